This design comes from an exercise in tuning for small area, a short achievable clock period and few clock cycles on the open sky130 flow, not from production work.
At most, simulation tests tie the RTL to the original design; equivalence was not proved.
Order is by start time. A run may have started before the one above it ended, and the first run may already hold edits.
Not every run is shown, and edits may drop behaviour that the tests do not exercise.
Only the layout flow was run in runs 2 to 5, 8 to 13, 15 to 29, 33, 35, 36 and 42; the RTL was not checked for function there.

==> flow/design.v <==
module conv_rescaler #(
    parameter int NB_PIXEL = 19,
    parameter int NB_COUNT = 32,
    parameter int NB_OUT   = 8,
    parameter int NB_FRAC  = 16
) (
    input  logic                clock,
    input  logic                reset,
    input  logic                i_extremesValid,
    input  logic [NB_PIXEL-1:0] i_maxValue,
    input  logic [NB_PIXEL-1:0] i_minValue,
    input  logic [NB_COUNT-1:0] i_imageSize,
    input  logic                i_valid,
    input  logic [NB_PIXEL-1:0] i_convValue,
    output logic                o_ready,
    output logic [NB_OUT-1:0]   o_pixel,
    output logic                o_valid,
    output logic                o_endSignal
);
    localparam int NB_RANGE = NB_PIXEL + 1;
    localparam int NB_SCALE = NB_OUT + NB_FRAC;
    localparam int NB_PROD  = NB_RANGE + NB_SCALE;
    localparam int NB_BIT   = $clog2(NB_SCALE);
    localparam logic [NB_BIT-1:0]   BIT_LAST = NB_BIT'(NB_SCALE - 1);
    localparam logic [NB_SCALE-1:0] DIVIDEND = {{NB_OUT{1'b1}}, {NB_FRAC{1'b0}}};
    localparam logic [NB_PROD:0] ROUND = '0;
    typedef enum logic [1:0] {IDLE, DIVIDE, RUN, DRAIN} state_t;
    state_t                       state_q, state_d;
    logic signed [NB_PIXEL-1:0]   min_q, min_d;
    logic [NB_COUNT-1:0]          size_q, size_d, count_q, count_d;
    logic [NB_RANGE-1:0]          range_q, range_d;
    logic [NB_SCALE-1:0]          scale_q, scale_d;
    logic [NB_RANGE-1:0]          rem_q, rem_d;
    logic [NB_BIT-1:0]            bit_q, bit_d;
    logic                         s1_vld_q, s1_last_q, s2_vld_q, s2_last_q;
    logic [NB_RANGE-1:0]          diff_q, diff_d;
    logic [NB_PROD-1:0]           prod_q;
    logic                         vld_q, end_q;
    logic [NB_OUT-1:0]            pixel_q, pixel_d;
    logic                         accept, last_acc, lone_end;
    logic signed [NB_RANGE-1:0]   span, delta;
    logic [NB_RANGE-1:0]          span_pos;
    logic [NB_RANGE:0]            rem_shift;
    logic [NB_PROD:0]             rounded, shifted;
    assign accept   = i_valid && (state_q == RUN);
    assign last_acc = accept && ((count_q + NB_COUNT'(1)) == size_q);
    assign span     = {i_maxValue[NB_PIXEL-1], i_maxValue} - {i_minValue[NB_PIXEL-1], i_minValue};
    assign span_pos = (span > 0) ? NB_RANGE'(span) : '0;
    assign delta    = {i_convValue[NB_PIXEL-1], i_convValue} - {min_q[NB_PIXEL-1], min_q};
    assign rem_shift = {rem_q, scale_q[NB_SCALE-1]};
    always_comb begin
        diff_d = NB_RANGE'(delta);
        if (delta < 0)
            diff_d = '0;
        else if (NB_RANGE'(delta) > range_q)
            diff_d = range_q;
    end
    always_comb begin
        rounded = {1'b0, prod_q} + ROUND;
        shifted = rounded >> NB_FRAC;
        pixel_d = (|shifted[NB_PROD:NB_OUT]) ? '1 : shifted[NB_OUT-1:0];
    end
    always_comb begin
        state_d  = state_q;
        min_d    = min_q;
        size_d   = size_q;
        count_d  = count_q;
        range_d  = range_q;
        scale_d  = scale_q;
        rem_d    = rem_q;
        bit_d    = bit_q;
        lone_end = 1'b0;
        case (state_q)
            IDLE: begin
                if (i_extremesValid) begin
                    min_d   = i_minValue;
                    size_d  = i_imageSize;
                    range_d = span_pos;
                    count_d = '0;
                    rem_d   = '0;
                    bit_d   = '0;
                    if (i_imageSize == '0) begin
                        lone_end = 1'b1;
                    end else if (span_pos != '0) begin
                        scale_d = DIVIDEND;
                        state_d = DIVIDE;
                    end else begin
                        scale_d = '0;
                        state_d = RUN;
                    end
                end
            end
            DIVIDE: begin
                if (rem_shift >= {1'b0, range_q}) begin
                    rem_d   = NB_RANGE'(rem_shift - {1'b0, range_q});
                    scale_d = {scale_q[NB_SCALE-2:0], 1'b1};
                end else begin
                    rem_d   = NB_RANGE'(rem_shift);
                    scale_d = {scale_q[NB_SCALE-2:0], 1'b0};
                end
                bit_d = bit_q + NB_BIT'(1);
                if (bit_q == BIT_LAST)
                    state_d = RUN;
            end
            RUN: begin
                if (accept)
                    count_d = count_q + NB_COUNT'(1);
                if (last_acc)
                    state_d = DRAIN;
            end
            DRAIN: begin
                if (end_q) begin
                    count_d = '0;
                    state_d = IDLE;
                end
            end
            default: state_d = IDLE;
        endcase
    end
    always_ff @(posedge clock or negedge reset) begin
        if (!reset) begin
            state_q <= IDLE;
            min_q   <= '0;
            size_q  <= '0;
            count_q <= '0;
            range_q <= '0;
            scale_q <= '0;
            rem_q   <= '0;
            bit_q   <= '0;
        end else begin
            state_q <= state_d;
            min_q   <= min_d;
            size_q  <= size_d;
            count_q <= count_d;
            range_q <= range_d;
            scale_q <= scale_d;
            rem_q   <= rem_d;
            bit_q   <= bit_d;
        end
    end
    always_ff @(posedge clock or negedge reset) begin
        if (!reset) begin
            s1_vld_q  <= 1'b0;
            s1_last_q <= 1'b0;
            diff_q    <= '0;
            s2_vld_q  <= 1'b0;
            s2_last_q <= 1'b0;
            prod_q    <= '0;
            vld_q     <= 1'b0;
            end_q     <= 1'b0;
            pixel_q   <= '0;
        end else begin
            s1_vld_q  <= accept;
            s1_last_q <= last_acc;
            if (accept)
                diff_q <= diff_d;
            s2_vld_q  <= s1_vld_q;
            s2_last_q <= s1_last_q;
            if (s1_vld_q)
                prod_q <= NB_PROD'(diff_q) * NB_PROD'(scale_q);
            vld_q     <= s2_vld_q;
            end_q     <= (s2_vld_q && s2_last_q) || lone_end;
            if (s2_vld_q)
                pixel_q <= pixel_d;
        end
    end
    assign o_ready     = (state_q == RUN);
    assign o_pixel     = pixel_q;
    assign o_valid     = vld_q;
    assign o_endSignal = end_q;
endmodule
==> flow/config.mk <==
export PLATFORM = sky130hd
export DESIGN_NAME = conv_rescaler
export DESIGN_NICKNAME = conv_rescaler
export VERILOG_FILES = /design/flow/design.v
export SDC_FILE = /design/flow/constraint.sdc
export NUM_CORES = 4
export LEC_CHECK = 0
export CAP_MARGIN = 20
export CORE_MARGIN = 2
export CORE_UTILIZATION = 40
export SLEW_MARGIN = 20
==> flow/constraint.sdc <==
create_clock -name core_clock -period 9.0 [get_ports {clock}]
set_input_delay 1.8000 -clock core_clock [delete_from_list [all_inputs] [get_ports {clock}]]
set_output_delay 1.8000 -clock core_clock [all_outputs]
set_load 0.01 [all_outputs]
==> flow/run.sh <==
#!/bin/bash
# synth_recipe.tcl (not shown) runs the flow's synth.tcl, then flattens the netlist and writes it again
# the make line also repeats each setting of config.mk as NAME=value (left out here)
make -C /OpenROAD-flow-scripts/flow DESIGN_CONFIG=/design/flow/config.mk WORK_HOME=/design/flow/orfs CLKGATE_MAP_FILE= SYNTH_SCRIPT=/design/flow/synth_recipe.tcl finish
==> results of run 1 <==
-- worst max-delay path, delay by kind of cell, from the launching register on --
kind                       cells  cell delay (ns)
muxes                          1             0.27
xor gates and xnor gates       1             0.10
buffers and inverters          6             0.30
AOI/OAI and AO/OA              8             2.70
DFF                            1             0.87
adders and majority gates      8             3.66
and+or+nand+nor                1             0.25
-- Yosys cell counts, drive strengths merged, types with 21 or more instances --
cell / number
a21o: 45
a21oi: 93
a22o: 22
and2: 266
clkbuf: 151
dfrtp: 216
fa: 394
ha: 236
inv: 520
mux2: 26
mux2i: 36
nand2: 520
nand3: 68
nand4: 24
nor2: 65
nor2b: 21
nor3: 46
o21ai: 121
o31ai: 31
xnor2: 61
xor2: 38
-- metrics by stage --
stage | setup slack, ns | instance area (sq um)
CTS | 0.731 | 31900
detailed placement | 0.756 | 30900
floorplan | 2.07 | 29000
finish | 0.733 | 31900
global placement | 0.879 | 30900
global route | 0.301 | 31900
-- layout make-up --
class	instances	area [sq um]	area share [%]
sequential	216	5410	17.0
clock inverter	14	254	0.797
multi-input combinational	2376	21000	65.8
clock buffer	37	764	2.40
inverter	520	1950	6.12
timing repair buffer	144	1340	4.22
tap	950	1190	3.73
-- sequential cells by signal, indices dropped and copies added, names as in the netlist --
name,flops
scale_q,24
min_q,19
s2_last_q,1
end_q,1
pixel_q,8
state_q,2
s1_vld_q,1
s2_vld_q,1
diff_q,20
prod_q,28
size_q,32
count_q,32
vld_q,1
s1_last_q,1
bit_q,5
rem_q,20
range_q,20
-- metal layers --
metal  vias to the layer above  track usage, %  routed length (um)
met2                       354            32.6               33600
met3                        73            1.80                2420
met1                     11000            28.5               34500
met4                         0            4.26                1370
li1                      10500               -                   -
met5                         -               0                   0
-- how the worst max path moves through the flow --
stage | from | endpoint | depth (start not counted)
6_report | scale_q[9] | prod_q[39] | 25
5_1_grt | diff_q[4] | prod_q[40] | 25
4_1_cts | scale_q[9] | prod_q[39] | 25
3_5_place_dp | scale_q[9] | prod_q[40] | 25
3_3_place_gp | scale_q[9] | prod_q[39] | 25
2_1_floorplan | diff_q[11] | prod_q[40] | 25
-- cell families after synthesis --
group                      count (synthesis)  share of synthesized area, %
and+or+nand+nor                         1133                          19.5
buffers and inverters                    687                          8.98
adders and majority gates                630                          37.4
AOI/OAI and AO/OA                        452                          10.2
DFF                                      216                          18.7
xor gates and xnor gates                  99                          2.99
muxes                                     62                          2.26
==> run summary, run 1 <==
I/O pin total 104; total negative slack 0 ns; Critical Path AT 8.73 ns; GPL Wtd Cong 0.848; MaxCap Viol Count 0; # fillers about 7.1k; Root Driver clkbuf_16; final-report setup violation count 0; sequential element share of the synthesized area a little under a fifth; clock buffer count from CTS 28; most common cell after layout, fill and taps aside inv_1; Worst Min Path Start s1_last_q; Critical Path Sink Type flop; # hold bufs at CTS 0; most frequent cells in the layout 520 x inv_1, 518 x nand2_1, 394 x fa_1, 265 x and2_1, 236 x ha_1; core area between 0.07 and 0.08 sq mm; hold crit path type reg -> reg; asr flop ratio synth 100%; Most used DFF post-synth dfrtp_1; fin cells 4257; final design utilization 44.5%; minimum hold slack between 0.3 and 0.4 ns; post-layout minimum cycle time 8.27 ns; Post-Syn Instances approximately 3.3k; slowest stage delay, CP 0.87 ns; post-CTS sizing 0; Rel. slew slack between 30% and 40%; Initial Util about two fifths; Post-DRT Antenna Nets 0; period utilisation layout just over 90%; vias in the first global route ~23k; slowest CP cell dfrtp_1; crit path kind reg -> reg; RR Startpoint scale_q[9]; post-detail-place hpwl roughly 57000 um; initial antenna violation count 0; first-pass detailed-route iteration total 5; r2r setup slk between 0.7 and 0.8 ns; post-synthesis cell type count 80; post-synth top area share 27.2%; Die X-Extent about 270 um; full die area 0.0746 sq mm; reg2reg end prod_q[39]; #FFs+latches synth 216; Buffers on Ports between 100 and 150; Area contributors post-synth fa_1 27%, dfrtp_1 19%, ha_1 10%; Die Y approximately 270 um; status complete, no violations; htree depth 1; Mapped Area 0.0290 sq mm; antenna cells 0; Hold Path End s2_last_q; fraction of layout cells with a size suffix above 1 between 4 and 5%; Remaining DRCs 0; Slew Viols, Final 0; syn nets 4002; wire length per cell approximately 17 um; clock-pin transition on the worst setup and hold timing paths roughly 0.060 ns; Placed Instances between 4k and 5k; critical-path maximum fanout 22; Post-CTS Setup Bufs 0; Ys Warns 1; final hold vios 0; Clock Skews 0.0183 ns; hold depth 0; final WL just over 70000 um; RSZ-0062 raised after global routing false; Peak Freq around 120 MHz; worst slew pin tran slightly above 1 ns; CP Data Required Time between 9 and 10 ns; CTS tree built; first-pass GRT wire length roughly 120000 um; # clock sinks 216; Vias about 22k; GRT overflow 0; cell taking the most area after synthesis fa_1; routed vias/inst just over 5; Layout area overhead 10.1%; EDFF count, synth 0; startpoint types flop; clk buf depth 3; First DRT Iteration DRCs approximately 1.1k; NumNets Final about 4k; Mapped Avg Cell Area slightly below 9 sq um; worst skew pair latency ~0.6 ns; # rows just under 100; GRT Total Usage ~20%; FF-to-FF path depth 25; largest net degree at the start of global routing ~110; Most common cell on crit path fa_1
Testbench counts, summed over its fixed seeds: cycles 20,912.
Power of run 1 is not shown: the default activity estimate is doubtful for this run.
==> inputs of run 2 (changes only) <==
==> flow/design.v (replaced) <==
module conv_rescaler #(
    parameter int NB_PIXEL = 19,
    parameter int NB_COUNT = 32,
    parameter int NB_OUT   = 8,
    parameter int NB_FRAC  = 16
) (
    input  logic                clock,
    input  logic                reset,
    input  logic                i_extremesValid,
    input  logic [NB_PIXEL-1:0] i_maxValue,
    input  logic [NB_PIXEL-1:0] i_minValue,
    input  logic [NB_COUNT-1:0] i_imageSize,
    input  logic                i_valid,
    input  logic [NB_PIXEL-1:0] i_convValue,
    output logic                o_ready,
    output logic [NB_OUT-1:0]   o_pixel,
    output logic                o_valid,
    output logic                o_endSignal
);
    localparam int NB_R     = NB_PIXEL;
    localparam int NB_SCALE = NB_OUT + NB_FRAC;           
    localparam int NB_POS   = $clog2(NB_SCALE);           
    localparam logic [NB_SCALE-1:0] DIVIDEND = {{NB_OUT{1'b1}}, {NB_FRAC{1'b0}}};
    logic                 init_q, div_q, run_q;
    logic                 v1_q, l1_q, v2_q, e2_q;
    logic signed [NB_PIXEL-1:0] min_q;
    logic [NB_R-1:0]      range_q;
    logic [NB_COUNT-1:0]  count_q;
    logic [NB_SCALE-1:0]  scale_q;
    logic [NB_POS-1:0]    pos_q;
    logic [NB_R-1:0]      w_q;        
    logic [NB_OUT-1:0]    pixel_q;
    logic idle, accept, last_acc, lone_end, start;
    logic signed [NB_PIXEL:0] span, delta;
    logic [NB_R-1:0]      span_pos, d_clamp;
    logic [NB_R:0]        rem_shift, rem_sub;
    logic [NB_R-1:0]      rem_next;
    logic                 q_bit;
    logic [4:0]           blen;       
    logic [NB_POS-1:0]    pos_init;
    logic [NB_R-1:0]      rem_init;
    logic [NB_SCALE-1:0]  prod;
    assign idle     = !(init_q || div_q || run_q);
    assign accept   = i_valid && run_q;
    assign last_acc = accept && (count_q == NB_COUNT'(1));
    assign start    = idle && i_extremesValid;
    assign lone_end = start && (i_imageSize == '0);
    assign span     = {i_maxValue[NB_PIXEL-1], i_maxValue} - {i_minValue[NB_PIXEL-1], i_minValue};
    assign span_pos = (span > 0) ? NB_R'(span) : '0;
    assign delta    = {i_convValue[NB_PIXEL-1], i_convValue} - {min_q[NB_PIXEL-1], min_q};
    always_comb begin
        d_clamp = NB_R'(delta);
        if (delta < 0)
            d_clamp = '0;
        else if (NB_R'(delta) > range_q)
            d_clamp = range_q;
    end
    always_comb begin
        blen = 5'd0;
        for (int i = 0; i < NB_R; i++)
            if (range_q[i]) blen = 5'(i + 1);
    end
    assign pos_init = NB_POS'(NB_SCALE - int'(blen));
    assign rem_init = NB_R'(DIVIDEND >> (NB_SCALE + 1 - int'(blen)));
    assign rem_shift = {w_q, (pos_q >= NB_POS'(NB_FRAC))};
    assign rem_sub   = rem_shift - {1'b0, range_q};
    assign q_bit     = !rem_sub[NB_R];
    assign rem_next  = q_bit ? rem_sub[NB_R-1:0] : rem_shift[NB_R-1:0];
    assign prod = NB_SCALE'(w_q) * scale_q;
    always_ff @(posedge clock or negedge reset) begin
        if (!reset) begin
            init_q <= 1'b0;
            div_q  <= 1'b0;
            run_q  <= 1'b0;
            v1_q   <= 1'b0;
            l1_q   <= 1'b0;
            v2_q   <= 1'b0;
            e2_q   <= 1'b0;
        end else begin
            init_q <= start && !lone_end && (span_pos != '0);
            div_q  <= init_q || (div_q && (pos_q != '0));
            run_q  <= (start && !lone_end && (span_pos == '0)) ||
                      (div_q && (pos_q == '0)) || (run_q && !last_acc);
            v1_q   <= accept;
            l1_q   <= last_acc;
            v2_q   <= v1_q;
            e2_q   <= (v1_q && l1_q) || lone_end;
        end
    end
    always_ff @(posedge clock) begin
        if (idle) begin
            min_q   <= i_minValue;
            range_q <= span_pos;
            count_q <= i_imageSize;
        end else if (accept) begin
            count_q <= count_q - NB_COUNT'(1);
        end
        if (idle)
            scale_q <= '0;
        else if (div_q)
            scale_q <= {scale_q[NB_SCALE-2:0], q_bit};
        if (init_q)
            pos_q <= pos_init;
        else
            pos_q <= pos_q - NB_POS'(1);
        if (init_q)
            w_q <= rem_init;
        else if (div_q)
            w_q <= rem_next;
        else
            w_q <= d_clamp;
        pixel_q <= prod[NB_SCALE-1:NB_FRAC];
    end
    assign o_ready     = run_q;
    assign o_pixel     = pixel_q;
    assign o_valid     = v2_q;
    assign o_endSignal = e2_q;
endmodule
==> run summary, run 2 <==
Initial Util 40.3% (-0.14 points); MaxCap Viol Count 0 (unchanged); Post-DRT Antenna Nets 0 (unchanged); Post-CTS Setup Bufs 0 (unchanged); Post-Syn Instances 2006 (-39%); Mapped Area 0.0177 sq mm (-39%); crit path kind in -> reg; largest net degree at the start of global routing 79 (-31%); most common cell after layout, fill and taps aside inv_1; worst slew pin tran 1.02 ns (-0.00441 ns); Vias 13.6k (-38%); initial antenna violation count 0 (unchanged); most frequent cells in the layout 354 x inv_1, 210 x fa_1, 185 x and2_1, 172 x nand2_1, 144 x ha_1; CP Data Required Time 9.36 ns (-0.10 ns); Top reg by flops count_q; vias in the first global route 14.4k (-36%); Largest register FFs 32; Ys Warns 1 (unchanged); first-pass GRT wire length 73200 um (-39%); Root Driver clkbuf_16; #FFs+latches synth 133 (-38%); first-pass detailed-route iteration total 4 (-1); # hold bufs at CTS 0 (unchanged); Die Y 215 um (-21%); # clock sinks 133 (-38%); GRT Total Usage 19.9% (+0.068 points); period utilisation layout 74.7% (-17 points); cell taking the most area after synthesis fa_1; final-report setup violation count 0 (unchanged); # rows 77 (-21%); Die X-Extent 215 um (-21%); NumNets Final 2507 (-37%); htree depth 4 (+3); Remaining DRCs 0 (unchanged); Layout area overhead 11.9%; Critical Path AT 7.09 ns (-1.64 ns); Rel. slew slack 31.8% (+0.79 points); post-layout minimum cycle time 6.73 ns (-1.54 ns); critical-path maximum fanout 24 (+9.1%); worst skew pair latency 0.49 ns (-0.10 ns); sequential element share of the synthesized area 19.2% (+0.49 points); Area contributors post-synth fa_1 24%, edfxtp_1 12%, ha_1 10%; Slew Viols, Final 0 (unchanged); syn nets 2453 (-39%); Clock Skews 0.0215 ns (+0.00315 ns); post-synthesis cell type count 73 (-8.8%); routed vias/inst 5.11 (-0.98%); final hold vios 0 (unchanged); wire length per cell 16.4 um (-3.0%); post-CTS sizing 0 (unchanged); final design utilization 45.1% (+0.57 points); CP bufs+invs 4 (-2); asr flop ratio synth 5.26% (-95 points); final WL 43600 um (-39%); EDFF count, synth 70 (+70); I/O pin total 104 (unchanged); clk buf depth 2 (-1); # fillers 4316 (-39%); register area 0.00340 sq mm (-37%); slowest CP cell a2111oi_0; total negative slack 0 ns (unchanged); GRT overflow 0 (unchanged); core area 0.0440 sq mm (-39%); biggest regs count_q: 32 flops, scale_q: 24 flops; clock buffer count from CTS 17 (-39%); GPL Wtd Cong 0.873 (+2.9%); fin cells 2665 (-37%); hold crit path type reg -> reg; slowest stage delay, CP 0.48 ns (-0.39 ns); post-detail-place hpwl 34500 um (-39%); post-synth top area share 23.7% (-3.5 points); First DRT Iteration DRCs 671 (-39%); fraction of layout cells with a size suffix above 1 3.33% (-0.78 points); multi-input logic area 0.0127 sq mm (-39%); Most used DFF post-synth edfxtp_1; Placed Instances 2633 (-37%); clock-pin transition on the worst setup and hold timing paths 0.06 ns (about the same); CTS tree built; Critical Path Sink Type flop; Peak Freq 149 MHz (+23%); status complete, no violations; Buffers on Ports 103 (unchanged); RSZ-0062 raised after global routing false; most common cell in the netlist inv_1; full die area 0.0461 sq mm (-38%); delay-heaviest family, CP compound AO/OA/AOI/OAI gates; synth cell count leaders 354 x inv_1, 210 x fa_1, 185 x and2_1, 172 x nand2_1, 144 x ha_1; Mapped Avg Cell Area 8.85 sq um (+0.16%); CP Cell Sequence clkdlybuf4s50_1 > inv_1 > ha_1 > inv_1 > fa_1 > a211oi_1 > o21ai_0 > a2111oi_0 > nor3_1 > a41o_1 > o41ai_1 > xnor2_1 > ha_1 > nand4_1 > or2_2 > nor3_1 > a211o_1 > o41ai_4 > buf_4 > mux2_2 > a221o_1; antenna cells 0 (unchanged); startpoint types input port
## run 2: cell types whose count changed after synthesis, sizes merged, moves of 81 or more
cell,delta
and2,-81
dfrtp,-209
fa,-184
ha,-92
inv,-166
nand2,-348
## run 2: layout make-up
type | instances | share of cell area, %
clock buffer | 18 | 2.16
clock inverter | 14 | 0.637
inverter | 355 | 6.72
multi-input combinational | 1439 | 64.0
sequential | 133 | 17.1
tap | 592 | 3.73
timing repair buffer | 114 | 5.61
## run 2: stage by stage
stage / hold slack (ns) / instance area (sq um) / setup slack [ns]
6_report: 0.394 / 19900 / 2.27
3_5_place_dp: 0.373 / 19300 / 1.78
2_1_floorplan: 0.354 / 17700 / 2.59
5_1_grt: 0.413 / 19900 / 1.94
4_1_cts: 0.395 / 19900 / 2.26
3_3_place_gp: 0.375 / 19300 / 1.89
## run 2: cells by family (layout without fill, tap and decap cells)
kind of cell	Yosys count	in the layout	synth area share, %
muxes	59	59	3.41
DFF	133	133	19.2
AOI/OAI and AO/OA	282	282	10.8
buffers and inverters	434	501	9.28
xor gates and xnor gates	114	114	5.63
and+or+nand+nor	630	630	17.9
adders and majority gates	354	354	33.8
## run 2: routing by layer
metal | share of wire [%] | up-vias | GRT usage, %
met1 | 45 | 6647 | 25.4
met3 | 4.3 | 52 | 3.23
met5 | 0 | - | 0
li1 | - | 6641 | -
met2 | 48 | 275 | 34.3
met4 | 2.6 | 0 | 6.85
## run 2: worst paths after layout
check	endpoint	cells after the start	slack [ns]	startpoint
worst max register to register	pixel_q[7]	21	2.44	w_q[1]
worst max-delay path	w_q[17]	21	2.27	i_convValue[0]
worst min register to register	v2_q	0	0.39	v1_q
worst min-delay path	v2_q	0	0.39	v1_q
min in group asynchronous	div_q	1	1.59	reset
max in group asynchronous	init_q	1	7.16	reset
Power of run 2 is not shown: the default activity estimate is doubtful for this run.
==> inputs of run 3 (changes only) <==
==> flow/design.v (replaced) <==
module conv_rescaler #(
    parameter int NB_PIXEL = 19,
    parameter int NB_COUNT = 32,
    parameter int NB_OUT   = 8,
    parameter int NB_FRAC  = 16
) (
    input  logic                clock,
    input  logic                reset,
    input  logic                i_extremesValid,
    input  logic [NB_PIXEL-1:0] i_maxValue,
    input  logic [NB_PIXEL-1:0] i_minValue,
    input  logic [NB_COUNT-1:0] i_imageSize,
    input  logic                i_valid,
    input  logic [NB_PIXEL-1:0] i_convValue,
    output logic                o_ready,
    output logic [NB_OUT-1:0]   o_pixel,
    output logic                o_valid,
    output logic                o_endSignal
);
    localparam int NB_R     = NB_PIXEL;
    localparam int NB_SCALE = NB_OUT + NB_FRAC;           
    localparam int NB_POS   = $clog2(NB_SCALE);           
    localparam int LC       = 10;                         
    localparam logic [NB_SCALE-1:0] DIVIDEND = {{NB_OUT{1'b1}}, {NB_FRAC{1'b0}}};
    logic                 init_q, div_q, run_q;
    logic                 v1_q, l1_q, v2_q, l2_q, v3_q, e3_q;
    logic [NB_PIXEL-1:0]  min_q;
    logic [NB_R-1:0]      range_q;    
    logic [NB_COUNT-1:0]  count_q;    
    logic [NB_SCALE-1:0]  scale_q;
    logic [NB_POS-1:0]    pos_q;
    logic [NB_R-1:0]      w_q;        
    logic [NB_SCALE-1:LC] psa_q, psb_q;
    logic                 pc_q;
    logic [NB_OUT-1:0]    pixel_q;
    logic idle, accept, last_acc, lone_end, start;
    logic signed [NB_PIXEL:0] span, delta;
    logic                 span_ok;
    logic [NB_R-1:0]      d_clamp;
    logic [NB_R:0]        rem_shift, rem_sub;
    logic [NB_R-1:0]      rem_next;
    logic                 q_bit;
    logic [4:0]           blen;       
    logic [NB_POS-1:0]    pos_init;
    logic [NB_R-1:0]      rem_init;
    logic [NB_SCALE-1:0]  ra, rb;
    logic [LC:0]          lo_sum;
    logic [NB_SCALE-LC:0] hi_sum;
    assign idle     = !(init_q || div_q || run_q);
    assign accept   = i_valid && run_q;
    assign last_acc = accept && (count_q == NB_COUNT'(1));
    assign start    = idle && i_extremesValid;
    assign lone_end = start && (i_imageSize == '0);
    assign span     = {range_q[NB_PIXEL-1], range_q} - {min_q[NB_PIXEL-1], min_q};
    assign span_ok  = !span[NB_PIXEL] && (span[NB_PIXEL-1:0] != '0);
    assign delta    = {i_convValue[NB_PIXEL-1], i_convValue} - {min_q[NB_PIXEL-1], min_q};
    always_comb begin
        d_clamp = NB_R'(delta);
        if (delta < 0)
            d_clamp = '0;
        else if (NB_R'(delta) > range_q)
            d_clamp = range_q;
    end
    always_comb begin
        blen = 5'd0;
        for (int i = 0; i < NB_R; i++)
            if (span[i]) blen = 5'(i + 1);
    end
    assign pos_init = NB_POS'(NB_SCALE - int'(blen));
    assign rem_init = NB_R'(DIVIDEND >> (NB_SCALE + 1 - int'(blen)));
    assign rem_shift = {w_q, (pos_q >= NB_POS'(NB_FRAC))};
    assign rem_sub   = rem_shift - {1'b0, range_q};
    assign q_bit     = !rem_sub[NB_R];
    assign rem_next  = q_bit ? rem_sub[NB_R-1:0] : rem_shift[NB_R-1:0];
    cr_mul u_mul (.a(scale_q), .b(w_q), .ra(ra), .rb(rb));
    assign lo_sum = {1'b0, ra[LC-1:0]} + {1'b0, rb[LC-1:0]};
    assign hi_sum = {1'b0, psa_q} + {1'b0, psb_q} + (NB_SCALE-LC+1)'(pc_q);
    always_ff @(posedge clock or negedge reset) begin
        if (!reset) begin
            init_q <= 1'b0;
            div_q  <= 1'b0;
            run_q  <= 1'b0;
            v1_q   <= 1'b0;
            l1_q   <= 1'b0;
            v2_q   <= 1'b0;
            l2_q   <= 1'b0;
            v3_q   <= 1'b0;
            e3_q   <= 1'b0;
        end else begin
            init_q <= start && !lone_end;
            div_q  <= (init_q && span_ok) || (div_q && (pos_q != '0));
            run_q  <= (init_q && !span_ok) || (div_q && (pos_q == '0)) || (run_q && !last_acc);
            v1_q   <= accept;
            l1_q   <= last_acc;
            v2_q   <= v1_q;
            l2_q   <= v1_q && l1_q;
            v3_q   <= v2_q;
            e3_q   <= l2_q || lone_end;
        end
    end
    always_ff @(posedge clock) begin
        if (idle) begin
            min_q   <= i_minValue;
            range_q <= i_maxValue;
            count_q <= i_imageSize;
        end else if (init_q) begin
            range_q <= span[NB_R-1:0];
        end else if (accept) begin
            count_q <= count_q - NB_COUNT'(1);
        end
        if (init_q)
            scale_q <= '0;
        else if (div_q)
            scale_q <= {scale_q[NB_SCALE-2:0], q_bit};
        if (init_q)
            pos_q <= pos_init;
        else
            pos_q <= pos_q - NB_POS'(1);
        if (init_q)
            w_q <= rem_init;
        else if (div_q)
            w_q <= rem_next;
        else
            w_q <= d_clamp;
        psa_q   <= ra[NB_SCALE-1:LC];
        psb_q   <= rb[NB_SCALE-1:LC];
        pc_q    <= lo_sum[LC];
        pixel_q <= hi_sum[NB_SCALE-LC-1:NB_FRAC-LC];
    end
    assign o_ready     = run_q;
    assign o_pixel     = pixel_q;
    assign o_valid     = v3_q;
    assign o_endSignal = e3_q;
endmodule
module cr_mul (input logic [23:0] a, input logic [18:0] b, output logic [23:0] ra, output logic [23:0] rb);
wire one0;
wire two0;
wire neg0;
wire pp1;
wire pp2;
wire pp3;
wire pp4;
wire pp5;
wire pp6;
wire pp7;
wire pp8;
wire pp9;
wire pp10;
wire pp11;
wire pp12;
wire pp13;
wire pp14;
wire pp15;
wire pp16;
wire pp17;
wire pp18;
wire pp19;
wire pp20;
wire pp21;
wire pp22;
wire pp23;
wire pp24;
wire one1;
wire two1;
wire neg1;
wire pp25;
wire pp26;
wire pp27;
wire pp28;
wire pp29;
wire pp30;
wire pp31;
wire pp32;
wire pp33;
wire pp34;
wire pp35;
wire pp36;
wire pp37;
wire pp38;
wire pp39;
wire pp40;
wire pp41;
wire pp42;
wire pp43;
wire pp44;
wire pp45;
wire pp46;
wire one2;
wire two2;
wire neg2;
wire pp47;
wire pp48;
wire pp49;
wire pp50;
wire pp51;
wire pp52;
wire pp53;
wire pp54;
wire pp55;
wire pp56;
wire pp57;
wire pp58;
wire pp59;
wire pp60;
wire pp61;
wire pp62;
wire pp63;
wire pp64;
wire pp65;
wire pp66;
wire one3;
wire two3;
wire neg3;
wire pp67;
wire pp68;
wire pp69;
wire pp70;
wire pp71;
wire pp72;
wire pp73;
wire pp74;
wire pp75;
wire pp76;
wire pp77;
wire pp78;
wire pp79;
wire pp80;
wire pp81;
wire pp82;
wire pp83;
wire pp84;
wire one4;
wire two4;
wire neg4;
wire pp85;
wire pp86;
wire pp87;
wire pp88;
wire pp89;
wire pp90;
wire pp91;
wire pp92;
wire pp93;
wire pp94;
wire pp95;
wire pp96;
wire pp97;
wire pp98;
wire pp99;
wire pp100;
wire one5;
wire two5;
wire neg5;
wire pp101;
wire pp102;
wire pp103;
wire pp104;
wire pp105;
wire pp106;
wire pp107;
wire pp108;
wire pp109;
wire pp110;
wire pp111;
wire pp112;
wire pp113;
wire pp114;
wire one6;
wire two6;
wire neg6;
wire pp115;
wire pp116;
wire pp117;
wire pp118;
wire pp119;
wire pp120;
wire pp121;
wire pp122;
wire pp123;
wire pp124;
wire pp125;
wire pp126;
wire one7;
wire two7;
wire neg7;
wire pp127;
wire pp128;
wire pp129;
wire pp130;
wire pp131;
wire pp132;
wire pp133;
wire pp134;
wire pp135;
wire pp136;
wire one8;
wire two8;
wire neg8;
wire pp137;
wire pp138;
wire pp139;
wire pp140;
wire pp141;
wire pp142;
wire pp143;
wire pp144;
wire one9;
wire two9;
wire neg9;
wire pp145;
wire pp146;
wire pp147;
wire pp148;
wire pp149;
wire pp150;
wire s151;
wire c152;
wire s153;
wire c154;
wire s155;
wire c156;
wire s157;
wire c158;
wire s159;
wire c160;
wire s161;
wire c162;
wire s163;
wire c164;
wire s165;
wire c166;
wire s167;
wire c168;
wire s169;
wire c170;
wire s171;
wire c172;
wire s173;
wire c174;
wire s175;
wire c176;
wire s177;
wire c178;
wire s179;
wire c180;
wire s181;
wire c182;
wire s183;
wire c184;
wire s185;
wire c186;
wire s187;
wire c188;
wire s189;
wire c190;
wire s191;
wire c192;
wire s193;
wire c194;
wire s195;
wire c196;
wire s197;
wire c198;
wire s199;
wire c200;
wire s201;
wire c202;
wire s203;
wire c204;
wire s205;
wire c206;
wire s207;
wire c208;
wire s209;
wire c210;
wire s211;
wire c212;
wire s213;
wire c214;
wire s215;
wire c216;
wire s217;
wire c218;
wire s219;
wire c220;
wire s221;
wire c222;
wire s223;
wire c224;
wire s225;
wire c226;
wire s227;
wire c228;
wire s229;
wire c230;
wire s231;
wire c232;
wire s233;
wire c234;
wire s235;
wire c236;
wire s237;
wire c238;
wire s239;
wire c240;
wire s241;
wire c242;
wire s243;
wire c244;
wire s245;
wire c246;
wire s247;
wire c248;
wire s249;
wire c250;
wire s251;
wire c252;
wire s253;
wire c254;
wire s255;
wire c256;
wire s257;
wire c258;
wire s259;
wire c260;
wire s261;
wire c262;
wire s263;
wire c264;
wire s265;
wire c266;
wire s267;
wire c268;
wire s269;
wire c270;
wire s271;
wire c272;
wire s273;
wire c274;
wire s275;
wire c276;
wire s277;
wire c278;
wire s279;
wire c280;
wire s281;
wire c282;
wire s283;
wire c284;
wire s285;
wire c286;
wire s287;
wire c288;
wire s289;
wire c290;
wire s291;
wire c292;
wire s293;
wire c294;
wire s295;
wire c296;
wire s297;
wire c298;
wire s299;
wire c300;
wire s301;
wire c302;
wire s303;
wire c304;
wire s305;
wire c306;
wire s307;
wire c308;
wire s309;
wire c310;
wire s311;
wire c312;
wire s313;
wire c314;
wire s315;
wire c316;
wire s317;
wire c318;
wire s319;
wire c320;
wire s321;
wire c322;
wire s323;
wire c324;
wire s325;
wire c326;
wire s327;
wire c328;
wire s329;
wire c330;
wire s331;
wire c332;
wire s333;
wire c334;
wire s335;
wire c336;
wire s337;
wire c338;
wire s339;
wire c340;
wire s341;
wire c342;
wire s343;
wire c344;
wire s345;
wire c346;
wire s347;
wire c348;
wire s349;
wire c350;
wire s351;
wire c352;
wire s353;
wire c354;
wire s355;
wire c356;
wire s357;
wire c358;
wire s359;
wire c360;
wire s361;
wire c362;
wire s363;
wire c364;
wire s365;
wire c366;
wire s367;
wire c368;
wire s369;
wire c370;
wire s371;
wire c372;
wire s373;
wire c374;
wire s375;
wire c376;
wire s377;
wire c378;
wire s379;
wire c380;
wire s381;
wire c382;
wire s383;
wire c384;
wire s385;
wire c386;
wire s387;
wire c388;
wire s389;
wire c390;
assign one0 = b[0] ^ 1'b0;
assign two0 = (b[1] & ~b[0] & ~1'b0) | (~b[1] & b[0] & 1'b0);
assign neg0 = b[1];
assign pp1 = ((one0 & a[0])) ^ neg0;
assign pp2 = ((one0 & a[1]) | (two0 & a[0])) ^ neg0;
assign pp3 = ((one0 & a[2]) | (two0 & a[1])) ^ neg0;
assign pp4 = ((one0 & a[3]) | (two0 & a[2])) ^ neg0;
assign pp5 = ((one0 & a[4]) | (two0 & a[3])) ^ neg0;
assign pp6 = ((one0 & a[5]) | (two0 & a[4])) ^ neg0;
assign pp7 = ((one0 & a[6]) | (two0 & a[5])) ^ neg0;
assign pp8 = ((one0 & a[7]) | (two0 & a[6])) ^ neg0;
assign pp9 = ((one0 & a[8]) | (two0 & a[7])) ^ neg0;
assign pp10 = ((one0 & a[9]) | (two0 & a[8])) ^ neg0;
assign pp11 = ((one0 & a[10]) | (two0 & a[9])) ^ neg0;
assign pp12 = ((one0 & a[11]) | (two0 & a[10])) ^ neg0;
assign pp13 = ((one0 & a[12]) | (two0 & a[11])) ^ neg0;
assign pp14 = ((one0 & a[13]) | (two0 & a[12])) ^ neg0;
assign pp15 = ((one0 & a[14]) | (two0 & a[13])) ^ neg0;
assign pp16 = ((one0 & a[15]) | (two0 & a[14])) ^ neg0;
assign pp17 = ((one0 & a[16]) | (two0 & a[15])) ^ neg0;
assign pp18 = ((one0 & a[17]) | (two0 & a[16])) ^ neg0;
assign pp19 = ((one0 & a[18]) | (two0 & a[17])) ^ neg0;
assign pp20 = ((one0 & a[19]) | (two0 & a[18])) ^ neg0;
assign pp21 = ((one0 & a[20]) | (two0 & a[19])) ^ neg0;
assign pp22 = ((one0 & a[21]) | (two0 & a[20])) ^ neg0;
assign pp23 = ((one0 & a[22]) | (two0 & a[21])) ^ neg0;
assign pp24 = ((one0 & a[23]) | (two0 & a[22])) ^ neg0;
assign one1 = b[2] ^ b[1];
assign two1 = (b[3] & ~b[2] & ~b[1]) | (~b[3] & b[2] & b[1]);
assign neg1 = b[3];
assign pp25 = ((one1 & a[0])) ^ neg1;
assign pp26 = ((one1 & a[1]) | (two1 & a[0])) ^ neg1;
assign pp27 = ((one1 & a[2]) | (two1 & a[1])) ^ neg1;
assign pp28 = ((one1 & a[3]) | (two1 & a[2])) ^ neg1;
assign pp29 = ((one1 & a[4]) | (two1 & a[3])) ^ neg1;
assign pp30 = ((one1 & a[5]) | (two1 & a[4])) ^ neg1;
assign pp31 = ((one1 & a[6]) | (two1 & a[5])) ^ neg1;
assign pp32 = ((one1 & a[7]) | (two1 & a[6])) ^ neg1;
assign pp33 = ((one1 & a[8]) | (two1 & a[7])) ^ neg1;
assign pp34 = ((one1 & a[9]) | (two1 & a[8])) ^ neg1;
assign pp35 = ((one1 & a[10]) | (two1 & a[9])) ^ neg1;
assign pp36 = ((one1 & a[11]) | (two1 & a[10])) ^ neg1;
assign pp37 = ((one1 & a[12]) | (two1 & a[11])) ^ neg1;
assign pp38 = ((one1 & a[13]) | (two1 & a[12])) ^ neg1;
assign pp39 = ((one1 & a[14]) | (two1 & a[13])) ^ neg1;
assign pp40 = ((one1 & a[15]) | (two1 & a[14])) ^ neg1;
assign pp41 = ((one1 & a[16]) | (two1 & a[15])) ^ neg1;
assign pp42 = ((one1 & a[17]) | (two1 & a[16])) ^ neg1;
assign pp43 = ((one1 & a[18]) | (two1 & a[17])) ^ neg1;
assign pp44 = ((one1 & a[19]) | (two1 & a[18])) ^ neg1;
assign pp45 = ((one1 & a[20]) | (two1 & a[19])) ^ neg1;
assign pp46 = ((one1 & a[21]) | (two1 & a[20])) ^ neg1;
assign one2 = b[4] ^ b[3];
assign two2 = (b[5] & ~b[4] & ~b[3]) | (~b[5] & b[4] & b[3]);
assign neg2 = b[5];
assign pp47 = ((one2 & a[0])) ^ neg2;
assign pp48 = ((one2 & a[1]) | (two2 & a[0])) ^ neg2;
assign pp49 = ((one2 & a[2]) | (two2 & a[1])) ^ neg2;
assign pp50 = ((one2 & a[3]) | (two2 & a[2])) ^ neg2;
assign pp51 = ((one2 & a[4]) | (two2 & a[3])) ^ neg2;
assign pp52 = ((one2 & a[5]) | (two2 & a[4])) ^ neg2;
assign pp53 = ((one2 & a[6]) | (two2 & a[5])) ^ neg2;
assign pp54 = ((one2 & a[7]) | (two2 & a[6])) ^ neg2;
assign pp55 = ((one2 & a[8]) | (two2 & a[7])) ^ neg2;
assign pp56 = ((one2 & a[9]) | (two2 & a[8])) ^ neg2;
assign pp57 = ((one2 & a[10]) | (two2 & a[9])) ^ neg2;
assign pp58 = ((one2 & a[11]) | (two2 & a[10])) ^ neg2;
assign pp59 = ((one2 & a[12]) | (two2 & a[11])) ^ neg2;
assign pp60 = ((one2 & a[13]) | (two2 & a[12])) ^ neg2;
assign pp61 = ((one2 & a[14]) | (two2 & a[13])) ^ neg2;
assign pp62 = ((one2 & a[15]) | (two2 & a[14])) ^ neg2;
assign pp63 = ((one2 & a[16]) | (two2 & a[15])) ^ neg2;
assign pp64 = ((one2 & a[17]) | (two2 & a[16])) ^ neg2;
assign pp65 = ((one2 & a[18]) | (two2 & a[17])) ^ neg2;
assign pp66 = ((one2 & a[19]) | (two2 & a[18])) ^ neg2;
assign one3 = b[6] ^ b[5];
assign two3 = (b[7] & ~b[6] & ~b[5]) | (~b[7] & b[6] & b[5]);
assign neg3 = b[7];
assign pp67 = ((one3 & a[0])) ^ neg3;
assign pp68 = ((one3 & a[1]) | (two3 & a[0])) ^ neg3;
assign pp69 = ((one3 & a[2]) | (two3 & a[1])) ^ neg3;
assign pp70 = ((one3 & a[3]) | (two3 & a[2])) ^ neg3;
assign pp71 = ((one3 & a[4]) | (two3 & a[3])) ^ neg3;
assign pp72 = ((one3 & a[5]) | (two3 & a[4])) ^ neg3;
assign pp73 = ((one3 & a[6]) | (two3 & a[5])) ^ neg3;
assign pp74 = ((one3 & a[7]) | (two3 & a[6])) ^ neg3;
assign pp75 = ((one3 & a[8]) | (two3 & a[7])) ^ neg3;
assign pp76 = ((one3 & a[9]) | (two3 & a[8])) ^ neg3;
assign pp77 = ((one3 & a[10]) | (two3 & a[9])) ^ neg3;
assign pp78 = ((one3 & a[11]) | (two3 & a[10])) ^ neg3;
assign pp79 = ((one3 & a[12]) | (two3 & a[11])) ^ neg3;
assign pp80 = ((one3 & a[13]) | (two3 & a[12])) ^ neg3;
assign pp81 = ((one3 & a[14]) | (two3 & a[13])) ^ neg3;
assign pp82 = ((one3 & a[15]) | (two3 & a[14])) ^ neg3;
assign pp83 = ((one3 & a[16]) | (two3 & a[15])) ^ neg3;
assign pp84 = ((one3 & a[17]) | (two3 & a[16])) ^ neg3;
assign one4 = b[8] ^ b[7];
assign two4 = (b[9] & ~b[8] & ~b[7]) | (~b[9] & b[8] & b[7]);
assign neg4 = b[9];
assign pp85 = ((one4 & a[0])) ^ neg4;
assign pp86 = ((one4 & a[1]) | (two4 & a[0])) ^ neg4;
assign pp87 = ((one4 & a[2]) | (two4 & a[1])) ^ neg4;
assign pp88 = ((one4 & a[3]) | (two4 & a[2])) ^ neg4;
assign pp89 = ((one4 & a[4]) | (two4 & a[3])) ^ neg4;
assign pp90 = ((one4 & a[5]) | (two4 & a[4])) ^ neg4;
assign pp91 = ((one4 & a[6]) | (two4 & a[5])) ^ neg4;
assign pp92 = ((one4 & a[7]) | (two4 & a[6])) ^ neg4;
assign pp93 = ((one4 & a[8]) | (two4 & a[7])) ^ neg4;
assign pp94 = ((one4 & a[9]) | (two4 & a[8])) ^ neg4;
assign pp95 = ((one4 & a[10]) | (two4 & a[9])) ^ neg4;
assign pp96 = ((one4 & a[11]) | (two4 & a[10])) ^ neg4;
assign pp97 = ((one4 & a[12]) | (two4 & a[11])) ^ neg4;
assign pp98 = ((one4 & a[13]) | (two4 & a[12])) ^ neg4;
assign pp99 = ((one4 & a[14]) | (two4 & a[13])) ^ neg4;
assign pp100 = ((one4 & a[15]) | (two4 & a[14])) ^ neg4;
assign one5 = b[10] ^ b[9];
assign two5 = (b[11] & ~b[10] & ~b[9]) | (~b[11] & b[10] & b[9]);
assign neg5 = b[11];
assign pp101 = ((one5 & a[0])) ^ neg5;
assign pp102 = ((one5 & a[1]) | (two5 & a[0])) ^ neg5;
assign pp103 = ((one5 & a[2]) | (two5 & a[1])) ^ neg5;
assign pp104 = ((one5 & a[3]) | (two5 & a[2])) ^ neg5;
assign pp105 = ((one5 & a[4]) | (two5 & a[3])) ^ neg5;
assign pp106 = ((one5 & a[5]) | (two5 & a[4])) ^ neg5;
assign pp107 = ((one5 & a[6]) | (two5 & a[5])) ^ neg5;
assign pp108 = ((one5 & a[7]) | (two5 & a[6])) ^ neg5;
assign pp109 = ((one5 & a[8]) | (two5 & a[7])) ^ neg5;
assign pp110 = ((one5 & a[9]) | (two5 & a[8])) ^ neg5;
assign pp111 = ((one5 & a[10]) | (two5 & a[9])) ^ neg5;
assign pp112 = ((one5 & a[11]) | (two5 & a[10])) ^ neg5;
assign pp113 = ((one5 & a[12]) | (two5 & a[11])) ^ neg5;
assign pp114 = ((one5 & a[13]) | (two5 & a[12])) ^ neg5;
assign one6 = b[12] ^ b[11];
assign two6 = (b[13] & ~b[12] & ~b[11]) | (~b[13] & b[12] & b[11]);
assign neg6 = b[13];
assign pp115 = ((one6 & a[0])) ^ neg6;
assign pp116 = ((one6 & a[1]) | (two6 & a[0])) ^ neg6;
assign pp117 = ((one6 & a[2]) | (two6 & a[1])) ^ neg6;
assign pp118 = ((one6 & a[3]) | (two6 & a[2])) ^ neg6;
assign pp119 = ((one6 & a[4]) | (two6 & a[3])) ^ neg6;
assign pp120 = ((one6 & a[5]) | (two6 & a[4])) ^ neg6;
assign pp121 = ((one6 & a[6]) | (two6 & a[5])) ^ neg6;
assign pp122 = ((one6 & a[7]) | (two6 & a[6])) ^ neg6;
assign pp123 = ((one6 & a[8]) | (two6 & a[7])) ^ neg6;
assign pp124 = ((one6 & a[9]) | (two6 & a[8])) ^ neg6;
assign pp125 = ((one6 & a[10]) | (two6 & a[9])) ^ neg6;
assign pp126 = ((one6 & a[11]) | (two6 & a[10])) ^ neg6;
assign one7 = b[14] ^ b[13];
assign two7 = (b[15] & ~b[14] & ~b[13]) | (~b[15] & b[14] & b[13]);
assign neg7 = b[15];
assign pp127 = ((one7 & a[0])) ^ neg7;
assign pp128 = ((one7 & a[1]) | (two7 & a[0])) ^ neg7;
assign pp129 = ((one7 & a[2]) | (two7 & a[1])) ^ neg7;
assign pp130 = ((one7 & a[3]) | (two7 & a[2])) ^ neg7;
assign pp131 = ((one7 & a[4]) | (two7 & a[3])) ^ neg7;
assign pp132 = ((one7 & a[5]) | (two7 & a[4])) ^ neg7;
assign pp133 = ((one7 & a[6]) | (two7 & a[5])) ^ neg7;
assign pp134 = ((one7 & a[7]) | (two7 & a[6])) ^ neg7;
assign pp135 = ((one7 & a[8]) | (two7 & a[7])) ^ neg7;
assign pp136 = ((one7 & a[9]) | (two7 & a[8])) ^ neg7;
assign one8 = b[16] ^ b[15];
assign two8 = (b[17] & ~b[16] & ~b[15]) | (~b[17] & b[16] & b[15]);
assign neg8 = b[17];
assign pp137 = ((one8 & a[0])) ^ neg8;
assign pp138 = ((one8 & a[1]) | (two8 & a[0])) ^ neg8;
assign pp139 = ((one8 & a[2]) | (two8 & a[1])) ^ neg8;
assign pp140 = ((one8 & a[3]) | (two8 & a[2])) ^ neg8;
assign pp141 = ((one8 & a[4]) | (two8 & a[3])) ^ neg8;
assign pp142 = ((one8 & a[5]) | (two8 & a[4])) ^ neg8;
assign pp143 = ((one8 & a[6]) | (two8 & a[5])) ^ neg8;
assign pp144 = ((one8 & a[7]) | (two8 & a[6])) ^ neg8;
assign one9 = b[18] ^ b[17];
assign two9 = (1'b0 & ~b[18] & ~b[17]) | (~1'b0 & b[18] & b[17]);
assign neg9 = 1'b0;
assign pp145 = (one9 & a[0]);
assign pp146 = (one9 & a[1]) | (two9 & a[0]);
assign pp147 = (one9 & a[2]) | (two9 & a[1]);
assign pp148 = (one9 & a[3]) | (two9 & a[2]);
assign pp149 = (one9 & a[4]) | (two9 & a[3]);
assign pp150 = (one9 & a[5]) | (two9 & a[4]);
assign s151 = pp17 ^ pp39;
assign c152 = pp17 & pp39;
assign s153 = pp18 ^ pp40;
assign c154 = pp18 & pp40;
assign s155 = pp19 ^ pp41 ^ pp61;
assign c156 = (pp19 & pp41) | (pp19 & pp61) | (pp41 & pp61);
assign s157 = pp20 ^ pp42 ^ pp62;
assign c158 = (pp20 & pp42) | (pp20 & pp62) | (pp42 & pp62);
assign s159 = pp21 ^ pp43 ^ pp63;
assign c160 = (pp21 & pp43) | (pp21 & pp63) | (pp43 & pp63);
assign s161 = pp22 ^ pp44 ^ pp64;
assign c162 = (pp22 & pp44) | (pp22 & pp64) | (pp44 & pp64);
assign s163 = pp23 ^ pp45 ^ pp65;
assign c164 = (pp23 & pp45) | (pp23 & pp65) | (pp45 & pp65);
assign s165 = pp24 ^ pp46 ^ pp66;
assign c166 = (pp24 & pp46) | (pp24 & pp66) | (pp46 & pp66);
assign s167 = pp11 ^ pp33;
assign c168 = pp11 & pp33;
assign s169 = pp12 ^ pp34;
assign c170 = pp12 & pp34;
assign s171 = pp13 ^ pp35 ^ pp55;
assign c172 = (pp13 & pp35) | (pp13 & pp55) | (pp35 & pp55);
assign s173 = pp73 ^ pp89;
assign c174 = pp73 & pp89;
assign s175 = pp14 ^ pp36 ^ pp56;
assign c176 = (pp14 & pp36) | (pp14 & pp56) | (pp36 & pp56);
assign s177 = pp74 ^ pp90;
assign c178 = pp74 & pp90;
assign s179 = pp15 ^ pp37 ^ pp57;
assign c180 = (pp15 & pp37) | (pp15 & pp57) | (pp37 & pp57);
assign s181 = pp75 ^ pp91 ^ pp105;
assign c182 = (pp75 & pp91) | (pp75 & pp105) | (pp91 & pp105);
assign s183 = pp117 ^ pp127;
assign c184 = pp117 & pp127;
assign s185 = pp16 ^ pp38 ^ pp58;
assign c186 = (pp16 & pp38) | (pp16 & pp58) | (pp38 & pp58);
assign s187 = pp76 ^ pp92 ^ pp106;
assign c188 = (pp76 & pp92) | (pp76 & pp106) | (pp92 & pp106);
assign s189 = pp118 ^ pp128;
assign c190 = pp118 & pp128;
assign s191 = pp59 ^ pp77 ^ pp93;
assign c192 = (pp59 & pp77) | (pp59 & pp93) | (pp77 & pp93);
assign s193 = pp107 ^ pp119 ^ pp129;
assign c194 = (pp107 & pp119) | (pp107 & pp129) | (pp119 & pp129);
assign s195 = pp137 ^ neg8 ^ s151;
assign c196 = (pp137 & neg8) | (pp137 & s151) | (neg8 & s151);
assign s197 = pp60 ^ pp78 ^ pp94;
assign c198 = (pp60 & pp78) | (pp60 & pp94) | (pp78 & pp94);
assign s199 = pp108 ^ pp120 ^ pp130;
assign c200 = (pp108 & pp120) | (pp108 & pp130) | (pp120 & pp130);
assign s201 = pp138 ^ s153 ^ c152;
assign c202 = (pp138 & s153) | (pp138 & c152) | (s153 & c152);
assign s203 = pp79 ^ pp95 ^ pp109;
assign c204 = (pp79 & pp95) | (pp79 & pp109) | (pp95 & pp109);
assign s205 = pp121 ^ pp131 ^ pp139;
assign c206 = (pp121 & pp131) | (pp121 & pp139) | (pp131 & pp139);
assign s207 = pp145 ^ s155 ^ c154;
assign c208 = (pp145 & s155) | (pp145 & c154) | (s155 & c154);
assign s209 = pp80 ^ pp96 ^ pp110;
assign c210 = (pp80 & pp96) | (pp80 & pp110) | (pp96 & pp110);
assign s211 = pp122 ^ pp132 ^ pp140;
assign c212 = (pp122 & pp132) | (pp122 & pp140) | (pp132 & pp140);
assign s213 = pp146 ^ s157 ^ c156;
assign c214 = (pp146 & s157) | (pp146 & c156) | (s157 & c156);
assign s215 = pp81 ^ pp97 ^ pp111;
assign c216 = (pp81 & pp97) | (pp81 & pp111) | (pp97 & pp111);
assign s217 = pp123 ^ pp133 ^ pp141;
assign c218 = (pp123 & pp133) | (pp123 & pp141) | (pp133 & pp141);
assign s219 = pp147 ^ s159 ^ c158;
assign c220 = (pp147 & s159) | (pp147 & c158) | (s159 & c158);
assign s221 = pp82 ^ pp98 ^ pp112;
assign c222 = (pp82 & pp98) | (pp82 & pp112) | (pp98 & pp112);
assign s223 = pp124 ^ pp134 ^ pp142;
assign c224 = (pp124 & pp134) | (pp124 & pp142) | (pp134 & pp142);
assign s225 = pp148 ^ s161 ^ c160;
assign c226 = (pp148 & s161) | (pp148 & c160) | (s161 & c160);
assign s227 = pp83 ^ pp99 ^ pp113;
assign c228 = (pp83 & pp99) | (pp83 & pp113) | (pp99 & pp113);
assign s229 = pp125 ^ pp135 ^ pp143;
assign c230 = (pp125 & pp135) | (pp125 & pp143) | (pp135 & pp143);
assign s231 = pp149 ^ s163 ^ c162;
assign c232 = (pp149 & s163) | (pp149 & c162) | (s163 & c162);
assign s233 = pp84 ^ pp100 ^ pp114;
assign c234 = (pp84 & pp100) | (pp84 & pp114) | (pp100 & pp114);
assign s235 = pp126 ^ pp136 ^ pp144;
assign c236 = (pp126 & pp136) | (pp126 & pp144) | (pp136 & pp144);
assign s237 = pp150 ^ s165 ^ c164;
assign c238 = (pp150 & s165) | (pp150 & c164) | (s165 & c164);
assign s239 = pp7 ^ pp29;
assign c240 = pp7 & pp29;
assign s241 = pp8 ^ pp30;
assign c242 = pp8 & pp30;
assign s243 = pp9 ^ pp31 ^ pp51;
assign c244 = (pp9 & pp31) | (pp9 & pp51) | (pp31 & pp51);
assign s245 = pp69 ^ pp85;
assign c246 = pp69 & pp85;
assign s247 = pp10 ^ pp32 ^ pp52;
assign c248 = (pp10 & pp32) | (pp10 & pp52) | (pp32 & pp52);
assign s249 = pp70 ^ pp86;
assign c250 = pp70 & pp86;
assign s251 = pp53 ^ pp71 ^ pp87;
assign c252 = (pp53 & pp71) | (pp53 & pp87) | (pp71 & pp87);
assign s253 = pp101 ^ neg5 ^ s167;
assign c254 = (pp101 & neg5) | (pp101 & s167) | (neg5 & s167);
assign s255 = pp54 ^ pp72 ^ pp88;
assign c256 = (pp54 & pp72) | (pp54 & pp88) | (pp72 & pp88);
assign s257 = pp102 ^ s169 ^ c168;
assign c258 = (pp102 & s169) | (pp102 & c168) | (s169 & c168);
assign s259 = pp103 ^ pp115 ^ neg6;
assign c260 = (pp103 & pp115) | (pp103 & neg6) | (pp115 & neg6);
assign s261 = s171 ^ s173 ^ c170;
assign c262 = (s171 & s173) | (s171 & c170) | (s173 & c170);
assign s263 = pp104 ^ pp116 ^ s175;
assign c264 = (pp104 & pp116) | (pp104 & s175) | (pp116 & s175);
assign s265 = s177 ^ c172 ^ c174;
assign c266 = (s177 & c172) | (s177 & c174) | (c172 & c174);
assign s267 = neg7 ^ s179 ^ s181;
assign c268 = (neg7 & s179) | (neg7 & s181) | (s179 & s181);
assign s269 = s183 ^ c176 ^ c178;
assign c270 = (s183 & c176) | (s183 & c178) | (c176 & c178);
assign s271 = s185 ^ s187 ^ s189;
assign c272 = (s185 & s187) | (s185 & s189) | (s187 & s189);
assign s273 = c180 ^ c182 ^ c184;
assign c274 = (c180 & c182) | (c180 & c184) | (c182 & c184);
assign s275 = s191 ^ s193 ^ s195;
assign c276 = (s191 & s193) | (s191 & s195) | (s193 & s195);
assign s277 = c186 ^ c188 ^ c190;
assign c278 = (c186 & c188) | (c186 & c190) | (c188 & c190);
assign s279 = s197 ^ s199 ^ s201;
assign c280 = (s197 & s199) | (s197 & s201) | (s199 & s201);
assign s281 = c192 ^ c194 ^ c196;
assign c282 = (c192 & c194) | (c192 & c196) | (c194 & c196);
assign s283 = s203 ^ s205 ^ s207;
assign c284 = (s203 & s205) | (s203 & s207) | (s205 & s207);
assign s285 = c198 ^ c200 ^ c202;
assign c286 = (c198 & c200) | (c198 & c202) | (c200 & c202);
assign s287 = s209 ^ s211 ^ s213;
assign c288 = (s209 & s211) | (s209 & s213) | (s211 & s213);
assign s289 = c204 ^ c206 ^ c208;
assign c290 = (c204 & c206) | (c204 & c208) | (c206 & c208);
assign s291 = s215 ^ s217 ^ s219;
assign c292 = (s215 & s217) | (s215 & s219) | (s217 & s219);
assign s293 = c210 ^ c212 ^ c214;
assign c294 = (c210 & c212) | (c210 & c214) | (c212 & c214);
assign s295 = s221 ^ s223 ^ s225;
assign c296 = (s221 & s223) | (s221 & s225) | (s223 & s225);
assign s297 = c216 ^ c218 ^ c220;
assign c298 = (c216 & c218) | (c216 & c220) | (c218 & c220);
assign s299 = s227 ^ s229 ^ s231;
assign c300 = (s227 & s229) | (s227 & s231) | (s229 & s231);
assign s301 = c222 ^ c224 ^ c226;
assign c302 = (c222 & c224) | (c222 & c226) | (c224 & c226);
assign s303 = s233 ^ s235 ^ s237;
assign c304 = (s233 & s235) | (s233 & s237) | (s235 & s237);
assign s305 = c228 ^ c230 ^ c232;
assign c306 = (c228 & c230) | (c228 & c232) | (c230 & c232);
assign s307 = pp5 ^ pp27;
assign c308 = pp5 & pp27;
assign s309 = pp6 ^ pp28;
assign c310 = pp6 & pp28;
assign s311 = pp49 ^ pp67 ^ neg3;
assign c312 = (pp49 & pp67) | (pp49 & neg3) | (pp67 & neg3);
assign s313 = pp50 ^ pp68 ^ s241;
assign c314 = (pp50 & pp68) | (pp50 & s241) | (pp68 & s241);
assign s315 = neg4 ^ s243 ^ s245;
assign c316 = (neg4 & s243) | (neg4 & s245) | (s243 & s245);
assign s317 = s247 ^ s249 ^ c244;
assign c318 = (s247 & s249) | (s247 & c244) | (s249 & c244);
assign s319 = s251 ^ s253 ^ c248;
assign c320 = (s251 & s253) | (s251 & c248) | (s253 & c248);
assign s321 = s255 ^ s257 ^ c252;
assign c322 = (s255 & s257) | (s255 & c252) | (s257 & c252);
assign s323 = s259 ^ s261 ^ c256;
assign c324 = (s259 & s261) | (s259 & c256) | (s261 & c256);
assign s325 = s263 ^ s265 ^ c260;
assign c326 = (s263 & s265) | (s263 & c260) | (s265 & c260);
assign s327 = s267 ^ s269 ^ c264;
assign c328 = (s267 & s269) | (s267 & c264) | (s269 & c264);
assign s329 = s271 ^ s273 ^ c268;
assign c330 = (s271 & s273) | (s271 & c268) | (s273 & c268);
assign s331 = s275 ^ s277 ^ c272;
assign c332 = (s275 & s277) | (s275 & c272) | (s277 & c272);
assign s333 = s279 ^ s281 ^ c276;
assign c334 = (s279 & s281) | (s279 & c276) | (s281 & c276);
assign s335 = s283 ^ s285 ^ c280;
assign c336 = (s283 & s285) | (s283 & c280) | (s285 & c280);
assign s337 = s287 ^ s289 ^ c284;
assign c338 = (s287 & s289) | (s287 & c284) | (s289 & c284);
assign s339 = s291 ^ s293 ^ c288;
assign c340 = (s291 & s293) | (s291 & c288) | (s293 & c288);
assign s341 = s295 ^ s297 ^ c292;
assign c342 = (s295 & s297) | (s295 & c292) | (s297 & c292);
assign s343 = s299 ^ s301 ^ c296;
assign c344 = (s299 & s301) | (s299 & c296) | (s301 & c296);
assign s345 = s303 ^ s305 ^ c300;
assign c346 = (s303 & s305) | (s303 & c300) | (s305 & c300);
assign s347 = pp3 ^ pp25;
assign c348 = pp3 & pp25;
assign s349 = pp4 ^ pp26;
assign c350 = pp4 & pp26;
assign s351 = pp47 ^ neg2 ^ s307;
assign c352 = (pp47 & neg2) | (pp47 & s307) | (neg2 & s307);
assign s353 = pp48 ^ s309 ^ c308;
assign c354 = (pp48 & s309) | (pp48 & c308) | (s309 & c308);
assign s355 = s239 ^ s311 ^ c310;
assign c356 = (s239 & s311) | (s239 & c310) | (s311 & c310);
assign s357 = c240 ^ s313 ^ c312;
assign c358 = (c240 & s313) | (c240 & c312) | (s313 & c312);
assign s359 = c242 ^ s315 ^ c314;
assign c360 = (c242 & s315) | (c242 & c314) | (s315 & c314);
assign s361 = c246 ^ s317 ^ c316;
assign c362 = (c246 & s317) | (c246 & c316) | (s317 & c316);
assign s363 = c250 ^ s319 ^ c318;
assign c364 = (c250 & s319) | (c250 & c318) | (s319 & c318);
assign s365 = c254 ^ s321 ^ c320;
assign c366 = (c254 & s321) | (c254 & c320) | (s321 & c320);
assign s367 = c258 ^ s323 ^ c322;
assign c368 = (c258 & s323) | (c258 & c322) | (s323 & c322);
assign s369 = c262 ^ s325 ^ c324;
assign c370 = (c262 & s325) | (c262 & c324) | (s325 & c324);
assign s371 = c266 ^ s327 ^ c326;
assign c372 = (c266 & s327) | (c266 & c326) | (s327 & c326);
assign s373 = c270 ^ s329 ^ c328;
assign c374 = (c270 & s329) | (c270 & c328) | (s329 & c328);
assign s375 = c274 ^ s331 ^ c330;
assign c376 = (c274 & s331) | (c274 & c330) | (s331 & c330);
assign s377 = c278 ^ s333 ^ c332;
assign c378 = (c278 & s333) | (c278 & c332) | (s333 & c332);
assign s379 = c282 ^ s335 ^ c334;
assign c380 = (c282 & s335) | (c282 & c334) | (s335 & c334);
assign s381 = c286 ^ s337 ^ c336;
assign c382 = (c286 & s337) | (c286 & c336) | (s337 & c336);
assign s383 = c290 ^ s339 ^ c338;
assign c384 = (c290 & s339) | (c290 & c338) | (s339 & c338);
assign s385 = c294 ^ s341 ^ c340;
assign c386 = (c294 & s341) | (c294 & c340) | (s341 & c340);
assign s387 = c298 ^ s343 ^ c342;
assign c388 = (c298 & s343) | (c298 & c342) | (s343 & c342);
assign s389 = c302 ^ s345 ^ c344;
assign c390 = (c302 & s345) | (c302 & c344) | (s345 & c344);
assign ra = {s389, s387, s385, s383, s381, s379, s377, s375, s373, s371, s369, s367, s365, s363, s361, s359, s357, s355, s353, s351, s349, neg1, pp2, pp1};
assign rb = {c388, c386, c384, c382, c380, c378, c376, c374, c372, c370, c368, c366, c364, c362, c360, c358, c356, c354, c352, c350, c348, s347, 1'b0, neg0};
endmodule
==> run summary, run 3 <==
status complete, no violations; Vias 15.8k (+16%); fraction of layout cells with a size suffix above 1 5.02% (+1.7 points); post-CTS sizing 0 (unchanged); sequential element share of the synthesized area 22.9% (+3.7 points); CP Data Required Time 9.38 ns (+0.02 ns); first-pass GRT wire length 82600 um (+13%); Post-DRT Antenna Nets 0 (unchanged); Die X-Extent 214 um (-0.39%); Slew Viols, Final 0 (unchanged); Root Driver clkbuf_16; Area contributors post-synth edfxtp_1 12%, fa_1 11%, dfxtp_1 9.7%; Remaining DRCs 0 (unchanged); # clock sinks 164 (+23%); NumNets Final 2507 (unchanged); Critical Path AT 6.52 ns (-0.57 ns); startpoint types input port; crit path kind in -> reg; hold crit path type reg -> reg; final hold vios 0 (unchanged); htree depth 4 (unchanged); Post-Syn Instances 2217 (+11%); routed vias/inst 5.66 (+11%); clk buf depth 2 (unchanged); Top reg by flops count_q; final-report setup violation count 0 (unchanged); Post-CTS Setup Bufs 0 (unchanged); syn nets 2524 (+2.9%); First DRT Iteration DRCs 1390 (+110%); Most used DFF post-synth dfxtp_1; Die Y 214 um (-0.39%); worst slew pin tran 1.13 ns (+0.112 ns); Mapped Area 0.0176 sq mm (-0.78%); Ys Warns 1 (unchanged); total negative slack 0 ns (unchanged); CTS tree built; most common cell after layout, fill and taps aside nand2_1; most frequent cells in the layout 342 x nand2_1, 186 x a21oi_1, 172 x nor2_1, 144 x inv_1, 142 x o21ai_0; antenna cells 0 (unchanged); #FFs+latches synth 164 (+23%); Initial Util 40.7% (+0.39 points); GRT overflow 0 (unchanged); Peak Freq 163 MHz (+9.6%); worst skew pair latency 0.49 ns (about the same); biggest regs count_q: 32 flops, scale_q: 24 flops; full die area 0.0457 sq mm (-0.77%); post-detail-place hpwl 37700 um (+9.5%); I/O pin total 104 (unchanged); critical-path maximum fanout 35 (+46%); Critical Path Sink Type flop; period utilisation layout 68.2% (-6.5 points); final WL 51300 um (+18%); first-pass detailed-route iteration total 6 (+2); Largest register FFs 32 (unchanged); vias in the first global route 15.5k (+8.0%); post-synthesis cell type count 97 (+33%); cell taking the most area after synthesis edfxtp_1; wire length per cell 18.3 um (+12%); EDFF count, synth 70 (unchanged); clock buffer count from CTS 17 (unchanged); # hold bufs at CTS 0 (unchanged); Rel. slew slack 24.3% (-7.5 points); Buffers on Ports 103 (unchanged); GPL Wtd Cong 0.917 (+5.1%); Clock Skews 0.0167 ns (-0.00481 ns); Layout area overhead 11.2%; synth cell count leaders 343 x nand2_1, 186 x a21oi_1, 177 x nor2_1, 145 x clkbuf_1, 144 x inv_1; post-synth top area share 11.9% (-12 points); post-layout minimum cycle time 6.14 ns (-0.589 ns); # rows 76 (-1.3%); MaxCap Viol Count 0 (unchanged); asr flop ratio synth 5.49% (+0.22 points); Mapped Avg Cell Area 7.94 sq um (-10%); GRT Total Usage 23.1% (+3.1 points); core area 0.0433 sq mm (-1.7%); clock-pin transition on the worst setup and hold timing paths 0.07 ns (about the same); largest net degree at the start of global routing 81 (+2.5%); RSZ-0062 raised after global routing false; most common cell in the netlist nand2_1; initial antenna violation count 0 (unchanged)
-- run 3: layout make-up --
type / count / area (sq um)
sequential: 164 / 4030
tap: 585 / 732
clock inverter: 13 / 171
inverter: 145 / 544
multi-input combinational: 1740 / 12400
timing repair buffer: 132 / 1250
fill: 4296 / 23700
clock buffer: 19 / 433
-- run 3: cell families after synthesis --
group	after synthesis	synth area share, %
XOR/XNOR	146	7.37
flip-flops	164	22.9
multiplexers	53	3.05
adder cells (fa/ha/maj)	214	19.2
AO/OA/AOI/OAI	631	23.2
AND/OR/NAND/NOR	696	17.5
buffers and inverters	313	6.77
-- run 3: path summary, 6_finish.rpt --
kind | startpoint | to | slack (ns) | depth (start not counted)
max | i_convValue[0] | w_q[2] | 2.86 | 23
min | v2_q | v3_q | 0.36 | 0
max reg2reg | w_q[0] | psa_q[23] | 3.40 | 15
min reg2reg | v2_q | v3_q | 0.36 | 0
max in group asynchronous | reset | div_q | 7.10 | 1
min in group asynchronous | reset | v3_q | 1.60 | 1
-- run 3: layer usage --
metal,track usage (%),routed length (um),up-vias
met5,0,0,-
met4,7.38,1090,0
met3,3.65,2800,61
met2,39.9,25000,499
met1,29.4,22400,7576
li1,-,-,7711
-- run 3: through the flow --
step / area [sq um] / hold WS, ns / worst slack (ns) / cells / util, %
5_1_grt: 19600 / 0.370 / 2.50 / 2798 / 45.2
2_1_floorplan: 17600 / 0.331 / 3.46 / 2217 / -
3_3_place_gp: 19000 / 0.342 / 2.16 / 2765 / 43.8
3_5_place_dp: 19000 / 0.342 / 2.05 / 2766 / 43.8
4_1_cts: 19600 / 0.358 / 2.56 / 2798 / 45.2
6_report: 19600 / 0.355 / 2.86 / 2798 / 45.2
-- run 3: critical path: stages --
cell and delay (ns):
clkdlybuf4s50_1 0.40, inv_1 0.05, ha_1 0.17, inv_1 0.06, fa_1 0.41, a21o_1 0.18, a21oi_1 0.32, o21ai_0 0.19
nand2_1 0.12, o31ai_1 0.12, a31oi_1 0.30, o21ai_0 0.12, a31oi_1 0.21, xnor2_1 0.11, ha_1 0.30, nand2_1 0.09
nor4_1 0.29, nand2_1 0.10, nand2_2 0.49, nor2_1 0.08, a21oi_1 0.14, o22ai_1 0.10, a221o_1 0.36
Power of run 3 is not shown: the default activity estimate is doubtful for this run.
==> inputs of run 4 (changes only) <==
--- a/flow/config.mk
+++ b/flow/config.mk
@@ -6,6 +6,8 @@
 export NUM_CORES = 4
 export LEC_CHECK = 0
+export ABC_CLOCK_PERIOD_IN_PS = 4500
 export CAP_MARGIN = 20
 export CORE_MARGIN = 2
 export CORE_UTILIZATION = 40
+export SETUP_SLACK_MARGIN = 4
 export SLEW_MARGIN = 20
==> run summary, run 4 <==
status complete, no violations; largest net degree at the start of global routing 56 (-31%); critical-path maximum fanout 6 (-83%); sequential element share of the synthesized area 22.9% (unchanged); Clock Skews 0.0206 ns (+0.00398 ns); initial antenna violation count 0 (unchanged); Critical Path AT 5.29 ns (-1.23 ns); Initial Util 40.7% (unchanged); Root Driver clkbuf_16; CTS tree built; # fillers 4230 (-1.5%); Remaining DRCs 0 (unchanged); delay-heaviest family, CP buffers and inverters; GRT Total Usage 23.2% (+0.093 points); wire length per cell 18.5 um (+0.97%); Area contributors post-synth edfxtp_1 12%, fa_1 11%, dfxtp_1 9.7%; clock-pin transition on the worst setup and hold timing paths 0.08 ns (about the same); routed vias/inst 5.68 (+0.32%); period utilisation layout 54.6% (-14 points); Vias 16.2k (+2.2%); Peak Freq 203 MHz (+25%); most common cell after layout, fill and taps aside nand2_1; post-layout minimum cycle time 4.91 ns (-1.22 ns); first-pass GRT wire length 83300 um (+0.76%); final hold vios 0 (unchanged); Stages on worst setup path 22 (-4.3%); worst slew pin tran 1.13 ns (-0.00362 ns); vias in the first global route 15.4k (-0.68%); post-synth top area share 11.9% (unchanged); clock buffer count from CTS 17 (unchanged); reg2reg end w_q[11]; most frequent cells in the layout 333 x nand2_1, 174 x a21oi_1, 165 x nor2_1, 141 x inv_1, 133 x o21ai_0; Post-Syn Instances 2217 (unchanged); syn nets 2524 (unchanged); CP Cell Sequence clkdlybuf4s15_1 > ha_4 > o21a_1 > nor2_1 > nor3b_2 > a21oi_4 > o21ai_4 > a2111oi_4 > buf_4 > buf_4 > buf_4 > buf_4 > buf_4 > buf_4 > buf_4 > buf_4 > buf_4 > o211ai_1 > nand2_4 > nor2_4 > o211ai_1 > o221ai_1; Die Y 214 um (unchanged); RSZ-0062 raised after global routing true; Most common cell on crit path buf_4; MaxCap Viol Count 0 (unchanged); r2r setup slk 4.20 ns (+0.80 ns); # rows 76 (unchanged); CP Data Required Time 9.38 ns (about the same); final WL 52800 um (+2.9%); #FFs+latches synth 164 (unchanged); GPL Wtd Cong 0.921 (+0.36%); slowest stage delay, CP 0.33 ns (-0.16 ns); antenna cells 0 (unchanged); post-detail-place hpwl 37700 um (-0.22%); Slew Viols, Final 0 (unchanged); First DRT Iteration DRCs 1119 (-19%); origin of the worst setup path i_convValue[9]; worst skew pair latency 0.47 ns (-0.02 ns); final-report setup violation count 0 (unchanged); # clock sinks 164 (unchanged); total negative slack 0 ns (unchanged); CP bufs+invs 10 (+7); fraction of layout cells with a size suffix above 1 11.3% (+6.3 points); biggest regs count_q: 32 flops, scale_q: 24 flops; # hold bufs at CTS 0 (unchanged); Top reg by flops count_q; startpoint types input port; Buffers on Ports 103 (unchanged); slowest CP cell o211ai_1; core area 0.0433 sq mm (unchanged); Largest register FFs 32 (unchanged); GRT overflow 0 (unchanged); hold crit path type reg -> reg; crit path kind in -> reg; Mapped Avg Cell Area 7.94 sq um (unchanged); asr flop ratio synth 5.49% (unchanged); Layout area overhead 17.3%; Ys Warns 1 (unchanged); Setup crit end w_q[17]; Most used DFF post-synth dfxtp_1; Mapped Area 0.0176 sq mm (unchanged); Die X-Extent 214 um (unchanged); first-pass detailed-route iteration total 5 (-1); cell taking the most area after synthesis edfxtp_1; htree depth 4 (unchanged); RR Startpoint range_q[0]; NumNets Final 2560 (+2.1%); post-synthesis cell type count 97 (unchanged); I/O pin total 104 (unchanged); Rel. slew slack 24.6% (+0.34 points); synth cell count leaders 343 x nand2_1, 186 x a21oi_1, 177 x nor2_1, 145 x clkbuf_1, 144 x inv_1; FF-to-FF path depth 18 (+3); Post-DRT Antenna Nets 0 (unchanged); full die area 0.0457 sq mm (unchanged); EDFF count, synth 70 (unchanged); clk buf depth 2 (unchanged); most common cell in the netlist nand2_1; Critical Path Sink Type flop
run 4: how the worst min path moves through the flow:
stage,start,cells past startpoint,to
after floorplan,v2_q,0,v3_q
after global placement,v2_q,0,v3_q
after detailed placement,v2_q,0,v3_q
after CTS,v2_q,0,v3_q
after global routing,v2_q,0,v3_q
final,v2_q,0,v3_q
run 4: per-stage QoR:
stage               std cells  hold slack (ns)  worst slack (ns)  util [%]  area [sq um]
floorplan                2217            0.331              4.00         -         17600
global placement         2762            0.342              2.77      43.8         19000
detailed placement       2762            0.342              2.66      43.8         19000
CTS                      2833            0.360              3.99      46.5         20100
global route             2851            0.382              3.93      47.7         20600
finish                   2851            0.359              4.09      47.7         20600
run 4: repair_timing:
item | in CTS | in global routing
gates cloned | 1 | 2
pin swaps | 36 | 55
setup buffers | 38 | 16
endpoints found under the setup margin | 23 | 20
resized for setup | 68 | 88
run 4: per-layer routing:
| layer | GRT usage, % | wire length, um | vias up | part of all wire, % |
|---|---|---|---|---|
| met2 | 40.1 | 26100 | 525 | 49 |
| met1 | 29.6 | 22800 | 7766 | 43 |
| met3 | 3.12 | 2440 | 85 | 4.6 |
| met4 | 7.78 | 1550 | 0 | 2.9 |
| met5 | 0 | 0 | - | 0 |
| li1 | - | - | 7823 | - |
run 4: cells by family after synthesis:
logic type,count (synthesis),synth area share [%]
xor+xnor,146,7.37
flops,164,22.9
fa+ha+maj,214,19.2
buf+inv,313,6.77
simple gates,696,17.5
compound gates,631,23.2
mux,53,3.05
run 4: final cells by class:
cell class | count | area (sq um) | area share, %
clock buffer | 17 | 425 | 2.06
clock inverter | 15 | 185 | 0.897
inverter | 145 | 551 | 2.67
multi-input combinational | 1743 | 13100 | 63.2
sequential | 164 | 4030 | 19.5
tap | 585 | 732 | 3.55
timing repair buffer | 182 | 1660 | 8.06
Power of run 4 is not shown: the default activity estimate is doubtful for this run.
==> inputs of run 5 (changes only) <==
--- a/flow/design.v
+++ b/flow/design.v
@@ -24,7 +24,8 @@
     localparam logic [NB_SCALE-1:0] DIVIDEND = {{NB_OUT{1'b1}}, {NB_FRAC{1'b0}}};
     logic                 init_q, div_q, run_q;
-    logic                 v1_q, l1_q, v2_q, l2_q, v3_q, e3_q;
+    logic                 v0_q, l0_q, v1_q, l1_q, v2_q, l2_q, v3_q, e3_q;
+    logic [NB_PIXEL-1:0]  c_q;        
     logic [NB_PIXEL-1:0]  min_q;
-    logic [NB_R-1:0]      range_q;    
+    logic [NB_R-1:0]      range_q;
     logic [NB_COUNT-1:0]  count_q;    
     logic [NB_SCALE-1:0]  scale_q;
@@ -35,6 +36,6 @@
     logic [NB_OUT-1:0]    pixel_q;
     logic idle, accept, last_acc, lone_end, start;
-    logic signed [NB_PIXEL:0] span, delta;
-    logic                 span_ok;
+    logic [NB_PIXEL:0]    delta;      
+    logic                 d_neg, d_big, span_ok;
     logic [NB_R-1:0]      d_clamp;
     logic [NB_R:0]        rem_shift, rem_sub;
@@ -45,6 +46,10 @@
     logic [NB_R-1:0]      rem_init;
     logic [NB_SCALE-1:0]  ra, rb;
-    logic [LC:0]          lo_sum;
-    logic [NB_SCALE-LC:0] hi_sum;
+    logic [LC-1:0]        lo_sum;
+    logic                 lo_c;
+    logic [NB_SCALE-LC-1:0] hi_sum;
+    logic                 hi_c, big_c, sub_c;
+    logic [NB_COUNT-1:0]  count_dec;
+    logic [NB_COUNT:0]    zb;         
     assign idle     = !(init_q || div_q || run_q);
     assign accept   = i_valid && run_q;
@@ -52,12 +57,16 @@
     assign start    = idle && i_extremesValid;
     assign lone_end = start && (i_imageSize == '0);
-    assign span     = {range_q[NB_PIXEL-1], range_q} - {min_q[NB_PIXEL-1], min_q};
-    assign span_ok  = !span[NB_PIXEL] && (span[NB_PIXEL-1:0] != '0);
-    assign delta    = {i_convValue[NB_PIXEL-1], i_convValue} - {min_q[NB_PIXEL-1], min_q};
+    cr_add #(NB_PIXEL + 1) u_delta (
+        .a({c_q[NB_PIXEL-1], c_q}), .b(~{min_q[NB_PIXEL-1], min_q}), .ci(1'b1),
+        .s(delta), .co());
+    assign d_neg   = delta[NB_PIXEL];
+    assign span_ok = !d_neg && (delta[NB_PIXEL-1:0] != '0);
+    cr_add #(NB_R) u_big (.a(range_q), .b(~delta[NB_R-1:0]), .ci(1'b1), .s(), .co(big_c));
+    assign d_big   = !big_c;
     always_comb begin
-        d_clamp = NB_R'(delta);
-        if (delta < 0)
+        d_clamp = delta[NB_R-1:0];
+        if (d_neg)
             d_clamp = '0;
-        else if (NB_R'(delta) > range_q)
+        else if (d_big)
             d_clamp = range_q;
     end
@@ -65,15 +74,21 @@
         blen = 5'd0;
         for (int i = 0; i < NB_R; i++)
-            if (span[i]) blen = 5'(i + 1);
+            if (delta[i]) blen = 5'(i + 1);
     end
     assign pos_init = NB_POS'(NB_SCALE - int'(blen));
     assign rem_init = NB_R'(DIVIDEND >> (NB_SCALE + 1 - int'(blen)));
     assign rem_shift = {w_q, (pos_q >= NB_POS'(NB_FRAC))};
-    assign rem_sub   = rem_shift - {1'b0, range_q};
-    assign q_bit     = !rem_sub[NB_R];
+    cr_add #(NB_R + 1) u_div (.a(rem_shift), .b(~{1'b0, range_q}), .ci(1'b1), .s(rem_sub), .co(sub_c));
+    assign q_bit     = sub_c;
     assign rem_next  = q_bit ? rem_sub[NB_R-1:0] : rem_shift[NB_R-1:0];
+    always_comb begin
+        zb[0] = 1'b1;
+        for (int i = 0; i < NB_COUNT; i++)
+            zb[i+1] = zb[i] && !count_q[i];
+    end
+    assign count_dec = count_q ^ zb[NB_COUNT-1:0];
     cr_mul u_mul (.a(scale_q), .b(w_q), .ra(ra), .rb(rb));
-    assign lo_sum = {1'b0, ra[LC-1:0]} + {1'b0, rb[LC-1:0]};
-    assign hi_sum = {1'b0, psa_q} + {1'b0, psb_q} + (NB_SCALE-LC+1)'(pc_q);
+    cr_add #(LC) u_lo (.a(ra[LC-1:0]), .b(rb[LC-1:0]), .ci(1'b0), .s(lo_sum), .co(lo_c));
+    cr_add #(NB_SCALE - LC) u_hi (.a(psa_q), .b(psb_q), .ci(pc_q), .s(hi_sum), .co(hi_c));
     always_ff @(posedge clock or negedge reset) begin
         if (!reset) begin
@@ -81,4 +96,6 @@
             div_q  <= 1'b0;
             run_q  <= 1'b0;
+            v0_q   <= 1'b0;
+            l0_q   <= 1'b0;
             v1_q   <= 1'b0;
             l1_q   <= 1'b0;
@@ -91,6 +108,8 @@
             div_q  <= (init_q && span_ok) || (div_q && (pos_q != '0));
             run_q  <= (init_q && !span_ok) || (div_q && (pos_q == '0)) || (run_q && !last_acc);
-            v1_q   <= accept;
-            l1_q   <= last_acc;
+            v0_q   <= accept;
+            l0_q   <= last_acc;
+            v1_q   <= v0_q;
+            l1_q   <= l0_q;
             v2_q   <= v1_q;
             l2_q   <= v1_q && l1_q;
@@ -100,14 +119,14 @@
     end
     always_ff @(posedge clock) begin
+        c_q <= idle ? i_maxValue : i_convValue;
         if (idle) begin
             min_q   <= i_minValue;
-            range_q <= i_maxValue;
             count_q <= i_imageSize;
-        end else if (init_q) begin
-            range_q <= span[NB_R-1:0];
         end else if (accept) begin
-            count_q <= count_q - NB_COUNT'(1);
+            count_q <= count_dec;
         end
         if (init_q)
+            range_q <= delta[NB_R-1:0];
+        if (init_q)
             scale_q <= '0;
         else if (div_q)
@@ -125,5 +144,5 @@
         psa_q   <= ra[NB_SCALE-1:LC];
         psb_q   <= rb[NB_SCALE-1:LC];
-        pc_q    <= lo_sum[LC];
+        pc_q    <= lo_c;
         pixel_q <= hi_sum[NB_SCALE-LC-1:NB_FRAC-LC];
     end
@@ -133,4 +152,40 @@
     assign o_endSignal = e3_q;
 endmodule
+module cr_add #(
+    parameter int W = 8
+) (
+    input  logic [W-1:0] a,
+    input  logic [W-1:0] b,
+    input  logic         ci,
+    output logic [W-1:0] s,
+    output logic         co
+);
+    localparam int L = $clog2(W + 1);
+    localparam int N = 1 << L;
+    logic [N-1:0] g, p, x;
+    always_comb begin
+        x = '0;
+        g = '0;
+        p = '0;
+        x[W-1:0] = a ^ b;
+        g[W-1:0] = a & b;
+        p[W-1:0] = x[W-1:0];
+        g[0] = g[0] | (p[0] & ci);
+        for (int d = 0; d < L; d++)
+            for (int i = (2 << d) - 1; i < N; i += (2 << d)) begin
+                g[i] = g[i] | (p[i] & g[i - (1 << d)]);
+                p[i] = p[i] & p[i - (1 << d)];
+            end
+        for (int d = L - 2; d >= 0; d--)
+            for (int i = 3 * (1 << d) - 1; i < N; i += (2 << d)) begin
+                g[i] = g[i] | (p[i] & g[i - (1 << d)]);
+                p[i] = p[i] & p[i - (1 << d)];
+            end
+        s[0] = x[0] ^ ci;
+        for (int i = 1; i < W; i++)
+            s[i] = x[i] ^ g[i - 1];
+        co = g[W - 1];
+    end
+endmodule
 module cr_mul (input logic [23:0] a, input logic [18:0] b, output logic [23:0] ra, output logic [23:0] rb);
 wire one0;
--- a/flow/config.mk
+++ b/flow/config.mk
@@ -6,8 +6,8 @@
 export NUM_CORES = 4
 export LEC_CHECK = 0
-export ABC_CLOCK_PERIOD_IN_PS = 4500
+export ABC_CLOCK_PERIOD_IN_PS = 4000
 export CAP_MARGIN = 20
 export CORE_MARGIN = 2
 export CORE_UTILIZATION = 40
-export SETUP_SLACK_MARGIN = 4
+export SETUP_SLACK_MARGIN = 5
 export SLEW_MARGIN = 20
==> run summary, run 5 <==
origin of the worst setup path count_q[0]; clock buffer count from CTS 17 (unchanged); core area 0.0411 sq mm (-5.0%); # hold bufs at CTS 0 (unchanged); Peak Freq 182 MHz (-10%); Most used DFF post-synth dfxtp_1; wire length per cell 18.6 um (+0.13%); Worst Min Path Start l0_q; EDFF count, synth 70 (unchanged); Buffers on Ports 103 (unchanged); # fillers 3792 (-10%); slowest CP cell edfxtp_1; RR Startpoint count_q[0]; slowest stage delay, CP 0.35 ns (+0.02 ns); synth cell count leaders 308 x nand2_1, 182 x inv_1, 150 x a21oi_1, 145 x nor2_1, 135 x clkbuf_1; sequential element share of the synthesized area 26.6% (+3.8 points); Ys Warns 5 (+4); largest net degree at the start of global routing 54 (-3.6%); post-synth top area share 13.6% (+1.7 points); status complete, no violations; vias in the first global route 14.7k (-4.9%); most frequent cells in the layout 295 x nand2_1, 175 x inv_1, 135 x a21oi_1, 131 x nor2_1, 105 x fa_1; Post-Syn Instances 1969 (-11%); RSZ-0062 raised after global routing true; mux cell area share after synthesis 4.67% (+1.6 points); final design utilization 50.8% (+3.0 points); full die area 0.0435 sq mm (-4.8%); fin cells 2608 (-8.5%); max layer used met4; biggest regs count_q: 32 flops, scale_q: 24 flops; Clock Skews 0.00842 ns (-0.0122 ns); Rel. slew slack 38.5% (+14 points); CP Data Required Time 9.24 ns (-0.14 ns); worst slew pin tran 0.923 ns (-0.208 ns); # rows 74 (-2.6%); Mapped Area 0.0167 sq mm (-4.9%); final hold vios 0 (unchanged); first-pass detailed-route iteration total 6 (+1); Mapped Avg Cell Area 8.50 sq um (+7.1%); Root Driver clkbuf_16; htree depth 4 (unchanged); Die Y 209 um (-2.4%); Critical Path AT 5.73 ns (+0.44 ns); Slew Viols, Final 0 (unchanged); routed vias/inst 5.68 (about the same); Die X-Extent 209 um (-2.4%); total negative slack 0 ns (unchanged); first-pass GRT wire length 76900 um (-7.7%); worst skew pair latency 0.50 ns (+0.03 ns); xor/xnor cell area share of the yosys netlist 4.21% (-3.2 points); period utilisation layout 61.0% (+6.4 points); Initial Util 40.7% (about the same); post-synthesis cell type count 78 (-20%); Remaining DRCs 0 (unchanged); Critical Path Sink Type flop; largest family of logic cells by synthesized area adder cells; # clock sinks 185 (+13%); MaxCap Viol Count 0 (unchanged); syn nets 2300 (-8.9%); Top reg by flops count_q; met2 wire length 23600 um (-9.5%); initial antenna violation count 0 (unchanged); clk buf depth 2 (unchanged); clock-pin transition on the worst setup and hold timing paths 0.08 ns (about the same); post-layout minimum cycle time 5.49 ns (+0.575 ns); #FFs+latches synth 185 (+13%); Largest register FFs 32 (unchanged); NumNets Final 2394 (-6.5%); CTS tree built; most common cell after layout, fill and taps aside nand2_1; GPL Wtd Cong 0.862 (-6.3%); routed length on met1 19900 um (-13%); startpoint types flop; final WL 48400 um (-8.4%); Vias 14.8k (-8.5%); crit path kind reg -> reg; I/O pin total 104 (unchanged); GRT Total Usage 22.3% (-0.85 points); Placed Instances 2478 (-10%); post-synthesis adder-cell area fraction 22.9% (+3.7 points); First DRT Iteration DRCs 1030 (-8.0%); asr flop ratio synth 5.95% (+0.46 points); metal3 WL 2790 um (+14%); Layout area overhead 24.6%; hold crit path type reg -> reg; GRT overflow 0 (unchanged); critical-path maximum fanout 2 (-4); most common cell in the netlist nand2_1; final-report setup violation count 0 (unchanged); Post-DRT Antenna Nets 0 (unchanged); Area contributors post-synth fa_1 14%, edfxtp_1 13%, dfxtp_1 12%; cell taking the most area after synthesis fa_1; antenna cells 0 (unchanged); Most common cell on crit path ha_4; fraction of layout cells with a size suffix above 1 17.7% (+6.4 points); post-detail-place hpwl 32300 um (-14%); simple-gate area share of the yosys netlist 14.1% (-3.4 points); complex-gate fraction of the synthesized area 19.7% (-3.5 points)
==> run 5: metal layers <==
layer / track usage (%) / vias up
met5: 0 / -
met4: 11.0 / 0
met3: 3.74 / 127
met2: 38.2 / 567
met1: 27.2 / 7140
li1: - / 6984
==> run 5: cell families after synthesis <==
family,Yosys count
flip-flops,185
adder cells (fa/ha/maj),238
AND/OR/NAND/NOR,555
buffers and inverters,343
multiplexers,77
XOR/XNOR,72
AO/OA/AOI/OAI,499
==> run 5: layout make-up <==
cell class	count	area (sq um)	share of cell area [%]
clock buffer	19	453	2.17
inverter	184	703	3.37
sequential	185	4480	21.5
multi-input combinational	1444	12300	58.7
clock inverter	13	124	0.594
tap	532	666	3.19
timing repair buffer	231	2190	10.5
==> run 5: worst paths after layout <==
kind / end / cells past startpoint / slack, ns
max reg2reg: count_q[31] / 33 / 3.51
min in group asynchronous: e3_q / 1 / 1.62
max: count_q[31] / 33 / 3.51
min: l1_q / 0 / 0.35
max in group asynchronous: init_q / 1 / 7.04
min reg2reg: l1_q / 0 / 0.35
==> run 5: stage by stage <==
step / area [sq um] / worst slack (ns) / hold WS (ns)
after floorplan: 17400 / 3.61 / 0.331
after global placement: 18700 / 3.47 / 0.332
after detailed placement: 18700 / 3.42 / 0.336
after CTS: 20300 / 3.49 / 0.355
after global routing: 20900 / 3.36 / 0.361
final: 20900 / 3.51 / 0.352
==> run 5: repair_timing <==
item | CTS | global route
pin swaps | 58 | 50
resized for setup | 129 | 71
setup endpoints to repair | 62 | 57
cloned | 6 | 0
setup buffers | 59 | 33
==> run 5: worst max-delay path: cells and delay by family, from the launching register on <==
family | cells | cell delay, ns
AO/OA/AOI/OAI | 1 | 0.07
buffers and inverters | 1 | 0.05
flip-flops | 1 | 0.35
adder cells (fa/ha/maj) | 30 | 4.61
XOR/XNOR | 1 | 0.11
Power of run 5 is not shown: the default activity estimate is doubtful for this run.
==> inputs of run 6 (changes only) <==
--- a/flow/design.v
+++ b/flow/design.v
@@ -23,5 +23,5 @@
     localparam int LC       = 10;                         
     localparam logic [NB_SCALE-1:0] DIVIDEND = {{NB_OUT{1'b1}}, {NB_FRAC{1'b0}}};
-    logic                 init_q, div_q, run_q;
+    logic                 init_q, div_q, first_q, run_q;
     logic                 v0_q, l0_q, v1_q, l1_q, v2_q, l2_q, v3_q, e3_q;
     logic [NB_PIXEL-1:0]  c_q;        
@@ -51,5 +51,6 @@
     logic                 hi_c, big_c, sub_c;
     logic [NB_COUNT-1:0]  count_dec;
-    logic [NB_COUNT:0]    zb;         
+    logic [NB_PIXEL+1:0]  be_c, be_m, be_r, bcs_s, bcs_c, bsum;
+    logic [NB_POS-1:0]    pos_cur;
     assign idle     = !(init_q || div_q || run_q);
     assign accept   = i_valid && run_q;
@@ -62,6 +63,11 @@
     assign d_neg   = delta[NB_PIXEL];
     assign span_ok = !d_neg && (delta[NB_PIXEL-1:0] != '0);
-    cr_add #(NB_R) u_big (.a(range_q), .b(~delta[NB_R-1:0]), .ci(1'b1), .s(), .co(big_c));
-    assign d_big   = !big_c;
+    assign be_c  = {{2{c_q[NB_PIXEL-1]}}, c_q};
+    assign be_m  = ~{{2{min_q[NB_PIXEL-1]}}, min_q};
+    assign be_r  = ~{2'b00, range_q};
+    assign bcs_s = be_c ^ be_m ^ be_r;
+    assign bcs_c = (be_c & be_m) | (be_c & be_r) | (be_m & be_r);
+    cr_add #(NB_PIXEL + 2) u_big (.a(bcs_s), .b({bcs_c[NB_PIXEL:0], 1'b0}), .ci(1'b1), .s(bsum), .co());
+    assign d_big = !bsum[NB_PIXEL+1];
     always_comb begin
         d_clamp = delta[NB_R-1:0];
@@ -74,18 +80,14 @@
         blen = 5'd0;
         for (int i = 0; i < NB_R; i++)
-            if (delta[i]) blen = 5'(i + 1);
+            if (range_q[i]) blen = 5'(i + 1);
     end
     assign pos_init = NB_POS'(NB_SCALE - int'(blen));
     assign rem_init = NB_R'(DIVIDEND >> (NB_SCALE + 1 - int'(blen)));
-    assign rem_shift = {w_q, (pos_q >= NB_POS'(NB_FRAC))};
+    assign pos_cur   = first_q ? pos_init : pos_q;
+    assign rem_shift = {first_q ? rem_init : w_q, (pos_cur >= NB_POS'(NB_FRAC))};
     cr_add #(NB_R + 1) u_div (.a(rem_shift), .b(~{1'b0, range_q}), .ci(1'b1), .s(rem_sub), .co(sub_c));
     assign q_bit     = sub_c;
     assign rem_next  = q_bit ? rem_sub[NB_R-1:0] : rem_shift[NB_R-1:0];
-    always_comb begin
-        zb[0] = 1'b1;
-        for (int i = 0; i < NB_COUNT; i++)
-            zb[i+1] = zb[i] && !count_q[i];
-    end
-    assign count_dec = count_q ^ zb[NB_COUNT-1:0];
+    cr_add #(NB_COUNT) u_cnt (.a(count_q), .b('1), .ci(1'b0), .s(count_dec), .co());
     cr_mul u_mul (.a(scale_q), .b(w_q), .ra(ra), .rb(rb));
     cr_add #(LC) u_lo (.a(ra[LC-1:0]), .b(rb[LC-1:0]), .ci(1'b0), .s(lo_sum), .co(lo_c));
@@ -95,4 +97,5 @@
             init_q <= 1'b0;
             div_q  <= 1'b0;
+            first_q <= 1'b0;
             run_q  <= 1'b0;
             v0_q   <= 1'b0;
@@ -106,6 +109,7 @@
         end else begin
             init_q <= start && !lone_end;
-            div_q  <= (init_q && span_ok) || (div_q && (pos_q != '0));
-            run_q  <= (init_q && !span_ok) || (div_q && (pos_q == '0)) || (run_q && !last_acc);
+            div_q  <= (init_q && span_ok) || (div_q && (first_q || (pos_q != '0)));
+            first_q <= init_q && span_ok;
+            run_q  <= (init_q && !span_ok) || (div_q && !first_q && (pos_q == '0)) || (run_q && !last_acc);
             v0_q   <= accept;
             l0_q   <= last_acc;
@@ -132,11 +136,6 @@
         else if (div_q)
             scale_q <= {scale_q[NB_SCALE-2:0], q_bit};
-        if (init_q)
-            pos_q <= pos_init;
-        else
-            pos_q <= pos_q - NB_POS'(1);
-        if (init_q)
-            w_q <= rem_init;
-        else if (div_q)
+        pos_q <= pos_cur - NB_POS'(1);
+        if (div_q)
             w_q <= rem_next;
         else
@@ -593,20 +592,20 @@
 wire s373;
 wire c374;
-wire s375;
-wire c376;
-wire s377;
-wire c378;
-wire s379;
-wire c380;
-wire s381;
-wire c382;
-wire s383;
-wire c384;
-wire s385;
-wire c386;
-wire s387;
-wire c388;
-wire s389;
-wire c390;
+wire x375;
+wire x376;
+wire x377;
+wire x378;
+wire x379;
+wire x380;
+wire x381;
+wire x382;
+wire x383;
+wire x384;
+wire x385;
+wire x386;
+wire x387;
+wire x388;
+wire x389;
+wire x390;
 assign one0 = b[0] ^ 1'b0;
 assign two0 = (b[1] & ~b[0] & ~1'b0) | (~b[1] & b[0] & 1'b0);
@@ -803,231 +802,231 @@
 assign s163 = pp23 ^ pp45 ^ pp65;
 assign c164 = (pp23 & pp45) | (pp23 & pp65) | (pp45 & pp65);
-assign s165 = pp24 ^ pp46 ^ pp66;
-assign c166 = (pp24 & pp46) | (pp24 & pp66) | (pp46 & pp66);
-assign s167 = pp11 ^ pp33;
-assign c168 = pp11 & pp33;
-assign s169 = pp12 ^ pp34;
-assign c170 = pp12 & pp34;
-assign s171 = pp13 ^ pp35 ^ pp55;
-assign c172 = (pp13 & pp35) | (pp13 & pp55) | (pp35 & pp55);
-assign s173 = pp73 ^ pp89;
-assign c174 = pp73 & pp89;
-assign s175 = pp14 ^ pp36 ^ pp56;
-assign c176 = (pp14 & pp36) | (pp14 & pp56) | (pp36 & pp56);
-assign s177 = pp74 ^ pp90;
-assign c178 = pp74 & pp90;
-assign s179 = pp15 ^ pp37 ^ pp57;
-assign c180 = (pp15 & pp37) | (pp15 & pp57) | (pp37 & pp57);
-assign s181 = pp75 ^ pp91 ^ pp105;
-assign c182 = (pp75 & pp91) | (pp75 & pp105) | (pp91 & pp105);
-assign s183 = pp117 ^ pp127;
-assign c184 = pp117 & pp127;
-assign s185 = pp16 ^ pp38 ^ pp58;
-assign c186 = (pp16 & pp38) | (pp16 & pp58) | (pp38 & pp58);
-assign s187 = pp76 ^ pp92 ^ pp106;
-assign c188 = (pp76 & pp92) | (pp76 & pp106) | (pp92 & pp106);
-assign s189 = pp118 ^ pp128;
-assign c190 = pp118 & pp128;
-assign s191 = pp59 ^ pp77 ^ pp93;
-assign c192 = (pp59 & pp77) | (pp59 & pp93) | (pp77 & pp93);
-assign s193 = pp107 ^ pp119 ^ pp129;
-assign c194 = (pp107 & pp119) | (pp107 & pp129) | (pp119 & pp129);
-assign s195 = pp137 ^ neg8 ^ s151;
-assign c196 = (pp137 & neg8) | (pp137 & s151) | (neg8 & s151);
-assign s197 = pp60 ^ pp78 ^ pp94;
-assign c198 = (pp60 & pp78) | (pp60 & pp94) | (pp78 & pp94);
-assign s199 = pp108 ^ pp120 ^ pp130;
-assign c200 = (pp108 & pp120) | (pp108 & pp130) | (pp120 & pp130);
-assign s201 = pp138 ^ s153 ^ c152;
-assign c202 = (pp138 & s153) | (pp138 & c152) | (s153 & c152);
-assign s203 = pp79 ^ pp95 ^ pp109;
-assign c204 = (pp79 & pp95) | (pp79 & pp109) | (pp95 & pp109);
-assign s205 = pp121 ^ pp131 ^ pp139;
-assign c206 = (pp121 & pp131) | (pp121 & pp139) | (pp131 & pp139);
-assign s207 = pp145 ^ s155 ^ c154;
-assign c208 = (pp145 & s155) | (pp145 & c154) | (s155 & c154);
-assign s209 = pp80 ^ pp96 ^ pp110;
-assign c210 = (pp80 & pp96) | (pp80 & pp110) | (pp96 & pp110);
-assign s211 = pp122 ^ pp132 ^ pp140;
-assign c212 = (pp122 & pp132) | (pp122 & pp140) | (pp132 & pp140);
-assign s213 = pp146 ^ s157 ^ c156;
-assign c214 = (pp146 & s157) | (pp146 & c156) | (s157 & c156);
-assign s215 = pp81 ^ pp97 ^ pp111;
-assign c216 = (pp81 & pp97) | (pp81 & pp111) | (pp97 & pp111);
-assign s217 = pp123 ^ pp133 ^ pp141;
-assign c218 = (pp123 & pp133) | (pp123 & pp141) | (pp133 & pp141);
-assign s219 = pp147 ^ s159 ^ c158;
-assign c220 = (pp147 & s159) | (pp147 & c158) | (s159 & c158);
-assign s221 = pp82 ^ pp98 ^ pp112;
-assign c222 = (pp82 & pp98) | (pp82 & pp112) | (pp98 & pp112);
-assign s223 = pp124 ^ pp134 ^ pp142;
-assign c224 = (pp124 & pp134) | (pp124 & pp142) | (pp134 & pp142);
-assign s225 = pp148 ^ s161 ^ c160;
-assign c226 = (pp148 & s161) | (pp148 & c160) | (s161 & c160);
-assign s227 = pp83 ^ pp99 ^ pp113;
-assign c228 = (pp83 & pp99) | (pp83 & pp113) | (pp99 & pp113);
-assign s229 = pp125 ^ pp135 ^ pp143;
-assign c230 = (pp125 & pp135) | (pp125 & pp143) | (pp135 & pp143);
-assign s231 = pp149 ^ s163 ^ c162;
-assign c232 = (pp149 & s163) | (pp149 & c162) | (s163 & c162);
-assign s233 = pp84 ^ pp100 ^ pp114;
-assign c234 = (pp84 & pp100) | (pp84 & pp114) | (pp100 & pp114);
-assign s235 = pp126 ^ pp136 ^ pp144;
-assign c236 = (pp126 & pp136) | (pp126 & pp144) | (pp136 & pp144);
-assign s237 = pp150 ^ s165 ^ c164;
-assign c238 = (pp150 & s165) | (pp150 & c164) | (s165 & c164);
-assign s239 = pp7 ^ pp29;
-assign c240 = pp7 & pp29;
-assign s241 = pp8 ^ pp30;
-assign c242 = pp8 & pp30;
-assign s243 = pp9 ^ pp31 ^ pp51;
-assign c244 = (pp9 & pp31) | (pp9 & pp51) | (pp31 & pp51);
-assign s245 = pp69 ^ pp85;
-assign c246 = pp69 & pp85;
-assign s247 = pp10 ^ pp32 ^ pp52;
-assign c248 = (pp10 & pp32) | (pp10 & pp52) | (pp32 & pp52);
-assign s249 = pp70 ^ pp86;
-assign c250 = pp70 & pp86;
-assign s251 = pp53 ^ pp71 ^ pp87;
-assign c252 = (pp53 & pp71) | (pp53 & pp87) | (pp71 & pp87);
-assign s253 = pp101 ^ neg5 ^ s167;
-assign c254 = (pp101 & neg5) | (pp101 & s167) | (neg5 & s167);
-assign s255 = pp54 ^ pp72 ^ pp88;
-assign c256 = (pp54 & pp72) | (pp54 & pp88) | (pp72 & pp88);
-assign s257 = pp102 ^ s169 ^ c168;
-assign c258 = (pp102 & s169) | (pp102 & c168) | (s169 & c168);
-assign s259 = pp103 ^ pp115 ^ neg6;
-assign c260 = (pp103 & pp115) | (pp103 & neg6) | (pp115 & neg6);
-assign s261 = s171 ^ s173 ^ c170;
-assign c262 = (s171 & s173) | (s171 & c170) | (s173 & c170);
-assign s263 = pp104 ^ pp116 ^ s175;
-assign c264 = (pp104 & pp116) | (pp104 & s175) | (pp116 & s175);
-assign s265 = s177 ^ c172 ^ c174;
-assign c266 = (s177 & c172) | (s177 & c174) | (c172 & c174);
-assign s267 = neg7 ^ s179 ^ s181;
-assign c268 = (neg7 & s179) | (neg7 & s181) | (s179 & s181);
-assign s269 = s183 ^ c176 ^ c178;
-assign c270 = (s183 & c176) | (s183 & c178) | (c176 & c178);
-assign s271 = s185 ^ s187 ^ s189;
-assign c272 = (s185 & s187) | (s185 & s189) | (s187 & s189);
-assign s273 = c180 ^ c182 ^ c184;
-assign c274 = (c180 & c182) | (c180 & c184) | (c182 & c184);
-assign s275 = s191 ^ s193 ^ s195;
-assign c276 = (s191 & s193) | (s191 & s195) | (s193 & s195);
-assign s277 = c186 ^ c188 ^ c190;
-assign c278 = (c186 & c188) | (c186 & c190) | (c188 & c190);
-assign s279 = s197 ^ s199 ^ s201;
-assign c280 = (s197 & s199) | (s197 & s201) | (s199 & s201);
-assign s281 = c192 ^ c194 ^ c196;
-assign c282 = (c192 & c194) | (c192 & c196) | (c194 & c196);
-assign s283 = s203 ^ s205 ^ s207;
-assign c284 = (s203 & s205) | (s203 & s207) | (s205 & s207);
-assign s285 = c198 ^ c200 ^ c202;
-assign c286 = (c198 & c200) | (c198 & c202) | (c200 & c202);
-assign s287 = s209 ^ s211 ^ s213;
-assign c288 = (s209 & s211) | (s209 & s213) | (s211 & s213);
-assign s289 = c204 ^ c206 ^ c208;
-assign c290 = (c204 & c206) | (c204 & c208) | (c206 & c208);
-assign s291 = s215 ^ s217 ^ s219;
-assign c292 = (s215 & s217) | (s215 & s219) | (s217 & s219);
-assign s293 = c210 ^ c212 ^ c214;
-assign c294 = (c210 & c212) | (c210 & c214) | (c212 & c214);
-assign s295 = s221 ^ s223 ^ s225;
-assign c296 = (s221 & s223) | (s221 & s225) | (s223 & s225);
-assign s297 = c216 ^ c218 ^ c220;
-assign c298 = (c216 & c218) | (c216 & c220) | (c218 & c220);
-assign s299 = s227 ^ s229 ^ s231;
-assign c300 = (s227 & s229) | (s227 & s231) | (s229 & s231);
-assign s301 = c222 ^ c224 ^ c226;
-assign c302 = (c222 & c224) | (c222 & c226) | (c224 & c226);
-assign s303 = s233 ^ s235 ^ s237;
-assign c304 = (s233 & s235) | (s233 & s237) | (s235 & s237);
-assign s305 = c228 ^ c230 ^ c232;
-assign c306 = (c228 & c230) | (c228 & c232) | (c230 & c232);
-assign s307 = pp5 ^ pp27;
-assign c308 = pp5 & pp27;
-assign s309 = pp6 ^ pp28;
-assign c310 = pp6 & pp28;
-assign s311 = pp49 ^ pp67 ^ neg3;
-assign c312 = (pp49 & pp67) | (pp49 & neg3) | (pp67 & neg3);
-assign s313 = pp50 ^ pp68 ^ s241;
-assign c314 = (pp50 & pp68) | (pp50 & s241) | (pp68 & s241);
-assign s315 = neg4 ^ s243 ^ s245;
-assign c316 = (neg4 & s243) | (neg4 & s245) | (s243 & s245);
-assign s317 = s247 ^ s249 ^ c244;
-assign c318 = (s247 & s249) | (s247 & c244) | (s249 & c244);
-assign s319 = s251 ^ s253 ^ c248;
-assign c320 = (s251 & s253) | (s251 & c248) | (s253 & c248);
-assign s321 = s255 ^ s257 ^ c252;
-assign c322 = (s255 & s257) | (s255 & c252) | (s257 & c252);
-assign s323 = s259 ^ s261 ^ c256;
-assign c324 = (s259 & s261) | (s259 & c256) | (s261 & c256);
-assign s325 = s263 ^ s265 ^ c260;
-assign c326 = (s263 & s265) | (s263 & c260) | (s265 & c260);
-assign s327 = s267 ^ s269 ^ c264;
-assign c328 = (s267 & s269) | (s267 & c264) | (s269 & c264);
-assign s329 = s271 ^ s273 ^ c268;
-assign c330 = (s271 & s273) | (s271 & c268) | (s273 & c268);
-assign s331 = s275 ^ s277 ^ c272;
-assign c332 = (s275 & s277) | (s275 & c272) | (s277 & c272);
-assign s333 = s279 ^ s281 ^ c276;
-assign c334 = (s279 & s281) | (s279 & c276) | (s281 & c276);
-assign s335 = s283 ^ s285 ^ c280;
-assign c336 = (s283 & s285) | (s283 & c280) | (s285 & c280);
-assign s337 = s287 ^ s289 ^ c284;
-assign c338 = (s287 & s289) | (s287 & c284) | (s289 & c284);
-assign s339 = s291 ^ s293 ^ c288;
-assign c340 = (s291 & s293) | (s291 & c288) | (s293 & c288);
-assign s341 = s295 ^ s297 ^ c292;
-assign c342 = (s295 & s297) | (s295 & c292) | (s297 & c292);
-assign s343 = s299 ^ s301 ^ c296;
-assign c344 = (s299 & s301) | (s299 & c296) | (s301 & c296);
-assign s345 = s303 ^ s305 ^ c300;
-assign c346 = (s303 & s305) | (s303 & c300) | (s305 & c300);
-assign s347 = pp3 ^ pp25;
-assign c348 = pp3 & pp25;
-assign s349 = pp4 ^ pp26;
-assign c350 = pp4 & pp26;
-assign s351 = pp47 ^ neg2 ^ s307;
-assign c352 = (pp47 & neg2) | (pp47 & s307) | (neg2 & s307);
-assign s353 = pp48 ^ s309 ^ c308;
-assign c354 = (pp48 & s309) | (pp48 & c308) | (s309 & c308);
-assign s355 = s239 ^ s311 ^ c310;
-assign c356 = (s239 & s311) | (s239 & c310) | (s311 & c310);
-assign s357 = c240 ^ s313 ^ c312;
-assign c358 = (c240 & s313) | (c240 & c312) | (s313 & c312);
-assign s359 = c242 ^ s315 ^ c314;
-assign c360 = (c242 & s315) | (c242 & c314) | (s315 & c314);
-assign s361 = c246 ^ s317 ^ c316;
-assign c362 = (c246 & s317) | (c246 & c316) | (s317 & c316);
-assign s363 = c250 ^ s319 ^ c318;
-assign c364 = (c250 & s319) | (c250 & c318) | (s319 & c318);
-assign s365 = c254 ^ s321 ^ c320;
-assign c366 = (c254 & s321) | (c254 & c320) | (s321 & c320);
-assign s367 = c258 ^ s323 ^ c322;
-assign c368 = (c258 & s323) | (c258 & c322) | (s323 & c322);
-assign s369 = c262 ^ s325 ^ c324;
-assign c370 = (c262 & s325) | (c262 & c324) | (s325 & c324);
-assign s371 = c266 ^ s327 ^ c326;
-assign c372 = (c266 & s327) | (c266 & c326) | (s327 & c326);
-assign s373 = c270 ^ s329 ^ c328;
-assign c374 = (c270 & s329) | (c270 & c328) | (s329 & c328);
-assign s375 = c274 ^ s331 ^ c330;
-assign c376 = (c274 & s331) | (c274 & c330) | (s331 & c330);
-assign s377 = c278 ^ s333 ^ c332;
-assign c378 = (c278 & s333) | (c278 & c332) | (s333 & c332);
-assign s379 = c282 ^ s335 ^ c334;
-assign c380 = (c282 & s335) | (c282 & c334) | (s335 & c334);
-assign s381 = c286 ^ s337 ^ c336;
-assign c382 = (c286 & s337) | (c286 & c336) | (s337 & c336);
-assign s383 = c290 ^ s339 ^ c338;
-assign c384 = (c290 & s339) | (c290 & c338) | (s339 & c338);
-assign s385 = c294 ^ s341 ^ c340;
-assign c386 = (c294 & s341) | (c294 & c340) | (s341 & c340);
-assign s387 = c298 ^ s343 ^ c342;
-assign c388 = (c298 & s343) | (c298 & c342) | (s343 & c342);
-assign s389 = c302 ^ s345 ^ c344;
-assign c390 = (c302 & s345) | (c302 & c344) | (s345 & c344);
-assign ra = {s389, s387, s385, s383, s381, s379, s377, s375, s373, s371, s369, s367, s365, s363, s361, s359, s357, s355, s353, s351, s349, neg1, pp2, pp1};
-assign rb = {c388, c386, c384, c382, c380, c378, c376, c374, c372, c370, c368, c366, c364, c362, c360, c358, c356, c354, c352, c350, c348, s347, 1'b0, neg0};
+assign s165 = pp11 ^ pp33;
+assign c166 = pp11 & pp33;
+assign s167 = pp12 ^ pp34;
+assign c168 = pp12 & pp34;
+assign s169 = pp13 ^ pp35 ^ pp55;
+assign c170 = (pp13 & pp35) | (pp13 & pp55) | (pp35 & pp55);
+assign s171 = pp73 ^ pp89;
+assign c172 = pp73 & pp89;
+assign s173 = pp14 ^ pp36 ^ pp56;
+assign c174 = (pp14 & pp36) | (pp14 & pp56) | (pp36 & pp56);
+assign s175 = pp74 ^ pp90;
+assign c176 = pp74 & pp90;
+assign s177 = pp15 ^ pp37 ^ pp57;
+assign c178 = (pp15 & pp37) | (pp15 & pp57) | (pp37 & pp57);
+assign s179 = pp75 ^ pp91 ^ pp105;
+assign c180 = (pp75 & pp91) | (pp75 & pp105) | (pp91 & pp105);
+assign s181 = pp117 ^ pp127;
+assign c182 = pp117 & pp127;
+assign s183 = pp16 ^ pp38 ^ pp58;
+assign c184 = (pp16 & pp38) | (pp16 & pp58) | (pp38 & pp58);
+assign s185 = pp76 ^ pp92 ^ pp106;
+assign c186 = (pp76 & pp92) | (pp76 & pp106) | (pp92 & pp106);
+assign s187 = pp118 ^ pp128;
+assign c188 = pp118 & pp128;
+assign s189 = pp59 ^ pp77 ^ pp93;
+assign c190 = (pp59 & pp77) | (pp59 & pp93) | (pp77 & pp93);
+assign s191 = pp107 ^ pp119 ^ pp129;
+assign c192 = (pp107 & pp119) | (pp107 & pp129) | (pp119 & pp129);
+assign s193 = pp137 ^ neg8 ^ s151;
+assign c194 = (pp137 & neg8) | (pp137 & s151) | (neg8 & s151);
+assign s195 = pp60 ^ pp78 ^ pp94;
+assign c196 = (pp60 & pp78) | (pp60 & pp94) | (pp78 & pp94);
+assign s197 = pp108 ^ pp120 ^ pp130;
+assign c198 = (pp108 & pp120) | (pp108 & pp130) | (pp120 & pp130);
+assign s199 = pp138 ^ s153 ^ c152;
+assign c200 = (pp138 & s153) | (pp138 & c152) | (s153 & c152);
+assign s201 = pp79 ^ pp95 ^ pp109;
+assign c202 = (pp79 & pp95) | (pp79 & pp109) | (pp95 & pp109);
+assign s203 = pp121 ^ pp131 ^ pp139;
+assign c204 = (pp121 & pp131) | (pp121 & pp139) | (pp131 & pp139);
+assign s205 = pp145 ^ s155 ^ c154;
+assign c206 = (pp145 & s155) | (pp145 & c154) | (s155 & c154);
+assign s207 = pp80 ^ pp96 ^ pp110;
+assign c208 = (pp80 & pp96) | (pp80 & pp110) | (pp96 & pp110);
+assign s209 = pp122 ^ pp132 ^ pp140;
+assign c210 = (pp122 & pp132) | (pp122 & pp140) | (pp132 & pp140);
+assign s211 = pp146 ^ s157 ^ c156;
+assign c212 = (pp146 & s157) | (pp146 & c156) | (s157 & c156);
+assign s213 = pp81 ^ pp97 ^ pp111;
+assign c214 = (pp81 & pp97) | (pp81 & pp111) | (pp97 & pp111);
+assign s215 = pp123 ^ pp133 ^ pp141;
+assign c216 = (pp123 & pp133) | (pp123 & pp141) | (pp133 & pp141);
+assign s217 = pp147 ^ s159 ^ c158;
+assign c218 = (pp147 & s159) | (pp147 & c158) | (s159 & c158);
+assign s219 = pp82 ^ pp98 ^ pp112;
+assign c220 = (pp82 & pp98) | (pp82 & pp112) | (pp98 & pp112);
+assign s221 = pp124 ^ pp134 ^ pp142;
+assign c222 = (pp124 & pp134) | (pp124 & pp142) | (pp134 & pp142);
+assign s223 = pp148 ^ s161 ^ c160;
+assign c224 = (pp148 & s161) | (pp148 & c160) | (s161 & c160);
+assign s225 = pp83 ^ pp99 ^ pp113;
+assign c226 = (pp83 & pp99) | (pp83 & pp113) | (pp99 & pp113);
+assign s227 = pp125 ^ pp135 ^ pp143;
+assign c228 = (pp125 & pp135) | (pp125 & pp143) | (pp135 & pp143);
+assign s229 = pp149 ^ s163 ^ c162;
+assign c230 = (pp149 & s163) | (pp149 & c162) | (s163 & c162);
+assign s231 = pp7 ^ pp29;
+assign c232 = pp7 & pp29;
+assign s233 = pp8 ^ pp30;
+assign c234 = pp8 & pp30;
+assign s235 = pp9 ^ pp31 ^ pp51;
+assign c236 = (pp9 & pp31) | (pp9 & pp51) | (pp31 & pp51);
+assign s237 = pp69 ^ pp85;
+assign c238 = pp69 & pp85;
+assign s239 = pp10 ^ pp32 ^ pp52;
+assign c240 = (pp10 & pp32) | (pp10 & pp52) | (pp32 & pp52);
+assign s241 = pp70 ^ pp86;
+assign c242 = pp70 & pp86;
+assign s243 = pp53 ^ pp71 ^ pp87;
+assign c244 = (pp53 & pp71) | (pp53 & pp87) | (pp71 & pp87);
+assign s245 = pp101 ^ neg5 ^ s165;
+assign c246 = (pp101 & neg5) | (pp101 & s165) | (neg5 & s165);
+assign s247 = pp54 ^ pp72 ^ pp88;
+assign c248 = (pp54 & pp72) | (pp54 & pp88) | (pp72 & pp88);
+assign s249 = pp102 ^ s167 ^ c166;
+assign c250 = (pp102 & s167) | (pp102 & c166) | (s167 & c166);
+assign s251 = pp103 ^ pp115 ^ neg6;
+assign c252 = (pp103 & pp115) | (pp103 & neg6) | (pp115 & neg6);
+assign s253 = s169 ^ s171 ^ c168;
+assign c254 = (s169 & s171) | (s169 & c168) | (s171 & c168);
+assign s255 = pp104 ^ pp116 ^ s173;
+assign c256 = (pp104 & pp116) | (pp104 & s173) | (pp116 & s173);
+assign s257 = s175 ^ c170 ^ c172;
+assign c258 = (s175 & c170) | (s175 & c172) | (c170 & c172);
+assign s259 = neg7 ^ s177 ^ s179;
+assign c260 = (neg7 & s177) | (neg7 & s179) | (s177 & s179);
+assign s261 = s181 ^ c174 ^ c176;
+assign c262 = (s181 & c174) | (s181 & c176) | (c174 & c176);
+assign s263 = s183 ^ s185 ^ s187;
+assign c264 = (s183 & s185) | (s183 & s187) | (s185 & s187);
+assign s265 = c178 ^ c180 ^ c182;
+assign c266 = (c178 & c180) | (c178 & c182) | (c180 & c182);
+assign s267 = s189 ^ s191 ^ s193;
+assign c268 = (s189 & s191) | (s189 & s193) | (s191 & s193);
+assign s269 = c184 ^ c186 ^ c188;
+assign c270 = (c184 & c186) | (c184 & c188) | (c186 & c188);
+assign s271 = s195 ^ s197 ^ s199;
+assign c272 = (s195 & s197) | (s195 & s199) | (s197 & s199);
+assign s273 = c190 ^ c192 ^ c194;
+assign c274 = (c190 & c192) | (c190 & c194) | (c192 & c194);
+assign s275 = s201 ^ s203 ^ s205;
+assign c276 = (s201 & s203) | (s201 & s205) | (s203 & s205);
+assign s277 = c196 ^ c198 ^ c200;
+assign c278 = (c196 & c198) | (c196 & c200) | (c198 & c200);
+assign s279 = s207 ^ s209 ^ s211;
+assign c280 = (s207 & s209) | (s207 & s211) | (s209 & s211);
+assign s281 = c202 ^ c204 ^ c206;
+assign c282 = (c202 & c204) | (c202 & c206) | (c204 & c206);
+assign s283 = s213 ^ s215 ^ s217;
+assign c284 = (s213 & s215) | (s213 & s217) | (s215 & s217);
+assign s285 = c208 ^ c210 ^ c212;
+assign c286 = (c208 & c210) | (c208 & c212) | (c210 & c212);
+assign s287 = s219 ^ s221 ^ s223;
+assign c288 = (s219 & s221) | (s219 & s223) | (s221 & s223);
+assign s289 = c214 ^ c216 ^ c218;
+assign c290 = (c214 & c216) | (c214 & c218) | (c216 & c218);
+assign s291 = s225 ^ s227 ^ s229;
+assign c292 = (s225 & s227) | (s225 & s229) | (s227 & s229);
+assign s293 = c220 ^ c222 ^ c224;
+assign c294 = (c220 & c222) | (c220 & c224) | (c222 & c224);
+assign s295 = pp5 ^ pp27;
+assign c296 = pp5 & pp27;
+assign s297 = pp6 ^ pp28;
+assign c298 = pp6 & pp28;
+assign s299 = pp49 ^ pp67 ^ neg3;
+assign c300 = (pp49 & pp67) | (pp49 & neg3) | (pp67 & neg3);
+assign s301 = pp50 ^ pp68 ^ s233;
+assign c302 = (pp50 & pp68) | (pp50 & s233) | (pp68 & s233);
+assign s303 = neg4 ^ s235 ^ s237;
+assign c304 = (neg4 & s235) | (neg4 & s237) | (s235 & s237);
+assign s305 = s239 ^ s241 ^ c236;
+assign c306 = (s239 & s241) | (s239 & c236) | (s241 & c236);
+assign s307 = s243 ^ s245 ^ c240;
+assign c308 = (s243 & s245) | (s243 & c240) | (s245 & c240);
+assign s309 = s247 ^ s249 ^ c244;
+assign c310 = (s247 & s249) | (s247 & c244) | (s249 & c244);
+assign s311 = s251 ^ s253 ^ c248;
+assign c312 = (s251 & s253) | (s251 & c248) | (s253 & c248);
+assign s313 = s255 ^ s257 ^ c252;
+assign c314 = (s255 & s257) | (s255 & c252) | (s257 & c252);
+assign s315 = s259 ^ s261 ^ c256;
+assign c316 = (s259 & s261) | (s259 & c256) | (s261 & c256);
+assign s317 = s263 ^ s265 ^ c260;
+assign c318 = (s263 & s265) | (s263 & c260) | (s265 & c260);
+assign s319 = s267 ^ s269 ^ c264;
+assign c320 = (s267 & s269) | (s267 & c264) | (s269 & c264);
+assign s321 = s271 ^ s273 ^ c268;
+assign c322 = (s271 & s273) | (s271 & c268) | (s273 & c268);
+assign s323 = s275 ^ s277 ^ c272;
+assign c324 = (s275 & s277) | (s275 & c272) | (s277 & c272);
+assign s325 = s279 ^ s281 ^ c276;
+assign c326 = (s279 & s281) | (s279 & c276) | (s281 & c276);
+assign s327 = s283 ^ s285 ^ c280;
+assign c328 = (s283 & s285) | (s283 & c280) | (s285 & c280);
+assign s329 = s287 ^ s289 ^ c284;
+assign c330 = (s287 & s289) | (s287 & c284) | (s289 & c284);
+assign s331 = s291 ^ s293 ^ c288;
+assign c332 = (s291 & s293) | (s291 & c288) | (s293 & c288);
+assign s333 = pp3 ^ pp25;
+assign c334 = pp3 & pp25;
+assign s335 = pp4 ^ pp26;
+assign c336 = pp4 & pp26;
+assign s337 = pp47 ^ neg2 ^ s295;
+assign c338 = (pp47 & neg2) | (pp47 & s295) | (neg2 & s295);
+assign s339 = pp48 ^ s297 ^ c296;
+assign c340 = (pp48 & s297) | (pp48 & c296) | (s297 & c296);
+assign s341 = s231 ^ s299 ^ c298;
+assign c342 = (s231 & s299) | (s231 & c298) | (s299 & c298);
+assign s343 = c232 ^ s301 ^ c300;
+assign c344 = (c232 & s301) | (c232 & c300) | (s301 & c300);
+assign s345 = c234 ^ s303 ^ c302;
+assign c346 = (c234 & s303) | (c234 & c302) | (s303 & c302);
+assign s347 = c238 ^ s305 ^ c304;
+assign c348 = (c238 & s305) | (c238 & c304) | (s305 & c304);
+assign s349 = c242 ^ s307 ^ c306;
+assign c350 = (c242 & s307) | (c242 & c306) | (s307 & c306);
+assign s351 = c246 ^ s309 ^ c308;
+assign c352 = (c246 & s309) | (c246 & c308) | (s309 & c308);
+assign s353 = c250 ^ s311 ^ c310;
+assign c354 = (c250 & s311) | (c250 & c310) | (s311 & c310);
+assign s355 = c254 ^ s313 ^ c312;
+assign c356 = (c254 & s313) | (c254 & c312) | (s313 & c312);
+assign s357 = c258 ^ s315 ^ c314;
+assign c358 = (c258 & s315) | (c258 & c314) | (s315 & c314);
+assign s359 = c262 ^ s317 ^ c316;
+assign c360 = (c262 & s317) | (c262 & c316) | (s317 & c316);
+assign s361 = c266 ^ s319 ^ c318;
+assign c362 = (c266 & s319) | (c266 & c318) | (s319 & c318);
+assign s363 = c270 ^ s321 ^ c320;
+assign c364 = (c270 & s321) | (c270 & c320) | (s321 & c320);
+assign s365 = c274 ^ s323 ^ c322;
+assign c366 = (c274 & s323) | (c274 & c322) | (s323 & c322);
+assign s367 = c278 ^ s325 ^ c324;
+assign c368 = (c278 & s325) | (c278 & c324) | (s325 & c324);
+assign s369 = c282 ^ s327 ^ c326;
+assign c370 = (c282 & s327) | (c282 & c326) | (s327 & c326);
+assign s371 = c286 ^ s329 ^ c328;
+assign c372 = (c286 & s329) | (c286 & c328) | (s329 & c328);
+assign s373 = c290 ^ s331 ^ c330;
+assign c374 = (c290 & s331) | (c290 & c330) | (s331 & c330);
+assign x375 = pp24 ^ pp46;
+assign x376 = pp66 ^ pp84;
+assign x377 = pp100 ^ pp114;
+assign x378 = pp126 ^ pp136;
+assign x379 = pp144 ^ pp150;
+assign x380 = x375 ^ x376;
+assign x381 = x377 ^ x378;
+assign x382 = x380 ^ x381;
+assign x383 = x382 ^ x379;
+assign x384 = x383 ^ c164;
+assign x385 = x384 ^ c226;
+assign x386 = x385 ^ c228;
+assign x387 = x386 ^ c230;
+assign x388 = x387 ^ c292;
+assign x389 = x388 ^ c294;
+assign x390 = x389 ^ c332;
+assign ra = {x390, s373, s371, s369, s367, s365, s363, s361, s359, s357, s355, s353, s351, s349, s347, s345, s343, s341, s339, s337, s335, neg1, pp2, pp1};
+assign rb = {c374, c372, c370, c368, c366, c364, c362, c360, c358, c356, c354, c352, c350, c348, c346, c344, c342, c340, c338, c336, c334, s333, 1'b0, neg0};
 endmodule
==> run summary, run 6 <==
status complete, no violations; worst skew pair latency 0.47 ns (-0.03 ns); Mapped Avg Cell Area 8.56 sq um (+0.66%); I/O pin total 104 (unchanged); most common cell after layout, fill and taps aside nand2_1; GRT overflow 0 (unchanged); period utilisation layout 50.3% (-11 points); #FFs+latches synth 186 (+0.54%); Slew Viols, Final 0 (unchanged); routed vias/inst 5.65 (-0.62%); MaxCap Viol Count 0 (unchanged); post-synthesis cell type count 71 (-9.0%); Rel. slew slack 37.2% (-1.3 points); mux cell area share after synthesis 5.10% (+0.43 points); # rows 75 (+1.4%); post-detail-place hpwl 34700 um (+7.4%); core area 0.0421 sq mm (+2.5%); # clock sinks 186 (+0.54%); Cell Area, Placed 0.0186 sq mm (-0.25%); cell taking the most area after synthesis fa_1; fraction of layout cells with a size suffix above 1 14.8% (-2.9 points); Largest register FFs 32 (unchanged); Critical Path AT 4.93 ns (-0.80 ns); complex-gate fraction of the synthesized area 19.1% (-0.61 points); most common cell in the netlist nand2_1; Critical Path Sink Type flop; first-pass GRT wire length 77900 um (+1.3%); initial antenna violation count 0 (unchanged); clk buf depth 2 (unchanged); largest family of logic cells by synthesized area adder cells; Ys Warns 6 (+1); largest net degree at the start of global routing 96 (+78%); Post-Syn Instances 2007 (+1.9%); Layout area overhead 20.5%; post-synthesis adder-cell area fraction 23.8% (+0.95 points); # hold bufs at CTS 0 (unchanged); asr flop ratio synth 6.45% (+0.51 points); Root Driver clkbuf_16; antenna cells 0 (unchanged); clock-pin transition on the worst setup and hold timing paths 0.08 ns (about the same); register area 0.00452 sq mm (+0.84%); post-synth top area share 15.6% (+2.0 points); Peak Freq 221 MHz (+21%); total negative slack 0 ns (unchanged); final WL 49400 um (+2.2%); GRT Total Usage 22.2% (-0.057 points); Initial Util 40.8% (+0.043 points); Vias 14.9k (+0.34%); syn nets 2347 (+2.0%); Die X-Extent 211 um (+1.3%); NumNets Final 2421 (+1.1%); final hold vios 0 (unchanged); Top reg by flops count_q; wire length per cell 18.8 um (+1.2%); GPL Wtd Cong 0.915 (+6.1%); htree depth 4 (unchanged); most frequent cells in the layout 337 x nand2_1, 147 x inv_1, 130 x a21oi_1, 119 x fa_1, 112 x o21ai_0; cell area after layout 0.0207 sq mm (-0.83%); Mapped Area 0.0172 sq mm (+2.6%); hold crit path type reg -> reg; r2r setup slk 4.47 ns (+0.96 ns); worst slew pin tran 0.942 ns (+0.0192 ns); first-pass detailed-route iteration total 6 (unchanged); clock buffer count from CTS 17 (unchanged); Post-DRT Antenna Nets 0 (unchanged); Area contributors post-synth fa_1 16%, edfxtp_1 12%, dfxtp_1 12%; # fillers 3924 (+3.5%); startpoint types flop; multi-input logic area 0.0121 sq mm (-0.90%); vias in the first global route 14.3k (-2.6%); crit path kind reg -> reg; critical-path maximum fanout 7 (+5); CTS tree built; full die area 0.0446 sq mm (+2.5%); Buffers on Ports 103 (unchanged); xor/xnor cell area share of the yosys netlist 4.42% (+0.21 points); final-report setup violation count 0 (unchanged); Remaining DRCs 0 (unchanged); CP Data Required Time 9.40 ns (+0.16 ns); sequential element share of the synthesized area 26.1% (-0.53 points); simple-gate area share of the yosys netlist 14.3% (+0.19 points); Die Y 211 um (+1.3%); Clock Skews 0.0187 ns (+0.0103 ns); EDFF count, synth 70 (unchanged); synth cell count leaders 345 x nand2_1, 162 x inv_1, 141 x clkbuf_1, 137 x a21oi_1, 134 x fa_1; RSZ-0062 raised after global routing true; Most used DFF post-synth dfxtp_1; post-layout minimum cycle time 4.53 ns (-0.963 ns); biggest regs count_q: 32 flops, scale_q: 24 flops; First DRT Iteration DRCs 1209 (+17%)
## run 6: changes by cell type in the layout (fill, tap and decap cells not counted), sizes merged, moves of 8 or more
cell,previous run,this run
fa,114,134
ha,124,113
buf,126,104
mux2i,68,80
o21ai,100,128
xor2,23,31
nand2,308,345
inv,192,168
o22ai,0,20
a21oi,151,138
a22oi,85,94
nor2,146,106
## run 6: layout make-up
class                           count  area share [%]
Inverter                          163            2.97
Clock buffer                       19            2.09
Sequential cell                   186            21.8
Tap cell                          539            3.26
Clock inverter                     13            1.11
Timing Repair Buffer              212            10.1
Multi-Input combinational cell   1501            58.7
## run 6: worst max-delay path, stage by stage, from the launching register on
cell and delay, ns:
edfxtp_1 0.49, buf_6 0.17, nor4_4 0.30, o41ai_2 0.13, nand2_1 0.11, nand2_2 0.08
ha_4 0.36, inv_4 0.04, nor2_2 0.07, a32o_2 0.17, nor2_1 0.05, a221o_1 0.31
ha_1 0.31, o21ai_2 0.07, o21ai_2 0.16, nand4_1 0.19, a21oi_4 0.29, o2111ai_4 0.16
o211ai_4 0.35, buf_12 0.18, mux2_4 0.30, o22ai_2 0.15
## run 6: cells by family after synthesis
logic type                 after synthesis
buffers and inverters                  322
muxes                                   86
DFF                                    186
xor gates and xnor gates                85
and+or+nand+nor                        572
adders and majority gates              247
AOI/OAI and AO/OA                      509
## run 6: repair_timing
item                                    in CTS  in global routing
setup buffers                               47                 25
pin swaps                                   47                 56
endpoints found under the setup margin      48                 41
gates resized for setup                    107                102
cloned                                       5                  3
## run 6: path summary, 6_finish.rpt
| path | from | to | cells past startpoint |
|---|---|---|---|
| max in group asynchronous | reset | v3_q | 1 |
| min reg2reg | l0_q | l1_q | 0 |
| min | l0_q | l1_q | 0 |
| max | range_q[9] | w_q[10] | 21 |
| max reg2reg | range_q[9] | w_q[10] | 21 |
| min in group asynchronous | reset | e3_q | 1 |
## run 6: through the flow
| step | utilization (%) | hold WS [ns] | instances | setup slack (ns) |
|---|---|---|---|---|
| floorplan | - | 0.331 | 2007 | 4.82 |
| global placement | 44.2 | 0.333 | 2521 | 3.91 |
| detailed placement | 44.2 | 0.337 | 2521 | 3.70 |
| CTS | 47.7 | 0.354 | 2605 | 4.55 |
| global route | 49.1 | 0.367 | 2633 | 4.33 |
| finish | 49.1 | 0.351 | 2633 | 4.47 |
## run 6: metal layers
layer / share of wire (%) / track usage (%) / routed length (um)
met5: 0 / 0 / 0
met3: 5.8 / 2.69 / 2860
met1: 43 / 29.4 / 21300
met4: 2.7 / 8.09 / 1340
met2: 48 / 37.5 / 24000
Testbench counts for the RTL of run 6, summed over its fixed seeds: cycles 20,296.
Power of run 6 is not shown: the default activity estimate is doubtful for this run.
==> inputs of run 7 (changes only) <==
==> flow/flow/run.sh (new file) <==
#!/bin/bash
# Standard layout, with the port buffers made from the smallest plain buffer.
set -euo pipefail
export BUFFER_PORTS_ARGS="-buffer_cell sky130_fd_sc_hd__buf_1"
bash standard.sh > standard_flow.log 2>&1
==> flow/standard.sh (new file) <==
#!/bin/bash
# synth_recipe.tcl (not shown) runs the flow's synth.tcl, then flattens the netlist and writes it again
# the make line also repeats each setting of config.mk as NAME=value (left out here)
make -C /OpenROAD-flow-scripts/flow DESIGN_CONFIG=/design/flow/config.mk WORK_HOME=/design/flow/orfs CLKGATE_MAP_FILE= SYNTH_SCRIPT=/design/flow/synth_recipe.tcl "${@:-finish}"
removed: flow/run.sh
==> run summary, run 7 <==
Vias 15.0k (+0.75%); Rel. slew slack 40.6% (+3.4 points); Most used DFF post-synth dfxtp_1; most common cell after layout, fill and taps aside nand2_1; full die area 0.0446 sq mm (unchanged); htree depth 4 (unchanged); synth cell count leaders 345 x nand2_1, 162 x inv_1, 141 x clkbuf_1, 137 x a21oi_1, 134 x fa_1; first-pass detailed-route iteration total 6 (unchanged); cell taking the most area after synthesis fa_1; MaxCap Viol Count 0 (unchanged); GRT overflow 0 (unchanged); worst skew pair latency 0.47 ns (about the same); Peak Freq 225 MHz (+1.9%); GPL Wtd Cong 0.959 (+4.9%); Post-Syn Instances 2007 (unchanged); Slew Viols, Final 0 (unchanged); first-pass GRT wire length 78700 um (+1.1%); wire length per cell 18.7 um (-0.50%); Critical Path AT 4.83 ns (-0.10 ns); Ys Warns 6 (unchanged); Mapped Area 0.0172 sq mm (unchanged); clk buf depth 2 (unchanged); sequential element share of the synthesized area 26.1% (unchanged); Cell Area, Placed 0.0180 sq mm (-3.4%); cell area after layout 0.0200 sq mm (-3.4%); asr flop ratio synth 6.45% (unchanged); Layout area overhead 16.4%; post-layout minimum cycle time 4.44 ns (-0.0854 ns); crit path kind reg -> reg; Initial Util 40.8% (unchanged); origin of the worst setup path range_q[10]; FF-to-FF path depth 20 (-4.8%); final WL 49200 um (-0.43%); most common cell in the netlist nand2_1; hold crit path type reg -> reg; routed vias/inst 5.69 (+0.68%); NumNets Final 2423 (+0.083%); post-synth top area share 15.6% (unchanged); Post-DRT Antenna Nets 0 (unchanged); clock buffer count from CTS 17 (unchanged); startpoint types flop; GRT Total Usage 22.5% (+0.28 points); most frequent cells in the layout 338 x nand2_1, 148 x inv_1, 129 x a21oi_1, 122 x fa_1, 113 x o21ai_0; I/O pin total 104 (unchanged); vias in the first global route 14.4k (+0.56%); largest net degree at the start of global routing 96 (unchanged); # clock sinks 186 (unchanged); CP Data Required Time 9.39 ns (about the same); RR Startpoint range_q[10]; First DRT Iteration DRCs 1269 (+5.0%); post-detail-place hpwl 34400 um (-0.84%); Die Y 211 um (unchanged); reg2reg end w_q[14]; # rows 75 (unchanged); antenna cells 0 (unchanged); #FFs+latches synth 186 (unchanged); RSZ-0062 raised after global routing true; Clock Skews 0.0156 ns (-0.00318 ns); CTS tree built; Area contributors post-synth fa_1 16%, edfxtp_1 12%, dfxtp_1 12%; Largest register FFs 32 (unchanged); Root Driver clkbuf_16; initial antenna violation count 0 (unchanged); period utilisation layout 49.3% (-0.95 points); Top reg by flops count_q; total negative slack 0 ns (unchanged); Buffers on Ports 103 (unchanged); Remaining DRCs 0 (unchanged); Critical Path Sink Type flop; r2r setup slk 4.56 ns (+0.09 ns); clock-pin transition on the worst setup and hold timing paths 0.08 ns (about the same); final hold vios 0 (unchanged); post-synthesis cell type count 71 (unchanged); fraction of layout cells with a size suffix above 1 14.2% (-0.59 points); EDFF count, synth 70 (unchanged); hold depth 0 (unchanged); final-report setup violation count 0 (unchanged); core area 0.0421 sq mm (unchanged); Setup crit end w_q[14]; Die X-Extent 211 um (unchanged); Mapped Avg Cell Area 8.56 sq um (unchanged); status complete, no violations; syn nets 2347 (unchanged); worst slew pin tran 0.891 ns (-0.0511 ns); critical-path maximum fanout 7 (unchanged); biggest regs count_q: 32 flops, scale_q: 24 flops
[run 7: worst min-delay path by stage]
stage	start	end	slack (ns)
2_1_floorplan	l0_q	l1_q	0.33
3_3_place_gp	v0_q	v1_q	0.33
3_5_place_dp	v2_q	v3_q	0.34
4_1_cts	v2_q	v3_q	0.36
5_1_grt	v2_q	v3_q	0.36
6_report	v2_q	v3_q	0.35
[run 7: cell families after synthesis]
group           Yosys count  synth area share, %
buf+inv                 322                 7.12
flops                   186                 26.1
fa+ha+maj               247                 23.8
xor+xnor                 85                 4.42
simple gates            572                 14.3
compound gates          509                 19.1
mux                      86                 5.10
[run 7: area by class of cell]
| class | instances | area [sq um] |
|---|---|---|
| multi-input combinational | 1501 | 12100 |
| fill | 3985 | 22100 |
| inverter | 163 | 614 |
| clock inverter | 15 | 185 |
| clock buffer | 17 | 425 |
| timing repair buffer | 214 | 1450 |
| tap | 539 | 674 |
| sequential | 186 | 4510 |
[run 7: layer usage]
layer	track usage, %	wire (um)
met5	0	0
met4	7.92	1430
met2	37.7	23800
met3	3.61	2960
met1	29.5	21100
[run 7: per-stage QoR]
step / hold WS, ns / std cells / setup WS, ns / utilization [%]
after CTS: 0.356 / 2620 / 4.65 / 46.6
after floorplan: 0.331 / 2007 / 4.82 / -
final: 0.352 / 2635 / 4.56 / 47.4
after global routing: 0.357 / 2635 / 4.38 / 47.4
after detailed placement: 0.338 / 2523 / 3.71 / 42.7
after global placement: 0.333 / 2523 / 3.85 / 42.7
[run 7: critical path: stages, from the launching register on]
cell and delay, ns:
edfxtp_1 0.47, buf_6 0.16, nor4_4 0.26, o41ai_2 0.14, nand2_1 0.11, nand2_2 0.08
ha_4 0.32, and3_4 0.18, and2_4 0.17, a221oi_4 0.35, inv_2 0.09, ha_4 0.24
a211oi_4 0.27, o21ai_2 0.10, nand4_1 0.15, a21oi_4 0.11, a21o_1 0.19, a21o_1 0.16
fa_2 0.53, nor2b_2 0.05, o32ai_2 0.23
[run 7: what timing repair did]
item                       CTS  global route
pin swaps                   45            34
gates resized for setup    135            54
setup endpoints to repair   47            36
cloned                       7             0
setup buffers               58            15
hold buffers                 0             0
Power of run 7 is not shown: the default activity estimate is doubtful for this run.
## Run 8: large edit since run 7, in outline
flow/design.v: 1032 -> 987 lines; modules unchanged: 1
  conv_rescaler: edited, 152 -> 167 lines, not shown
  cr_mul: edited, 844 -> 784 lines, shown in part
==> module cr_mul as of run 8, first 67 of 784 lines <==
module cr_mul (input logic [23:0] a, input logic [9:0] one, input logic [9:0] two, input logic [9:0] neg, output logic [23:0] ra, output logic [23:0] rb);
wire pp1;
wire pp2;
wire pp3;
wire pp4;
wire pp5;
wire pp6;
wire pp7;
wire pp8;
wire pp9;
wire pp10;
wire pp11;
wire pp12;
wire pp13;
wire pp14;
wire pp15;
wire pp16;
wire pp17;
wire pp18;
wire pp19;
wire pp20;
wire pp21;
wire pp22;
wire pp23;
wire pp24;
wire pp25;
wire pp26;
wire pp27;
wire pp28;
wire pp29;
wire pp30;
wire pp31;
wire pp32;
wire pp33;
wire pp34;
wire pp35;
wire pp36;
wire pp37;
wire pp38;
wire pp39;
wire pp40;
wire pp41;
wire pp42;
wire pp43;
wire pp44;
wire pp45;
wire pp46;
wire pp47;
wire pp48;
wire pp49;
wire pp50;
wire pp51;
wire pp52;
wire pp53;
wire pp54;
wire pp55;
wire pp56;
wire pp57;
wire pp58;
wire pp59;
wire pp60;
wire pp61;
wire pp62;
wire pp63;
wire pp64;
wire pp65;
wire pp66;
==> run summary, run 8 <==
period utilisation layout 43.4% (-5.9 points); biggest regs count_q: 32 flops, bd_q: 29 flops, scale_q: 24 flops; post-layout minimum cycle time 3.91 ns (-0.534 ns); Remaining DRCs 0 (unchanged); # clock sinks 196 (+5.4%); I/O pin total 104 (unchanged); crit path kind reg -> reg; Initial Util 40.3% (-0.48 points); cell area after layout 0.0187 sq mm (-6.7%); Rel. slew slack 28.3% (-12 points); Most used DFF post-synth dfxtp_1; first-pass detailed-route iteration total 5 (-1); mux cell area share after synthesis 2.59% (-2.5 points); #FFs+latches synth 196 (+5.4%); GPL Wtd Cong 0.935 (-2.6%); Worst Min Path Start l0_q; # hold bufs at CTS 0 (unchanged); xor/xnor cell area share of the yosys netlist 11.5% (+7.1 points); Largest register FFs 32 (unchanged); vias in the first global route 13.8k (-3.9%); cell taking the most area after synthesis fa_1; Critical Path Sink Type flop; EDFF count, synth 70 (unchanged); Area contributors post-synth fa_1 16%, dfxtp_1 14%, edfxtp_1 13%; Die Y 209 um (-1.1%); most common cell after layout, fill and taps aside inv_1; post-synthesis cell type count 74 (+4.2%); Layout area overhead 11.2%; syn nets 2103 (-10%); Mapped Area 0.0168 sq mm (-2.3%); Peak Freq 256 MHz (+14%); post-detail-place hpwl 33800 um (-1.8%); NumNets Final 2166 (-11%); critical-path maximum fanout 3 (-4); status complete, no violations; startpoint types flop; RSZ-0062 raised after global routing true; post-synthesis adder-cell area fraction 24.4% (+0.56 points); antenna cells 0 (unchanged); Mapped Avg Cell Area 9.52 sq um (+11%); worst slew pin tran 1.07 ns (+0.175 ns); Cell Area, Placed 0.0174 sq mm (-3.0%); GRT Total Usage 21.9% (-0.65 points); final hold vios 0 (unchanged); most common cell in the netlist inv_1; Vias 13.4k (-11%); wire length per cell 19.6 um (+5.0%); Slew Viols, Final 0 (unchanged); core area 0.0417 sq mm (-1.1%); Buffers on Ports 103 (unchanged); full die area 0.0436 sq mm (-2.2%); Top reg by flops count_q; Clock Skews 0.0199 ns (+0.00440 ns); routed vias/inst 5.62 (-1.2%); hold crit path type reg -> reg; GRT overflow 0 (unchanged); Post-DRT Antenna Nets 0 (unchanged); Post-Syn Instances 1763 (-12%); simple-gate area share of the yosys netlist 9.91% (-4.4 points); # rows 75 (unchanged); initial antenna violation count 0 (unchanged); worst skew pair latency 0.47 ns (about the same); clock-pin transition on the worst setup and hold timing paths 0.08 ns (about the same); clk buf depth 2 (unchanged); MaxCap Viol Count 0 (unchanged); synth cell count leaders 170 x inv_1, 141 x a22oi_1, 138 x nand2_1, 138 x xnor2_1, 134 x fa_1; Ys Warns 6 (unchanged); final-report setup violation count 0 (unchanged); fraction of layout cells with a size suffix above 1 8.75% (-5.5 points); htree depth 4 (unchanged); Die X-Extent 209 um (-1.1%); First DRT Iteration DRCs 1205 (-5.0%); RR Startpoint min_q[4]; origin of the worst setup path min_q[4]; sequential element share of the synthesized area 27.9% (+1.8 points); first-pass GRT wire length 74900 um (-4.9%); Root Driver clkbuf_16; complex-gate fraction of the synthesized area 16.5% (-2.5 points); CTS tree built; Critical Path AT 4.32 ns (-0.51 ns); post-synth top area share 16.0% (+0.36 points); clock buffer count from CTS 17 (unchanged); asr flop ratio synth 6.12% (-0.33 points); final WL 46700 um (-5.2%); largest family of logic cells by synthesized area adder cells; largest net degree at the start of global routing 72 (-25%); total negative slack 0 ns (unchanged); # fillers 4073 (+2.2%); most frequent cells in the layout 160 x inv_1, 139 x a22oi_1, 136 x nand2_1, 133 x xnor2_1, 131 x fa_1; CP Data Required Time 9.41 ns (+0.02 ns)
==> run 8: cell types whose count changed after synthesis, sizes merged, moves of 48 or more <==
cell / change
clkbuf: -48
a21oi: -66
xor2: +52
o21ai: -68
xnor2: +84
nand2: -207
==> run 8: layer usage <==
metal	vias up	track usage [%]	part of all wire (%)
li1	6206	-	-
met1	6505	27.3	42
met2	539	37.1	49
met3	105	4.33	6.2
met4	0	8.92	3.6
met5	-	0	0
==> run 8: final cells by class <==
class / count / area [sq um] / share of cell area (%)
Clock buffer: 19 / 475 / 2.55
Clock inverter: 13 / 129 / 0.691
Inverter: 171 / 646 / 3.46
Multi-Input combinational cell: 1272 / 11100 / 59.7
Sequential cell: 196 / 4690 / 25.1
Tap cell: 539 / 674 / 3.61
Timing Repair Buffer: 168 / 910 / 4.88
==> run 8: kinds of logic after synthesis <==
group / count (synthesis)
xor+xnor: 221
flops: 196
compound gates: 395
buf+inv: 295
simple gates: 366
fa+ha+maj: 247
mux: 43
==> run 8: path summary, 6_finish.rpt <==
| check | endpoint | slack (ns) | cells past startpoint |
|---|---|---|---|
| worst max-delay path | run_q | 5.09 | 16 |
| worst min-delay path | l1_q | 0.35 | 0 |
| worst max register to register | run_q | 5.09 | 16 |
| worst min register to register | l1_q | 0.35 | 0 |
| max in group asynchronous | v1_q | 7.26 | 1 |
| min in group asynchronous | run_q | 1.32 | 1 |
==> run 8: stage by stage <==
stage | instances | util (%) | hold WS (ns) | setup slack, ns
global placement | 2300 | 41.9 | 0.338 | 4.19
finish | 2378 | 44.8 | 0.346 | 5.09
detailed placement | 2300 | 41.9 | 0.335 | 3.95
global route | 2378 | 44.8 | 0.359 | 4.89
floorplan | 1763 | - | 0.331 | 5.06
CTS | 2361 | 44.1 | 0.344 | 4.93
==> run 8: repair_timing <==
| item | in CTS | in global routing |
|---|---|---|
| resized for setup | 34 | 34 |
| setup endpoints to repair | 42 | 52 |
| setup buffers | 29 | 17 |
| pin swaps | 18 | 15 |
==> run 8: worst max-delay path: stages, from the launching register on <==
cell and delay [ns]:
edfxtp_1 0.39, inv_2 0.07, ha_1 0.24, a21o_1 0.19
a21oi_4 0.18, o31ai_4 0.12, o221a_4 0.29, o31ai_4 0.26
a21oi_2 0.13, a21boi_2 0.18, o21ai_1 0.12, fa_2 0.49
nor4_1 0.27, nand4_1 0.12, or4_4 0.46, o21ai_2 0.18
a221o_1 0.16
Power of run 8 is left out: the tool's default activity adds up to more than one toggle a clock period on the data nets, which glitch-free logic cannot reach.
==> inputs of run 9 (changes only) <==
--- a/flow/design.v
+++ b/flow/design.v
@@ -20,5 +20,4 @@
     localparam int NB_R     = NB_PIXEL;
     localparam int NB_SCALE = NB_OUT + NB_FRAC;           
-    localparam int NB_POS   = $clog2(NB_SCALE);           
     localparam int ND       = (NB_R + 2) / 2;             
     localparam int LC       = 10;                         
@@ -31,5 +30,4 @@
     logic [NB_COUNT-1:0]  count_q;    
     logic [NB_SCALE-1:0]  scale_q;
-    logic [NB_POS-1:0]    pos_q;
     logic [3*ND-2:0]      bd_q;       
     logic [NB_SCALE-1:LC] psa_q, psb_q;
@@ -45,6 +43,5 @@
     logic [NB_R-1:0]      rem_q, rem_next;
     logic                 q_bit;
-    logic [4:0]           blen;       
-    logic [NB_POS-1:0]    pos_init;
+    logic [NB_R-1:0]      lead;       
     logic [NB_R-1:0]      rem_init;
     logic [NB_SCALE-1:0]  ra, rb;
@@ -88,12 +85,17 @@
     end
     always_comb begin
-        blen = 5'd0;
-        for (int i = 0; i < NB_R; i++)
-            if (range_q[i]) blen = 5'(i + 1);
+        for (int i = 0; i < NB_R; i++) begin
+            lead[i] = range_q[i];
+            for (int j = i + 1; j < NB_R; j++)
+                if (range_q[j]) lead[i] = 1'b0;
+        end
+        for (int i = 0; i < NB_R; i++) begin
+            rem_init[i] = 1'b0;
+            for (int j = i + 1; j <= i + NB_OUT && j < NB_R; j++)
+                rem_init[i] = rem_init[i] | lead[j];
+        end
     end
-    assign pos_init = NB_POS'(NB_SCALE - int'(blen));
-    assign rem_init = NB_R'(DIVIDEND >> (NB_SCALE + 1 - int'(blen)));
     assign rem_q     = bd_q[NB_R-1:0];
-    assign rem_shift = {rem_q, (pos_q >= NB_POS'(NB_FRAC))};
+    assign rem_shift = {rem_q, (scale_q[NB_SCALE-1:NB_OUT] == '0)};
     cr_add #(NB_R + 1) u_div (.a(rem_shift), .b(~{1'b0, range_q}), .ci(1'b1), .s(rem_sub), .co(sub_c));
     assign q_bit     = sub_c;
@@ -121,6 +123,6 @@
             init_q <= start && !lone_end;
             prep_q <= init_q && span_ok;
-            div_q  <= prep_q || (div_q && (pos_q != '0));
-            run_q  <= (init_q && !span_ok) || (div_q && (pos_q == '0)) || (run_q && !last_acc);
+            div_q  <= prep_q || (div_q && !scale_q[NB_SCALE-1]);
+            run_q  <= (init_q && !span_ok) || (div_q && scale_q[NB_SCALE-1]) || (run_q && !last_acc);
             v0_q   <= accept;
             l0_q   <= last_acc;
@@ -145,10 +147,8 @@
         if (init_q)
             scale_q <= '0;
+        else if (prep_q)
+            scale_q <= NB_SCALE'(lead);
         else if (div_q)
             scale_q <= {scale_q[NB_SCALE-2:0], q_bit};
-        if (prep_q)
-            pos_q <= pos_init;
-        else
-            pos_q <= pos_q - NB_POS'(1);
         bd_q <= {b_neg[ND-2:0], b_two, b_one};
         if (prep_q)
==> flow/flow/run.sh (replaced) <==
#!/bin/bash
# Standard layout, with the port buffers made from the smallest plain buffer and a clock tree
# of smaller buffers without dummy loads.
set -euo pipefail
export BUFFER_PORTS_ARGS="-buffer_cell sky130_fd_sc_hd__buf_1"
export CTS_ARGS="-sink_clustering_enable -repair_clock_nets -dont_use_dummy_load -buf_list {sky130_fd_sc_hd__clkbuf_4 sky130_fd_sc_hd__clkbuf_8}"
bash standard.sh > standard_flow.log 2>&1
==> run summary, run 9 <==
status complete, no violations; simple-gate area share of the yosys netlist 9.96% (+0.044 points); GPL Wtd Cong 0.930 (-0.45%); total negative slack 0 ns (unchanged); period utilisation layout 43.7% (+0.31 points); mux cell area share after synthesis 3.58% (+0.99 points); RSZ-0062 raised after global routing true; first-pass detailed-route iteration total 5 (unchanged); post-synthesis adder-cell area fraction 24.8% (+0.37 points); EDFF count, synth 70 (unchanged); Critical Path Sink Type flop; CTS tree built; first-pass GRT wire length 71200 um (-4.9%); vias in the first global route 13.1k (-5.4%); antenna cells 0 (unchanged); Post-Syn Instances 1725 (-2.2%); post-synthesis cell type count 72 (-2.7%); final hold vios 0 (unchanged); Rel. slew slack 33.0% (+4.7 points); Post-DRT Antenna Nets 0 (unchanged); clk buf depth 2 (unchanged); Die Y 206 um (-1.2%); worst skew pair latency 0.53 ns (+0.06 ns); sequential element share of the synthesized area 28.0% (+0.071 points); Remaining DRCs 0 (unchanged); largest net degree at the start of global routing 72 (unchanged); # rows 74 (-1.3%); core area 0.0406 sq mm (-2.4%); First DRT Iteration DRCs 1009 (-16%); Peak Freq 254 MHz (-0.70%); Area contributors post-synth fa_1 16%, dfxtp_1 13%, edfxtp_1 13%; htree depth 4 (unchanged); post-detail-place hpwl 33400 um (-1.1%); full die area 0.0426 sq mm (-2.3%); most common cell after layout, fill and taps aside inv_1; Largest register FFs 32 (unchanged); Die X-Extent 206 um (-1.2%); post-layout minimum cycle time 3.93 ns (+0.0276 ns); Mapped Area 0.0164 sq mm (-2.4%); Vias 12.8k (-4.0%); Buffers on Ports 103 (unchanged); largest family of logic cells by synthesized area adder cells; routed vias/inst 5.56 (-0.92%); Initial Util 40.3% (about the same); Top reg by flops count_q; # fillers 4003 (-1.7%); asr flop ratio synth 6.28% (+0.16 points); syn nets 2062 (-1.9%); Mapped Avg Cell Area 9.50 sq um (-0.24%); Slew Viols, Final 0 (unchanged); final-report setup violation count 0 (unchanged); most common cell in the netlist inv_1; GRT Total Usage 21.6% (-0.28 points); clock-pin transition on the worst setup and hold timing paths 0.11 ns (+0.03 ns); post-synth top area share 16.4% (+0.39 points); NumNets Final 2112 (-2.5%); crit path kind reg -> reg; Layout area overhead 8.36%; complex-gate fraction of the synthesized area 15.5% (-1.1 points); # clock sinks 191 (-2.6%); # hold bufs at CTS 0 (unchanged); Ys Warns 6 (unchanged); xor/xnor cell area share of the yosys netlist 11.3% (-0.20 points); hold crit path type reg -> reg; Clock Skews 0.0582 ns (+0.0382 ns); GRT overflow 0 (unchanged); Root Driver clkbuf_8; Critical Path AT 4.36 ns (+0.04 ns); final WL 44100 um (-5.5%); synth cell count leaders 168 x inv_1, 147 x nand2_1, 140 x a22oi_1, 134 x fa_1, 127 x xnor2_1; MaxCap Viol Count 0 (unchanged); Most used DFF post-synth dfxtp_1; worst slew pin tran 1.00 ns (-0.0624 ns); initial antenna violation count 0 (unchanged); fraction of layout cells with a size suffix above 1 6.82% (-1.9 points); CP Data Required Time 9.42 ns (about the same); critical-path maximum fanout 13 (+10); startpoint types flop; wire length per cell 19.1 um (-2.5%); #FFs+latches synth 191 (-2.6%); clock buffer count from CTS 17 (unchanged); cell taking the most area after synthesis fa_1; I/O pin total 104 (unchanged); most frequent cells in the layout 163 x inv_1, 146 x nand2_1, 139 x a22oi_1, 131 x fa_1, 123 x xnor2_1; biggest regs count_q: 32 flops, bd_q: 29 flops, scale_q: 24 flops
[run 9: metrics by stage]
step | cells | setup WS, ns | hold WS [ns] | cell area [sq um] | utilization (%)
2_1_floorplan | 1725 | 5.10 | 0.331 | 16400 | -
3_3_place_gp | 2262 | 4.35 | 0.333 | 17200 | 42.2
3_5_place_dp | 2262 | 4.25 | 0.342 | 17200 | 42.2
4_1_cts | 2292 | 4.87 | 0.383 | 17600 | 43.2
5_1_grt | 2305 | 4.80 | 0.387 | 17800 | 43.7
6_report | 2305 | 5.07 | 0.372 | 17800 | 43.7
[run 9: timing repair]
action                                  in CTS  in global routing
setup buffers                               13                 13
resized for setup                           15                 26
cloned                                       0                  0
endpoints found under the setup margin      72                 57
pin swaps                                    3                  3
hold endpoints to repair                     0                  0
[run 9: path summary, 6_finish.rpt]
check / start / slack [ns] / depth (start not counted) / endpoint
worst min-delay path: v2_q / 0.37 / 0 / v3_q
worst min register to register: v2_q / 0.37 / 0 / v3_q
worst max-delay path: scale_q[14] / 5.07 / 13 / bd_q[17]
max in group asynchronous: reset / 7.32 / 1 / l1_q
worst max register to register: scale_q[14] / 5.07 / 13 / bd_q[17]
min in group asynchronous: reset / 1.25 / 1 / run_q
[run 9: metal layers]
metal | vias up | track usage (%) | share of wire [%] | wire length, um
li1 | 6025 | - | - | -
met1 | 6316 | 27.9 | 44 | 19300
met2 | 413 | 36.5 | 48 | 21400
met3 | 72 | 3.60 | 5.2 | 2270
met4 | 0 | 7.68 | 2.7 | 1190
met5 | - | 0 | 0 | 0
[run 9: kinds of logic (layout without fill, tap and decap cells)]
| group | count (synthesis) | after routing |
|---|---|---|
| AOI/OAI and AO/OA | 355 | 355 |
| xor gates and xnor gates | 212 | 212 |
| adders and majority gates | 244 | 244 |
| buffers and inverters | 296 | 344 |
| DFF | 191 | 191 |
| muxes | 57 | 57 |
| and+or+nand+nor | 370 | 370 |
[run 9: final cells by class]
cell class | instances | area (sq um) | area share [%]
clock buffer | 17 | 234 | 1.32
timing repair buffer | 153 | 781 | 4.40
multi-input combinational | 1238 | 10800 | 61.0
inverter | 174 | 657 | 3.70
tap | 532 | 666 | 3.75
sequential | 191 | 4590 | 25.9
[run 9: critical path: stages (launching register included)]
cell     delay (ns)
dfxtp_1        0.45
nor4_1         0.37
nand4_1        0.21
ha_1           0.25
fa_1           0.41
nor2b_1        0.20
o31ai_2        0.10
a21oi_1        0.19
o21ai_1        0.19
o31a_1         0.35
fa_1           0.38
xnor2_1        0.13
mux2_1         0.29
a221o_1        0.31
Power of run 9 is left out for the same reason.
==> inputs of run 10 (changes only) <==
==> flow/flow/run.sh (replaced) <==
#!/bin/bash
# Standard layout, with the port buffers made from the smallest plain buffer.
set -euo pipefail
export BUFFER_PORTS_ARGS="-buffer_cell sky130_fd_sc_hd__buf_1"
bash standard.sh > standard_flow.log 2>&1
==> run summary, run 10 <==
status complete, no violations; Critical Path Sink Type flop; Mapped Area 0.0164 sq mm (unchanged); Mapped Avg Cell Area 9.50 sq um (unchanged); post-synth top area share 16.4% (unchanged); antenna cells 0 (unchanged); Rel. slew slack 31.8% (-1.3 points); Post-DRT Antenna Nets 0 (unchanged); syn nets 2062 (unchanged); final WL 44300 um (+0.56%); biggest regs count_q: 32 flops, bd_q: 29 flops, scale_q: 24 flops; synth cell count leaders 168 x inv_1, 147 x nand2_1, 140 x a22oi_1, 134 x fa_1, 127 x xnor2_1; EDFF count, synth 70 (unchanged); CTS tree built; clock buffer count from CTS 17 (unchanged); most common cell after layout, fill and taps aside inv_1; wire length per cell 19.0 um (-0.48%); Clock Skews 0.0220 ns (-0.0361 ns); vias in the first global route 13.1k (+0.41%); Largest register FFs 32 (unchanged); # rows 74 (unchanged); final hold vios 0 (unchanged); #FFs+latches synth 191 (unchanged); First DRT Iteration DRCs 1028 (+1.9%); post-detail-place hpwl 33400 um (unchanged); period utilisation layout 43.3% (-0.44 points); CP Data Required Time 9.35 ns (-0.07 ns); htree depth 4 (unchanged); Layout area overhead 11.0%; most frequent cells in the layout 162 x inv_1, 146 x nand2_1, 139 x a22oi_1, 131 x fa_1, 124 x xnor2_1; Area contributors post-synth fa_1 16%, dfxtp_1 13%, edfxtp_1 13%; fraction of layout cells with a size suffix above 1 8.29% (+1.5 points); clock-pin transition on the worst setup and hold timing paths 0.09 ns (-0.02 ns); critical-path maximum fanout 7 (-6); cell taking the most area after synthesis fa_1; most common cell in the netlist inv_1; final-report setup violation count 0 (unchanged); Slew Viols, Final 0 (unchanged); startpoint types flop; core area 0.0406 sq mm (unchanged); GRT overflow 0 (unchanged); hold crit path type reg -> reg; post-layout minimum cycle time 3.89 ns (-0.0397 ns); Remaining DRCs 0 (unchanged); Most used DFF post-synth dfxtp_1; NumNets Final 2121 (+0.43%); Die Y 206 um (unchanged); initial antenna violation count 0 (unchanged); clk buf depth 2 (unchanged); sequential element share of the synthesized area 28.0% (unchanged); Post-Syn Instances 1725 (unchanged); Die X-Extent 206 um (unchanged); slowest stage delay, CP 0.54 ns (+0.09 ns); routed vias/inst 5.53 (-0.59%); full die area 0.0426 sq mm (unchanged); crit path kind reg -> reg; CP bufs+invs 2 (+2); total negative slack 0 ns (unchanged); RR Startpoint range_q[4]; first-pass GRT wire length 71700 um (+0.71%); delay-heaviest family, CP compound AO/OA/AOI/OAI gates; origin of the worst setup path range_q[4]; Ys Warns 6 (unchanged); worst slew pin tran 1.02 ns (+0.0207 ns); worst skew pair latency 0.48 ns (-0.05 ns); asr flop ratio synth 6.28% (unchanged); GRT Total Usage 21.8% (+0.17 points); slowest CP cell edfxtp_1; post-synthesis cell type count 72 (unchanged); CP Cell Sequence inv_1 > fa_1 > ha_1 > a2111oi_2 > o21ai_1 > o211a_1 > o41ai_4 > buf_4 > xnor2_1 > nor2_1 > a211oi_2 > ha_1 > a21oi_1 > o21ai_1; MaxCap Viol Count 0 (unchanged); # fillers 3961 (-1.0%); Top reg by flops count_q; first-pass detailed-route iteration total 6 (+1); largest net degree at the start of global routing 72 (unchanged); Buffers on Ports 103 (unchanged); Root Driver clkbuf_16; RSZ-0062 raised after global routing true; # hold bufs at CTS 0 (unchanged); Peak Freq 257 MHz (+1.0%); # clock sinks 191 (unchanged); Worst Min Path Start l0_q; I/O pin total 104 (unchanged); Initial Util 40.3% (unchanged); GPL Wtd Cong 0.930 (unchanged); Vias 12.9k (+0.44%); Critical Path AT 4.24 ns (-0.12 ns)
==> run 10: kinds of logic after synthesis <==
kind of cell / share of synthesized area [%]
xor+xnor: 11.3
compound gates: 15.5
mux: 3.58
fa+ha+maj: 24.8
buf+inv: 6.89
flops: 28.0
simple gates: 9.96
==> run 10: final timing paths <==
path                       slack (ns)       to  depth (start not counted)
hold / removal                   0.36     l1_q                          0
setup reg to reg                 5.11  bd_q[9]                         14
min in group asynchronous        1.32   prep_q                          1
hold reg to reg                  0.36     l1_q                          0
max in group asynchronous        7.26     v2_q                          1
setup / recovery                 5.11  bd_q[9]                         14
==> run 10: metrics by stage <==
stage | utilization [%] | hold slack [ns] | instance area, sq um | setup slack [ns] | cells
floorplan | - | 0.331 | 16400 | 5.10 | 1725
global placement | 42.2 | 0.333 | 17200 | 4.35 | 2262
detailed placement | 42.2 | 0.342 | 17200 | 4.25 | 2262
CTS | 44.2 | 0.367 | 18000 | 4.80 | 2310
global route | 44.7 | 0.368 | 18200 | 4.92 | 2329
finish | 44.7 | 0.361 | 18200 | 5.11 | 2329
==> run 10: timing repair <==
action	CTS	global route
setup buffers	16	19
endpoints found under the setup margin	72	24
resized for setup	26	21
pin swaps	17	18
gates cloned	0	0
==> run 10: cell type report <==
type	count	area (sq um)	area share (%)
multi-input cells	1238	10900	59.7
flip-flops and latches	191	4590	25.3
repair buffers	162	861	4.73
well taps	532	666	3.66
inverters	174	657	3.61
clock buffers	18	429	2.36
clock inverters	14	124	0.681
==> run 10: per-layer routing <==
layer / wire length, um / track usage, %
met2: 21600 / 36.8
met4: 1210 / 7.81
met5: 0 / 0
met3: 2340 / 3.58
met1: 19200 / 28.0
Power of run 10 is left out for the same reason.
==> inputs of run 11 (changes only) <==
--- a/flow/design.v
+++ b/flow/design.v
@@ -36,5 +36,5 @@
     logic idle, accept, last_acc, lone_end, start;
     logic [NB_PIXEL:0]    delta;      
-    logic                 d_neg, d_big, span_ok;
+    logic                 d_neg, d_big, span_ok;   
     logic [NB_R-1:0]      d_clamp;
     logic [NB_R+1:0]      dx;         
@@ -61,5 +61,5 @@
         .s(delta), .co());
     assign d_neg   = delta[NB_PIXEL];
-    assign span_ok = !d_neg && (delta[NB_PIXEL-1:0] != '0);
+    assign span_ok = (range_q != '0);
     assign be_c  = {{2{c_q[NB_PIXEL-1]}}, c_q};
     assign be_m  = ~{{2{min_q[NB_PIXEL-1]}}, min_q};
@@ -122,7 +122,7 @@
         end else begin
             init_q <= start && !lone_end;
-            prep_q <= init_q && span_ok;
-            div_q  <= prep_q || (div_q && !scale_q[NB_SCALE-1]);
-            run_q  <= (init_q && !span_ok) || (div_q && scale_q[NB_SCALE-1]) || (run_q && !last_acc);
+            prep_q <= init_q;
+            div_q  <= (prep_q && span_ok) || (div_q && !scale_q[NB_SCALE-1]);
+            run_q  <= (prep_q && !span_ok) || (div_q && scale_q[NB_SCALE-1]) || (run_q && !last_acc);
             v0_q   <= accept;
             l0_q   <= last_acc;
@@ -144,9 +144,7 @@
         end
         if (init_q)
-            range_q <= delta[NB_R-1:0];
-        if (init_q)
-            scale_q <= '0;
-        else if (prep_q)
-            scale_q <= NB_SCALE'(lead);
+            range_q <= d_neg ? '0 : delta[NB_R-1:0];    
+        if (prep_q)
+            scale_q <= NB_SCALE'(lead);            
         else if (div_q)
             scale_q <= {scale_q[NB_SCALE-2:0], q_bit};
==> flow/flow/run.sh (replaced) <==
#!/bin/bash
# Standard layout, with the port buffers made from the smallest plain buffer and a clock tree
# of smaller buffers without dummy loads.
set -euo pipefail
export BUFFER_PORTS_ARGS="-buffer_cell sky130_fd_sc_hd__buf_1"
export CTS_ARGS="-sink_clustering_enable -repair_clock_nets -dont_use_dummy_load -buf_list {sky130_fd_sc_hd__clkbuf_4 sky130_fd_sc_hd__clkbuf_8}"
bash standard.sh > standard_flow.log 2>&1
==> run summary, run 11 <==
cell taking the most area after synthesis fa_1; Area contributors post-synth fa_1 17%, edfxtp_1 17%, dfxtp_1 11%; hold crit path type reg -> reg; Worst Min Path Start v2_q; total negative slack 0 ns (unchanged); CP bufs+invs 3 (+1); CP Cell Sequence inv_1 > fa_1 > ha_1 > a211oi_1 > nor2_1 > nor4_2 > a21oi_1 > mux2i_4 > buf_8 > nor2_1 > a211oi_2 > ha_1 > inv_1 > o32a_1 > o21ai_1; biggest regs count_q: 32 flops, bd_q: 29 flops, scale_q: 24 flops; #FFs+latches synth 191 (unchanged); largest family of logic cells by synthesized area adder cells; post-detail-place hpwl 29700 um (-11%); crit path kind reg -> reg; htree depth 4 (unchanged); Top reg by flops count_q; Peak Freq 257 MHz (about the same); core area 0.0397 sq mm (-2.3%); post-layout minimum cycle time 3.89 ns (-0.000210 ns); # rows 73 (-1.4%); GPL Wtd Cong 0.919 (-1.2%); slowest stage delay, CP 0.53 ns (about the same); simple-gate area share of the yosys netlist 10.1% (+0.12 points); Initial Util 40.5% (+0.18 points); Layout area overhead 7.88%; Buffers on Ports 103 (unchanged); # hold bufs at CTS 0 (unchanged); post-synth top area share 16.7% (+0.30 points); most common cell in the netlist inv_1; post-synthesis cell type count 67 (-6.9%); Rel. slew slack 35.5% (+3.8 points); NumNets Final 2042 (-3.7%); GRT overflow 0 (unchanged); Most used DFF post-synth dfxtp_1; antenna cells 0 (unchanged); FF-to-FF path depth 15 (+1); GRT Total Usage 19.9% (-1.9 points); RSZ-0062 raised after global routing true; Post-Syn Instances 1657 (-3.9%); First DRT Iteration DRCs 892 (-13%); CP Data Required Time 9.39 ns (+0.04 ns); clock buffer count from CTS 17 (unchanged); hold depth 0 (unchanged); Mapped Avg Cell Area 9.71 sq um (+2.2%); Mapped Area 0.0161 sq mm (-1.8%); I/O pin total 104 (unchanged); critical-path maximum fanout 56 (+49); largest net degree at the start of global routing 59 (-18%); asr flop ratio synth 6.28% (unchanged); Post-DRT Antenna Nets 0 (unchanged); routed vias/inst 5.44 (-1.6%); xor/xnor cell area share of the yosys netlist 11.5% (+0.15 points); final WL 39600 um (-11%); minimum hold slack 0.359 ns (-0.00180 ns); Die Y 205 um (-0.89%); initial antenna violation count 0 (unchanged); clock-pin transition on the worst setup and hold timing paths 0.11 ns (+0.02 ns); wire length per cell 17.8 um (-6.6%); CTS tree built; Critical Path Sink Type flop; EDFF count, synth 89 (+27%); final hold vios 0 (unchanged); syn nets 1994 (-3.3%); most frequent cells in the layout 160 x inv_1, 147 x nand2_1, 139 x a22oi_1, 134 x fa_1, 121 x xnor2_1; Slew Viols, Final 0 (unchanged); fraction of layout cells with a size suffix above 1 6.17% (-2.1 points); complex-gate fraction of the synthesized area 15.0% (-0.53 points); Root Driver clkbuf_8; reg2reg end bd_q[9]; # clock sinks 191 (unchanged); period utilisation layout 43.3% (about the same); vias in the first global route 12.2k (-7.0%); final design utilization 43.7% (-1.0 points); synth cell count leaders 160 x inv_1, 148 x nand2_1, 139 x a22oi_1, 134 x fa_1, 123 x xnor2_1; Ys Warns 6 (unchanged); worst skew pair latency 0.53 ns (+0.05 ns); mux cell area share after synthesis 1.89% (-1.7 points); startpoint types flop; Largest register FFs 32 (unchanged); delay-heaviest family, CP adder cells; post-synthesis adder-cell area fraction 25.2% (+0.45 points); most common cell after layout, fill and taps aside inv_1; Hold Path End v3_q; Die X-Extent 205 um (-0.89%); sequential element share of the synthesized area 29.7% (+1.7 points); MaxCap Viol Count 0 (unchanged); r2r setup slk 5.11 ns (about the same); clk buf depth 2 (unchanged); final-report setup violation count 0 (unchanged); worst slew pin tran 0.967 ns (-0.0566 ns); RR Startpoint range_q[13]; first-pass detailed-route iteration total 5 (-1); Remaining DRCs 0 (unchanged); Vias 12.1k (-5.9%); slowest CP cell edfxtp_1; first-pass GRT wire length 65400 um (-8.8%); status complete, no violations; full die area 0.0418 sq mm (-1.8%); Clock Skews 0.0493 ns (+0.0273 ns); Critical Path AT 4.28 ns (+0.04 ns)
[run 11: metrics by stage]
step | cell area (sq um) | std cells | setup WS [ns]
global placement | 16800 | 2184 | 4.63
CTS | 17100 | 2201 | 4.92
detailed placement | 16800 | 2184 | 4.60
finish | 17400 | 2228 | 5.11
floorplan | 16100 | 1657 | 5.24
global route | 17400 | 2228 | 4.87
[run 11: logic make-up (layout without fill, tap and decap cells)]
family | Yosys count | after routing
compound gates | 338 | 338
xor+xnor | 211 | 211
fa+ha+maj | 244 | 244
buf+inv | 283 | 329
flops | 191 | 191
mux | 29 | 29
simple gates | 361 | 361
[run 11: how the worst max path moves through the flow]
stage	startpoint	endpoint	slack, ns	cells after the start
after floorplan	c_q[0]	bd_q[9]	5.24	20
after global placement	prep_q	count_q[21]	4.63	7
after detailed placement	prep_q	count_q[20]	4.60	7
after CTS	c_q[0]	bd_q[9]	4.92	19
after global routing	c_q[0]	bd_q[9]	4.87	19
final	range_q[13]	bd_q[9]	5.11	15
[run 11: area by class of cell]
cell class              count  area, sq um
fillers                  3856        22400
multi-input cells        1183        10300
inverters                 162          608
repair buffers            150          767
clock buffers              17          234
flip-flops and latches    191         4780
well taps                 525          657
[run 11: routing by layer]
metal	global-route usage (%)	wire (um)
met1	25.8	17300
met2	33.4	19100
met5	0	0
met4	7.51	1160
met3	2.97	2050
[run 11: what timing repair did]
action	4_1_cts	5_1_grt
setup buffers	0	27
pin swaps	0	4
resized for setup	9	9
endpoints found under the setup margin	41	53
Power of run 11 is not shown: the default activity estimate is doubtful for this run.
==> inputs of run 12 (changes only) <==
==> flow/flow/run.sh (replaced) <==
#!/bin/bash
# Standard layout, with the port buffers made from the smallest plain buffer, a clock tree
# of smaller buffers without dummy loads, and timing repair aiming 3.4 ns below the clock period.
set -euo pipefail
export BUFFER_PORTS_ARGS="-buffer_cell sky130_fd_sc_hd__buf_1"
export CTS_ARGS="-sink_clustering_enable -repair_clock_nets -dont_use_dummy_load -buf_list {sky130_fd_sc_hd__clkbuf_4 sky130_fd_sc_hd__clkbuf_8}"
export SETUP_SLACK_MARGIN=5.6
bash standard.sh > standard_flow.log 2>&1
--- a/flow/config.mk
+++ b/flow/config.mk
@@ -6,8 +6,7 @@
 export NUM_CORES = 4
 export LEC_CHECK = 0
-export ABC_CLOCK_PERIOD_IN_PS = 4000
+export ABC_CLOCK_PERIOD_IN_PS = 3500
 export CAP_MARGIN = 20
 export CORE_MARGIN = 2
 export CORE_UTILIZATION = 40
-export SETUP_SLACK_MARGIN = 5
 export SLEW_MARGIN = 20
==> run summary, run 12 <==
Root Driver clkbuf_8; RSZ-0062 raised after global routing true; full die area 0.0418 sq mm (unchanged); Die X-Extent 205 um (unchanged); most common cell in the netlist inv_1; # rows 73 (unchanged); largest net degree at the start of global routing 57 (-3.4%); initial antenna violation count 0 (unchanged); worst skew pair latency 0.52 ns (about the same); startpoint types flop; First DRT Iteration DRCs 1061 (+19%); GRT Total Usage 20.2% (+0.36 points); antenna cells 0 (unchanged); crit path kind reg -> reg; Largest register FFs 32 (unchanged); synth cell count leaders 160 x inv_1, 148 x nand2_1, 139 x a22oi_1, 134 x fa_1, 123 x xnor2_1; critical-path maximum fanout 3 (-95%); CP Data Required Time 9.44 ns (+0.05 ns); Ys Warns 6 (unchanged); core area 0.0397 sq mm (unchanged); status complete, no violations; worst slew pin tran 0.944 ns (-0.0232 ns); routed vias/inst 5.41 (-0.62%); Critical Path Sink Type flop; #FFs+latches synth 191 (unchanged); period utilisation layout 41.0% (-2.2 points); Vias 12.4k (+1.9%); Critical Path AT 4.14 ns (-0.14 ns); fraction of layout cells with a size suffix above 1 14.0% (+7.9 points); EDFF count, synth 89 (unchanged); post-synth top area share 16.7% (unchanged); syn nets 1994 (unchanged); GPL Wtd Cong 0.910 (-1.0%); post-synthesis cell type count 67 (unchanged); cell taking the most area after synthesis fa_1; Cell Area, Placed 0.0169 sq mm (+0.52%); MaxCap Viol Count 0 (unchanged); Top reg by flops count_q; asr flop ratio synth 6.28% (unchanged); Rel. slew slack 37.1% (+1.5 points); Peak Freq 271 MHz (+5.4%); vias in the first global route 12.6k (+3.0%); biggest regs count_q: 32 flops, bd_q: 29 flops, scale_q: 24 flops; Mapped Area 0.0161 sq mm (unchanged); clock buffer count from CTS 17 (unchanged); wire length per cell 18.0 um (+1.2%); CTS tree built; cell area after layout 0.0184 sq mm (+6.0%); final-report setup violation count 0 (unchanged); Layout area overhead 14.4%; Hold Path End v1_q; GRT overflow 0 (unchanged); Post-DRT Antenna Nets 0 (unchanged); r2r setup slk 5.31 ns (+0.20 ns); clock-pin transition on the worst setup and hold timing paths 0.11 ns (about the same); htree depth 4 (unchanged); Die Y 205 um (unchanged); Worst Min Path Start v0_q; Buffers on Ports 103 (unchanged); Remaining DRCs 0 (unchanged); # clock sinks 191 (unchanged); I/O pin total 104 (unchanged); final WL 41100 um (+3.8%); reg2reg end psa_q[21]; Most used DFF post-synth dfxtp_1; total negative slack 0 ns (unchanged); post-layout minimum cycle time 3.69 ns (-0.200 ns); Mapped Avg Cell Area 9.71 sq um (unchanged); Clock Skews 0.0403 ns (-0.00906 ns); most common cell after layout, fill and taps aside inv_1; first-pass detailed-route iteration total 6 (+1); Slew Viols, Final 0 (unchanged); most frequent cells in the layout 151 x inv_1, 147 x nand2_1, 119 x a22oi_1, 117 x fa_1, 116 x xnor2_1; Post-Syn Instances 1657 (unchanged); hold depth 0 (unchanged); Area contributors post-synth fa_1 17%, edfxtp_1 17%, dfxtp_1 11%; NumNets Final 2099 (+2.8%); clk buf depth 2 (unchanged); post-detail-place hpwl 29200 um (-1.4%); Initial Util 40.5% (unchanged); sequential element share of the synthesized area 29.7% (unchanged); hold crit path type reg -> reg; FF-to-FF path depth 10 (-5); RR Startpoint scale_q[18]; final hold vios 0 (unchanged); first-pass GRT wire length 66900 um (+2.3%)
[run 12: changes by cell type in the layout (fill, tap and decap cells not counted), moves of 9 or more]
cell,delta
fa_1,-17
dfxtp_1,-11
buf_4,+26
a22oi_1,-20
fa_2,+17
inv_1,-9
a22oi_2,+20
buf_6,+17
[run 12: kinds of logic (layout without fill, tap and decap cells)]
group	Yosys count	after routing	share of synthesized area, %
simple gates	361	363	10.1
compound gates	338	338	15.0
buf+inv	283	384	6.69
fa+ha+maj	244	244	25.2
xor+xnor	211	211	11.5
flops	191	191	29.7
mux	29	29	1.89
[run 12: worst max path at each step]
stage,start,endpoint,slack (ns)
CTS,min_q[0],bd_q[9],5.26
global placement,prep_q,count_q[21],4.65
detailed placement,prep_q,count_q[21],4.61
finish,scale_q[18],psa_q[21],5.31
floorplan,min_q[0],bd_q[9],5.54
global route,min_q[0],bd_q[9],5.09
[run 12: layout make-up]
cell class,instances,area [sq um]
timing repair buffer,205,1410
inverter,162,613
fill,3704,21300
sequential,191,4800
multi-input combinational,1185,10700
tap,525,657
clock buffer,17,234
[run 12: stage by stage]
| stage | instances | hold slack [ns] | setup slack (ns) | util (%) |
|---|---|---|---|---|
| after floorplan | 1657 | 0.331 | 5.54 | - |
| after global placement | 2184 | 0.333 | 4.65 | 42.6 |
| after detailed placement | 2184 | 0.335 | 4.61 | 42.6 |
| after CTS | 2261 | 0.359 | 5.26 | 45.4 |
| after global routing | 2285 | 0.365 | 5.09 | 46.3 |
| final | 2285 | 0.356 | 5.31 | 46.3 |
[run 12: worst max-delay path: stages (launching register included)]
cell	delay, ns
edfxtp_1	0.45
buf_6	0.15
buf_6	0.11
a22oi_2	0.15
xor2_1	0.19
fa_1	0.49
fa_2	0.57
fa_2	0.44
fa_1	0.50
inv_2	0.04
fa_2	0.51
[run 12: timing repair]
action	CTS	global route
hold buffers	0	0
setup endpoints to repair	159	138
gates cloned	4	2
resized for setup	93	34
pin swaps	55	23
setup buffers	56	22
[run 12: metal layers]
layer / part of all wire, % / vias to the layer above / GRT usage, % / wire length [um]
met5: 0 / - / 0 / 0
met4: 2.0 / 0 / 6.83 / 838
met3: 5.0 / 53 / 2.94 / 2060
met2: 49 / 381 / 34.1 / 20100
met1: 44 / 6063 / 26.5 / 18200
li1: - / 5859 / - / -
Power of run 12 is not shown: the default activity estimate is doubtful for this run.
==> run 13: too many edits to list; what changed since run 12 <==
flow/design.v: 985 -> 958 lines; modules unchanged: 1
  conv_rescaler: edited, 165 -> 165 lines, not shown
  cr_mul: edited, 784 -> 757 lines, shown in part
==> module cr_mul, changes in run 13, first 16 of 618 lines <==
@@ -1,3 +1,6 @@
-module cr_mul (input logic [23:0] a, input logic [9:0] one, input logic [9:0] two, input logic [9:0] neg, output logic [23:0] ra, output logic [23:0] rb);
+module cr_mul (input logic [23:0] a, input logic [18:0] b, output logic [23:0] ra, output logic [23:0] rb, output logic [23:0] rc);
+wire one0;
+wire two0;
+wire neg0;
 wire pp1;
 wire pp2;
@@ -24,4 +27,7 @@
 wire pp23;
 wire pp24;
+wire one1;
+wire two1;
+wire neg1;
 wire pp25;
 wire pp26;
==> flow/flow/run.sh (replaced) <==
#!/bin/bash
# Standard layout, with the port buffers made from the smallest plain buffer, a clock tree
# of clkbuf_8 buffers without dummy loads, and timing repair aiming 3.5 ns below the clock period.
set -euo pipefail
export BUFFER_PORTS_ARGS="-buffer_cell sky130_fd_sc_hd__buf_1"
export CTS_ARGS="-sink_clustering_enable -repair_clock_nets -dont_use_dummy_load -buf_list {sky130_fd_sc_hd__clkbuf_8}"
export SETUP_SLACK_MARGIN=5.5
bash standard.sh > standard_flow.log 2>&1
==> run summary, run 13 <==
cell taking the most area after synthesis edfxtp_1; #FFs+latches synth 198 (+3.7%); largest net degree at the start of global routing 96 (+68%); status complete, no violations; asr flop ratio synth 6.57% (+0.28 points); biggest regs count_q: 32 flops, scale_q: 24 flops, c_q: 20 flops; EDFF count, synth 89 (unchanged); most common cell after layout, fill and taps aside nor2_1; antenna cells 0 (unchanged); RSZ-0062 raised after global routing true; # rows 74 (+1.4%); origin of the worst setup path min_q[1]; Buffers on Ports 103 (unchanged); final WL 51300 um (+25%); Post-Syn Instances 1906 (+15%); Critical Path AT 4.07 ns (-0.07 ns); fraction of layout cells with a size suffix above 1 14.6% (+0.61 points); post-synth top area share 16.0% (-0.71 points); CTS tree built; routed vias/inst 5.74 (+6.2%); Area contributors post-synth edfxtp_1 16%, fa_1 16%, dfxtp_1 11%; final-report setup violation count 0 (unchanged); worst skew pair latency 0.52 ns (about the same); post-detail-place hpwl 33700 um (+15%); Peak Freq 269 MHz (-0.52%); Mapped Area 0.0167 sq mm (+4.0%); htree depth 4 (unchanged); Layout area overhead 15.9%; post-synthesis cell type count 71 (+6.0%); post-layout minimum cycle time 3.71 ns (+0.0191 ns); Clock Skews 0.0520 ns (+0.0118 ns); Die Y 209 um (+2.0%); GRT overflow 0 (unchanged); # hold bufs at CTS 0 (unchanged); Critical Path Sink Type flop; core area 0.0411 sq mm (+3.5%); Ys Warns 6 (unchanged); period utilisation layout 41.3% (+0.21 points); Slew Viols, Final 0 (unchanged); initial antenna violation count 0 (unchanged); vias in the first global route 13.8k (+9.8%); # clock sinks 198 (+3.7%); CP Data Required Time 9.36 ns (-0.08 ns); I/O pin total 104 (unchanged); clk buf depth 2 (unchanged); critical-path maximum fanout 7 (+4); Mapped Avg Cell Area 8.78 sq um (-9.6%); Initial Util 40.7% (+0.22 points); Rel. slew slack 25.1% (-12 points); syn nets 2220 (+11%); Worst Min Path Start v2_q; Die X-Extent 209 um (+2.0%); Top reg by flops count_q; most frequent cells in the layout 199 x nor2_1, 162 x inv_1, 149 x nand2_1, 124 x fa_1, 108 x o21ai_0; clock-pin transition on the worst setup and hold timing paths 0.10 ns (about the same); worst slew pin tran 1.11 ns (+0.170 ns); hold crit path type reg -> reg; first-pass GRT wire length 78200 um (+17%); synth cell count leaders 230 x nor2_1, 171 x inv_1, 153 x nand2_1, 134 x clkbuf_1, 133 x fa_1; wire length per cell 20.2 um (+12%); NumNets Final 2317 (+10%); crit path kind reg -> reg; MaxCap Viol Count 0 (unchanged); Root Driver clkbuf_8; Remaining DRCs 0 (unchanged); Vias 14.5k (+18%); sequential element share of the synthesized area 29.4% (-0.28 points); final hold vios 0 (unchanged); clock buffer count from CTS 17 (unchanged); full die area 0.0435 sq mm (+3.9%); Largest register FFs 32 (unchanged); GRT Total Usage 23.0% (+2.8 points); Post-DRT Antenna Nets 0 (unchanged); most common cell in the netlist nor2_1; startpoint types flop; first-pass detailed-route iteration total 7 (+1); RR Startpoint min_q[1]; Most used DFF post-synth dfxtp_1; GPL Wtd Cong 0.895 (-1.6%); First DRT Iteration DRCs 1333 (+26%); total negative slack 0 ns (unchanged)
==> run 13: cell count changes in the layout (fill, tap and decap cells not counted), sizes merged, moves of 17 or more <==
cell / change
buf: +19
and2: +17
a211oi: +63
ha: -22
a21oi: +66
a221oi: +34
o21ai: +79
nor2: +141
a22oi: -55
xnor2: -79
xor2: -31
==> run 13: critical path, cell delays in order (launching register included) <==
cell	delay, ns
edfxtp_1	0.49
or2_4	0.29
fa_1	0.49
inv_2	0.04
fa_2	0.37
a211oi_2	0.23
o211ai_1	0.15
o211ai_1	0.19
a21oi_2	0.15
o21a_1	0.21
o211ai_1	0.18
buf_4	0.17
buf_4	0.15
buf_12	0.15
mux2i_2	0.22
o21ai_1	0.08
==> run 13: timing repair <==
item,4_1_cts,5_1_grt
setup buffers,36,48
endpoints found under the setup margin,92,78
pin swaps,38,67
hold endpoints to repair,0,0
gates cloned,9,7
gates resized for setup,95,118
==> run 13: cell families (layout without fill, tap and decap cells) <==
kind of cell             Yosys count  in the layout  share of synthesized area, %
flip-flops                       198            198                          29.4
AND/OR/NAND/NOR                  512            514                          13.5
XOR/XNOR                         101            101                          5.29
buffers and inverters            329            422                          7.48
adder cells (fa/ha/maj)          221            221                          22.5
AO/OA/AOI/OAI                    515            515                          20.0
multiplexers                      30             30                          1.88
==> run 13: per-layer routing <==
layer	vias to the layer above	GRT usage [%]	wire length, um
li1	6758	-	-
met1	7010	31.9	21900
met2	668	36.9	24000
met3	105	3.26	3660
met4	0	7.54	1670
met5	-	0	0
==> run 13: per-stage QoR <==
stage / setup WS [ns] / std cells / hold WS [ns] / util [%] / cell area, sq um
after global routing: 5.15 / 2533 / 0.353 / 47.2 / 19400
final: 5.29 / 2533 / 0.347 / 47.2 / 19400
after CTS: 5.23 / 2478 / 0.350 / 44.9 / 18500
after floorplan: 5.50 / 1906 / 0.331 / - / 16800
after global placement: 4.47 / 2416 / 0.331 / 42.4 / 17400
after detailed placement: 4.32 / 2416 / 0.336 / 42.4 / 17400
==> run 13: final cells by class <==
type,count,area [sq um]
inverter,175,672
tap,532,666
multi-input combinational,1381,11100
timing repair buffer,229,1760
clock buffer,17,234
sequential,198,4950
timing repair inverter,1,7.51
fill,3943,21700
==> run 13: worst paths after layout <==
| path | to | depth (start not counted) | slack, ns |
|---|---|---|---|
| hold reg to reg | v3_q | 0 | 0.35 |
| min in group asynchronous | v1_q | 1 | 1.28 |
| hold / removal | v3_q | 0 | 0.35 |
| max in group asynchronous | busy_q | 1 | 7.18 |
| setup / recovery | c_q[11] | 15 | 5.29 |
| setup reg to reg | c_q[11] | 15 | 5.29 |
Power of run 13 is not shown: default switching activity piles up to over one toggle a cycle in this logic, so the estimate is an artifact.
--- run 14: outline of the changes from run 13 ---
flow/design.v: 958 -> 984 lines; modules unchanged: 1
  conv_rescaler: edited, 165 -> 164 lines, not shown
  cr_mul: edited, 757 -> 784 lines, shown in part
==> module cr_mul as of run 14, first 8 of 784 lines <==
module cr_mul (input logic [23:0] a, input logic [9:0] one, input logic [9:0] two, input logic [9:0] neg, output logic [23:0] ra, output logic [23:0] rb);
wire pp1;
wire pp2;
wire pp3;
wire pp4;
wire pp5;
wire pp6;
wire pp7;
==> flow/flow/run.sh (replaced) <==
#!/bin/bash
# Standard layout, with the port buffers made from the smallest plain buffer and a clock tree
# of clkbuf_8 buffers without dummy loads.
set -euo pipefail
export BUFFER_PORTS_ARGS="-buffer_cell sky130_fd_sc_hd__buf_1"
export CTS_ARGS="-sink_clustering_enable -repair_clock_nets -dont_use_dummy_load -buf_list {sky130_fd_sc_hd__clkbuf_8}"
bash standard.sh > standard_flow.log 2>&1
--- a/flow/config.mk
+++ b/flow/config.mk
@@ -6,7 +6,8 @@
 export NUM_CORES = 4
 export LEC_CHECK = 0
-export ABC_CLOCK_PERIOD_IN_PS = 3500
+export ABC_CLOCK_PERIOD_IN_PS = 4000
 export CAP_MARGIN = 20
 export CORE_MARGIN = 2
 export CORE_UTILIZATION = 40
+export SETUP_SLACK_MARGIN = 5
 export SLEW_MARGIN = 20
==> run summary, run 14 <==
# clock sinks 192 (-3.0%); synth cell count leaders 191 x inv_1, 139 x a22oi_1, 133 x fa_1, 120 x xnor2_1, 107 x nor2_1; worst slew pin tran 1.09 ns (-0.0219 ns); minimum hold slack 0.358 ns (+0.0109 ns); Largest register FFs 32 (unchanged); Root Driver clkbuf_8; Remaining DRCs 0 (unchanged); # hold bufs at CTS 0 (unchanged); GRT Total Usage 20.6% (-2.3 points); critical-path maximum fanout 17 (+10); post-layout minimum cycle time 3.91 ns (+0.201 ns); htree depth 4 (unchanged); CTS tree built; fraction of layout cells with a size suffix above 1 6.96% (-7.7 points); Vias 12.0k (-17%); metal3 WL 2280 um (-38%); post-synth top area share 16.7% (+0.74 points); wire length per cell 19.1 um (-5.9%); First DRT Iteration DRCs 932 (-30%); Clock Skews 0.0363 ns (-0.0157 ns); vias in the first global route 12.1k (-13%); clock-pin transition on the worst setup and hold timing paths 0.10 ns (about the same); Buffers on Ports 103 (unchanged); Area contributors post-synth edfxtp_1 17%, fa_1 17%, dfxtp_1 11%; full die area 0.0416 sq mm (-4.3%); post-detail-place hpwl 29600 um (-12%); slowest stage delay, CP 0.47 ns (-0.02 ns); GPL Wtd Cong 0.939 (+4.8%); CP Data Required Time 9.38 ns (+0.02 ns); Post-Syn Instances 1632 (-14%); # rows 73 (-1.4%); antenna cells 0 (unchanged); sequential element share of the synthesized area 30.0% (+0.58 points); initial antenna violation count 0 (unchanged); Mapped Avg Cell Area 9.80 sq um (+12%); worst skew pair latency 0.52 ns (about the same); met2 wire length 19600 um (-18%); biggest regs count_q: 32 flops, bd_q: 29 flops, scale_q: 24 flops; Mapped Area 0.0160 sq mm (-4.4%); first-pass detailed-route iteration total 5 (-2); routed vias/inst 5.47 (-4.6%); MaxCap Viol Count 0 (unchanged); asr flop ratio synth 6.25% (-0.32 points); first-pass GRT wire length 66800 um (-14%); max layer used met4; delay-heaviest family, CP compound AO/OA/AOI/OAI gates; final design utilization 43.8% (-3.4 points); core area 0.0396 sq mm (-3.6%); Critical Path AT 4.29 ns (+0.22 ns); final-report setup violation count 0 (unchanged); routed length on met1 18600 um (-15%); slowest CP cell fa_1; startpoint types flop; Slew Viols, Final 0 (unchanged); GRT overflow 0 (unchanged); cell taking the most area after synthesis edfxtp_1; most common cell in the netlist inv_1; most common cell after layout, fill and taps aside inv_1; Post-DRT Antenna Nets 0 (unchanged); CP Cell Sequence buf_6 > nor2_1 > fa_1 > fa_2 > a211oi_2 > o21ai_2 > o2111a_1 > o21ai_2 > a31oi_4 > xnor2_4 > buf_12 > nor2_1 > a211oi_4 > ha_1; CP bufs+invs 2 (-2); I/O pin total 104 (unchanged); total negative slack 0 ns (unchanged); Die X-Extent 204 um (-2.2%); syn nets 1948 (-12%); Top reg by flops count_q; crit path kind reg -> reg; status complete, no violations; #FFs+latches synth 192 (-3.0%); clk buf depth 2 (unchanged); NumNets Final 1985 (-14%); most frequent cells in the layout 189 x inv_1, 139 x a22oi_1, 129 x fa_1, 117 x xnor2_1, 107 x nor2_1; post-synthesis cell type count 62 (-13%); Rel. slew slack 26.6% (+1.5 points); period utilisation layout 43.5% (+2.2 points); Most used DFF post-synth dfxtp_1; Initial Util 40.4% (-0.36 points); Die Y 204 um (-2.2%); clock buffer count from CTS 17 (unchanged); EDFF count, synth 89 (unchanged); Critical Path Sink Type flop; RSZ-0062 raised after global routing true; final hold vios 0 (unchanged); Layout area overhead 8.64%; final WL 41800 um (-19%); Peak Freq 255 MHz (-5.1%); Ys Warns 6 (unchanged); largest net degree at the start of global routing 54 (-44%); hold crit path type reg -> reg
run 14: cell types whose count changed in the layout (fill, tap and decap cells not counted), sizes merged, moves of 14 or more:
| cell | delta |
|---|---|
| a211oi | -53 |
| a22oi | +55 |
| a21oi | -60 |
| a221oi | -25 |
| o21ai | -87 |
| xnor2 | +78 |
| buf | -88 |
| mux2i | +14 |
| nor2 | -123 |
| nand2 | -69 |
| xor2 | +42 |
| inv | +20 |
run 14: timing repair:
action / in CTS / in global routing
cloned: 5 / 1
setup buffers: 6 / 12
setup endpoints to repair: 122 / 62
pin swaps: 10 / 10
resized for setup: 35 / 16
run 14: metrics by stage:
stage | area (sq um) | worst slack, ns | cells
after floorplan | 16000 | 5.05 | 1632
after global placement | 16600 | 3.70 | 2151
after detailed placement | 16600 | 3.52 | 2151
after CTS | 17200 | 4.88 | 2179
after global routing | 17400 | 4.91 | 2192
final | 17400 | 5.09 | 2192
run 14: worst register-to-register path: cells and delay by family (launching register included):
family | cells | cell delay [ns]
buf+inv | 2 | 0.40
simple gates | 2 | 0.23
compound gates | 6 | 1.28
fa+ha+maj | 3 | 1.13
xor+xnor | 1 | 0.28
flops | 1 | 0.46
run 14: cells by family after synthesis:
group,Yosys count,synth area share [%]
buf+inv,312,7.68
fa+ha+maj,223,23.7
compound gates,340,15.4
flops,192,30.0
xor+xnor,220,12.2
simple gates,310,8.86
mux,35,2.21
run 14: area by class of cell:
type	instances	area, sq um
Timing Repair Buffer	135	776
Sequential cell	192	4820
Tap cell	525	657
Fill cell	3905	22300
Clock buffer	17	234
Multi-Input combinational cell	1129	10100
Inverter	192	733
Timing Repair inverter	2	12.5
run 14: worst paths after layout:
check | startpoint | end | slack [ns] | depth (start not counted)
max | div_q | bd_q[9] | 5.09 | 14
min | v0_q | v1_q | 0.36 | 0
max reg2reg | div_q | bd_q[9] | 5.09 | 14
min reg2reg | v0_q | v1_q | 0.36 | 0
max in group asynchronous | reset | div_q | 7.26 | 1
min in group asynchronous | reset | e3_q | 1.28 | 1
run 14: layer usage:
layer	up-vias	GRT usage (%)
met2	422	33.0
met1	5896	28.1
met3	69	2.85
li1	5614	-
met4	0	8.67
met5	-	0
Testbench counts for the RTL of run 14, summed over its fixed seeds: cycles 20,392.
Power of run 14 is left out for the same reason.
## Run 15: large edit since run 14, in outline
flow/design.v: 984 -> 960 lines; modules unchanged: 1
  conv_rescaler: edited, 164 -> 167 lines, not shown
  cr_mul: edited, 784 -> 757 lines, not shown
==> flow/flow/run.sh (replaced) <==
#!/bin/bash
# Standard layout, with the port buffers made from the smallest plain buffer, a clock tree
# of clkbuf_8 buffers without dummy loads, and timing repair aiming 3.5 ns below the clock period.
set -euo pipefail
export BUFFER_PORTS_ARGS="-buffer_cell sky130_fd_sc_hd__buf_1"
export CTS_ARGS="-sink_clustering_enable -repair_clock_nets -dont_use_dummy_load -buf_list {sky130_fd_sc_hd__clkbuf_8}"
export SETUP_SLACK_MARGIN=5.5
bash standard.sh > standard_flow.log 2>&1
--- a/flow/config.mk
+++ b/flow/config.mk
@@ -6,8 +6,7 @@
 export NUM_CORES = 4
 export LEC_CHECK = 0
-export ABC_CLOCK_PERIOD_IN_PS = 4000
+export ABC_CLOCK_PERIOD_IN_PS = 3500
 export CAP_MARGIN = 20
 export CORE_MARGIN = 2
 export CORE_UTILIZATION = 40
-export SETUP_SLACK_MARGIN = 5
 export SLEW_MARGIN = 20
==> run summary, run 15 <==
core area 0.0430 sq mm (+8.4%); worst skew pair latency 0.64 ns (+0.12 ns); full die area 0.0452 sq mm (+8.7%); CP Data Required Time 9.49 ns (+0.11 ns); critical-path maximum fanout 7 (-10); post-synth top area share 18.6% (+1.9 points); Top reg by flops count_q; Setup crit end psb_q[23]; Critical Path AT 4.17 ns (-0.12 ns); htree depth 2 (-2); Remaining DRCs 0 (unchanged); MaxCap Viol Count 0 (unchanged); Peak Freq 272 MHz (+6.4%); final hold vios 0 (unchanged); Post-DRT Antenna Nets 0 (unchanged); largest net degree at the start of global routing 65 (+20%); antenna cells 0 (unchanged); Largest register FFs 32 (unchanged); routed vias/inst 5.66 (+3.4%); NumNets Final 2376 (+20%); largest family of logic cells by synthesized area adder cells; GRT Total Usage 23.0% (+2.4 points); simple-gate area share of the yosys netlist 13.4% (+4.6 points); GRT met2 Usage 36.7% (+3.8 points); # clock sinks 218 (+14%); Most used DFF post-synth edfxtp_1; Ys Warns 6 (unchanged); Die Y 213 um (+4.2%); Vias 15.0k (+25%); Post-Syn Instances 1977 (+21%); total negative slack 0 ns (unchanged); GPL Wtd Cong 0.907 (-3.4%); wire length per cell 19.6 um (+2.8%); Root Driver clkbuf_8; origin of the worst setup path d_q[3]; xor/xnor cell area share of the yosys netlist 4.98% (-7.2 points); Mapped Area 0.0174 sq mm (+8.8%); cell taking the most area after synthesis edfxtp_1; Clock Skews 0.0899 ns (+0.0536 ns); crit path kind reg -> reg; reg2reg end psb_q[23]; most common cell in the netlist nor2_1; clock buffer count from CTS 42 (+25); CTS tree built; synth cell count leaders 222 x nor2_1, 185 x nand2_1, 155 x inv_1, 150 x o21ai_0, 143 x clkbuf_1; EDFF count, synth 108 (+21%); Layout area overhead 15.0%; final-report setup violation count 0 (unchanged); hold crit path type reg -> reg; #FFs+latches synth 218 (+14%); I/O pin total 104 (unchanged); asr flop ratio synth 5.96% (-0.29 points); sequential element share of the synthesized area 31.6% (+1.7 points); clk buf depth 3 (+1); multi-input logic area 0.0112 sq mm (+10%); clock-pin transition on the worst setup and hold timing paths 0.06 ns (-0.04 ns); RSZ-0062 raised after global routing true; Mapped Avg Cell Area 8.81 sq um (-10%); most frequent cells in the layout 194 x nor2_1, 181 x nand2_1, 150 x inv_1, 137 x o21ai_0, 129 x a21oi_1; Area contributors post-synth edfxtp_1 19%, fa_1 13%, dfxtp_1 11%; met3 Use GR 3.55% (+0.69 points); syn nets 2289 (+18%); Buffers on Ports 103 (unchanged); Die X-Extent 213 um (+4.2%); post-synthesis adder-cell area fraction 21.1% (-2.6 points); worst slew pin tran 0.964 ns (-0.128 ns); fraction of layout cells with a size suffix above 1 13.4% (+6.4 points); # fillers 4173 (+6.9%); biggest regs count_q: 32 flops, scale_q: 24 flops, c_q: 20 flops; first-pass GRT wire length 80500 um (+20%); final WL 51900 um (+24%); Initial Util 40.5% (+0.16 points); post-synthesis cell type count 70 (+13%); register area 0.00553 sq mm (+15%); mux cell area share after synthesis 1.83% (-0.38 points); status complete, no violations; GRT Max-Usage Layer met2; complex-gate fraction of the synthesized area 20.0% (+4.6 points); GRT met1 Usage 31.4% (+3.3 points); period utilisation layout 40.9% (-2.6 points); # rows 76 (+4.1%); Critical Path Sink Type flop; post-layout minimum cycle time 3.68 ns (-0.235 ns); Rel. slew slack 35.7% (+9.1 points); startpoint types flop; r2r setup slk 5.32 ns (+0.24 ns); first-pass detailed-route iteration total 6 (+1); initial antenna violation count 0 (unchanged); GRT overflow 0 (unchanged); post-detail-place hpwl 36200 um (+22%); RR Startpoint d_q[3]; Slew Viols, Final 0 (unchanged); FF-to-FF path depth 16 (+2); vias in the first global route 14.6k (+21%); First DRT Iteration DRCs 1349 (+45%); most common cell after layout, fill and taps aside nor2_1
==> run 15: cell count changes after synthesis, moves of 63 or more <==
cell     delta
a21oi_1    +83
a22oi_1    -63
nand2_1   +100
nor2_1    +115
o21ai_0   +112
xnor2_1    -64
==> run 15: metal layers <==
layer	vias to the layer above	wire length [um]	part of all wire, %
met5	-	0	0
met4	0	1780	3.4
met3	107	3950	7.6
met2	624	23800	46
met1	7206	22300	43
li1	7050	-	-
==> run 15: area by class of cell <==
| class | count | share of cell area (%) |
|---|---|---|
| multi-input cells | 1441 | 55.9 |
| flip-flops and latches | 218 | 27.6 |
| repair buffers | 203 | 6.95 |
| well taps | 585 | 3.65 |
| inverters | 158 | 3.01 |
| clock buffers | 42 | 2.89 |
==> run 15: worst max-delay path, stage by stage (launching register included) <==
cell and delay [ns]:
dfxtp_4 0.34, buf_12 0.14, xor2_4 0.15, and2_4 0.17
a22oi_2 0.16, o21ai_2 0.09, fa_1 0.50, inv_1 0.05
fa_1 0.47, fa_2 0.39, xnor2_2 0.14, xnor2_1 0.18
xnor2_1 0.15, xor2_1 0.20, xnor2_1 0.15, xnor2_1 0.15
xnor2_1 0.13
==> run 15: through the flow <==
step	cell area [sq um]	setup WS [ns]	util [%]	hold slack [ns]	cells
floorplan	17500	5.21	-	0.331	1977
global placement	18200	4.65	42.3	0.335	2536
detailed placement	18200	4.62	42.4	0.340	2537
CTS	19400	5.34	45.2	0.342	2624
global route	20000	5.16	46.6	0.348	2647
finish	20000	5.32	46.6	0.338	2647
==> run 15: how the worst min path moves through the flow <==
stage                     cells after the start  startpoint   end  slack [ns]
after global routing                          0        v0_q  v1_q        0.35
after CTS                                     0        v0_q  v1_q        0.34
after global placement                        0        v0_q  v1_q        0.34
final                                         0        v0_q  v1_q        0.34
after floorplan                               0        l0_q  l1_q        0.33
after detailed placement                      0        l0_q  l1_q        0.34
==> run 15: logic make-up (layout without fill, tap and decap cells) <==
group | after synthesis | count (layout)
xor+xnor | 99 | 99
simple gates | 533 | 535
flops | 218 | 218
fa+ha+maj | 227 | 227
buf+inv | 320 | 403
mux | 30 | 30
compound gates | 550 | 550
==> run 15: timing repair <==
action                                  in CTS  in global routing
pin swaps                                   26                 42
gates resized for setup                     76                 95
setup buffers                               40                 21
endpoints found under the setup margin      65                 53
hold buffers                                 0                  0
cloned                                       5                  2
Power of run 15 is not shown: the default activity estimate is doubtful for this run.
==> inputs of run 16 (changes only) <==
==> flow/flow/run.sh (replaced) <==
#!/bin/bash
# Standard layout, with the port buffers made from the smallest plain buffer and a clock tree
# of clkbuf_8 buffers without dummy loads.
set -euo pipefail
export BUFFER_PORTS_ARGS="-buffer_cell sky130_fd_sc_hd__buf_1"
export CTS_ARGS="-sink_clustering_enable -repair_clock_nets -dont_use_dummy_load -buf_list {sky130_fd_sc_hd__clkbuf_8}"
bash standard.sh > standard_flow.log 2>&1
--- a/flow/config.mk
+++ b/flow/config.mk
@@ -6,7 +6,8 @@
 export NUM_CORES = 4
 export LEC_CHECK = 0
-export ABC_CLOCK_PERIOD_IN_PS = 3500
+export ABC_CLOCK_PERIOD_IN_PS = 4000
 export CAP_MARGIN = 20
 export CORE_MARGIN = 2
 export CORE_UTILIZATION = 40
+export SETUP_SLACK_MARGIN = 5
 export SLEW_MARGIN = 20
==> run summary, run 16 <==
status complete, no violations; clk buf depth 3 (unchanged); core area 0.0430 sq mm (unchanged); routed vias/inst 5.64 (-0.32%); full die area 0.0452 sq mm (unchanged); Clock Skews 0.0818 ns (-0.00807 ns); antenna cells 0 (unchanged); #FFs+latches synth 218 (unchanged); vias in the first global route 14.3k (-1.8%); biggest regs count_q: 32 flops, scale_q: 24 flops, c_q: 20 flops; post-synthesis cell type count 70 (unchanged); Buffers on Ports 103 (unchanged); CTS tree built; # rows 76 (unchanged); first-pass GRT wire length 79200 um (-1.6%); hold crit path type reg -> reg; crit path kind reg -> reg; first-pass detailed-route iteration total 6 (unchanged); Critical Path Sink Type flop; Die X-Extent 213 um (unchanged); critical-path maximum fanout 21 (+14); EDFF count, synth 108 (unchanged); final hold vios 0 (unchanged); Slew Viols, Final 0 (unchanged); hold depth 0 (unchanged); Post-Syn Instances 1977 (unchanged); synth cell count leaders 222 x nor2_1, 185 x nand2_1, 155 x inv_1, 150 x o21ai_0, 143 x clkbuf_1; initial antenna violation count 0 (unchanged); # fillers 4220 (+1.1%); MaxCap Viol Count 0 (unchanged); post-layout minimum cycle time 3.81 ns (+0.132 ns); Area contributors post-synth edfxtp_1 19%, fa_1 13%, dfxtp_1 11%; GRT Total Usage 22.6% (-0.45 points); Post-DRT Antenna Nets 0 (unchanged); Peak Freq 262 MHz (-3.5%); htree depth 2 (unchanged); GPL Wtd Cong 0.905 (-0.19%); syn nets 2289 (unchanged); Rel. slew slack 35.2% (-0.58 points); Root Driver clkbuf_8; Largest register FFs 32 (unchanged); Most used DFF post-synth edfxtp_1; GRT overflow 0 (unchanged); FF-to-FF path depth 13 (-3); I/O pin total 104 (unchanged); largest net degree at the start of global routing 68 (+4.6%); Initial Util 40.5% (unchanged); post-synth top area share 18.6% (unchanged); startpoint types flop; multi-input logic area 0.0108 sq mm (-3.6%); wire length per cell 19.5 um (-0.43%); Layout area overhead 9.64%; Top reg by flops count_q; Mapped Avg Cell Area 8.81 sq um (unchanged); NumNets Final 2328 (-2.0%); total negative slack 0 ns (unchanged); period utilisation layout 42.3% (+1.5 points); First DRT Iteration DRCs 1344 (-0.37%); worst skew pair latency 0.62 ns (-0.02 ns); Die Y 213 um (unchanged); most common cell in the netlist nor2_1; Remaining DRCs 0 (unchanged); sequential element share of the synthesized area 31.6% (unchanged); clock buffer count from CTS 40 (-4.8%); fraction of layout cells with a size suffix above 1 7.99% (-5.4 points); clock-pin transition on the worst setup and hold timing paths 0.06 ns (about the same); most frequent cells in the layout 218 x nor2_1, 181 x nand2_1, 154 x inv_1, 149 x o21ai_0, 132 x a21oi_1; final-report setup violation count 0 (unchanged); Critical Path AT 4.26 ns (+0.09 ns); CP Data Required Time 9.45 ns (-0.04 ns); post-detail-place hpwl 36300 um (+0.43%); register area 0.00553 sq mm (-0.11%); final WL 50700 um (-2.2%); most common cell after layout, fill and taps aside nor2_1; worst slew pin tran 0.973 ns (+0.00867 ns); Mapped Area 0.0174 sq mm (unchanged); # clock sinks 218 (unchanged); asr flop ratio synth 5.96% (unchanged); Vias 14.7k (-2.1%); cell taking the most area after synthesis edfxtp_1; RSZ-0062 raised after global routing false; Ys Warns 6 (unchanged)
==> run 16: cell types whose count changed in the layout (fill, tap and decap cells not counted), moves of 5 or more <==
| cell | change |
|---|---|
| o21ai_2 | -10 |
| nor2_4 | -19 |
| a22oi_1 | +7 |
| buf_8 | -5 |
| nor2_1 | +24 |
| nor2_2 | -6 |
| a22oi_2 | -7 |
| buf_4 | -29 |
| o21ai_0 | +12 |
==> run 16: kinds of logic (layout without fill, tap and decap cells) <==
family	count (synthesis)	in the layout	synth area share (%)
XOR/XNOR	99	99	4.98
adder cells (fa/ha/maj)	227	227	21.1
buffers and inverters	320	357	6.97
multiplexers	30	30	1.83
flip-flops	218	218	31.6
AND/OR/NAND/NOR	533	533	13.4
AO/OA/AOI/OAI	550	550	20.0
==> run 16: area by class of cell <==
type	count	area share, %
Multi-Input combinational cell	1439	56.5
Sequential cell	218	28.9
Timing Repair Buffer	159	4.67
Tap cell	585	3.83
Inverter	158	3.15
Clock buffer	40	2.88
==> run 16: path summary, 6_finish.rpt <==
path	start	to	slack [ns]
setup / recovery	scale_q[0]	pc2_q	5.19
hold / removal	l0_q	l1_q	0.35
setup reg to reg	scale_q[0]	pc2_q	5.19
hold reg to reg	l0_q	l1_q	0.35
max in group asynchronous	reset	busy_q	7.28
min in group asynchronous	reset	e3_q	1.20
==> run 16: stage by stage <==
step | hold WS [ns] | util (%) | cell area, sq um | instances | worst slack [ns]
finish | 0.346 | 44.4 | 19100 | 2599 | 5.19
global route | 0.352 | 44.4 | 19100 | 2599 | 5.00
CTS | 0.348 | 43.7 | 18800 | 2579 | 4.98
detailed placement | 0.335 | 42.3 | 18200 | 2535 | 4.24
global placement | 0.335 | 42.3 | 18200 | 2535 | 4.32
floorplan | 0.331 | - | 17400 | 1977 | 5.02
==> run 16: critical path, cell delays in order (launching register included) <==
cell	delay, ns
edfxtp_1	0.33
buf_4	0.31
clkinvlp_4	0.44
a211oi_1	0.32
nor2_1	0.06
a221oi_1	0.25
ha_1	0.31
fa_1	0.52
inv_1	0.05
fa_1	0.49
inv_1	0.04
ha_1	0.30
a21oi_1	0.13
nand2_1	0.06
==> run 16: what timing repair did <==
item	in CTS	in global routing
hold buffers	0	0
gates resized for setup	14	37
pin swaps	0	3
setup buffers	4	20
endpoints found under the setup margin	22	41
==> run 16: per-layer routing <==
| layer | vias up | track usage, % | wire [um] |
|---|---|---|---|
| met4 | 0 | 8.83 | 1670 |
| li1 | 6946 | - | - |
| met1 | 7051 | 31.1 | 22200 |
| met2 | 567 | 35.4 | 23100 |
| met3 | 104 | 3.86 | 3680 |
| met5 | - | 0 | 0 |
Power of run 16 is not shown: the default activity estimate is doubtful for this run.
--- run 17: outline of the changes from run 16 ---
flow/design.v: 960 -> 1045 lines; modules unchanged: 1
  conv_rescaler: edited, 167 -> 173 lines, not shown
  cr_mul: edited, 757 -> 836 lines, not shown
==> flow/flow/run.sh (replaced) <==
#!/bin/bash
# Standard layout, with the port buffers made from the smallest plain buffer, a clock tree
# of clkbuf_8 buffers without dummy loads, and timing repair aiming 3.5 ns below the clock period.
set -euo pipefail
export BUFFER_PORTS_ARGS="-buffer_cell sky130_fd_sc_hd__buf_1"
export CTS_ARGS="-sink_clustering_enable -repair_clock_nets -dont_use_dummy_load -buf_list {sky130_fd_sc_hd__clkbuf_8}"
export SETUP_SLACK_MARGIN=5.5
bash standard.sh > standard_flow.log 2>&1
--- a/flow/config.mk
+++ b/flow/config.mk
@@ -6,8 +6,7 @@
 export NUM_CORES = 4
 export LEC_CHECK = 0
-export ABC_CLOCK_PERIOD_IN_PS = 4000
+export ABC_CLOCK_PERIOD_IN_PS = 3500
 export CAP_MARGIN = 20
 export CORE_MARGIN = 2
 export CORE_UTILIZATION = 40
-export SETUP_SLACK_MARGIN = 5
 export SLEW_MARGIN = 20
==> run summary, run 17 <==
status complete, no violations; most common cell after layout, fill and taps aside inv_1; fin cells 2230 (-14%); Die Y 205 um (-3.6%); worst slew pin tran 0.958 ns (-0.0151 ns); most common cell in the netlist inv_1; GPL Wtd Cong 0.854 (-5.6%); RSZ-0062 raised after global routing true; CTS tree built; GRT overflow 0 (unchanged); Buffers on Ports 103 (unchanged); MaxCap Viol Count 0 (unchanged); I/O pin total 104 (unchanged); synth cell count leaders 170 x inv_1, 141 x a22oi_1, 114 x fa_1, 112 x xnor2_1, 108 x edfxtp_1; Worst Slack Setup Final 5.30 ns (+0.107 ns); Remaining DRCs 0 (unchanged); GRT Total Usage 21.2% (-1.4 points); post-synth top area share 20.1% (+1.4 points); # rows 73 (-3.9%); asr flop ratio synth 6.10% (+0.14 points); Slew Viols, Final 0 (unchanged); sequential element share of the synthesized area 33.5% (+1.8 points); slowest stage delay, CP 0.54 ns (+0.02 ns); FF-to-FF path depth 9 (-4); register area 0.00542 sq mm (-1.9%); post-synthesis cell type count 72 (+2.9%); clk buf depth 3 (unchanged); Most used DFF post-synth edfxtp_1; full die area 0.0420 sq mm (-7.0%); syn nets 1897 (-17%); vias in the first global route 12.6k (-12%); #FFs+latches synth 213 (-2.3%); Rel. slew slack 36.2% (+1.0 points); Post-Syn Instances 1583 (-20%); first-pass detailed-route iteration total 5 (-1); CP bufs+invs 2 (-2); first-pass GRT wire length 69800 um (-12%); final hold vios 0 (unchanged); Post-DRT Antenna Nets 0 (unchanged); startpoint types flop; EDFF count, synth 108 (unchanged); Ys Warns 6 (unchanged); multi-input logic area 0.0102 sq mm (-5.9%); Mapped Area 0.0162 sq mm (-7.1%); Placed Instances 2129 (-16%); Clock Skews 0.101 ns (+0.0187 ns); final-report setup violation count 0 (unchanged); wire length per cell 19.5 um (+0.21%); hold crit path type reg -> reg; Critical Path Sink Type flop; CP Data Required Time 9.45 ns (about the same); pre-CTS setup slack 4.81 ns (+0.575 ns); CP Cell Sequence buf_6 > a22oi_2 > xor2_1 > fa_1 > fa_1 > fa_2 > fa_1 > inv_2 > fa_2; critical-path maximum fanout 5 (-76%); post-layout minimum cycle time 3.70 ns (-0.107 ns); Stages on worst setup path 9 (-4); period utilisation layout 41.2% (-1.2 points); worst skew pair latency 0.60 ns (-0.02 ns); # clock sinks 213 (-2.3%); Root Driver clkbuf_8; Most common cell on crit path fa_1; core area 0.0398 sq mm (-7.3%); post-detail-place hpwl 30400 um (-16%); routed vias/inst 5.48 (-2.8%); Area contributors post-synth edfxtp_1 20%, fa_1 14%, dfxtp_1 11%; fraction of layout cells with a size suffix above 1 15.4% (+7.4 points); # fillers 3821 (-9.5%); Critical Path AT 4.16 ns (-0.10 ns); Die X-Extent 205 um (-3.6%); htree depth 2 (unchanged); clock-pin transition on the worst setup and hold timing paths 0.05 ns (about the same); cell taking the most area after synthesis edfxtp_1; delay-heaviest family, CP adder cells; largest net degree at the start of global routing 82 (+21%); Vias 12.2k (-17%); Layout area overhead 15.7%; Top reg by flops count_q; most frequent cells in the layout 165 x inv_1, 128 x a22oi_1, 110 x xnor2_1, 108 x edfxtp_1, 105 x ha_1; biggest regs count_q: 32 flops, bd_q: 29 flops, scale_q: 24 flops; Largest register FFs 32 (unchanged); total negative slack 0 ns (unchanged); crit path kind reg -> reg; slowest CP cell fa_1; antenna cells 0 (unchanged); Mapped Avg Cell Area 10.2 sq um (+16%); clock buffer count from CTS 40 (unchanged); initial antenna violation count 0 (unchanged); Peak Freq 270 MHz (+2.9%); First DRT Iteration DRCs 924 (-31%); hold depth 0 (unchanged); final WL 43600 um (-14%); NumNets Final 2021 (-13%); Initial Util 40.6% (+0.089 points); # hold bufs at CTS 0 (unchanged)
-- run 17: area by class of cell --
class	instances	area share, %
Multi-Input combinational cell	1094	54.3
Sequential cell	213	29.0
Clock buffer	40	2.94
Timing Repair Buffer	186	6.82
Tap cell	525	3.51
Inverter	172	3.45
-- run 17: final timing paths --
kind                        startpoint   endpoint  slack, ns
max reg2reg                scale_q[16]  psa_q[19]       5.30
min reg2reg                       v2_q       v3_q       0.35
min in group asynchronous        reset       l0_q       1.21
min                               v2_q       v3_q       0.35
max in group asynchronous        reset     busy_q       7.33
max                        scale_q[16]  psa_q[19]       5.30
-- run 17: cell families (layout without fill, tap and decap cells) --
logic type	count (synthesis)	in the layout	share of synthesized area [%]
simple gates	281	281	8.92
fa+ha+maj	221	221	22.4
buf+inv	276	398	6.52
flops	213	213	33.5
compound gates	335	335	14.2
mux	53	53	3.50
xor+xnor	204	204	11.1
-- run 17: worst reg2reg max path, cell delays in order, from the launching register on --
cell and delay [ns]:
edfxtp_1 0.52, buf_6 0.18, a22oi_2 0.13, xor2_1 0.22
fa_1 0.47, fa_1 0.54, fa_2 0.44, fa_1 0.53
inv_2 0.04, fa_2 0.50
-- run 17: metal layers --
layer / global-route usage (%) / vias to the layer above / wire length (um)
met4: 6.27 / 0 / 1110
met2: 34.4 / 418 / 20500
li1: - / 5723 / -
met5: 0 / - / 0
met1: 29.3 / 6020 / 19400
met3: 2.96 / 70 / 2630
-- run 17: through the flow --
stage / utilization, % / hold slack, ns / area (sq um)
6_report: 47.0 / 0.346 / 18700
5_1_grt: 47.0 / 0.357 / 18700
4_1_cts: 46.0 / 0.349 / 18300
3_5_place_dp: 42.7 / 0.336 / 17000
3_3_place_gp: 42.7 / 0.334 / 17000
2_1_floorplan: - / 0.331 / 16200
-- run 17: timing repair --
action / CTS / global route
endpoints found under the hold margin: 0 / 0
pin swaps: 46 / 35
resized for setup: 57 / 67
setup buffers: 40 / 15
endpoints found under the setup margin: 67 / 68
gates cloned: 6 / 0
Power of run 17 is not shown: the default activity estimate is doubtful for this run.
==> inputs of run 18 (changes only) <==
==> flow/flow/run.sh (replaced) <==
#!/bin/bash
# Standard layout, with the port buffers made from the smallest plain buffer and a clock tree
# of clkbuf_8 buffers without dummy loads.
set -euo pipefail
export BUFFER_PORTS_ARGS="-buffer_cell sky130_fd_sc_hd__buf_1"
export CTS_ARGS="-sink_clustering_enable -repair_clock_nets -dont_use_dummy_load -buf_list {sky130_fd_sc_hd__clkbuf_8}"
bash standard.sh > standard_flow.log 2>&1
--- a/flow/config.mk
+++ b/flow/config.mk
@@ -6,7 +6,8 @@
 export NUM_CORES = 4
 export LEC_CHECK = 0
-export ABC_CLOCK_PERIOD_IN_PS = 3500
+export ABC_CLOCK_PERIOD_IN_PS = 4000
 export CAP_MARGIN = 20
 export CORE_MARGIN = 2
 export CORE_UTILIZATION = 40
+export SETUP_SLACK_MARGIN = 5
 export SLEW_MARGIN = 20
==> run summary, run 18 <==
Slew Viols, Final 0 (unchanged); syn nets 1897 (unchanged); hold crit path type reg -> reg; final WL 41200 um (-5.4%); most common cell in the netlist inv_1; Remaining DRCs 0 (unchanged); Clock Skews 0.0527 ns (-0.0478 ns); GRT overflow 0 (unchanged); worst skew pair latency 0.59 ns (about the same); Die X-Extent 205 um (unchanged); asr flop ratio synth 6.10% (unchanged); antenna cells 0 (unchanged); post-detail-place hpwl 29800 um (-1.8%); CP Data Required Time 9.43 ns (-0.02 ns); Vias 11.9k (-2.5%); routed vias/inst 5.48 (about the same); worst slew pin tran 1.11 ns (+0.153 ns); MaxCap Viol Count 0 (unchanged); Critical Path Sink Type flop; clk buf depth 3 (unchanged); RSZ-0062 raised after global routing true; biggest regs count_q: 32 flops, bd_q: 29 flops, scale_q: 24 flops; CTS tree built; status complete, no violations; Root Driver clkbuf_8; # hold bufs at CTS 0 (unchanged); sequential element share of the synthesized area 33.5% (unchanged); Mapped Avg Cell Area 10.2 sq um (unchanged); Layout area overhead 9.57%; clock-pin transition on the worst setup and hold timing paths 0.06 ns (about the same); Ys Warns 6 (unchanged); Most used DFF post-synth edfxtp_1; period utilisation layout 42.4% (+1.2 points); post-layout minimum cycle time 3.81 ns (+0.108 ns); post-synth top area share 20.1% (unchanged); most frequent cells in the layout 170 x inv_1, 140 x a22oi_1, 113 x fa_1, 111 x xnor2_1, 108 x edfxtp_1; most common cell after layout, fill and taps aside inv_1; first-pass GRT wire length 65900 um (-5.6%); Initial Util 40.6% (unchanged); critical-path maximum fanout 6 (+1); Area contributors post-synth edfxtp_1 20%, fa_1 14%, dfxtp_1 11%; # rows 73 (unchanged); final hold vios 0 (unchanged); Top reg by flops count_q; # clock sinks 213 (unchanged); largest net degree at the start of global routing 82 (unchanged); #FFs+latches synth 213 (unchanged); EDFF count, synth 108 (unchanged); First DRT Iteration DRCs 802 (-13%); Rel. slew slack 25.9% (-10 points); Critical Path AT 4.24 ns (+0.08 ns); wire length per cell 19.0 um (-3.0%); Mapped Area 0.0162 sq mm (unchanged); full die area 0.0420 sq mm (unchanged); Post-Syn Instances 1583 (unchanged); vias in the first global route 12.1k (-3.9%); startpoint types flop; GPL Wtd Cong 0.856 (+0.22%); NumNets Final 1965 (-2.8%); CP Cell Sequence inv_1 > ha_1 > inv_1 > fa_2 > a211oi_2 > o21ai_2 > a31oi_2 > o31ai_2 > nor4_2 > nor3_2 > a31o_2 > fa_1 > xor2_2 > xnor2_4 > buf_12 > nor2_1 > ha_1; slowest CP cell fa_1; I/O pin total 104 (unchanged); Buffers on Ports 103 (unchanged); final-report setup violation count 0 (unchanged); GRT Total Usage 20.1% (-1.1 points); Peak Freq 262 MHz (-2.8%); slowest stage delay, CP 0.40 ns (-0.14 ns); first-pass detailed-route iteration total 5 (unchanged); clock buffer count from CTS 41 (+2.5%); core area 0.0398 sq mm (unchanged); synth cell count leaders 170 x inv_1, 141 x a22oi_1, 114 x fa_1, 112 x xnor2_1, 108 x edfxtp_1; post-synthesis cell type count 72 (unchanged); htree depth 2 (unchanged); cell taking the most area after synthesis edfxtp_1; Post-DRT Antenna Nets 0 (unchanged); crit path kind reg -> reg; Die Y 205 um (unchanged); Largest register FFs 32 (unchanged); total negative slack 0 ns (unchanged); initial antenna violation count 0 (unchanged); fraction of layout cells with a size suffix above 1 8.31% (-7.1 points)
-- run 18: metrics by stage --
| step | setup slack [ns] | hold slack (ns) | utilization (%) | instances | area, sq um |
|---|---|---|---|---|---|
| 2_1_floorplan | 5.04 | 0.331 | - | 1583 | 16200 |
| 3_3_place_gp | 4.78 | 0.335 | 42.6 | 2126 | 17000 |
| 3_5_place_dp | 4.69 | 0.336 | 42.6 | 2126 | 17000 |
| 4_1_cts | 5.01 | 0.350 | 44.1 | 2169 | 17600 |
| 5_1_grt | 4.92 | 0.356 | 44.5 | 2174 | 17700 |
| 6_report | 5.19 | 0.347 | 44.5 | 2174 | 17700 |
-- run 18: timing repair --
action | 4_1_cts | 5_1_grt
gates cloned | 1 | 2
gates resized for setup | 5 | 13
pin swaps | 1 | 6
setup buffers | 1 | 3
endpoints found under the setup margin | 46 | 47
-- run 18: routing by layer --
layer  global-route usage (%)  vias up  wire length (um)
met1                     27.3     5786             18200
met5                        0        -                 0
met2                     31.8      431             19000
met3                     3.60       99              2660
li1                         -     5606                 -
met4                     7.63        0              1370
-- run 18: cell families after synthesis --
| logic type | count (synthesis) | share of synthesized area, % |
|---|---|---|
| AO/OA/AOI/OAI | 335 | 14.2 |
| AND/OR/NAND/NOR | 281 | 8.92 |
| buffers and inverters | 276 | 6.52 |
| adder cells (fa/ha/maj) | 221 | 22.4 |
| flip-flops | 213 | 33.5 |
| XOR/XNOR | 204 | 11.1 |
| multiplexers | 53 | 3.50 |
-- run 18: critical path: cells and delay by family (launching register included) --
kind            cells  cell delay (ns)
buf+inv             3             0.30
simple gates        3             0.47
xor+xnor            2             0.43
fa+ha+maj           4             1.22
flops               1             0.29
compound gates      5             0.94
-- run 18: worst paths after layout --
check,slack (ns),startpoint,to,cells after the start
setup / recovery,5.19,c_q[0],bd_q[9],17
hold / removal,0.35,v2_q,v3_q,0
setup reg to reg,5.19,c_q[0],bd_q[9],17
hold reg to reg,0.35,v2_q,v3_q,0
max in group asynchronous,7.31,reset,busy_q,1
min in group asynchronous,1.21,reset,v3_q,1
-- run 18: layout make-up --
class | count | area (sq um)
Inverter | 172 | 646
Sequential cell | 213 | 5410
Multi-Input combinational cell | 1094 | 9780
Fill cell | 3851 | 22100
Tap cell | 525 | 657
Timing Repair Buffer | 129 | 658
Clock buffer | 41 | 564
Power of run 18 is not shown: the default activity estimate is doubtful for this run.
==> inputs of run 19 (changes only) <==
--- a/flow/config.mk
+++ b/flow/config.mk
@@ -6,5 +6,5 @@
 export NUM_CORES = 4
 export LEC_CHECK = 0
-export ABC_CLOCK_PERIOD_IN_PS = 4000
+export ABC_CLOCK_PERIOD_IN_PS = 2500
 export CAP_MARGIN = 20
 export CORE_MARGIN = 2
==> run summary, run 19 <==
sequential element share of the synthesized area 33.5% (unchanged); First DRT Iteration DRCs 802 (unchanged); antenna cells 0 (unchanged); GRT Total Usage 20.1% (unchanged); Area contributors post-synth edfxtp_1 20%, fa_1 14%, dfxtp_1 11%; MaxCap Viol Count 0 (unchanged); worst slew pin tran 1.11 ns (unchanged); Placed Instances 2126 (unchanged); fin cells 2174 (unchanged); clk buf depth 3 (unchanged); final-report setup violation count 0 (unchanged); cell taking the most area after synthesis edfxtp_1; wire length per cell 19.0 um (unchanged); crit path kind reg -> reg; Buffers on Ports 103 (unchanged); vias in the first global route 12.1k (unchanged); clock buffer count from CTS 41 (unchanged); register area 0.00541 sq mm (unchanged); # clock sinks 213 (unchanged); GRT overflow 0 (unchanged); final hold vios 0 (unchanged); RSZ-0062 raised after global routing true; startpoint types flop; most common cell in the netlist inv_1; synth cell count leaders 170 x inv_1, 141 x a22oi_1, 114 x fa_1, 112 x xnor2_1, 108 x edfxtp_1; slowest stage delay, CP 0.40 ns (about the same); Stages on worst setup path 17 (unchanged); Ys Warns 6 (unchanged); multi-input logic area 0.00978 sq mm (unchanged); clock-pin transition on the worst setup and hold timing paths 0.06 ns (about the same); total negative slack 0 ns (unchanged); final WL 41200 um (unchanged); # fillers 3851 (unchanged); Initial Util 40.6% (unchanged); Most used DFF post-synth edfxtp_1; largest net degree at the start of global routing 82 (unchanged); Die Y 205 um (unchanged); status complete, no violations; CP bufs+invs 3 (unchanged); period utilisation layout 42.4% (unchanged); Peak Freq 262 MHz (unchanged); minimum hold slack 0.347 ns (unchanged); Post-Syn Instances 1583 (unchanged); Rel. slew slack 25.9% (unchanged); most frequent cells in the layout 170 x inv_1, 140 x a22oi_1, 113 x fa_1, 111 x xnor2_1, 108 x edfxtp_1; FF-to-FF path depth 17 (unchanged); # rows 73 (unchanged); asr flop ratio synth 6.10% (unchanged); biggest regs count_q: 32 flops, bd_q: 29 flops, scale_q: 24 flops; post-synthesis cell type count 72 (unchanged); initial antenna violation count 0 (unchanged); post-synth top area share 20.1% (unchanged); Root Driver clkbuf_8; NumNets Final 1965 (unchanged); Critical Path AT 4.24 ns (about the same); first-pass detailed-route iteration total 5 (unchanged); CP Data Required Time 9.43 ns (about the same); fraction of layout cells with a size suffix above 1 8.31% (unchanged); Largest register FFs 32 (unchanged); worst skew pair latency 0.59 ns (about the same); Top reg by flops count_q; hold depth 0 (unchanged); syn nets 1897 (unchanged); Mapped Area 0.0162 sq mm (unchanged); Mapped Avg Cell Area 10.2 sq um (unchanged); CTS tree built; CP Cell Sequence inv_1 > ha_1 > inv_1 > fa_2 > a211oi_2 > o21ai_2 > a31oi_2 > o31ai_2 > nor4_2 > nor3_2 > a31o_2 > fa_1 > xor2_2 > xnor2_4 > buf_12 > nor2_1 > ha_1; critical-path maximum fanout 6 (unchanged); post-layout minimum cycle time 3.81 ns (unchanged); Vias 11.9k (unchanged); Post-DRT Antenna Nets 0 (unchanged); Clock Skews 0.0527 ns (unchanged); routed vias/inst 5.48 (unchanged); Critical Path Sink Type flop; # hold bufs at CTS 0 (unchanged); most common cell after layout, fill and taps aside inv_1; Die X-Extent 205 um (unchanged); delay-heaviest family, CP adder cells; #FFs+latches synth 213 (unchanged); core area 0.0398 sq mm (unchanged); htree depth 2 (unchanged); Layout area overhead 9.57% (unchanged); Slew Viols, Final 0 (unchanged); first-pass GRT wire length 65900 um (unchanged); full die area 0.0420 sq mm (unchanged); slowest CP cell fa_1; I/O pin total 104 (unchanged); EDFF count, synth 108 (unchanged); GPL Wtd Cong 0.856 (unchanged); Remaining DRCs 0 (unchanged); post-detail-place hpwl 29800 um (unchanged); hold crit path type reg -> reg
## run 19: kinds of logic (layout without fill, tap and decap cells)
logic type      Yosys count  count (layout)  share of synthesized area, %
fa+ha+maj               221             221                          22.4
simple gates            281             281                          8.92
mux                      53              53                          3.50
compound gates          335             335                          14.2
buf+inv                 276             342                          6.52
flops                   213             213                          33.5
xor+xnor                204             204                          11.1
## run 19: repair_timing
| item | CTS | global route |
|---|---|---|
| setup endpoints to repair | 46 | 47 |
| cloned | 1 | 2 |
| pin swaps | 1 | 6 |
| setup buffers | 1 | 3 |
| gates resized for setup | 5 | 13 |
## run 19: final timing paths
kind | endpoint | slack [ns] | from
setup / recovery | bd_q[9] | 5.19 | c_q[0]
hold / removal | v3_q | 0.35 | v2_q
setup reg to reg | bd_q[9] | 5.19 | c_q[0]
hold reg to reg | v3_q | 0.35 | v2_q
max in group asynchronous | busy_q | 7.31 | reset
min in group asynchronous | v3_q | 1.21 | reset
## run 19: per-stage QoR
stage	area [sq um]	setup slack, ns	utilization [%]
finish	17700	5.19	44.5
global route	17700	4.92	44.5
CTS	17600	5.01	44.1
detailed placement	17000	4.69	42.6
global placement	17000	4.78	42.6
floorplan	16200	5.04	-
## run 19: layer usage
layer / wire length [um] / track usage, % / part of all wire [%]
met1: 18200 / 27.3 / 44
met4: 1370 / 7.63 / 3.3
met3: 2660 / 3.60 / 6.5
met2: 19000 / 31.8 / 46
met5: 0 / 0 / 0
## run 19: layout make-up
| type | count | share of cell area (%) |
|---|---|---|
| repair buffers | 129 | 3.72 |
| clock buffers | 41 | 3.19 |
| multi-input cells | 1094 | 55.2 |
| flip-flops and latches | 213 | 30.6 |
| well taps | 525 | 3.71 |
| inverters | 172 | 3.64 |
Power of run 19 is not shown: the default activity estimate is doubtful for this run.
==> inputs of run 20 (changes only) <==
--- a/flow/config.mk
+++ b/flow/config.mk
@@ -6,5 +6,5 @@
 export NUM_CORES = 4
 export LEC_CHECK = 0
-export ABC_CLOCK_PERIOD_IN_PS = 2500
+export ABC_CLOCK_PERIOD_IN_PS = 1500
 export CAP_MARGIN = 20
 export CORE_MARGIN = 2
==> run summary, run 20 <==
final hold vios 0 (unchanged); Mapped Avg Cell Area 10.2 sq um (unchanged); Critical Path AT 4.24 ns (about the same); most common cell in the netlist inv_1; crit path kind reg -> reg; Die Y 205 um (unchanged); post-layout minimum cycle time 3.81 ns (unchanged); core area 0.0398 sq mm (unchanged); Clock Skews 0.0527 ns (unchanged); vias in the first global route 12.1k (unchanged); total negative slack 0 ns (unchanged); Peak Freq 262 MHz (unchanged); asr flop ratio synth 6.10% (unchanged); Buffers on Ports 103 (unchanged); Initial Util 40.6% (unchanged); post-synthesis cell type count 72 (unchanged); CP Data Required Time 9.43 ns (about the same); first-pass detailed-route iteration total 5 (unchanged); FF-to-FF path depth 17 (unchanged); Top reg by flops count_q; reg2reg end bd_q[9]; Layout area overhead 9.57% (unchanged); synth cell count leaders 170 x inv_1, 141 x a22oi_1, 114 x fa_1, 112 x xnor2_1, 108 x edfxtp_1; final-report setup violation count 0 (unchanged); # rows 73 (unchanged); Root Driver clkbuf_8; syn nets 1897 (unchanged); Area contributors post-synth edfxtp_1 20%, fa_1 14%, dfxtp_1 11%; Post-Syn Instances 1583 (unchanged); # clock sinks 213 (unchanged); initial antenna violation count 0 (unchanged); Vias 11.9k (unchanged); RSZ-0062 raised after global routing true; critical-path maximum fanout 6 (unchanged); NumNets Final 1965 (unchanged); Remaining DRCs 0 (unchanged); first-pass GRT wire length 65900 um (unchanged); clock-pin transition on the worst setup and hold timing paths 0.06 ns (about the same); most common cell after layout, fill and taps aside inv_1; startpoint types flop; clk buf depth 3 (unchanged); hold depth 0 (unchanged); Mapped Area 0.0162 sq mm (unchanged); most frequent cells in the layout 170 x inv_1, 140 x a22oi_1, 113 x fa_1, 111 x xnor2_1, 108 x edfxtp_1; antenna cells 0 (unchanged); full die area 0.0420 sq mm (unchanged); First DRT Iteration DRCs 802 (unchanged); Critical Path Sink Type flop; Most used DFF post-synth edfxtp_1; GRT Total Usage 20.1% (unchanged); minimum hold slack 0.347 ns (unchanged); Hold Path End v3_q; period utilisation layout 42.4% (unchanged); routed vias/inst 5.48 (unchanged); Largest register FFs 32 (unchanged); status complete, no violations; I/O pin total 104 (unchanged); worst slew pin tran 1.11 ns (unchanged); fraction of layout cells with a size suffix above 1 8.31% (unchanged); RR Startpoint c_q[0]; GPL Wtd Cong 0.856 (unchanged); htree depth 2 (unchanged); Ys Warns 6 (unchanged); r2r setup slk 5.19 ns (about the same); biggest regs count_q: 32 flops, bd_q: 29 flops, scale_q: 24 flops; GRT overflow 0 (unchanged); Post-DRT Antenna Nets 0 (unchanged); MaxCap Viol Count 0 (unchanged); post-detail-place hpwl 29800 um (unchanged); worst skew pair latency 0.59 ns (about the same); cell taking the most area after synthesis edfxtp_1; final WL 41200 um (unchanged); largest net degree at the start of global routing 82 (unchanged); CTS tree built; Rel. slew slack 25.9% (unchanged); Worst Min Path Start v2_q; wire length per cell 19.0 um (unchanged); EDFF count, synth 108 (unchanged); Die X-Extent 205 um (unchanged); post-synth top area share 20.1% (unchanged); Slew Viols, Final 0 (unchanged); hold crit path type reg -> reg; sequential element share of the synthesized area 33.5% (unchanged); clock buffer count from CTS 41 (unchanged); #FFs+latches synth 213 (unchanged)
[run 20: cell counts in the layout (fill, tap and decap cells not counted)]
Identical to the previous run, type by type.
[run 20: per-stage QoR]
step / instances / util [%] / instance area, sq um / setup slack (ns)
detailed placement: 2126 / 42.6 / 17000 / 4.69
finish: 2174 / 44.5 / 17700 / 5.19
CTS: 2169 / 44.1 / 17600 / 5.01
global route: 2174 / 44.5 / 17700 / 4.92
floorplan: 1583 / - / 16200 / 5.04
global placement: 2126 / 42.6 / 17000 / 4.78
[run 20: worst max-delay path, cell delays in order, from the launching register on]
cell	delay, ns
dfxtp_1	0.29
inv_1	0.09
ha_1	0.15
inv_1	0.05
fa_2	0.37
a211oi_2	0.25
o21ai_2	0.11
a31oi_2	0.19
o31ai_2	0.13
nor4_2	0.30
nor3_2	0.11
a31o_2	0.26
fa_1	0.40
xor2_2	0.25
xnor2_4	0.18
buf_12	0.16
nor2_1	0.06
ha_1	0.30
[run 20: cells by family (layout without fill, tap and decap cells)]
| kind of cell | after synthesis | in the layout | share of synthesized area, % |
|---|---|---|---|
| AO/OA/AOI/OAI | 335 | 335 | 14.2 |
| AND/OR/NAND/NOR | 281 | 281 | 8.92 |
| buffers and inverters | 276 | 342 | 6.52 |
| adder cells (fa/ha/maj) | 221 | 221 | 22.4 |
| flip-flops | 213 | 213 | 33.5 |
| XOR/XNOR | 204 | 204 | 11.1 |
| multiplexers | 53 | 53 | 3.50 |
[run 20: layout make-up]
cell class                      count  area (sq um)
Inverter                          172           646
Multi-Input combinational cell   1094          9780
Tap cell                          525           657
Fill cell                        3851         22100
Sequential cell                   213          5410
Timing Repair Buffer              129           658
Clock buffer                       41           564
[run 20: metal layers]
metal  wire length, um  track usage [%]
met1             18200             27.3
met2             19000             31.8
met4              1370             7.63
met5                 0                0
met3              2660             3.60
[run 20: worst max-delay path by stage]
| stage | cells past startpoint | from | to |
|---|---|---|---|
| floorplan | 17 | c_q[0] | bd_q[9] |
| global route | 17 | c_q[0] | bd_q[9] |
| CTS | 17 | c_q[0] | bd_q[9] |
| finish | 17 | c_q[0] | bd_q[9] |
| global placement | 17 | c_q[0] | bd_q[9] |
| detailed placement | 17 | c_q[0] | bd_q[9] |
[run 20: repair_timing]
action | in CTS | in global routing
setup buffers | 1 | 3
endpoints found under the hold margin | 0 | 0
gates resized for setup | 5 | 13
pin swaps | 1 | 6
hold buffers | 0 | 0
gates cloned | 1 | 2
setup endpoints to repair | 46 | 47
Power of run 20 is not shown: the default activity estimate is doubtful for this run.
==> inputs of run 21 (changes only) <==
--- a/flow/config.mk
+++ b/flow/config.mk
@@ -6,5 +6,6 @@
 export NUM_CORES = 4
 export LEC_CHECK = 0
-export ABC_CLOCK_PERIOD_IN_PS = 1500
+export ABC_AREA = 1
+export ABC_CLOCK_PERIOD_IN_PS = 4000
 export CAP_MARGIN = 20
 export CORE_MARGIN = 2
==> run summary, run 21 <==
Worst Min Path Start v0_q; sequential element share of the synthesized area 33.0% (-0.43 points); FF-to-FF path depth 10 (-7); post-synth top area share 19.8% (-0.26 points); final hold vios 0 (unchanged); EDFF count, synth 108 (unchanged); post-detail-place hpwl 31200 um (+4.5%); CP bufs+invs 3 (unchanged); first-pass detailed-route iteration total 5 (unchanged); CP Cell Sequence clkinvlp_4 > buf_4 > o22ai_1 > xor2_1 > fa_1 > fa_1 > fa_1 > fa_1 > inv_1 > fa_1; final-report setup violation count 0 (unchanged); worst skew pair latency 0.60 ns (about the same); status complete, no violations; First DRT Iteration DRCs 771 (-3.9%); critical-path maximum fanout 4 (-2); Buffers on Ports 103 (unchanged); final WL 41600 um (+0.97%); Mapped Avg Cell Area 9.00 sq um (-12%); r2r setup slk 5.16 ns (-0.03 ns); most common cell in the netlist inv_1; slowest CP cell fa_1; reg2reg end psa_q[18]; Top reg by flops count_q; Slew Viols, Final 0 (unchanged); clock buffer count from CTS 41 (unchanged); Clock Skews 0.0694 ns (+0.0167 ns); Critical Path Sink Type flop; vias in the first global route 13.0k (+7.3%); Hold Path End v1_q; CTS tree built; Ys Warns 6 (unchanged); full die area 0.0426 sq mm (+1.3%); crit path kind reg -> reg; delay-heaviest family, CP adder cells; Post-Syn Instances 1820 (+15%); Placed Instances 2390 (+12%); RSZ-0062 raised after global routing true; Die X-Extent 206 um (+0.63%); NumNets Final 2233 (+14%); Area contributors post-synth edfxtp_1 20%, fa_1 14%, dfxtp_1 11%; Die Y 206 um (+0.63%); origin of the worst setup path bd_q[10]; asr flop ratio synth 6.10% (unchanged); largest net degree at the start of global routing 88 (+7.3%); GRT overflow 0 (unchanged); GPL Wtd Cong 0.915 (+6.9%); antenna cells 0 (unchanged); # rows 74 (+1.4%); htree depth 2 (unchanged); GRT Total Usage 20.4% (+0.38 points); hold depth 0 (unchanged); RR Startpoint bd_q[10]; clk buf depth 3 (unchanged); synth cell count leaders 273 x inv_1, 246 x nand2_1, 152 x xor2_1, 140 x o22ai_1, 114 x fa_1; Most common cell on crit path fa_1; fin cells 2449 (+13%); # clock sinks 213 (unchanged); Critical Path AT 4.28 ns (+0.04 ns); Initial Util 40.3% (-0.31 points); clock-pin transition on the worst setup and hold timing paths 0.06 ns (about the same); Rel. slew slack 37.8% (+12 points); startpoint types flop; biggest regs count_q: 32 flops, bd_q: 29 flops, scale_q: 24 flops; post-layout minimum cycle time 3.84 ns (+0.0302 ns); Layout area overhead 9.59% (about the same); I/O pin total 104 (unchanged); hold crit path type reg -> reg; period utilisation layout 42.7% (+0.34 points); routed vias/inst 5.17 (-5.8%); CP Data Required Time 9.44 ns (about the same); first-pass GRT wire length 68300 um (+3.7%); initial antenna violation count 0 (unchanged); slowest stage delay, CP 0.55 ns (+0.15 ns); #FFs+latches synth 213 (unchanged); Vias 12.7k (+6.1%); fraction of layout cells with a size suffix above 1 8.45% (+0.14 points); Largest register FFs 32 (unchanged); worst slew pin tran 0.933 ns (-0.177 ns); total negative slack 0 ns (unchanged); Remaining DRCs 0 (unchanged); wire length per cell 17.0 um (-10%); Peak Freq 260 MHz (-0.78%); Post-DRT Antenna Nets 0 (unchanged); most common cell after layout, fill and taps aside inv_1; Most used DFF post-synth edfxtp_1; cell taking the most area after synthesis edfxtp_1; MaxCap Viol Count 0 (unchanged); Root Driver clkbuf_8; most frequent cells in the layout 268 x inv_1, 246 x nand2_1, 151 x xor2_1, 139 x o22ai_1, 114 x fa_1; syn nets 2134 (+12%); Mapped Area 0.0164 sq mm (+1.3%); core area 0.0406 sq mm (+2.1%); post-synthesis cell type count 61 (-15%)
-- run 21: changes by cell type after synthesis, sizes merged, moves of 22 or more --
cell | previous run | this run
o21ai | 55 | 113
o22ai | 7 | 141
clkbuf | 77 | 48
mux2 | 25 | 3
xor2 | 92 | 153
nor2b | 22 | 0
nand2 | 62 | 259
xnor2 | 112 | 31
a22oi | 141 | 2
nand3 | 12 | 48
mux2i | 28 | 0
inv | 170 | 298
-- run 21: repair_timing --
item	CTS	global route
setup endpoints to repair	46	8
cloned	5	0
hold buffers	0	0
gates resized for setup	10	11
pin swaps	0	2
hold endpoints to repair	0	0
setup buffers	5	8
-- run 21: how the worst max path moves through the flow --
| stage | cells after the start | end | slack, ns |
|---|---|---|---|
| 2_1_floorplan | 10 | psa_q[18] | 5.37 |
| 3_3_place_gp | 18 | bd_q[9] | 4.64 |
| 3_5_place_dp | 18 | bd_q[9] | 4.51 |
| 4_1_cts | 16 | psa_q[23] | 5.02 |
| 5_1_grt | 16 | psa_q[23] | 5.00 |
| 6_report | 10 | psa_q[18] | 5.16 |
-- run 21: stage by stage --
step	hold WS (ns)	area (sq um)	setup slack, ns	utilization (%)
2_1_floorplan	0.331	16400	5.37	-
3_3_place_gp	0.335	17200	4.64	42.2
3_5_place_dp	0.341	17200	4.51	42.2
4_1_cts	0.354	17800	5.02	43.9
5_1_grt	0.360	17900	5.00	44.2
6_report	0.350	17900	5.16	44.2
-- run 21: cells by family (layout without fill, tap and decap cells) --
| family | after synthesis | in the layout | synth area share, % |
|---|---|---|---|
| buffers and inverters | 388 | 484 | 9.26 |
| adders and majority gates | 221 | 221 | 22.1 |
| DFF | 213 | 213 | 33.0 |
| AOI/OAI and AO/OA | 352 | 352 | 12.9 |
| and+or+nand+nor | 459 | 459 | 12.7 |
| xor gates and xnor gates | 184 | 185 | 9.89 |
| muxes | 3 | 3 | 0.206 |
-- run 21: final cells by class --
| class | instances | area [sq um] |
|---|---|---|
| Fill cell | 3989 | 22700 |
| Multi-Input combinational cell | 1220 | 9500 |
| Sequential cell | 213 | 5420 |
| Inverter | 314 | 1210 |
| Tap cell | 532 | 666 |
| Clock buffer | 41 | 564 |
| Timing Repair Buffer | 125 | 559 |
| Timing Repair inverter | 4 | 20.0 |
-- run 21: metal layers --
layer | global-route usage (%) | routed length (um) | up-vias
li1 | - | - | 6195
met1 | 26.9 | 18500 | 5986
met2 | 33.9 | 19600 | 385
met3 | 3.14 | 2270 | 86
met4 | 7.60 | 1260 | 0
met5 | 0 | 0 | -
-- run 21: worst reg2reg max path: cells and delay by family (launching register included) --
family                   cells  cell delay (ns)
AO/OA/AOI/OAI                1             0.14
flip-flops                   1             0.40
buffers and inverters        3             0.38
XOR/XNOR                     1             0.31
adder cells (fa/ha/maj)      5             2.44
Power of run 21 is not shown: the default activity estimate is doubtful for this run.
==> inputs of run 22 (changes only) <==
--- a/flow/design.v
+++ b/flow/design.v
@@ -29,4 +29,6 @@
     logic [NB_PIXEL-1:0]  min_q, max_q;
     logic                 gt_q;       
+    logic                 lt_q;       
+    logic                 rneg_q;     
     logic [NB_R-1:0]      range_q;
     logic [NB_COUNT-1:0]  count_q;    
@@ -52,5 +54,5 @@
     logic [NB_COUNT-1:0]  count_dec;
     logic [NB_R:0]        dsum;
-    logic                 dsub_c, gt;
+    logic                 dsub_c, gt, lt;
     assign idle     = !busy_q;
     assign accept   = i_valid && run_q;
@@ -61,10 +63,13 @@
         .a(c_q), .b(~{min_q[NB_PIXEL-1], min_q}), .ci(1'b1),
         .s(delta), .co());
-    assign d_neg   = delta[NB_PIXEL];
-    assign span_ok = (range_q != '0);
+    assign d_neg   = lt_q;
+    assign span_ok = !rneg_q && (range_q != '0);
     cr_add #(NB_PIXEL) u_gt (
         .a({~i_convValue[NB_PIXEL-1], i_convValue[NB_PIXEL-2:0]}),
         .b(~{~max_q[NB_PIXEL-1], max_q[NB_PIXEL-2:0]}), .ci(1'b0), .s(), .co(gt));
     assign d_big = gt_q;
+    cr_add #(NB_PIXEL) u_lt (
+        .a({~min_q[NB_PIXEL-1], min_q[NB_PIXEL-2:0]}),
+        .b(~{~i_convValue[NB_PIXEL-1], i_convValue[NB_PIXEL-2:0]}), .ci(1'b0), .s(), .co(lt));
     always_comb begin
         d_clamp = delta[NB_R-1:0];
@@ -155,11 +160,14 @@
         end
         if (init_q)
-            range_q <= d_neg ? '0 : delta[NB_R-1:0];    
+            range_q <= delta[NB_R-1:0];
         if (prep_q)
-            scale_q <= NB_SCALE'(lead);            
+            scale_q <= span_ok ? NB_SCALE'(lead) : '0;
         else if (div_q)
             scale_q <= {scale_q[NB_SCALE-2:0], q_bit};
         bd_q <= {b_neg[ND-2:0], b_two, b_one};
         gt_q <= gt;
+        lt_q <= lt;
+        if (init_q)
+            rneg_q <= delta[NB_PIXEL];
         psa_q   <= ra[NB_SCALE-1:LC];
         psb_q   <= rb[NB_SCALE-1:LC];
--- a/flow/config.mk
+++ b/flow/config.mk
@@ -6,5 +6,4 @@
 export NUM_CORES = 4
 export LEC_CHECK = 0
-export ABC_AREA = 1
 export ABC_CLOCK_PERIOD_IN_PS = 4000
 export CAP_MARGIN = 20
==> run summary, run 22 <==
sequential element share of the synthesized area 33.4% (+0.38 points); # clock sinks 215 (+0.94%); first-pass detailed-route iteration total 6 (+1); hold depth 0 (unchanged); status complete, no violations; fraction of layout cells with a size suffix above 1 5.88% (-2.6 points); asr flop ratio synth 6.05% (-0.057 points); EDFF count, synth 114 (+5.6%); Buffers on Ports 103 (unchanged); total negative slack 0 ns (unchanged); initial antenna violation count 1 (+1); critical-path maximum fanout 20 (+16); Most used DFF post-synth edfxtp_1; final hold vios 0 (unchanged); post-detail-place hpwl 30900 um (-1.1%); largest net degree at the start of global routing 87 (-1.1%); max layer used met4; period utilisation layout 42.4% (-0.30 points); Root Driver clkbuf_8; Post-DRT Antenna Nets 0 (unchanged); post-layout minimum cycle time 3.82 ns (-0.0274 ns); core area 0.0407 sq mm (+0.23%); crit path kind reg -> reg; GRT Total Usage 19.9% (-0.58 points); Remaining DRCs 0 (unchanged); met2 wire length 19600 um (+0.11%); Top reg by flops count_q; worst slew pin tran 1.04 ns (+0.112 ns); Critical Path Sink Type flop; GPL Wtd Cong 0.890 (-2.7%); Die X-Extent 207 um (+0.34%); Area contributors post-synth edfxtp_1 21%, fa_1 14%, dfxtp_1 11%; post-synthesis cell type count 70 (+15%); routed vias/inst 5.52 (+6.9%); MaxCap Viol Count 0 (unchanged); pre-CTS setup slack 4.93 ns (+0.424 ns); Mapped Area 0.0165 sq mm (+0.69%); # rows 74 (unchanged); Critical Path AT 4.19 ns (-0.09 ns); first-pass GRT wire length 68800 um (+0.64%); NumNets Final 2002 (-10%); Largest register FFs 32 (unchanged); metal3 WL 2770 um (+22%); most frequent cells in the layout 186 x inv_1, 139 x a22oi_1, 125 x ha_1, 114 x fa_1, 114 x edfxtp_1; vias in the first global route 12.8k (-1.5%); cell taking the most area after synthesis edfxtp_1; htree depth 2 (unchanged); Initial Util 40.5% (+0.18 points); clock buffer count from CTS 39 (-4.9%); Ys Warns 6 (unchanged); CP Data Required Time 9.37 ns (-0.07 ns); Post-Syn Instances 1610 (-12%); GRT overflow 0 (unchanged); #FFs+latches synth 215 (+0.94%); routed length on met1 18800 um (+1.9%); most common cell in the netlist inv_1; synth cell count leaders 188 x inv_1, 139 x a22oi_1, 125 x ha_1, 114 x edfxtp_1, 114 x fa_1; Clock Skews 0.0405 ns (-0.0289 ns); Post-CTS Setup Bufs 0 (-5); Worst Slack Setup Final 5.18 ns (+0.0274 ns); most common cell after layout, fill and taps aside inv_1; Rel. slew slack 30.3% (-7.5 points); # hold bufs at CTS 0 (unchanged); clock-pin transition on the worst setup and hold timing paths 0.06 ns (about the same); Mapped Avg Cell Area 10.2 sq um (+14%); syn nets 1942 (-9.0%); hold crit path type reg -> reg; Peak Freq 262 MHz (+0.72%); FF-to-FF path depth 11 (+1); Layout area overhead 8.17%; RSZ-0062 raised after global routing true; biggest regs count_q: 32 flops, bd_q: 29 flops, scale_q: 24 flops; I/O pin total 104 (unchanged); final-report setup violation count 0 (unchanged); Vias 12.2k (-3.9%); fin cells 2201 (-10%); Die Y 207 um (+0.34%); Placed Instances 2161 (-9.6%); worst skew pair latency 0.56 ns (-0.04 ns); clk buf depth 3 (unchanged); First DRT Iteration DRCs 846 (+9.7%); CTS tree built; final WL 42200 um (+1.5%); post-synth top area share 20.8% (+0.96 points); startpoint types flop; wire length per cell 19.2 um (+13%); full die area 0.0429 sq mm (+0.67%); Slew Viols, Final 0 (unchanged)
run 22: changes by cell type after synthesis, sizes merged, moves of 20 or more:
cell,previous run,this run
nand2,259,61
a22oi,2,139
o22ai,141,5
inv,298,188
xnor2,31,113
xor2,153,91
o21ai,113,74
nand3,48,13
clkbuf,48,76
mux2i,0,20
run 22: kinds of logic after synthesis:
| kind of cell | Yosys count | synth area share [%] |
|---|---|---|
| muxes | 34 | 2.17 |
| buffers and inverters | 289 | 6.73 |
| DFF | 215 | 33.4 |
| and+or+nand+nor | 258 | 8.05 |
| AOI/OAI and AO/OA | 371 | 15.5 |
| adders and majority gates | 239 | 23.3 |
| xor gates and xnor gates | 204 | 10.8 |
run 22: cell type report:
cell class	count	area, sq um
Antenna cell	1	2.50
Clock buffer	39	537
Fill cell	3929	22900
Inverter	188	706
Multi-Input combinational cell	1106	9890
Sequential cell	215	5520
Tap cell	532	666
Timing Repair Buffer	120	514
run 22: worst paths after layout:
kind	start	to	slack, ns
hold / removal	v2_q	v3_q	0.35
max in group asynchronous	reset	busy_q	7.29
hold reg to reg	v2_q	v3_q	0.35
setup reg to reg	scale_q[5]	pc_q	5.18
setup / recovery	scale_q[5]	pc_q	5.18
min in group asynchronous	reset	v3_q	1.24
run 22: timing repair:
action	4_1_cts	5_1_grt
setup endpoints to repair	1	11
gates resized for setup	4	6
endpoints found under the hold margin	0	0
run 22: stage by stage:
step / cell area, sq um / hold WS (ns) / utilization, %
floorplan: 16500 / 0.331 / -
global placement: 17300 / 0.334 / 42.4
detailed placement: 17300 / 0.336 / 42.4
CTS: 17800 / 0.347 / 43.7
global route: 17800 / 0.356 / 43.8
finish: 17800 / 0.345 / 43.8
run 22: metal layers:
metal | global-route usage, % | up-vias
met4 | 6.35 | 0
met1 | 27.0 | 5955
met3 | 3.53 | 69
met2 | 32.2 | 404
met5 | 0 | -
li1 | - | 5729
run 22: worst max-delay path, stage by stage (launching register included):
cell and delay (ns):
edfxtp_1 1.03, a22oi_1 0.26, xnor2_1 0.20, ha_1 0.29, inv_1 0.05, fa_1 0.48
inv_1 0.05, fa_1 0.46, ha_1 0.32, a21o_1 0.16, a31oi_1 0.19, o21ai_0 0.15
Power of run 22 is not shown: the default activity estimate is doubtful for this run.
==> inputs of run 23 (changes only) <==
--- a/flow/design.v
+++ b/flow/design.v
@@ -29,6 +29,4 @@
     logic [NB_PIXEL-1:0]  min_q, max_q;
     logic                 gt_q;       
-    logic                 lt_q;       
-    logic                 rneg_q;     
     logic [NB_R-1:0]      range_q;
     logic [NB_COUNT-1:0]  count_q;    
@@ -54,5 +52,5 @@
     logic [NB_COUNT-1:0]  count_dec;
     logic [NB_R:0]        dsum;
-    logic                 dsub_c, gt, lt;
+    logic                 dsub_c, gt;
     assign idle     = !busy_q;
     assign accept   = i_valid && run_q;
@@ -63,13 +61,10 @@
         .a(c_q), .b(~{min_q[NB_PIXEL-1], min_q}), .ci(1'b1),
         .s(delta), .co());
-    assign d_neg   = lt_q;
-    assign span_ok = !rneg_q && (range_q != '0);
+    assign d_neg   = delta[NB_PIXEL];
+    assign span_ok = (range_q != '0);
     cr_add #(NB_PIXEL) u_gt (
         .a({~i_convValue[NB_PIXEL-1], i_convValue[NB_PIXEL-2:0]}),
         .b(~{~max_q[NB_PIXEL-1], max_q[NB_PIXEL-2:0]}), .ci(1'b0), .s(), .co(gt));
     assign d_big = gt_q;
-    cr_add #(NB_PIXEL) u_lt (
-        .a({~min_q[NB_PIXEL-1], min_q[NB_PIXEL-2:0]}),
-        .b(~{~i_convValue[NB_PIXEL-1], i_convValue[NB_PIXEL-2:0]}), .ci(1'b0), .s(), .co(lt));
     always_comb begin
         d_clamp = delta[NB_R-1:0];
@@ -160,14 +155,11 @@
         end
         if (init_q)
-            range_q <= delta[NB_R-1:0];
+            range_q <= d_neg ? '0 : delta[NB_R-1:0];    
         if (prep_q)
-            scale_q <= span_ok ? NB_SCALE'(lead) : '0;
+            scale_q <= NB_SCALE'(lead);            
         else if (div_q)
             scale_q <= {scale_q[NB_SCALE-2:0], q_bit};
         bd_q <= {b_neg[ND-2:0], b_two, b_one};
         gt_q <= gt;
-        lt_q <= lt;
-        if (init_q)
-            rneg_q <= delta[NB_PIXEL];
         psa_q   <= ra[NB_SCALE-1:LC];
         psb_q   <= rb[NB_SCALE-1:LC];
==> flow/flow/run.sh (replaced) <==
#!/bin/bash
# Standard layout, with the port buffers made from the smallest plain buffer and a clock tree
# of clkbuf_16 buffers, each driving a larger cluster of flip-flops, without dummy loads.
set -euo pipefail
export BUFFER_PORTS_ARGS="-buffer_cell sky130_fd_sc_hd__buf_1"
export CTS_ARGS="-sink_clustering_enable -repair_clock_nets -dont_use_dummy_load -buf_list {sky130_fd_sc_hd__clkbuf_16} -sink_clustering_size 25 -sink_clustering_max_diameter 80"
bash standard.sh > standard_flow.log 2>&1
==> run summary, run 23 <==
first-pass detailed-route iteration total 5 (-1); CP Data Required Time 9.35 ns (-0.02 ns); #FFs+latches synth 213 (-0.93%); cell area after layout 0.0177 sq mm (-0.86%); Critical Path AT 4.18 ns (about the same); worst slew pin tran 1.09 ns (+0.0453 ns); Worst Min Path Start v2_q; GRT overflow 0 (unchanged); wire length per cell 19.0 um (-0.81%); routed length on met1 18400 um (-2.1%); syn nets 1897 (-2.3%); Slew Viols, Final 0 (unchanged); xor/xnor cell area share of the yosys netlist 11.1% (+0.22 points); FF-to-FF path depth 17 (+6); max layer used met4; final-report setup violation count 0 (unchanged); hold crit path type reg -> reg; Mapped Area 0.0162 sq mm (-2.0%); post-layout minimum cycle time 3.84 ns (+0.0210 ns); routed vias/inst 5.46 (-1.1%); reg2reg end bd_q[26]; largest net degree at the start of global routing 82 (-5.7%); Remaining DRCs 0 (unchanged); htree depth 1 (-1); post-synth top area share 20.1% (-0.70 points); period utilisation layout 42.6% (+0.23 points); synth cell count leaders 170 x inv_1, 141 x a22oi_1, 114 x fa_1, 112 x xnor2_1, 108 x edfxtp_1; startpoint types flop; register area 0.00541 sq mm (-1.9%); CTS tree built; Top reg by flops count_q; fraction of layout cells with a size suffix above 1 7.24% (+1.4 points); multi-input logic area 0.00978 sq mm (-1.2%); simple-gate area share of the yosys netlist 8.92% (+0.87 points); # clock sinks 213 (-0.93%); GRT Total Usage 19.8% (-0.098 points); Die Y 205 um (-0.96%); Mapped Avg Cell Area 10.2 sq um (-0.29%); Ys Warns 6 (unchanged); first-pass GRT wire length 65400 um (-4.8%); antenna cells 0 (-1); metal3 WL 2230 um (-19%); Cell Area, Placed 0.0170 sq mm (-1.8%); Worst Slack Setup Final 5.16 ns (-0.0210 ns); Die X-Extent 205 um (-0.96%); Buffers on Ports 103 (unchanged); clk buf depth 3 (unchanged); # fillers 3851 (-2.0%); clock-pin transition on the worst setup and hold timing paths 0.10 ns (+0.04 ns); total negative slack 0 ns (unchanged); NumNets Final 1946 (-2.8%); RSZ-0062 raised after global routing false; most frequent cells in the layout 170 x inv_1, 140 x a22oi_1, 113 x fa_1, 111 x xnor2_1, 108 x edfxtp_1; final hold vios 0 (unchanged); Largest register FFs 32 (unchanged); mux cell area share after synthesis 3.50% (+1.3 points); GPL Wtd Cong 0.856 (-3.8%); I/O pin total 104 (unchanged); asr flop ratio synth 6.10% (+0.057 points); vias in the first global route 12.0k (-6.6%); crit path kind reg -> reg; full die area 0.0420 sq mm (-1.9%); Critical Path Sink Type flop; hold depth 0 (unchanged); # rows 73 (-1.4%); MaxCap Viol Count 0 (unchanged); most common cell after layout, fill and taps aside inv_1; initial antenna violation count 0 (-1); largest family of logic cells by synthesized area adder cells; Area contributors post-synth edfxtp_1 20%, fa_1 14%, dfxtp_1 11%; Root Driver clkbuf_16; post-detail-place hpwl 29800 um (-3.3%); minimum hold slack 0.357 ns (+0.0120 ns); Initial Util 40.6% (+0.12 points); RR Startpoint c_q[0]; pre-CTS setup slack 4.69 ns (-0.246 ns); status complete, no violations; EDFF count, synth 108 (-5.3%); cell taking the most area after synthesis edfxtp_1; Rel. slew slack 27.2% (-3.1 points); Hold Path End v3_q; # hold bufs at CTS 0 (unchanged); final WL 41000 um (-2.9%); post-synthesis cell type count 72 (+2.9%); clock buffer count from CTS 21 (-46%); Layout area overhead 9.38%; Most used DFF post-synth edfxtp_1; Clock Skews 0.0786 ns (+0.0380 ns); Peak Freq 261 MHz (-0.55%); most common cell in the netlist inv_1; sequential element share of the synthesized area 33.5% (+0.048 points); r2r setup slk 5.16 ns (-0.02 ns); worst skew pair latency 0.57 ns (about the same); complex-gate fraction of the synthesized area 14.2% (-1.3 points); core area 0.0398 sq mm (-2.2%); First DRT Iteration DRCs 801 (-5.3%); post-synthesis adder-cell area fraction 22.4% (-0.93 points); Post-Syn Instances 1583 (-1.7%); Vias 11.8k (-3.2%); critical-path maximum fanout 22 (+10%); Post-DRT Antenna Nets 0 (unchanged); biggest regs count_q: 32 flops, bd_q: 29 flops, scale_q: 24 flops; met2 wire length 19100 um (-2.6%)
[run 23: repair_timing]
item,CTS,global route
setup buffers,1,4
gates cloned,1,2
setup endpoints to repair,45,48
pin swaps,1,6
gates resized for setup,5,13
[run 23: layout make-up]
cell class | instances | area share, %
inverters | 172 | 3.65
clock buffers | 21 | 2.97
multi-input cells | 1094 | 55.3
flip-flops and latches | 213 | 30.6
repair buffers | 130 | 3.76
well taps | 525 | 3.71
[run 23: how the worst max path moves through the flow]
stage	end	slack, ns	start
6_report	bd_q[26]	5.16	c_q[0]
2_1_floorplan	bd_q[9]	5.04	c_q[0]
3_3_place_gp	bd_q[9]	4.78	c_q[0]
3_5_place_dp	bd_q[9]	4.69	c_q[0]
5_1_grt	bd_q[26]	4.93	c_q[0]
4_1_cts	bd_q[26]	5.02	c_q[0]
[run 23: critical path: stages, from the launching register on]
cell       delay [ns]
dfxtp_1          0.30
inv_1            0.09
ha_1             0.15
inv_1            0.05
fa_2             0.37
a211oi_2         0.25
o21ai_2          0.11
a31oi_2          0.19
o31ai_2          0.13
nor4_2           0.30
nor3_2           0.10
a31o_2           0.26
fa_1             0.40
xor2_2           0.25
xnor2_4          0.18
buf_6            0.16
bufbuf_16        0.30
nor2_1           0.06
[run 23: cell families after synthesis]
kind of cell | Yosys count
XOR/XNOR | 204
multiplexers | 53
AO/OA/AOI/OAI | 335
buffers and inverters | 276
adder cells (fa/ha/maj) | 221
flip-flops | 213
AND/OR/NAND/NOR | 281
[run 23: stage by stage]
stage	std cells	util [%]
floorplan	1583	-
global placement	2126	42.6
detailed placement	2126	42.6
CTS	2149	44.0
global route	2155	44.4
finish	2155	44.4
[run 23: per-layer routing]
| metal | vias to the layer above | track usage, % |
|---|---|---|
| met2 | 383 | 31.8 |
| met5 | - | 0 |
| li1 | 5564 | - |
| met4 | 0 | 5.96 |
| met3 | 82 | 3.21 |
| met1 | 5738 | 27.3 |
Power of run 23 is not shown: the default activity estimate is doubtful for this run.
==> inputs of run 24 (changes only) <==
==> flow/flow/run.sh (replaced) <==
#!/bin/bash
# Standard layout, with the port buffers made from the smallest plain buffer and a clock tree
# of clkbuf_8 buffers, each driving a larger cluster of flip-flops, without dummy loads.
set -euo pipefail
export BUFFER_PORTS_ARGS="-buffer_cell sky130_fd_sc_hd__buf_1"
export CTS_ARGS="-sink_clustering_enable -repair_clock_nets -dont_use_dummy_load -buf_list {sky130_fd_sc_hd__clkbuf_8} -sink_clustering_size 18 -sink_clustering_max_diameter 60"
bash standard.sh > standard_flow.log 2>&1
--- a/flow/config.mk
+++ b/flow/config.mk
@@ -9,5 +9,5 @@
 export CAP_MARGIN = 20
 export CORE_MARGIN = 2
-export CORE_UTILIZATION = 40
+export CORE_UTILIZATION = 60
 export SETUP_SLACK_MARGIN = 5
 export SLEW_MARGIN = 20
==> run summary, run 24 <==
GRT Total Usage 29.4% (+9.6 points); first-pass GRT wire length 65300 um (-0.25%); Most used DFF post-synth edfxtp_1; #FFs+latches synth 213 (unchanged); post-synth top area share 20.1% (unchanged); syn nets 1897 (unchanged); hold depth 0 (unchanged); clock buffer count from CTS 24 (+14%); Vias 12.0k (+2.4%); post-synthesis adder-cell area fraction 22.4% (unchanged); post-synthesis cell type count 72 (unchanged); Remaining DRCs 0 (unchanged); largest family of logic cells by synthesized area adder cells; I/O pin total 104 (unchanged); r2r setup slk 5.14 ns (-0.03 ns); Mapped Area 0.0162 sq mm (unchanged); CP Data Required Time 9.39 ns (+0.04 ns); biggest regs count_q: 32 flops, bd_q: 29 flops, scale_q: 24 flops; most common cell in the netlist inv_1; Buffers on Ports 103 (unchanged); Hold Path End l1_q; post-detail-place hpwl 29900 um (+0.22%); Die Y 168 um (-18%); reg2reg end bd_q[9]; FF-to-FF path depth 17 (unchanged); wire length per cell 20.8 um (+9.0%); critical-path maximum fanout 5 (-77%); routed vias/inst 6.06 (+11%); asr flop ratio synth 6.10% (unchanged); final-report setup violation count 0 (unchanged); synth cell count leaders 170 x inv_1, 141 x a22oi_1, 114 x fa_1, 112 x xnor2_1, 108 x edfxtp_1; Worst Min Path Start l0_q; Initial Util 60.5% (+20 points); # hold bufs at CTS 0 (unchanged); sequential element share of the synthesized area 33.5% (unchanged); clock-pin transition on the worst setup and hold timing paths 0.10 ns (about the same); Post-DRT Antenna Nets 0 (unchanged); complex-gate fraction of the synthesized area 14.2% (unchanged); # fillers 2253 (-41%); Rel. slew slack 33.0% (+5.8 points); post-layout minimum cycle time 3.86 ns (+0.0265 ns); mux cell area share after synthesis 3.50% (unchanged); largest net degree at the start of global routing 65 (-21%); Layout area overhead 7.62%; RR Startpoint c_q[0]; Clock Skews 0.0877 ns (+0.00919 ns); MaxCap Viol Count 0 (unchanged); Largest register FFs 32 (unchanged); total negative slack 0 ns (unchanged); Mapped Avg Cell Area 10.2 sq um (unchanged); Die X-Extent 168 um (-18%); worst skew pair latency 0.59 ns (+0.02 ns); fraction of layout cells with a size suffix above 1 8.38% (+1.1 points); status complete, no violations; RSZ-0062 raised after global routing true; Slew Viols, Final 0 (unchanged); antenna cells 0 (unchanged); Critical Path Sink Type flop; initial antenna violation count 0 (unchanged); Post-Syn Instances 1583 (unchanged); Critical Path AT 4.25 ns (+0.07 ns); simple-gate area share of the yosys netlist 8.92% (unchanged); worst slew pin tran 1.01 ns (-0.0849 ns); full die area 0.0283 sq mm (-33%); crit path kind reg -> reg; cell taking the most area after synthesis edfxtp_1; Root Driver clkbuf_8; xor/xnor cell area share of the yosys netlist 11.1% (unchanged); Peak Freq 259 MHz (-0.69%); EDFF count, synth 108 (unchanged); CTS tree built; GPL Wtd Cong 0.893 (+4.3%); clk buf depth 3 (unchanged); hold crit path type reg -> reg; core area 0.0267 sq mm (-33%); # clock sinks 213 (unchanged); period utilisation layout 42.9% (+0.29 points); htree depth 1 (unchanged); most common cell after layout, fill and taps aside inv_1; final hold vios 0 (unchanged); Area contributors post-synth edfxtp_1 20%, fa_1 14%, dfxtp_1 11%; final WL 41300 um (+0.55%); # rows 60 (-18%); vias in the first global route 12.2k (+1.8%); most frequent cells in the layout 169 x inv_1, 141 x a22oi_1, 111 x xnor2_1, 111 x fa_1, 108 x edfxtp_1; Top reg by flops count_q; startpoint types flop; NumNets Final 1962 (+0.82%); first-pass detailed-route iteration total 6 (+1); First DRT Iteration DRCs 780 (-2.6%); Ys Warns 6 (unchanged); GRT overflow 0 (unchanged)
[run 24: cell counts after synthesis]
No cell type changed its count.
[run 24: kinds of logic (layout without fill, tap and decap cells)]
| logic type | after synthesis | count (layout) |
|---|---|---|
| xor gates and xnor gates | 204 | 204 |
| and+or+nand+nor | 281 | 281 |
| buffers and inverters | 276 | 339 |
| muxes | 53 | 53 |
| DFF | 213 | 213 |
| AOI/OAI and AO/OA | 335 | 335 |
| adders and majority gates | 221 | 221 |
[run 24: critical path: stages, from the launching register on]
cell	delay, ns
dfxtp_1	0.32
inv_2	0.06
ha_1	0.14
inv_1	0.05
fa_2	0.39
a211oi_4	0.30
o21ai_2	0.11
a31oi_2	0.25
o31ai_2	0.11
nor4_2	0.28
nor3_2	0.10
a31o_2	0.26
fa_2	0.40
xor2_4	0.18
xnor2_4	0.23
buf_12	0.15
nor2_1	0.05
ha_1	0.28
[run 24: routing by layer]
layer / vias up / GRT usage, % / share of wire [%]
met4: 0 / 9.86 / 3.5
li1: 5609 / - / -
met1: 5908 / 38.7 / 41
met3: 92 / 4.00 / 6.2
met2: 435 / 50.4 / 49
met5: - / 0 / 0
[run 24: timing repair]
item,in CTS,in global routing
setup buffers,5,11
gates cloned,1,2
setup endpoints to repair,49,48
resized for setup,9,18
pin swaps,3,12
[run 24: final cells by class]
class                      instances  area [sq um]  share of cell area [%]
sequential                       213          5410                    31.1
timing repair buffer             143           758                    4.36
inverter                         172           646                    3.71
clock buffer                      24           330                    1.90
tap                              341           427                    2.45
multi-input combinational       1094          9820                    56.5
[run 24: worst max-delay path by stage]
stage	startpoint	end	slack, ns	depth (start not counted)
6_report	c_q[0]	bd_q[9]	5.14	17
5_1_grt	c_q[0]	bd_q[9]	4.93	17
4_1_cts	c_q[0]	bd_q[9]	4.96	17
3_5_place_dp	c_q[0]	bd_q[9]	4.59	17
3_3_place_gp	c_q[0]	bd_q[9]	4.73	17
2_1_floorplan	c_q[0]	bd_q[9]	5.04	17
[run 24: through the flow]
stage / instances / util (%) / setup slack [ns] / instance area, sq um / hold slack, ns
floorplan: 1583 / - / 5.04 / 16200 / 0.331
global route: 1987 / 65.1 / 4.93 / 17400 / 0.354
CTS: 1974 / 64.2 / 4.96 / 17200 / 0.348
detailed placement: 1944 / 62.6 / 4.59 / 16700 / 0.340
finish: 1987 / 65.1 / 5.14 / 17400 / 0.343
global placement: 1944 / 62.6 / 4.73 / 16700 / 0.332
Power of run 24 is not shown: the default activity estimate is doubtful for this run.
==> inputs of run 25 (changes only) <==
--- a/flow/design.v
+++ b/flow/design.v
@@ -25,5 +25,5 @@
     logic                 busy_q, init_q, prep_q, div_q, run_q;
     logic                 init_d, prep_d, div_d, run_d;
-    logic                 v0_q, l0_q, v1_q, l1_q, v2_q, l2_q, v3_q, e3_q;
+    logic                 v0_q, l0_q, v1_q, l1_q, v2_q, e2_q;
     logic [NB_PIXEL:0]    c_q;        
     logic [NB_PIXEL-1:0]  min_q, max_q;
@@ -35,5 +35,4 @@
     logic [NB_SCALE-1:LC] psa_q, psb_q;
     logic                 pc_q;
-    logic [NB_OUT-1:0]    pixel_q;
     logic idle, accept, last_acc, lone_end, start;
     logic [NB_PIXEL:0]    delta;      
@@ -119,7 +118,5 @@
             l1_q   <= 1'b0;
             v2_q   <= 1'b0;
-            l2_q   <= 1'b0;
-            v3_q   <= 1'b0;
-            e3_q   <= 1'b0;
+            e2_q   <= 1'b0;
         end else begin
             busy_q <= init_d || prep_d || div_d || run_d;
@@ -133,7 +130,5 @@
             l1_q   <= l0_q;
             v2_q   <= v1_q;
-            l2_q   <= v1_q && l1_q;
-            v3_q   <= v2_q;
-            e3_q   <= l2_q || lone_end;
+            e2_q   <= (v1_q && l1_q) || lone_end;
         end
     end
@@ -165,10 +160,9 @@
         psb_q   <= rb[NB_SCALE-1:LC];
         pc_q    <= lo_c;
-        pixel_q <= hi_sum[NB_SCALE-LC-1:NB_FRAC-LC];
     end
     assign o_ready     = run_q;
-    assign o_pixel     = pixel_q;
-    assign o_valid     = v3_q;
-    assign o_endSignal = e3_q;
+    assign o_pixel     = hi_sum[NB_SCALE-LC-1:NB_FRAC-LC];
+    assign o_valid     = v2_q;
+    assign o_endSignal = e2_q;
 endmodule
 module cr_add #(
==> flow/flow/run.sh (replaced) <==
#!/bin/bash
# Standard layout, with the port buffers made from the smallest plain buffer and a clock tree
# of clkbuf_8 buffers without dummy loads.
set -euo pipefail
export BUFFER_PORTS_ARGS="-buffer_cell sky130_fd_sc_hd__buf_1"
export CTS_ARGS="-sink_clustering_enable -repair_clock_nets -dont_use_dummy_load -buf_list {sky130_fd_sc_hd__clkbuf_8}"
bash standard.sh > standard_flow.log 2>&1
--- a/flow/config.mk
+++ b/flow/config.mk
@@ -9,5 +9,5 @@
 export CAP_MARGIN = 20
 export CORE_MARGIN = 2
-export CORE_UTILIZATION = 60
+export CORE_UTILIZATION = 40
 export SETUP_SLACK_MARGIN = 5
 export SLEW_MARGIN = 20
==> run summary, run 25 <==
most common cell after layout, fill and taps aside inv_1; complex-gate fraction of the synthesized area 14.4% (+0.26 points); Slew Viols, Final 0 (unchanged); Ys Warns 6 (unchanged); core area 0.0388 sq mm (+45%); clk buf depth 3 (unchanged); asr flop ratio synth 5.42% (-0.68 points); # rows 72 (+20%); syn nets 1878 (-1.0%); Critical Path AT 3.54 ns (-0.71 ns); EDFF count, synth 108 (unchanged); post-synthesis cell type count 67 (-6.9%); total negative slack 0 ns (unchanged); full die area 0.0412 sq mm (+46%); Remaining DRCs 0 (unchanged); Hold Path End l1_q; # fillers 3733 (+66%); clock buffer count from CTS 40 (+67%); largest net degree at the start of global routing 64 (-1.5%); Rel. slew slack 28.2% (-4.7 points); post-synthesis adder-cell area fraction 22.9% (+0.48 points); startpoint types flop; critical-path maximum fanout 2 (-3); antenna cells 0 (unchanged); MaxCap Viol Count 0 (unchanged); xor/xnor cell area share of the yosys netlist 11.3% (+0.24 points); period utilisation layout 59.3% (+16 points); first-pass GRT wire length 64600 um (-0.96%); clock-pin transition on the worst setup and hold timing paths 0.05 ns (-0.05 ns); htree depth 2 (+1); sequential element share of the synthesized area 32.9% (-0.61 points); GPL Wtd Cong 0.861 (-3.5%); wire length per cell 18.7 um (-9.8%); status complete, no violations; Layout area overhead 10.7%; RSZ-0062 raised after global routing true; worst slew pin tran 1.08 ns (+0.0697 ns); Die Y 203 um (+21%); Post-Syn Instances 1564 (-1.2%); Worst Slack Setup Final 3.66 ns (-1.47 ns); hold crit path type reg -> reg; First DRT Iteration DRCs 683 (-12%); I/O pin total 104 (unchanged); Post-DRT Antenna Nets 0 (unchanged); biggest regs count_q: 32 flops, bd_q: 29 flops, scale_q: 24 flops; most common cell in the netlist inv_1; Vias 11.8k (-2.0%); Die X-Extent 203 um (+21%); RR Startpoint c_q[0]; synth cell count leaders 171 x inv_1, 140 x a22oi_1, 114 x fa_1, 112 x xnor2_1, 108 x edfxtp_1; crit path kind reg -> out; Root Driver clkbuf_8; final hold vios 0 (unchanged); NumNets Final 1948 (-0.71%); routed vias/inst 5.49 (-9.4%); Clock Skews 0.0799 ns (-0.00785 ns); vias in the first global route 12.1k (-0.83%); Mapped Avg Cell Area 10.1 sq um (-0.90%); GRT overflow 0 (unchanged); hold depth 0 (unchanged); # hold bufs at CTS 0 (unchanged); Mapped Area 0.0158 sq mm (-2.1%); initial antenna violation count 0 (unchanged); largest family of logic cells by synthesized area adder cells; GRT Total Usage 19.7% (-9.7 points); cell taking the most area after synthesis edfxtp_1; Peak Freq 187 MHz (-28%); Critical Path Sink Type output pin; # clock sinks 203 (-4.7%); final-report setup violation count 0 (unchanged); post-synth top area share 20.5% (+0.43 points); CTS tree built; post-layout minimum cycle time 5.34 ns (+1.47 ns); reg2reg end range_q[0]; Area contributors post-synth edfxtp_1 20%, fa_1 14%, dfxtp_1 11%; pre-CTS setup slack 3.97 ns (-0.615 ns); post-detail-place hpwl 28800 um (-3.9%); Top reg by flops count_q; fraction of layout cells with a size suffix above 1 8.82% (+0.44 points); Initial Util 40.8% (-20 points); final WL 40200 um (-2.4%); CP Data Required Time 7.20 ns (-2.19 ns); first-pass detailed-route iteration total 5 (-1); Buffers on Ports 103 (unchanged); Worst Min Path Start l0_q; FF-to-FF path depth 18 (+1); worst skew pair latency 0.61 ns (+0.02 ns); #FFs+latches synth 203 (-4.7%); Most used DFF post-synth edfxtp_1; mux cell area share after synthesis 2.89% (-0.61 points); Largest register FFs 32 (unchanged); simple-gate area share of the yosys netlist 9.06% (+0.14 points); r2r setup slk 5.12 ns (-0.02 ns); most frequent cells in the layout 169 x inv_1, 140 x a22oi_1, 109 x xnor2_1, 108 x fa_1, 108 x edfxtp_1
[run 25: cell count changes after synthesis, moves of 7 or more]
| cell | before | now |
|---|---|---|
| mux2_2 | 24 | 14 |
| nand3_1 | 12 | 21 |
| dfxtp_1 | 92 | 84 |
| a21o_1 | 18 | 11 |
| nor4_1 | 27 | 20 |
[run 25: cell families (layout without fill, tap and decap cells)]
| kind of cell | after synthesis | in the layout |
|---|---|---|
| compound gates | 332 | 332 |
| xor+xnor | 204 | 204 |
| fa+ha+maj | 221 | 221 |
| buf+inv | 276 | 344 |
| flops | 203 | 203 |
| mux | 44 | 44 |
| simple gates | 284 | 284 |
[run 25: worst max-delay path: stages, from the launching register on]
cell and delay, ns:
dfxtp_2 0.32, ha_4 0.22, a21o_1 0.15, a21o_1 0.16, a21oi_2 0.13, o21ai_2 0.08, a41o_1 0.25, or4_4 0.50
a31o_4 0.23, a21o_1 0.17, fa_2 0.35, xnor2_2 0.18, xnor2_2 0.13, buf_2 0.14
[run 25: final cells by class]
cell class / count / area [sq um] / area share [%]
clock buffers: 40 / 551 / 3.14
inverters: 171 / 642 / 3.66
multi-input cells: 1085 / 9760 / 55.7
flip-flops and latches: 203 / 5210 / 29.8
well taps: 518 / 648 / 3.70
repair buffers: 133 / 708 / 4.04
[run 25: worst max-delay path by stage]
stage | depth (start not counted) | start | slack (ns) | to
3_5_place_dp | 13 | psb_q[10] | 3.97 | o_pixel[7]
6_report | 13 | psb_q[10] | 3.66 | o_pixel[7]
4_1_cts | 13 | psb_q[10] | 3.56 | o_pixel[7]
2_1_floorplan | 12 | psb_q[10] | 4.38 | o_pixel[7]
5_1_grt | 13 | psb_q[10] | 3.52 | o_pixel[7]
3_3_place_gp | 13 | psb_q[10] | 3.99 | o_pixel[7]
[run 25: stage by stage]
stage,hold WS [ns],util [%],std cells,instance area (sq um)
floorplan,0.331,-,1564,15900
detailed placement,0.341,42.8,2097,16600
finish,0.344,45.1,2150,17500
global route,0.339,45.1,2150,17500
CTS,0.333,44.6,2140,17300
global placement,0.335,42.8,2097,16600
[run 25: layer usage]
layer  wire (um)  GRT usage [%]
met1       17900           26.5
met2       18600           31.7
met3        2280           3.24
met4        1510           7.79
met5           0              0
[run 25: timing repair]
item,CTS,global route
pin swaps,8,11
setup endpoints to repair,59,42
setup buffers,2,8
gates cloned,1,2
resized for setup,26,24
Power of run 25 is left out: the tool's default activity adds up to more than one toggle a clock period on the data nets, which glitch-free logic cannot reach.
==> inputs of run 26 (changes only) <==
--- a/flow/design.v
+++ b/flow/design.v
@@ -25,14 +25,17 @@
     logic                 busy_q, init_q, prep_q, div_q, run_q;
     logic                 init_d, prep_d, div_d, run_d;
-    logic                 v0_q, l0_q, v1_q, l1_q, v2_q, e2_q;
+    logic                 v0_q, l0_q, v1_q, l1_q, v2_q, l2_q, v3_q, e3_q;
     logic [NB_PIXEL:0]    c_q;        
     logic [NB_PIXEL-1:0]  min_q, max_q;
     logic                 gt_q;       
+    logic                 lt_q;       
+    logic                 rneg_q;     
     logic [NB_R-1:0]      range_q;
     logic [NB_COUNT-1:0]  count_q;    
     logic [NB_SCALE-1:0]  scale_q;
     logic [3*ND-2:0]      bd_q;       
-    logic [NB_SCALE-1:LC] psa_q, psb_q;
-    logic                 pc_q;
+    logic [NB_SCALE-1:LC] psa_q, psb_q, psc_q;
+    logic                 pc1_q, pc2_q;
+    logic [NB_OUT-1:0]    pixel_q;
     logic idle, accept, last_acc, lone_end, start;
     logic [NB_PIXEL:0]    delta;      
@@ -45,11 +48,11 @@
     logic [NB_R-1:0]      lead;       
     logic [NB_R-1:0]      rem_init;
-    logic [NB_SCALE:0]    ra, rb;
-    logic [LC-1:0]        lo_sum;
-    logic                 lo_c;
-    logic [NB_SCALE-LC-1:0] hi_sum;
+    logic [NB_SCALE:0]    ra, rb, rc;
+    logic [LC-1:0]        lo_s, lo_c;
+    logic                 lo_co;
+    logic [NB_SCALE-LC-1:0] hi_s, hi_c, hi_sum;
     logic [NB_COUNT-1:0]  count_dec;
     logic [NB_R:0]        dsum;
-    logic                 dsub_c, gt;
+    logic                 dsub_c, gt, lt;
     assign idle     = !busy_q;
     assign accept   = i_valid && run_q;
@@ -60,10 +63,13 @@
         .a(c_q), .b(~{min_q[NB_PIXEL-1], min_q}), .ci(1'b1),
         .s(delta), .co());
-    assign d_neg   = delta[NB_PIXEL];
-    assign span_ok = (range_q != '0);
-    cr_add #(NB_PIXEL) u_gt (
+    assign d_neg   = lt_q;
+    assign span_ok = !rneg_q && (range_q != '0);
+    cr_cmp #(NB_PIXEL) u_gt (
         .a({~i_convValue[NB_PIXEL-1], i_convValue[NB_PIXEL-2:0]}),
-        .b(~{~max_q[NB_PIXEL-1], max_q[NB_PIXEL-2:0]}), .ci(1'b0), .s(), .co(gt));
+        .b(~{~max_q[NB_PIXEL-1], max_q[NB_PIXEL-2:0]}), .ci(1'b0), .co(gt));
     assign d_big = gt_q;
+    cr_cmp #(NB_PIXEL) u_lt (
+        .a({~min_q[NB_PIXEL-1], min_q[NB_PIXEL-2:0]}),
+        .b(~{~i_convValue[NB_PIXEL-1], i_convValue[NB_PIXEL-2:0]}), .ci(1'b0), .co(lt));
     always_comb begin
         d_clamp = delta[NB_R-1:0];
@@ -99,7 +105,11 @@
     cr_add #(NB_COUNT) u_cnt (.a(count_q), .b('1), .ci(1'b0), .s(count_dec), .co());
     cr_mul u_mul (.a(scale_q), .one(bd_q[ND-1:0]), .two(bd_q[2*ND-1:ND]),
-                  .neg({1'b0, bd_q[3*ND-2:2*ND]}), .ra(ra), .rb(rb));
-    cr_add #(LC) u_lo (.a(ra[LC-1:0]), .b(rb[LC-1:0]), .ci(1'b0), .s(lo_sum), .co(lo_c));
-    cr_add #(NB_SCALE - LC) u_hi (.a(psa_q), .b(psb_q), .ci(pc_q), .s(hi_sum), .co());
+                  .neg({1'b0, bd_q[3*ND-2:2*ND]}), .ra(ra), .rb(rb), .rc(rc));
+    assign lo_s = ra[LC-1:0] ^ rb[LC-1:0] ^ rc[LC-1:0];
+    assign lo_c = (ra[LC-1:0] & rb[LC-1:0]) | (ra[LC-1:0] & rc[LC-1:0]) | (rb[LC-1:0] & rc[LC-1:0]);
+    cr_cmp #(LC) u_lo (.a(lo_s), .b({lo_c[LC-2:0], 1'b0}), .ci(1'b0), .co(lo_co));
+    assign hi_s = psa_q ^ psb_q ^ psc_q;
+    assign hi_c = (psa_q & psb_q) | (psa_q & psc_q) | (psb_q & psc_q);
+    cr_add #(NB_SCALE - LC) u_hi (.a(hi_s), .b({hi_c[NB_SCALE-LC-2:0], pc1_q}), .ci(pc2_q), .s(hi_sum), .co());
     assign init_d = start && !lone_end;
     assign prep_d = init_q;
@@ -118,5 +128,7 @@
             l1_q   <= 1'b0;
             v2_q   <= 1'b0;
-            e2_q   <= 1'b0;
+            l2_q   <= 1'b0;
+            v3_q   <= 1'b0;
+            e3_q   <= 1'b0;
         end else begin
             busy_q <= init_d || prep_d || div_d || run_d;
@@ -130,5 +142,7 @@
             l1_q   <= l0_q;
             v2_q   <= v1_q;
-            e2_q   <= (v1_q && l1_q) || lone_end;
+            l2_q   <= v1_q && l1_q;
+            v3_q   <= v2_q;
+            e3_q   <= l2_q || lone_end;
         end
     end
@@ -150,19 +164,25 @@
         end
         if (init_q)
-            range_q <= d_neg ? '0 : delta[NB_R-1:0];    
+            range_q <= delta[NB_R-1:0];
         if (prep_q)
-            scale_q <= NB_SCALE'(lead);            
+            scale_q <= span_ok ? NB_SCALE'(lead) : '0;
         else if (div_q)
             scale_q <= {scale_q[NB_SCALE-2:0], q_bit};
         bd_q <= {b_neg[ND-2:0], b_two, b_one};
         gt_q <= gt;
+        lt_q <= lt;
+        if (init_q)
+            rneg_q <= delta[NB_PIXEL];
         psa_q   <= ra[NB_SCALE-1:LC];
         psb_q   <= rb[NB_SCALE-1:LC];
-        pc_q    <= lo_c;
+        psc_q   <= rc[NB_SCALE-1:LC];
+        pc1_q   <= lo_c[LC-1];
+        pc2_q   <= lo_co;
+        pixel_q <= hi_sum[NB_SCALE-LC-1:NB_FRAC-LC];
     end
     assign o_ready     = run_q;
-    assign o_pixel     = hi_sum[NB_SCALE-LC-1:NB_FRAC-LC];
-    assign o_valid     = v2_q;
-    assign o_endSignal = e2_q;
+    assign o_pixel     = pixel_q;
+    assign o_valid     = v3_q;
+    assign o_endSignal = e3_q;
 endmodule
 module cr_add #(
@@ -202,5 +222,35 @@
     end
 endmodule
-module cr_mul (input logic [23:0] a, input logic [9:0] one, input logic [9:0] two, input logic [9:0] neg, output logic [24:0] ra, output logic [24:0] rb);
+module cr_cmp #(
+    parameter int W = 8
+) (
+    input  logic [W-1:0] a,
+    input  logic [W-1:0] b,
+    input  logic         ci,
+    output logic         co
+);
+    localparam int L = $clog2(W + 1);
+    localparam int N = 1 << L;
+    logic [N-1:0] g, p;
+    always_comb begin
+        g = '0;
+        p = '0;
+        g[W-1:0] = a & b;
+        p[W-1:0] = a | b;
+        g[0] = g[0] | (p[0] & ci);
+        for (int d = 0; d < L; d++)
+            for (int i = (2 << d) - 1; i < N; i += (2 << d)) begin
+                g[i] = g[i] | (p[i] & g[i - (1 << d)]);
+                p[i] = p[i] & p[i - (1 << d)];
+            end
+        for (int d = L - 2; d >= 0; d--)
+            for (int i = 3 * (1 << d) - 1; i < N; i += (2 << d)) begin
+                g[i] = g[i] | (p[i] & g[i - (1 << d)]);
+                p[i] = p[i] & p[i - (1 << d)];
+            end
+        co = g[W - 1];
+    end
+endmodule
+module cr_mul (input logic [23:0] a, input logic [9:0] one, input logic [9:0] two, input logic [9:0] neg, output logic [24:0] ra, output logic [24:0] rb, output logic [24:0] rc);
 wire pp1;
 wire pp2;
@@ -559,64 +609,18 @@
 wire s355;
 wire c356;
-wire s357;
-wire c358;
-wire s359;
-wire c360;
-wire s361;
-wire c362;
-wire s363;
-wire c364;
-wire s365;
-wire c366;
-wire s367;
-wire c368;
-wire s369;
-wire c370;
-wire s371;
-wire c372;
-wire s373;
-wire c374;
-wire s375;
-wire c376;
-wire s377;
-wire c378;
-wire s379;
-wire c380;
-wire s381;
-wire c382;
-wire s383;
-wire c384;
-wire s385;
-wire c386;
-wire s387;
-wire c388;
-wire s389;
-wire c390;
-wire s391;
-wire c392;
-wire s393;
-wire c394;
-wire s395;
-wire c396;
-wire s397;
-wire c398;
-wire s399;
-wire c400;
-wire x401;
-wire x402;
-wire x403;
-wire x404;
-wire x405;
-wire x406;
-wire x407;
-wire x408;
-wire x409;
-wire x410;
-wire x411;
-wire x412;
-wire x413;
-wire x414;
-wire x415;
-wire x416;
+wire x357;
+wire x358;
+wire x359;
+wire x360;
+wire x361;
+wire x362;
+wire x363;
+wire x364;
+wire x365;
+wire x366;
+wire x367;
+wire x368;
+wire x369;
+wire x370;
 assign pp1 = ((one[0] & a[0])) ^ neg[0];
 assign pp2 = ((one[0] & a[1]) | (two[0] & a[0])) ^ neg[0];
@@ -975,65 +979,20 @@
 assign s355 = s313 ^ s315 ^ c310;
 assign c356 = (s313 & s315) | (s313 & c310) | (s315 & c310);
-assign s357 = pp3 ^ pp26;
-assign c358 = pp3 & pp26;
-assign s359 = pp4 ^ pp27;
-assign c360 = pp4 & pp27;
-assign s361 = pp49 ^ neg[2] ^ s317;
-assign c362 = (pp49 & neg[2]) | (pp49 & s317) | (neg[2] & s317);
-assign s363 = pp50 ^ s319 ^ c318;
-assign c364 = (pp50 & s319) | (pp50 & c318) | (s319 & c318);
-assign s365 = s249 ^ s321 ^ c320;
-assign c366 = (s249 & s321) | (s249 & c320) | (s321 & c320);
-assign s367 = c250 ^ s323 ^ c322;
-assign c368 = (c250 & s323) | (c250 & c322) | (s323 & c322);
-assign s369 = c252 ^ s325 ^ c324;
-assign c370 = (c252 & s325) | (c252 & c324) | (s325 & c324);
-assign s371 = c256 ^ s327 ^ c326;
-assign c372 = (c256 & s327) | (c256 & c326) | (s327 & c326);
-assign s373 = c260 ^ s329 ^ c328;
-assign c374 = (c260 & s329) | (c260 & c328) | (s329 & c328);
-assign s375 = c264 ^ s331 ^ c330;
-assign c376 = (c264 & s331) | (c264 & c330) | (s331 & c330);
-assign s377 = c268 ^ s333 ^ c332;
-assign c378 = (c268 & s333) | (c268 & c332) | (s333 & c332);
-assign s379 = c272 ^ s335 ^ c334;
-assign c380 = (c272 & s335) | (c272 & c334) | (s335 & c334);
-assign s381 = c276 ^ s337 ^ c336;
-assign c382 = (c276 & s337) | (c276 & c336) | (s337 & c336);
-assign s383 = c280 ^ s339 ^ c338;
-assign c384 = (c280 & s339) | (c280 & c338) | (s339 & c338);
-assign s385 = c284 ^ s341 ^ c340;
-assign c386 = (c284 & s341) | (c284 & c340) | (s341 & c340);
-assign s387 = c288 ^ s343 ^ c342;
-assign c388 = (c288 & s343) | (c288 & c342) | (s343 & c342);
-assign s389 = c292 ^ s345 ^ c344;
-assign c390 = (c292 & s345) | (c292 & c344) | (s345 & c344);
-assign s391 = c296 ^ s347 ^ c346;
-assign c392 = (c296 & s347) | (c296 & c346) | (s347 & c346);
-assign s393 = c300 ^ s349 ^ c348;
-assign c394 = (c300 & s349) | (c300 & c348) | (s349 & c348);
-assign s395 = c304 ^ s351 ^ c350;
-assign c396 = (c304 & s351) | (c304 & c350) | (s351 & c350);
-assign s397 = c308 ^ s353 ^ c352;
-assign c398 = (c308 & s353) | (c308 & c352) | (s353 & c352);
-assign s399 = c312 ^ s355 ^ c354;
-assign c400 = (c312 & s355) | (c312 & c354) | (s355 & c354);
-assign x401 = pp25 ^ pp48;
-assign x402 = pp69 ^ pp88;
-assign x403 = pp105 ^ pp120;
-assign x404 = pp133 ^ pp144;
-assign x405 = pp153 ^ pp160;
-assign x406 = x401 ^ x402;
-assign x407 = x403 ^ x404;
-assign x408 = x405 ^ x406;
-assign x409 = x407 ^ c176;
-assign x410 = c244 ^ c246;
-assign x411 = x408 ^ x409;
-assign x412 = x410 ^ x411;
-assign x413 = c248 ^ x412;
-assign x414 = x413 ^ c314;
-assign x415 = c316 ^ x414;
-assign x416 = x415 ^ c356;
-assign ra = {x416, s399, s397, s395, s393, s391, s389, s387, s385, s383, s381, s379, s377, s375, s373, s371, s369, s367, s365, s363, s361, s359, neg[1], pp2, pp1};
-assign rb = {c400, c398, c396, c394, c392, c390, c388, c386, c384, c382, c380, c378, c376, c374, c372, c370, c368, c366, c364, c362, c360, c358, s357, 1'b0, neg[0]};
+assign x357 = pp25 ^ pp48;
+assign x358 = pp69 ^ pp88;
+assign x359 = pp105 ^ pp120;
+assign x360 = pp133 ^ pp144;
+assign x361 = pp153 ^ pp160;
+assign x362 = x357 ^ x358;
+assign x363 = x359 ^ x360;
+assign x364 = x361 ^ x362;
+assign x365 = x363 ^ c176;
+assign x366 = c244 ^ c246;
+assign x367 = x364 ^ x365;
+assign x368 = x366 ^ x367;
+assign x369 = c248 ^ x368;
+assign x370 = x369 ^ c314;
+assign ra = {c316, c312, c308, c304, c300, c296, c292, c288, c284, c280, c276, c272, c268, c264, c260, c256, c252, c250, s249, pp50, pp49, pp4, pp3, pp2, pp1};
+assign rb = {x370, s355, s353, s351, s349, s347, s345, s343, s341, s339, s337, s335, s333, s331, s329, s327, s325, s323, s321, s319, neg[2], pp27, pp26, 1'b0, neg[0]};
+assign rc = {c356, c354, c352, c350, c348, c346, c344, c342, c340, c338, c336, c334, c332, c330, c328, c326, c324, c322, c320, c318, s317, 1'b0, neg[1], 1'b0, 1'b0};
 endmodule
==> run summary, run 26 <==
Peak Freq 263 MHz (+40%); Worst Min Path Start v0_q; first-pass detailed-route iteration total 6 (+1); final WL 41400 um (+2.9%); routed vias/inst 5.52 (+0.60%); final-report setup violation count 0 (unchanged); post-detail-place hpwl 29900 um (+3.9%); final hold vios 0 (unchanged); Initial Util 40.3% (-0.49 points); post-layout minimum cycle time 3.81 ns (-1.53 ns); cell taking the most area after synthesis edfxtp_1; First DRT Iteration DRCs 908 (+33%); clock-pin transition on the worst setup and hold timing paths 0.05 ns (about the same); GRT overflow 0 (unchanged); Layout area overhead 8.87%; # rows 74 (+2.8%); Buffers on Ports 103 (unchanged); core area 0.0406 sq mm (+4.7%); status complete, no violations; Rel. slew slack 31.8% (+3.5 points); hold crit path type reg -> reg; RR Startpoint psa_q[10]; CP Cell Sequence fa_1 > ha_1 > a21o_1 > a21o_1 > a21oi_1 > o21ai_1 > a41o_1 > or4_1 > a31o_2 > a21o_1 > fa_1 > xnor2_2 > xnor2_1 > xnor2_1; worst skew pair latency 0.59 ns (-0.02 ns); full die area 0.0426 sq mm (+3.3%); EDFF count, synth 114 (+5.6%); Post-DRT Antenna Nets 0 (unchanged); most common cell in the netlist inv_1; slowest CP cell fa_1; Critical Path AT 4.29 ns (+0.75 ns); largest net degree at the start of global routing 67 (+4.7%); CP bufs+invs 0 (-1); minimum hold slack 0.339 ns (-0.00501 ns); Die X-Extent 206 um (+1.7%); # clock sinks 230 (+13%); Ys Warns 6 (unchanged); r2r setup slk 5.19 ns (+0.07 ns); Remaining DRCs 0 (unchanged); first-pass GRT wire length 67500 um (+4.4%); fraction of layout cells with a size suffix above 1 6.42% (-2.4 points); post-synthesis cell type count 75 (+12%); critical-path maximum fanout 2 (unchanged); asr flop ratio synth 5.65% (+0.23 points); period utilisation layout 42.3% (-17 points); Largest register FFs 32 (unchanged); GRT Total Usage 20.2% (+0.52 points); Vias 12.1k (+2.8%); initial antenna violation count 0 (unchanged); worst slew pin tran 1.02 ns (-0.0515 ns); cell area after layout 0.0178 sq mm (+1.7%); Slew Viols, Final 0 (unchanged); NumNets Final 1955 (+0.36%); Clock Skews 0.0375 ns (-0.0424 ns); most frequent cells in the layout 154 x inv_1, 143 x a22oi_1, 114 x edfxtp_1, 112 x fa_1, 107 x xnor2_1; biggest regs count_q: 32 flops, bd_q: 29 flops, scale_q: 24 flops; #FFs+latches synth 230 (+13%); Area contributors post-synth edfxtp_1 21%, fa_1 14%, dfxtp_1 13%; startpoint types flop; CTS tree built; Mapped Avg Cell Area 10.2 sq um (+1.1%); Most common cell on crit path a21o_1; Most used DFF post-synth edfxtp_1; clock buffer count from CTS 42 (+5.0%); Cell Area, Placed 0.0172 sq mm (+3.3%); Die Y 206 um (+1.7%); FF-to-FF path depth 14 (-4); most common cell after layout, fill and taps aside inv_1; sequential element share of the synthesized area 35.5% (+2.6 points); Top reg by flops count_q; CP Data Required Time 9.49 ns (+2.29 ns); RSZ-0062 raised after global routing false; reg2reg end pixel_q[7]; crit path kind reg -> reg; wire length per cell 18.8 um (+0.64%); delay-heaviest family, CP compound AO/OA/AOI/OAI gates; vias in the first global route 12.4k (+2.3%); syn nets 1887 (+0.48%); Root Driver clkbuf_8; Critical Path Sink Type flop; slowest stage delay, CP 0.53 ns (+0.03 ns); synth cell count leaders 154 x inv_1, 143 x a22oi_1, 114 x edfxtp_1, 114 x fa_1, 108 x xnor2_1; # fillers 3906 (+4.6%); GPL Wtd Cong 0.882 (+2.4%); MaxCap Viol Count 0 (unchanged); total negative slack 0 ns (unchanged); I/O pin total 104 (unchanged); clk buf depth 3 (unchanged); antenna cells 0 (unchanged); # hold bufs at CTS 0 (unchanged); Mapped Area 0.0164 sq mm (+3.4%); htree depth 2 (unchanged); post-synth top area share 20.9% (+0.42 points); Post-Syn Instances 1600 (+2.3%); final design utilization 43.8% (-1.3 points); hold depth 0 (unchanged); Hold Path End v1_q
run 26: cell count changes after synthesis, moves of 8 or more:
cell / change
mux2i_1: -12
dfxtp_1: +19
inv_1: -17
maj3_1: +16
o21ai_0: +32
nor2b_1: -8
ha_1: -27
o221ai_1: +8
nand3_1: -8
run 26: layer usage:
layer  track usage [%]  vias to the layer above  wire length [um]
met4              7.47                        0              1370
li1                  -                     5735                 -
met2              32.0                      433             19000
met3              3.78                       90              2570
met1              27.6                     5883             18400
met5                 0                        -                 0
run 26: area by class of cell:
| type | instances | area, sq um | share of cell area (%) |
|---|---|---|---|
| Inverter | 156 | 586 | 3.29 |
| Clock buffer | 42 | 578 | 3.24 |
| Tap cell | 532 | 666 | 3.73 |
| Timing Repair Buffer | 125 | 552 | 3.10 |
| Multi-Input combinational cell | 1113 | 9630 | 54.0 |
| Sequential cell | 230 | 5810 | 32.6 |
run 26: through the flow:
| step | cells | worst slack, ns |
|---|---|---|
| global route | 2198 | 5.00 |
| global placement | 2151 | 4.64 |
| floorplan | 1600 | 5.02 |
| detailed placement | 2151 | 4.58 |
| finish | 2198 | 5.19 |
| CTS | 2197 | 5.08 |
run 26: worst register-to-register path: stages, from the launching register on:
cell and delay, ns:
dfxtp_1 0.31, fa_1 0.53, ha_1 0.22, a21o_1 0.16, a21o_1 0.17, a21oi_1 0.15, o21ai_1 0.12, a41o_1 0.27
or4_1 0.45, a31o_2 0.26, a21o_1 0.20, fa_1 0.42, xnor2_2 0.19, xnor2_1 0.16, xnor2_1 0.14
run 26: how the worst max path moves through the flow:
stage                         start          to  cells past startpoint
final                     psa_q[10]  pixel_q[7]                     14
after global routing      psa_q[10]  pixel_q[7]                     14
after CTS                    c_q[0]    bd_q[18]                     17
after detailed placement     c_q[0]    bd_q[17]                     16
after global placement       c_q[0]    bd_q[17]                     16
after floorplan              c_q[0]    bd_q[17]                     16
run 26: kinds of logic after synthesis:
| logic type | share of synthesized area, % |
|---|---|
| AOI/OAI and AO/OA | 16.0 |
| and+or+nand+nor | 8.68 |
| buffers and inverters | 5.94 |
| DFF | 35.5 |
| adders and majority gates | 21.0 |
| xor gates and xnor gates | 10.8 |
| muxes | 2.06 |
run 26: timing repair:
action	in CTS	in global routing
gates cloned	0	0
setup endpoints to repair	11	6
setup buffers	4	1
gates resized for setup	6	4
pin swaps	4	5
Power of run 26 is not shown: the default activity estimate is doubtful for this run.
==> inputs of run 27 (changes only) <==
==> flow/flow/run.sh (replaced) <==
#!/bin/bash
# Standard layout, with the port buffers made from the smallest plain buffer, a clock tree
# of clkbuf_8 buffers without dummy loads, and timing repair aiming 3.4 ns below the clock period.
set -euo pipefail
export BUFFER_PORTS_ARGS="-buffer_cell sky130_fd_sc_hd__buf_1"
export CTS_ARGS="-sink_clustering_enable -repair_clock_nets -dont_use_dummy_load -buf_list {sky130_fd_sc_hd__clkbuf_8}"
export SETUP_SLACK_MARGIN=5.6
bash standard.sh > standard_flow.log 2>&1
--- a/flow/config.mk
+++ b/flow/config.mk
@@ -6,8 +6,7 @@
 export NUM_CORES = 4
 export LEC_CHECK = 0
-export ABC_CLOCK_PERIOD_IN_PS = 4000
+export ABC_CLOCK_PERIOD_IN_PS = 3500
 export CAP_MARGIN = 20
 export CORE_MARGIN = 2
 export CORE_UTILIZATION = 40
-export SETUP_SLACK_MARGIN = 5
 export SLEW_MARGIN = 20
==> run summary, run 27 <==
syn nets 1887 (unchanged); critical-path maximum fanout 2 (unchanged); full die area 0.0426 sq mm (unchanged); wire length per cell 19.1 um (+1.5%); Slew Viols, Final 0 (unchanged); worst slew pin tran 1.15 ns (+0.127 ns); register area 0.00584 sq mm (+0.43%); FF-to-FF path depth 14 (unchanged); clk buf depth 3 (unchanged); GRT Total Usage 20.6% (+0.33 points); mux cell area share after synthesis 2.06% (unchanged); Layout area overhead 12.5%; clock-pin transition on the worst setup and hold timing paths 0.05 ns (about the same); GPL Wtd Cong 0.863 (-2.2%); CTS tree built; clock buffer count from CTS 43 (+2.4%); first-pass detailed-route iteration total 6 (unchanged); htree depth 2 (unchanged); biggest regs count_q: 32 flops, bd_q: 29 flops, scale_q: 24 flops; crit path kind reg -> reg; # fillers 3862 (-1.1%); antenna cells 0 (unchanged); initial antenna violation count 0 (unchanged); period utilisation layout 40.2% (-2.1 points); Mapped Area 0.0164 sq mm (unchanged); hold crit path type reg -> reg; final WL 43000 um (+3.9%); r2r setup slk 5.38 ns (+0.19 ns); final hold vios 0 (unchanged); # rows 74 (unchanged); Mapped Avg Cell Area 10.2 sq um (unchanged); Largest register FFs 32 (unchanged); xor/xnor cell area share of the yosys netlist 10.8% (unchanged); simple-gate area share of the yosys netlist 8.68% (unchanged); I/O pin total 104 (unchanged); Vias 12.5k (+2.6%); synth cell count leaders 154 x inv_1, 143 x a22oi_1, 114 x edfxtp_1, 114 x fa_1, 108 x xnor2_1; GRT overflow 0 (unchanged); RSZ-0062 raised after global routing true; complex-gate fraction of the synthesized area 16.0% (unchanged); #FFs+latches synth 230 (unchanged); asr flop ratio synth 5.65% (unchanged); most common cell in the netlist inv_1; Critical Path AT 4.03 ns (-0.26 ns); Clock Skews 0.0709 ns (+0.0335 ns); Critical Path Sink Type flop; Top reg by flops count_q; total negative slack 0 ns (unchanged); Peak Freq 276 MHz (+5.3%); final-report setup violation count 0 (unchanged); startpoint types flop; post-layout minimum cycle time 3.62 ns (-0.190 ns); hold depth 0 (unchanged); Remaining DRCs 0 (unchanged); Post-Syn Instances 1600 (unchanged); Worst Min Path Start l0_q; most frequent cells in the layout 151 x inv_1, 142 x a22oi_1, 114 x edfxtp_1, 105 x xnor2_1, 104 x fa_1; Die Y 206 um (unchanged); Hold Path End l1_q; sequential element share of the synthesized area 35.5% (unchanged); worst skew pair latency 0.63 ns (+0.04 ns); Buffers on Ports 103 (unchanged); largest net degree at the start of global routing 67 (unchanged); RR Startpoint psa_q[10]; Die X-Extent 206 um (unchanged); Initial Util 40.3% (unchanged); CP Data Required Time 9.42 ns (-0.07 ns); vias in the first global route 12.5k (+1.2%); EDFF count, synth 114 (unchanged); First DRT Iteration DRCs 874 (-3.7%); most common cell after layout, fill and taps aside inv_1; largest family of logic cells by synthesized area adder cells; Rel. slew slack 23.2% (-8.6 points); first-pass GRT wire length 68100 um (+0.88%); status complete, no violations; Post-DRT Antenna Nets 0 (unchanged); post-synthesis adder-cell area fraction 21.0% (unchanged); multi-input logic area 0.00978 sq mm (+1.6%); Area contributors post-synth edfxtp_1 21%, fa_1 14%, dfxtp_1 13%; core area 0.0406 sq mm (unchanged); MaxCap Viol Count 0 (unchanged); reg2reg end pixel_q[7]; origin of the worst setup path psa_q[10]; Most used DFF post-synth edfxtp_1; NumNets Final 2006 (+2.6%); Ys Warns 6 (unchanged); # clock sinks 230 (unchanged); Root Driver clkbuf_8; cell taking the most area after synthesis edfxtp_1; post-detail-place hpwl 30200 um (+1.1%); post-synth top area share 20.9% (unchanged); post-synthesis cell type count 75 (unchanged); routed vias/inst 5.54 (+0.30%); fraction of layout cells with a size suffix above 1 11.8% (+5.3 points)
run 27: cell counts after synthesis:
No cell type changed its count.
run 27: worst max-delay path by stage:
stage,endpoint,slack [ns]
after floorplan,pixel_q[7],5.56
after global placement,bd_q[17],5.28
after detailed placement,bd_q[17],5.25
after CTS,pixel_q[7],5.37
after global routing,bd_q[18],5.22
final,pixel_q[7],5.38
run 27: stage by stage:
step	setup slack, ns	utilization [%]	instances	area [sq um]	hold WS (ns)
2_1_floorplan	5.56	-	1600	16400	0.331
3_3_place_gp	5.28	42.3	2149	17200	0.334
3_5_place_dp	5.25	42.3	2149	17200	0.336
4_1_cts	5.37	44.4	2219	18100	0.348
5_1_grt	5.22	45.3	2249	18400	0.362
6_report	5.38	45.3	2249	18400	0.345
run 27: routing by layer:
metal | routed length (um) | share of wire, % | vias to the layer above | GRT usage (%)
met2 | 20300 | 47 | 461 | 33.7
met4 | 1460 | 3.4 | 0 | 8.34
met5 | 0 | 0 | - | 0
met1 | 18700 | 43 | 6086 | 27.4
li1 | - | - | 5833 | -
met3 | 2580 | 6.0 | 80 | 2.92
run 27: kinds of logic after synthesis:
group | after synthesis
compound gates | 385
simple gates | 284
buf+inv | 257
flops | 230
fa+ha+maj | 210
xor+xnor | 202
mux | 32
run 27: timing repair:
action / in CTS / in global routing
setup endpoints to repair: 41 / 25
hold buffers: 0 / 0
setup buffers: 27 / 30
gates resized for setup: 29 / 37
pin swaps: 14 / 20
run 27: area by class of cell:
type	count	area share [%]
multi-input cells	1113	53.1
flip-flops and latches	230	31.7
repair buffers	175	5.20
well taps	532	3.61
clock buffers	43	3.21
inverters	156	3.18
run 27: worst max-delay path, stage by stage, from the launching register on:
cell and delay (ns):
dfxtp_2 0.32, fa_1 0.53, ha_1 0.22, a21o_1 0.16
a21o_1 0.18, a21oi_2 0.14, o21ai_2 0.08, a41o_1 0.21
or4_4 0.43, a31o_2 0.24, a21o_1 0.20, fa_2 0.36
xnor2_2 0.14, xnor2_1 0.13, xnor2_1 0.13
Power of run 27 is not shown: the default activity estimate is doubtful for this run.
==> inputs of run 28 (changes only) <==
==> flow/flow/run.sh (replaced) <==
#!/bin/bash
# Standard layout, with the port buffers made from the smallest plain buffer, a clock tree
# of clkbuf_8 buffers without dummy loads, and timing repair aiming 3.0 ns below the clock period.
set -euo pipefail
export BUFFER_PORTS_ARGS="-buffer_cell sky130_fd_sc_hd__buf_1"
export CTS_ARGS="-sink_clustering_enable -repair_clock_nets -dont_use_dummy_load -buf_list {sky130_fd_sc_hd__clkbuf_8}"
export SETUP_SLACK_MARGIN=6.0
bash standard.sh > standard_flow.log 2>&1
==> run summary, run 28 <==
status complete, no violations; final hold vios 0 (unchanged); biggest regs count_q: 32 flops, bd_q: 29 flops, scale_q: 24 flops; simple-gate area share of the yosys netlist 8.68% (unchanged); Critical Path AT 4.00 ns (-0.03 ns); # rows 74 (unchanged); largest family of logic cells by synthesized area adder cells; final-report setup violation count 0 (unchanged); #FFs+latches synth 230 (unchanged); critical-path maximum fanout 6 (+4); RSZ-0062 raised after global routing true; Rel. slew slack 35.5% (+12 points); Initial Util 40.3% (unchanged); fraction of layout cells with a size suffix above 1 20.1% (+8.3 points); CTS tree built; Post-DRT Antenna Nets 0 (unchanged); Ys Warns 6 (unchanged); reg2reg end bd_q[8]; CP Data Required Time 9.44 ns (+0.02 ns); Cell Area, Placed 0.0173 sq mm (+0.74%); post-detail-place hpwl 30000 um (-0.72%); Buffers on Ports 103 (unchanged); syn nets 1887 (unchanged); Most used DFF post-synth edfxtp_1; post-layout minimum cycle time 3.56 ns (-0.0558 ns); NumNets Final 2044 (+1.9%); wire length per cell 19.1 um (-0.37%); Post-Syn Instances 1600 (unchanged); crit path kind reg -> reg; core area 0.0406 sq mm (unchanged); asr flop ratio synth 5.65% (unchanged); sequential element share of the synthesized area 35.5% (unchanged); initial antenna violation count 0 (unchanged); GPL Wtd Cong 0.861 (-0.27%); clk buf depth 3 (unchanged); synth cell count leaders 154 x inv_1, 143 x a22oi_1, 114 x edfxtp_1, 114 x fa_1, 108 x xnor2_1; Mapped Area 0.0164 sq mm (unchanged); most common cell after layout, fill and taps aside inv_1; Peak Freq 281 MHz (+1.6%); first-pass detailed-route iteration total 6 (unchanged); Root Driver clkbuf_8; most frequent cells in the layout 146 x inv_1, 119 x a22oi_1, 114 x edfxtp_1, 102 x buf_1, 101 x xnor2_1; Die X-Extent 206 um (unchanged); vias in the first global route 13.1k (+4.6%); # clock sinks 230 (unchanged); worst slew pin tran 0.964 ns (-0.186 ns); hold crit path type reg -> reg; post-synthesis adder-cell area fraction 21.0% (unchanged); register area 0.00584 sq mm (about the same); GRT Total Usage 21.0% (+0.45 points); Area contributors post-synth edfxtp_1 21%, fa_1 14%, dfxtp_1 13%; cell area after layout 0.0194 sq mm (+5.6%); Slew Viols, Final 0 (unchanged); multi-input logic area 0.0104 sq mm (+6.4%); I/O pin total 104 (unchanged); hold depth 0 (unchanged); full die area 0.0426 sq mm (unchanged); Vias 12.6k (+1.1%); cell taking the most area after synthesis edfxtp_1; period utilisation layout 39.6% (-0.62 points); Remaining DRCs 0 (unchanged); complex-gate fraction of the synthesized area 16.0% (unchanged); GRT overflow 0 (unchanged); Die Y 206 um (unchanged); origin of the worst setup path min_q[0]; Mapped Avg Cell Area 10.2 sq um (unchanged); FF-to-FF path depth 16 (+2); final WL 43600 um (+1.3%); MaxCap Viol Count 0 (unchanged); antenna cells 0 (unchanged); Placed Instances 2148 (-0.047%); clock-pin transition on the worst setup and hold timing paths 0.05 ns (about the same); routed vias/inst 5.51 (-0.53%); Largest register FFs 32 (unchanged); r2r setup slk 5.44 ns (+0.06 ns); post-synth top area share 20.9% (unchanged); htree depth 2 (unchanged); xor/xnor cell area share of the yosys netlist 10.8% (unchanged); post-synthesis cell type count 75 (unchanged); EDFF count, synth 114 (unchanged); Clock Skews 0.0545 ns (-0.0165 ns); Critical Path Sink Type flop; Worst Min Path Start l0_q; largest net degree at the start of global routing 67 (unchanged); RR Startpoint min_q[0]; total negative slack 0 ns (unchanged); # fillers 3791 (-1.8%); Hold Path End l1_q; startpoint types flop; First DRT Iteration DRCs 764 (-13%); clock buffer count from CTS 43 (unchanged); worst skew pair latency 0.61 ns (-0.02 ns); most common cell in the netlist inv_1; first-pass GRT wire length 69900 um (+2.7%); fin cells 2287 (+1.7%); Top reg by flops count_q; mux cell area share after synthesis 2.06% (unchanged); Layout area overhead 18.8%
==> run 28: area by class of cell <==
cell class,instances,area share [%]
clock buffers,43,3.04
inverters,156,3.01
multi-input cells,1113,53.5
flip-flops and latches,230,30.0
well taps,532,3.42
repair buffers,213,6.98
==> run 28: critical path: stages, from the launching register on <==
cell and delay [ns]:
edfxtp_1 0.39, ha_4 0.15, inv_2 0.03, fa_2 0.34
a21o_1 0.17, a22o_1 0.20, or4b_4 0.52, nand3_4 0.10
a211oi_4 0.07, or3_4 0.35, fa_2 0.36, xor2_2 0.16
nor2_2 0.09, a211oi_2 0.04, buf_4 0.19, buf_6 0.11
xor2_1 0.15
==> run 28: kinds of logic (layout without fill, tap and decap cells) <==
kind of cell    after synthesis  after routing
compound gates              385            385
mux                          32             32
fa+ha+maj                   210            210
buf+inv                     257            412
flops                       230            230
xor+xnor                    202            202
simple gates                284            284
==> run 28: metal layers <==
layer,vias up,global-route usage [%],routed length (um)
li1,5900,-,-
met1,6227,27.3,19100
met2,383,34.5,20600
met3,93,4.04,2430
met4,0,8.44,1470
met5,-,0,0
==> run 28: worst max path at each step <==
stage,endpoint,slack (ns),depth (start not counted)
global placement,gt_q,5.31,9
detailed placement,bd_q[17],5.24,15
global route,pixel_q[7],5.26,14
CTS,pixel_q[7],5.36,14
floorplan,pixel_q[7],5.56,14
finish,bd_q[8],5.44,16
==> run 28: what timing repair did <==
item                       in CTS  in global routing
hold buffers                    0                  0
gates cloned                    1                  0
pin swaps                      59                 42
setup endpoints to repair      74                 79
resized for setup              92                 99
setup buffers                  64                 31
==> run 28: through the flow <==
stage               worst slack, ns  hold slack (ns)  util (%)
finish                         5.44            0.346      47.8
global route                   5.26            0.355      47.8
CTS                            5.36            0.347      46.2
detailed placement             5.24            0.335      42.6
global placement               5.31            0.334      42.6
floorplan                      5.56            0.331         -
Power of run 28 is not shown: the default activity estimate is doubtful for this run.
==> inputs of run 29 (changes only) <==
==> flow/flow/run.sh (replaced) <==
#!/bin/bash
# Standard layout, with the port buffers made from the smallest plain buffer, a clock tree
# of clkbuf_8 buffers without dummy loads, and timing repair aiming 2.5 ns below the clock period.
set -euo pipefail
export BUFFER_PORTS_ARGS="-buffer_cell sky130_fd_sc_hd__buf_1"
export CTS_ARGS="-sink_clustering_enable -repair_clock_nets -dont_use_dummy_load -buf_list {sky130_fd_sc_hd__clkbuf_8}"
export SETUP_SLACK_MARGIN=6.5
bash standard.sh > standard_flow.log 2>&1
==> run summary, run 29 <==
Critical Path Sink Type flop; routed vias/inst 5.60 (+1.6%); Most common cell on crit path fa_2; Peak Freq 278 MHz (-0.98%); delay-heaviest family, CP simple AND/OR/NAND/NOR gates; Most used DFF post-synth edfxtp_1; final WL 47500 um (+8.9%); GRT overflow 0 (unchanged); post-layout minimum cycle time 3.60 ns (+0.0351 ns); pre-CTS setup slack 5.24 ns (+0.00205 ns); Slew Viols, Final 0 (unchanged); final-report setup violation count 0 (unchanged); CP Cell Sequence ha_4 > inv_2 > fa_2 > a21o_1 > a22o_1 > or4b_4 > nand3_4 > a211oi_4 > or3_1 > fa_2 > xor2_2 > nor2_1 > a211oi_2 > buf_4 > nand3b_1 > o21ai_1; I/O pin total 104 (unchanged); Largest register FFs 32 (unchanged); RSZ-0062 raised after global routing true; clock buffer count from CTS 43 (unchanged); Buffers on Ports 103 (unchanged); period utilisation layout 40.0% (+0.39 points); post-synthesis cell type count 75 (unchanged); Rel. slew slack 34.4% (-1.1 points); sequential element share of the synthesized area 35.5% (unchanged); CP bufs+invs 2 (-1); Mapped Area 0.0164 sq mm (unchanged); cell taking the most area after synthesis edfxtp_1; register area 0.00584 sq mm (unchanged); Root Driver clkbuf_8; # rows 74 (unchanged); CTS tree built; final design utilization 51.0% (+3.1 points); Top reg by flops count_q; worst skew pair latency 0.61 ns (about the same); Ys Warns 6 (unchanged); total negative slack 0 ns (unchanged); status complete, no violations; crit path kind reg -> reg; vias in the first global route 13.6k (+3.8%); Critical Path AT 4.12 ns (+0.12 ns); Post-DRT Antenna Nets 0 (unchanged); slowest stage delay, CP 0.51 ns (about the same); wire length per cell 20.2 um (+6.0%); synth cell count leaders 154 x inv_1, 143 x a22oi_1, 114 x edfxtp_1, 114 x fa_1, 108 x xnor2_1; biggest regs count_q: 32 flops, bd_q: 29 flops, scale_q: 24 flops; most common cell in the netlist inv_1; Initial Util 40.3% (unchanged); largest net degree at the start of global routing 82 (+22%); startpoint types flop; hold crit path type reg -> reg; syn nets 1887 (unchanged); most common cell after layout, fill and taps aside inv_1; fraction of layout cells with a size suffix above 1 29.2% (+9.2 points); first-pass GRT wire length 74100 um (+6.0%); core area 0.0406 sq mm (unchanged); multi-input logic area 0.0109 sq mm (+5.0%); worst slew pin tran 0.984 ns (+0.0199 ns); Die X-Extent 206 um (unchanged); first-pass detailed-route iteration total 6 (unchanged); Mapped Avg Cell Area 10.2 sq um (unchanged); initial antenna violation count 0 (unchanged); MaxCap Viol Count 0 (unchanged); Post-Syn Instances 1600 (unchanged); GPL Wtd Cong 0.893 (+3.8%); # fillers 3607 (-4.9%); asr flop ratio synth 5.65% (unchanged); clk buf depth 3 (unchanged); critical-path maximum fanout 4 (-2); post-detail-place hpwl 30600 um (+2.2%); htree depth 2 (unchanged); slowest CP cell or4b_4; Clock Skews 0.0657 ns (+0.0112 ns); First DRT Iteration DRCs 1054 (+38%); NumNets Final 2107 (+3.1%); Vias 13.2k (+4.4%); EDFF count, synth 114 (unchanged); post-synth top area share 20.9% (unchanged); Worst Slack Setup Final 5.40 ns (-0.0351 ns); GRT Total Usage 22.4% (+1.4 points); Area contributors post-synth edfxtp_1 21%, fa_1 14%, dfxtp_1 13%; full die area 0.0426 sq mm (unchanged); Remaining DRCs 0 (unchanged); antenna cells 0 (unchanged); #FFs+latches synth 230 (unchanged); most frequent cells in the layout 136 x inv_1, 117 x buf_4, 114 x edfxtp_1, 98 x xnor2_1, 95 x a22oi_1; final hold vios 0 (unchanged); CP Data Required Time 9.52 ns (+0.08 ns); clock-pin transition on the worst setup and hold timing paths 0.06 ns (about the same); Die Y 206 um (unchanged); # clock sinks 230 (unchanged); Layout area overhead 26.6%
run 29: cell types whose count changed in the layout (fill, tap and decap cells not counted), sizes merged:
cell    before  now
buf        213  268
clkbuf      43   50
nor2        90   91
run 29: per-layer routing:
layer	vias up	routed length (um)	GRT usage, %
met5	-	0	0
met4	0	1880	9.46
met3	120	3200	4.08
met2	542	22500	36.4
met1	6464	19900	29.3
li1	6029	-	-
run 29: worst reg2reg max path: stages, from the launching register on:
cell and delay, ns:
edfxtp_1 0.39, ha_4 0.14, inv_2 0.03, fa_2 0.35, a21o_1 0.18, a22o_1 0.20
or4b_4 0.51, nand3_4 0.11, a211oi_4 0.07, or3_1 0.35, fa_2 0.37, xor2_2 0.15
nor2_1 0.07, a211oi_2 0.27, buf_4 0.18, nand3b_1 0.07, o21ai_1 0.07
run 29: path summary, 6_finish.rpt:
path / start / endpoint / slack, ns / cells after the start
setup / recovery: min_q[0] / bd_q[18] / 5.40 / 16
hold / removal: v0_q / v1_q / 0.34 / 0
setup reg to reg: min_q[0] / bd_q[18] / 5.40 / 16
hold reg to reg: v0_q / v1_q / 0.34 / 0
max in group asynchronous: reset / busy_q / 7.33 / 1
min in group asynchronous: reset / l0_q / 1.20 / 1
run 29: layout make-up:
cell class / instances / share of cell area (%)
Inverter: 156 / 2.85
Tap cell: 532 / 3.21
Sequential cell: 230 / 28.2
Clock buffer: 43 / 2.86
Timing Repair Buffer: 275 / 10.1
Multi-Input combinational cell: 1114 / 52.8
run 29: timing repair:
item,CTS,global route
endpoints found under the setup margin,141,141
pin swaps,108,99
gates cloned,3,1
setup buffers,105,43
hold endpoints to repair,0,0
resized for setup,168,168
hold buffers,0,0
run 29: kinds of logic after synthesis:
logic type	after synthesis	synth area share (%)
mux	32	2.06
flops	230	35.5
buf+inv	257	5.94
simple gates	284	8.68
xor+xnor	202	10.8
compound gates	385	16.0
fa+ha+maj	210	21.0
run 29: stage by stage:
step / instance area (sq um) / hold WS, ns / cells
global placement: 17600 / 0.334 / 2155
floorplan: 17100 / 0.331 / 1600
detailed placement: 17600 / 0.336 / 2155
global route: 20700 / 0.352 / 2350
CTS: 19800 / 0.348 / 2306
finish: 20700 / 0.345 / 2350
Power of run 29 is not shown: the default activity estimate is doubtful for this run.
==> inputs of run 30 (changes only) <==
--- a/flow/design.v
+++ b/flow/design.v
@@ -60,5 +60,5 @@
     assign start    = idle && i_extremesValid;
     assign lone_end = start && (i_imageSize == '0);
-    cr_add #(NB_PIXEL + 1) u_delta (
+    cr_adds #(NB_PIXEL + 1) u_delta (
         .a(c_q), .b(~{min_q[NB_PIXEL-1], min_q}), .ci(1'b1),
         .s(delta), .co());
@@ -99,5 +99,5 @@
         end
     end
-    cr_add #(NB_R + 1) u_div (.a(c_q), .b(~{1'b0, range_q}), .ci(1'b1), .s(dsum), .co(dsub_c));
+    cr_adds #(NB_R + 1) u_div (.a(c_q), .b(~{1'b0, range_q}), .ci(1'b1), .s(dsum), .co(dsub_c));
     assign q_bit     = dsub_c;
     assign rem_next  = q_bit ? dsum[NB_R-1:0] : c_q[NB_R-1:0];
@@ -111,5 +111,5 @@
     assign hi_s = psa_q ^ psb_q ^ psc_q;
     assign hi_c = (psa_q & psb_q) | (psa_q & psc_q) | (psb_q & psc_q);
-    cr_add #(NB_SCALE - LC) u_hi (.a(hi_s), .b({hi_c[NB_SCALE-LC-2:0], pc1_q}), .ci(pc2_q), .s(hi_sum), .co());
+    cr_adds #(NB_SCALE - LC) u_hi (.a(hi_s), .b({hi_c[NB_SCALE-LC-2:0], pc1_q}), .ci(pc2_q), .s(hi_sum), .co());
     assign init_d = start && !lone_end;
     assign prep_d = init_q;
@@ -218,4 +218,36 @@
         s[0] = x[0] ^ ci;
         for (int i = 1; i < W; i++)
+            s[i] = x[i] ^ g[i - 1];
+        co = g[W - 1];
+    end
+endmodule
+module cr_adds #(
+    parameter int W = 8
+) (
+    input  logic [W-1:0] a,
+    input  logic [W-1:0] b,
+    input  logic         ci,
+    output logic [W-1:0] s,
+    output logic         co
+);
+    localparam int L = $clog2(W + 1);
+    localparam int N = 1 << L;
+    logic [N-1:0] g, p, x;
+    always_comb begin
+        x = '0;
+        g = '0;
+        p = '0;
+        x[W-1:0] = a ^ b;
+        g[W-1:0] = a & b;
+        p[W-1:0] = x[W-1:0];
+        g[0] = g[0] | (p[0] & ci);
+        for (int d = 0; d < L; d++)
+            for (int i = 0; i < N; i++)
+                if ((i >> d) & 1) begin
+                    g[i] = g[i] | (p[i] & g[((i >> d) << d) - 1]);
+                    p[i] = p[i] & p[((i >> d) << d) - 1];
+                end
+        s[0] = x[0] ^ ci;
+        for (int i = 1; i < W; i++)
             s[i] = x[i] ^ g[i - 1];
         co = g[W - 1];
==> flow/flow/run.sh (replaced) <==
#!/bin/bash
# Standard layout, with the port buffers made from the smallest plain buffer, a clock tree
# of clkbuf_8 buffers without dummy loads, and timing repair aiming for 5.6 ns of setup slack
# (a 3.4 ns period) at the design's 9 ns clock.
set -euo pipefail
export BUFFER_PORTS_ARGS="-buffer_cell sky130_fd_sc_hd__buf_1"
export CTS_ARGS="-sink_clustering_enable -repair_clock_nets -dont_use_dummy_load -buf_list {sky130_fd_sc_hd__clkbuf_8}"
export SETUP_SLACK_MARGIN=5.6
bash standard.sh > standard_flow.log 2>&1
==> run summary, run 30 <==
Critical Path AT 3.79 ns (-0.33 ns); Largest register FFs 32 (unchanged); # clock sinks 230 (unchanged); complex-gate fraction of the synthesized area 16.7% (+0.73 points); I/O pin total 104 (unchanged); Critical Path Sink Type flop; startpoint types flop; First DRT Iteration DRCs 1103 (+4.6%); #FFs+latches synth 230 (unchanged); CP Data Required Time 9.40 ns (-0.12 ns); hold crit path type reg -> reg; antenna cells 0 (unchanged); Rel. slew slack 30.7% (-3.7 points); crit path kind reg -> reg; worst skew pair latency 0.63 ns (+0.02 ns); Vias 12.8k (-2.8%); Clock Skews 0.125 ns (+0.0590 ns); htree depth 2 (unchanged); Post-Syn Instances 1657 (+3.6%); FF-to-FF path depth 11 (-5); final WL 45300 um (-4.5%); Remaining DRCs 0 (unchanged); largest net degree at the start of global routing 88 (+7.3%); post-detail-place hpwl 31700 um (+3.4%); mux cell area share after synthesis 2.04% (-0.021 points); Top reg by flops count_q; synth cell count leaders 162 x inv_1, 148 x a22oi_1, 134 x xnor2_1, 114 x edfxtp_1, 103 x dfxtp_1; Worst Min Path Start v2_q; most common cell after layout, fill and taps aside inv_1; routed vias/inst 5.60 (about the same); xor/xnor cell area share of the yosys netlist 11.0% (+0.21 points); fraction of layout cells with a size suffix above 1 8.04% (-21 points); Most used DFF post-synth edfxtp_1; most common cell in the netlist inv_1; full die area 0.0430 sq mm (+1.0%); core area 0.0408 sq mm (+0.46%); Root Driver clkbuf_8; first-pass detailed-route iteration total 6 (unchanged); syn nets 1934 (+2.5%); period utilisation layout 37.6% (-2.3 points); Die Y 207 um (+0.50%); r2r setup slk 5.61 ns (+0.21 ns); GPL Wtd Cong 0.903 (+1.1%); Slew Viols, Final 0 (unchanged); worst slew pin tran 1.04 ns (+0.0544 ns); critical-path maximum fanout 6 (+2); Initial Util 40.5% (+0.23 points); RSZ-0062 raised after global routing true; vias in the first global route 13.1k (-3.7%); clock-pin transition on the worst setup and hold timing paths 0.06 ns (about the same); # fillers 3877 (+7.5%); NumNets Final 2032 (-3.6%); GRT overflow 0 (unchanged); # rows 74 (unchanged); final hold vios 0 (unchanged); Mapped Avg Cell Area 9.98 sq um (-2.5%); Layout area overhead 10.7%; Die X-Extent 207 um (+0.50%); status complete, no violations; total negative slack 0 ns (unchanged); post-synthesis adder-cell area fraction 19.7% (-1.3 points); hold depth 0 (unchanged); wire length per cell 19.8 um (-1.8%); asr flop ratio synth 5.65% (unchanged); Ys Warns 6 (unchanged); GRT Total Usage 20.9% (-1.5 points); Area contributors post-synth edfxtp_1 21%, dfxtp_1 12%, fa_1 12%; post-synth top area share 20.7% (-0.21 points); Mapped Area 0.0165 sq mm (+1.0%); Hold Path End v3_q; Post-DRT Antenna Nets 0 (unchanged); sequential element share of the synthesized area 35.1% (-0.36 points); reg2reg end psb_q[23]; final-report setup violation count 0 (unchanged); initial antenna violation count 0 (unchanged); first-pass GRT wire length 71700 um (-3.2%); post-synthesis cell type count 72 (-4.0%); Buffers on Ports 103 (unchanged); RR Startpoint scale_q[19]; clock buffer count from CTS 44 (+2.3%); # hold bufs at CTS 0 (unchanged); largest family of logic cells by synthesized area adder cells; biggest regs count_q: 32 flops, bd_q: 29 flops, scale_q: 24 flops; cell taking the most area after synthesis edfxtp_1; EDFF count, synth 114 (unchanged); MaxCap Viol Count 0 (unchanged); clk buf depth 3 (unchanged); most frequent cells in the layout 161 x inv_1, 145 x a22oi_1, 134 x xnor2_1, 114 x edfxtp_1, 103 x buf_1; simple-gate area share of the yosys netlist 9.12% (+0.45 points); origin of the worst setup path scale_q[19]; CTS tree built; Peak Freq 295 MHz (+6.2%); post-layout minimum cycle time 3.39 ns (-0.209 ns)
## run 30: through the flow
step	area [sq um]	util [%]	hold WS, ns	setup WS, ns	std cells
global placement	17300	42.4	0.335	5.23	2203
global route	18300	44.8	0.365	5.47	2285
detailed placement	17300	42.4	0.336	5.19	2203
CTS	18000	44.1	0.347	5.56	2255
finish	18300	44.8	0.346	5.61	2285
floorplan	16500	-	0.331	5.58	1657
## run 30: worst max-delay path by stage
stage,end,slack (ns),depth (start not counted)
after floorplan,lt_q,5.58,8
after global placement,lt_q,5.23,9
after detailed placement,lt_q,5.19,9
after CTS,psb_q[23],5.56,11
after global routing,psb_q[23],5.47,11
final,psb_q[23],5.61,11
## run 30: cells by family after synthesis
kind of cell | after synthesis
flops | 230
buf+inv | 272
fa+ha+maj | 203
mux | 33
compound gates | 398
simple gates | 313
xor+xnor | 208
## run 30: timing repair
action / in CTS / in global routing
endpoints found under the setup margin: 17 / 30
setup buffers: 8 / 29
endpoints found under the hold margin: 0 / 0
pin swaps: 0 / 6
gates resized for setup: 11 / 16
gates cloned: 0 / 1
## run 30: critical path, cell delays in order (launching register included)
cell and delay (ns):
edfxtp_1 0.49, a22oi_1 0.24, xor2_1 0.24, fa_1 0.48
fa_1 0.52, inv_1 0.05, fa_1 0.39, xnor2_1 0.19
xnor2_1 0.16, xnor2_1 0.16, xnor2_1 0.15, xnor2_1 0.09
## run 30: layout make-up
cell class                 instances  area [sq um]  share of cell area [%]
clock buffer                      44           606                    3.31
timing repair buffer             158           803                    4.39
sequential                       230          5830                    31.9
tap                              532           666                    3.64
inverter                         165           621                    3.39
multi-input combinational       1156          9770                    53.4
## run 30: routing by layer
metal  vias to the layer above  global-route usage, %  wire length, um
li1                       6009                      -                -
met1                      6160                   27.8            19400
met2                       492                   32.7            20800
met3                       131                   4.18             3290
met4                         0                   9.51             1870
met5                         -                      0                0
Testbench counts for the RTL of run 30, summed over its fixed seeds: cycles 20,392.
Power of run 30 is not shown: the default activity estimate is doubtful for this run.
==> inputs of run 31 (changes only) <==
==> flow/flow/run.sh (replaced) <==
#!/bin/bash
# Standard layout, with the port buffers made from the smallest plain buffer, a clock tree
# of clkbuf_8 buffers without dummy loads, and timing repair aiming for 5.8 ns of setup slack
# (a 3.2 ns period) at the design's 9 ns clock.
set -euo pipefail
export BUFFER_PORTS_ARGS="-buffer_cell sky130_fd_sc_hd__buf_1"
export CTS_ARGS="-sink_clustering_enable -repair_clock_nets -dont_use_dummy_load -buf_list {sky130_fd_sc_hd__clkbuf_8}"
export SETUP_SLACK_MARGIN=5.8
bash standard.sh > standard_flow.log 2>&1
==> run summary, run 31 <==
hold crit path type reg -> reg; Worst Min Path Start v2_q; slowest CP cell fa_1; GRT met1 Usage 28.8% (+0.93 points); I/O pin total 104 (unchanged); post-layout minimum cycle time 3.21 ns (-0.176 ns); core area 0.0408 sq mm (unchanged); Top reg by flops count_q; Root Driver clkbuf_8; Critical Path AT 3.66 ns (-0.13 ns); sequential element share of the synthesized area 35.1% (unchanged); Hold Path End v3_q; worst slew pin tran 1.07 ns (+0.0342 ns); RSZ-0062 raised after global routing true; first-pass detailed-route iteration total 5 (-1); Critical Path Sink Type flop; Die X-Extent 207 um (unchanged); First DRT Iteration DRCs 1080 (-2.1%); GRT Max-Usage Layer met2; htree depth 2 (unchanged); Buffers on Ports 103 (unchanged); Vias 13.1k (+2.3%); clk buf depth 3 (unchanged); CP Cell Sequence buf_6 > a22oi_2 > xor2_1 > fa_2 > fa_1 > inv_1 > fa_1 > fa_1; Largest register FFs 32 (unchanged); synth cell count leaders 162 x inv_1, 148 x a22oi_1, 134 x xnor2_1, 114 x edfxtp_1, 103 x dfxtp_1; slowest stage delay, CP 0.53 ns (about the same); status complete, no violations; vias in the first global route 13.3k (+1.8%); routed vias/inst 5.66 (+1.1%); final WL 46700 um (+3.0%); worst skew pair latency 0.64 ns (about the same); Mapped Area 0.0165 sq mm (unchanged); register area 0.00584 sq mm (+0.21%); cell taking the most area after synthesis edfxtp_1; syn nets 1934 (unchanged); reg2reg end psb_q[21]; antenna cells 0 (unchanged); Peak Freq 311 MHz (+5.5%); RR Startpoint scale_q[17]; initial antenna violation count 0 (unchanged); CTS tree built; # clock sinks 230 (unchanged); crit path kind reg -> reg; GRT Total Usage 21.6% (+0.73 points); fraction of layout cells with a size suffix above 1 12.4% (+4.4 points); # rows 74 (unchanged); Slew Viols, Final 0 (unchanged); Initial Util 40.5% (unchanged); Mapped Avg Cell Area 9.98 sq um (unchanged); Clock Skews 0.106 ns (-0.0188 ns); MaxCap Viol Count 0 (unchanged); full die area 0.0430 sq mm (unchanged); multi-input logic area 0.0100 sq mm (+2.3%); first-pass GRT wire length 73600 um (+2.7%); r2r setup slk 5.79 ns (+0.18 ns); Post-DRT Antenna Nets 0 (unchanged); Most common cell on crit path fa_1; GPL Wtd Cong 0.919 (+1.8%); EDFF count, synth 114 (unchanged); GRT met2 Usage 33.3% (+0.53 points); startpoint types flop; post-detail-place hpwl 32000 um (+1.1%); GRT overflow 0 (unchanged); CP bufs+invs 2 (+1); asr flop ratio synth 5.65% (unchanged); most frequent cells in the layout 157 x inv_1, 132 x xnor2_1, 131 x a22oi_1, 114 x edfxtp_1, 103 x buf_1; delay-heaviest family, CP adder cells; period utilisation layout 35.7% (-2.0 points); Remaining DRCs 0 (unchanged); total negative slack 0 ns (unchanged); Post-Syn Instances 1657 (unchanged); critical-path maximum fanout 6 (unchanged); clock buffer count from CTS 44 (unchanged); Layout area overhead 13.7%; Ys Warns 6 (unchanged); post-synthesis cell type count 72 (unchanged); final hold vios 0 (unchanged); #FFs+latches synth 230 (unchanged); most common cell after layout, fill and taps aside inv_1; clock-pin transition on the worst setup and hold timing paths 0.06 ns (about the same); # fillers 3845 (-0.83%); Die Y 207 um (unchanged); Area contributors post-synth edfxtp_1 21%, dfxtp_1 12%, fa_1 12%; Rel. slew slack 28.2% (-2.4 points); biggest regs count_q: 32 flops, bd_q: 29 flops, scale_q: 24 flops; wire length per cell 20.2 um (+1.8%); post-synth top area share 20.7% (unchanged); CP Data Required Time 9.45 ns (+0.05 ns); FF-to-FF path depth 8 (-3); most common cell in the netlist inv_1; final-report setup violation count 0 (unchanged); largest net degree at the start of global routing 60 (-32%); hold depth 0 (unchanged); NumNets Final 2058 (+1.3%); Most used DFF post-synth edfxtp_1; met3 Use GR 3.86% (-0.32 points)
## run 31: area by class of cell
| cell class | instances | area share, % |
|---|---|---|
| Clock buffer | 44 | 3.22 |
| Timing Repair Buffer | 183 | 5.66 |
| Multi-Input combinational cell | 1157 | 53.2 |
| Inverter | 165 | 3.29 |
| Sequential cell | 230 | 31.1 |
| Tap cell | 532 | 3.54 |
## run 31: worst max-delay path by stage
stage / startpoint / end / slack, ns / cells after the start
floorplan: i_convValue[13] / lt_q / 5.67 / 8
global placement: i_convValue[0] / lt_q / 5.35 / 9
detailed placement: c_q[0] / bd_q[18] / 5.32 / 16
CTS: scale_q[15] / psb_q[19] / 5.77 / 7
global route: scale_q[18] / psb_q[23] / 5.63 / 11
finish: scale_q[17] / psb_q[21] / 5.79 / 8
## run 31: per-stage QoR
stage	setup WS (ns)	std cells	cell area (sq um)	hold slack, ns	util [%]
floorplan	5.67	1657	16600	0.331	-
global placement	5.35	2201	17300	0.334	42.4
detailed placement	5.32	2201	17300	0.336	42.4
CTS	5.77	2282	18400	0.342	45.0
global route	5.63	2311	18800	0.354	46.0
finish	5.79	2311	18800	0.340	46.0
## run 31: cell families after synthesis
kind of cell	after synthesis	share of synthesized area, %
flops	230	35.1
buf+inv	272	6.26
compound gates	398	16.7
xor+xnor	208	11.0
simple gates	313	9.12
mux	33	2.04
fa+ha+maj	203	19.7
## run 31: metal layers
metal,up-vias,wire [um]
met5,-,0
met1,6316,19900
met3,139,3420
li1,6061,-
met4,0,2380
met2,566,20900
## run 31: timing repair
action	4_1_cts	5_1_grt
setup endpoints to repair	34	37
setup buffers	35	29
pin swaps	16	41
gates resized for setup	35	49
hold buffers	0	0
gates cloned	2	0
Power of run 31 is not shown: the default activity estimate is doubtful for this run.
==> inputs of run 32 (changes only) <==
==> flow/flow/run.sh (replaced) <==
#!/bin/bash
# Standard layout, with the port buffers made from the smallest plain buffer, a clock tree
# of clkbuf_8 buffers without dummy loads, and timing repair aiming for 6.1 ns of setup slack
# (a 2.9 ns period) at the design's 9 ns clock.
set -euo pipefail
export BUFFER_PORTS_ARGS="-buffer_cell sky130_fd_sc_hd__buf_1"
export CTS_ARGS="-sink_clustering_enable -repair_clock_nets -dont_use_dummy_load -buf_list {sky130_fd_sc_hd__clkbuf_8}"
export SETUP_SLACK_MARGIN=6.1
bash standard.sh > standard_flow.log 2>&1
==> run summary, run 32 <==
Die Y 207 um (unchanged); hold crit path type reg -> reg; period utilisation layout 36.0% (+0.27 points); # fillers 3840 (-0.13%); asr flop ratio synth 5.65% (unchanged); Most used DFF post-synth edfxtp_1; Largest register FFs 32 (unchanged); Die X-Extent 207 um (unchanged); mux cell area share after synthesis 2.04% (unchanged); Root Driver clkbuf_8; synth cell count leaders 162 x inv_1, 148 x a22oi_1, 134 x xnor2_1, 114 x edfxtp_1, 103 x dfxtp_1; I/O pin total 104 (unchanged); clock-pin transition on the worst setup and hold timing paths 0.05 ns (about the same); initial antenna violation count 1 (+1); simple-gate area share of the yosys netlist 9.12% (unchanged); vias in the first global route 13.3k (+0.16%); first-pass GRT wire length 73100 um (-0.77%); final-report setup violation count 0 (unchanged); Initial Util 40.5% (unchanged); sequential element share of the synthesized area 35.1% (unchanged); Post-Syn Instances 1657 (unchanged); largest net degree at the start of global routing 58 (-3.3%); First DRT Iteration DRCs 1035 (-4.2%); Remaining DRCs 0 (unchanged); cell taking the most area after synthesis edfxtp_1; Clock Skews 0.0946 ns (-0.0113 ns); CP Data Required Time 9.43 ns (-0.02 ns); slowest stage delay, CP 0.51 ns (-0.02 ns); CP Cell Sequence buf_6 > buf_6 > a22oi_2 > xor2_1 > fa_1 > fa_1 > inv_2 > fa_1 > fa_2; Top reg by flops count_q; Critical Path AT 3.67 ns (about the same); #FFs+latches synth 230 (unchanged); most common cell after layout, fill and taps aside inv_1; NumNets Final 2091 (+1.6%); GRT overflow 0 (unchanged); clk buf depth 3 (unchanged); fraction of layout cells with a size suffix above 1 17.4% (+5.0 points); full die area 0.0430 sq mm (unchanged); RSZ-0062 raised after global routing true; Mapped Area 0.0165 sq mm (unchanged); Most common cell on crit path fa_1; antenna cells 0 (unchanged); Layout area overhead 17.2%; largest family of logic cells by synthesized area adder cells; CP bufs+invs 3 (+1); syn nets 1934 (unchanged); complex-gate fraction of the synthesized area 16.7% (unchanged); core area 0.0408 sq mm (unchanged); delay-heaviest family, CP adder cells; startpoint types flop; Slew Viols, Final 0 (unchanged); worst slew pin tran 0.927 ns (-0.146 ns); xor/xnor cell area share of the yosys netlist 11.0% (unchanged); first-pass detailed-route iteration total 7 (+2); post-detail-place hpwl 32000 um (-0.14%); post-layout minimum cycle time 3.24 ns (+0.0244 ns); final WL 46900 um (+0.46%); GRT Total Usage 21.4% (-0.23 points); post-synth top area share 20.7% (unchanged); Rel. slew slack 38.2% (+10 points); wire length per cell 20.0 um (-0.95%); biggest regs count_q: 32 flops, bd_q: 29 flops, scale_q: 24 flops; post-synthesis cell type count 72 (unchanged); Ys Warns 6 (unchanged); critical-path maximum fanout 4 (-2); most common cell in the netlist inv_1; most frequent cells in the layout 150 x inv_1, 128 x xnor2_1, 126 x a22oi_1, 114 x edfxtp_1, 95 x buf_1; CTS tree built; worst skew pair latency 0.64 ns (about the same); # rows 74 (unchanged); GPL Wtd Cong 0.912 (-0.81%); EDFF count, synth 114 (unchanged); RR Startpoint scale_q[17]; routed vias/inst 5.62 (-0.75%); Vias 13.2k (+0.67%); Worst Min Path Start v2_q; status complete, no violations; # hold bufs at CTS 0 (unchanged); Critical Path Sink Type flop; # clock sinks 230 (unchanged); Post-DRT Antenna Nets 0 (unchanged); origin of the worst setup path scale_q[17]; clock buffer count from CTS 45 (+2.3%); Buffers on Ports 103 (unchanged); post-synthesis adder-cell area fraction 19.7% (unchanged); final hold vios 0 (unchanged); htree depth 2 (unchanged); Mapped Avg Cell Area 9.98 sq um (unchanged); MaxCap Viol Count 0 (unchanged); crit path kind reg -> reg; Peak Freq 309 MHz (-0.76%); total negative slack 0 ns (unchanged); slowest CP cell fa_1; Area contributors post-synth edfxtp_1 21%, dfxtp_1 12%, fa_1 12%
==> run 32: cell types whose count changed in the layout (fill, tap and decap cells not counted), moves of 6 or more <==
cell / before / now
buf_4: 69 / 94
buf_6: 7 / 20
buf_1: 103 / 95
inv_1: 157 / 150
o21ai_0: 70 / 63
fa_1: 95 / 89
fa_2: 7 / 13
inv_2: 7 / 13
o21ai_1: 3 / 9
==> run 32: what timing repair did <==
item | 4_1_cts | 5_1_grt
setup endpoints to repair | 76 | 63
setup buffers | 49 | 45
gates resized for setup | 73 | 85
cloned | 2 | 1
pin swaps | 40 | 51
hold endpoints to repair | 0 | 0
==> run 32: logic make-up (layout without fill, tap and decap cells) <==
| family | count (synthesis) | count (layout) |
|---|---|---|
| AO/OA/AOI/OAI | 398 | 401 |
| XOR/XNOR | 208 | 208 |
| adder cells (fa/ha/maj) | 203 | 203 |
| buffers and inverters | 272 | 424 |
| flip-flops | 230 | 230 |
| multiplexers | 33 | 33 |
| AND/OR/NAND/NOR | 313 | 313 |
==> run 32: per-stage QoR <==
step           utilization [%]  cells  instance area, sq um  setup slack (ns)  hold WS, ns
6_report                  47.5   2344                 19400              5.76        0.348
4_1_cts                   45.8   2298                 18700              5.80        0.345
3_3_place_gp              42.8   2202                 17500              5.27        0.342
5_1_grt                   47.5   2344                 19400              5.69        0.364
3_5_place_dp              42.8   2202                 17500              5.29        0.338
2_1_floorplan                -   1657                 16900              5.67        0.331
==> run 32: final cells by class <==
class / instances / area [sq um] / share of cell area, %
Clock buffer: 45 / 619 / 3.19
Inverter: 165 / 622 / 3.21
Multi-Input combinational cell: 1158 / 10300 / 53.1
Sequential cell: 230 / 5850 / 30.2
Tap cell: 532 / 666 / 3.43
Timing Repair Buffer: 214 / 1330 / 6.85
==> run 32: worst register-to-register path, stage by stage, from the launching register on <==
cell,delay [ns]
edfxtp_1,0.47
buf_6,0.18
buf_6,0.11
a22oi_2,0.16
xor2_1,0.20
fa_1,0.45
fa_1,0.51
inv_2,0.04
fa_1,0.51
fa_2,0.43
==> run 32: path summary, 6_finish.rpt <==
check | cells past startpoint | to | slack [ns]
max | 9 | psb_q[18] | 5.76
min | 0 | v3_q | 0.35
max reg2reg | 9 | psb_q[18] | 5.76
min reg2reg | 0 | v3_q | 0.35
max in group asynchronous | 1 | busy_q | 7.31
min in group asynchronous | 1 | v2_q | 1.21
==> run 32: layer usage <==
metal	part of all wire, %	GRT usage, %	up-vias
li1	-	-	6142
met1	43	28.3	6351
met2	46	33.8	553
met3	6.6	3.51	121
met4	4.6	11.0	2
met5	0.028	0	-
Power of run 32 is not shown: the default activity estimate is doubtful for this run.
==> inputs of run 33 (changes only) <==
--- a/flow/design.v
+++ b/flow/design.v
@@ -23,6 +23,6 @@
     localparam int LC       = 10;                         
     localparam logic [NB_SCALE-1:0] DIVIDEND = {{NB_OUT{1'b1}}, {NB_FRAC{1'b0}}};
-    logic                 busy_q, init_q, prep_q, div_q, run_q;
-    logic                 init_d, prep_d, div_d, run_d;
+    logic                 busy_q, init_q, div_q, run_q;
+    logic                 init_d, div_d, run_d;
     logic                 v0_q, l0_q, v1_q, l1_q, v2_q, l2_q, v3_q, e3_q;
     logic [NB_PIXEL:0]    c_q;        
@@ -30,5 +30,4 @@
     logic                 gt_q;       
     logic                 lt_q;       
-    logic                 rneg_q;     
     logic [NB_R-1:0]      range_q;
     logic [NB_COUNT-1:0]  count_q;    
@@ -64,5 +63,5 @@
         .s(delta), .co());
     assign d_neg   = lt_q;
-    assign span_ok = !rneg_q && (range_q != '0);
+    assign span_ok = !delta[NB_PIXEL] && (delta[NB_PIXEL-1:0] != '0);
     cr_cmp #(NB_PIXEL) u_gt (
         .a({~i_convValue[NB_PIXEL-1], i_convValue[NB_PIXEL-2:0]}),
@@ -89,7 +88,7 @@
     always_comb begin
         for (int i = 0; i < NB_R; i++) begin
-            lead[i] = range_q[i];
+            lead[i] = delta[i];
             for (int j = i + 1; j < NB_R; j++)
-                if (range_q[j]) lead[i] = 1'b0;
+                if (delta[j]) lead[i] = 1'b0;
         end
         for (int i = 0; i < NB_R; i++) begin
@@ -113,12 +112,10 @@
     cr_adds #(NB_SCALE - LC) u_hi (.a(hi_s), .b({hi_c[NB_SCALE-LC-2:0], pc1_q}), .ci(pc2_q), .s(hi_sum), .co());
     assign init_d = start && !lone_end;
-    assign prep_d = init_q;
-    assign div_d  = (prep_q && span_ok) || (div_q && !scale_q[NB_SCALE-1]);
-    assign run_d  = (prep_q && !span_ok) || (div_q && scale_q[NB_SCALE-1]) || (run_q && !last_acc);
+    assign div_d  = (init_q && span_ok) || (div_q && !scale_q[NB_SCALE-1]);
+    assign run_d  = (init_q && !span_ok) || (div_q && scale_q[NB_SCALE-1]) || (run_q && !last_acc);
     always_ff @(posedge clock or negedge reset) begin
         if (!reset) begin
             busy_q <= 1'b0;
             init_q <= 1'b0;
-            prep_q <= 1'b0;
             div_q  <= 1'b0;
             run_q  <= 1'b0;
@@ -132,7 +129,6 @@
             e3_q   <= 1'b0;
         end else begin
-            busy_q <= init_d || prep_d || div_d || run_d;
+            busy_q <= init_d || div_d || run_d;
             init_q <= init_d;
-            prep_q <= prep_d;
             div_q  <= div_d;
             run_q  <= run_d;
@@ -150,5 +146,5 @@
         if (idle)
             c_q <= {i_maxValue[NB_PIXEL-1], i_maxValue};
-        else if (prep_q)
+        else if (init_q)
             c_q <= {rem_init, (lead[NB_R-1:NB_OUT] == '0)};
         else if (div_q)
@@ -165,5 +161,5 @@
         if (init_q)
             range_q <= delta[NB_R-1:0];
-        if (prep_q)
+        if (init_q)
             scale_q <= span_ok ? NB_SCALE'(lead) : '0;
         else if (div_q)
@@ -172,6 +168,4 @@
         gt_q <= gt;
         lt_q <= lt;
-        if (init_q)
-            rneg_q <= delta[NB_PIXEL];
         psa_q   <= ra[NB_SCALE-1:LC];
         psb_q   <= rb[NB_SCALE-1:LC];
==> flow/flow/run.sh (replaced) <==
#!/bin/bash
# Standard layout, with the port buffers made from the smallest plain buffer, a clock tree
# of clkbuf_8 buffers without dummy loads, and timing repair aiming for 5.8 ns of setup slack
# (a 3.2 ns period) at the design's 9 ns clock.
set -euo pipefail
export BUFFER_PORTS_ARGS="-buffer_cell sky130_fd_sc_hd__buf_1"
export CTS_ARGS="-sink_clustering_enable -repair_clock_nets -dont_use_dummy_load -buf_list {sky130_fd_sc_hd__clkbuf_8}"
export SETUP_SLACK_MARGIN=5.8
bash standard.sh > standard_flow.log 2>&1
==> run summary, run 33 <==
Post-DRT Antenna Nets 0 (unchanged); Remaining DRCs 0 (unchanged); GPL Wtd Cong 0.910 (-0.14%); Critical Path Sink Type flop; startpoint types flop; NumNets Final 2121 (+1.4%); antenna cells 0 (unchanged); fraction of layout cells with a size suffix above 1 19.4% (+2.0 points); MaxCap Viol Count 0 (unchanged); met3 Use GR 3.02% (-0.49 points); critical-path maximum fanout 6 (+2); post-detail-place hpwl 30900 um (-3.5%); clock buffer count from CTS 41 (-8.9%); post-layout minimum cycle time 3.79 ns (+0.552 ns); Placed Instances 2218 (+0.73%); Buffers on Ports 103 (unchanged); crit path kind reg -> reg; worst slew pin tran 1.01 ns (+0.0843 ns); htree depth 2 (unchanged); worst skew pair latency 0.61 ns (-0.03 ns); Ys Warns 6 (unchanged); vias in the first global route 13.5k (+1.5%); Area contributors post-synth edfxtp_1 21%, dfxtp_1 13%, fa_1 12%; GRT Max-Usage Layer met2; total negative slack 0 ns (unchanged); Top reg by flops count_q; First DRT Iteration DRCs 900 (-13%); Slew Viols, Final 0 (unchanged); Largest register FFs 32 (unchanged); syn nets 1942 (+0.41%); Layout area overhead 21.0%; GRT met2 Usage 35.3% (+1.5 points); Die X-Extent 207 um (-0.13%); CP Cell Sequence ha_4 > inv_2 > fa_2 > a21o_1 > a21oi_4 > o21ai_2 > and3_4 > o2111ai_4 > nand3_2 > a21o_1 > fa_2 > xor2_4 > nor2_4 > and2_4 > nand3_4 > buf_4 > buf_8 > o2bb2ai_2; CTS tree built; wire length per cell 19.5 um (-2.7%); status complete, no violations; Most used DFF post-synth edfxtp_1; synth cell count leaders 163 x inv_1, 143 x a22oi_1, 115 x xnor2_1, 113 x edfxtp_1, 103 x dfxtp_1; clock-pin transition on the worst setup and hold timing paths 0.06 ns (about the same); Mapped Area 0.0165 sq mm (-0.26%); Vias 13.3k (+0.69%); slowest stage delay, CP 0.40 ns (-0.11 ns); asr flop ratio synth 5.26% (-0.39 points); GRT met1 Usage 27.9% (-0.38 points); cell taking the most area after synthesis edfxtp_1; final hold vios 0 (unchanged); final WL 46200 um (-1.4%); core area 0.0407 sq mm (-0.23%); largest net degree at the start of global routing 79 (+36%); initial antenna violation count 0 (-1); first-pass detailed-route iteration total 6 (-1); RSZ-0062 raised after global routing true; EDFF count, synth 113 (-0.88%); Rel. slew slack 32.3% (-5.9 points); biggest regs count_q: 32 flops, bd_q: 29 flops, scale_q: 24 flops; Mapped Avg Cell Area 9.91 sq um (-0.74%); clk buf depth 3 (unchanged); # clock sinks 228 (-0.87%); Clock Skews 0.0597 ns (-0.0349 ns); full die area 0.0429 sq mm (-0.26%); CP bufs+invs 3 (unchanged); sequential element share of the synthesized area 34.9% (-0.24 points); I/O pin total 104 (unchanged); Critical Path AT 4.23 ns (+0.56 ns); minimum hold slack 0.347 ns (-0.00106 ns); post-synth top area share 20.6% (-0.13 points); GRT overflow 0 (unchanged); slowest CP cell edfxtp_1; Post-Syn Instances 1665 (+0.48%); final-report setup violation count 0 (unchanged); delay-heaviest family, CP compound AO/OA/AOI/OAI gates; most common cell in the netlist inv_1; hold crit path type reg -> reg; Root Driver clkbuf_8; Peak Freq 264 MHz (-15%); GRT Total Usage 21.3% (-0.12 points); # fillers 3761 (-2.1%); CP Data Required Time 9.44 ns (about the same); # hold bufs at CTS 0 (unchanged); most frequent cells in the layout 157 x inv_1, 124 x a22oi_1, 113 x edfxtp_1, 112 x xnor2_1, 103 x buf_1; fin cells 2374 (+1.3%); first-pass GRT wire length 73000 um (about the same); #FFs+latches synth 228 (-0.87%); post-synthesis cell type count 77 (+6.9%); period utilisation layout 42.1% (+6.1 points); most common cell after layout, fill and taps aside inv_1; Die Y 207 um (-0.13%); Initial Util 40.5% (about the same); # rows 74 (unchanged); routed vias/inst 5.59 (-0.58%)
[run 33: cell types whose count changed in the layout (fill, tap and decap cells not counted), moves of 8 or more]
cell / delta
buf_6: +9
xnor2_1: -16
nand4_1: -13
xor2_1: +14
mux2i_1: -9
nor3_1: -10
o21ai_0: -9
nand2_1: +19
buf_1: +8
[run 33: layer usage]
metal  wire (um)  vias to the layer above
met2       21900                      547
met3        2950                      113
met5           0                        -
met4        1690                        0
li1            -                     6178
met1       19700                     6422
[run 33: worst paths after layout]
| kind | slack [ns] | endpoint | cells after the start | start |
|---|---|---|---|---|
| setup / recovery | 5.21 | scale_q[11] | 18 | min_q[0] |
| hold / removal | 0.35 | l1_q | 0 | l0_q |
| setup reg to reg | 5.21 | scale_q[11] | 18 | min_q[0] |
| hold reg to reg | 0.35 | l1_q | 0 | l0_q |
| max in group asynchronous | 7.37 | run_q | 1 | reset |
| min in group asynchronous | 1.18 | e3_q | 1 | reset |
[run 33: cells by family after synthesis]
group                      after synthesis  synth area share [%]
AOI/OAI and AO/OA                      396                  16.9
and+or+nand+nor                        338                  9.64
buffers and inverters                  266                  6.07
DFF                                    228                  34.9
xor gates and xnor gates               213                  11.4
adders and majority gates              202                  19.7
muxes                                   22                  1.37
[run 33: cell type report]
cell class | count | area (sq um) | share of cell area (%)
Multi-Input combinational cell | 1171 | 10700 | 53.7
Sequential cell | 228 | 5780 | 29.0
Timing Repair Buffer | 238 | 1610 | 8.07
Tap cell | 532 | 666 | 3.34
Inverter | 164 | 616 | 3.09
Clock buffer | 41 | 564 | 2.83
[run 33: repair_timing]
item                                    in CTS  in global routing
gates resized for setup                    100                 98
setup buffers                               78                 35
endpoints found under the setup margin      74                 74
pin swaps                                   71                 65
gates cloned                                 2                  0
[run 33: through the flow]
stage | setup slack (ns) | util [%] | cell area [sq um]
5_1_grt | 5.04 | 49.0 | 19900
6_report | 5.21 | 49.0 | 19900
2_1_floorplan | 4.82 | - | 16700
4_1_cts | 5.21 | 47.1 | 19200
3_3_place_gp | 4.54 | 43.1 | 17500
3_5_place_dp | 4.57 | 43.1 | 17500
Power of run 33 is not shown: the default activity estimate is doubtful for this run.
==> inputs of run 34 (changes only) <==
==> flow/design.v: back to that of run 30 <==
==> flow/flow/run.sh (replaced) <==
#!/bin/bash
# Standard layout, with the port buffers made from the smallest plain buffer, a clock tree
# of clkbuf_16 buffers each driving a cluster of up to 25 flip-flops, without dummy loads,
# and timing repair aiming for 5.8 ns of setup slack (a 3.2 ns period) at the design's 9 ns clock.
set -euo pipefail
export BUFFER_PORTS_ARGS="-buffer_cell sky130_fd_sc_hd__buf_1"
export CTS_ARGS="-sink_clustering_enable -repair_clock_nets -dont_use_dummy_load -buf_list {sky130_fd_sc_hd__clkbuf_16} -sink_clustering_size 25 -sink_clustering_max_diameter 80"
export SETUP_SLACK_MARGIN=5.8
bash standard.sh > standard_flow.log 2>&1
==> run summary, run 34 <==
GPL Wtd Cong 0.919 (+0.96%); final design utilization 45.5% (-3.5 points); status complete, no violations; period utilisation layout 36.2% (-5.9 points); EDFF count, synth 114 (+0.88%); MaxCap Viol Count 0 (unchanged); slowest stage delay, CP 0.54 ns (+0.14 ns); wire length per cell 20.2 um (+3.9%); Mapped Avg Cell Area 9.98 sq um (+0.75%); Clock Skews 0.0925 ns (+0.0327 ns); total negative slack 0 ns (unchanged); cell taking the most area after synthesis edfxtp_1; Remaining DRCs 0 (unchanged); startpoint types flop; sequential element share of the synthesized area 35.1% (+0.24 points); most common cell after layout, fill and taps aside inv_1; worst slew pin tran 0.972 ns (-0.0391 ns); synth cell count leaders 162 x inv_1, 148 x a22oi_1, 134 x xnor2_1, 114 x edfxtp_1, 103 x dfxtp_1; Worst Slack Setup Final 5.74 ns (+0.530 ns); post-synth top area share 20.7% (+0.13 points); Vias 13.0k (-2.3%); final-report setup violation count 0 (unchanged); clk buf depth 3 (unchanged); NumNets Final 2027 (-4.4%); Largest register FFs 32 (unchanged); full die area 0.0430 sq mm (+0.26%); minimum hold slack 0.354 ns (+0.00689 ns); CP Cell Sequence buf_4 > a22oi_1 > xor2_1 > fa_1 > fa_1 > inv_1 > fa_1 > fa_1; asr flop ratio synth 5.65% (+0.39 points); antenna cells 0 (unchanged); # rows 74 (unchanged); Slew Viols, Final 0 (unchanged); Critical Path AT 3.63 ns (-0.60 ns); # fillers 3842 (+2.2%); Die X-Extent 207 um (+0.13%); Layout area overhead 12.4%; GRT Total Usage 21.0% (-0.21 points); Initial Util 40.5% (about the same); slowest CP cell fa_1; most common cell in the netlist inv_1; clock-pin transition on the worst setup and hold timing paths 0.09 ns (+0.03 ns); Mapped Area 0.0165 sq mm (+0.27%); # clock sinks 230 (+0.88%); critical-path maximum fanout 4 (-2); post-detail-place hpwl 32000 um (+3.7%); Most common cell on crit path fa_1; most frequent cells in the layout 158 x inv_1, 133 x a22oi_1, 132 x xnor2_1, 114 x edfxtp_1, 103 x buf_1; Top reg by flops count_q; fraction of layout cells with a size suffix above 1 10.9% (-8.6 points); Ys Warns 6 (unchanged); largest net degree at the start of global routing 60 (-24%); I/O pin total 104 (unchanged); initial antenna violation count 0 (unchanged); biggest regs count_q: 32 flops, bd_q: 29 flops, scale_q: 24 flops; Area contributors post-synth edfxtp_1 21%, dfxtp_1 12%, fa_1 12%; #FFs+latches synth 230 (+0.88%); Root Driver clkbuf_16; first-pass GRT wire length 72700 um (-0.43%); Rel. slew slack 35.1% (+2.8 points); crit path kind reg -> reg; Critical Path Sink Type flop; Post-DRT Antenna Nets 0 (unchanged); clock buffer count from CTS 18 (-56%); routed vias/inst 5.68 (+1.7%); Most used DFF post-synth edfxtp_1; Die Y 207 um (+0.13%); RSZ-0062 raised after global routing true; htree depth 1 (-1); vias in the first global route 13.1k (-3.1%); worst skew pair latency 0.55 ns (-0.06 ns); syn nets 1934 (-0.41%); post-synthesis cell type count 72 (-6.5%); Buffers on Ports 103 (unchanged); Post-Syn Instances 1657 (-0.48%); core area 0.0408 sq mm (+0.23%); Peak Freq 307 MHz (+16%); First DRT Iteration DRCs 1056 (+17%); final WL 46200 um (-0.17%); post-layout minimum cycle time 3.26 ns (-0.530 ns); pre-CTS setup slack 5.32 ns (+0.748 ns); GRT overflow 0 (unchanged); CTS tree built; CP Data Required Time 9.38 ns (-0.06 ns); final hold vios 0 (unchanged); first-pass detailed-route iteration total 5 (-1); hold crit path type reg -> reg
## run 34: worst paths after layout
check / from / to / slack, ns / cells after the start
worst max-delay path: scale_q[19] / psb_q[19] / 5.74 / 8
worst min-delay path: v0_q / v1_q / 0.35 / 0
worst max register to register: scale_q[19] / psb_q[19] / 5.74 / 8
worst min register to register: v0_q / v1_q / 0.35 / 0
max in group asynchronous: reset / busy_q / 7.27 / 1
min in group asynchronous: reset / v3_q / 1.26 / 1
## run 34: layout make-up
type / instances / area, sq um / share of cell area [%]
Clock buffer: 18 / 450 / 2.42
Inverter: 165 / 619 / 3.33
Multi-Input combinational cell: 1158 / 10000 / 53.9
Sequential cell: 230 / 5850 / 31.5
Tap cell: 532 / 666 / 3.58
Timing Repair Buffer: 177 / 982 / 5.29
## run 34: critical path: cells and delay by family, from the launching register on
family                   cells  cell delay, ns
flip-flops                   1            0.45
AO/OA/AOI/OAI                1            0.20
adder cells (fa/ha/maj)      4            1.98
buffers and inverters        2            0.24
XOR/XNOR                     1            0.22
## run 34: layer usage
metal	wire, um	GRT usage (%)	up-vias	part of all wire (%)
met5	0	0	-	0
met4	2020	8.62	0	4.4
met3	3260	3.51	118	7.1
met2	21000	33.6	573	46
met1	19800	28.4	6251	43
li1	-	-	6011	-
## run 34: metrics by stage
step | instance area [sq um] | std cells
6_report | 18600 | 2280
5_1_grt | 18600 | 2280
4_1_cts | 18100 | 2253
3_5_place_dp | 17300 | 2201
3_3_place_gp | 17300 | 2201
2_1_floorplan | 16600 | 1657
## run 34: cell families (layout without fill, tap and decap cells)
group / count (synthesis) / after routing / synth area share, %
adder cells (fa/ha/maj): 203 / 203 / 19.7
multiplexers: 33 / 33 / 2.04
buffers and inverters: 272 / 360 / 6.26
XOR/XNOR: 208 / 208 / 11.0
AO/OA/AOI/OAI: 398 / 401 / 16.7
flip-flops: 230 / 230 / 35.1
AND/OR/NAND/NOR: 313 / 313 / 9.12
## run 34: timing repair
action                                  CTS  global route
endpoints found under the setup margin   40            39
cloned                                    2             1
setup buffers                            32            26
pin swaps                                12            39
gates resized for setup                  31            51
hold buffers                              0             0
Testbench counts for the RTL of run 34, summed over its fixed seeds: cycles 20,392.
Power of run 34 is not shown: the default activity estimate is doubtful for this run.
==> inputs of run 35 (changes only) <==
--- a/flow/design.v
+++ b/flow/design.v
@@ -54,5 +54,5 @@
     logic [NB_COUNT-1:0]  count_dec;
     logic [NB_R:0]        dsum;
-    logic                 dsub_c, gt, lt;
+    logic                 dsub_c, gt, lt, lt_co;
     assign idle     = !busy_q;
     assign accept   = i_valid && run_q;
@@ -70,6 +70,7 @@
     assign d_big = gt_q;
     cr_cmp #(NB_PIXEL) u_lt (
-        .a({~min_q[NB_PIXEL-1], min_q[NB_PIXEL-2:0]}),
-        .b(~{~i_convValue[NB_PIXEL-1], i_convValue[NB_PIXEL-2:0]}), .ci(1'b0), .co(lt));
+        .a({~i_convValue[NB_PIXEL-1], i_convValue[NB_PIXEL-2:0]}),
+        .b(~{~min_q[NB_PIXEL-1], min_q[NB_PIXEL-2:0]}), .ci(1'b1), .co(lt_co));
+    assign lt = !lt_co;
     always_comb begin
         d_clamp = delta[NB_R-1:0];
==> flow/flow/run.sh (replaced) <==
#!/bin/bash
# Standard layout, with the port buffers made from the smallest plain buffer, a clock tree
# of clkbuf_8 buffers without dummy loads, and timing repair aiming for 5.8 ns of setup slack
# (a 3.2 ns period) at the design's 9 ns clock.
set -euo pipefail
export BUFFER_PORTS_ARGS="-buffer_cell sky130_fd_sc_hd__buf_1"
export CTS_ARGS="-sink_clustering_enable -repair_clock_nets -dont_use_dummy_load -buf_list {sky130_fd_sc_hd__clkbuf_8}"
export SETUP_SLACK_MARGIN=5.8
bash standard.sh > standard_flow.log 2>&1
==> run summary, run 35 <==
Post-Syn Instances 1661 (+0.24%); vias in the first global route 13.1k (-0.24%); biggest regs count_q: 32 flops, bd_q: 29 flops, scale_q: 24 flops; Remaining DRCs 0 (unchanged); sequential element share of the synthesized area 35.1% (-0.045 points); Vias 12.8k (-0.89%); core area 0.0408 sq mm (unchanged); post-synth top area share 20.7% (-0.027 points); r2r setup slk 5.64 ns (-0.10 ns); total negative slack 0 ns (unchanged); Mapped Avg Cell Area 9.97 sq um (-0.11%); Root Driver clkbuf_8; NumNets Final 2067 (+2.0%); met3 Use GR 3.33% (-0.18 points); Placed Instances 2211 (+0.45%); fin cells 2320 (+1.8%); synth cell count leaders 167 x inv_1, 144 x a22oi_1, 139 x xnor2_1, 114 x edfxtp_1, 103 x dfxtp_1; full die area 0.0430 sq mm (+0.13%); syn nets 1938 (+0.21%); First DRT Iteration DRCs 955 (-9.6%); Peak Freq 298 MHz (-3.0%); GRT overflow 0 (unchanged); RR Startpoint scale_q[18]; first-pass detailed-route iteration total 7 (+2); Mapped Area 0.0166 sq mm (+0.13%); worst slew pin tran 0.936 ns (-0.0368 ns); initial antenna violation count 0 (unchanged); asr flop ratio synth 5.65% (unchanged); register area 0.00584 sq mm (about the same); htree depth 2 (+1); crit path kind reg -> reg; Worst Min Path Start l0_q; wire length per cell 19.0 um (-5.9%); antenna cells 0 (unchanged); startpoint types flop; Hold Path End l1_q; Rel. slew slack 37.6% (+2.5 points); fraction of layout cells with a size suffix above 1 12.8% (+1.9 points); reg2reg end psb_q[18]; Area contributors post-synth edfxtp_1 21%, dfxtp_1 12%, fa_1 12%; most frequent cells in the layout 163 x inv_1, 138 x xnor2_1, 130 x a22oi_1, 114 x edfxtp_1, 103 x buf_1; Layout area overhead 13.5%; most common cell after layout, fill and taps aside inv_1; largest net degree at the start of global routing 82 (+37%); # rows 74 (unchanged); Die X-Extent 207 um (about the same); Post-DRT Antenna Nets 0 (unchanged); Clock Skews 0.0817 ns (-0.0108 ns); critical-path maximum fanout 4 (unchanged); Most used DFF post-synth edfxtp_1; post-layout minimum cycle time 3.36 ns (+0.0991 ns); hold depth 0 (unchanged); clock-pin transition on the worst setup and hold timing paths 0.05 ns (-0.04 ns); multi-input logic area 0.00998 sq mm (-0.40%); Buffers on Ports 103 (unchanged); Ys Warns 6 (unchanged); Largest register FFs 32 (unchanged); #FFs+latches synth 230 (unchanged); status complete, no violations; Critical Path Sink Type flop; GRT met1 Usage 27.0% (-1.4 points); CP Data Required Time 9.45 ns (+0.07 ns); GPL Wtd Cong 0.858 (-6.7%); final-report setup violation count 0 (unchanged); cell taking the most area after synthesis edfxtp_1; routed vias/inst 5.53 (-2.6%); post-detail-place hpwl 30800 um (-3.8%); Top reg by flops count_q; I/O pin total 104 (unchanged); hold crit path type reg -> reg; first-pass GRT wire length 70100 um (-3.6%); RSZ-0062 raised after global routing true; # clock sinks 230 (unchanged); Die Y 207 um (about the same); GRT met2 Usage 32.7% (-0.83 points); most common cell in the netlist inv_1; final WL 44200 um (-4.3%); EDFF count, synth 114 (unchanged); final hold vios 0 (unchanged); clock buffer count from CTS 43 (+25); GRT Max-Usage Layer met2; CTS tree built; MaxCap Viol Count 0 (unchanged); GRT Total Usage 20.2% (-0.81 points); Critical Path AT 3.81 ns (+0.18 ns); post-synthesis cell type count 70 (-2.8%); clk buf depth 3 (unchanged); Slew Viols, Final 0 (unchanged); # fillers 3897 (+1.4%); worst skew pair latency 0.61 ns (+0.06 ns); FF-to-FF path depth 9 (+1); period utilisation layout 37.3% (+1.1 points); Initial Util 40.6% (+0.052 points)
run 35: cells by family after synthesis:
group	Yosys count	synth area share (%)
compound gates	402	16.5
mux	35	2.21
xor+xnor	208	11.0
flops	230	35.1
simple gates	309	9.21
buf+inv	274	6.28
fa+ha+maj	203	19.7
run 35: critical path, cell delays in order (launching register included):
cell and delay (ns):
edfxtp_1 0.50, buf_6 0.17, buf_6 0.10, a22oi_2 0.21
xor2_2 0.20, fa_2 0.48, fa_2 0.54, inv_2 0.04
fa_2 0.54, fa_2 0.41
run 35: worst max-delay path by stage:
| stage | startpoint | to | cells after the start |
|---|---|---|---|
| 2_1_floorplan | i_convValue[13] | lt_q | 8 |
| 3_3_place_gp | i_convValue[3] | gt_q | 9 |
| 3_5_place_dp | i_convValue[3] | gt_q | 9 |
| 4_1_cts | scale_q[17] | psb_q[21] | 8 |
| 5_1_grt | min_q[0] | bd_q[18] | 16 |
| 6_report | scale_q[18] | psb_q[18] | 9 |
run 35: area by class of cell:
cell class	count	area share, %
Clock buffer	43	3.15
Inverter	170	3.40
Multi-Input combinational cell	1157	53.1
Sequential cell	230	31.1
Tap cell	532	3.54
Timing Repair Buffer	188	5.74
run 35: per-layer routing:
layer	part of all wire, %	routed length (um)
met4	3.5	1540
met5	0	0
met1	44	19400
met3	6.3	2800
met2	46	20500
run 35: through the flow:
stage	setup slack [ns]	instance area, sq um	hold slack (ns)	util [%]
after floorplan	5.56	16600	0.331	-
after global placement	5.24	17400	0.333	42.6
after detailed placement	5.22	17400	0.336	42.6
after CTS	5.77	18400	0.346	45.2
after global routing	5.60	18800	0.351	46.0
final	5.64	18800	0.343	46.0
run 35: repair_timing:
item,CTS,global route
setup buffers,47,19
resized for setup,32,56
cloned,0,0
pin swaps,23,35
hold buffers,0,0
endpoints found under the setup margin,36,21
Power of run 35 is not shown: the default activity estimate is doubtful for this run.
==> inputs of run 36 (changes only) <==
==> flow/flow/run.sh (replaced) <==
#!/bin/bash
# Standard layout, with the port buffers made from the smallest plain buffer, a clock tree
# of clkbuf_8 buffers without dummy loads, and timing repair aiming for 5.7 ns of setup slack
# (a 3.3 ns period) at the design's 9 ns clock.
set -euo pipefail
export BUFFER_PORTS_ARGS="-buffer_cell sky130_fd_sc_hd__buf_1"
export CTS_ARGS="-sink_clustering_enable -repair_clock_nets -dont_use_dummy_load -buf_list {sky130_fd_sc_hd__clkbuf_8}"
export SETUP_SLACK_MARGIN=5.7
bash standard.sh > standard_flow.log 2>&1
==> run summary, run 36 <==
status complete, no violations; final-report setup violation count 0 (unchanged); period utilisation layout 36.7% (-0.58 points); Die X-Extent 207 um (unchanged); CP Data Required Time 9.41 ns (-0.04 ns); core area 0.0408 sq mm (unchanged); Mapped Area 0.0166 sq mm (unchanged); GRT met1 Usage 26.6% (-0.39 points); mux cell area share after synthesis 2.21% (unchanged); slowest CP cell fa_2; critical-path maximum fanout 4 (unchanged); post-synthesis cell type count 70 (unchanged); fin cells 2316 (-0.17%); Placed Instances 2211 (unchanged); Area contributors post-synth edfxtp_1 21%, dfxtp_1 12%, fa_1 12%; NumNets Final 2063 (-0.19%); Rel. slew slack 36.0% (-1.7 points); vias in the first global route 12.9k (-1.3%); final hold vios 0 (unchanged); full die area 0.0430 sq mm (unchanged); Most common cell on crit path nor2_1; # clock sinks 230 (unchanged); met3 Use GR 3.89% (+0.56 points); GRT Max-Usage Layer met2; Initial Util 40.6% (unchanged); GRT Total Usage 20.1% (-0.18 points); First DRT Iteration DRCs 989 (+3.6%); CP bufs+invs 2 (-1); antenna cells 0 (unchanged); I/O pin total 104 (unchanged); EDFF count, synth 114 (unchanged); largest net degree at the start of global routing 75 (-8.5%); Buffers on Ports 103 (unchanged); Clock Skews 0.0858 ns (+0.00409 ns); delay-heaviest family, CP compound AO/OA/AOI/OAI gates; Root Driver clkbuf_8; CTS tree built; post-detail-place hpwl 31100 um (+0.80%); wire length per cell 18.7 um (-1.6%); fraction of layout cells with a size suffix above 1 10.4% (-2.4 points); CP Cell Sequence ha_1 > inv_1 > fa_2 > a211oi_2 > o21ai_2 > a31o_2 > a21o_1 > a31oi_4 > nor2b_1 > nor2_1 > fa_2 > nor2_1 > a21oi_1 > nor2_1 > buf_4 > xnor2_1; Die Y 207 um (unchanged); initial antenna violation count 0 (unchanged); Ys Warns 6 (unchanged); most common cell after layout, fill and taps aside inv_1; Post-DRT Antenna Nets 0 (unchanged); Critical Path AT 3.72 ns (-0.09 ns); Top reg by flops count_q; crit path kind reg -> reg; startpoint types flop; hold crit path type reg -> reg; Slew Viols, Final 0 (unchanged); routed vias/inst 5.53 (about the same); post-synth top area share 20.7% (unchanged); post-synthesis adder-cell area fraction 19.7% (unchanged); GRT met2 Usage 32.4% (-0.38 points); synth cell count leaders 167 x inv_1, 144 x a22oi_1, 139 x xnor2_1, 114 x edfxtp_1, 103 x dfxtp_1; Mapped Avg Cell Area 9.97 sq um (unchanged); Critical Path Sink Type flop; clock-pin transition on the worst setup and hold timing paths 0.05 ns (about the same); most frequent cells in the layout 166 x inv_1, 137 x a22oi_1, 136 x xnor2_1, 114 x edfxtp_1, 103 x buf_1; Most used DFF post-synth edfxtp_1; simple-gate area share of the yosys netlist 9.21% (unchanged); post-layout minimum cycle time 3.31 ns (-0.0523 ns); final WL 43400 um (-1.8%); clk buf depth 3 (unchanged); largest family of logic cells by synthesized area adder cells; Remaining DRCs 0 (unchanged); GRT overflow 0 (unchanged); xor/xnor cell area share of the yosys netlist 11.0% (unchanged); first-pass GRT wire length 69200 um (-1.3%); clock buffer count from CTS 43 (unchanged); slowest stage delay, CP 0.46 ns (-0.08 ns); Largest register FFs 32 (unchanged); cell taking the most area after synthesis edfxtp_1; first-pass detailed-route iteration total 6 (-1); # rows 74 (unchanged); sequential element share of the synthesized area 35.1% (unchanged); Post-Syn Instances 1661 (unchanged); MaxCap Viol Count 0 (unchanged); worst skew pair latency 0.61 ns (about the same); biggest regs count_q: 32 flops, bd_q: 29 flops, scale_q: 24 flops; complex-gate fraction of the synthesized area 16.5% (unchanged); total negative slack 0 ns (unchanged); asr flop ratio synth 5.65% (unchanged); htree depth 2 (unchanged); syn nets 1938 (unchanged); Vias 12.8k (-0.26%); RSZ-0062 raised after global routing true; most common cell in the netlist inv_1; Layout area overhead 12.2%; worst slew pin tran 0.960 ns (+0.0248 ns); GPL Wtd Cong 0.865 (+0.85%); Peak Freq 303 MHz (+1.6%); #FFs+latches synth 230 (unchanged)
[run 36: cell counts after synthesis]
Identical to the previous run, type by type.
[run 36: layout make-up]
| type | count | area [sq um] |
|---|---|---|
| well taps | 532 | 666 |
| fillers | 3925 | 22300 |
| clock buffers | 43 | 592 |
| repair buffers | 184 | 1020 |
| flip-flops and latches | 230 | 5840 |
| multi-input cells | 1157 | 9820 |
| inverters | 170 | 638 |
[run 36: kinds of logic (layout without fill, tap and decap cells)]
logic type	Yosys count	in the layout
xor gates and xnor gates	208	208
adders and majority gates	203	203
DFF	230	230
buffers and inverters	274	397
and+or+nand+nor	309	309
muxes	35	35
AOI/OAI and AO/OA	402	402
[run 36: through the flow]
| step | utilization, % | setup WS, ns | hold slack, ns | area, sq um |
|---|---|---|---|---|
| global route | 45.5 | 5.54 | 0.353 | 18600 |
| CTS | 44.5 | 5.62 | 0.346 | 18200 |
| detailed placement | 42.5 | 5.23 | 0.337 | 17400 |
| global placement | 42.5 | 5.24 | 0.333 | 17400 |
| floorplan | - | 5.56 | 0.331 | 16600 |
| finish | 45.5 | 5.69 | 0.343 | 18600 |
[run 36: worst paths after layout]
path,from,endpoint,slack (ns),cells past startpoint
min in group asynchronous,reset,run_q,1.22,1
max,min_q[0],bd_q[8],5.69,16
min reg2reg,l0_q,l1_q,0.34,0
min,l0_q,l1_q,0.34,0
max reg2reg,min_q[0],bd_q[8],5.69,16
max in group asynchronous,reset,l2_q,7.29,1
[run 36: metal layers]
layer	up-vias	routed length, um
li1	6047	-
met2	442	20000
met1	6220	19000
met4	0	1580
met3	95	2760
met5	-	0
[run 36: repair_timing]
item,in CTS,in global routing
setup buffers,22,40
hold buffers,0,0
setup endpoints to repair,23,18
resized for setup,11,31
pin swaps,4,22
Power of run 36 is not shown: the default activity estimate is doubtful for this run.
==> inputs of run 37 (changes only) <==
--- a/flow/design.v
+++ b/flow/design.v
@@ -54,5 +54,5 @@
     logic [NB_COUNT-1:0]  count_dec;
     logic [NB_R:0]        dsum;
-    logic                 dsub_c, gt, lt, lt_co;
+    logic                 dsub_c, gt, lt;
     assign idle     = !busy_q;
     assign accept   = i_valid && run_q;
@@ -70,7 +70,6 @@
     assign d_big = gt_q;
     cr_cmp #(NB_PIXEL) u_lt (
-        .a({~i_convValue[NB_PIXEL-1], i_convValue[NB_PIXEL-2:0]}),
-        .b(~{~min_q[NB_PIXEL-1], min_q[NB_PIXEL-2:0]}), .ci(1'b1), .co(lt_co));
-    assign lt = !lt_co;
+        .a({~min_q[NB_PIXEL-1], min_q[NB_PIXEL-2:0]}),
+        .b(~{~i_convValue[NB_PIXEL-1], i_convValue[NB_PIXEL-2:0]}), .ci(1'b0), .co(lt));
     always_comb begin
         d_clamp = delta[NB_R-1:0];
@@ -116,5 +115,5 @@
     assign prep_d = init_q;
     assign div_d  = (prep_q && span_ok) || (div_q && !scale_q[NB_SCALE-1]);
-    assign run_d  = (prep_q && !span_ok) || (div_q && scale_q[NB_SCALE-1]) || (run_q && !last_acc);
+    assign run_d  = (prep_q && !span_ok) || (div_q && !scale_q[NB_SCALE-1] && scale_q[NB_SCALE-2]) || (run_q && !last_acc);
     always_ff @(posedge clock or negedge reset) begin
         if (!reset) begin
@@ -153,5 +152,5 @@
         else if (prep_q)
             c_q <= {rem_init, (lead[NB_R-1:NB_OUT] == '0)};
-        else if (div_q)
+        else if (div_q && !scale_q[NB_SCALE-1])
             c_q <= {rem_next, dbit_next};
         else
==> run summary, run 37 <==
most common cell in the netlist inv_1; Buffers on Ports 103 (unchanged); clk buf depth 3 (unchanged); clock-pin transition on the worst setup and hold timing paths 0.05 ns (about the same); syn nets 1918 (-1.0%); Top reg by flops count_q; startpoint types flop; GRT Total Usage 20.4% (+0.30 points); most common cell after layout, fill and taps aside inv_1; full die area 0.0427 sq mm (-0.68%); # hold bufs at CTS 0 (unchanged); Clock Skews 0.0657 ns (-0.0201 ns); final WL 42600 um (-1.8%); Most used DFF post-synth edfxtp_1; pre-CTS setup slack 5.13 ns (-0.102 ns); hold depth 0 (unchanged); core area 0.0407 sq mm (-0.23%); Die X-Extent 207 um (-0.34%); RSZ-0062 raised after global routing true; GRT overflow 0 (unchanged); Worst Slack Setup Final 5.69 ns (+0.000220 ns); worst skew pair latency 0.61 ns (about the same); CTS tree built; vias in the first global route 12.9k (-0.062%); initial antenna violation count 0 (unchanged); biggest regs count_q: 32 flops, bd_q: 29 flops, scale_q: 24 flops; antenna cells 0 (unchanged); cell taking the most area after synthesis edfxtp_1; Die Y 207 um (-0.34%); fraction of layout cells with a size suffix above 1 10.4% (-0.032 points); minimum hold slack 0.342 ns (-0.00146 ns); MaxCap Viol Count 0 (unchanged); Remaining DRCs 0 (unchanged); worst slew pin tran 0.928 ns (-0.0326 ns); Initial Util 40.4% (-0.19 points); # clock sinks 230 (unchanged); period utilisation layout 36.7% (about the same); Layout area overhead 11.9%; final hold vios 0 (unchanged); synth cell count leaders 163 x inv_1, 143 x a22oi_1, 133 x xnor2_1, 114 x edfxtp_1, 103 x dfxtp_1; First DRT Iteration DRCs 991 (+0.20%); Post-DRT Antenna Nets 0 (unchanged); crit path kind reg -> reg; post-synthesis cell type count 78 (+11%); first-pass detailed-route iteration total 5 (-1); clock buffer count from CTS 42 (-2.3%); routed vias/inst 5.51 (-0.38%); Critical Path Sink Type flop; Mapped Area 0.0164 sq mm (-0.70%); #FFs+latches synth 230 (unchanged); total negative slack 0 ns (unchanged); htree depth 2 (unchanged); Largest register FFs 32 (unchanged); Ys Warns 6 (unchanged); Critical Path AT 3.76 ns (+0.04 ns); status complete, no violations; NumNets Final 2030 (-1.6%); EDFF count, synth 114 (unchanged); post-detail-place hpwl 30300 um (-2.5%); wire length per cell 18.7 um (-0.37%); final-report setup violation count 0 (unchanged); FF-to-FF path depth 12 (-4); largest net degree at the start of global routing 84 (+12%); Mapped Avg Cell Area 10.0 sq um (+0.52%); Peak Freq 303 MHz (about the same); asr flop ratio synth 5.65% (unchanged); Vias 12.6k (-1.8%); Slew Viols, Final 0 (unchanged); Area contributors post-synth edfxtp_1 21%, dfxtp_1 13%, fa_1 12%; Root Driver clkbuf_8; Post-Syn Instances 1641 (-1.2%); final design utilization 45.2% (-0.31 points); critical-path maximum fanout 6 (+2); # rows 74 (unchanged); sequential element share of the synthesized area 35.3% (+0.25 points); CP Data Required Time 9.45 ns (+0.04 ns); first-pass GRT wire length 68200 um (-1.4%); post-synth top area share 20.8% (+0.14 points); post-layout minimum cycle time 3.31 ns (-0.000220 ns); Rel. slew slack 38.1% (+2.2 points); I/O pin total 104 (unchanged); most frequent cells in the layout 162 x inv_1, 140 x a22oi_1, 131 x xnor2_1, 114 x edfxtp_1, 102 x buf_1; hold crit path type reg -> reg; GPL Wtd Cong 0.896 (+3.6%)
[run 37: changes by cell type after synthesis, sizes merged, moves of 7 or more]
cell	previous run	this run
nor2b	20	13
o21a	2	12
nor3	24	35
a31oi	16	5
clkbuf	85	78
mux2i	23	15
o21ai	89	64
maj3	19	12
[run 37: cells by family after synthesis]
logic type	count (synthesis)	share of synthesized area [%]
AO/OA/AOI/OAI	392	16.5
AND/OR/NAND/NOR	321	9.77
buffers and inverters	267	6.10
flip-flops	230	35.3
XOR/XNOR	208	11.1
adder cells (fa/ha/maj)	196	19.4
multiplexers	27	1.76
[run 37: per-stage QoR]
step	cells	cell area, sq um
2_1_floorplan	1641	16500
3_3_place_gp	2191	17300
3_5_place_dp	2191	17300
4_1_cts	2248	18000
5_1_grt	2283	18400
6_report	2283	18400
[run 37: cell type report]
type / instances / area (sq um)
timing repair buffer: 170 / 942
tap: 532 / 666
multi-input combinational: 1144 / 9760
inverter: 165 / 619
sequential: 230 / 5840
fill: 3965 / 22300
clock buffer: 42 / 578
[run 37: worst paths after layout]
check	slack, ns	from	endpoint
min in group asynchronous	1.23	reset	div_q
hold reg to reg	0.34	l0_q	l1_q
setup / recovery	5.69	scale_q[17]	psb_q[23]
max in group asynchronous	7.22	reset	busy_q
setup reg to reg	5.69	scale_q[17]	psb_q[23]
hold / removal	0.34	l0_q	l1_q
[run 37: critical path: stages (launching register included)]
cell	delay (ns)
edfxtp_1	0.49
buf_4	0.21
a22oi_1	0.20
xor2_1	0.12
fa_1	0.42
fa_1	0.49
inv_1	0.05
fa_1	0.40
xnor2_2	0.15
xnor2_1	0.20
xnor2_1	0.17
xnor2_1	0.18
xnor2_1	0.10
[run 37: what timing repair did]
item / 4_1_cts / 5_1_grt
resized for setup: 16 / 31
setup buffers: 15 / 34
pin swaps: 0 / 26
setup endpoints to repair: 16 / 15
cloned: 0 / 1
endpoints found under the hold margin: 0 / 0
[run 37: routing by layer]
metal	up-vias	track usage, %	part of all wire [%]
li1	5997	-	-
met1	6060	26.0	43
met2	417	34.2	47
met3	100	4.08	6.7
met4	0	7.42	3.3
met5	-	0	0
Testbench counts for the RTL of run 37, summed over its fixed seeds: cycles 20,300.
Power of run 37 is not shown: default switching activity piles up to over one toggle a cycle in this logic, so the estimate is an artifact.
==> inputs of run 38 (changes only) <==
==> flow/flow/run.sh (replaced) <==
#!/bin/bash
# Standard layout, with the port buffers made from the smallest plain buffer, a clock tree
# of clkbuf_8 buffers without dummy loads, and timing repair aiming for 5.8 ns of setup slack
# (a 3.2 ns period) at the design's 9 ns clock.
set -euo pipefail
export BUFFER_PORTS_ARGS="-buffer_cell sky130_fd_sc_hd__buf_1"
export CTS_ARGS="-sink_clustering_enable -repair_clock_nets -dont_use_dummy_load -buf_list {sky130_fd_sc_hd__clkbuf_8}"
export SETUP_SLACK_MARGIN=5.8
bash standard.sh > standard_flow.log 2>&1
==> run summary, run 38 <==
Buffers on Ports 103 (unchanged); wire length per cell 19.0 um (+1.5%); RSZ-0062 raised after global routing true; Critical Path Sink Type flop; minimum hold slack 0.336 ns (-0.00517 ns); most common cell after layout, fill and taps aside inv_1; largest family of logic cells by synthesized area adder cells; cell area after layout 0.0188 sq mm (+2.0%); first-pass detailed-route iteration total 7 (+2); Ys Warns 6 (unchanged); antenna cells 0 (unchanged); period utilisation layout 36.1% (-0.64 points); worst slew pin tran 0.949 ns (+0.0216 ns); critical-path maximum fanout 12 (+6); synth cell count leaders 163 x inv_1, 143 x a22oi_1, 133 x xnor2_1, 114 x edfxtp_1, 103 x dfxtp_1; core area 0.0407 sq mm (unchanged); final hold vios 0 (unchanged); most common cell in the netlist inv_1; htree depth 2 (unchanged); GRT Total Usage 20.9% (+0.49 points); startpoint types flop; crit path kind reg -> reg; Die X-Extent 207 um (unchanged); #FFs+latches synth 230 (unchanged); largest net degree at the start of global routing 84 (unchanged); mux cell area share after synthesis 1.76% (unchanged); final WL 43700 um (+2.6%); clock-pin transition on the worst setup and hold timing paths 0.06 ns (about the same); Most used DFF post-synth edfxtp_1; Critical Path AT 3.68 ns (-0.08 ns); I/O pin total 104 (unchanged); MaxCap Viol Count 0 (unchanged); hold crit path type reg -> reg; status complete, no violations; # clock sinks 230 (unchanged); GPL Wtd Cong 0.888 (-0.95%); Rel. slew slack 36.7% (-1.4 points); asr flop ratio synth 5.65% (unchanged); xor/xnor cell area share of the yosys netlist 11.1% (unchanged); # hold bufs at CTS 0 (unchanged); Post-DRT Antenna Nets 0 (unchanged); post-synthesis adder-cell area fraction 19.4% (unchanged); clk buf depth 3 (unchanged); First DRT Iteration DRCs 912 (-8.0%); # fillers 3887 (-2.0%); Die Y 207 um (unchanged); most frequent cells in the layout 162 x inv_1, 131 x xnor2_1, 123 x a22oi_1, 114 x edfxtp_1, 102 x buf_1; Largest register FFs 32 (unchanged); Layout area overhead 14.2%; final-report setup violation count 0 (unchanged); post-layout minimum cycle time 3.25 ns (-0.0579 ns); total negative slack 0 ns (unchanged); Cell Area, Placed 0.0173 sq mm (about the same); Root Driver clkbuf_8; Placed Instances 2192 (+0.046%); syn nets 1918 (unchanged); first-pass GRT wire length 69400 um (+1.8%); Area contributors post-synth edfxtp_1 21%, dfxtp_1 13%, fa_1 12%; post-synth top area share 20.8% (unchanged); Mapped Area 0.0164 sq mm (unchanged); post-synthesis cell type count 78 (unchanged); Remaining DRCs 0 (unchanged); CTS tree built; Top reg by flops count_q; initial antenna violation count 0 (unchanged); # rows 74 (unchanged); Peak Freq 308 MHz (+1.8%); NumNets Final 2055 (+1.2%); CP Data Required Time 9.43 ns (-0.02 ns); cell taking the most area after synthesis edfxtp_1; Post-Syn Instances 1641 (unchanged); full die area 0.0427 sq mm (unchanged); simple-gate area share of the yosys netlist 9.77% (unchanged); Mapped Avg Cell Area 10.0 sq um (unchanged); fin cells 2308 (+1.1%); Initial Util 40.4% (unchanged); EDFF count, synth 114 (unchanged); biggest regs count_q: 32 flops, bd_q: 29 flops, scale_q: 24 flops; routed vias/inst 5.52 (+0.24%); Slew Viols, Final 0 (unchanged); complex-gate fraction of the synthesized area 16.5% (unchanged); sequential element share of the synthesized area 35.3% (unchanged); vias in the first global route 13.1k (+1.5%); Clock Skews 0.0942 ns (+0.0285 ns); post-detail-place hpwl 30100 um (-0.66%); GRT overflow 0 (unchanged); Vias 12.7k (+1.3%); clock buffer count from CTS 42 (unchanged); fraction of layout cells with a size suffix above 1 13.2% (+2.8 points); worst skew pair latency 0.62 ns (about the same)
## run 38: logic make-up after synthesis
kind of cell,after synthesis
XOR/XNOR,208
adder cells (fa/ha/maj),196
multiplexers,27
AO/OA/AOI/OAI,392
flip-flops,230
AND/OR/NAND/NOR,321
buffers and inverters,267
## run 38: worst paths after layout
kind | startpoint | endpoint | slack, ns | depth (start not counted)
setup / recovery | scale_q[0] | pc2_q | 5.75 | 8
hold / removal | l0_q | l1_q | 0.34 | 0
setup reg to reg | scale_q[0] | pc2_q | 5.75 | 8
hold reg to reg | l0_q | l1_q | 0.34 | 0
max in group asynchronous | reset | busy_q | 7.28 | 1
min in group asynchronous | reset | v2_q | 1.21 | 1
## run 38: timing repair
item / in CTS / in global routing
resized for setup: 42 / 46
setup endpoints to repair: 26 / 22
pin swaps: 19 / 36
gates cloned: 2 / 0
setup buffers: 35 / 37
## run 38: area by class of cell
type                    instances  area (sq um)  share of cell area [%]
multi-input cells            1144          9890                    52.7
flip-flops and latches        230          5840                    31.1
repair buffers                195          1180                    6.30
well taps                     532           666                    3.54
inverters                     165           623                    3.32
clock buffers                  42           578                    3.08
## run 38: per-stage QoR
step / utilization [%] / worst slack [ns]
after floorplan: - / 5.42
after global placement: 42.4 / 5.13
after detailed placement: 42.4 / 5.11
after CTS: 44.9 / 5.77
after global routing: 46.1 / 5.61
final: 46.1 / 5.75
## run 38: per-layer routing
| metal | wire [um] | vias up | global-route usage (%) | share of wire (%) |
|---|---|---|---|---|
| li1 | - | 6041 | - | - |
| met1 | 18800 | 6188 | 26.9 | 43 |
| met2 | 20900 | 415 | 34.8 | 48 |
| met3 | 2510 | 98 | 3.55 | 5.7 |
| met4 | 1570 | 0 | 8.61 | 3.6 |
| met5 | 0 | - | 0 | 0 |
## run 38: critical path: stages (launching register included)
cell,delay [ns]
edfxtp_1,0.78
a22oi_1,0.19
xnor2_1,0.17
ha_1,0.33
fa_1,0.54
fa_1,0.45
a22o_1,0.23
nor4_2,0.29
nor4_2,0.08
Power of run 38 is left out for the same reason.
==> inputs of run 39 (changes only) <==
--- a/flow/design.v
+++ b/flow/design.v
@@ -115,5 +115,5 @@
     assign prep_d = init_q;
     assign div_d  = (prep_q && span_ok) || (div_q && !scale_q[NB_SCALE-1]);
-    assign run_d  = (prep_q && !span_ok) || (div_q && !scale_q[NB_SCALE-1] && scale_q[NB_SCALE-2]) || (run_q && !last_acc);
+    assign run_d  = (prep_q && !span_ok) || (div_q && scale_q[NB_SCALE-1]) || (run_q && !last_acc);
     always_ff @(posedge clock or negedge reset) begin
         if (!reset) begin
@@ -152,5 +152,5 @@
         else if (prep_q)
             c_q <= {rem_init, (lead[NB_R-1:NB_OUT] == '0)};
-        else if (div_q && !scale_q[NB_SCALE-1])
+        else if (div_q)
             c_q <= {rem_next, dbit_next};
         else
==> flow/flow/run.sh (replaced) <==
#!/bin/bash
# Standard layout, with the port buffers made from the smallest plain buffer, a clock tree
# of clkbuf_8 buffers without dummy loads, and timing repair aiming for 5.7 ns of setup slack
# (a 3.3 ns period) at the design's 9 ns clock.
set -euo pipefail
export BUFFER_PORTS_ARGS="-buffer_cell sky130_fd_sc_hd__buf_1"
export CTS_ARGS="-sink_clustering_enable -repair_clock_nets -dont_use_dummy_load -buf_list {sky130_fd_sc_hd__clkbuf_8}"
export SETUP_SLACK_MARGIN=5.7
bash standard.sh > standard_flow.log 2>&1
==> run summary, run 39 <==
post-detail-place hpwl 31500 um (+4.8%); status complete, no violations; hold crit path type reg -> reg; RSZ-0062 raised after global routing true; post-synthesis cell type count 72 (-7.7%); total negative slack 0 ns (unchanged); Die X-Extent 207 um (+0.28%); RR Startpoint range_q[5]; Area contributors post-synth edfxtp_1 21%, dfxtp_1 12%, fa_1 12%; syn nets 1934 (+0.83%); EDFF count, synth 114 (unchanged); # clock sinks 230 (unchanged); hold depth 0 (unchanged); slowest stage delay, CP 0.50 ns (-0.28 ns); antenna cells 0 (unchanged); Top reg by flops count_q; Mapped Avg Cell Area 9.98 sq um (-0.40%); Worst Min Path Start v0_q; first-pass GRT wire length 71700 um (+3.3%); most common cell after layout, fill and taps aside inv_1; startpoint types flop; asr flop ratio synth 5.65% (unchanged); Initial Util 40.5% (+0.14 points); Critical Path Sink Type flop; vias in the first global route 13.1k (-0.41%); GRT overflow 0 (unchanged); # hold bufs at CTS 0 (unchanged); #FFs+latches synth 230 (unchanged); Slew Viols, Final 0 (unchanged); Vias 12.9k (+1.5%); CP Cell Sequence inv_2 > ha_1 > a21oi_2 > nand2_1 > o211a_1 > o41a_1 > a311oi_4 > buf_6 > fa_1 > mux2i_1 > o2bb2ai_1; final WL 45100 um (+3.1%); Clock Skews 0.0878 ns (-0.00644 ns); period utilisation layout 36.0% (-0.12 points); Largest register FFs 32 (unchanged); fraction of layout cells with a size suffix above 1 9.58% (-3.7 points); cell taking the most area after synthesis edfxtp_1; clock-pin transition on the worst setup and hold timing paths 0.06 ns (about the same); NumNets Final 2043 (-0.58%); Layout area overhead 11.7%; routed vias/inst 5.63 (+2.0%); Most used DFF post-synth edfxtp_1; # fillers 3883 (-0.10%); sequential element share of the synthesized area 35.1% (-0.20 points); worst slew pin tran 1.00 ns (+0.0512 ns); Ys Warns 6 (unchanged); Mapped Area 0.0165 sq mm (+0.57%); biggest regs count_q: 32 flops, bd_q: 29 flops, scale_q: 24 flops; htree depth 2 (unchanged); post-layout minimum cycle time 3.24 ns (-0.0111 ns); Post-Syn Instances 1657 (+0.98%); Hold Path End v1_q; wire length per cell 19.6 um (+3.6%); slowest CP cell o41a_1; critical-path maximum fanout 4 (-8); reg2reg end c_q[17]; Peak Freq 309 MHz (+0.34%); MaxCap Viol Count 0 (unchanged); Rel. slew slack 33.2% (-3.5 points); worst skew pair latency 0.62 ns (about the same); synth cell count leaders 162 x inv_1, 148 x a22oi_1, 134 x xnor2_1, 114 x edfxtp_1, 103 x dfxtp_1; r2r setup slk 5.76 ns (about the same); FF-to-FF path depth 11 (+3); GRT Total Usage 20.9% (about the same); Die Y 207 um (+0.28%); Critical Path AT 3.79 ns (+0.11 ns); initial antenna violation count 0 (unchanged); first-pass detailed-route iteration total 8 (+1); # rows 74 (unchanged); largest net degree at the start of global routing 76 (-9.5%); Remaining DRCs 0 (unchanged); Root Driver clkbuf_8; most common cell in the netlist inv_1; most frequent cells in the layout 160 x inv_1, 140 x a22oi_1, 133 x xnor2_1, 114 x edfxtp_1, 103 x buf_1; final hold vios 0 (unchanged); First DRT Iteration DRCs 1137 (+25%); clk buf depth 3 (unchanged); post-synth top area share 20.7% (-0.12 points); core area 0.0408 sq mm (+0.23%); Post-DRT Antenna Nets 0 (unchanged); clock buffer count from CTS 43 (+2.4%); final-report setup violation count 0 (unchanged); CP Data Required Time 9.55 ns (+0.12 ns); Buffers on Ports 103 (unchanged); CTS tree built; crit path kind reg -> reg; full die area 0.0430 sq mm (+0.56%); GPL Wtd Cong 0.946 (+6.5%); I/O pin total 104 (unchanged)
==> run 39: cell count changes in the layout (fill, tap and decap cells not counted), sizes merged, moves of 6 or more <==
cell | before | now
o211ai | 8 | 15
mux2 | 12 | 6
a21o | 13 | 7
nand2 | 70 | 80
maj3 | 12 | 19
o21ai | 64 | 74
mux2i | 15 | 27
nand3 | 23 | 17
buf | 194 | 167
==> run 39: through the flow <==
step           util [%]  cell area, sq um  hold WS [ns]  worst slack (ns)  instances
2_1_floorplan         -             16500         0.331              5.58       1657
4_1_cts            44.1             18000         0.347              5.68       2255
3_5_place_dp       42.4             17300         0.337              5.22       2202
5_1_grt            45.3             18500         0.361              5.66       2296
3_3_place_gp       42.4             17300         0.340              5.20       2202
6_report           45.3             18500         0.347              5.76       2296
==> run 39: layout make-up <==
class                      instances  area [sq um]  share of cell area, %
tap                              532           666                   3.60
sequential                       230          5840                   31.6
timing repair buffer             168           887                   4.80
inverter                         165           619                   3.35
multi-input combinational       1158          9870                   53.4
clock buffer                      43           592                   3.20
==> run 39: routing by layer <==
metal / wire length [um] / global-route usage [%] / vias up
met1: 19500 / 28.2 / 6221
met4: 1500 / 8.57 / 0
met2: 20900 / 33.2 / 565
met5: 0 / 0 / -
met3: 3170 / 3.56 / 96
li1: - / - / 6049
==> run 39: repair_timing <==
action                                  4_1_cts  5_1_grt
pin swaps                                     2       17
gates resized for setup                      15       34
setup buffers                                 9       39
cloned                                        1        2
endpoints found under the setup margin       20       34
==> run 39: worst max path at each step <==
stage                    start  endpoint  slack [ns]  depth (start not counted)
2_1_floorplan  i_convValue[13]      lt_q        5.58                          8
3_3_place_gp    i_convValue[0]      lt_q        5.20                          9
3_5_place_dp    i_convValue[0]      lt_q        5.22                          9
4_1_cts               min_q[0]   bd_q[9]        5.68                         14
5_1_grt               bd_q[21]     pc2_q        5.66                         10
6_report            range_q[5]   c_q[17]        5.76                         11
==> run 39: worst max-delay path, delay by kind of cell (launching register included) <==
family	cells	cell delay (ns)
simple gates	1	0.10
compound gates	5	1.48
mux	1	0.21
buf+inv	2	0.27
fa+ha+maj	2	0.69
flops	1	0.42
==> run 39: cell families after synthesis <==
| group | after synthesis | share of synthesized area, % |
|---|---|---|
| adder cells (fa/ha/maj) | 203 | 19.7 |
| buffers and inverters | 272 | 6.26 |
| AND/OR/NAND/NOR | 313 | 9.12 |
| multiplexers | 33 | 2.04 |
| flip-flops | 230 | 35.1 |
| XOR/XNOR | 208 | 11.0 |
| AO/OA/AOI/OAI | 398 | 16.7 |
Testbench counts for the RTL of run 39, summed over its fixed seeds: cycles 20,392.
Power of run 39 is not shown: the default activity estimate is doubtful for this run.
==> inputs of run 40 (changes only) <==
--- a/flow/design.v
+++ b/flow/design.v
@@ -115,5 +115,5 @@
     assign prep_d = init_q;
     assign div_d  = (prep_q && span_ok) || (div_q && !scale_q[NB_SCALE-1]);
-    assign run_d  = (prep_q && !span_ok) || (div_q && scale_q[NB_SCALE-1]) || (run_q && !last_acc);
+    assign run_d  = (prep_q && !span_ok) || (div_q && !scale_q[NB_SCALE-1] && scale_q[NB_SCALE-2]) || (run_q && !last_acc);
     always_ff @(posedge clock or negedge reset) begin
         if (!reset) begin
@@ -152,5 +152,5 @@
         else if (prep_q)
             c_q <= {rem_init, (lead[NB_R-1:NB_OUT] == '0)};
-        else if (div_q)
+        else if (div_q && !scale_q[NB_SCALE-1])
             c_q <= {rem_next, dbit_next};
         else
==> flow/flow/run.sh (replaced) <==
#!/bin/bash
# Standard layout, with the port buffers made from the smallest plain buffer, a clock tree
# of clkbuf_16 buffers each driving a cluster of up to 25 flip-flops, without dummy loads,
# and timing repair aiming for 5.8 ns of setup slack (a 3.2 ns period) at the design's 9 ns clock.
set -euo pipefail
export BUFFER_PORTS_ARGS="-buffer_cell sky130_fd_sc_hd__buf_1"
export CTS_ARGS="-sink_clustering_enable -repair_clock_nets -dont_use_dummy_load -buf_list {sky130_fd_sc_hd__clkbuf_16} -sink_clustering_size 25 -sink_clustering_max_diameter 80"
export SETUP_SLACK_MARGIN=5.8
bash standard.sh > standard_flow.log 2>&1
==> run summary, run 40 <==
status complete, no violations; Placed Instances 2192 (-0.45%); simple-gate area share of the yosys netlist 9.77% (+0.65 points); worst slew pin tran 0.955 ns (-0.0454 ns); Peak Freq 308 MHz (-0.31%); RR Startpoint scale_q[5]; # rows 74 (unchanged); Mapped Area 0.0164 sq mm (-0.57%); post-synthesis adder-cell area fraction 19.4% (-0.29 points); crit path kind reg -> reg; xor/xnor cell area share of the yosys netlist 11.1% (+0.11 points); critical-path maximum fanout 20 (+16); Mapped Avg Cell Area 10.0 sq um (+0.40%); mux cell area share after synthesis 1.76% (-0.29 points); origin of the worst setup path scale_q[5]; period utilisation layout 36.1% (+0.11 points); final design utilization 45.2% (-0.057 points); Buffers on Ports 103 (unchanged); routed vias/inst 5.50 (-2.4%); EDFF count, synth 114 (unchanged); GRT Total Usage 20.2% (-0.64 points); largest net degree at the start of global routing 84 (+11%); antenna cells 0 (unchanged); total negative slack 0 ns (unchanged); CP Data Required Time 9.41 ns (-0.14 ns); FF-to-FF path depth 13 (+2); MaxCap Viol Count 0 (unchanged); first-pass GRT wire length 68200 um (-5.0%); Die Y 207 um (-0.28%); htree depth 1 (-1); initial antenna violation count 0 (unchanged); Most used DFF post-synth edfxtp_1; clock-pin transition on the worst setup and hold timing paths 0.09 ns (+0.03 ns); Die X-Extent 207 um (-0.28%); core area 0.0407 sq mm (-0.23%); asr flop ratio synth 5.65% (unchanged); fraction of layout cells with a size suffix above 1 10.4% (+0.84 points); final hold vios 0 (unchanged); r2r setup slk 5.75 ns (about the same); biggest regs count_q: 32 flops, bd_q: 29 flops, scale_q: 24 flops; Layout area overhead 12.0%; first-pass detailed-route iteration total 6 (-2); Ys Warns 6 (unchanged); syn nets 1918 (-0.83%); Rel. slew slack 36.3% (+3.1 points); most common cell in the netlist inv_1; Critical Path Sink Type flop; post-detail-place hpwl 30100 um (-4.6%); full die area 0.0427 sq mm (-0.56%); Largest register FFs 32 (unchanged); Slew Viols, Final 0 (unchanged); Post-Syn Instances 1641 (-0.97%); fin cells 2269 (-1.2%); # fillers 3908 (+0.64%); most common cell after layout, fill and taps aside inv_1; final-report setup violation count 0 (unchanged); NumNets Final 2016 (-1.3%); clock buffer count from CTS 19 (-56%); cell taking the most area after synthesis edfxtp_1; post-synthesis cell type count 78 (+8.3%); Area contributors post-synth edfxtp_1 21%, dfxtp_1 13%, fa_1 12%; hold crit path type reg -> reg; Clock Skews 0.0833 ns (-0.00454 ns); worst skew pair latency 0.55 ns (-0.07 ns); most frequent cells in the layout 162 x inv_1, 133 x a22oi_1, 131 x xnor2_1, 114 x edfxtp_1, 102 x buf_1; synth cell count leaders 163 x inv_1, 143 x a22oi_1, 133 x xnor2_1, 114 x edfxtp_1, 103 x dfxtp_1; largest family of logic cells by synthesized area adder cells; #FFs+latches synth 230 (unchanged); CTS tree built; final WL 42400 um (-5.9%); clk buf depth 3 (unchanged); complex-gate fraction of the synthesized area 16.5% (-0.22 points); GPL Wtd Cong 0.888 (-6.1%); Top reg by flops count_q; # hold bufs at CTS 0 (unchanged); post-layout minimum cycle time 3.25 ns (+0.0100 ns); post-synth top area share 20.8% (+0.12 points); Root Driver clkbuf_16; Remaining DRCs 0 (unchanged); Post-DRT Antenna Nets 0 (unchanged); Vias 12.5k (-3.5%); First DRT Iteration DRCs 987 (-13%); sequential element share of the synthesized area 35.3% (+0.20 points); Initial Util 40.4% (-0.14 points); reg2reg end pc2_q; Setup crit end pc2_q; GRT overflow 0 (unchanged); # clock sinks 230 (unchanged); vias in the first global route 12.9k (-1.1%); RSZ-0062 raised after global routing true; wire length per cell 18.7 um (-4.8%); I/O pin total 104 (unchanged); Critical Path AT 3.66 ns (-0.13 ns); startpoint types flop
[run 40: area by class of cell]
class | count | area (sq um) | area share [%]
Tap cell | 532 | 666 | 3.62
Clock buffer | 19 | 475 | 2.58
Sequential cell | 230 | 5840 | 31.7
Timing Repair Buffer | 179 | 1000 | 5.45
Multi-Input combinational cell | 1144 | 9800 | 53.2
Inverter | 165 | 623 | 3.38
[run 40: kinds of logic (layout without fill, tap and decap cells)]
kind of cell / after synthesis / in the layout
flip-flops: 230 / 230
buffers and inverters: 267 / 363
AO/OA/AOI/OAI: 392 / 392
XOR/XNOR: 208 / 208
adder cells (fa/ha/maj): 196 / 196
multiplexers: 27 / 27
AND/OR/NAND/NOR: 321 / 321
[run 40: per-layer routing]
metal | vias up | routed length [um] | track usage, %
li1 | 5981 | - | -
met1 | 5994 | 18400 | 26.6
met2 | 408 | 20100 | 33.9
met3 | 95 | 2460 | 2.79
met4 | 0 | 1420 | 7.55
met5 | - | 0 | 0
[run 40: timing repair]
action                                  CTS  global route
pin swaps                                14            20
setup buffers                            34            23
cloned                                    1             0
gates resized for setup                  32            29
endpoints found under the setup margin   25            20
[run 40: worst min-delay path by stage]
stage          depth (start not counted)   end  from
6_report                               0  l1_q  l0_q
3_3_place_gp                           0  v1_q  v0_q
3_5_place_dp                           0  v3_q  v2_q
5_1_grt                                0  l1_q  l0_q
2_1_floorplan                          0  l1_q  l0_q
4_1_cts                                0  l1_q  l0_q
[run 40: through the flow]
stage | setup WS [ns] | cell area, sq um | hold WS, ns
after floorplan | 5.42 | 16500 | 0.331
after global placement | 5.13 | 17300 | 0.334
after detailed placement | 5.11 | 17300 | 0.336
after CTS | 5.72 | 18100 | 0.357
after global routing | 5.58 | 18400 | 0.367
final | 5.75 | 18400 | 0.355
[run 40: critical path: stages, from the launching register on]
cell      delay (ns)
edfxtp_1        0.40
buf_8           0.19
a22oi_2         0.19
xnor2_1         0.09
ha_1            0.28
inv_1           0.05
fa_1            0.47
inv_1           0.04
fa_1            0.52
o221ai_2        0.11
nor4_2          0.30
buf_4           0.17
nor4_2          0.04
nor4_2          0.27
Testbench counts for the RTL of run 40, summed over its fixed seeds: cycles 20,300.
Power of run 40 is not shown: default switching activity piles up to over one toggle a cycle in this logic, so the estimate is an artifact.
==> inputs of run 41 (changes only) <==
==> flow/flow/run.sh (replaced) <==
#!/bin/bash
# Standard layout, with the port buffers made from the smallest plain buffer, a clock tree
# of clkbuf_16 buffers each driving a cluster of up to 25 flip-flops, without dummy loads,
# and timing repair aiming for 5.7 ns of setup slack (a 3.3 ns period) at the design's 9 ns clock.
set -euo pipefail
export BUFFER_PORTS_ARGS="-buffer_cell sky130_fd_sc_hd__buf_1"
export CTS_ARGS="-sink_clustering_enable -repair_clock_nets -dont_use_dummy_load -buf_list {sky130_fd_sc_hd__clkbuf_16} -sink_clustering_size 25 -sink_clustering_max_diameter 80"
export SETUP_SLACK_MARGIN=5.7
bash standard.sh > standard_flow.log 2>&1
==> run summary, run 41 <==
RSZ-0062 raised after global routing true; startpoint types flop; hold crit path type reg -> reg; Peak Freq 307 MHz (-0.41%); wire length per cell 18.7 um (about the same); GRT overflow 0 (unchanged); asr flop ratio synth 5.65% (unchanged); Die X-Extent 207 um (unchanged); CP Data Required Time 9.37 ns (-0.04 ns); most frequent cells in the layout 162 x inv_1, 135 x a22oi_1, 131 x xnor2_1, 114 x edfxtp_1, 102 x buf_1; Post-Syn Instances 1641 (unchanged); r2r setup slk 5.74 ns (about the same); sequential element share of the synthesized area 35.3% (unchanged); fraction of layout cells with a size suffix above 1 9.51% (-0.91 points); most common cell in the netlist inv_1; Post-DRT Antenna Nets 0 (unchanged); Die Y 207 um (unchanged); post-synth top area share 20.8% (unchanged); full die area 0.0427 sq mm (unchanged); minimum hold slack 0.355 ns (-0.000213 ns); Critical Path Sink Type flop; Worst Min Path Start l0_q; first-pass GRT wire length 67700 um (-0.64%); core area 0.0407 sq mm (unchanged); period utilisation layout 36.2% (+0.15 points); biggest regs count_q: 32 flops, bd_q: 29 flops, scale_q: 24 flops; routed vias/inst 5.49 (-0.19%); post-synthesis cell type count 78 (unchanged); Buffers on Ports 103 (unchanged); I/O pin total 104 (unchanged); Initial Util 40.4% (unchanged); MaxCap Viol Count 0 (unchanged); Root Driver clkbuf_16; first-pass detailed-route iteration total 5 (-1); # clock sinks 230 (unchanged); pre-CTS setup slack 5.13 ns (+0.0281 ns); worst slew pin tran 0.947 ns (-0.00835 ns); reg2reg end pc2_q; final hold vios 0 (unchanged); htree depth 1 (unchanged); Vias 12.4k (-0.72%); crit path kind reg -> reg; antenna cells 0 (unchanged); syn nets 1918 (unchanged); critical-path maximum fanout 5 (-75%); Clock Skews 0.0429 ns (-0.0404 ns); Ys Warns 6 (unchanged); vias in the first global route 12.7k (-1.6%); Layout area overhead 11.3%; EDFF count, synth 114 (unchanged); hold depth 0 (unchanged); synth cell count leaders 163 x inv_1, 143 x a22oi_1, 133 x xnor2_1, 114 x edfxtp_1, 103 x dfxtp_1; initial antenna violation count 0 (unchanged); clock buffer count from CTS 19 (unchanged); # rows 74 (unchanged); Mapped Avg Cell Area 10.0 sq um (unchanged); CTS tree built; post-layout minimum cycle time 3.26 ns (+0.0135 ns); post-detail-place hpwl 30300 um (+0.66%); Critical Path AT 3.63 ns (-0.03 ns); FF-to-FF path depth 10 (-3); Largest register FFs 32 (unchanged); clock-pin transition on the worst setup and hold timing paths 0.09 ns (about the same); First DRT Iteration DRCs 876 (-11%); Remaining DRCs 0 (unchanged); #FFs+latches synth 230 (unchanged); status complete, no violations; GRT Total Usage 20.0% (-0.19 points); Rel. slew slack 36.9% (+0.56 points); Mapped Area 0.0164 sq mm (unchanged); worst skew pair latency 0.54 ns (about the same); Area contributors post-synth edfxtp_1 21%, dfxtp_1 13%, fa_1 12%; clk buf depth 3 (unchanged); NumNets Final 2004 (-0.60%); RR Startpoint scale_q[6]; most common cell after layout, fill and taps aside inv_1; Slew Viols, Final 0 (unchanged); Worst Slack Setup Final 5.74 ns (-0.0135 ns); cell taking the most area after synthesis edfxtp_1; final-report setup violation count 0 (unchanged); GPL Wtd Cong 0.896 (+0.96%); Hold Path End l1_q; Most used DFF post-synth edfxtp_1; Top reg by flops count_q; largest net degree at the start of global routing 84 (unchanged); # fillers 3980 (+1.8%); total negative slack 0 ns (unchanged); final WL 42200 um (-0.58%)
-- run 41: repair_timing --
item                                    4_1_cts  5_1_grt
hold buffers                                  0        0
pin swaps                                     7       29
endpoints found under the setup margin       17       14
resized for setup                            18       37
setup buffers                                17       30
-- run 41: stage by stage --
stage | area, sq um | utilization, % | std cells
after floorplan | 16500 | - | 1641
after global placement | 17300 | 42.3 | 2191
after detailed placement | 17300 | 42.3 | 2191
after CTS | 17900 | 44.0 | 2227
after global routing | 18300 | 44.9 | 2257
final | 18300 | 44.9 | 2257
-- run 41: area by class of cell --
type                            count  area [sq um]  area share [%]
Inverter                          165           619            3.38
Tap cell                          532           666            3.64
Sequential cell                   230          5840            31.9
Multi-Input combinational cell   1144          9790            53.5
Timing Repair Buffer              167           912            4.98
Clock buffer                       19           475            2.60
-- run 41: worst max-delay path by stage --
| stage | from | endpoint | slack [ns] | cells past startpoint |
|---|---|---|---|---|
| after floorplan | i_convValue[0] | lt_q | 5.42 | 8 |
| after global placement | i_convValue[0] | lt_q | 5.12 | 9 |
| after detailed placement | i_convValue[0] | lt_q | 5.13 | 9 |
| after CTS | bd_q[24] | pc2_q | 5.70 | 7 |
| after global routing | scale_q[6] | pc2_q | 5.65 | 10 |
| final | scale_q[6] | pc2_q | 5.74 | 10 |
-- run 41: cell families after synthesis --
group,Yosys count,share of synthesized area (%)
AND/OR/NAND/NOR,321,9.77
multiplexers,27,1.76
buffers and inverters,267,6.10
adder cells (fa/ha/maj),196,19.4
flip-flops,230,35.3
XOR/XNOR,208,11.1
AO/OA/AOI/OAI,392,16.5
-- run 41: critical path, cell delays in order, from the launching register on --
cell      delay, ns
edfxtp_1       0.45
buf_6          0.17
a22oi_2        0.21
xor2_2         0.12
fa_1           0.51
inv_1          0.06
fa_1           0.55
fa_1           0.44
a22o_1         0.24
nor4_1         0.26
nor4_1         0.11
-- run 41: metal layers --
| layer | GRT usage [%] | part of all wire (%) | vias to the layer above |
|---|---|---|---|
| met4 | 6.76 | 3.4 | 0 |
| met1 | 26.4 | 44 | 5992 |
| li1 | - | - | 5943 |
| met5 | 0 | 0 | - |
| met3 | 2.56 | 5.2 | 90 |
| met2 | 34.1 | 48 | 363 |
Power of run 41 is left out for the same reason.
==> inputs of run 42 (changes only) <==
--- a/flow/design.v
+++ b/flow/design.v
@@ -54,5 +54,5 @@
     logic [NB_COUNT-1:0]  count_dec;
     logic [NB_R:0]        dsum;
-    logic                 dsub_c, gt, lt;
+    logic                 dsub_c, gt, lt, lt_co;
     assign idle     = !busy_q;
     assign accept   = i_valid && run_q;
@@ -70,6 +70,7 @@
     assign d_big = gt_q;
     cr_cmp #(NB_PIXEL) u_lt (
-        .a({~min_q[NB_PIXEL-1], min_q[NB_PIXEL-2:0]}),
-        .b(~{~i_convValue[NB_PIXEL-1], i_convValue[NB_PIXEL-2:0]}), .ci(1'b0), .co(lt));
+        .a({~i_convValue[NB_PIXEL-1], i_convValue[NB_PIXEL-2:0]}),
+        .b(~{~min_q[NB_PIXEL-1], min_q[NB_PIXEL-2:0]}), .ci(1'b1), .co(lt_co));
+    assign lt = !lt_co;
     always_comb begin
         d_clamp = delta[NB_R-1:0];
==> flow/flow/run.sh (replaced) <==
#!/bin/bash
# Standard layout, with the port buffers made from the smallest plain buffer, a clock tree
# of clkbuf_16 buffers each driving a cluster of up to 25 flip-flops, without dummy loads,
# and timing repair aiming for 5.8 ns of setup slack (a 3.2 ns period) at the design's 9 ns clock.
set -euo pipefail
export BUFFER_PORTS_ARGS="-buffer_cell sky130_fd_sc_hd__buf_1"
export CTS_ARGS="-sink_clustering_enable -repair_clock_nets -dont_use_dummy_load -buf_list {sky130_fd_sc_hd__clkbuf_16} -sink_clustering_size 25 -sink_clustering_max_diameter 80"
export SETUP_SLACK_MARGIN=5.8
bash standard.sh > standard_flow.log 2>&1
==> run summary, run 42 <==
status complete, no violations; routed vias/inst 5.66 (+3.2%); NumNets Final 2049 (+2.2%); Root Driver clkbuf_16; Initial Util 40.6% (+0.25 points); Ys Warns 6 (unchanged); first-pass GRT wire length 72300 um (+6.7%); clk buf depth 3 (unchanged); Critical Path AT 3.70 ns (+0.07 ns); # clock sinks 230 (unchanged); pre-CTS setup slack 4.81 ns (-0.325 ns); MaxCap Viol Count 0 (unchanged); largest net degree at the start of global routing 63 (-25%); Die Y 208 um (+0.41%); clock buffer count from CTS 18 (-1); most frequent cells in the layout 158 x inv_1, 129 x xnor2_1, 128 x a22oi_1, 114 x edfxtp_1, 101 x buf_1; full die area 0.0431 sq mm (+0.82%); # hold bufs at CTS 0 (unchanged); biggest regs count_q: 32 flops, bd_q: 29 flops, scale_q: 24 flops; fraction of layout cells with a size suffix above 1 10.7% (+1.2 points); Rel. slew slack 34.8% (-2.1 points); I/O pin total 104 (unchanged); GPL Wtd Cong 0.904 (+0.87%); GRT Total Usage 20.9% (+0.88 points); startpoint types flop; Vias 13.0k (+5.2%); vias in the first global route 13.0k (+2.8%); wire length per cell 19.9 um (+6.3%); Worst Min Path Start v2_q; CP Data Required Time 9.39 ns (+0.02 ns); Post-Syn Instances 1678 (+2.3%); crit path kind reg -> reg; critical-path maximum fanout 7 (+2); clock-pin transition on the worst setup and hold timing paths 0.08 ns (about the same); worst slew pin tran 0.978 ns (+0.0308 ns); htree depth 1 (unchanged); post-detail-place hpwl 32500 um (+7.1%); antenna cells 0 (unchanged); total negative slack 0 ns (unchanged); # rows 74 (unchanged); Largest register FFs 32 (unchanged); origin of the worst setup path scale_q[17]; Clock Skews 0.0763 ns (+0.0334 ns); cell area after layout 0.0187 sq mm (+2.0%); post-synthesis cell type count 81 (+3.8%); Critical Path Sink Type flop; Mapped Area 0.0166 sq mm (+0.84%); RR Startpoint scale_q[17]; First DRT Iteration DRCs 1085 (+24%); final hold vios 0 (unchanged); GRT overflow 0 (unchanged); Layout area overhead 12.6%; final WL 45700 um (+8.4%); syn nets 1955 (+1.9%); worst skew pair latency 0.54 ns (about the same); Cell Area, Placed 0.0174 sq mm (+0.90%); asr flop ratio synth 5.65% (unchanged); post-synth top area share 20.6% (-0.17 points); RSZ-0062 raised after global routing true; hold crit path type reg -> reg; Slew Viols, Final 0 (unchanged); # fillers 3794 (-4.7%); Most used DFF post-synth edfxtp_1; core area 0.0408 sq mm (+0.23%); sequential element share of the synthesized area 35.0% (-0.29 points); most common cell in the netlist inv_1; post-layout minimum cycle time 3.31 ns (+0.0514 ns); most common cell after layout, fill and taps aside inv_1; synth cell count leaders 162 x inv_1, 142 x a22oi_1, 134 x xnor2_1, 114 x edfxtp_1, 103 x dfxtp_1; Area contributors post-synth edfxtp_1 21%, dfxtp_1 12%, fa_1 12%; Die X-Extent 208 um (+0.41%); cell taking the most area after synthesis edfxtp_1; #FFs+latches synth 230 (unchanged); first-pass detailed-route iteration total 6 (+1); final-report setup violation count 0 (unchanged); Post-DRT Antenna Nets 0 (unchanged); Worst Slack Setup Final 5.69 ns (-0.0514 ns); Mapped Avg Cell Area 9.88 sq um (-1.4%); Remaining DRCs 0 (unchanged); Buffers on Ports 103 (unchanged); Peak Freq 302 MHz (-1.6%); initial antenna violation count 0 (unchanged); period utilisation layout 36.8% (+0.57 points); CTS tree built; Top reg by flops count_q; EDFF count, synth 114 (unchanged)
run 42: timing repair:
action,CTS,global route
setup buffers,29,24
cloned,1,0
resized for setup,45,51
endpoints found under the setup margin,41,32
pin swaps,10,37
run 42: layout make-up:
cell class | instances | area (sq um) | share of cell area (%)
well taps | 532 | 666 | 3.57
inverters | 163 | 624 | 3.35
clock buffers | 18 | 450 | 2.41
multi-input cells | 1180 | 10000 | 53.8
repair buffers | 179 | 1050 | 5.62
flip-flops and latches | 230 | 5830 | 31.3
run 42: path summary, 6_finish.rpt:
path | to | slack (ns) | cells after the start
worst max-delay path | psb_q[23] | 5.69 | 11
worst min-delay path | v3_q | 0.36 | 0
worst max register to register | psb_q[23] | 5.69 | 11
worst min register to register | v3_q | 0.36 | 0
max in group asynchronous | busy_q | 7.24 | 1
min in group asynchronous | v3_q | 1.27 | 1
run 42: per-layer routing:
| layer | vias up | track usage [%] | wire, um | part of all wire [%] |
|---|---|---|---|---|
| met5 | - | 0 | 0 | 0 |
| met4 | 0 | 7.96 | 1760 | 3.9 |
| met3 | 119 | 2.84 | 2790 | 6.1 |
| met2 | 497 | 33.8 | 21100 | 46 |
| met1 | 6321 | 28.5 | 20100 | 44 |
| li1 | 6096 | - | - | - |
run 42: stage by stage:
stage | hold slack [ns] | util (%) | std cells
6_report | 0.360 | 45.7 | 2302
5_1_grt | 0.373 | 45.7 | 2302
4_1_cts | 0.372 | 44.7 | 2278
3_5_place_dp | 0.354 | 42.6 | 2230
3_3_place_gp | 0.348 | 42.6 | 2230
2_1_floorplan | 0.331 | - | 1678
run 42: cell families after synthesis:
| group | Yosys count | share of synthesized area, % |
|---|---|---|
| AOI/OAI and AO/OA | 412 | 17.1 |
| and+or+nand+nor | 345 | 10.2 |
| buffers and inverters | 268 | 6.19 |
| DFF | 230 | 35.0 |
| xor gates and xnor gates | 210 | 11.1 |
| adders and majority gates | 195 | 19.2 |
| muxes | 18 | 1.15 |
run 42: worst max-delay path, cell delays in order, from the launching register on:
cell	delay, ns
edfxtp_1	0.54
a22oi_2	0.26
xor2_2	0.19
fa_1	0.44
fa_1	0.51
inv_1	0.06
fa_2	0.35
xnor2_2	0.16
xnor2_2	0.21
xnor2_2	0.15
xnor2_1	0.15
xnor2_1	0.14
Power of run 42 is not shown: the default activity estimate is doubtful for this run.

[re-timing with driven ports]
Ports are ideal in the flow. The routed layouts listed here were re-timed in OpenROAD.
Step 1 sets driving cells, clkbuf_16 on the clock port and buf_2 on the other inputs (assumed; they add their load-dependent delay and slew).
Step 2, shift: input delay + t, output delay - t, t = (earliest + latest rising clock arrival at the registers) / 2. This alone moves slack from input paths to output paths.
Three values: ideal ports, drivers, drivers and shift; two values: the first two.
run	shift t [ns]	setup WS [ns]	worst setup path at the end	pins driven straight from the clock port
run 1	0.638	0.733 / 0.733 / 0.733	register to register	1
run 2	0.534	2.273 / 2.308 / 1.774	input to register	1
run 3	0.542	2.862 / 2.901 / 2.359	input to register	1
run 4	0.518	4.085 / 4.114 / 3.597	input to register	1
run 5	0.544	3.510 / 3.510 / 3.510	register to register	1
run 6	0.523	4.474 / 4.474 / 4.474	register to register	1
run 7	0.526	4.559 / 4.559 / 4.559	register to register	1
run 8	0.513	5.093 / 5.093 / 5.093	register to register	1
run 9	0.552	5.066 / 5.066 / 5.066	register to register	1
run 10	0.522	5.105 / 5.105 / 5.105	register to register	1
run 11	0.556	5.106 / 5.106 / 5.106	register to register	1
run 12	0.553	5.306 / 5.306 / 5.306	register to register	1
run 13	0.551	5.287 / 5.287 / 5.287	register to register	1
run 14	0.552	5.086 / 5.086 / 5.086	register to register	1
run 15	0.650	5.321 / 5.321 / 5.023	input to register	1
run 16	0.627	5.189 / 5.189 / 5.189	register to register	1
run 17	0.599	5.296 / 5.296 / 5.296	register to register	1
run 18	0.618	5.187 / 5.187 / 5.187	register to register	1
run 19	0.618	5.187 / 5.187 / 5.187	register to register	1
run 20	0.618	5.187 / 5.187 / 5.187	register to register	1
run 21	0.617	5.157 / 5.157 / 5.157	register to register	1
run 22	0.591	5.185 / 5.185 / 5.185	register to register	1
run 23	0.578	5.164 / 5.164 / 5.164	register to register	1
run 24	0.597	5.137 / 5.137 / 5.137	register to register	1
run 25	0.621	3.664 / 3.616 / 4.237	register to output	1
run 26	0.621	5.193 / 5.193 / 5.116	input to register	1
run 27	0.627	5.383 / 5.383 / 5.255	input to register	1
run 28	0.629	5.439 / 5.439 / 5.427	input to register	1
run 29	0.631	5.404 / 5.404 / 5.404	register to register	1
run 30	0.617	5.613 / 5.613 / 5.213	input to register	1
run 31	0.637	5.789 / 5.789 / 5.371	input to register	1
run 32	0.639	5.764 / 5.764 / 5.499	input to register	1
run 33	0.626	5.212 / 5.212 / 4.638	input to register	1
run 34	0.554	5.741 / 5.741 / 5.345	input to register	1
run 35	0.625	5.642 / 5.642 / 5.258	input to register	1
run 36	0.618	5.695 / 5.695 / 5.237	input to register	1
run 37	0.620	5.695 / 5.695 / 5.191	input to register	1
run 38	0.619	5.753 / 5.753 / 5.264	input to register	1
run 39	0.625	5.764 / 5.764 / 5.257	input to register	1
run 40	0.561	5.754 / 5.754 / 5.293	input to register	1
run 41	0.571	5.740 / 5.740 / 5.224	input to register	1
run 42	0.556	5.689 / 5.689 / 5.280	input to register	1
After both steps setup and hold are still met in every run listed. For run 33, which loses most, drivers alone change the setup slack by 0.000 ns; drivers and shift together by -0.574 ns.
